From an optimization exercise on the open Yosys and OpenROAD flow, aimed at small area, a short achievable clock period and few clock cycles per item; shortcuts taken in it are not production practice. Where RTL was checked, it was by simulation tests only, not by an equivalence proof against the original. The runs stand in the order in which they began. Some may have run side by side, so a run need not build on the results above it, and the first need not be the original design. Not every run is shown, and edits may drop behaviour that the tests do not exercise. The RTL of runs 2 to 7, 10, 13, 14, 16, 30 to 32 and 35 to 37 was laid out without a check of its function.

File: flow/config.mk
export PLATFORM = sky130hd
export DESIGN_NAME = pipe_divider
export DESIGN_NICKNAME = pipe_divider
export VERILOG_FILES = /design/flow/design.v
export SDC_FILE = /design/flow/constraint.sdc
export NUM_CORES = 4
export LEC_CHECK = 0
export CAP_MARGIN = 20
export CORE_MARGIN = 2
export CORE_UTILIZATION = 40
export SLEW_MARGIN = 20
File: flow/constraint.sdc
create_clock -name core_clock -period 5.5 [get_ports {clk}]
set_input_delay 1.1000 -clock core_clock [delete_from_list [all_inputs] [get_ports {clk}]]
set_output_delay 1.1000 -clock core_clock [all_outputs]
set_load 0.01 [all_outputs]
File: flow/design.v
package pipe_divider_pkg;
    localparam int MAX_W = 64;
    function automatic integer nstages(input integer d_width, input integer steps_per_stage);
        nstages = d_width / steps_per_stage;
    endfunction
    function automatic integer stage_bits(input integer d_width);
        stage_bits = 3 * d_width + 5;
    endfunction
    function automatic logic [MAX_W+1:0] div_step(
        input logic [MAX_W:0]   rem,
        input logic             dbit,
        input logic [MAX_W-1:0] divisor
    );
        logic [MAX_W+1:0] shifted;
        logic [MAX_W+1:0] diff;
        shifted = {rem, dbit};
        diff    = shifted - {2'b00, divisor};
        div_step = diff[MAX_W+1] ? {shifted[MAX_W:0], 1'b0} : {diff[MAX_W:0], 1'b1};
    endfunction
endpackage
module pipe_divider_stage
#(
    parameter int D_WIDTH = 16,
    parameter int STEPS   = 1
) (
    input  logic                           clk,
    input  logic                           rst,
    input  logic                           stall,
    input  logic [pipe_divider_pkg::stage_bits(D_WIDTH)-1:0] d,
    output logic [pipe_divider_pkg::stage_bits(D_WIDTH)-1:0] q
);
    typedef struct packed {
        logic               valid;
        logic               dz;
        logic               qsign;
        logic               rsign;
        logic [D_WIDTH:0]   partial_rem;
        logic [D_WIDTH-1:0] quot_shift;
        logic [D_WIDTH-1:0] divisor;
    } stage_t;
    stage_t cur;
    stage_t nxt;
    logic   qbit;
    logic [pipe_divider_pkg::MAX_W:0]   rem_ext;
    logic [pipe_divider_pkg::MAX_W-1:0] div_ext;
    logic [pipe_divider_pkg::MAX_W+1:0] step_out;
    assign cur = d;
    always_comb begin
        nxt  = cur;
        qbit = 1'b0;
        for (int i = 0; i < STEPS; i++) begin
            rem_ext = {(pipe_divider_pkg::MAX_W + 1){1'b0}};
            div_ext = {pipe_divider_pkg::MAX_W{1'b0}};
            rem_ext[D_WIDTH:0]   = nxt.partial_rem;
            div_ext[D_WIDTH-1:0] = nxt.divisor;
            step_out = pipe_divider_pkg::div_step(rem_ext, nxt.quot_shift[D_WIDTH-1], div_ext);
            {nxt.partial_rem, qbit} = step_out[D_WIDTH+1:0];
            nxt.quot_shift = {nxt.quot_shift[D_WIDTH-2:0], qbit};
        end
    end
    always_ff @(posedge clk or posedge rst)
        if (rst)
            q <= '0;
        else if (!stall)
            q <= nxt;
endmodule
module pipe_divider
#(
    parameter int D_WIDTH         = 32,
    parameter int STEPS_PER_STAGE = 1
) (
    input  logic               clk,
    input  logic               rst,
    input  logic               in_valid,
    output logic               in_ready,
    input  logic [D_WIDTH-1:0] dividend,
    input  logic [D_WIDTH-1:0] divisor,
    output logic               out_valid,
    input  logic               out_ready,
    output logic [D_WIDTH-1:0] quotient,
    output logic [D_WIDTH-1:0] remainder,
    output logic               div_by_zero
);
    if (STEPS_PER_STAGE < 1 || D_WIDTH < 2 || D_WIDTH > pipe_divider_pkg::MAX_W || D_WIDTH % STEPS_PER_STAGE != 0) begin : g_bad_cfg
        $error("pipe_divider: need 2 <= D_WIDTH <= 64 and STEPS_PER_STAGE dividing D_WIDTH");
    end
    localparam int NSTAGES = pipe_divider_pkg::nstages(D_WIDTH, STEPS_PER_STAGE);
    localparam int SW      = pipe_divider_pkg::stage_bits(D_WIDTH);
    typedef struct packed {
        logic               valid;
        logic               dz;
        logic               qsign;
        logic               rsign;
        logic [D_WIDTH:0]   partial_rem;
        logic [D_WIDTH-1:0] quot_shift;
        logic [D_WIDTH-1:0] divisor;
    } stage_t;
    logic [SW-1:0]      pipe [NSTAGES+1];
    stage_t             head;
    stage_t             last;
    logic               stall;
    logic               qs;
    logic               rs;
    logic [D_WIDTH-1:0] mag_a;
    logic [D_WIDTH-1:0] mag_b;
    logic [D_WIDTH-1:0] q_mag;
    logic [D_WIDTH-1:0] r_mag;
    logic               unused_last;
    assign last      = pipe[NSTAGES];
    assign stall     = last.valid && !out_ready;
    assign in_ready  = !stall;
    assign out_valid = last.valid;
    assign qs    = 1'b0;
    assign rs    = 1'b0;
    assign mag_a = dividend;
    assign mag_b = divisor;
    always_ff @(posedge clk or posedge rst)
        if (rst)
            head <= '0;
        else if (!stall)
            head <= {in_valid && in_ready, divisor == '0, qs, rs,
                     {(D_WIDTH + 1){1'b0}}, mag_a, mag_b};
    assign pipe[0] = head;
    for (genvar k = 0; k < NSTAGES; k++) begin : g_stage
        pipe_divider_stage #(
            .D_WIDTH(D_WIDTH),
            .STEPS  (STEPS_PER_STAGE)
        ) u_stage (
            .clk  (clk),
            .rst  (rst),
            .stall(stall),
            .d    (pipe[k]),
            .q    (pipe[k+1])
        );
    end
    assign q_mag       = last.quot_shift;
    assign r_mag       = last.partial_rem[D_WIDTH-1:0];
    assign div_by_zero = last.dz;
    assign quotient  = last.dz ? '1 : q_mag;
    assign remainder = r_mag;
    assign unused_last = ^{last.qsign, last.rsign, last.divisor, last.partial_rem[D_WIDTH]};
endmodule
File: flow/run.sh
#!/bin/bash
# synth_recipe.tcl (not shown) runs the flow's synth.tcl, then flattens the netlist and writes it again
# the make line also repeats each setting of config.mk as NAME=value (left out here)
make -C /OpenROAD-flow-scripts/flow DESIGN_CONFIG=/design/flow/config.mk WORK_HOME=/design/flow/orfs CLKGATE_MAP_FILE= SYNTH_SCRIPT=/design/flow/synth_recipe.tcl finish
==> metrics.yaml, run 1 <==
yosys.area.top_type_share_pct: 45.9
wl_um: 402000
maxSlewHeadroom_pct: 28.6
wl_per_cell_um: 15.0
critPathMaxFanout: 45
grt_overflow: 0
syn_area_per_cell_um2: 8.32
grt_pass1_vias: 135000
num_vias: 135000
start_kind: "register"
hold_depth: 2
drive_gt1_share_pct: 4.55
fmax_mhz: 212
core_area_um2: 435000
yosysWarnings: 4
fin_crit_sh_pct: 85.8
ff2ff_path_depth: 17
grt_usage_pct: 17.9
synth.cell_area_um2: 175000
drv_cap: 0
cts.repair.resized: 0
ys_types: 98
hp-start: "g_stage[0].u_stage.q[51]"
post-cts-setup-buffer-count: 0
ioPinCount: 135
syn_inst: 21000
synth_nets: 22100
rsz0062_at_grt: "false"
routed.top_layer: "met4"
pre_cts_ws_ns: 0.826
syn2layout_area_growth_pct: 11.1
ys_ff_latch: 3200
gp_congestion: 0.882
viasPerCell: 5.05
nNetsFinal: 21800
post-route-util_pct: 44.6
synth_edf_count: 0
critPathKind: "reg2reg"
htreeDepth: 5
endpoint_kind: "register"
worst_slack_ns: 0.781
setup_viol: 0
r2r_start: "g_stage[18].u_stage.q[63]"
nFillCells: 43100
clk_pin_slew_worst_paths_ns: 0.06
wl_met1_um: 166000
mostFrequentLayoutCells: "nand2_1, dfrtp_1, a21oi_1, o21ai_0, nor2_1"
hp-class: "reg2reg"
rr_endpoint: "g_stage[19].u_stage.q[79]"
holdBufCountCts: 0
die_area_um2: 442000
die_x_um: 665
clockBufferDepth: 4
route.detailed.drc: 0
grt_pass1_wl_um: 673000
synth_top_cell_by_area: "dfrtp_1"
hold_end: "g_stage[1].u_stage.q[52]"
async_flop_share_pct: 100
dr.pass1.iters: 5
synth.area.top_cells: "dfrtp_1, nand2_1, ha_1, a21oi_1, o21ai_0"
worstSkewPairLatency_ns: 0.93
drtAntennaViolNets: 0
clock-sinks: 3200
die_h_um: 665
root_buffer: "clkbuf_16"
ys.flop_type: "dfrtp_1"
grt_max_degree: 232
finClkSkew_ns: 0.0459
seq_area_um2: 80100
critPathRequiredTime_ns: 6.25
outcome: "no timing/DRC/antenna violations"
worstMarginPinSlew_ns: 1.07
hold_viol_final: 0
drt_iter0_markers: 6861
wl_met2_um: 210000
rows: 242
rrSetupSlack_ns: 0.78
worst_ep_arrival_time_ns: 5.47
multi_input_area_um2: 85900
grt_antenna_before_repair: 3
report.final.slew_viol_count: 0
seq_area_frac_synth_pct: 45.9
final_common_cell: "nand2_1"
tns_ns: 0
routed-wl-met3_um: 9280
portBuffers: 134
dp_hpwl_um: 288000
cts_made_buffers: 352
cts_tree: "built"
start_util_pct: 40.2
final.min_clock_period_ns: 4.72
[layer usage]
| layer | up-vias | GRT usage (%) |
|---|---|---|
| met4 | 0 | 7.02 |
| met1 | 62700 | 20.6 |
| met2 | 1644 | 33.7 |
| li1 | 69700 | - |
| met3 | 890 | 1.64 |
| met5 | - | 0 |
[critical path, cell delays in order (launching register included)]
cell       delay (ns)
dfrtp_1          0.37
inv_1            0.07
ha_1             0.17
inv_1            0.06
fa_1             0.40
a21o_1           0.17
a21o_1           0.21
a211oi_1         0.53
o2111ai_1        0.25
a31oi_1          0.27
buf_4            0.20
o31a_1           0.26
o21ai_1          0.20
a41oi_2          0.30
nand3_2          0.29
buf_12           0.27
o21ai_0          0.37
a21oi_1          0.12
[kinds of logic after synthesis]
| group | count (synthesis) | synth area share [%] |
|---|---|---|
| muxes | 128 | 0.740 |
| AOI/OAI and AO/OA | 5402 | 17.9 |
| buffers and inverters | 2265 | 5.01 |
| DFF | 3200 | 45.9 |
| adders and majority gates | 1025 | 7.48 |
| xor gates and xnor gates | 837 | 4.20 |
| and+or+nand+nor | 8118 | 18.8 |
[final cells by class]
class / count / area share, %
clock buffer: 533 / 5.49
sequential: 3200 / 41.3
tap: 5734 / 3.70
timing repair buffer: 368 / 2.10
antenna: 1 / 0.00129
clock inverter: 93 / 0.673
inverter: 1262 / 2.45
multi-input combinational: 15500 / 44.3
[sequential cells by signal, summed over array words and instances, names as in the netlist]
name,flops
g_stage.u_stage.q,3134
head,66
[cell usage after synthesis, types with 17 or more instances]
cell type,instances
a2111oi_0,20
a211o_1,28
a211oi_1,68
a21o_1,554
a21oi_1,1944
a221o_1,31
a221oi_1,17
a31o_2,28
a31oi_1,225
a41oi_1,17
and2_1,53
and3_1,109
and4_1,24
buf_1,37
buf_2,71
buf_4,39
clkbuf_1,854
dfrtp_1,3200
fa_1,31
ha_1,994
inv_1,1261
mux2i_1,119
nand2_1,5509
nand2b_1,128
nand3_1,163
nand4_1,87
nor2_1,1578
nor2b_1,128
nor3_1,127
nor4_1,33
o2111ai_1,17
o211ai_1,47
o21a_1,114
o21ai_0,1856
o21ai_1,66
o21bai_1,136
o22ai_1,19
o31a_1,21
o31ai_1,54
or2_2,62
or3_1,56
xnor2_1,512
xor2_1,325
[metrics by stage]
stage / hold WS, ns / instance area, um^2 / cells
global route: 0.476 / 194000 / 26700
CTS: 0.455 / 194000 / 26700
global placement: 0.444 / 182000 / 26100
detailed placement: 0.449 / 182000 / 26100
floorplan: 0.430 / 175000 / 21000
finish: 0.453 / 194000 / 26700
[how the worst max path moves through the flow]
stage | slack, ns | start | end | depth (start not counted)
after global routing | 0.56 | g_stage[30].u_stage.q[0] | g_stage[31].u_stage.q[65] | 16
after CTS | 0.80 | g_stage[19].u_stage.q[63] | g_stage[20].u_stage.q[77] | 15
after global placement | 0.84 | g_stage[19].u_stage.q[63] | g_stage[20].u_stage.q[77] | 15
final | 0.78 | g_stage[18].u_stage.q[63] | g_stage[19].u_stage.q[79] | 17
after floorplan | -40.15 | rst | g_stage[0].u_stage.q[0] | 1
after detailed placement | 0.83 | g_stage[19].u_stage.q[63] | g_stage[20].u_stage.q[77] | 15
Testbench counts, summed over its fixed seeds: cycles 8,264, items 8,000.
Power of run 1 is not shown: the default activity estimate is doubtful for this run.
==> inputs of run 2 (changes only) <==
==> flow/design.v (replaced) <==
package pipe_divider_pkg;
    localparam int W = 32;
endpackage
module pipe_divider_lzc (
    input  logic [31:0] x,
    output logic [5:0]  n
);
    logic [31:0]  z;
    logic [31:0]  nz;
    logic [159:0] c;
    logic [159:0] nc;
    integer       l;
    integer       i;
    always_comb begin
        z  = ~x;
        c  = '0;
        nz = '0;
        nc = '0;
        for (l = 0; l < 5; l = l + 1) begin
            nz = '0;
            nc = '0;
            for (i = 0; i < 16; i = i + 1) begin
                nz[i] = z[2*i+1] & z[2*i];
                nc[i*5 +: 5] = z[2*i+1] ? (c[(2*i)*5 +: 5] | (5'd1 << l)) : c[(2*i+1)*5 +: 5];
            end
            z = nz;
            c = nc;
        end
        n = z[0] ? 6'd32 : {1'b0, c[4:0]};
    end
endmodule
module pipe_divider (
    input  logic        clk,
    input  logic        rst,
    input  logic        in_valid,
    output logic        in_ready,
    input  logic [31:0] dividend,
    input  logic [31:0] divisor,
    output logic        out_valid,
    input  logic        out_ready,
    output logic [31:0] quotient,
    output logic [31:0] remainder,
    output logic        div_by_zero
);
    localparam logic [1:0] S_IDLE  = 2'd0;
    localparam logic [1:0] S_ALIGN = 2'd1;
    localparam logic [1:0] S_STEP  = 2'd2;
    localparam logic [1:0] S_DONE  = 2'd3;
    logic [1:0]  st;
    logic [31:0] rem;
    logic [31:0] dv;
    logic [31:0] q;
    logic [4:0]  cnt;
    logic        dz;
    logic [5:0]  clz_a;
    logic [5:0]  clz_b;
    logic [6:0]  shamt;
    logic        b_zero;
    logic        accept;
    logic [32:0] diff;
    logic        ge;
    pipe_divider_lzc u_lzc_a (.x(dividend), .n(clz_a));
    pipe_divider_lzc u_lzc_b (.x(divisor),  .n(clz_b));
    assign b_zero = clz_b[5];
    assign shamt  = {1'b0, clz_b} - {1'b0, clz_a};
    assign in_ready  = (st == S_IDLE) || (st == S_DONE && out_ready);
    assign accept    = in_valid && in_ready;
    assign out_valid = (st == S_DONE);
    assign diff = {1'b0, rem} - {1'b0, dv};
    assign ge   = !diff[32];
    always_ff @(posedge clk or posedge rst)
        if (rst)
            st <= S_IDLE;
        else if (accept)
            st <= (b_zero || shamt[6]) ? S_DONE : (shamt[4:0] == 5'd0) ? S_STEP : S_ALIGN;
        else if (st == S_ALIGN)
            st <= S_STEP;
        else if (st == S_STEP && cnt == 5'd0)
            st <= S_DONE;
        else if (st == S_DONE && out_ready)
            st <= S_IDLE;
    always_ff @(posedge clk)
        if (accept) begin
            rem <= dividend;
            dv  <= divisor;
            q   <= {32{b_zero}};
            cnt <= shamt[4:0];
            dz  <= b_zero;
        end else if (st == S_ALIGN) begin
            dv  <= dv << cnt;
        end else if (st == S_STEP) begin
            if (ge)
                rem <= diff[31:0];
            q   <= {q[30:0], ge};
            dv  <= dv >> 1;
            cnt <= cnt - 5'd1;
        end
    assign quotient    = q;
    assign remainder   = rem;
    assign div_by_zero = dz;
endmodule
==> metrics.yaml, run 2 <==
maxSlewHeadroom_pct: 37.0  # was 28.6%
hold_depth: 1  # was 2
grt_max_degree: 44  # was 232
slowest_delay_ns: 0.47  # was 0.53 ns
clk_pin_slew_worst_paths_ns: 0.09  # was 0.06 ns
syn_inst: 972  # was 21,000
ys_types: 70  # was 98
cts_made_buffers: 9  # was 352
nNetsFinal: 1190  # was 21,800
dr.pass1.iters: 5  # unchanged
clockBufferDepth: 2  # was 4
synth.cell_area_um2: 8740  # was 175,000 um^2
critPathKind: "in2reg"  # was reg2reg
synthTopCellsByCount: "edfxtp_1, nand2_1, nor2_1"  # was nand2_1, dfrtp_1, a21oi_1
grt_usage_pct: 24.6  # was 17.9%
start_kind: "input port"  # was register
grt_pass1_vias: 7901  # was 135,000
report.final.slew_viol_count: 0  # unchanged
wl_um: 28700  # was 402,000 um
post-cts-setup-buffer-count: 0  # unchanged
critPathMaxFanout: 4  # was 45
drv_cap: 0  # unchanged
worstSkewPairLatency_ns: 0.37  # was 0.93 ns
critPathSlowestCell: "clkdlybuf4s50_1"  # was a211oi_1
async_flop_share_pct: 1.92  # was 100%
cpMostUsedCell: "a21oi_1"
rsz0062_at_grt: "false"  # unchanged
root_buffer: "clkbuf_16"  # unchanged
outcome: "no timing/DRC/antenna violations"  # unchanged
critPathRequiredTime_ns: 5.75  # was 6.25 ns
final.min_clock_period_ns: 4.62  # was 4.72 ns
seq_area_frac_synth_pct: 35.6  # was 45.9%
syn_area_per_cell_um2: 8.99  # was 8.32 um^2
hold_viol_final: 0  # unchanged
fin_crit_sh_pct: 84.1  # was 85.8%
clock-sinks: 104  # was 3,200
drt_iter0_markers: 798  # was 6,861
die_h_um: 152  # was 665 um
cts_tree: "built"  # unchanged
dp_hpwl_um: 21800  # was 288,000 um
ys_ff_latch: 104  # was 3,200
grt_pass1_wl_um: 45400  # was 673,000 um
path_cells: "clkdlybuf4s50_1 -> nor4_2 -> and2_1 -> nand4_1 -> and2_1 -> nand3_1 -> o22ai_1 -> a21oi_1 -> ha_1 -> inv_1 -> fa_1 -> a21o_1 -> a21oi_1 -> xnor2_1 -> nor4bb_1 -> a21oi_1 -> nor3b_1 -> o22ai_1"  # was inv_1 -> ha_1 -> inv_1 -> fa_1 -> a21o_1 -> a21o_1 -> a211oi_1 -> o2111ai_1 -> a31oi_1 -> buf_4 -> o31a_1 -> o21ai_1 -> a41oi_2 -> nand3_2 -> buf_12 -> o21ai_0 -> a21oi_1
reg.largest.list: "dv (32), q (32), rem (32)"  # was g_stage.u_stage.q (3134), head (66)
core_area_um2: 21600  # was 435,000 um^2
antennaDiodeCount: 0  # was 1
nFillCells: 2101  # was 43,100
rows: 54  # was 242
route.detailed.drc: 0  # unchanged
seq_area_um2: 3110  # was 80,100 um^2
grt_overflow: 0  # unchanged
yosysWarnings: 2  # was 4
hold_slack_ns: 0.557  # was 0.453 ns
cts.repair.resized: 0  # unchanged
drive_gt1_share_pct: 7.73  # was 4.55%
die_x_um: 152  # was 665 um
gp_congestion: 0.932  # was 0.882
mostFrequentLayoutCells: "clkdlybuf4s50_1, edfxtp_1, nand2_1, nor2_1, a21oi_1"  # was nand2_1, dfrtp_1, a21oi_1, o21ai_0, nor2_1
endpoint_kind: "register"  # unchanged
worstMarginPinSlew_ns: 0.945  # was 1.07 ns
num_vias: 8186  # was 135,000
final_common_cell: "clkdlybuf4s50_1"  # was nand2_1
holdBufCountCts: 0  # unchanged
grt_antenna_before_repair: 0  # was 3
start_util_pct: 40.4  # was 40.2%
viasPerCell: 5.99  # was 5.05
worst_ep_arrival_time_ns: 4.87  # was 5.47 ns
synth_nets: 1081  # was 22,100
fmax_mhz: 216  # was 212 MHz
drtAntennaViolNets: 0  # unchanged
ioPinCount: 135  # unchanged
finClkSkew_ns: 0.00611  # was 0.0459 ns
ff2ff_path_depth: 10  # was 17
multi_input_area_um2: 5180  # was 85,900 um^2
ys.flop_type: "edfxtp_1"  # was dfrtp_1
wl_per_cell_um: 21.0  # was 15.0 um
yosys.area.top_type_share_pct: 35.0  # was 45.9%
setup_viol: 0  # unchanged
synth_top_cell_by_area: "edfxtp_1"  # was dfrtp_1
hp-class: "reg2reg"  # unchanged
portBuffers: 134  # unchanged
tns_ns: 0  # unchanged
die_area_um2: 23100  # was 442,000 um^2
synth_most_common_cell: "edfxtp_1"  # was nand2_1
synth.area.top_cells: "edfxtp_1, mux4_2, ha_1, a21oi_1, a21o_1"  # was dfrtp_1, nand2_1, ha_1, a21oi_1, o21ai_0
syn2layout_area_growth_pct: 22.1  # was 11.1%
htreeDepth: 3  # was 5
synth_edf_count: 102  # was 0
## run 2: cell types whose count changed after synthesis, sizes merged, moves of 129 or more
cell    change
a21o      -502
a21oi    -1856
a31oi     -216
clkbuf    -826
dfrtp    -3198
ha        -955
inv      -1201
nand2    -5410
nand3     -143
nor2     -1484
o21ai    -1858
o21bai    -129
xnor2     -499
xor2      -317
## run 2: critical path, delay by kind of cell
kind / cells / cell delay (ns)
AO/OA/AOI/OAI: 6 / 1.07
adder cells (fa/ha/maj): 2 / 0.60
XOR/XNOR: 1 / 0.17
buffers and inverters: 2 / 0.53
AND/OR/NAND/NOR: 7 / 1.39
## run 2: kinds of logic after synthesis
family | share of synthesized area [%]
AOI/OAI and AO/OA | 24.2
xor gates and xnor gates | 2.10
adders and majority gates | 6.04
buffers and inverters | 5.40
DFF | 35.6
muxes | 10.1
and+or+nand+nor | 16.5
## run 2: metal layers
layer  global-route usage, %  up-vias  wire, um
met1                    34.8     3883     12700
met4                    8.95        0       841
met3                    3.76       47      2030
li1                        -     3883         -
met5                       0        -         0
met2                    38.4      373     13100
## run 2: cell type report
class                   count  area share, %
multi-input cells         754           48.6
flip-flops and latches    104           29.2
repair buffers            151           13.9
well taps                 280           3.28
inverters                  61           2.15
clock buffers               9           2.11
clock inverters             7          0.832
## run 2: worst paths after layout
| path | end | start | slack (ns) |
|---|---|---|---|
| setup / recovery | st[1] | divisor[14] | 0.88 |
| hold / removal | q[24] | q[23] | 0.56 |
| setup reg to reg | rem[12] | dv[0] | 1.51 |
| hold reg to reg | q[24] | q[23] | 0.56 |
| max in group asynchronous | st[1] | rst | 4.49 |
| min in group asynchronous | st[0] | rst | 0.89 |
## run 2: metrics by stage
stage	setup slack (ns)	utilization, %	instance area, um^2	instances
final	0.877	49.4	10700	1366
after global routing	0.536	49.4	10700	1366
after CTS	0.905	49.4	10700	1366
after detailed placement	0.523	47.9	10400	1350
after global placement	0.644	47.9	10400	1350
after floorplan	0.601	-	8740	972
Power of run 2 is not shown: the default activity estimate is doubtful for this run.
==> inputs of run 3 (changes only) <==
--- a/flow/config.mk
+++ b/flow/config.mk
@@ -7,2 +7,3 @@
 export LEC_CHECK = 0
+export ABC_CLOCK_PERIOD_IN_PS = 2500
 export CAP_MARGIN = 20
@@ -10,2 +11,3 @@
 export CORE_UTILIZATION = 40
+export SETUP_SLACK_MARGIN = 2.0
 export SLEW_MARGIN = 20
==> metrics.yaml, run 3 <==
outcome: "no timing/DRC/antenna violations"  # unchanged
critPathKind: "in2reg"  # unchanged
seq_area_frac_synth_pct: 35.6  # unchanged
cpMostUsedCell: "o22ai_1"  # was a21oi_1
wl_um: 29500  # was 28,700 um
fmax_mhz: 263  # was 216 MHz
final_area_um2: 11100  # was 10,700 um^2
synth.area.top_cells: "edfxtp_1, mux4_2, ha_1, a21oi_1, a21o_1"  # unchanged
htreeDepth: 3  # unchanged
critPathMaxFanout: 4  # unchanged
grt_pass1_vias: 8198  # was 7,901
drive_gt1_share_pct: 16.0  # was 7.73%
clk_pin_slew_worst_paths_ns: 0.09  # about the same
drtAntennaViolNets: 0  # unchanged
final.min_clock_period_ns: 3.81  # was 4.62 ns
drt_iter0_markers: 690  # was 798
route.detailed.drc: 0  # unchanged
yosysWarnings: 2  # unchanged
grt_pass1_wl_um: 45800  # was 45,400 um
endpoint_kind: "register"  # unchanged
final_common_cell: "edfxtp_1"  # was clkdlybuf4s50_1
maxSlewHeadroom_pct: 36.6  # was 37.0%
dp_hpwl_um: 21600  # was 21,800 um
syn2layout_area_growth_pct: 27.0  # was 22.1%
setup_viol: 0  # unchanged
drv_cap: 0  # unchanged
nFillCells: 2096  # was 2,101
dr.pass1.iters: 7  # was 5
grt_max_degree: 78  # was 44
synth_most_common_cell: "edfxtp_1"  # unchanged
rsz0062_at_grt: "true"  # was false
ys.flop_type: "edfxtp_1"  # unchanged
clock-sinks: 104  # unchanged
synth_nets: 1081  # unchanged
reg.largest.list: "dv (32), q (32), rem (32)"  # unchanged
start_util_pct: 40.4  # unchanged
path_cells: "dlygate4sd2_1 -> nor4_4 -> and2_4 -> inv_1 -> o32a_1 -> o22ai_1 -> ha_2 -> inv_2 -> fa_2 -> a21o_1 -> a21oi_2 -> xnor2_2 -> nor4bb_1 -> a21oi_1 -> nor3b_2 -> o22ai_1"  # was clkdlybuf4s50_1 -> nor4_2 -> and2_1 -> nand4_1 -> and2_1 -> nand3_1 -> o22ai_1 -> a21oi_1 -> ha_1 -> inv_1 -> fa_1 -> a21o_1 -> a21oi_1 -> xnor2_1 -> nor4bb_1 -> a21oi_1 -> nor3b_1 -> o22ai_1
grt_overflow: 0  # unchanged
async_flop_share_pct: 1.92  # unchanged
viasPerCell: 6.05  # was 5.99
tns_ns: 0  # unchanged
nNetsFinal: 1219  # was 1,190
antennaDiodeCount: 0  # unchanged
critPathSlowestCell: "fa_2"  # was clkdlybuf4s50_1
die_x_um: 152  # unchanged
worst_ep_arrival_time_ns: 4.09  # was 4.87 ns
yosys.area.top_type_share_pct: 35.0  # unchanged
fin_crit_sh_pct: 69.2  # was 84.1%
finClkSkew_ns: 0.0121  # was 0.00611 ns
slowest_delay_ns: 0.33  # was 0.47 ns
start_kind: "input port"  # unchanged
cts_made_buffers: 9  # unchanged
synth_top_cell_by_area: "edfxtp_1"  # unchanged
synthTopCellsByCount: "edfxtp_1, nand2_1, nor2_1"  # unchanged
hold_viol_final: 0  # unchanged
syn_inst: 972  # unchanged
cts_tree: "built"  # unchanged
rows: 54  # unchanged
grt_usage_pct: 24.9  # was 24.6%
core_area_um2: 21600  # unchanged
synth_edf_count: 102  # unchanged
die_area_um2: 23100  # unchanged
root_buffer: "clkbuf_16"  # unchanged
place_area_um2: 10400  # about the same
ioPinCount: 135  # unchanged
syn_area_per_cell_um2: 8.99  # unchanged
worstSkewPairLatency_ns: 0.37  # about the same
multi_input_area_um2: 5480  # was 5180 um^2
die_h_um: 152  # unchanged
gp_congestion: 0.934  # was 0.932
num_vias: 8445  # was 8,186
mostFrequentLayoutCells: "edfxtp_1, nand2_1, nor2_1, a21oi_1, clkdlybuf4s50_1"  # was clkdlybuf4s50_1, edfxtp_1, nand2_1, nor2_1, a21oi_1
clockBufferDepth: 2  # unchanged
critPathRequiredTime_ns: 5.79  # was 5.75 ns
seq_area_um2: 3110  # unchanged
grt_antenna_before_repair: 1  # was 0
ys_ff_latch: 104  # unchanged
worstMarginPinSlew_ns: 0.951  # was 0.945 ns
synth.cell_area_um2: 8740  # unchanged
hp-class: "reg2reg"  # unchanged
report.final.slew_viol_count: 0  # unchanged
ys_types: 70  # unchanged
wl_per_cell_um: 21.1  # was 21.0 um
portBuffers: 134  # unchanged
[run 3: cell counts after synthesis]
Identical to the previous run, type by type.
[run 3: per-layer routing]
| metal | global-route usage [%] | wire length (um) | vias up |
|---|---|---|---|
| met3 | 4.99 | 2100 | 56 |
| li1 | - | - | 3933 |
| met2 | 39.0 | 13400 | 358 |
| met1 | 34.3 | 13100 | 4098 |
| met5 | 0 | 0 | - |
| met4 | 8.99 | 939 | 0 |
[run 3: timing repair]
item / 4_1_cts / 5_1_grt
setup buffers: 22 / 8
gates resized for setup: 166 / 21
setup endpoints to repair: 37 / 32
hold buffers: 0 / 0
hold endpoints to repair: 0 / 0
pin swaps: 39 / 21
[run 3: worst max-delay path, delay by kind of cell]
kind	cells	cell delay, ns
simple gates	4	0.96
compound gates	6	1.03
fa+ha+maj	2	0.53
buf+inv	3	0.37
xor+xnor	1	0.09
[run 3: final cells by class]
cell class | instances | area share [%]
Clock inverter | 7 | 0.845
Sequential cell | 104 | 28.0
Tap cell | 280 | 3.16
Multi-Input combinational cell | 754 | 49.4
Clock buffer | 9 | 2.03
Inverter | 61 | 2.06
Timing Repair Buffer | 180 | 14.5
[run 3: logic make-up (layout without fill, tap and decap cells)]
| family | Yosys count | count (layout) | share of synthesized area (%) |
|---|---|---|---|
| buf+inv | 114 | 257 | 5.40 |
| mux | 54 | 54 | 10.1 |
| xor+xnor | 21 | 21 | 2.10 |
| flops | 104 | 104 | 35.6 |
| compound gates | 324 | 324 | 24.2 |
| simple gates | 314 | 314 | 16.5 |
| fa+ha+maj | 41 | 41 | 6.04 |
[run 3: per-stage QoR]
step           worst slack [ns]  util, %  cells  hold WS [ns]
4_1_cts                    1.75     50.9   1387         0.551
5_1_grt                    1.53     51.4   1395         0.574
6_report                   1.69     51.4   1395         0.545
3_3_place_gp              0.504     48.0   1349         0.527
3_5_place_dp              0.500     48.0   1349         0.535
2_1_floorplan              1.64        -    972         0.573
[run 3: final timing paths]
kind | from | end | slack, ns | cells after the start
setup / recovery | dividend[26] | st[1] | 1.69 | 16
hold / removal | q[25] | q[26] | 0.55 | 1
setup reg to reg | dv[0] | rem[13] | 2.27 | 10
hold reg to reg | q[25] | q[26] | 0.55 | 1
max in group asynchronous | rst | st[0] | 4.47 | 2
min in group asynchronous | rst | st[1] | 0.91 | 2
Power of run 3 is not shown: the default activity estimate is doubtful for this run.
==> inputs of run 4 (changes only) <==
--- a/flow/design.v
+++ b/flow/design.v
@@ -54,7 +54,14 @@
     logic        dz;
+    logic        fin;      
+    logic [4:0]  ca;       
+    logic [4:0]  cb;       
     logic [5:0]  clz_a;
     logic [5:0]  clz_b;
-    logic [6:0]  shamt;
+    logic [31:0] a_smear;
     logic        b_zero;
+    logic        b_wider;
     logic        accept;
+    logic [4:0]  shamt;
+    logic        sh_zero;
+    logic        step;
     logic [32:0] diff;
@@ -63,7 +70,15 @@
     pipe_divider_lzc u_lzc_b (.x(divisor),  .n(clz_b));
-    assign b_zero = clz_b[5];
-    assign shamt  = {1'b0, clz_b} - {1'b0, clz_a};
-    assign in_ready  = (st == S_IDLE) || (st == S_DONE && out_ready);
+    always_comb begin
+        a_smear[31] = dividend[31];
+        for (int i = 30; i >= 0; i--)
+            a_smear[i] = a_smear[i+1] | dividend[i];
+    end
+    assign b_wider = |(divisor & ~a_smear);
+    assign b_zero  = ~|divisor;
+    assign out_valid = (st == S_DONE) || (st == S_ALIGN && fin);
+    assign in_ready  = (st == S_IDLE) || (out_valid && out_ready);
     assign accept    = in_valid && in_ready;
-    assign out_valid = (st == S_DONE);
+    assign shamt   = cb - ca;
+    assign sh_zero = (cb == ca);
+    assign step    = (st == S_STEP) || (st == S_ALIGN && !fin && sh_zero);
     assign diff = {1'b0, rem} - {1'b0, dv};
@@ -74,8 +89,8 @@
         else if (accept)
-            st <= (b_zero || shamt[6]) ? S_DONE : (shamt[4:0] == 5'd0) ? S_STEP : S_ALIGN;
-        else if (st == S_ALIGN)
-            st <= S_STEP;
+            st <= S_ALIGN;
+        else if (st == S_ALIGN && !fin)
+            st <= sh_zero ? S_DONE : S_STEP;
         else if (st == S_STEP && cnt == 5'd0)
             st <= S_DONE;
-        else if (st == S_DONE && out_ready)
+        else if (out_valid && out_ready)
             st <= S_IDLE;
@@ -86,7 +101,10 @@
             q   <= {32{b_zero}};
-            cnt <= shamt[4:0];
             dz  <= b_zero;
-        end else if (st == S_ALIGN) begin
-            dv  <= dv << cnt;
-        end else if (st == S_STEP) begin
+            fin <= b_zero || b_wider;
+            ca  <= clz_a[4:0];
+            cb  <= clz_b[4:0];
+        end else if (st == S_ALIGN && !fin && !sh_zero) begin
+            dv  <= dv << shamt;
+            cnt <= shamt;
+        end else if (step) begin
             if (ge)
==> metrics.yaml, run 4 <==
drt_iter0_markers: 852  # was 690
worstMarginPinSlew_ns: 0.842  # was 0.951 ns
grt_max_degree: 78  # unchanged
pre_cts_ws_ns: 1.27  # was 0.500 ns
setup_viol: 0  # unchanged
die_h_um: 154  # was 152 um
hp-class: "reg2reg"  # unchanged
htreeDepth: 4  # was 3
syn_area_per_cell_um2: 9.01  # was 8.99 um^2
tns_ns: 0  # unchanged
syn_inst: 998  # was 972
maxSlewHeadroom_pct: 43.1  # was 36.6%
core_area_um2: 22000  # was 21,600 um^2
syn2layout_area_growth_pct: 26.8  # was 27.0%
rsz0062_at_grt: "true"  # unchanged
reg.largest.list: "dv (32), q (32), rem (32)"  # unchanged
die_area_um2: 23700  # was 23,100 um^2
clock-sinks: 115  # was 104
viasPerCell: 6.03  # was 6.05
synth_nets: 1105  # was 1,081
gp_congestion: 0.942  # was 0.934
start_kind: "input port"  # unchanged
clk_pin_slew_worst_paths_ns: 0.06  # was 0.09 ns
synthTopCellsByCount: "edfxtp_1, nor2_1, nand2_1"  # was edfxtp_1, nand2_1, nor2_1
dr.pass1.iters: 5  # was 7
start_util_pct: 40.9  # was 40.4%
ys.flop_type: "edfxtp_1"  # unchanged
worstSkewPairLatency_ns: 0.43  # was 0.37 ns
wl_um: 30600  # was 29,500 um
critPathRequiredTime_ns: 5.61  # was 5.79 ns
grt_pass1_wl_um: 46900  # was 45,800 um
outcome: "no timing/DRC/antenna violations"  # unchanged
nFillCells: 2003  # was 2,096
report.final.slew_viol_count: 0  # unchanged
endpoint_kind: "register"  # unchanged
num_vias: 8549  # was 8,445
drtAntennaViolNets: 0  # unchanged
ys_ff_latch: 115  # was 104
synth.cell_area_um2: 8990  # was 8740 um^2
ys_types: 68  # was 70
async_flop_share_pct: 1.74  # was 1.92%
yosys.area.top_type_share_pct: 37.8  # was 35.0%
wl_per_cell_um: 21.6  # was 21.1 um
critPathMaxFanout: 5  # was 4
synth.area.top_cells: "edfxtp_1, ha_1, a21oi_1, mux4_2, nor2_1"  # was edfxtp_1, mux4_2, ha_1, a21oi_1, a21o_1
worst_ep_arrival_time_ns: 3.60  # was 4.09 ns
synth_top_cell_by_area: "edfxtp_1"  # unchanged
worst_slack_ns: 2.00  # was 1.69 ns
rows: 54  # unchanged
grt_usage_pct: 25.9  # was 24.9%
holdBufCountCts: 0  # unchanged
final.min_clock_period_ns: 3.50  # was 3.81 ns
synth_edf_count: 113  # was 102
grt_antenna_before_repair: 0  # was 1
fin_crit_sh_pct: 63.6  # was 69.2%
critPathSlowestCell: "o41ai_1"  # was fa_2
portBuffers: 134  # unchanged
root_buffer: "clkbuf_16"  # unchanged
drv_cap: 0  # unchanged
slowest_delay_ns: 0.77  # was 0.33 ns
grt_overflow: 0  # unchanged
ioPinCount: 135  # unchanged
synth_most_common_cell: "edfxtp_1"  # unchanged
die_x_um: 154  # was 152 um
drive_gt1_share_pct: 9.05  # was 16.0%
clockBufferDepth: 2  # unchanged
seq_area_frac_synth_pct: 38.3  # was 35.6%
place_area_um2: 10700  # was 10,400 um^2
antennaDiodeCount: 0  # unchanged
path_cells: "clkdlybuf4s50_1 -> nor2_1 -> nand2_1 -> or3_1 -> nor4_1 -> buf_4 -> o31ai_1 -> o41ai_1"  # was dlygate4sd2_1 -> nor4_4 -> and2_4 -> inv_1 -> o32a_1 -> o22ai_1 -> ha_2 -> inv_2 -> fa_2 -> a21o_1 -> a21oi_2 -> xnor2_2 -> nor4bb_1 -> a21oi_1 -> nor3b_2 -> o22ai_1
mostFrequentLayoutCells: "clkdlybuf4s50_1, edfxtp_1, nor2_1, nand2_1, a21oi_1"  # was edfxtp_1, nand2_1, nor2_1, a21oi_1, clkdlybuf4s50_1
yosysWarnings: 2  # unchanged
finClkSkew_ns: 0.00862  # was 0.0121 ns
cts_made_buffers: 17  # was 9
hold_viol_final: 0  # unchanged
grt_pass1_vias: 7909  # was 8,198
cts_tree: "built"  # unchanged
critPathKind: "in2reg"  # unchanged
dp_hpwl_um: 23100  # was 21,600 um
final_common_cell: "clkdlybuf4s50_1"  # was edfxtp_1
route.detailed.drc: 0  # unchanged
final_area_um2: 11400  # was 11,100 um^2
fmax_mhz: 286  # was 263 MHz
nNetsFinal: 1232  # was 1,219
## run 4: through the flow
stage | hold WS (ns) | util [%] | cells
detailed placement | 0.532 | 48.6 | 1378
global route | 0.577 | 51.9 | 1418
CTS | 0.547 | 51.7 | 1418
floorplan | 0.497 | - | 998
global placement | 0.532 | 48.6 | 1378
finish | 0.549 | 51.9 | 1418
## run 4: kinds of logic after synthesis
| family | after synthesis | synth area share (%) |
|---|---|---|
| mux | 47 | 8.05 |
| buf+inv | 119 | 5.07 |
| xor+xnor | 29 | 2.83 |
| flops | 115 | 38.3 |
| compound gates | 332 | 24.1 |
| simple gates | 317 | 16.1 |
| fa+ha+maj | 39 | 5.60 |
## run 4: metal layers
metal	vias up	global-route usage, %	share of wire (%)
li1	3999	-	-
met1	4107	38.7	45
met2	409	39.2	45
met3	34	4.65	8.5
met4	0	6.14	1.5
met5	-	0	0
## run 4: area by class of cell
type,count,area (um^2),share of cell area [%]
well taps,280,350,3.08
repair buffers,158,1560,13.7
clock inverters,14,179,1.57
multi-input cells,764,5170,45.4
flip-flops and latches,115,3440,30.2
clock buffers,18,429,3.77
inverters,69,260,2.28
## run 4: repair_timing
action	4_1_cts	5_1_grt
resized for setup	5	10
setup buffers	8	0
setup endpoints to repair	87	103
pin swaps	1	0
## run 4: worst max-delay path: cells and delay by family
kind / cells / cell delay (ns)
compound gates: 2 / 0.88
buf+inv: 2 / 0.69
simple gates: 4 / 0.93
## run 4: path summary, 6_finish.rpt
kind	startpoint	to	slack, ns	cells past startpoint
min in group asynchronous	rst	st[1]	0.84	2
min reg2reg	st[1]	st[1]	0.55	2
min	st[1]	st[1]	0.55	2
max in group asynchronous	rst	st[0]	4.55	2
max reg2reg	dv[0]	rem[6]	2.19	12
max	dividend[30]	ca[1]	2.00	8
Power of run 4 is not shown: the default activity estimate is doubtful for this run.
==> inputs of run 5 (changes only) <==
--- a/flow/config.mk
+++ b/flow/config.mk
@@ -7,3 +7,2 @@
 export LEC_CHECK = 0
-export ABC_CLOCK_PERIOD_IN_PS = 2500
 export CAP_MARGIN = 20
@@ -11,3 +10,3 @@
 export CORE_UTILIZATION = 40
-export SETUP_SLACK_MARGIN = 2.0
+export SETUP_SLACK_MARGIN = 2.5
 export SLEW_MARGIN = 20
==> metrics.yaml, run 5 <==
ff2ff_path_depth: 11  # was 12
cts_made_buffers: 17  # unchanged
endpoint_kind: "register"  # unchanged
die_area_um2: 23700  # unchanged
clock-sinks: 115  # unchanged
seq_area_um2: 3440  # unchanged
ys_ff_latch: 115  # unchanged
finClkSkew_ns: 0.0121  # was 0.00862 ns
wl_per_cell_um: 21.9  # was 21.6 um
drive_gt1_share_pct: 18.5  # was 9.05%
gp_congestion: 0.980  # was 0.942
yosys.area.top_type_share_pct: 37.8  # unchanged
worstMarginPinSlew_ns: 0.836  # was 0.842 ns
final.min_clock_period_ns: 3.07  # was 3.50 ns
synth_edf_count: 113  # unchanged
antennaDiodeCount: 0  # unchanged
hold_depth: 1  # was 2
hp-start: "q[12]"  # was st[1]
critPathRequiredTime_ns: 5.68  # was 5.61 ns
rrSetupSlack_ns: 2.43  # was 2.19 ns
dr.pass1.iters: 5  # unchanged
num_vias: 8833  # was 8,549
r2r_start: "cb[0]"  # was dv[0]
fmax_mhz: 325  # was 286 MHz
synthTopCellsByCount: "edfxtp_1, nor2_1, nand2_1"  # unchanged
maxSlewHeadroom_pct: 44.3  # was 43.1%
synth.cell_area_um2: 8990  # unchanged
viasPerCell: 6.07  # was 6.03
wl_um: 31900  # was 30,600 um
ys_types: 68  # unchanged
tns_ns: 0  # unchanged
rr_endpoint: "dv[27]"  # was rem[6]
rows: 54  # unchanged
grt_overflow: 0  # unchanged
hold_end: "q[13]"  # was st[1]
seq_area_frac_synth_pct: 38.3  # unchanged
reg.largest.list: "dv (32), q (32), rem (32)"  # unchanged
hold_viol_final: 0  # unchanged
ys.flop_type: "edfxtp_1"  # unchanged
portBuffers: 134  # unchanged
critPathKind: "reg2reg"  # was in2reg
htreeDepth: 4  # unchanged
yosysWarnings: 2  # unchanged
fin_crit_sh_pct: 55.9  # was 63.6%
clk_pin_slew_worst_paths_ns: 0.06  # about the same
setup_viol: 0  # unchanged
clockBufferDepth: 2  # unchanged
mostFrequentLayoutCells: "clkdlybuf4s50_1, edfxtp_1, nor2_1, nand2_1, a21oi_1"  # unchanged
synth.area.top_cells: "edfxtp_1, ha_1, a21oi_1, mux4_2, nor2_1"  # unchanged
drtAntennaViolNets: 0  # unchanged
core_area_um2: 22000  # unchanged
place_inst: 1376  # was 1,378
grt_usage_pct: 26.9  # was 25.9%
die_h_um: 154  # unchanged
nFillCells: 1934  # was 2,003
ioPinCount: 135  # unchanged
die_x_um: 154  # unchanged
worst_ep_arrival_time_ns: 3.25  # was 3.60 ns
synth_most_common_cell: "edfxtp_1"  # unchanged
critPathMaxFanout: 6  # was 5
root_buffer: "clkbuf_16"  # unchanged
grt_pass1_wl_um: 49200  # was 46,900 um
start_util_pct: 40.9  # unchanged
route.detailed.drc: 0  # unchanged
hp-class: "reg2reg"  # unchanged
start_kind: "register"  # was input port
synth_nets: 1105  # unchanged
multi_input_area_um2: 5660  # was 5170 um^2
grt_antenna_before_repair: 0  # unchanged
syn2layout_area_growth_pct: 36.9  # was 26.8%
final_cells: 1456  # was 1,418
dp_hpwl_um: 22700  # was 23,100 um
report.final.slew_viol_count: 0  # unchanged
rsz0062_at_grt: "true"  # unchanged
final_common_cell: "clkdlybuf4s50_1"  # unchanged
cts_tree: "built"  # unchanged
worstSkewPairLatency_ns: 0.43  # about the same
grt_pass1_vias: 8437  # was 7,909
drv_cap: 0  # unchanged
drt_iter0_markers: 990  # was 852
syn_inst: 998  # unchanged
synth_top_cell_by_area: "edfxtp_1"  # unchanged
outcome: "no timing/DRC/antenna violations"  # unchanged
grt_max_degree: 63  # was 78
nNetsFinal: 1270  # was 1,232
async_flop_share_pct: 1.74  # unchanged
syn_area_per_cell_um2: 9.01  # unchanged
holdBufCountCts: 0  # unchanged
[run 5: cell types whose count changed in the layout (fill, tap and decap cells not counted), sizes merged]
cell           before  now
buf                24   60
clkinv              3    5
bufinv              3    4
clkbuf             18   19
clkinvlp            6    3
dlymetal6s2s        0    9
clkdlybuf4s50     133  123
inv                71   72
nand3              18   19
[run 5: cell type report]
cell class | instances | share of cell area, %
multi-input cells | 765 | 46.0
flip-flops and latches | 115 | 28.0
repair buffers | 194 | 15.8
clock buffers | 18 | 3.49
well taps | 280 | 2.85
inverters | 69 | 2.14
clock inverters | 14 | 1.65
repair inverters | 1 | 0.0610
[run 5: kinds of logic after synthesis]
group | synth area share, %
AOI/OAI and AO/OA | 24.1
adders and majority gates | 5.60
and+or+nand+nor | 16.1
muxes | 8.05
DFF | 38.3
xor gates and xnor gates | 2.83
buffers and inverters | 5.07
[run 5: timing repair]
action                                  4_1_cts  5_1_grt
endpoints found under the setup margin      148      143
setup buffers                                22       22
pin swaps                                    20       42
hold endpoints to repair                      0        0
gates resized for setup                      74       76
gates cloned                                  3        1
[run 5: critical path: stages (launching register included)]
cell and delay [ns]:
edfxtp_1 0.37, inv_2 0.08, ha_4 0.12, inv_2 0.04
fa_2 0.61, buf_8 0.16, mux4_2 0.54, mux2i_2 0.23
nand2_1 0.11, o211ai_1 0.19, a21oi_1 0.11, a221o_1 0.27
[run 5: routing by layer]
metal | GRT usage, % | part of all wire, %
met1 | 39.0 | 44
met4 | 8.59 | 3.0
met5 | 0 | 0
met2 | 40.9 | 44
met3 | 5.02 | 8.3
[run 5: how the worst max path moves through the flow]
stage	from	to	slack (ns)	depth (start not counted)
floorplan	out_ready	rem[0]	2.53	6
global placement	out_ready	rem[10]	1.45	7
detailed placement	out_ready	rem[7]	1.43	7
CTS	cb[0]	dv[28]	2.36	13
global route	cb[0]	dv[27]	2.29	11
finish	cb[0]	dv[27]	2.43	11
[run 5: per-stage QoR]
step           cell area [um^2]  hold WS [ns]  utilization (%)  worst slack, ns
2_1_floorplan              9050         0.509                -             2.53
3_3_place_gp              10700         0.530             48.6             1.45
3_5_place_dp              10700         0.534             48.6             1.43
4_1_cts                   11800         0.550             53.8             2.36
5_1_grt                   12300         0.566             56.0             2.29
6_report                  12300         0.546             56.0             2.43
Power of run 5 is not shown: the default activity estimate is doubtful for this run.
==> inputs of run 6 (changes only) <==
--- a/flow/config.mk
+++ b/flow/config.mk
@@ -10,3 +10,3 @@
 export CORE_UTILIZATION = 40
-export SETUP_SLACK_MARGIN = 2.5
+export SETUP_SLACK_MARGIN = 3.0
 export SLEW_MARGIN = 20
==> metrics.yaml, run 6 <==
outcome: "no timing/DRC/antenna violations"  # unchanged
dr.pass1.iters: 5  # unchanged
synth.area.top_cells: "edfxtp_1, ha_1, a21oi_1, mux4_2, nor2_1"  # unchanged
path_cells: "inv_2 -> ha_4 -> inv_2 -> fa_2 -> buf_12 -> buf_12 -> buf_16 -> mux4_2 -> nand2_2 -> nand2_2 -> o211ai_1 -> a21oi_1 -> a221o_1"  # was inv_2 -> ha_4 -> inv_2 -> fa_2 -> buf_8 -> mux4_2 -> mux2i_2 -> nand2_1 -> o211ai_1 -> a21oi_1 -> a221o_1
seq_area_frac_synth_pct: 38.3  # unchanged
root_buffer: "clkbuf_16"  # unchanged
critPathRequiredTime_ns: 5.68  # about the same
final.min_clock_period_ns: 3.15  # was 3.07 ns
die_h_um: 154  # unchanged
synth_edf_count: 113  # unchanged
report.final.slew_viol_count: 0  # unchanged
syn2layout_area_growth_pct: 52.3  # was 36.9%
mostFrequentLayoutCells: "edfxtp_1, nor2_1, buf_4, nand2_1, a21oi_1"  # was clkdlybuf4s50_1, edfxtp_1, nor2_1, nand2_1, a21oi_1
hp-class: "reg2reg"  # unchanged
worst_ep_arrival_time_ns: 3.33  # was 3.25 ns
wl_per_cell_um: 23.4  # was 21.9 um
ioPinCount: 135  # unchanged
route.detailed.drc: 0  # unchanged
synth_most_common_cell: "edfxtp_1"  # unchanged
die_x_um: 154  # unchanged
ys.flop_type: "edfxtp_1"  # unchanged
num_vias: 9510  # was 8,833
core_area_um2: 22000  # unchanged
wl_um: 35800  # was 31,900 um
critPathMaxFanout: 4  # was 6
grt_pass1_wl_um: 53800  # was 49,200 um
critPathSlowestCell: "fa_2"  # unchanged
grt_usage_pct: 29.8  # was 26.9%
htreeDepth: 4  # unchanged
synthTopCellsByCount: "edfxtp_1, nor2_1, nand2_1"  # unchanged
grt_overflow: 0  # unchanged
clockBufferDepth: 2  # unchanged
synth_nets: 1105  # unchanged
holdBufCountCts: 0  # unchanged
fin_crit_sh_pct: 57.2  # was 55.9%
fmax_mhz: 318  # was 325 MHz
drive_gt1_share_pct: 32.2  # was 18.5%
die_area_um2: 23700  # unchanged
portBuffers: 134  # unchanged
start_util_pct: 40.9  # unchanged
tns_ns: 0  # unchanged
drtAntennaViolNets: 0  # unchanged
ys_ff_latch: 115  # unchanged
worstMarginPinSlew_ns: 0.713  # was 0.836 ns
drt_iter0_markers: 916  # was 990
dp_hpwl_um: 22900  # was 22,700 um
hold_slack_ns: 0.550  # was 0.546 ns
finClkSkew_ns: 0.0142  # was 0.0121 ns
endpoint_kind: "register"  # unchanged
cts_made_buffers: 17  # unchanged
synth_top_cell_by_area: "edfxtp_1"  # unchanged
yosysWarnings: 2  # unchanged
critPathKind: "reg2reg"  # unchanged
rsz0062_at_grt: "true"  # unchanged
post-route-util_pct: 62.3  # was 56.0%
rows: 54  # unchanged
start_kind: "register"  # unchanged
cts_tree: "built"  # unchanged
slowest_delay_ns: 0.58  # was 0.61 ns
grt_antenna_before_repair: 1  # was 0
async_flop_share_pct: 1.74  # unchanged
gp_congestion: 0.969  # was 0.980
syn_area_per_cell_um2: 9.01  # unchanged
grt_max_degree: 60  # was 63
viasPerCell: 6.21  # was 6.07
clock-sinks: 115  # unchanged
grt_pass1_vias: 9068  # was 8,437
clk_pin_slew_worst_paths_ns: 0.06  # about the same
ys_types: 68  # unchanged
synth.cell_area_um2: 8990  # unchanged
reg.largest.list: "dv (32), q (32), rem (32)"  # unchanged
maxSlewHeadroom_pct: 52.3  # was 44.3%
worstSkewPairLatency_ns: 0.44  # was 0.43 ns
nNetsFinal: 1344  # was 1,270
syn_inst: 998  # unchanged
drv_cap: 0  # unchanged
setup_viol: 0  # unchanged
final_common_cell: "edfxtp_1"  # was clkdlybuf4s50_1
yosys.area.top_type_share_pct: 37.8  # unchanged
hold_viol_final: 0  # unchanged
-- run 6: metrics by stage --
step           instance area (um^2)  setup WS [ns]  std cells
6_report                      13700           2.35       1531
3_3_place_gp                  10800           1.52       1374
4_1_cts                       13200           2.41       1510
3_5_place_dp                  10800           1.45       1374
2_1_floorplan                  9240           2.53        998
5_1_grt                       13700           2.30       1531
-- run 6: area by class of cell --
cell class	instances	area, um^2
diodes	1	2.50
repair inverters	1	7.51
inverters	69	263
fillers	1739	8270
well taps	280	350
clock buffers	17	425
clock inverters	15	206
repair buffers	267	2720
multi-input cells	766	6260
flip-flops and latches	115	3440
-- run 6: logic make-up after synthesis --
family / after synthesis / synth area share, %
flops: 115 / 38.3
fa+ha+maj: 39 / 5.60
buf+inv: 119 / 5.07
mux: 47 / 8.05
simple gates: 317 / 16.1
xor+xnor: 29 / 2.83
compound gates: 332 / 24.1
-- run 6: final timing paths --
path | from | to | slack, ns | cells past startpoint
max in group asynchronous | rst | st[1] | 4.55 | 2
worst max register to register | cb[0] | dv[28] | 2.35 | 13
min in group asynchronous | rst | st[0] | 0.82 | 2
worst min register to register | q[24] | q[25] | 0.55 | 1
worst max-delay path | cb[0] | dv[28] | 2.35 | 13
worst min-delay path | q[24] | q[25] | 0.55 | 1
-- run 6: timing repair --
item,4_1_cts,5_1_grt
pin swaps,71,58
setup endpoints to repair,189,145
gates cloned,7,0
resized for setup,329,122
setup buffers,97,20
endpoints found under the hold margin,0,0
-- run 6: per-layer routing --
| layer | vias up | part of all wire, % | GRT usage (%) |
|---|---|---|---|
| met3 | 63 | 10 | 6.34 |
| met5 | - | 0 | 0 |
| li1 | 4234 | - | - |
| met4 | 0 | 2.7 | 8.99 |
| met2 | 580 | 46 | 46.5 |
| met1 | 4633 | 41 | 41.7 |
-- run 6: critical path: cells and delay by family, from the launching register on --
kind	cells	cell delay, ns
mux	1	0.52
simple gates	2	0.20
compound gates	3	0.64
flops	1	0.38
fa+ha+maj	2	0.70
buf+inv	5	0.46
Power of run 6 is not shown: the default activity estimate is doubtful for this run.
==> inputs of run 7 (changes only) <==
==> flow/design.v (replaced) <==
package pipe_divider_pkg;
    localparam int W = 32;
endpackage
module pipe_divider_lzc (
    input  logic [31:0] x,
    output logic [5:0]  n
);
    logic [31:0]  z;
    logic [31:0]  nz;
    logic [159:0] c;
    logic [159:0] nc;
    integer       l;
    integer       i;
    always_comb begin
        z  = ~x;
        c  = '0;
        nz = '0;
        nc = '0;
        for (l = 0; l < 5; l = l + 1) begin
            nz = '0;
            nc = '0;
            for (i = 0; i < 16; i = i + 1) begin
                nz[i] = z[2*i+1] & z[2*i];
                nc[i*5 +: 5] = z[2*i+1] ? (c[(2*i)*5 +: 5] | (5'd1 << l)) : c[(2*i+1)*5 +: 5];
            end
            z = nz;
            c = nc;
        end
        n = z[0] ? 6'd32 : {1'b0, c[4:0]};
    end
endmodule
module pipe_divider (
    input  logic        clk,
    input  logic        rst,
    input  logic        in_valid,
    output logic        in_ready,
    input  logic [31:0] dividend,
    input  logic [31:0] divisor,
    output logic        out_valid,
    input  logic        out_ready,
    output logic [31:0] quotient,
    output logic [31:0] remainder,
    output logic        div_by_zero
);
    logic        busy;
    logic        done;
    logic [31:0] rem;
    logic [32:0] dv;
    logic [31:0] q;
    logic [3:0]  cnt;
    logic        dz;
    logic [5:0]  clz_a;
    logic [5:0]  clz_b;
    logic [6:0]  shamt;
    logic        b_zero;
    logic        accept;
    logic [33:0] d1;
    logic        ge1;
    logic [31:0] r1;
    logic [32:0] d2;
    logic        ge2;
    logic [31:0] r2;
    pipe_divider_lzc u_lzc_a (.x(dividend), .n(clz_a));
    pipe_divider_lzc u_lzc_b (.x(divisor),  .n(clz_b));
    assign b_zero = clz_b[5];
    assign shamt  = {1'b0, clz_b} - {1'b0, clz_a};
    assign in_ready  = !busy && (!done || out_ready);
    assign accept    = in_valid && in_ready;
    assign out_valid = done;
    assign d1  = {2'b00, rem} - {1'b0, dv};
    assign ge1 = !d1[33];
    assign r1  = ge1 ? d1[31:0] : rem;
    assign d2  = {1'b0, r1} - {1'b0, dv[32:1]};
    assign ge2 = !d2[32];
    assign r2  = ge2 ? d2[31:0] : r1;
    always_ff @(posedge clk or posedge rst)
        if (rst) begin
            busy <= 1'b0;
            done <= 1'b0;
        end else if (accept) begin
            busy <= !(b_zero || shamt[6]);
            done <= b_zero || shamt[6];
        end else if (busy) begin
            busy <= (cnt != 4'd0);
            done <= (cnt == 4'd0);
        end else if (out_ready) begin
            done <= 1'b0;
        end
    always_ff @(posedge clk)
        if (accept) begin
            rem <= dividend;
            dv  <= {divisor, 1'b0} << {shamt[4:1], 1'b0};
            q   <= {32{b_zero}};
            cnt <= shamt[4:1];
            dz  <= b_zero;
        end else if (busy) begin
            rem <= r2;
            q   <= {q[29:0], ge1, ge2};
            dv  <= dv >> 2;
            cnt <= cnt - 4'd1;
        end
    assign quotient    = q;
    assign remainder   = rem;
    assign div_by_zero = dz;
endmodule
--- a/flow/config.mk
+++ b/flow/config.mk
@@ -10,3 +10,3 @@
 export CORE_UTILIZATION = 40
-export SETUP_SLACK_MARGIN = 3.0
+export SETUP_SLACK_MARGIN = 1.7
 export SLEW_MARGIN = 20
==> metrics.yaml, run 7 <==
outcome: "no timing/DRC/antenna violations"  # unchanged
ys_types: 81  # was 68
wl_per_cell_um: 22.0  # was 23.4 um
grt_max_degree: 93  # was 60
synth_xor_area_share_pct: 5.11  # was 2.83%
drt_iter0_markers: 878  # was 916
gp_congestion: 0.932  # was 0.969
rrSetupSlack_ns: 0.13  # was 2.35 ns
final.min_clock_period_ns: 5.37  # was 3.15 ns
critPathRequiredTime_ns: 5.59  # was 5.68 ns
synth.area.mux_share_pct: 10.4  # was 8.05%
ys.flop_type: "edfxtp_1"  # unchanged
synth_top_cell_by_area: "edfxtp_1"  # unchanged
drtAntennaViolNets: 0  # unchanged
maxSlewHeadroom_pct: 30.0  # was 52.3%
synthTopCellsByCount: "a21oi_1, edfxtp_1, nand2_1"  # was edfxtp_1, nor2_1, nand2_1
grt_antenna_before_repair: 0  # was 1
hold_end: "q[11]"  # was q[25]
clockBufferDepth: 2  # unchanged
portBuffers: 134  # unchanged
synth_nets: 1270  # was 1,105
clock-sinks: 104  # was 115
wl_um: 39600  # was 35,800 um
syn2layout_area_growth_pct: 58.6  # was 52.3%
synth.cell_area_um2: 10100  # was 8990 um^2
cts_made_buffers: 9  # was 17
fin_crit_sh_pct: 97.7  # was 57.2%
dp_hpwl_um: 26500  # was 22,900 um
route.detailed.drc: 0  # unchanged
worstMarginPinSlew_ns: 1.05  # was 0.713 ns
async_flop_share_pct: 1.92  # was 1.74%
antennaDiodeCount: 0  # was 1
drv_cap: 0  # unchanged
num_vias: 10600  # was 9,510
regMostFlops: "dv"
synth_comb_area_leader: "compound AO/OA/AOI/OAI gates"  # unchanged
grt_overflow: 0  # unchanged
finClkSkew_ns: 0.0119  # was 0.0142 ns
largest_reg_flops: 33
mostFrequentLayoutCells: "buf_4, edfxtp_1, a21oi_1, clkdlybuf4s50_1, nor2_1"  # was edfxtp_1, nor2_1, buf_4, nand2_1, a21oi_1
hold_viol_final: 0  # unchanged
nFillCells: 1981  # was 1,739
die_area_um2: 26500  # was 23,700 um^2
syn_inst: 1129  # was 998
syn_area_per_cell_um2: 8.93  # was 9.01 um^2
root_buffer: "clkbuf_16"  # unchanged
cts_tree: "built"  # unchanged
yosysWarnings: 2  # unchanged
critPathMaxFanout: 7  # was 4
fmax_mhz: 186  # was 318 MHz
worst_ep_arrival_time_ns: 5.46  # was 3.33 ns
endpoint_kind: "register"  # unchanged
grt_usage_pct: 28.1  # was 29.8%
core_area_um2: 25000  # was 22,000 um^2
viasPerCell: 5.90  # was 6.21
start_util_pct: 40.4  # was 40.9%
report.final.slew_viol_count: 0  # unchanged
die_x_um: 163  # was 154 um
nNetsFinal: 1610  # was 1,344
rr_endpoint: "rem[2]"  # was dv[28]
r2r_start: "rem[19]"  # was cb[0]
synthAdderAreaFrac_pct: 9.28  # was 5.60%
reg.largest.list: "dv (33), q (32), rem (32)"  # was dv (32), q (32), rem (32)
rows: 58  # was 54
worstSkewPairLatency_ns: 0.37  # was 0.44 ns
ys_ff_latch: 104  # was 115
ioPinCount: 135  # unchanged
setup_viol: 0  # unchanged
hp-class: "reg2reg"  # unchanged
seq_area_frac_synth_pct: 30.9  # was 38.3%
grt_pass1_wl_um: 57800  # was 53,800 um
hold_depth: 1  # unchanged
grt_pass1_vias: 10500  # was 9,068
dr.pass1.iters: 6  # was 5
synth_most_common_cell: "a21oi_1"  # was edfxtp_1
synth.area.top_cells: "edfxtp_1, ha_1, mux2i_1, a21oi_1, a21o_1"  # was edfxtp_1, ha_1, a21oi_1, mux4_2, nor2_1
die_h_um: 163  # was 154 um
final_common_cell: "buf_4"  # was edfxtp_1
synth_edf_count: 102  # was 113
ff2ff_path_depth: 23  # was 13
yosys.area.top_type_share_pct: 30.4  # was 37.8%
rsz0062_at_grt: "true"  # unchanged
critPathKind: "reg2reg"  # unchanged
holdBufCountCts: 0  # unchanged
synth_compound_area_share_pct: 25.0  # was 24.1%
hp-start: "q[9]"  # was q[24]
start_kind: "register"  # unchanged
synth_simple_gate_area_share_pct: 14.2  # was 16.1%
drive_gt1_share_pct: 38.9  # was 32.2%
post-route-util_pct: 64.1  # was 62.3%
worst_slack_ns: 0.127  # was 2.35 ns
pre_cts_ws_ns: -0.254  # was 1.45 ns
htreeDepth: 3  # was 4
clk_pin_slew_worst_paths_ns: 0.09  # was 0.06 ns
==> run 7: changes by cell type in the layout (fill, tap and decap cells not counted), moves of 14 or more <==
cell | previous run | this run
nand2_2 | 16 | 2
dlymetal6s2s_1 | 28 | 2
xnor2_1 | 10 | 34
clkdlybuf4s50_1 | 49 | 72
mux2_4 | 2 | 19
ha_4 | 4 | 20
mux2i_4 | 8 | 33
mux4_2 | 20 | 0
ha_1 | 31 | 48
buf_4 | 82 | 179
==> run 7: area by class of cell <==
| class | instances | area [um^2] | share of cell area [%] |
|---|---|---|---|
| multi-input combinational | 906 | 8290 | 51.9 |
| timing repair buffer | 379 | 3600 | 22.5 |
| sequential | 104 | 3110 | 19.5 |
| tap | 330 | 413 | 2.58 |
| inverter | 69 | 259 | 1.62 |
| clock buffer | 9 | 225 | 1.41 |
| clock inverter | 7 | 91.3 | 0.571 |
==> run 7: kinds of logic (layout without fill, tap and decap cells) <==
| kind of cell | Yosys count | count (layout) |
|---|---|---|
| compound gates | 382 | 382 |
| xor+xnor | 58 | 58 |
| fa+ha+maj | 73 | 73 |
| buf+inv | 119 | 464 |
| flops | 104 | 104 |
| mux | 98 | 98 |
| simple gates | 295 | 295 |
==> run 7: worst max-delay path by stage <==
stage | from | to | slack [ns] | depth (start not counted)
floorplan | rem[4] | rem[24] | 0.55 | 23
global placement | dividend[7] | dv[29] | -0.17 | 15
detailed placement | dividend[7] | dv[29] | -0.25 | 15
CTS | rem[2] | rem[19] | 0.23 | 22
global route | dv[5] | rem[31] | -0.05 | 25
finish | rem[19] | rem[2] | 0.13 | 23
==> run 7: metal layers <==
layer	GRT usage (%)	vias to the layer above	wire, um
met1	36.3	5203	16500
li1	-	4907	-
met3	4.15	104	2260
met2	47.9	433	19200
met4	10.1	0	1620
met5	0	-	0
==> run 7: worst max-delay path: stages, from the launching register on <==
cell      delay [ns]
edfxtp_1        0.48
ha_4            0.35
nand4_1         0.18
or3_4           0.43
o2111a_2        0.32
nor2_4          0.12
o41ai_4         0.08
buf_4           0.17
buf_8           0.14
buf_4           0.13
mux2_4          0.32
ha_4            0.27
o211ai_1        0.08
o211ai_1        0.30
a221oi_2        0.13
o211ai_1        0.35
o211ai_2        0.14
a21oi_2         0.28
a31o_2          0.27
buf_12          0.15
buf_12          0.12
a21oi_1         0.06
o21ai_1         0.12
o21ai_1         0.07
==> run 7: what timing repair did <==
| action | 4_1_cts | 5_1_grt |
|---|---|---|
| cloned | 6 | 0 |
| pin swaps | 73 | 58 |
| setup buffers | 75 | 30 |
| gates resized for setup | 369 | 137 |
| hold endpoints to repair | 0 | 0 |
| endpoints found under the setup margin | 71 | 71 |
==> run 7: stage by stage <==
step	instance area (um^2)	instances	setup TNS (ns)	hold WS, ns
CTS	15200	1774	0	0.553
global route	16000	1804	-0.207	0.571
floorplan	10500	1129	0	0.478
detailed placement	13000	1677	-1.11	0.532
finish	16000	1804	0	0.549
global placement	13000	1677	-0.521	0.524
Power of run 7 is left out: the tool's default activity adds up to more than one toggle a clock period on the data nets, which glitch-free logic cannot reach.
==> inputs of run 8 (changes only) <==
==> flow/design.v (replaced) <==
package pipe_divider_pkg;
    localparam int W = 32;
endpackage
module pipe_divider_lzc (
    input  logic [31:0] x,
    output logic [5:0]  n
);
    logic [31:0]  z;
    logic [31:0]  nz;
    logic [159:0] c;
    logic [159:0] nc;
    integer       l;
    integer       i;
    always_comb begin
        z  = ~x;
        c  = '0;
        nz = '0;
        nc = '0;
        for (l = 0; l < 5; l = l + 1) begin
            nz = '0;
            nc = '0;
            for (i = 0; i < 16; i = i + 1) begin
                nz[i] = z[2*i+1] & z[2*i];
                nc[i*5 +: 5] = z[2*i+1] ? (c[(2*i)*5 +: 5] | (5'd1 << l)) : c[(2*i+1)*5 +: 5];
            end
            z = nz;
            c = nc;
        end
        n = z[0] ? 6'd32 : {1'b0, c[4:0]};
    end
endmodule
module pipe_divider (
    input  logic        clk,
    input  logic        rst,
    input  logic        in_valid,
    output logic        in_ready,
    input  logic [31:0] dividend,
    input  logic [31:0] divisor,
    output logic        out_valid,
    input  logic        out_ready,
    output logic [31:0] quotient,
    output logic [31:0] remainder,
    output logic        div_by_zero
);
    localparam logic [1:0] S_IDLE  = 2'd0;
    localparam logic [1:0] S_ALIGN = 2'd1;
    localparam logic [1:0] S_STEP  = 2'd2;
    localparam logic [1:0] S_DONE  = 2'd3;
    logic [1:0]  st;
    logic [31:0] rem;      
    logic [31:0] dv;       
    logic [31:0] q;        
    logic [4:0]  cnt;      
    logic        dz;
    logic [5:0]  ca;       
    logic [5:0]  cb;       
    logic [5:0]  clz_a;
    logic [5:0]  clz_b;
    logic        accept;
    logic        fin;
    logic [4:0]  shamt;
    logic        sh_zero;
    logic        step;
    logic [31:0] diff;
    logic        ge;
    pipe_divider_lzc u_lzc_a (.x(dividend), .n(clz_a));
    pipe_divider_lzc u_lzc_b (.x(divisor),  .n(clz_b));
    assign fin     = dz || (cb < ca);
    assign shamt   = cb[4:0] - ca[4:0];
    assign sh_zero = (cb == ca);
    assign out_valid = (st == S_DONE) || (st == S_ALIGN && fin);
    assign in_ready  = (st == S_IDLE) || (out_valid && out_ready);
    assign accept    = in_valid && in_ready;
    assign step      = (st == S_STEP) || (st == S_ALIGN && !fin && sh_zero);
    assign ge   = rem >= dv;
    assign diff = rem - dv;
    always_ff @(posedge clk or posedge rst)
        if (rst)
            st <= S_IDLE;
        else if (accept)
            st <= S_ALIGN;
        else if (st == S_ALIGN)
            st <= (fin && out_ready) ? S_IDLE : (fin || sh_zero) ? S_DONE : S_STEP;
        else if (st == S_STEP && cnt == 5'd0)
            st <= S_DONE;
        else if (out_valid && out_ready)
            st <= S_IDLE;
    always_ff @(posedge clk) begin
        ca <= clz_a;
        cb <= clz_b;
        if (accept)
            dv <= divisor;
        else if (st == S_ALIGN)
            dv <= dv << shamt;
        else
            dv <= dv >> 1;
        if (st == S_ALIGN)
            cnt <= shamt;
        else
            cnt <= cnt - 5'd1;
    end
    always_ff @(posedge clk) begin
        if (accept) begin
            rem <= dividend;
            q   <= {32{divisor == 32'd0}};
            dz  <= (divisor == 32'd0);
        end else if (step) begin
            if (ge)
                rem <= diff;
            q   <= {q[30:0], ge};
        end
    end
    assign quotient    = q;
    assign remainder   = rem;
    assign div_by_zero = dz;
endmodule
--- a/flow/config.mk
+++ b/flow/config.mk
@@ -10,3 +10,3 @@
 export CORE_UTILIZATION = 40
-export SETUP_SLACK_MARGIN = 1.7
+export SETUP_SLACK_MARGIN = 3.0
 export SLEW_MARGIN = 20
==> metrics.yaml, run 8 <==
critPathCapture: "in_ready"  # was rem[2]
syn2layout_area_growth_pct: 54.9  # was 58.6%
synthAdderAreaFrac_pct: 6.12  # was 9.28%
hold_slack_ns: 0.503  # was 0.549 ns
worst_slack_ns: 2.30  # was 0.127 ns
ioPinCount: 135  # unchanged
yosys.area.top_type_share_pct: 23.3  # was 30.4%
rr_endpoint: "dv[13]"  # was rem[2]
reg.largest.list: "dv (32), q (32), rem (32)"  # was dv (33), q (32), rem (32)
worstMarginPinSlew_ns: 1.00  # was 1.05 ns
worst_ep_arrival_time_ns: 2.10  # was 5.46 ns
wl_met1_um: 14400  # was 16,500 um
root_buffer: "clkbuf_16"  # unchanged
ys_types: 71  # was 81
synth.cell_area_um2: 8620  # was 10,100 um^2
syn_area_per_cell_um2: 8.54  # was 8.93 um^2
tns_ns: 0  # unchanged
grt_max_degree: 54  # was 93
finClkSkew_ns: 0.0120  # was 0.0119 ns
outcome: "no timing/DRC/antenna violations"  # unchanged
endpoint_kind: "output port"  # was register
clk_pin_slew_worst_paths_ns: 0.06  # was 0.09 ns
synth_simple_gate_area_share_pct: 18.0  # was 14.2%
die_h_um: 151  # was 163 um
drt_iter0_markers: 964  # was 878
multi_input_area_um2: 6240  # was 8290 um^2
die_x_um: 151  # was 163 um
async_flop_share_pct: 1.72  # was 1.92%
synthTopCellsByCount: "nor2_1, nand2_1, a21oi_1"  # was a21oi_1, edfxtp_1, nand2_1
grt_pass1_wl_um: 46400  # was 57,800 um
clock-sinks: 116  # was 104
die_area_um2: 22700  # was 26,500 um^2
num_vias: 9307  # was 10,600
drive_gt1_share_pct: 31.1  # was 38.9%
critPathMaxFanout: 4  # was 7
r2r_start: "cb[0]"  # was rem[19]
path_cells: "inv_1 -> ha_4 -> a21oi_1 -> a21bo_4 -> nor3b_4 -> a21oi_2 -> o32a_1 -> buf_2"  # was ha_4 -> nand4_1 -> or3_4 -> o2111a_2 -> nor2_4 -> o41ai_4 -> buf_4 -> buf_8 -> buf_4 -> mux2_4 -> ha_4 -> o211ai_1 -> o211ai_1 -> a221oi_2 -> o211ai_1 -> o211ai_2 -> a21oi_2 -> a31o_2 -> buf_12 -> buf_12 -> a21oi_1 -> o21ai_1 -> o21ai_1
synth_nets: 1119  # was 1,270
synth_compound_area_share_pct: 22.1  # was 25.0%
report.final.slew_viol_count: 0  # unchanged
slowest_delay_ns: 0.34  # was 0.48 ns
hp-start: "cnt[2]"  # was q[9]
final.min_clock_period_ns: 3.20  # was 5.37 ns
cts_made_buffers: 17  # was 9
antennaDiodeCount: 0  # unchanged
critPathSlowestCell: "dfxtp_1"  # was edfxtp_1
htreeDepth: 4  # was 3
ff2ff_path_depth: 11  # was 23
maxSlewHeadroom_pct: 32.8  # was 30.0%
synth_edf_count: 67  # was 102
synth_xor_area_share_pct: 3.74  # was 5.11%
grt_usage_pct: 26.9  # was 28.1%
wl_met2_um: 15800  # was 19,200 um
synth_most_common_cell: "nor2_1"  # was a21oi_1
rrSetupSlack_ns: 2.49  # was 0.13 ns
rows: 53  # was 58
cp.buffers_inverters: 2  # was 5
yosysWarnings: 2  # unchanged
final_common_cell: "nand2_1"  # was buf_4
critPathRequiredTime_ns: 4.40  # was 5.59 ns
synth.area.top_cells: "edfxtp_1, dfxtp_1, a21oi_1, ha_1, nor2_1"  # was edfxtp_1, ha_1, mux2i_1, a21oi_1, a21o_1
grt_antenna_before_repair: 0  # unchanged
nFillCells: 1695  # was 1,981
dp_hpwl_um: 21900  # was 26,500 um
seq_area_um2: 3040  # was 3110 um^2
gp_congestion: 0.907  # was 0.932
synth_comb_area_leader: "compound AO/OA/AOI/OAI gates"  # unchanged
drtAntennaViolNets: 0  # unchanged
nNetsFinal: 1357  # was 1,610
grt_overflow: 0  # unchanged
worstSkewPairLatency_ns: 0.43  # was 0.37 ns
fin_crit_sh_pct: 58.2  # was 97.7%
hp-class: "reg2reg"  # unchanged
dr.pass1.iters: 7  # was 6
portBuffers: 134  # unchanged
critical_path_depth: 8  # was 23
crit_start: "ca[3]"  # was rem[19]
critPathKind: "reg2out"  # was reg2reg
routed-wl-met3_um: 2830  # was 2260 um
fmax_mhz: 313  # was 186 MHz
critPathTopFamily: "compound AO/OA/AOI/OAI gates"  # unchanged
wl_um: 34400  # was 39,600 um
synth.area.mux_share_pct: 9.55  # was 10.4%
synth_top_cell_by_area: "edfxtp_1"  # unchanged
pre_cts_ws_ns: 1.65  # was -0.254 ns
ys_ff_latch: 116  # was 104
setup_viol: 0  # unchanged
grt_pass1_vias: 8269  # was 10,500
seq_area_frac_synth_pct: 34.8  # was 30.9%
routed.top_layer: "met4"  # unchanged
syn_inst: 1010  # was 1,129
clockBufferDepth: 2  # unchanged
start_kind: "register"  # unchanged
viasPerCell: 6.06  # was 5.90
wl_per_cell_um: 22.4  # was 22.0 um
drv_cap: 0  # unchanged
mostFrequentLayoutCells: "nand2_1, nor2_1, a21oi_1, clkdlybuf4s50_1, buf_4"  # was buf_4, edfxtp_1, a21oi_1, clkdlybuf4s50_1, nor2_1
hold_viol_final: 0  # unchanged
route.detailed.drc: 0  # unchanged
start_util_pct: 40.9  # was 40.4%
core_area_um2: 21100  # was 25,000 um^2
rsz0062_at_grt: "true"  # unchanged
cts_tree: "built"  # unchanged
ys.flop_type: "edfxtp_1"  # unchanged
[run 8: changes by cell type after synthesis, moves of 15 or more]
cell and delta:
a31oi_1 -15, o21ai_0 -16, mux2_2 -16, dfxtp_1 +47
o21ai_1 -15, a21o_1 -19, nand2_1 +23, mux4_2 +18
buf_2 +20, mux2i_1 -33, edfxtp_1 -35, clkbuf_1 -15
nor2_1 +29, ha_1 -31
[run 8: per-layer routing]
metal | track usage [%] | vias to the layer above
li1 | - | 4197
met2 | 42.5 | 524
met3 | 4.22 | 104
met1 | 37.3 | 4482
met5 | 0 | -
met4 | 10.5 | 0
[run 8: how the worst min path moves through the flow]
stage / cells past startpoint / end
final: 2 / cnt[2]
after global routing: 2 / cnt[2]
after CTS: 2 / cnt[2]
after detailed placement: 2 / cnt[2]
after global placement: 2 / cnt[2]
after floorplan: 2 / cnt[2]
[run 8: cells by family (layout without fill, tap and decap cells)]
family,after synthesis,in the layout
adder cells (fa/ha/maj),41,41
flip-flops,116,116
XOR/XNOR,36,36
AND/OR/NAND/NOR,343,345
AO/OA/AOI/OAI,298,300
buffers and inverters,117,364
multiplexers,59,59
[run 8: final cells by class]
cell class                      count  area share, %
Multi-Input combinational cell    781           46.7
Clock buffer                       17           3.19
Inverter                           65           2.02
Tap cell                          275           2.58
Clock inverter                     15           1.35
Timing Repair Buffer              264           21.2
Timing Repair inverter              3          0.253
Sequential cell                   116           22.8
[run 8: what timing repair did]
| action | in CTS | in global routing |
|---|---|---|
| endpoints found under the setup margin | 182 | 180 |
| pin swaps | 38 | 72 |
| hold buffers | 0 | 0 |
| gates resized for setup | 155 | 231 |
| setup buffers | 38 | 68 |
| gates cloned | 5 | 13 |
[run 8: worst min-delay path: stages, from the launching register on]
cell and delay (ns):
dfxtp_1 0.31, nand2b_1 0.06, a31oi_1 0.08
[run 8: stage by stage]
stage / util [%] / instances / cell area, um^2
floorplan: - / 1010 / 8690
global placement: 48.4 / 1380 / 10200
detailed placement: 48.4 / 1380 / 10200
CTS: 55.7 / 1455 / 11700
global route: 63.3 / 1536 / 13400
finish: 63.3 / 1536 / 13400
Testbench counts for the RTL of run 8, summed over its fixed seeds: cycles 69,732, items 8,000.
Power of run 8 is not shown: the default activity estimate is doubtful for this run.
==> inputs of run 9 (changes only) <==
--- a/flow/config.mk
+++ b/flow/config.mk
@@ -10,3 +10,3 @@
 export CORE_UTILIZATION = 40
-export SETUP_SLACK_MARGIN = 3.0
+export SETUP_SLACK_MARGIN = 2.5
 export SLEW_MARGIN = 20
==> metrics.yaml, run 9 <==
wl_um: 31100  # was 34,400 um
grt_usage_pct: 26.7  # was 26.9%
critPathTopFamily: "compound AO/OA/AOI/OAI gates"  # unchanged
nNetsFinal: 1266  # was 1,357
portBuffers: 134  # unchanged
hold_depth: 2  # unchanged
hp-start: "cnt[2]"  # unchanged
viasPerCell: 5.94  # was 6.06
yosys.area.top_type_share_pct: 23.3  # unchanged
worstSkewPairLatency_ns: 0.44  # was 0.43 ns
num_vias: 8579  # was 9,307
htreeDepth: 4  # unchanged
start_util_pct: 40.9  # unchanged
endpoint_kind: "output port"  # unchanged
drv_cap: 0  # unchanged
syn_inst: 1010  # unchanged
grt_busiest_layer: "met2"  # unchanged
final_common_cell: "clkdlybuf4s50_1"  # was nand2_1
wl_per_cell_um: 21.5  # was 22.4 um
ff2ff_path_depth: 9  # was 11
drtAntennaViolNets: 0  # unchanged
rr_endpoint: "q[14]"  # was dv[13]
grt_pass1_wl_um: 45600  # was 46,400 um
hold_end: "cnt[2]"  # unchanged
rsz0062_at_grt: "true"  # unchanged
r2r_start: "st[1]"  # was cb[0]
ioPinCount: 135  # unchanged
post-route-util_pct: 53.8  # was 63.3%
yosysWarnings: 2  # unchanged
synth.area.top_cells: "edfxtp_1, dfxtp_1, a21oi_1, ha_1, nor2_1"  # unchanged
fmax_mhz: 307  # was 313 MHz
ys_ff_latch: 116  # unchanged
critPathSlowestCell: "ha_4"  # was dfxtp_1
place_area_um2: 10200  # about the same
start_kind: "register"  # unchanged
die_h_um: 151  # unchanged
grtUsageMet3_pct: 4.91  # was 4.22%
path_cells: "inv_1 -> ha_4 -> a21oi_1 -> a21bo_4 -> nor3b_4 -> a21oi_2 -> o32a_1 -> buf_2"  # unchanged
report.final.slew_viol_count: 0  # unchanged
grt_max_degree: 59  # was 54
dp_hpwl_um: 22000  # was 21,900 um
drt_iter0_markers: 884  # was 964
grt_antenna_before_repair: 0  # unchanged
syn_area_per_cell_um2: 8.54  # unchanged
async_flop_share_pct: 1.72  # unchanged
die_area_um2: 22700  # unchanged
final_area_um2: 11300  # was 13,400 um^2
use_met2_pct: 41.2  # was 42.5%
synth_edf_count: 67  # unchanged
synth_most_common_cell: "nor2_1"  # unchanged
gp_congestion: 0.945  # was 0.907
grt_pass1_vias: 8078  # was 8,269
synth_top_cell_by_area: "edfxtp_1"  # unchanged
worst_ep_arrival_time_ns: 2.15  # was 2.10 ns
critPathMaxFanout: 5  # was 4
die_x_um: 151  # unchanged
cts_tree: "built"  # unchanged
hp-class: "reg2reg"  # unchanged
ys_types: 71  # unchanged
tns_ns: 0  # unchanged
setup_viol: 0  # unchanged
antennaDiodeCount: 0  # unchanged
route.detailed.drc: 0  # unchanged
critPathKind: "reg2out"  # unchanged
rows: 53  # unchanged
core_area_um2: 21100  # unchanged
critPathRequiredTime_ns: 4.40  # about the same
holdBufCountCts: 0  # unchanged
grt_overflow: 0  # unchanged
synth_nets: 1119  # unchanged
cts_made_buffers: 17  # unchanged
root_buffer: "clkbuf_16"  # unchanged
syn2layout_area_growth_pct: 31.6  # was 54.9%
reg.largest.list: "dv (32), q (32), rem (32)"  # unchanged
rrSetupSlack_ns: 2.44  # was 2.49 ns
drive_gt1_share_pct: 13.2  # was 31.1%
fin_crit_sh_pct: 59.1  # was 58.2%
worstMarginPinSlew_ns: 0.995  # was 1.00 ns
finClkSkew_ns: 0.00927  # was 0.0120 ns
outcome: "no timing/DRC/antenna violations"  # unchanged
mostFrequentLayoutCells: "clkdlybuf4s50_1, nor2_1, nand2_1, a21oi_1, edfxtp_1"  # was nand2_1, nor2_1, a21oi_1, clkdlybuf4s50_1, buf_4
slowest_delay_ns: 0.33  # was 0.34 ns
synth.cell_area_um2: 8620  # unchanged
met1_usage_pct: 37.6  # was 37.3%
clock-sinks: 116  # unchanged
synthTopCellsByCount: "nor2_1, nand2_1, a21oi_1"  # unchanged
hold_viol_final: 0  # unchanged
clockBufferDepth: 2  # unchanged
dr.pass1.iters: 7  # unchanged
cp.buffers_inverters: 2  # unchanged
clk_pin_slew_worst_paths_ns: 0.06  # about the same
seq_area_frac_synth_pct: 34.8  # unchanged
ys.flop_type: "edfxtp_1"  # unchanged
final.min_clock_period_ns: 3.25  # was 3.20 ns
maxSlewHeadroom_pct: 33.3  # was 32.8%
run 9: cell counts after synthesis:
Identical to the previous run, type by type.
run 9: logic make-up (layout without fill, tap and decap cells):
family / count (synthesis) / in the layout / share of synthesized area [%]
buffers and inverters: 117 / 274 / 5.69
adder cells (fa/ha/maj): 41 / 41 / 6.12
XOR/XNOR: 36 / 36 / 3.74
multiplexers: 59 / 59 / 9.55
AO/OA/AOI/OAI: 298 / 299 / 22.1
AND/OR/NAND/NOR: 343 / 345 / 18.0
flip-flops: 116 / 116 / 34.8
run 9: layout make-up:
class / instances / area, um^2
clock buffer: 17 / 425
clock inverter: 15 / 194
fill: 1981 / 9750
inverter: 65 / 246
multi-input combinational: 780 / 5360
sequential: 116 / 3010
tap: 275 / 344
timing repair buffer: 177 / 1770
run 9: worst min-delay path: stages, from the launching register on:
cell	delay (ns)
dfxtp_1	0.32
nand2b_1	0.07
a31oi_1	0.07
run 9: repair_timing:
action / 4_1_cts / 5_1_grt
setup endpoints to repair: 111 / 109
pin swaps: 11 / 18
resized for setup: 39 / 31
cloned: 2 / 3
setup buffers: 13 / 12
run 9: how the worst max path moves through the flow:
| stage | endpoint | slack (ns) | start | depth (start not counted) |
|---|---|---|---|---|
| after global routing | in_ready | 2.19 | ca[3] | 8 |
| after CTS | in_ready | 2.23 | cb[0] | 10 |
| after detailed placement | q[22] | 1.63 | out_ready | 9 |
| after floorplan | rem[0] | 1.25 | cb[0] | 10 |
| after global placement | q[19] | 1.67 | out_ready | 9 |
| final | in_ready | 2.25 | ca[3] | 8 |
run 9: layer usage:
metal,vias to the layer above,part of all wire [%]
met4,0,2.8
met1,4096,44
met3,66,7.9
met2,401,45
met5,-,0
li1,4016,-
run 9: through the flow:
stage                     std cells  hold slack [ns]  worst slack (ns)
after global routing           1445            0.535              2.19
after floorplan                1010            0.472              1.25
after detailed placement       1383            0.504              1.63
after global placement         1383            0.493              1.67
final                          1445            0.512              2.25
after CTS                      1430            0.516              2.23
Power of run 9 is not shown: the default activity estimate is doubtful for this run.
==> inputs of run 10 (changes only) <==
--- a/flow/design.v
+++ b/flow/design.v
@@ -54,10 +54,10 @@
     logic        dz;
-    logic [5:0]  ca;       
-    logic [5:0]  cb;       
+    logic [4:0]  sh;       
+    logic        fin;      
+    logic        shz;      
     logic [5:0]  clz_a;
     logic [5:0]  clz_b;
+    logic [6:0]  sh_in;
+    logic        b_zero;
     logic        accept;
-    logic        fin;
-    logic [4:0]  shamt;
-    logic        sh_zero;
     logic        step;
@@ -67,5 +67,4 @@
     pipe_divider_lzc u_lzc_b (.x(divisor),  .n(clz_b));
-    assign fin     = dz || (cb < ca);
-    assign shamt   = cb[4:0] - ca[4:0];
-    assign sh_zero = (cb == ca);
+    assign b_zero = (divisor == 32'd0);
+    assign sh_in  = {1'b0, clz_b} - {1'b0, clz_a};
     assign out_valid = (st == S_DONE) || (st == S_ALIGN && fin);
@@ -73,3 +72,3 @@
     assign accept    = in_valid && in_ready;
-    assign step      = (st == S_STEP) || (st == S_ALIGN && !fin && sh_zero);
+    assign step      = (st == S_STEP) || (st == S_ALIGN && !fin && shz);
     assign ge   = rem >= dv;
@@ -82,3 +81,3 @@
         else if (st == S_ALIGN)
-            st <= (fin && out_ready) ? S_IDLE : (fin || sh_zero) ? S_DONE : S_STEP;
+            st <= (fin && out_ready) ? S_IDLE : (fin || shz) ? S_DONE : S_STEP;
         else if (st == S_STEP && cnt == 5'd0)
@@ -88,4 +87,5 @@
     always_ff @(posedge clk) begin
-        ca <= clz_a;
-        cb <= clz_b;
+        sh  <= sh_in[4:0];
+        fin <= b_zero || sh_in[6];
+        shz <= (sh_in[4:0] == 5'd0);
         if (accept)
@@ -93,3 +93,3 @@
         else if (st == S_ALIGN)
-            dv <= dv << shamt;
+            dv <= dv << sh;
         else
@@ -97,3 +97,3 @@
         if (st == S_ALIGN)
-            cnt <= shamt;
+            cnt <= sh;
         else
@@ -104,4 +104,4 @@
             rem <= dividend;
-            q   <= {32{divisor == 32'd0}};
-            dz  <= (divisor == 32'd0);
+            q   <= {32{b_zero}};
+            dz  <= b_zero;
         end else if (step) begin
==> metrics.yaml, run 10 <==
die_area_um2: 22900  # was 22,700 um^2
syn_inst: 978  # was 1,010
drive_gt1_share_pct: 19.2  # was 13.2%
clock-sinks: 111  # was 116
seq_area_frac_synth_pct: 33.5  # was 34.8%
wl_per_cell_um: 21.2  # was 21.5 um
worstMarginPinSlew_ns: 1.02  # was 0.995 ns
die_x_um: 151  # about the same
gp_congestion: 0.912  # was 0.945
critPathKind: "in2reg"  # was reg2out
synth_most_common_cell: "nor2_1"  # unchanged
reg.largest.list: "dv (32), q (32), rem (32)"  # unchanged
synth_nets: 1087  # was 1,119
hp-start: "cnt[0]"  # was cnt[2]
mostFrequentLayoutCells: "nor2_1, a21oi_1, nand2_1, clkdlybuf4s50_1, edfxtp_1"  # was clkdlybuf4s50_1, nor2_1, nand2_1, a21oi_1, edfxtp_1
portBuffers: 134  # unchanged
hp-class: "reg2reg"  # unchanged
cts_tree: "built"  # unchanged
report.final.slew_viol_count: 0  # unchanged
core_area_um2: 21200  # was 21,100 um^2
synth_edf_count: 67  # unchanged
synthTopCellsByCount: "nor2_1, a21oi_1, nand2_1"  # was nor2_1, nand2_1, a21oi_1
syn2layout_area_growth_pct: 29.2  # was 31.6%
clockBufferDepth: 2  # unchanged
synth_top_cell_by_area: "edfxtp_1"  # unchanged
nFillCells: 1954  # was 1,981
seq_area_um2: 2910  # was 3010 um^2
route.detailed.drc: 0  # unchanged
root_buffer: "clkbuf_16"  # unchanged
wl_um: 29800  # was 31,100 um
ioPinCount: 135  # unchanged
rows: 53  # unchanged
yosysWarnings: 2  # unchanged
maxSlewHeadroom_pct: 31.8  # was 33.3%
nNetsFinal: 1235  # was 1,266
crit_start: "divisor[14]"  # was ca[3]
dr.pass1.iters: 6  # was 7
drv_cap: 0  # unchanged
antennaDiodeCount: 0  # unchanged
num_vias: 8299  # was 8,579
die_h_um: 151  # about the same
grt_max_degree: 71  # was 59
grt_antenna_before_repair: 0  # unchanged
outcome: "no timing/DRC/antenna violations"  # unchanged
multi_input_area_um2: 5740  # was 5360 um^2
critPathMaxFanout: 3  # was 5
grt_pass1_wl_um: 44900  # was 45,600 um
synth.cell_area_um2: 8670  # was 8620 um^2
yosys.area.top_type_share_pct: 23.2  # was 23.3%
worst_ep_arrival_time_ns: 3.84  # was 2.15 ns
tns_ns: 0  # unchanged
start_util_pct: 41.0  # was 40.9%
final.min_clock_period_ns: 3.58  # was 3.25 ns
worstSkewPairLatency_ns: 0.37  # was 0.44 ns
rsz0062_at_grt: "true"  # unchanged
final_common_cell: "nor2_1"  # was clkdlybuf4s50_1
hold_viol_final: 0  # unchanged
syn_area_per_cell_um2: 8.87  # was 8.54 um^2
r2r_start: "sh[0]"  # was st[1]
finClkSkew_ns: 0.0127  # was 0.00927 ns
async_flop_share_pct: 1.80  # was 1.72%
drtAntennaViolNets: 0  # unchanged
grt_overflow: 0  # unchanged
fmax_mhz: 279  # was 307 MHz
clk_pin_slew_worst_paths_ns: 0.09  # was 0.06 ns
synth.area.top_cells: "edfxtp_1, dfxtp_1, ha_1, a21oi_1, mux4_2"  # was edfxtp_1, dfxtp_1, a21oi_1, ha_1, nor2_1
fin_crit_sh_pct: 65.1  # was 59.1%
htreeDepth: 3  # was 4
grt_usage_pct: 26.0  # was 26.7%
start_kind: "input port"  # was register
setup_viol: 0  # unchanged
ys.flop_type: "edfxtp_1"  # unchanged
holdBufCountCts: 0  # unchanged
drt_iter0_markers: 759  # was 884
viasPerCell: 5.90  # was 5.94
critPathRequiredTime_ns: 5.76  # was 4.40 ns
ys_ff_latch: 111  # was 116
dp_hpwl_um: 21400  # was 22,000 um
cts_made_buffers: 9  # was 17
grt_pass1_vias: 8063  # was 8,078
ys_types: 86  # was 71
endpoint_kind: "register"  # was output port
==> run 10: changes by cell type after synthesis, moves of 7 or more <==
cell | before | now
o22ai_1 | 16 | 4
o21a_1 | 6 | 13
nor3_1 | 39 | 31
buf_2 | 22 | 15
o211ai_1 | 13 | 5
a21oi_1 | 106 | 97
a211oi_1 | 10 | 19
xnor2_1 | 21 | 13
nor2_1 | 113 | 104
nand2_1 | 108 | 76
o21ai_1 | 4 | 18
==> run 10: cell families (layout without fill, tap and decap cells) <==
family                   count (synthesis)  after routing  synth area share (%)
adder cells (fa/ha/maj)                 41             41                  6.09
AO/OA/AOI/OAI                          311            311                  23.5
multiplexers                            65             65                  11.1
XOR/XNOR                                31             31                  3.13
AND/OR/NAND/NOR                        303            306                  16.7
flip-flops                             111            111                  33.5
buffers and inverters                  116            266                  5.97
==> run 10: metal layers <==
metal	routed length, um	track usage [%]	vias up	share of wire (%)
li1	-	-	3936	-
met1	13100	35.4	4005	44
met2	13800	40.4	298	46
met3	1900	4.73	60	6.4
met4	1020	11.0	0	3.4
met5	0	0	-	0
==> run 10: final cells by class <==
cell class / count / area share (%)
well taps: 275 / 3.07
inverters: 61 / 2.07
repair buffers: 189 / 15.2
clock inverters: 7 / 0.491
flip-flops and latches: 111 / 25.9
multi-input cells: 754 / 51.2
clock buffers: 9 / 2.01
==> run 10: stage by stage <==
stage	utilization, %	cells	setup WS, ns	hold slack (ns)	cell area [um^2]
floorplan	-	978	1.88	0.429	8720
global placement	48.2	1342	1.00	0.451	10200
detailed placement	48.2	1342	0.918	0.470	10200
CTS	52.2	1399	1.96	0.488	11000
global route	53.0	1406	1.76	0.498	11200
finish	53.0	1406	1.92	0.484	11200
==> run 10: repair_timing <==
item	in CTS	in global routing
pin swaps	33	34
setup buffers	38	7
setup endpoints to repair	105	78
resized for setup	165	72
gates cloned	3	0
==> run 10: final timing paths <==
check                      slack, ns      to  depth (start not counted)
min reg2reg                     0.48  cnt[0]                          1
max reg2reg                     2.39  dv[17]                          6
min                             0.48  cnt[0]                          1
max                             1.92     shz                         15
min in group asynchronous       0.87   st[0]                          2
max in group asynchronous       4.52   st[1]                          2
==> run 10: worst max-delay path, stage by stage <==
cell and delay (ns):
buf_8 0.10, or4_4 0.54, nor2_4 0.16, nand4_4 0.11, or2b_1 0.19, o32ai_1 0.08, a31oi_1 0.19, ha_2 0.20
inv_2 0.04, fa_2 0.36, a21o_1 0.18, a21oi_2 0.21, xnor2_2 0.15, nor2_1 0.06, nor4b_2 0.15
Power of run 10 is not shown: the default activity estimate is doubtful for this run.
==> inputs of run 11 (changes only) <==
--- a/flow/design.v
+++ b/flow/design.v
@@ -54,10 +54,10 @@
     logic        dz;
-    logic [4:0]  sh;       
-    logic        fin;      
-    logic        shz;      
+    logic [5:0]  ca;       
+    logic [5:0]  cb;       
     logic [5:0]  clz_a;
     logic [5:0]  clz_b;
-    logic [6:0]  sh_in;
-    logic        b_zero;
     logic        accept;
+    logic        fin;
+    logic [4:0]  shamt;
+    logic        sh_zero;
     logic        step;
@@ -67,4 +67,5 @@
     pipe_divider_lzc u_lzc_b (.x(divisor),  .n(clz_b));
-    assign b_zero = (divisor == 32'd0);
-    assign sh_in  = {1'b0, clz_b} - {1'b0, clz_a};
+    assign fin     = dz || (cb < ca);
+    assign shamt   = cb[4:0] - ca[4:0];
+    assign sh_zero = (cb == ca);
     assign out_valid = (st == S_DONE) || (st == S_ALIGN && fin);
@@ -72,3 +73,3 @@
     assign accept    = in_valid && in_ready;
-    assign step      = (st == S_STEP) || (st == S_ALIGN && !fin && shz);
+    assign step      = (st == S_STEP) || (st == S_ALIGN && !fin && sh_zero);
     assign ge   = rem >= dv;
@@ -81,3 +82,3 @@
         else if (st == S_ALIGN)
-            st <= (fin && out_ready) ? S_IDLE : (fin || shz) ? S_DONE : S_STEP;
+            st <= (fin && out_ready) ? S_IDLE : (fin || sh_zero) ? S_DONE : S_STEP;
         else if (st == S_STEP && cnt == 5'd0)
@@ -87,5 +88,4 @@
     always_ff @(posedge clk) begin
-        sh  <= sh_in[4:0];
-        fin <= b_zero || sh_in[6];
-        shz <= (sh_in[4:0] == 5'd0);
+        ca <= clz_a;
+        cb <= clz_b;
         if (accept)
@@ -93,3 +93,3 @@
         else if (st == S_ALIGN)
-            dv <= dv << sh;
+            dv <= dv << shamt;
         else
@@ -97,3 +97,3 @@
         if (st == S_ALIGN)
-            cnt <= sh;
+            cnt <= shamt;
         else
@@ -104,4 +104,4 @@
             rem <= dividend;
-            q   <= {32{b_zero}};
-            dz  <= b_zero;
+            q   <= {32{divisor == 32'd0}};
+            dz  <= (divisor == 32'd0);
         end else if (step) begin
--- a/flow/config.mk
+++ b/flow/config.mk
@@ -9,3 +9,3 @@
 export CORE_MARGIN = 2
-export CORE_UTILIZATION = 40
+export CORE_UTILIZATION = 60
 export SETUP_SLACK_MARGIN = 2.5
==> metrics.yaml, run 11 <==
critPathRequiredTime_ns: 4.40  # was 5.76 ns
final_area_um2: 11300  # was 11,200 um^2
die_area_um2: 15300  # was 22,900 um^2
die_h_um: 124  # was 151 um
nNetsFinal: 1274  # was 1,235
clockBufferDepth: 2  # unchanged
ys.flop_type: "edfxtp_1"  # unchanged
critPathKind: "reg2out"  # was in2reg
yosys.area.top_type_share_pct: 23.3  # was 23.2%
grt_antenna_before_repair: 0  # unchanged
num_vias: 9098  # was 8,299
hold_depth: 2  # was 1
synthTopCellsByCount: "nor2_1, nand2_1, a21oi_1"  # was nor2_1, a21oi_1, nand2_1
report.final.slew_viol_count: 0  # unchanged
drtAntennaViolNets: 0  # unchanged
critPathMaxFanout: 2  # was 3
grt_pass1_wl_um: 45900  # was 44,900 um
holdBufCountCts: 0  # unchanged
hp-class: "reg2reg"  # unchanged
rsz0062_at_grt: "true"  # unchanged
antennaDiodeCount: 0  # unchanged
core_area_um2: 13900  # was 21,200 um^2
async_flop_share_pct: 1.72  # was 1.80%
clk_pin_slew_worst_paths_ns: 0.06  # was 0.09 ns
worstMarginPinSlew_ns: 0.945  # was 1.02 ns
start_kind: "register"  # was input port
maxSlewHeadroom_pct: 36.7  # was 31.8%
synth_edf_count: 67  # unchanged
outcome: "no timing/DRC/antenna violations"  # unchanged
syn2layout_area_growth_pct: 31.3  # was 29.2%
grt_overflow: 0  # unchanged
ff2ff_path_depth: 10  # was 6
synth.area.top_cells: "edfxtp_1, dfxtp_1, a21oi_1, ha_1, nor2_1"  # was edfxtp_1, dfxtp_1, ha_1, a21oi_1, mux4_2
slowest_delay_ns: 0.36  # was 0.54 ns
ys_types: 71  # was 86
wl_per_cell_um: 22.9  # was 21.2 um
hp-start: "cnt[2]"  # was cnt[0]
dp_hpwl_um: 20500  # was 21,400 um
fin_crit_sh_pct: 58.5  # was 65.1%
grt_pass1_vias: 8403  # was 8,063
worst_ep_arrival_time_ns: 2.12  # was 3.84 ns
clock-sinks: 116  # was 111
fmax_mhz: 311  # was 279 MHz
place_area_um2: 10100  # was 10,200 um^2
drv_cap: 0  # unchanged
cp.buffers_inverters: 2  # unchanged
seq_area_frac_synth_pct: 34.8  # was 33.5%
hold_end: "cnt[2]"  # was cnt[0]
syn_inst: 1010  # was 978
yosysWarnings: 2  # unchanged
critPathSlowestCell: "dfxtp_4"  # was or4_4
final.min_clock_period_ns: 3.22  # was 3.58 ns
r2r_start: "ca[0]"  # was sh[0]
critPathTopFamily: "compound AO/OA/AOI/OAI gates"  # was simple AND/OR/NAND/NOR gates
synth_top_cell_by_area: "edfxtp_1"  # unchanged
htreeDepth: 4  # was 3
dr.pass1.iters: 7  # was 6
ys_ff_latch: 116  # was 111
endpoint_kind: "output port"  # was register
mostFrequentLayoutCells: "clkdlybuf4s50_1, nor2_1, nand2_1, a21oi_1, edfxtp_1"  # was nor2_1, a21oi_1, nand2_1, clkdlybuf4s50_1, edfxtp_1
drive_gt1_share_pct: 14.9  # was 19.2%
crit_start: "ca[0]"  # was divisor[14]
rr_endpoint: "dv[13]"  # was dv[17]
portBuffers: 134  # unchanged
gp_congestion: 0.982  # was 0.912
viasPerCell: 6.70  # was 5.90
path_cells: "ha_4 -> inv_2 -> fa_2 -> nand3_2 -> a21bo_4 -> nor3b_4 -> a21oi_2 -> o32a_1 -> buf_2"  # was buf_8 -> or4_4 -> nor2_4 -> nand4_4 -> or2b_1 -> o32ai_1 -> a31oi_1 -> ha_2 -> inv_2 -> fa_2 -> a21o_1 -> a21oi_2 -> xnor2_2 -> nor2_1 -> nor4b_2
final_common_cell: "clkdlybuf4s50_1"  # was nor2_1
synth.cell_area_um2: 8620  # was 8670 um^2
setup_viol: 0  # unchanged
route.detailed.drc: 0  # unchanged
die_x_um: 124  # was 151 um
finClkSkew_ns: 0.00924  # was 0.0127 ns
grt_max_degree: 43  # was 71
grt_usage_pct: 40.2  # was 26.0%
drt_iter0_markers: 1427  # was 759
rrSetupSlack_ns: 2.47  # was 2.39 ns
cts_made_buffers: 17  # was 9
syn_area_per_cell_um2: 8.54  # was 8.87 um^2
reg.largest.list: "dv (32), q (32), rem (32)"  # unchanged
tns_ns: 0  # unchanged
wl_um: 31100  # was 29,800 um
worstSkewPairLatency_ns: 0.43  # was 0.37 ns
ioPinCount: 135  # unchanged
rows: 43  # was 53
synth_nets: 1119  # was 1,087
start_util_pct: 61.9  # was 41.0%
synth_most_common_cell: "nor2_1"  # unchanged
cts_tree: "built"  # unchanged
root_buffer: "clkbuf_16"  # unchanged
hold_viol_final: 0  # unchanged
run 11: changes by cell type after synthesis, moves of 9 or more:
cell      before  now
o22ai_1        4   16
nor2_1       104  113
a211oi_1      19   10
o21ai_1       18    4
a21oi_1       97  106
nand2_1       76  108
run 11: per-stage QoR:
stage / worst slack, ns / hold slack (ns) / std cells / util [%]
after floorplan: 1.25 / 0.472 / 1010 / -
after global placement: 1.42 / 0.489 / 1284 / 72.3
after detailed placement: 1.35 / 0.496 / 1284 / 72.3
after CTS: 2.25 / 0.508 / 1337 / 78.7
after global routing: 2.24 / 0.521 / 1358 / 81.2
final: 2.28 / 0.512 / 1358 / 81.2
run 11: final cells by class:
cell class / instances / area, um^2
Timing Repair Buffer: 182 / 1780
Tap cell: 180 / 225
Multi-Input combinational cell: 783 / 5460
Inverter: 65 / 249
Sequential cell: 116 / 3010
Fill cell: 903 / 2610
Clock buffer: 19 / 443
Clock inverter: 13 / 150
run 11: how the worst max path moves through the flow:
stage | to | slack (ns) | depth (start not counted)
detailed placement | q[11] | 1.35 | 8
CTS | in_ready | 2.25 | 5
finish | in_ready | 2.28 | 9
global route | in_ready | 2.24 | 10
global placement | q[24] | 1.42 | 8
floorplan | rem[0] | 1.25 | 10
run 11: logic make-up (layout without fill, tap and decap cells):
group | Yosys count | in the layout | synth area share (%)
adder cells (fa/ha/maj) | 41 | 41 | 6.12
flip-flops | 116 | 116 | 34.8
buffers and inverters | 117 | 279 | 5.69
AO/OA/AOI/OAI | 298 | 300 | 22.1
XOR/XNOR | 36 | 36 | 3.74
AND/OR/NAND/NOR | 343 | 347 | 18.0
multiplexers | 59 | 59 | 9.55
run 11: per-layer routing:
| metal | part of all wire [%] | up-vias | GRT usage (%) |
|---|---|---|---|
| met5 | 0 | - | 0 |
| met4 | 4.9 | 0 | 16.2 |
| met3 | 12 | 141 | 10.0 |
| met1 | 38 | 4242 | 54.1 |
| li1 | - | 4027 | - |
| met2 | 44 | 688 | 62.4 |
run 11: repair_timing:
action	CTS	global route
setup buffers	15	20
pin swaps	12	21
gates cloned	6	1
setup endpoints to repair	116	106
gates resized for setup	37	49
run 11: worst reg2reg max path, cell delays in order, from the launching register on:
cell	delay (ns)
dfxtp_4	0.37
ha_4	0.14
inv_2	0.04
fa_2	0.67
buf_12	0.17
buf_12	0.13
mux4_2	0.54
mux2i_1	0.27
mux2i_1	0.21
a221oi_1	0.32
nor2_1	0.06
Testbench counts for the RTL of run 11, summed over its fixed seeds: cycles 69,732, items 8,000.
Power of run 11 is not shown: the default activity estimate is doubtful for this run.
==> inputs of run 12 (changes only) <==
--- a/flow/config.mk
+++ b/flow/config.mk
@@ -9,4 +9,4 @@
 export CORE_MARGIN = 2
-export CORE_UTILIZATION = 60
-export SETUP_SLACK_MARGIN = 2.5
+export CORE_UTILIZATION = 40
+export SETUP_SLACK_MARGIN = 2.2
 export SLEW_MARGIN = 20
==> metrics.yaml, run 12 <==
outcome: "no timing/DRC/antenna violations"  # unchanged
path_cells: "clkdlybuf4s50_1 -> nand2_1 -> a21oi_1 -> o32a_1 -> clkbuf_2"  # was ha_4 -> inv_2 -> fa_2 -> nand3_2 -> a21bo_4 -> nor3b_4 -> a21oi_2 -> o32a_1 -> buf_2
syn_area_per_cell_um2: 8.54  # unchanged
grt_overflow: 0  # unchanged
setup_viol: 0  # unchanged
place_inst: 1383  # was 1,284
synth_most_common_cell: "nor2_1"  # unchanged
mostFrequentLayoutCells: "clkdlybuf4s50_1, nor2_1, nand2_1, a21oi_1, edfxtp_1"  # unchanged
hp-start: "cnt[2]"  # unchanged
gp_congestion: 0.945  # was 0.982
htreeDepth: 4  # unchanged
rsz0062_at_grt: "true"  # unchanged
clk_pin_slew_worst_paths_ns: 0.06  # about the same
viasPerCell: 5.91  # was 6.70
synth.cell_area_um2: 8620  # unchanged
synth.area.top_cells: "edfxtp_1, dfxtp_1, a21oi_1, ha_1, nor2_1"  # unchanged
critPathSlowestCell: "clkdlybuf4s50_1"  # was dfxtp_4
worstMarginPinSlew_ns: 0.936  # was 0.945 ns
hold_depth: 2  # unchanged
reg.largest.list: "dv (32), q (32), rem (32)"  # unchanged
grt_pass1_wl_um: 44600  # was 45,900 um
final.min_clock_period_ns: 3.26  # was 3.22 ns
drtAntennaViolNets: 0  # unchanged
ioPinCount: 135  # unchanged
critPathMaxFanout: 4  # was 2
crit_start: "out_ready"  # was ca[0]
rr_endpoint: "rem[0]"  # was dv[13]
ff2ff_path_depth: 9  # was 10
clockBufferDepth: 2  # unchanged
drive_gt1_share_pct: 9.63  # was 14.9%
synthTopCellsByCount: "nor2_1, nand2_1, a21oi_1"  # unchanged
place_area_um2: 10200  # was 10,100 um^2
die_h_um: 151  # was 124 um
syn2layout_area_growth_pct: 27.7  # was 31.3%
grt_antenna_before_repair: 0  # unchanged
worstSkewPairLatency_ns: 0.44  # was 0.43 ns
num_vias: 8446  # was 9,098
report.final.slew_viol_count: 0  # unchanged
drt_iter0_markers: 897  # was 1,427
cp.buffers_inverters: 2  # unchanged
worst_ep_arrival_time_ns: 2.16  # was 2.12 ns
drv_cap: 0  # unchanged
start_kind: "input port"  # was register
ys_ff_latch: 116  # unchanged
root_buffer: "clkbuf_16"  # unchanged
antennaDiodeCount: 0  # unchanged
clock-sinks: 116  # unchanged
tns_ns: 0  # unchanged
grt_pass1_vias: 8000  # was 8,403
endpoint_kind: "output port"  # unchanged
critPathTopFamily: "buffers and inverters"  # was compound AO/OA/AOI/OAI gates
final_cells: 1428  # was 1,358
critPathRequiredTime_ns: 4.40  # about the same
core_area_um2: 21100  # was 13,900 um^2
dp_hpwl_um: 22000  # was 20,500 um
ys.flop_type: "edfxtp_1"  # unchanged
critical_path_depth: 5  # was 9
yosys.area.top_type_share_pct: 23.3  # unchanged
die_area_um2: 22700  # was 15,300 um^2
yosysWarnings: 2  # unchanged
cts_made_buffers: 17  # unchanged
holdBufCountCts: 0  # unchanged
portBuffers: 134  # unchanged
cts_tree: "built"  # unchanged
rows: 53  # was 43
final_common_cell: "clkdlybuf4s50_1"  # unchanged
wl_um: 30100  # was 31,100 um
finClkSkew_ns: 0.0101  # was 0.00924 ns
start_util_pct: 40.9  # was 61.9%
critPathKind: "in2out"  # was reg2out
maxSlewHeadroom_pct: 37.3  # was 36.7%
die_x_um: 151  # was 124 um
synth_top_cell_by_area: "edfxtp_1"  # unchanged
rrSetupSlack_ns: 2.24  # was 2.47 ns
grt_usage_pct: 26.0  # was 40.2%
seq_area_frac_synth_pct: 34.8  # unchanged
slowest_delay_ns: 0.52  # was 0.36 ns
nNetsFinal: 1249  # was 1,274
hold_viol_final: 0  # unchanged
synth_edf_count: 67  # unchanged
syn_inst: 1010  # unchanged
fin_crit_sh_pct: 59.3  # was 58.5%
final_area_um2: 11000  # was 11,300 um^2
hp-class: "reg2reg"  # unchanged
dr.pass1.iters: 6  # was 7
async_flop_share_pct: 1.72  # unchanged
ys_types: 71  # unchanged
wl_per_cell_um: 21.1  # was 22.9 um
fmax_mhz: 306  # was 311 MHz
hold_end: "cnt[2]"  # unchanged
grt_max_degree: 59  # was 43
r2r_start: "dv[7]"  # was ca[0]
synth_nets: 1119  # unchanged
route.detailed.drc: 0  # unchanged
## run 12: cell counts after synthesis
Identical to the previous run, type by type.
## run 12: worst max-delay path by stage
stage / to / slack, ns
3_5_place_dp: q[22] / 1.63
2_1_floorplan: rem[0] / 1.25
5_1_grt: dv[31] / 2.15
6_report: in_ready / 2.24
4_1_cts: in_ready / 2.09
3_3_place_gp: q[19] / 1.67
## run 12: logic make-up after synthesis
family,synth area share (%)
DFF,34.8
and+or+nand+nor,18.0
buffers and inverters,5.69
muxes,9.55
adders and majority gates,6.12
AOI/OAI and AO/OA,22.1
xor gates and xnor gates,3.74
## run 12: tightest hold or removal path: stages (launching register included)
cell      delay (ns)
dfxtp_1         0.32
nand2b_1        0.07
a31oi_1         0.07
## run 12: layout make-up
type | instances | area (um^2)
repair buffers | 161 | 1560
fillers | 2006 | 10100
multi-input cells | 779 | 5240
flip-flops and latches | 116 | 3000
clock inverters | 15 | 194
well taps | 275 | 344
inverters | 65 | 246
clock buffers | 17 | 425
## run 12: per-layer routing
| metal | GRT usage (%) | vias to the layer above | routed length, um |
|---|---|---|---|
| li1 | - | 3971 | - |
| met1 | 36.9 | 4020 | 13500 |
| met2 | 39.2 | 385 | 13400 |
| met3 | 4.55 | 70 | 2190 |
| met4 | 10.8 | 0 | 1020 |
| met5 | 0 | - | 0 |
## run 12: metrics by stage
| stage | setup slack [ns] | hold WS, ns | utilization (%) |
|---|---|---|---|
| after detailed placement | 1.63 | 0.504 | 48.5 |
| after CTS | 2.09 | 0.516 | 51.7 |
| after floorplan | 1.25 | 0.472 | - |
| after global placement | 1.67 | 0.493 | 48.5 |
| after global routing | 2.15 | 0.535 | 52.2 |
| final | 2.24 | 0.512 | 52.2 |
## run 12: what timing repair did
item | in CTS | in global routing
setup buffers | 4 | 7
resized for setup | 11 | 12
gates cloned | 0 | 2
hold endpoints to repair | 0 | 0
pin swaps | 4 | 4
endpoints found under the setup margin | 76 | 90
Power of run 12 is not shown: the default activity estimate is doubtful for this run.
==> inputs of run 13 (changes only) <==
--- a/flow/design.v
+++ b/flow/design.v
@@ -50,22 +50,24 @@
     logic [31:0] rem;      
-    logic [31:0] dv;       
+    logic [32:0] dv;       
     logic [31:0] q;        
-    logic [4:0]  cnt;      
+    logic [3:0]  cnt;      
     logic        dz;
-    logic [5:0]  ca;       
-    logic [5:0]  cb;       
+    logic [3:0]  sh;       
+    logic        fin;      
+    logic        shz;      
     logic [5:0]  clz_a;
     logic [5:0]  clz_b;
+    logic [6:0]  sh_in;
+    logic        b_zero;
     logic        accept;
-    logic        fin;
-    logic [4:0]  shamt;
-    logic        sh_zero;
     logic        step;
-    logic [31:0] diff;
-    logic        ge;
+    logic [33:0] d3;       
+    logic [31:0] r1, r2, r3;
+    logic        c1, c2, c3;
+    logic [31:0] rn;
+    logic [1:0]  qd;
     pipe_divider_lzc u_lzc_a (.x(dividend), .n(clz_a));
     pipe_divider_lzc u_lzc_b (.x(divisor),  .n(clz_b));
-    assign fin     = dz || (cb < ca);
-    assign shamt   = cb[4:0] - ca[4:0];
-    assign sh_zero = (cb == ca);
+    assign b_zero = (divisor == 32'd0);
+    assign sh_in  = {1'b0, clz_b} - {1'b0, clz_a};
     assign out_valid = (st == S_DONE) || (st == S_ALIGN && fin);
@@ -73,5 +75,12 @@
     assign accept    = in_valid && in_ready;
-    assign step      = (st == S_STEP) || (st == S_ALIGN && !fin && sh_zero);
-    assign ge   = rem >= dv;
-    assign diff = rem - dv;
+    assign step      = (st == S_STEP) || (st == S_ALIGN && !fin && shz);
+    assign d3 = {1'b0, dv} + {2'b00, dv[32:1]};
+    assign c1 = {1'b0, rem} >= dv[32:1];
+    assign c2 = {1'b0, rem} >= dv;
+    assign c3 = {2'b00, rem} >= d3;
+    assign r1 = rem - dv[32:1];
+    assign r2 = rem - dv[31:0];
+    assign r3 = rem - d3[31:0];
+    assign qd = c3 ? 2'd3 : c2 ? 2'd2 : c1 ? 2'd1 : 2'd0;
+    assign rn = c3 ? r3 : c2 ? r2 : r1;
     always_ff @(posedge clk or posedge rst)
@@ -82,4 +91,4 @@
         else if (st == S_ALIGN)
-            st <= (fin && out_ready) ? S_IDLE : (fin || sh_zero) ? S_DONE : S_STEP;
-        else if (st == S_STEP && cnt == 5'd0)
+            st <= (fin && out_ready) ? S_IDLE : (fin || shz) ? S_DONE : S_STEP;
+        else if (st == S_STEP && cnt == 4'd0)
             st <= S_DONE;
@@ -88,14 +97,15 @@
     always_ff @(posedge clk) begin
-        ca <= clz_a;
-        cb <= clz_b;
+        sh  <= sh_in[4:1];
+        fin <= b_zero || sh_in[6];
+        shz <= (sh_in[4:1] == 4'd0);
         if (accept)
-            dv <= divisor;
+            dv <= {divisor, 1'b0};
         else if (st == S_ALIGN)
-            dv <= dv << shamt;
+            dv <= dv << {sh, 1'b0};
         else
-            dv <= dv >> 1;
+            dv <= dv >> 2;
         if (st == S_ALIGN)
-            cnt <= shamt;
+            cnt <= sh;
         else
-            cnt <= cnt - 5'd1;
+            cnt <= cnt - 4'd1;
     end
@@ -104,8 +114,8 @@
             rem <= dividend;
-            q   <= {32{divisor == 32'd0}};
-            dz  <= (divisor == 32'd0);
+            q   <= {32{b_zero}};
+            dz  <= b_zero;
         end else if (step) begin
-            if (ge)
-                rem <= diff;
-            q   <= {q[30:0], ge};
+            if (c1)
+                rem <= rn;
+            q   <= {q[29:0], qd};
         end
--- a/flow/config.mk
+++ b/flow/config.mk
@@ -10,3 +10,3 @@
 export CORE_UTILIZATION = 40
-export SETUP_SLACK_MARGIN = 2.2
+export SETUP_SLACK_MARGIN = 2.0
 export SLEW_MARGIN = 20
==> metrics.yaml, run 13 <==
setup_viol: 0  # unchanged
ioPinCount: 135  # unchanged
nFillCells: 3344  # was 2,006
synthTopCellsByCount: "nand2_1, nor2_1, a21oi_1"  # was nor2_1, nand2_1, a21oi_1
nNetsFinal: 2199  # was 1,249
largest_reg_flops: 33
final_common_cell: "nand2_1"  # was clkdlybuf4s50_1
tns_ns: 0  # unchanged
routed-wl-met3_um: 3600  # was 2190 um
wl_um: 53700  # was 30,100 um
routed.top_layer: "met4"  # unchanged
cts_made_buffers: 9  # was 17
ys.flop_type: "edfxtp_1"  # unchanged
syn2layout_area_growth_pct: 26.7  # was 27.7%
path_cells: "ha_4 -> fa_2 -> a21o_1 -> a221o_1 -> o2111ai_2 -> a21oi_2 -> o21ai_2 -> a21oi_2 -> o31a_1 -> nor4b_2 -> nor3b_2 -> ha_1 -> nand3_2 -> nor2_2 -> and3_4 -> a31oi_4 -> a221oi_4 -> buf_6 -> buf_4 -> o21ai_4 -> buf_6 -> a31oi_1 -> a22oi_1"  # was clkdlybuf4s50_1 -> nand2_1 -> a21oi_1 -> o32a_1 -> clkbuf_2
portBuffers: 134  # unchanged
multi_input_area_um2: 11300  # was 5240 um^2
endpoint_kind: "register"  # was output port
place_area_um2: 16200  # was 10,200 um^2
synth_edf_count: 69  # was 67
critPathSlowestCell: "dfxtp_4"  # was clkdlybuf4s50_1
reg.largest.list: "dv (33), q (32), rem (32)"  # was dv (32), q (32), rem (32)
dr.pass1.iters: 6  # unchanged
rows: 68  # was 53
synth_most_common_cell: "nand2_1"  # was nor2_1
grt_overflow: 0  # unchanged
mostFrequentLayoutCells: "nand2_1, nor2_1, a21oi_1, ha_1, o21ai_0"  # was clkdlybuf4s50_1, nor2_1, nand2_1, a21oi_1, edfxtp_1
critPathKind: "reg2reg"  # was in2out
regMostFlops: "dv"
root_buffer: "clkbuf_16"  # unchanged
report.final.slew_viol_count: 0  # unchanged
synth_top_cell_by_area: "edfxtp_1"  # unchanged
rrSetupSlack_ns: 0.53  # was 2.24 ns
core_area_um2: 34500  # was 21,100 um^2
hold_slack_ns: 0.473  # was 0.512 ns
grt_pass1_vias: 14000  # was 8,000
antennaDiodeCount: 0  # unchanged
grt_pass1_wl_um: 80500  # was 44,600 um
dp_hpwl_um: 41800  # was 22,000 um
ys_ff_latch: 110  # was 116
die_x_um: 191  # was 151 um
outcome: "no timing/DRC/antenna violations"  # unchanged
grt_usage_pct: 28.6  # was 26.0%
synth.cell_area_um2: 14000  # was 8620 um^2
maxSlewHeadroom_pct: 24.3  # was 37.3%
seq_area_frac_synth_pct: 20.7  # was 34.8%
drive_gt1_share_pct: 15.9  # was 9.63%
num_vias: 15000  # was 8,446
finClkSkew_ns: 0.0184  # was 0.0101 ns
yosysWarnings: 2  # unchanged
worst_ep_arrival_time_ns: 5.10  # was 2.16 ns
gp_congestion: 0.984  # was 0.945
drv_cap: 0  # unchanged
drt_iter0_markers: 1543  # was 897
die_h_um: 191  # was 151 um
start_kind: "register"  # was input port
wl_met1_um: 24300  # was 13,500 um
critPathMaxFanout: 6  # was 4
wl_per_cell_um: 21.9  # was 21.1 um
async_flop_share_pct: 1.82  # was 1.72%
grt_antenna_before_repair: 0  # unchanged
htreeDepth: 3  # was 4
hp-class: "reg2reg"  # unchanged
hold_viol_final: 0  # unchanged
route.detailed.drc: 0  # unchanged
fin_crit_sh_pct: 90.4  # was 59.3%
rsz0062_at_grt: "true"  # unchanged
wl_met2_um: 23900  # was 13,400 um
start_util_pct: 40.6  # was 40.9%
worstSkewPairLatency_ns: 0.39  # was 0.44 ns
grt_max_degree: 113  # was 59
clockBufferDepth: 2  # unchanged
syn_inst: 1811  # was 1,010
syn_area_per_cell_um2: 7.73  # was 8.54 um^2
clock-sinks: 110  # was 116
synth_nets: 2020  # was 1,119
die_area_um2: 36500  # was 22,700 um^2
seq_area_um2: 2920  # was 3000 um^2
slowest_delay_ns: 0.38  # was 0.52 ns
worstMarginPinSlew_ns: 1.13  # was 0.936 ns
clk_pin_slew_worst_paths_ns: 0.09  # was 0.06 ns
final_area_um2: 17700  # was 11,000 um^2
fmax_mhz: 201  # was 306 MHz
cts_tree: "built"  # unchanged
synth.area.top_cells: "edfxtp_1, ha_1, a21oi_1, dfxtp_1, nand2_1"  # was edfxtp_1, dfxtp_1, a21oi_1, ha_1, nor2_1
critPathRequiredTime_ns: 5.63  # was 4.40 ns
final.min_clock_period_ns: 4.97  # was 3.26 ns
viasPerCell: 6.14  # was 5.91
yosys.area.top_type_share_pct: 14.8  # was 23.3%
drtAntennaViolNets: 0  # unchanged
ys_types: 93  # was 71
[run 13: layout make-up]
cell class / instances / area share [%]
clock buffers: 11 / 1.44
clock inverters: 5 / 0.318
inverters: 96 / 2.03
multi-input cells: 1530 / 63.7
flip-flops and latches: 110 / 16.5
well taps: 455 / 3.21
repair buffers: 243 / 12.8
[run 13: per-layer routing]
layer	up-vias	GRT usage, %
met5	-	0
met4	0	10.4
met3	91	2.75
met2	597	45.3
met1	7188	40.2
li1	7160	-
[run 13: path summary, 6_finish.rpt]
kind,to,start,cells past startpoint
min in group asynchronous,st[1],rst,2
setup / recovery,rem[22],dv[1],23
hold reg to reg,cnt[0],cnt[0],1
hold / removal,cnt[0],cnt[0],1
max in group asynchronous,st[0],rst,2
setup reg to reg,rem[22],dv[1],23
[run 13: metrics by stage]
stage,setup WS [ns],util (%),std cells
2_1_floorplan,0.853,-,1811
3_3_place_gp,0.0772,46.9,2369
3_5_place_dp,0.00542,46.9,2369
4_1_cts,0.527,50.0,2430
5_1_grt,0.307,51.4,2450
6_report,0.526,51.4,2450
[run 13: cell families (layout without fill, tap and decap cells)]
group,Yosys count,in the layout,synth area share [%]
AO/OA/AOI/OAI,643,645,30.4
AND/OR/NAND/NOR,586,586,20.1
buffers and inverters,173,355,5.02
adder cells (fa/ha/maj),141,141,12.9
flip-flops,110,110,20.7
XOR/XNOR,99,99,6.20
multiplexers,59,59,4.70
[run 13: worst max-delay path: cells and delay by family (launching register included)]
kind | cells | cell delay (ns)
compound gates | 12 | 2.28
fa+ha+maj | 3 | 0.83
simple gates | 5 | 0.82
buf+inv | 3 | 0.42
flops | 1 | 0.38
[run 13: timing repair]
item                       in CTS  in global routing
setup buffers                  42                 19
cloned                          3                  1
resized for setup             158                 80
hold buffers                    0                  0
setup endpoints to repair      73                 71
pin swaps                      50                 48
Power of run 13 is not shown: default switching activity piles up to over one toggle a cycle in this logic, so the estimate is an artifact.
==> inputs of run 14 (changes only) <==
--- a/flow/design.v
+++ b/flow/design.v
@@ -63,5 +63,7 @@
     logic        step;
-    logic [33:0] d3;       
-    logic [31:0] r1, r2, r3;
-    logic        c1, c2, c3;
+    logic [33:0] d1;
+    logic        c1;
+    logic [31:0] r1;
+    logic [32:0] d2;
+    logic        c2;
     logic [31:0] rn;
@@ -76,11 +78,9 @@
     assign step      = (st == S_STEP) || (st == S_ALIGN && !fin && shz);
-    assign d3 = {1'b0, dv} + {2'b00, dv[32:1]};
-    assign c1 = {1'b0, rem} >= dv[32:1];
-    assign c2 = {1'b0, rem} >= dv;
-    assign c3 = {2'b00, rem} >= d3;
-    assign r1 = rem - dv[32:1];
-    assign r2 = rem - dv[31:0];
-    assign r3 = rem - d3[31:0];
-    assign qd = c3 ? 2'd3 : c2 ? 2'd2 : c1 ? 2'd1 : 2'd0;
-    assign rn = c3 ? r3 : c2 ? r2 : r1;
+    assign c1 = {1'b0, rem} >= dv;
+    assign d1 = {2'b00, rem} - {1'b0, dv};
+    assign r1 = c1 ? d1[31:0] : rem;
+    assign c2 = r1 >= dv[32:1];
+    assign d2 = {1'b0, r1} - {1'b0, dv[32:1]};
+    assign rn = c2 ? d2[31:0] : r1;
+    assign qd = {c1, c2};
     always_ff @(posedge clk or posedge rst)
@@ -117,4 +117,3 @@
         end else if (step) begin
-            if (c1)
-                rem <= rn;
+            rem <= rn;
             q   <= {q[29:0], qd};
--- a/flow/config.mk
+++ b/flow/config.mk
@@ -10,3 +10,3 @@
 export CORE_UTILIZATION = 40
-export SETUP_SLACK_MARGIN = 2.0
+export SETUP_SLACK_MARGIN = 1.5
 export SLEW_MARGIN = 20
==> metrics.yaml, run 14 <==
drive_gt1_share_pct: 24.7  # was 15.9%
route.detailed.drc: 0  # unchanged
hp-class: "reg2reg"  # unchanged
worstSkewPairLatency_ns: 0.38  # was 0.39 ns
synth.cell_area_um2: 10600  # was 14,000 um^2
grt_max_degree: 59  # was 113
syn_inst: 1348  # was 1,811
critPathRequiredTime_ns: 5.63  # about the same
rows: 59  # was 68
critPathMaxFanout: 6  # unchanged
ioPinCount: 135  # unchanged
die_h_um: 167  # was 191 um
num_vias: 11700  # was 15,000
drt_iter0_markers: 1484  # was 1,543
fin_crit_sh_pct: 91.7  # was 90.4%
drv_cap: 0  # unchanged
grt_usage_pct: 29.3  # was 28.6%
ys.flop_type: "edfxtp_1"  # unchanged
htreeDepth: 3  # unchanged
tns_ns: 0  # unchanged
async_flop_share_pct: 1.82  # unchanged
clockBufferDepth: 2  # unchanged
cts_tree: "built"  # unchanged
largest_reg_flops: 33  # unchanged
grt_overflow: 0  # unchanged
viasPerCell: 6.08  # was 6.14
clk_pin_slew_worst_paths_ns: 0.09  # about the same
ys_ff_latch: 110  # unchanged
wl_um: 42000  # was 53,700 um
rsz0062_at_grt: "true"  # unchanged
cts_made_buffers: 9  # unchanged
nNetsFinal: 1725  # was 2,199
setup_viol: 0  # unchanged
yosys.area.top_type_share_pct: 19.5  # was 14.8%
core_area_um2: 26100  # was 34,500 um^2
final_area_um2: 15100  # was 17,700 um^2
outcome: "no timing/DRC/antenna violations"  # unchanged
pre_cts_ws_ns: 0.0794  # was 0.00542 ns
final.min_clock_period_ns: 5.04  # was 4.97 ns
maxSlewHeadroom_pct: 49.6  # was 24.3%
wl_per_cell_um: 21.8  # was 21.9 um
synth_top_cell_by_area: "edfxtp_1"  # unchanged
syn2layout_area_growth_pct: 41.4  # was 26.7%
dp_hpwl_um: 30700  # was 41,800 um
start_util_pct: 40.7  # was 40.6%
place_area_um2: 12900  # was 16,200 um^2
hold_viol_final: 0  # unchanged
synth_edf_count: 69  # unchanged
worst_slack_ns: 0.456  # was 0.526 ns
report.final.slew_viol_count: 0  # unchanged
critPathKind: "reg2reg"  # unchanged
reg.largest.list: "dv (33), q (32), rem (32)"  # unchanged
finClkSkew_ns: 0.0142  # was 0.0184 ns
holdBufCountCts: 0  # unchanged
mostFrequentLayoutCells: "nor2_1, buf_4, clkdlybuf4s50_1, a21oi_1, nand2_1"  # was nand2_1, nor2_1, a21oi_1, ha_1, o21ai_0
hold_slack_ns: 0.480  # was 0.473 ns
synth_nets: 1490  # was 2,020
yosysWarnings: 2  # unchanged
syn_area_per_cell_um2: 7.90  # was 7.73 um^2
worst_ep_arrival_time_ns: 5.18  # was 5.10 ns
start_kind: "register"  # unchanged
drtAntennaViolNets: 0  # unchanged
worstMarginPinSlew_ns: 0.737  # was 1.13 ns
nFillCells: 2364  # was 3,344
synth.area.top_cells: "edfxtp_1, ha_1, dfxtp_1, a21oi_1, nor2_1"  # was edfxtp_1, ha_1, a21oi_1, dfxtp_1, nand2_1
grt_antenna_before_repair: 0  # unchanged
antennaDiodeCount: 0  # unchanged
die_x_um: 167  # was 191 um
synth_most_common_cell: "a21oi_1"  # was nand2_1
die_area_um2: 27900  # was 36,500 um^2
grt_pass1_vias: 11200  # was 14,000
clock-sinks: 110  # unchanged
grt_pass1_wl_um: 64100  # was 80,500 um
fmax_mhz: 198  # was 201 MHz
dr.pass1.iters: 16  # was 6
regMostFlops: "dv"  # unchanged
portBuffers: 134  # unchanged
synthTopCellsByCount: "a21oi_1, nor2_1, nand2_1"  # was nand2_1, nor2_1, a21oi_1
seq_area_frac_synth_pct: 27.3  # was 20.7%
endpoint_kind: "register"  # unchanged
gp_congestion: 0.945  # was 0.984
root_buffer: "clkbuf_16"  # unchanged
ys_types: 86  # was 93
-- run 14: path summary, 6_finish.rpt --
kind / depth (start not counted) / endpoint / start / slack, ns
setup / recovery: 22 / rem[29] / dv[21] / 0.46
hold / removal: 1 / cnt[0] / cnt[0] / 0.48
setup reg to reg: 22 / rem[29] / dv[21] / 0.46
hold reg to reg: 1 / cnt[0] / cnt[0] / 0.48
max in group asynchronous: 2 / st[1] / rst / 4.54
min in group asynchronous: 2 / st[0] / rst / 0.86
-- run 14: timing repair --
item | 4_1_cts | 5_1_grt
resized for setup | 177 | 60
setup endpoints to repair | 36 | 37
pin swaps | 62 | 34
gates cloned | 7 | 1
setup buffers | 61 | 12
-- run 14: logic make-up (layout without fill, tap and decap cells) --
| logic type | count (synthesis) | in the layout | share of synthesized area, % |
|---|---|---|---|
| flops | 110 | 110 | 27.3 |
| simple gates | 438 | 438 | 19.0 |
| xor+xnor | 60 | 60 | 4.94 |
| mux | 60 | 60 | 6.49 |
| buf+inv | 146 | 386 | 5.55 |
| fa+ha+maj | 74 | 74 | 8.91 |
| compound gates | 460 | 460 | 27.9 |
-- run 14: area by class of cell --
class / count / area (um^2) / area share [%]
clock inverter: 7 / 88.8 / 0.590
sequential: 110 / 2930 / 19.5
inverter: 76 / 292 / 1.94
multi-input combinational: 1092 / 8260 / 54.9
timing repair buffer: 294 / 2840 / 18.9
clock buffer: 9 / 225 / 1.50
tap: 335 / 419 / 2.78
-- run 14: routing by layer --
metal | global-route usage [%] | up-vias | share of wire, %
met2 | 46.3 | 578 | 45
li1 | - | 5453 | -
met1 | 40.5 | 5569 | 44
met4 | 10.2 | 0 | 3.3
met5 | 0 | - | 0
met3 | 5.32 | 88 | 8.1
-- run 14: per-stage QoR --
stage / util, % / cells
after floorplan: - / 1348
after global placement: 49.4 / 1826
after detailed placement: 49.4 / 1826
after CTS: 56.1 / 1910
after global routing: 57.6 / 1923
final: 57.6 / 1923
-- run 14: worst max-delay path, stage by stage (launching register included) --
cell      delay (ns)
dfxtp_1         0.44
inv_1           0.17
ha_1            0.32
nand4_1         0.15
nor4_2          0.35
a31oi_1         0.12
o21ai_1         0.12
a22o_1          0.18
a31o_4          0.16
buf_12          0.13
buf_16          0.13
mux2_4          0.35
ha_4            0.27
a21o_1          0.21
a211oi_4        0.21
a211oi_2        0.12
nor2_2          0.15
o211ai_1        0.13
buf_4           0.17
a311o_1         0.33
a21o_1          0.17
xor2_1          0.14
a221o_1         0.29
Power of run 14 is left out for the same reason.
==> inputs of run 15 (changes only) <==
==> flow/design.v: back to that of run 8 <==
--- a/flow/config.mk
+++ b/flow/config.mk
@@ -10,3 +10,4 @@
 export CORE_UTILIZATION = 40
-export SETUP_SLACK_MARGIN = 1.5
+export CTS_BUF_LIST = sky130_fd_sc_hd__clkbuf_8
+export SETUP_SLACK_MARGIN = 2.2
 export SLEW_MARGIN = 20
==> metrics.yaml, run 15 <==
final_common_cell: "clkdlybuf4s50_1"
rr_endpoint: "rem[20]"  # was rem[29]
die_h_um: 151  # was 167 um
fin_crit_sh_pct: 59.8  # was 91.7%
async_flop_share_pct: 1.72  # was 1.82%
syn_inst: 1010  # was 1,348
syn2layout_area_growth_pct: 25.4  # was 41.4%
r2r_start: "rem[0]"  # was dv[21]
dr.pass1.iters: 6  # was 16
antennaDiodeCount: 0  # unchanged
clock-sinks: 116  # was 110
synth_most_common_cell: "nor2_1"  # was a21oi_1
grt_max_degree: 59  # unchanged
clockBufferDepth: 2  # unchanged
mostFrequentLayoutCells: "clkdlybuf4s50_1, nor2_1, nand2_1, a21oi_1, edfxtp_1"  # was nor2_1, buf_4, clkdlybuf4s50_1, a21oi_1, nand2_1
reg.largest.list: "dv (32), q (32), rem (32)"  # was dv (33), q (32), rem (32)
htreeDepth: 4  # was 3
holdBufCountCts: 0  # unchanged
rsz0062_at_grt: "true"  # unchanged
ff2ff_path_depth: 12  # was 22
finClkSkew_ns: 0.0127  # was 0.0142 ns
gp_congestion: 0.945  # about the same
portBuffers: 134  # unchanged
tns_ns: 0  # unchanged
fmax_mhz: 304  # was 198 MHz
synth_edf_count: 67  # was 69
die_area_um2: 22700  # was 27,900 um^2
route.detailed.drc: 0  # unchanged
rrSetupSlack_ns: 2.30  # was 0.46 ns
outcome: "no timing/DRC/antenna violations"  # unchanged
drt_iter0_markers: 850  # was 1,484
clk_pin_slew_worst_paths_ns: 0.08  # was 0.09 ns
hp-class: "reg2reg"  # unchanged
grt_pass1_wl_um: 44500  # was 64,100 um
cts_made_buffers: 17  # was 9
yosysWarnings: 2  # unchanged
drive_gt1_share_pct: 9.63  # was 24.7%
dp_hpwl_um: 22000  # was 30,700 um
nNetsFinal: 1249  # was 1,725
hp-start: "cnt[2]"  # was cnt[0]
maxSlewHeadroom_pct: 35.2  # was 49.6%
report.final.slew_viol_count: 0  # unchanged
synth_top_cell_by_area: "edfxtp_1"  # unchanged
setup_viol: 0  # unchanged
final.min_clock_period_ns: 3.29  # was 5.04 ns
drtAntennaViolNets: 0  # unchanged
yosys.area.top_type_share_pct: 23.3  # was 19.5%
rows: 53  # was 59
grt_pass1_vias: 7985  # was 11,200
ys_types: 71  # was 86
ys.flop_type: "edfxtp_1"  # unchanged
seq_area_frac_synth_pct: 34.8  # was 27.3%
hold_end: "cnt[2]"  # was cnt[0]
cts_tree: "built"  # unchanged
worstMarginPinSlew_ns: 0.968  # was 0.737 ns
drv_cap: 0  # unchanged
hold_depth: 2  # was 1
wl_um: 29500  # was 42,000 um
synth.cell_area_um2: 8620  # was 10,600 um^2
worstSkewPairLatency_ns: 0.47  # was 0.38 ns
root_buffer: "clkbuf_8"  # was clkbuf_16
syn_area_per_cell_um2: 8.54  # was 7.90 um^2
start_kind: "register"  # unchanged
critPathMaxFanout: 5  # was 6
nFillCells: 2025  # was 2,364
start_util_pct: 40.9  # was 40.7%
grt_overflow: 0  # unchanged
ys_ff_latch: 116  # was 110
synthTopCellsByCount: "nor2_1, nand2_1, a21oi_1"  # was a21oi_1, nor2_1, nand2_1
synth_nets: 1119  # was 1,490
ioPinCount: 135  # unchanged
wl_per_cell_um: 20.6  # was 21.8 um
critPathKind: "reg2out"  # was reg2reg
synth.area.top_cells: "edfxtp_1, dfxtp_1, a21oi_1, ha_1, nor2_1"  # was edfxtp_1, ha_1, dfxtp_1, a21oi_1, nor2_1
core_area_um2: 21100  # was 26,100 um^2
critPathRequiredTime_ns: 4.40  # was 5.63 ns
viasPerCell: 5.84  # was 6.08
grt_usage_pct: 26.0  # was 29.3%
endpoint_kind: "output port"  # was register
hold_viol_final: 0  # unchanged
grt_antenna_before_repair: 0  # unchanged
worst_ep_arrival_time_ns: 2.19  # was 5.18 ns
num_vias: 8337  # was 11,700
die_x_um: 151  # was 167 um
-- run 15: area by class of cell --
cell class	instances	area, um^2	area share (%)
flip-flops and latches	116	3000	27.8
clock buffers	17	234	2.17
repair buffers	161	1550	14.4
inverters	65	244	2.26
well taps	275	344	3.18
multi-input cells	779	5230	48.4
clock inverters	15	194	1.79
-- run 15: worst max-delay path: stages (launching register included) --
cell      delay [ns]
dfxtp_1         0.32
inv_1           0.10
ha_4            0.33
a21oi_1         0.10
a21bo_4         0.25
nor3b_4         0.21
a21oi_1         0.09
o32a_1          0.18
clkbuf_2        0.13
-- run 15: logic make-up (layout without fill, tap and decap cells) --
group                    count (synthesis)  in the layout  share of synthesized area (%)
AO/OA/AOI/OAI                          298            298                           22.1
XOR/XNOR                                36             36                           3.74
adder cells (fa/ha/maj)                 41             41                           6.12
buffers and inverters                  117            258                           5.69
flip-flops                             116            116                           34.8
multiplexers                            59             59                           9.55
AND/OR/NAND/NOR                        343            345                           18.0
-- run 15: timing repair --
| action | CTS | global route |
|---|---|---|
| gates cloned | 0 | 2 |
| setup endpoints to repair | 76 | 85 |
| setup buffers | 4 | 7 |
| resized for setup | 11 | 9 |
| pin swaps | 3 | 3 |
-- run 15: stage by stage --
step                      hold WS [ns]  std cells  instance area (um^2)  worst slack (ns)  utilization [%]
after detailed placement         0.504       1383                 10200              1.63             48.5
after global routing             0.538       1428                 10800              2.09             51.2
after global placement           0.493       1383                 10200              1.67             48.5
after CTS                        0.519       1419                 10700              2.03             50.8
final                            0.516       1428                 10800              2.21             51.2
after floorplan                  0.472       1010                  8640              1.25                -
-- run 15: routing by layer --
metal / GRT usage (%) / vias up / part of all wire, %
li1: - / 3982 / -
met1: 36.3 / 3955 / 45
met2: 39.8 / 340 / 45
met3: 5.69 / 60 / 6.7
met4: 9.49 / 0 / 2.9
met5: 0 / - / 0
-- run 15: worst max path at each step --
stage,cells after the start,end,startpoint
floorplan,10,rem[0],cb[0]
detailed placement,9,q[22],out_ready
global route,9,in_ready,ca[0]
global placement,9,q[19],out_ready
finish,8,in_ready,ca[3]
CTS,10,in_ready,cb[0]
Testbench counts for the RTL of run 15, summed over its fixed seeds: cycles 69,732, items 8,000.
Power of run 15 is not shown: the default activity estimate is doubtful for this run.
==> inputs of run 16 (changes only) <==
--- a/flow/design.v
+++ b/flow/design.v
@@ -44,7 +44,6 @@
 );
-    localparam logic [1:0] S_IDLE  = 2'd0;
-    localparam logic [1:0] S_ALIGN = 2'd1;
-    localparam logic [1:0] S_STEP  = 2'd2;
-    localparam logic [1:0] S_DONE  = 2'd3;
-    logic [1:0]  st;
+    logic        s_idle;
+    logic        s_align;
+    logic        s_step;
+    logic        s_done;
     logic [31:0] rem;      
@@ -54,11 +53,14 @@
     logic        dz;
-    logic [5:0]  ca;       
-    logic [5:0]  cb;       
+    logic [4:0]  ca;       
+    logic [4:0]  cb;       
+    logic        shz;      
     logic [5:0]  clz_a;
     logic [5:0]  clz_b;
+    logic        b_zero;
+    logic        fin;
     logic        accept;
-    logic        fin;
+    logic        leave;
     logic [4:0]  shamt;
-    logic        sh_zero;
     logic        step;
+    logic        last;
     logic [31:0] diff;
@@ -67,9 +69,11 @@
     pipe_divider_lzc u_lzc_b (.x(divisor),  .n(clz_b));
-    assign fin     = dz || (cb < ca);
-    assign shamt   = cb[4:0] - ca[4:0];
-    assign sh_zero = (cb == ca);
-    assign out_valid = (st == S_DONE) || (st == S_ALIGN && fin);
-    assign in_ready  = (st == S_IDLE) || (out_valid && out_ready);
+    assign b_zero = (divisor == 32'd0);
+    assign fin    = b_zero || (clz_b < clz_a);
+    assign out_valid = s_done;
+    assign leave     = s_done && out_ready;
+    assign in_ready  = s_idle || leave;
     assign accept    = in_valid && in_ready;
-    assign step      = (st == S_STEP) || (st == S_ALIGN && !fin && sh_zero);
+    assign shamt = cb - ca;
+    assign step  = s_step || (s_align && shz);
+    assign last  = s_step ? (cnt == 5'd0) : shz;
     assign ge   = rem >= dv;
@@ -77,18 +81,20 @@
     always_ff @(posedge clk or posedge rst)
-        if (rst)
-            st <= S_IDLE;
-        else if (accept)
-            st <= S_ALIGN;
-        else if (st == S_ALIGN)
-            st <= (fin && out_ready) ? S_IDLE : (fin || sh_zero) ? S_DONE : S_STEP;
-        else if (st == S_STEP && cnt == 5'd0)
-            st <= S_DONE;
-        else if (out_valid && out_ready)
-            st <= S_IDLE;
+        if (rst) begin
+            s_idle  <= 1'b1;
+            s_align <= 1'b0;
+            s_step  <= 1'b0;
+            s_done  <= 1'b0;
+        end else begin
+            s_idle  <= (s_idle || leave) && !in_valid;
+            s_align <= accept && !fin;
+            s_step  <= (s_align && !shz) || (s_step && cnt != 5'd0);
+            s_done  <= (accept && fin) || ((s_align || s_step) && last) || (s_done && !out_ready);
+        end
     always_ff @(posedge clk) begin
-        ca <= clz_a;
-        cb <= clz_b;
+        ca  <= clz_a[4:0];
+        cb  <= clz_b[4:0];
+        shz <= (clz_a == clz_b);
         if (accept)
             dv <= divisor;
-        else if (st == S_ALIGN)
+        else if (s_align)
             dv <= dv << shamt;
@@ -96,3 +102,3 @@
             dv <= dv >> 1;
-        if (st == S_ALIGN)
+        if (s_align)
             cnt <= shamt;
@@ -104,4 +110,4 @@
             rem <= dividend;
-            q   <= {32{divisor == 32'd0}};
-            dz  <= (divisor == 32'd0);
+            q   <= {32{b_zero}};
+            dz  <= b_zero;
         end else if (step) begin
==> flow/flow/run.sh (new file) <==
#!/bin/bash
# Standard layout (standard.sh, unchanged synthesis and steps), except that the
# port buffers that global placement inserts use the smallest plain buffer instead of
# the delay buffer buffer_ports picks by default. Each port still gets its own buffer.
set -euo pipefail
export BUFFER_PORTS_ARGS="-buffer_cell sky130_fd_sc_hd__buf_1"
bash standard.sh > standard.log 2>&1
==> flow/standard.sh (new file) <==
#!/bin/bash
# synth_recipe.tcl (not shown) runs the flow's synth.tcl, then flattens the netlist and writes it again
# the make line also repeats each setting of config.mk as NAME=value (left out here)
make -C /OpenROAD-flow-scripts/flow DESIGN_CONFIG=/design/flow/config.mk WORK_HOME=/design/flow/orfs CLKGATE_MAP_FILE= SYNTH_SCRIPT=/design/flow/synth_recipe.tcl "${@:-finish}"
removed: flow/run.sh
==> metrics.yaml, run 16 <==
worstMarginPinSlew_ns: 0.868  # was 0.968 ns
htreeDepth: 4  # unchanged
synth_top_cell_by_area: "edfxtp_1"  # unchanged
route.detailed.drc: 0  # unchanged
dr.pass1.iters: 7  # was 6
start_kind: "input port"  # was register
endpoint_kind: "register"  # was output port
reg.largest.list: "dv (32), q (32), rem (32)"  # unchanged
root_buffer: "clkbuf_8"  # unchanged
syn_area_per_cell_um2: 8.75  # was 8.54 um^2
critPathRequiredTime_ns: 5.83  # was 4.40 ns
final.min_clock_period_ns: 3.28  # was 3.29 ns
yosys.area.top_type_share_pct: 22.9  # was 23.3%
ioPinCount: 135  # unchanged
num_vias: 8430  # was 8,337
nNetsFinal: 1244  # was 1,249
synth.cell_area_um2: 8790  # was 8620 um^2
wl_um: 29200  # was 29,500 um
outcome: "no timing/DRC/antenna violations"  # unchanged
hold_viol_final: 0  # unchanged
seq_area_frac_synth_pct: 34.5  # was 34.8%
final_common_cell: "buf_1"  # was clkdlybuf4s50_1
place_area_um2: 9550  # was 10,200 um^2
drv_cap: 0  # unchanged
synth_most_common_cell: "nor2_1"  # unchanged
synth.area.top_cells: "edfxtp_1, dfxtp_1, mux4_2, ha_1, nor2_1"  # was edfxtp_1, dfxtp_1, a21oi_1, ha_1, nor2_1
worst_ep_arrival_time_ns: 3.61  # was 2.19 ns
syn2layout_area_growth_pct: 16.6  # was 25.4%
finClkSkew_ns: 0.0151  # was 0.0127 ns
critPathKind: "in2reg"  # was reg2out
viasPerCell: 5.92  # was 5.84
seq_area_um2: 3040  # was 3000 um^2
die_x_um: 152  # was 151 um
grt_usage_pct: 24.7  # was 26.0%
cts_made_buffers: 17  # unchanged
antennaDiodeCount: 0  # unchanged
rsz0062_at_grt: "true"  # unchanged
yosysWarnings: 2  # unchanged
ys.flop_type: "edfxtp_1"  # unchanged
drt_iter0_markers: 986  # was 850
mostFrequentLayoutCells: "buf_1, nor2_1, nand2_1, a21oi_1, inv_1"  # was clkdlybuf4s50_1, nor2_1, nand2_1, a21oi_1, edfxtp_1
grt_overflow: 0  # unchanged
grt_max_degree: 65  # was 59
wl_per_cell_um: 20.5  # was 20.6 um
ys_types: 68  # was 71
core_area_um2: 21700  # was 21,100 um^2
dp_hpwl_um: 21900  # was 22,000 um
maxSlewHeadroom_pct: 41.7  # was 35.2%
drive_gt1_share_pct: 10.6  # was 9.63%
multi_input_area_um2: 5460  # was 5230 um^2
ys_ff_latch: 117  # was 116
synth_nets: 1119  # unchanged
grt_pass1_wl_um: 44800  # was 44,500 um
final_area_um2: 10200  # was 10,800 um^2
fmax_mhz: 305  # was 304 MHz
post-route-util_pct: 47.2  # was 51.2%
grt_antenna_before_repair: 0  # unchanged
portBuffers: 134  # unchanged
holdBufCountCts: 0  # unchanged
clockBufferDepth: 2  # unchanged
hp-class: "reg2reg"  # unchanged
die_area_um2: 23200  # was 22,700 um^2
start_util_pct: 40.5  # was 40.9%
tns_ns: 0  # unchanged
worstSkewPairLatency_ns: 0.46  # was 0.47 ns
setup_viol: 0  # unchanged
async_flop_share_pct: 3.42  # was 1.72%
nFillCells: 2119  # was 2,025
critPathMaxFanout: 4  # was 5
gp_congestion: 0.973  # was 0.945
syn_inst: 1005  # was 1,010
clk_pin_slew_worst_paths_ns: 0.07  # was 0.08 ns
report.final.slew_viol_count: 0  # unchanged
cts_tree: "built"  # unchanged
grt_pass1_vias: 7972  # was 7,985
fin_crit_sh_pct: 59.6  # was 59.8%
die_h_um: 152  # was 151 um
rows: 54  # was 53
clock-sinks: 117  # was 116
synth_edf_count: 67  # unchanged
synthTopCellsByCount: "nor2_1, nand2_1, a21oi_1"  # unchanged
drtAntennaViolNets: 0  # unchanged
[run 16: cell count changes after synthesis, moves of 7 or more]
cell / previous run / this run
mux4_2: 18 / 26
nand3_1: 12 / 27
a31oi_1: 4 / 11
o31ai_1: 2 / 11
o22ai_1: 16 / 1
nor3_1: 39 / 20
a21o_1: 36 / 48
o21ai_0: 46 / 56
clkbuf_1: 21 / 31
a21oi_1: 106 / 82
a211oi_1: 10 / 3
buf_2: 22 / 5
[run 16: final timing paths]
check	cells after the start	from	to	slack (ns)
setup / recovery	15	divisor[5]	s_done	2.22
max in group asynchronous	2	rst	s_idle	4.72
hold reg to reg	1	shz	s_step	0.44
min in group asynchronous	2	rst	s_step	0.52
hold / removal	1	shz	s_step	0.44
setup reg to reg	10	dv[17]	rem[16]	2.32
[run 16: layout make-up]
type | count | area share (%)
multi-input cells | 770 | 53.3
clock buffers | 17 | 2.28
flip-flops and latches | 117 | 29.6
repair buffers | 156 | 7.00
well taps | 280 | 3.42
clock inverters | 15 | 1.86
inverters | 68 | 2.49
[run 16: per-stage QoR]
| stage | hold WS [ns] | instances | worst slack [ns] |
|---|---|---|---|
| after global routing | 0.472 | 1423 | 2.10 |
| after floorplan | 0.408 | 1005 | 2.12 |
| after CTS | 0.435 | 1412 | 2.08 |
| after detailed placement | 0.427 | 1377 | 1.21 |
| final | 0.440 | 1423 | 2.22 |
| after global placement | 0.416 | 1377 | 1.35 |
[run 16: metal layers]
| layer | part of all wire [%] | global-route usage (%) |
|---|---|---|
| met2 | 45 | 38.5 |
| met3 | 7.3 | 4.95 |
| met4 | 3.5 | 9.79 |
| met5 | 0 | 0 |
| met1 | 44 | 33.7 |
[run 16: cells by family after synthesis]
family	count (synthesis)	share of synthesized area [%]
xor+xnor	32	3.44
flops	117	34.5
simple gates	337	17.3
compound gates	296	22.0
mux	58	10.3
fa+ha+maj	46	6.72
buf+inv	119	5.71
[run 16: worst max-delay path, stage by stage]
cell	delay (ns)
buf_1	0.12
or4_4	0.58
nor4b_4	0.22
buf_4	0.18
a21oi_2	0.08
nor2b_4	0.15
nand3_1	0.09
o41ai_1	0.11
ha_1	0.31
a21oi_1	0.06
nor2_1	0.12
a211oi_2	0.07
nor2_1	0.10
nor2_1	0.04
a221o_1	0.27
[run 16: timing repair]
item,4_1_cts,5_1_grt
resized for setup,5,17
gates cloned,1,0
setup buffers,2,10
endpoints found under the setup margin,50,40
pin swaps,3,13
Power of run 16 is not shown: the default activity estimate is doubtful for this run.
==> inputs of run 17 (changes only) <==
==> flow/design.v: back to that of run 8 <==
==> metrics.yaml, run 17 <==
async_flop_share_pct: 1.72  # was 3.42%
wl_um: 29000  # was 29,200 um
rows: 53  # was 54
ys_ff_latch: 116  # was 117
seq_area_frac_synth_pct: 34.8  # was 34.5%
synth.area.top_cells: "edfxtp_1, dfxtp_1, a21oi_1, ha_1, nor2_1"  # was edfxtp_1, dfxtp_1, mux4_2, ha_1, nor2_1
drt_iter0_markers: 671  # was 986
ys_types: 71  # was 68
die_h_um: 151  # was 152 um
grt_pass1_wl_um: 42800  # was 44,800 um
reg.largest.list: "dv (32), q (32), rem (32)"  # unchanged
cp.buffers_inverters: 3  # was 2
worstSkewPairLatency_ns: 0.48  # was 0.46 ns
viasPerCell: 5.88  # was 5.92
die_x_um: 151  # was 152 um
synth_nets: 1119  # unchanged
gp_congestion: 0.942  # was 0.973
drv_cap: 0  # unchanged
dr.pass1.iters: 5  # was 7
report.final.slew_viol_count: 0  # unchanged
endpoint_kind: "output port"  # was register
syn_inst: 1010  # was 1,005
grt_pass1_vias: 7778  # was 7,972
hold_viol_final: 0  # unchanged
critPathMaxFanout: 3  # was 4
root_buffer: "clkbuf_8"  # unchanged
r2r_start: "st[1]"  # was dv[17]
path_cells: "inv_1 -> ha_2 -> inv_2 -> fa_2 -> nand3_2 -> a21bo_4 -> nor3b_4 -> a21oi_1 -> o32a_1 -> buf_1"  # was buf_1 -> or4_4 -> nor4b_4 -> buf_4 -> a21oi_2 -> nor2b_4 -> nand3_1 -> o41ai_1 -> ha_1 -> a21oi_1 -> nor2_1 -> a211oi_2 -> nor2_1 -> nor2_1 -> a221o_1
rr_endpoint: "dv[31]"  # was rem[16]
finClkSkew_ns: 0.0142  # was 0.0151 ns
start_kind: "register"  # was input port
die_area_um2: 22700  # was 23,200 um^2
mostFrequentLayoutCells: "buf_1, nor2_1, nand2_1, a21oi_1, edfxtp_1"  # was buf_1, nor2_1, nand2_1, a21oi_1, inv_1
grt_overflow: 0  # unchanged
cts_tree: "built"  # unchanged
synth_most_common_cell: "nor2_1"  # unchanged
worst_ep_arrival_time_ns: 2.29  # was 3.61 ns
clk_pin_slew_worst_paths_ns: 0.09  # was 0.07 ns
worstMarginPinSlew_ns: 0.973  # was 0.868 ns
yosys.area.top_type_share_pct: 23.3  # was 22.9%
htreeDepth: 4  # unchanged
final.min_clock_period_ns: 3.39  # was 3.28 ns
ioPinCount: 135  # unchanged
cts_made_buffers: 17  # unchanged
antennaDiodeCount: 0  # unchanged
grt_usage_pct: 24.8  # was 24.7%
clockBufferDepth: 2  # unchanged
ff2ff_path_depth: 8  # was 10
rsz0062_at_grt: "true"  # unchanged
synthTopCellsByCount: "nor2_1, nand2_1, a21oi_1"  # unchanged
post-route-util_pct: 47.1  # was 47.2%
wl_per_cell_um: 20.3  # was 20.5 um
setup_viol: 0  # unchanged
num_vias: 8387  # was 8,430
core_area_um2: 21100  # was 21,700 um^2
final_common_cell: "buf_1"  # unchanged
drtAntennaViolNets: 0  # unchanged
fmax_mhz: 295  # was 305 MHz
grt_antenna_before_repair: 0  # unchanged
critical_path_depth: 10  # was 15
hp-class: "in2async"  # was reg2reg
nNetsFinal: 1248  # was 1,244
slowest_delay_ns: 0.32  # was 0.58 ns
critPathSlowestCell: "dfxtp_1"  # was or4_4
grt_max_degree: 60  # was 65
syn2layout_area_growth_pct: 15.2  # was 16.6%
fin_crit_sh_pct: 61.7  # was 59.6%
start_util_pct: 40.9  # was 40.5%
ys.flop_type: "edfxtp_1"  # unchanged
portBuffers: 134  # unchanged
maxSlewHeadroom_pct: 34.8  # was 41.7%
drive_gt1_share_pct: 9.29  # was 10.6%
synth.cell_area_um2: 8620  # was 8790 um^2
dp_hpwl_um: 21500  # was 21,900 um
crit_start: "cb[0]"  # was divisor[5]
critPathCapture: "in_ready"  # was s_done
synth_top_cell_by_area: "edfxtp_1"  # unchanged
syn_area_per_cell_um2: 8.54  # was 8.75 um^2
route.detailed.drc: 0  # unchanged
nFillCells: 2135  # was 2,119
outcome: "no timing/DRC/antenna violations"  # unchanged
clock-sinks: 116  # was 117
yosysWarnings: 2  # unchanged
tns_ns: 0  # unchanged
critPathTopFamily: "compound AO/OA/AOI/OAI gates"  # was simple AND/OR/NAND/NOR gates
synth_edf_count: 67  # unchanged
rrSetupSlack_ns: 2.27  # was 2.32 ns
critPathRequiredTime_ns: 4.40  # was 5.83 ns
critPathKind: "reg2out"  # was in2reg
run 17: cell count changes in the layout (fill, tap and decap cells not counted), sizes merged, moves of 9 or more:
cell   delta
o21ai    -10
o22ai    +15
nand3    -15
o31ai     -9
nor3     +19
a21oi    +21
a21o     -12
run 17: metal layers:
metal  vias up  wire (um)  track usage [%]
met2       367      13000             38.2
met4         0        895             9.30
met3        55       2260             4.61
met5         -          0                0
li1       3971          -                -
met1      3994      12800             34.8
run 17: kinds of logic after synthesis:
logic type               Yosys count  share of synthesized area [%]
AO/OA/AOI/OAI                    298                           22.1
XOR/XNOR                          36                           3.74
multiplexers                      59                           9.55
buffers and inverters            117                           5.69
adder cells (fa/ha/maj)           41                           6.12
flip-flops                       116                           34.8
AND/OR/NAND/NOR                  343                           18.0
run 17: repair_timing:
item | in CTS | in global routing
gates cloned | 0 | 2
setup buffers | 3 | 11
resized for setup | 4 | 10
pin swaps | 1 | 2
hold buffers | 0 | 0
setup endpoints to repair | 54 | 49
run 17: area by class of cell:
class	instances	area, um^2	area share, %
sequential	116	3000	30.2
clock inverter	15	133	1.34
multi-input combinational	779	5240	52.8
inverter	65	244	2.46
tap	275	344	3.47
clock buffer	17	234	2.36
timing repair buffer	160	729	7.35
run 17: stage by stage:
stage               setup slack [ns]  cell area, um^2  hold slack [ns]  cells
finish                          2.11             9930            0.440   1427
global placement                1.79             9340            0.490   1378
CTS                             2.07             9770            0.423   1414
floorplan                       1.25             8640            0.472   1010
detailed placement              1.85             9360            0.492   1379
global route                    2.02             9930            0.429   1427
run 17: how the worst min path moves through the flow:
stage / endpoint / slack, ns / depth (start not counted)
global route: st[1] / 0.43 / 2
CTS: st[1] / 0.42 / 2
global placement: cnt[2] / 0.49 / 2
finish: st[1] / 0.44 / 2
floorplan: cnt[2] / 0.47 / 2
detailed placement: cnt[2] / 0.49 / 2
run 17: worst reg2reg max path: stages (launching register included):
cell and delay, ns:
dfrtp_1 0.44, inv_1 0.11, nand2_1 0.05, buf_4 0.25
o311ai_2 0.58, a21o_4 0.52, inv_2 0.33, buf_6 0.31
a221o_1 0.39
Testbench counts for the RTL of run 17, summed over its fixed seeds: cycles 69,732, items 8,000.
Power of run 17 is not shown: the default activity estimate is doubtful for this run.
==> inputs of run 18 (changes only) <==
--- a/flow/design.v
+++ b/flow/design.v
@@ -44,7 +44,6 @@
 );
-    localparam logic [1:0] S_IDLE  = 2'd0;
-    localparam logic [1:0] S_ALIGN = 2'd1;
-    localparam logic [1:0] S_STEP  = 2'd2;
-    localparam logic [1:0] S_DONE  = 2'd3;
-    logic [1:0]  st;
+    logic        s_idle;
+    logic        s_align;
+    logic        s_step;
+    logic        s_done;
     logic [31:0] rem;      
@@ -54,11 +53,15 @@
     logic        dz;
-    logic [5:0]  ca;       
-    logic [5:0]  cb;       
+    logic [4:0]  ca;       
+    logic [4:0]  cb;       
+    logic        shz;      
     logic [5:0]  clz_a;
     logic [5:0]  clz_b;
+    logic [31:0] a_smear;
+    logic        b_zero;
+    logic        fin;
     logic        accept;
-    logic        fin;
+    logic        leave;
     logic [4:0]  shamt;
-    logic        sh_zero;
     logic        step;
+    logic        last;
     logic [31:0] diff;
@@ -67,9 +70,16 @@
     pipe_divider_lzc u_lzc_b (.x(divisor),  .n(clz_b));
-    assign fin     = dz || (cb < ca);
-    assign shamt   = cb[4:0] - ca[4:0];
-    assign sh_zero = (cb == ca);
-    assign out_valid = (st == S_DONE) || (st == S_ALIGN && fin);
-    assign in_ready  = (st == S_IDLE) || (out_valid && out_ready);
+    always_comb begin
+        a_smear[31] = dividend[31];
+        for (int i = 30; i >= 0; i--)
+            a_smear[i] = a_smear[i+1] | dividend[i];
+    end
+    assign b_zero = (divisor == 32'd0);
+    assign fin    = b_zero || |(divisor & ~a_smear);
+    assign out_valid = s_done;
+    assign leave     = s_done && out_ready;
+    assign in_ready  = s_idle || leave;
     assign accept    = in_valid && in_ready;
-    assign step      = (st == S_STEP) || (st == S_ALIGN && !fin && sh_zero);
+    assign shamt = cb - ca;
+    assign step  = s_step || (s_align && shz);
+    assign last  = s_step ? (cnt == 5'd0) : shz;
     assign ge   = rem >= dv;
@@ -77,18 +87,20 @@
     always_ff @(posedge clk or posedge rst)
-        if (rst)
-            st <= S_IDLE;
-        else if (accept)
-            st <= S_ALIGN;
-        else if (st == S_ALIGN)
-            st <= (fin && out_ready) ? S_IDLE : (fin || sh_zero) ? S_DONE : S_STEP;
-        else if (st == S_STEP && cnt == 5'd0)
-            st <= S_DONE;
-        else if (out_valid && out_ready)
-            st <= S_IDLE;
+        if (rst) begin
+            s_idle  <= 1'b1;
+            s_align <= 1'b0;
+            s_step  <= 1'b0;
+            s_done  <= 1'b0;
+        end else begin
+            s_idle  <= (s_idle || leave) && !in_valid;
+            s_align <= accept && !fin;
+            s_step  <= (s_align && !shz) || (s_step && cnt != 5'd0);
+            s_done  <= (accept && fin) || ((s_align || s_step) && last) || (s_done && !out_ready);
+        end
     always_ff @(posedge clk) begin
-        ca <= clz_a;
-        cb <= clz_b;
+        ca  <= clz_a[4:0];
+        cb  <= clz_b[4:0];
+        shz <= (clz_a == clz_b);
         if (accept)
             dv <= divisor;
-        else if (st == S_ALIGN)
+        else if (s_align)
             dv <= dv << shamt;
@@ -96,3 +108,3 @@
             dv <= dv >> 1;
-        if (st == S_ALIGN)
+        if (s_align)
             cnt <= shamt;
@@ -104,4 +116,4 @@
             rem <= dividend;
-            q   <= {32{divisor == 32'd0}};
-            dz  <= (divisor == 32'd0);
+            q   <= {32{b_zero}};
+            dz  <= b_zero;
         end else if (step) begin
==> metrics.yaml, run 18 <==
portBuffers: 134  # unchanged
hp-start: "cnt[0]"
rows: 54  # was 53
wl_um: 29900  # was 29,000 um
synth.cell_area_um2: 8820  # was 8620 um^2
critPathSlowestCell: "fa_1"  # was dfxtp_1
ioPinCount: 135  # unchanged
grt_overflow: 0  # unchanged
use_met2_pct: 40.7  # was 38.2%
syn2layout_area_growth_pct: 15.3  # was 15.2%
maxSlewHeadroom_pct: 31.9  # was 34.8%
yosys.area.top_type_share_pct: 22.8  # was 23.3%
worstSkewPairLatency_ns: 0.46  # was 0.48 ns
cts_made_buffers: 17  # unchanged
finClkSkew_ns: 0.0133  # was 0.0142 ns
crit_start: "rem[0]"  # was cb[0]
dp_hpwl_um: 22100  # was 21,500 um
ys_types: 73  # was 71
tns_ns: 0  # unchanged
num_vias: 8373  # was 8,387
synth_most_common_cell: "nor2_1"  # unchanged
grt_antenna_before_repair: 2  # was 0
rsz0062_at_grt: "true"  # unchanged
fin_crit_sh_pct: 59.0  # was 61.7%
final_common_cell: "buf_1"  # unchanged
wl_per_cell_um: 21.2  # was 20.3 um
seq_area_frac_synth_pct: 34.4  # was 34.8%
start_util_pct: 40.5  # was 40.9%
synth_top_cell_by_area: "edfxtp_1"  # unchanged
nNetsFinal: 1223  # was 1,248
htreeDepth: 4  # unchanged
endpoint_kind: "register"  # was output port
final.min_clock_period_ns: 3.24  # was 3.39 ns
die_x_um: 152  # was 151 um
critPathMaxFanout: 8  # was 3
setup_viol: 0  # unchanged
route.detailed.drc: 0  # unchanged
outcome: "no timing/DRC/antenna violations"  # unchanged
synth_nets: 1101  # was 1,119
clock-sinks: 117  # was 116
die_area_um2: 23300  # was 22,700 um^2
reg.largest.list: "dv (32), q (32), rem (32)"  # unchanged
grtUsageMet3_pct: 6.09  # was 4.61%
hp-class: "reg2reg"  # was in2async
clk_pin_slew_worst_paths_ns: 0.08  # was 0.09 ns
cp.buffers_inverters: 1  # was 3
syn_area_per_cell_um2: 8.88  # was 8.54 um^2
die_h_um: 152  # was 151 um
critPathKind: "reg2reg"  # was reg2out
drt_iter0_markers: 899  # was 671
worst_ep_arrival_time_ns: 3.39  # was 2.29 ns
holdBufCountCts: 0  # unchanged
critPathRequiredTime_ns: 5.64  # was 4.40 ns
core_area_um2: 21800  # was 21,100 um^2
ys_ff_latch: 117  # was 116
synth_edf_count: 67  # unchanged
root_buffer: "clkbuf_8"  # unchanged
grt_pass1_wl_um: 46300  # was 42,800 um
start_kind: "register"  # unchanged
fmax_mhz: 308  # was 295 MHz
synthTopCellsByCount: "nor2_1, a21oi_1, inv_1"  # was nor2_1, nand2_1, a21oi_1
syn_inst: 993  # was 1,010
met1_usage_pct: 33.8  # was 34.8%
mostFrequentLayoutCells: "buf_1, nor2_1, a21oi_1, inv_1, nand2_1"  # was buf_1, nor2_1, nand2_1, a21oi_1, edfxtp_1
dr.pass1.iters: 5  # unchanged
path_cells: "inv_1 -> ha_1 -> fa_1 -> nor2b_1 -> o31a_1 -> o311a_1 -> a21oi_2 -> o211ai_1 -> a21oi_1 -> o31ai_4 -> and2_2"  # was inv_1 -> ha_2 -> inv_2 -> fa_2 -> nand3_2 -> a21bo_4 -> nor3b_4 -> a21oi_1 -> o32a_1 -> buf_1
critPathTopFamily: "compound AO/OA/AOI/OAI gates"  # unchanged
grt_usage_pct: 25.3  # was 24.8%
gp_congestion: 0.955  # was 0.942
viasPerCell: 5.94  # was 5.88
worstMarginPinSlew_ns: 1.02  # was 0.973 ns
async_flop_share_pct: 3.42  # was 1.72%
ys.flop_type: "edfxtp_1"  # unchanged
cts_tree: "built"  # unchanged
synth.area.top_cells: "edfxtp_1, dfxtp_1, a21oi_1, ha_1, mux4_2"  # was edfxtp_1, dfxtp_1, a21oi_1, ha_1, nor2_1
r2r_start: "rem[0]"  # was st[1]
grt_busiest_layer: "met2"  # unchanged
drv_cap: 0  # unchanged
grt_pass1_vias: 8122  # was 7,778
clockBufferDepth: 2  # unchanged
hold_viol_final: 0  # unchanged
drive_gt1_share_pct: 9.22  # was 9.29%
yosysWarnings: 2  # unchanged
grt_max_degree: 71  # was 60
slowest_delay_ns: 0.43  # was 0.32 ns
drtAntennaViolNets: 0  # unchanged
nFillCells: 2206  # was 2,135
report.final.slew_viol_count: 0  # unchanged
-- run 18: cell families (layout without fill, tap and decap cells) --
kind of cell	count (synthesis)	count (layout)	synth area share, %
other	0	2	0
muxes	66	66	10.5
AOI/OAI and AO/OA	320	320	23.9
DFF	117	117	34.4
and+or+nand+nor	283	286	15.6
xor gates and xnor gates	41	41	4.07
buffers and inverters	126	258	5.65
adders and majority gates	40	40	5.85
-- run 18: timing repair --
action / CTS / global route
resized for setup: 5 / 14
endpoints found under the setup margin: 49 / 49
pin swaps: 1 / 4
gates cloned: 1 / 2
setup buffers: 4 / 1
-- run 18: metal layers --
metal / vias to the layer above / routed length, um
li1: 3933 / -
met1: 4038 / 12800
met2: 353 / 13900
met3: 49 / 2410
met4: 0 / 750
met5: - / 0
-- run 18: per-stage QoR --
| stage | area, um^2 | cells | hold WS [ns] | util, % | worst slack (ns) |
|---|---|---|---|---|---|
| CTS | 10100 | 1405 | 0.476 | 46.3 | 2.24 |
| global route | 10200 | 1410 | 0.489 | 46.7 | 2.13 |
| floorplan | 8820 | 993 | 0.408 | - | 2.44 |
| finish | 10200 | 1410 | 0.474 | 46.7 | 2.26 |
| detailed placement | 9580 | 1368 | 0.464 | 44.0 | 1.74 |
| global placement | 9580 | 1368 | 0.454 | 44.0 | 1.80 |
-- run 18: cell type report --
| cell class | instances | area, um^2 | area share [%] |
|---|---|---|---|
| Sequential cell | 117 | 3030 | 29.8 |
| Multi-Input combinational cell | 753 | 5430 | 53.3 |
| Clock buffer | 19 | 262 | 2.57 |
| Timing Repair Buffer | 151 | 658 | 6.47 |
| Antenna cell | 2 | 5.00 | 0.0492 |
| Inverter | 75 | 282 | 2.77 |
| Clock inverter | 13 | 154 | 1.51 |
| Tap cell | 280 | 350 | 3.44 |
-- run 18: worst reg2reg max path, delay by kind of cell, from the launching register on --
family,cells,cell delay [ns]
flops,1,0.34
compound gates,6,1.32
simple gates,2,0.56
buf+inv,1,0.04
fa+ha+maj,2,0.65
-- run 18: worst paths after layout --
kind,endpoint,slack [ns],cells past startpoint
max,rem[8],2.26,11
min,cnt[0],0.47,1
max reg2reg,rem[8],2.26,11
min reg2reg,cnt[0],0.47,1
max in group asynchronous,s_idle,4.79,2
min in group asynchronous,s_step,0.48,2
Testbench counts for the RTL of run 18, summed over its fixed seeds: cycles 69,732, items 8,000.
Power of run 18 is not shown: the default activity estimate is doubtful for this run.
==> inputs of run 19 (changes only) <==
--- a/flow/config.mk
+++ b/flow/config.mk
@@ -7,2 +7,3 @@
 export LEC_CHECK = 0
+export ABC_AREA = 1
 export CAP_MARGIN = 20
==> metrics.yaml, run 19 <==
die_x_um: 155  # was 152 um
die_area_um2: 24100  # was 23,300 um^2
root_buffer: "clkbuf_8"  # unchanged
drt_iter0_markers: 1143  # was 899
hold_viol_final: 0  # unchanged
critPathRequiredTime_ns: 5.86  # was 5.64 ns
nNetsFinal: 1531  # was 1,223
yosys.area.top_type_share_pct: 22.0  # was 22.8%
maxSlewHeadroom_pct: 33.7  # was 31.9%
endpoint_kind: "register"  # unchanged
ys.flop_type: "edfxtp_1"  # unchanged
synth_top_cell_by_area: "edfxtp_1"  # unchanged
synth.cell_area_um2: 9160  # was 8820 um^2
finClkSkew_ns: 0.0235  # was 0.0133 ns
pre_cts_ws_ns: 1.92  # was 1.74 ns
syn_inst: 1316  # was 993
worst_slack_ns: 2.39  # was 2.26 ns
yosysWarnings: 2  # unchanged
final_common_cell: "nand2_1"  # was buf_1
hp-class: "reg2reg"  # unchanged
rows: 55  # was 54
num_vias: 9454  # was 8,373
synth_edf_count: 67  # unchanged
grt_pass1_wl_um: 49300  # was 46,300 um
worstMarginPinSlew_ns: 0.992  # was 1.02 ns
fmax_mhz: 321  # was 308 MHz
nFillCells: 2386  # was 2,206
grt_overflow: 0  # unchanged
synth.area.top_cells: "edfxtp_1, nand2_1, dfxtp_1, o21ai_0, inv_1"  # was edfxtp_1, dfxtp_1, a21oi_1, ha_1, mux4_2
final.min_clock_period_ns: 3.11  # was 3.24 ns
ys_ff_latch: 117  # unchanged
htreeDepth: 4  # unchanged
start_kind: "register"  # unchanged
critPathMaxFanout: 34  # was 8
wl_per_cell_um: 18.9  # was 21.2 um
synthTopCellsByCount: "nand2_1, inv_1, o21ai_0"  # was nor2_1, a21oi_1, inv_1
post-cts-setup-buffer-count: 0  # was 4
viasPerCell: 5.49  # was 5.94
start_util_pct: 40.6  # was 40.5%
critPathKind: "reg2reg"  # unchanged
tns_ns: 0  # unchanged
seq_area_frac_synth_pct: 33.1  # was 34.4%
core_area_um2: 22600  # was 21,800 um^2
wl_um: 32500  # was 29,900 um
clk_pin_slew_worst_paths_ns: 0.09  # was 0.08 ns
grt_max_degree: 87  # was 71
syn_area_per_cell_um2: 6.96  # was 8.88 um^2
portBuffers: 134  # unchanged
fin_crit_sh_pct: 56.6  # was 59.0%
drtAntennaViolNets: 0  # unchanged
dp_hpwl_um: 25600  # was 22,100 um
post-route-util_pct: 45.5  # was 46.7%
outcome: "no timing/DRC/antenna violations"  # unchanged
gp_congestion: 0.991  # was 0.955
ys_types: 57  # was 73
setup_viol: 0  # unchanged
drive_gt1_share_pct: 6.62  # was 9.22%
grt_usage_pct: 26.8  # was 25.3%
die_h_um: 155  # was 152 um
reg.largest.list: "dv (32), q (32), rem (32)"  # unchanged
cts_made_buffers: 17  # unchanged
grt_antenna_before_repair: 0  # was 2
worstSkewPairLatency_ns: 0.46  # about the same
report.final.slew_viol_count: 0  # unchanged
drv_cap: 0  # unchanged
route.detailed.drc: 0  # unchanged
clockBufferDepth: 2  # unchanged
worst_ep_arrival_time_ns: 3.47  # was 3.39 ns
async_flop_share_pct: 3.42  # unchanged
ioPinCount: 135  # unchanged
grt_pass1_vias: 8641  # was 8,122
synth_most_common_cell: "nand2_1"  # was nor2_1
dr.pass1.iters: 5  # unchanged
rsz0062_at_grt: "true"  # unchanged
cts_tree: "built"  # unchanged
synth_nets: 1424  # was 1,101
mostFrequentLayoutCells: "nand2_1, inv_1, buf_1, o21ai_0, nor2_1"  # was buf_1, nor2_1, a21oi_1, inv_1, nand2_1
clock-sinks: 117  # unchanged
syn2layout_area_growth_pct: 12.1  # was 15.3%
-- run 19: changes by cell type after synthesis, sizes merged, moves of 14 or more --
| cell | delta |
|---|---|
| xor2 | -16 |
| a211oi | -14 |
| nand2 | +308 |
| inv | +81 |
| mux4 | -21 |
| mux2i | -27 |
| a21o | -42 |
| o21ai | +90 |
| nor2b | -17 |
| o221ai | +16 |
| buf | +14 |
| nand3 | +59 |
-- run 19: worst paths after layout --
kind | start | endpoint | cells past startpoint | slack [ns]
max reg2reg | ca[0] | dv[27] | 12 | 2.39
min reg2reg | shz | s_step | 1 | 0.46
min | shz | s_step | 1 | 0.46
min in group asynchronous | rst | s_done | 2 | 0.49
max in group asynchronous | rst | s_idle | 2 | 4.79
max | ca[0] | dv[27] | 12 | 2.39
-- run 19: cells by family (layout without fill, tap and decap cells) --
kind of cell	Yosys count	in the layout	synth area share [%]
muxes	14	14	1.53
AOI/OAI and AO/OA	320	320	20.2
buffers and inverters	210	330	9.01
DFF	117	117	33.1
adders and majority gates	40	40	5.63
other	0	1	0
xor gates and xnor gates	13	13	1.32
and+or+nand+nor	602	602	29.2
-- run 19: per-layer routing --
metal / global-route usage (%) / part of all wire, % / wire length [um]
met1: 36.7 / 44 / 14400
met2: 42.2 / 44 / 14400
met5: 0 / 0 / 0
met4: 7.30 / 2.0 / 635
met3: 6.41 / 9.5 / 3080
-- run 19: area by class of cell --
type / instances / area (um^2) / area share (%)
Antenna cell: 1 / 2.50 / 0.0244
Sequential cell: 117 / 3030 / 29.6
Timing Repair Buffer: 140 / 548 / 5.34
Clock buffer: 17 / 234 / 2.28
Multi-Input combinational cell: 989 / 5320 / 51.8
Inverter: 158 / 597 / 5.81
Tap cell: 285 / 357 / 3.47
Clock inverter: 15 / 176 / 1.72
-- run 19: worst max-delay path, stage by stage, from the launching register on --
cell	delay, ns
dfxtp_1	0.33
ha_1	0.17
inv_1	0.05
fa_1	0.42
xnor2_2	0.14
buf_4	0.35
inv_2	0.29
nand2_1	0.14
o21ai_1	0.08
o21ai_0	0.73
o22ai_1	0.17
nand2_1	0.10
nand2_1	0.05
-- run 19: repair_timing --
action	in CTS	in global routing
hold buffers	0	0
resized for setup	1	3
pin swaps	0	0
setup endpoints to repair	32	41
-- run 19: metrics by stage --
step                cells  hold WS (ns)  area (um^2)
floorplan            1316         0.408         9170
global placement     1689         0.443         9850
detailed placement   1689         0.429         9850
CTS                  1721         0.453        10300
global route         1721         0.492        10300
finish               1722         0.458        10300
Power of run 19 is not shown: the default activity estimate is doubtful for this run.
==> inputs of run 20 (changes only) <==
--- a/flow/config.mk
+++ b/flow/config.mk
@@ -7,3 +7,2 @@
 export LEC_CHECK = 0
-export ABC_AREA = 1
 export CAP_MARGIN = 20
@@ -12,3 +11,3 @@
 export CTS_BUF_LIST = sky130_fd_sc_hd__clkbuf_8
-export SETUP_SLACK_MARGIN = 2.2
+export SETUP_SLACK_MARGIN = 1.8
 export SLEW_MARGIN = 20
==> metrics.yaml, run 20 <==
outcome: "no timing/DRC/antenna violations"  # unchanged
synth_edf_count: 67  # unchanged
drive_gt1_share_pct: 8.01  # was 6.62%
synth_nets: 1101  # was 1,424
worst_ep_arrival_time_ns: 3.69  # was 3.47 ns
finClkSkew_ns: 0.0116  # was 0.0235 ns
nNetsFinal: 1219  # was 1,531
portBuffers: 134  # unchanged
hp-class: "reg2reg"  # unchanged
num_vias: 8316  # was 9,454
grt_pass1_wl_um: 45900  # was 49,300 um
worst_slack_ns: 2.10  # was 2.39 ns
syn2layout_area_growth_pct: 13.8  # was 12.1%
clockBufferDepth: 2  # unchanged
syn_area_per_cell_um2: 8.88  # was 6.96 um^2
routed.top_layer: "met4"  # unchanged
antennaDiodeCount: 0  # was 1
hold_viol_final: 0  # unchanged
root_buffer: "clkbuf_8"  # unchanged
rows: 54  # was 55
critPathKind: "reg2reg"  # unchanged
critPathMaxFanout: 20  # was 34
syn_inst: 993  # was 1,316
fin_crit_sh_pct: 61.7  # was 56.6%
synthTopCellsByCount: "nor2_1, a21oi_1, inv_1"  # was nand2_1, inv_1, o21ai_0
cts_tree: "built"  # unchanged
hold_slack_ns: 0.483  # was 0.458 ns
path_cells: "inv_1 -> ha_1 -> inv_1 -> fa_4 -> mux4_2 -> mux2i_1 -> mux2i_1 -> a222oi_1 -> a21oi_1"  # was ha_1 -> inv_1 -> fa_1 -> xnor2_2 -> buf_4 -> inv_2 -> nand2_1 -> o21ai_1 -> o21ai_0 -> o22ai_1 -> nand2_1 -> nand2_1
htreeDepth: 4  # unchanged
synth.cell_area_um2: 8820  # was 9160 um^2
critPathRequiredTime_ns: 5.80  # was 5.86 ns
die_h_um: 152  # was 155 um
dp_hpwl_um: 22600  # was 25,600 um
worstSkewPairLatency_ns: 0.45  # was 0.46 ns
seq_area_frac_synth_pct: 34.4  # was 33.1%
ys_types: 73  # was 57
wl_met2_um: 13800  # was 14,400 um
drtAntennaViolNets: 0  # unchanged
rsz0062_at_grt: "false"  # was true
clock-sinks: 117  # unchanged
holdBufCountCts: 0  # unchanged
final.min_clock_period_ns: 3.40  # was 3.11 ns
grt_usage_pct: 25.1  # was 26.8%
grt_antenna_before_repair: 0  # unchanged
drv_cap: 0  # unchanged
dr.pass1.iters: 6  # was 5
start_util_pct: 40.5  # was 40.6%
critPathSlowestCell: "fa_4"  # was o21ai_0
drt_iter0_markers: 888  # was 1,143
gp_congestion: 0.993  # was 0.991
wl_per_cell_um: 21.0  # was 18.9 um
grt_max_degree: 75  # was 87
grt_overflow: 0  # unchanged
ys.flop_type: "edfxtp_1"  # unchanged
tns_ns: 0  # unchanged
pre_cts_ws_ns: 1.85  # was 1.92 ns
worstMarginPinSlew_ns: 1.07  # was 0.992 ns
core_area_um2: 21800  # was 22,600 um^2
grt_pass1_vias: 8063  # was 8,641
maxSlewHeadroom_pct: 28.8  # was 33.7%
die_x_um: 152  # was 155 um
wl_um: 29500  # was 32,500 um
viasPerCell: 5.92  # was 5.49
die_area_um2: 23300  # was 24,100 um^2
yosysWarnings: 2  # unchanged
report.final.slew_viol_count: 0  # unchanged
reg.largest.list: "dv (32), q (32), rem (32)"  # unchanged
fmax_mhz: 295  # was 321 MHz
final_common_cell: "buf_1"  # was nand2_1
async_flop_share_pct: 3.42  # unchanged
synth_top_cell_by_area: "edfxtp_1"  # unchanged
routed-wl-met3_um: 2120  # was 3080 um
wl_met1_um: 12400  # was 14,400 um
yosys.area.top_type_share_pct: 22.8  # was 22.0%
clk_pin_slew_worst_paths_ns: 0.08  # was 0.09 ns
ys_ff_latch: 117  # unchanged
synth.area.top_cells: "edfxtp_1, dfxtp_1, a21oi_1, ha_1, mux4_2"  # was edfxtp_1, nand2_1, dfxtp_1, o21ai_0, inv_1
cts_made_buffers: 17  # unchanged
mostFrequentLayoutCells: "buf_1, nor2_1, a21oi_1, inv_1, nand2_1"  # was nand2_1, inv_1, buf_1, o21ai_0, nor2_1
route.detailed.drc: 0  # unchanged
start_kind: "register"  # unchanged
ioPinCount: 135  # unchanged
synth_most_common_cell: "nor2_1"  # was nand2_1
endpoint_kind: "register"  # unchanged
setup_viol: 0  # unchanged
slowest_delay_ns: 1.10  # was 0.73 ns
run 20: changes by cell type after synthesis, moves of 14 or more:
cell and change:
nor2b_1 +17, mux2i_1 +27, mux4_2 +21, a21o_1 +42, inv_1 -73, nand3_1 -56
o21ai_0 -78, a211oi_1 +14, o221ai_1 -16, a21oi_1 +15, nand2_1 -303, xor2_1 +16
run 20: area by class of cell:
cell class / instances / area, um^2
clock buffers: 21 / 289
clock inverters: 11 / 121
fillers: 2193 / 11700
inverters: 75 / 282
multi-input cells: 750 / 5320
flip-flops and latches: 117 / 3030
well taps: 280 / 350
repair buffers: 150 / 634
run 20: stage by stage:
stage               instance area, um^2  instances  utilization [%]
floorplan                          8820        993                -
global placement                   9600       1371             44.1
detailed placement                 9600       1371             44.1
CTS                               10000       1403             46.0
global route                      10000       1404             46.1
finish                            10000       1404             46.1
run 20: what timing repair did:
action / 4_1_cts / 5_1_grt
setup buffers: 0 / 1
resized for setup: 0 / 4
endpoints found under the setup margin: 0 / 32
run 20: kinds of logic after synthesis:
kind of cell | share of synthesized area (%)
compound gates | 23.9
simple gates | 15.6
buf+inv | 5.65
flops | 34.4
mux | 10.5
xor+xnor | 4.07
fa+ha+maj | 5.85
run 20: final timing paths:
path                            slack, ns  startpoint  cells after the start      to
worst min-delay path                 0.48      cnt[0]                      1  cnt[0]
worst max-delay path                 2.10       cb[0]                      9  dv[19]
worst min register to register       0.48      cnt[0]                      1  cnt[0]
max in group asynchronous            4.77         rst                      2  s_idle
min in group asynchronous            0.50         rst                      2  s_done
worst max register to register       2.10       cb[0]                      9  dv[19]
run 20: worst max-delay path, delay by kind of cell, from the launching register on:
kind / cells / cell delay [ns]
adders and majority gates: 2 / 1.22
DFF: 1 / 0.30
buffers and inverters: 2 / 0.10
AOI/OAI and AO/OA: 2 / 0.67
muxes: 3 / 0.93
run 20: metal layers:
metal / global-route usage [%] / vias up
met4: 11.3 / 0
met1: 33.5 / 3967
met5: 0 / -
met3: 4.75 / 68
li1: - / 3916
met2: 39.9 / 365
Power of run 20 is not shown: the default activity estimate is doubtful for this run.
==> inputs of run 21 (changes only) <==
==> flow/flow/run.sh (replaced) <==
#!/bin/bash
# Standard layout (standard.sh: same synthesis script and steps), except:
# - the port buffers that global placement inserts use the smallest plain buffer instead
#   of the delay buffer buffer_ports picks by default; each port still gets its own buffer;
# - no adder-cell mapping (ADDER_MAP_FILE empty), so ABC maps the arithmetic as plain gates.
set -euo pipefail
export BUFFER_PORTS_ARGS="-buffer_cell sky130_fd_sc_hd__buf_1"
bash standard.sh ADDER_MAP_FILE= finish > standard.log 2>&1
--- a/flow/config.mk
+++ b/flow/config.mk
@@ -11,3 +11,3 @@
 export CTS_BUF_LIST = sky130_fd_sc_hd__clkbuf_8
-export SETUP_SLACK_MARGIN = 1.8
+export SETUP_SLACK_MARGIN = 2.2
 export SLEW_MARGIN = 20
==> metrics.yaml, run 21 <==
gp_congestion: 0.961  # was 0.993
grt_pass1_vias: 8137  # was 8,063
async_flop_share_pct: 3.42  # unchanged
maxSlewHeadroom_pct: 35.7  # was 28.8%
route.detailed.drc: 0  # unchanged
synth_most_common_cell: "nor2_1"  # unchanged
endpoint_kind: "register"  # unchanged
viasPerCell: 5.86  # was 5.92
drv_cap: 0  # unchanged
synth_edf_count: 67  # unchanged
grt_usage_pct: 25.8  # was 25.1%
drtAntennaViolNets: 0  # unchanged
yosysWarnings: 2  # unchanged
syn2layout_area_growth_pct: 18.5  # was 13.8%
worstMarginPinSlew_ns: 0.964  # was 1.07 ns
rows: 53  # was 54
synth_top_cell_by_area: "edfxtp_1"  # unchanged
dr.pass1.iters: 7  # was 6
worst_ep_arrival_time_ns: 3.47  # was 3.69 ns
synth.area.top_cells: "edfxtp_1, dfxtp_1, mux2i_1, a21oi_1, nor2_1"  # was edfxtp_1, dfxtp_1, a21oi_1, ha_1, mux4_2
die_x_um: 151  # was 152 um
worstSkewPairLatency_ns: 0.47  # was 0.45 ns
final_common_cell: "buf_1"  # unchanged
setup_viol: 0  # unchanged
cts_tree: "built"  # unchanged
htreeDepth: 4  # unchanged
die_h_um: 151  # was 152 um
finClkSkew_ns: 0.0211  # was 0.0116 ns
clk_pin_slew_worst_paths_ns: 0.10  # was 0.08 ns
drt_iter0_markers: 948  # was 888
fmax_mhz: 304  # was 295 MHz
cts_made_buffers: 17  # unchanged
report.final.slew_viol_count: 0  # unchanged
seq_area_frac_synth_pct: 34.9  # was 34.4%
rsz0062_at_grt: "true"  # was false
critPathKind: "reg2reg"  # unchanged
critPathMaxFanout: 5  # was 20
synth.cell_area_um2: 8690  # was 8820 um^2
final.min_clock_period_ns: 3.29  # was 3.40 ns
root_buffer: "clkbuf_8"  # unchanged
synthTopCellsByCount: "nor2_1, nand2_1, a21oi_1"  # was nor2_1, a21oi_1, inv_1
grt_antenna_before_repair: 0  # unchanged
syn_area_per_cell_um2: 8.19  # was 8.88 um^2
tns_ns: 0  # unchanged
path_cells: "nor2b_4 -> maj3_2 -> a221o_1 -> a21oi_4 -> o21ai_4 -> o31a_1 -> o31ai_4 -> maj3_2 -> a31oi_4 -> a21oi_4 -> buf_6 -> buf_12"  # was inv_1 -> ha_1 -> inv_1 -> fa_4 -> mux4_2 -> mux2i_1 -> mux2i_1 -> a222oi_1 -> a21oi_1
core_area_um2: 21200  # was 21,800 um^2
clockBufferDepth: 2  # unchanged
grt_max_degree: 76  # was 75
ioPinCount: 135  # unchanged
start_util_pct: 41.1  # was 40.5%
ys_ff_latch: 117  # unchanged
fin_crit_sh_pct: 59.8  # was 61.7%
syn_inst: 1061  # was 993
wl_um: 29200  # was 29,500 um
reg.largest.list: "dv (32), q (32), rem (32)"  # unchanged
clock-sinks: 117  # unchanged
die_area_um2: 22900  # was 23,300 um^2
antennaDiodeCount: 0  # unchanged
mostFrequentLayoutCells: "buf_1, nor2_1, nand2_1, a21oi_1, o21ai_0"  # was buf_1, nor2_1, a21oi_1, inv_1, nand2_1
hp-class: "in2async"  # was reg2reg
synth_nets: 1129  # was 1,101
ys.flop_type: "edfxtp_1"  # unchanged
wl_per_cell_um: 19.7  # was 21.0 um
dp_hpwl_um: 21400  # was 22,600 um
critPathRequiredTime_ns: 5.69  # was 5.80 ns
grt_overflow: 0  # unchanged
holdBufCountCts: 0  # unchanged
ys_types: 69  # was 73
yosys.area.top_type_share_pct: 23.1  # was 22.8%
drive_gt1_share_pct: 9.54  # was 8.01%
start_kind: "register"  # unchanged
outcome: "no timing/DRC/antenna violations"  # unchanged
portBuffers: 134  # unchanged
nNetsFinal: 1260  # was 1,219
slowest_delay_ns: 0.38  # was 1.10 ns
num_vias: 8670  # was 8,316
grt_pass1_wl_um: 45000  # was 45,900 um
critPathSlowestCell: "a221o_1"  # was fa_4
hold_viol_final: 0  # unchanged
-- run 21: cell types whose count changed in the layout (fill, tap and decap cells not counted), sizes merged, moves of 14 or more --
cell / previous run / this run
inv: 80 / 60
nor2b: 17 / 37
xnor2: 19 / 39
o21ai: 55 / 84
nand2b: 8 / 27
mux2i: 41 / 55
nand2: 73 / 91
maj3: 0 / 31
mux4: 21 / 1
ha: 38 / 0
nor2: 99 / 118
-- run 21: final cells by class --
class	count	area, um^2
Inverter	51	191
Sequential cell	117	3040
Timing Repair Buffer	163	802
Tap cell	275	344
Clock buffer	17	234
Fill cell	2107	10900
Clock inverter	15	151
Multi-Input combinational cell	842	5540
-- run 21: worst paths after layout --
path,from,to,slack (ns),cells past startpoint
max in group asynchronous,rst,s_idle,4.80,2
setup reg to reg,dv[0],rem[18],2.21,12
min in group core_clock,shz,s_step,0.47,1
hold reg to reg,shz,s_step,0.47,1
hold / removal,rst,s_done,0.47,2
setup / recovery,dv[0],rem[18],2.21,12
-- run 21: repair_timing --
action,in CTS,in global routing
setup endpoints to repair,60,57
cloned,3,0
gates resized for setup,23,11
setup buffers,10,3
pin swaps,4,6
-- run 21: cell families after synthesis --
logic type | synth area share [%]
and+or+nand+nor | 19.9
AOI/OAI and AO/OA | 23.5
DFF | 34.9
buffers and inverters | 4.46
xor gates and xnor gates | 6.95
muxes | 6.59
adders and majority gates | 3.66
-- run 21: metrics by stage --
stage / worst slack (ns) / hold slack (ns) / instances / area (um^2) / util, %
floorplan: 2.21 / 0.408 / 1061 / 8730 / -
global placement: 1.60 / 0.437 / 1432 / 9550 / 45.1
detailed placement: 1.56 / 0.460 / 1432 / 9550 / 45.2
CTS: 2.15 / 0.450 / 1477 / 10200 / 48.3
global route: 2.12 / 0.470 / 1480 / 10300 / 48.7
finish: 2.21 / 0.466 / 1480 / 10300 / 48.7
-- run 21: worst max-delay path, delay by kind of cell, from the launching register on --
family	cells	cell delay (ns)
AO/OA/AOI/OAI	7	1.59
buffers and inverters	2	0.29
adder cells (fa/ha/maj)	2	0.65
flip-flops	1	0.35
AND/OR/NAND/NOR	1	0.12
-- run 21: layer usage --
metal  up-vias  track usage, %  routed length, um
met5         -               0                  0
met4         0            8.97                769
met3        61            5.06               2330
met2       356            40.8              13400
met1      4145            35.2              12700
li1       4108               -                  -
Power of run 21 is not shown: the default activity estimate is doubtful for this run.
==> inputs of run 22 (changes only) <==
==> flow/flow/run.sh (replaced) <==
#!/bin/bash
# Standard layout (standard.sh, unchanged synthesis and steps), except that the
# port buffers that global placement inserts use the smallest plain buffer instead of
# the delay buffer buffer_ports picks by default. Each port still gets its own buffer.
set -euo pipefail
export BUFFER_PORTS_ARGS="-buffer_cell sky130_fd_sc_hd__buf_1"
bash standard.sh > standard.log 2>&1
--- a/flow/config.mk
+++ b/flow/config.mk
@@ -7,2 +7,3 @@
 export LEC_CHECK = 0
+export ABC_AREA = 1
 export CAP_MARGIN = 20
@@ -11,3 +12,3 @@
 export CTS_BUF_LIST = sky130_fd_sc_hd__clkbuf_8
-export SETUP_SLACK_MARGIN = 2.2
+export SETUP_SLACK_MARGIN = 2.5
 export SLEW_MARGIN = 20
==> metrics.yaml, run 22 <==
start_util_pct: 40.6  # was 41.1%
drtAntennaViolNets: 0  # unchanged
drt_iter0_markers: 951  # was 948
rrSetupSlack_ns: 2.63  # was 2.21 ns
die_h_um: 155  # was 151 um
synth_most_common_cell: "nand2_1"  # was nor2_1
outcome: "no timing/DRC/antenna violations"  # unchanged
portBuffers: 134  # unchanged
nFillCells: 2382  # was 2,107
gp_congestion: 0.953  # was 0.961
ys_types: 57  # was 69
drv_cap: 0  # unchanged
worst_ep_arrival_time_ns: 3.04  # was 3.47 ns
critPathKind: "reg2reg"  # unchanged
mostFrequentLayoutCells: "nand2_1, inv_1, buf_1, o21ai_0, nor2_1"  # was buf_1, nor2_1, nand2_1, a21oi_1, o21ai_0
ioPinCount: 135  # unchanged
die_area_um2: 24100  # was 22,900 um^2
dr.pass1.iters: 7  # unchanged
rsz0062_at_grt: "false"  # was true
htreeDepth: 4  # unchanged
ys_ff_latch: 117  # unchanged
seq_area_um2: 3030  # was 3040 um^2
synth.cell_area_um2: 9160  # was 8690 um^2
ys.flop_type: "edfxtp_1"  # unchanged
reg.largest.list: "dv (32), q (32), rem (32)"  # unchanged
seq_area_frac_synth_pct: 33.1  # was 34.9%
syn2layout_area_growth_pct: 13.7  # was 18.5%
wl_um: 33400  # was 29,200 um
final_common_cell: "nand2_1"  # was buf_1
rows: 55  # was 53
cts_made_buffers: 17  # unchanged
dp_hpwl_um: 25600  # was 21,400 um
endpoint_kind: "register"  # unchanged
nNetsFinal: 1539  # was 1,260
tns_ns: 0  # unchanged
clk_pin_slew_worst_paths_ns: 0.08  # was 0.10 ns
drive_gt1_share_pct: 7.55  # was 9.54%
multi_input_area_um2: 5370  # was 5540 um^2
fmax_mhz: 348  # was 304 MHz
yosysWarnings: 2  # unchanged
synth_top_cell_by_area: "edfxtp_1"  # unchanged
clock-sinks: 117  # unchanged
antennaDiodeCount: 0  # unchanged
grt_pass1_wl_um: 51000  # was 45,000 um
route.detailed.drc: 0  # unchanged
root_buffer: "clkbuf_8"  # unchanged
worstSkewPairLatency_ns: 0.47  # about the same
die_x_um: 155  # was 151 um
syn_inst: 1316  # was 1,061
grt_usage_pct: 27.9  # was 25.8%
synthTopCellsByCount: "nand2_1, inv_1, o21ai_0"  # was nor2_1, nand2_1, a21oi_1
worstMarginPinSlew_ns: 0.860  # was 0.964 ns
hp-class: "reg2reg"  # was in2async
yosys.area.top_type_share_pct: 22.0  # was 23.1%
fin_crit_sh_pct: 52.3  # was 59.8%
final.min_clock_period_ns: 2.87  # was 3.29 ns
setup_viol: 0  # unchanged
grt_pass1_vias: 8950  # was 8,137
hold_viol_final: 0  # unchanged
num_vias: 9533  # was 8,670
finClkSkew_ns: 0.0151  # was 0.0211 ns
wl_per_cell_um: 19.3  # was 19.7 um
async_flop_share_pct: 3.42  # unchanged
maxSlewHeadroom_pct: 42.6  # was 35.7%
clockBufferDepth: 2  # unchanged
report.final.slew_viol_count: 0  # unchanged
critPathRequiredTime_ns: 5.67  # was 5.69 ns
core_area_um2: 22600  # was 21,200 um^2
grt_antenna_before_repair: 0  # unchanged
grt_overflow: 0  # unchanged
cts_tree: "built"  # unchanged
critPathMaxFanout: 16  # was 5
synth_nets: 1424  # was 1,129
viasPerCell: 5.51  # was 5.86
synth_edf_count: 67  # unchanged
syn_area_per_cell_um2: 6.96  # was 8.19 um^2
start_kind: "register"  # unchanged
grt_max_degree: 63  # was 76
synth.area.top_cells: "edfxtp_1, nand2_1, dfxtp_1, o21ai_0, inv_1"  # was edfxtp_1, dfxtp_1, mux2i_1, a21oi_1, nor2_1
holdBufCountCts: 0  # unchanged
-- run 22: cell types whose count changed after synthesis, sizes merged, moves of 29 or more --
cell   before  now
maj3       31    0
nand2      91  381
a21o       36    7
xnor2      39    7
nand3      27   74
mux2i      55   14
o21ai      84  145
ha          0   38
nor2b      37    0
inv        48  156
-- run 22: final timing paths --
| kind | from | depth (start not counted) | end |
|---|---|---|---|
| hold reg to reg | cnt[0] | 1 | cnt[0] |
| hold / removal | cnt[0] | 1 | cnt[0] |
| max in group asynchronous | rst | 2 | s_idle |
| setup reg to reg | rem[0] | 12 | rem[21] |
| min in group asynchronous | rst | 2 | s_done |
| setup / recovery | rem[0] | 12 | rem[21] |
-- run 22: critical path, stage by stage (launching register included) --
cell and delay (ns):
edfxtp_1 0.37, inv_1 0.06, ha_1 0.21, fa_1 0.40, nand3b_1 0.17, nand2_1 0.13
a21oi_2 0.11, o21bai_2 0.26, a21o_1 0.24, nand2_1 0.09, nand3_2 0.20, o21a_4 0.17
buf_12 0.16
-- run 22: stage by stage --
stage / utilization [%] / instances / cell area [um^2] / setup slack (ns) / hold slack (ns)
2_1_floorplan: - / 1316 / 9170 / 2.59 / 0.408
3_3_place_gp: 43.6 / 1689 / 9850 / 1.60 / 0.439
3_5_place_dp: 43.6 / 1689 / 9850 / 1.49 / 0.446
4_1_cts: 46.0 / 1729 / 10400 / 2.50 / 0.456
5_1_grt: 46.1 / 1729 / 10400 / 2.51 / 0.459
6_report: 46.1 / 1729 / 10400 / 2.63 / 0.461
-- run 22: layout make-up --
type,instances,share of cell area (%)
multi-input cells,990,51.5
flip-flops and latches,117,29.1
repair buffers,146,6.13
inverters,158,5.82
well taps,285,3.42
clock buffers,17,2.25
clock inverters,15,1.65
repair inverters,1,0.0721
-- run 22: cell families after synthesis --
logic type | share of synthesized area [%]
xor gates and xnor gates | 1.32
and+or+nand+nor | 29.2
DFF | 33.1
adders and majority gates | 5.63
muxes | 1.53
buffers and inverters | 9.01
AOI/OAI and AO/OA | 20.2
-- run 22: what timing repair did --
action                     in CTS  in global routing
gates cloned                    2                  0
pin swaps                       2                  0
setup buffers                   6                  0
gates resized for setup         7                 14
setup endpoints to repair      68                 55
hold endpoints to repair        0                  0
-- run 22: metal layers --
metal	track usage, %	vias up	wire, um
met5	0	-	0
met3	6.13	62	3150
met4	10.5	0	1130
met1	38.5	4347	14800
met2	42.8	446	14300
li1	-	4678	-
Power of run 22 is not shown: the default activity estimate is doubtful for this run.
==> inputs of run 23 (changes only) <==
==> flow/flow/run.sh (replaced) <==
#!/bin/bash
# Standard layout (standard.sh: same synthesis script and steps), except:
# - the port buffers that global placement inserts use the smallest plain buffer instead
#   of the delay buffer buffer_ports picks by default; each port still gets its own buffer;
# - no adder-cell mapping (ADDER_MAP_FILE empty), so ABC maps the arithmetic as plain gates.
set -euo pipefail
export BUFFER_PORTS_ARGS="-buffer_cell sky130_fd_sc_hd__buf_1"
bash standard.sh ADDER_MAP_FILE= finish > standard.log 2>&1
--- a/flow/config.mk
+++ b/flow/config.mk
@@ -12,3 +12,3 @@
 export CTS_BUF_LIST = sky130_fd_sc_hd__clkbuf_8
-export SETUP_SLACK_MARGIN = 2.5
+export SETUP_SLACK_MARGIN = 2.2
 export SLEW_MARGIN = 20
==> metrics.yaml, run 23 <==
synth.area.mux_share_pct: 0  # was 1.53%
post-cts-setup-buffer-count: 0  # was 6
cp.buffers_inverters: 1  # was 2
route.detailed.drc: 0  # unchanged
ys_ff_latch: 117  # unchanged
path_cells: "inv_1 -> nand2_1 -> nand2_1 -> o21ai_0 -> a21oi_1 -> o21ai_0 -> nor3b_1 -> a21boi_4"  # was inv_1 -> ha_1 -> fa_1 -> nand3b_1 -> nand2_1 -> a21oi_2 -> o21bai_2 -> a21o_1 -> nand2_1 -> nand3_2 -> o21a_4 -> buf_12
wl_per_cell_um: 17.4  # was 19.3 um
hp-start: "shz"  # was cnt[0]
antennaDiodeCount: 0  # unchanged
portBuffers: 134  # unchanged
final.min_clock_period_ns: 3.05  # was 2.87 ns
synth_nets: 1722  # was 1,424
nFillCells: 2658  # was 2,382
drv_cap: 0  # unchanged
syn_area_per_cell_um2: 5.93  # was 6.96 um^2
start_util_pct: 40.6  # about the same
hp-class: "reg2reg"  # unchanged
report.final.slew_viol_count: 0  # unchanged
tns_ns: 0  # unchanged
critPathKind: "reg2reg"  # unchanged
synth.area.top_cells: "nand2_1, edfxtp_1, dfxtp_1, inv_1, nand3_1"  # was edfxtp_1, nand2_1, dfxtp_1, o21ai_0, inv_1
drt_iter0_markers: 1048  # was 951
reg.largest.list: "dv (32), q (32), rem (32)"  # unchanged
cts_tree: "built"  # unchanged
met1_usage_pct: 37.6  # was 38.5%
ioPinCount: 135  # unchanged
synth_comb_area_leader: "simple AND/OR/NAND/NOR gates"  # unchanged
place_area_um2: 10500  # was 9850 um^2
grt_busiest_layer: "met2"  # unchanged
multi_input_area_um2: 5700  # was 5370 um^2
root_buffer: "clkbuf_8"  # unchanged
use_met2_pct: 44.7  # was 42.8%
critPathMaxFanout: 16  # unchanged
die_h_um: 161  # was 155 um
dr.pass1.iters: 6  # was 7
fmax_mhz: 328  # was 348 MHz
async_flop_share_pct: 3.42  # unchanged
die_area_um2: 25800  # was 24,100 um^2
rrSetupSlack_ns: 2.45  # was 2.63 ns
grt_usage_pct: 28.2  # was 27.9%
yosys.area.top_type_share_pct: 25.8  # was 22.0%
grt_pass1_vias: 10100  # was 8,950
grt_max_degree: 51  # was 63
ys_types: 50  # was 57
drive_gt1_share_pct: 5.80  # was 7.55%
grt_pass1_wl_um: 55600  # was 51,000 um
syn2layout_area_growth_pct: 11.3  # was 13.7%
rsz0062_at_grt: "false"  # unchanged
synth_simple_gate_area_share_pct: 43.4  # was 29.2%
holdBufCountCts: 0  # unchanged
rows: 57  # was 55
synth_top_cell_by_area: "nand2_1"  # was edfxtp_1
worstMarginPinSlew_ns: 0.935  # was 0.860 ns
post-route-util_pct: 45.1  # was 46.1%
dp_hpwl_um: 28800  # was 25,600 um
yosysWarnings: 2  # unchanged
die_x_um: 161  # was 155 um
mostFrequentLayoutCells: "nand2_1, inv_1, nand3_1, buf_1, nor2_1"  # was nand2_1, inv_1, buf_1, o21ai_0, nor2_1
maxSlewHeadroom_pct: 37.5  # was 42.6%
grt_antenna_before_repair: 0  # unchanged
rr_endpoint: "rem[2]"  # was rem[21]
hold_depth: 1  # unchanged
synthAdderAreaFrac_pct: 0  # was 5.63%
final_area_um2: 10900  # was 10,400 um^2
start_kind: "register"  # unchanged
syn_inst: 1654  # was 1,316
hold_viol_final: 0  # unchanged
viasPerCell: 5.31  # was 5.51
synth.cell_area_um2: 9810  # was 9160 um^2
synth_compound_area_share_pct: 13.2  # was 20.2%
r2r_start: "dv[27]"  # was rem[0]
fin_crit_sh_pct: 55.4  # was 52.3%
num_vias: 11100  # was 9,533
nNetsFinal: 1830  # was 1,539
htreeDepth: 4  # unchanged
seq_area_frac_synth_pct: 30.9  # was 33.1%
grt_overflow: 0  # unchanged
wl_um: 36600  # was 33,400 um
critPathTopFamily: "compound AO/OA/AOI/OAI gates"  # unchanged
critPathSlowestCell: "a21boi_4"  # was fa_1
slowest_delay_ns: 0.65  # was 0.40 ns
ff2ff_path_depth: 8  # was 12
final_common_cell: "nand2_1"  # unchanged
clockBufferDepth: 2  # unchanged
clk_pin_slew_worst_paths_ns: 0.08  # about the same
setup_viol: 0  # unchanged
endpoint_kind: "register"  # unchanged
outcome: "no timing/DRC/antenna violations"  # unchanged
critPathRequiredTime_ns: 5.61  # was 5.67 ns
drtAntennaViolNets: 0  # unchanged
worstSkewPairLatency_ns: 0.48  # was 0.47 ns
synth_edf_count: 67  # unchanged
gp_congestion: 0.966  # was 0.953
synth_most_common_cell: "nand2_1"  # unchanged
hold_end: "s_step"  # was cnt[0]
synthTopCellsByCount: "nand2_1, inv_1, nand3_1"  # was nand2_1, inv_1, o21ai_0
synth_xor_area_share_pct: 1.07  # was 1.32%
clock-sinks: 117  # unchanged
worst_ep_arrival_time_ns: 3.16  # was 3.04 ns
grtUsageMet3_pct: 5.42  # was 6.13%
cts_made_buffers: 17  # unchanged
core_area_um2: 24200  # was 22,600 um^2
ys.flop_type: "edfxtp_1"  # unchanged
seq_area_um2: 3030  # unchanged
finClkSkew_ns: 0.0201  # was 0.0151 ns
==> run 23: layer usage <==
metal  wire length [um]  vias up
met4               1490        0
met3               3030       78
met1              16000     5052
li1                   -     5502
met2              16000      505
met5                  0        -
==> run 23: layout make-up <==
class	instances	share of cell area, %
multi-input cells	1271	52.2
inverters	217	7.52
clock inverters	15	1.67
flip-flops and latches	117	27.8
clock buffers	17	2.14
well taps	324	3.72
repair buffers	138	4.89
==> run 23: worst max-delay path by stage <==
| stage | start | endpoint | slack [ns] | cells past startpoint |
|---|---|---|---|---|
| 3_3_place_gp | out_ready | q[4] | 1.67 | 7 |
| 4_1_cts | out_ready | rem[0] | 2.26 | 7 |
| 5_1_grt | cb[1] | dv[30] | 2.32 | 13 |
| 3_5_place_dp | out_ready | q[26] | 1.55 | 7 |
| 6_report | dv[27] | rem[2] | 2.45 | 8 |
| 2_1_floorplan | out_ready | rem[0] | 2.33 | 6 |
==> run 23: timing repair <==
item	4_1_cts	5_1_grt
endpoints found under the hold margin	0	0
resized for setup	1	2
cloned	1	0
setup endpoints to repair	45	51
==> run 23: worst reg2reg max path, delay by kind of cell (launching register included) <==
family / cells / cell delay, ns
DFF: 1 / 0.52
AOI/OAI and AO/OA: 4 / 1.55
buffers and inverters: 1 / 0.07
and+or+nand+nor: 3 / 0.54
==> run 23: kinds of logic after synthesis <==
logic type / count (synthesis)
compound gates: 236
xor+xnor: 12
buf+inv: 267
flops: 117
simple gates: 1022
==> run 23: metrics by stage <==
stage	hold WS (ns)	cells	setup WS, ns
6_report	0.453	2099	2.45
5_1_grt	0.497	2099	2.32
3_3_place_gp	0.444	2066	1.67
2_1_floorplan	0.408	1654	2.33
4_1_cts	0.449	2099	2.26
3_5_place_dp	0.461	2066	1.55
Power of run 23 is not shown: the default activity estimate is doubtful for this run.
==> inputs of run 24 (changes only) <==
==> flow/flow/run.sh (replaced) <==
#!/bin/bash
# Standard layout (standard.sh, unchanged synthesis and steps), except that the
# port buffers that global placement inserts use the smallest plain buffer instead of
# the delay buffer buffer_ports picks by default. Each port still gets its own buffer.
set -euo pipefail
export BUFFER_PORTS_ARGS="-buffer_cell sky130_fd_sc_hd__buf_1"
bash standard.sh > standard.log 2>&1
--- a/flow/config.mk
+++ b/flow/config.mk
@@ -12,3 +12,3 @@
 export CTS_BUF_LIST = sky130_fd_sc_hd__clkbuf_8
-export SETUP_SLACK_MARGIN = 2.2
+export SETUP_SLACK_MARGIN = 3.1
 export SLEW_MARGIN = 20
==> metrics.yaml, run 24 <==
grt_antenna_before_repair: 0  # unchanged
synth.area.top_cells: "edfxtp_1, nand2_1, dfxtp_1, o21ai_0, inv_1"  # was nand2_1, edfxtp_1, dfxtp_1, inv_1, nand3_1
holdBufCountCts: 0  # unchanged
synth_edf_count: 67  # unchanged
synthTopCellsByCount: "nand2_1, inv_1, o21ai_0"  # was nand2_1, inv_1, nand3_1
synth.cell_area_um2: 9160  # was 9810 um^2
grt_pass1_vias: 9255  # was 10,100
start_util_pct: 40.6  # about the same
drtAntennaViolNets: 0  # unchanged
synth_top_cell_by_area: "edfxtp_1"  # was nand2_1
drt_iter0_markers: 1226  # was 1,048
reg.largest.list: "dv (32), q (32), rem (32)"  # unchanged
synth_nets: 1424  # was 1,722
mostFrequentLayoutCells: "nand2_1, inv_1, buf_1, o21ai_0, nor2_1"  # was nand2_1, inv_1, nand3_1, buf_1, nor2_1
seq_area_frac_synth_pct: 33.1  # was 30.9%
hold_viol_final: 0  # unchanged
worstSkewPairLatency_ns: 0.48  # about the same
async_flop_share_pct: 3.42  # unchanged
dp_hpwl_um: 25600  # was 28,800 um
syn_inst: 1316  # was 1,654
grt_max_degree: 99  # was 51
fin_crit_sh_pct: 47.2  # was 55.4%
start_kind: "input port"  # was register
post-route-util_pct: 55.5  # was 45.1%
die_area_um2: 24100  # was 25,800 um^2
grt_pass1_wl_um: 52400  # was 55,600 um
finClkSkew_ns: 0.0231  # was 0.0201 ns
drive_gt1_share_pct: 25.4  # was 5.80%
critPathKind: "in2out"  # was reg2reg
tns_ns: 0  # unchanged
synth_most_common_cell: "nand2_1"  # unchanged
worst_ep_arrival_time_ns: 1.49  # was 3.16 ns
syn_area_per_cell_um2: 6.96  # was 5.93 um^2
route.detailed.drc: 0  # unchanged
root_buffer: "clkbuf_8"  # unchanged
yosysWarnings: 2  # unchanged
gp_congestion: 1.03  # was 0.966
clock-sinks: 117  # unchanged
final_common_cell: "nand2_1"  # unchanged
grt_overflow: 0  # unchanged
hold_depth: 1  # unchanged
final.min_clock_period_ns: 2.59  # was 3.05 ns
clockBufferDepth: 2  # unchanged
grt_usage_pct: 28.7  # was 28.2%
yosys.area.top_type_share_pct: 22.0  # was 25.8%
worstMarginPinSlew_ns: 0.912  # was 0.935 ns
rsz0062_at_grt: "true"  # was false
cts_tree: "built"  # unchanged
ff2ff_path_depth: 12  # was 8
endpoint_kind: "output port"  # was register
rows: 55  # was 57
maxSlewHeadroom_pct: 39.1  # was 37.5%
cts_made_buffers: 17  # unchanged
setup_viol: 0  # unchanged
ioPinCount: 135  # unchanged
outcome: "no timing/DRC/antenna violations"  # unchanged
wl_per_cell_um: 20.6  # was 17.4 um
viasPerCell: 5.77  # was 5.31
die_x_um: 155  # was 161 um
hp-class: "reg2reg"  # unchanged
ys_ff_latch: 117  # unchanged
portBuffers: 134  # unchanged
critPathRequiredTime_ns: 4.40  # was 5.61 ns
drv_cap: 0  # unchanged
wl_um: 37600  # was 36,600 um
antennaDiodeCount: 0  # unchanged
fmax_mhz: 385  # was 328 MHz
htreeDepth: 4  # unchanged
core_area_um2: 22600  # was 24,200 um^2
clk_pin_slew_worst_paths_ns: 0.08  # about the same
dr.pass1.iters: 6  # unchanged
hold_slack_ns: 0.455  # was 0.453 ns
syn2layout_area_growth_pct: 36.8  # was 11.3%
nNetsFinal: 1631  # was 1,830
ys.flop_type: "edfxtp_1"  # unchanged
critPathMaxFanout: 2  # was 16
report.final.slew_viol_count: 0  # unchanged
ys_types: 57  # was 50
die_h_um: 155  # was 161 um
num_vias: 10500  # was 11,100
## run 24: cell count changes in the layout (fill, tap and decap cells not counted), moves of 22 or more
cell,previous run,this run
buf_4,4,68
nand2_2,16,39
nand2_1,671,333
nand3_1,147,58
ha_4,0,22
a21oi_1,109,65
nor2_1,131,79
inv_1,203,133
## run 24: final timing paths
check	end	startpoint	slack, ns
worst min register to register	cnt[0]	cnt[0]	0.45
max in group asynchronous	s_idle	rst	4.80
worst max register to register	dv[30]	ca[0]	2.93
worst min-delay path	cnt[0]	cnt[0]	0.45
worst max-delay path	in_ready	out_ready	2.91
min in group asynchronous	s_done	rst	0.47
## run 24: logic make-up after synthesis
| group | share of synthesized area (%) |
|---|---|
| muxes | 1.53 |
| buffers and inverters | 9.01 |
| DFF | 33.1 |
| and+or+nand+nor | 29.2 |
| adders and majority gates | 5.63 |
| xor gates and xnor gates | 1.32 |
| AOI/OAI and AO/OA | 20.2 |
## run 24: metal layers
| metal | global-route usage [%] | wire length, um | vias up |
|---|---|---|---|
| met5 | 2.07 | 57 | - |
| met4 | 10.5 | 1630 | 2 |
| met3 | 7.27 | 3960 | 127 |
| met2 | 44.4 | 16700 | 685 |
| met1 | 38.5 | 15200 | 4835 |
| li1 | - | - | 4861 |
## run 24: final cells by class
cell class	count	area, um^2
fill	2152	10000
multi-input combinational	992	6500
sequential	117	3040
timing repair buffer	234	1570
inverter	158	643
tap	285	357
clock buffer	17	234
clock inverter	15	149
timing repair inverter	3	35.0
## run 24: through the flow
step	setup WS, ns	cells	instance area (um^2)
2_1_floorplan	3.01	1316	9230
3_3_place_gp	1.96	1689	9890
3_5_place_dp	1.89	1689	9890
4_1_cts	2.92	1759	11200
5_1_grt	2.86	1821	12500
6_report	2.91	1821	12500
## run 24: repair_timing
item / 4_1_cts / 5_1_grt
resized for setup: 113 / 219
pin swaps: 14 / 64
setup buffers: 31 / 59
gates cloned: 7 / 3
endpoints found under the setup margin: 128 / 121
## run 24: critical path: stages
cell and delay (ns):
buf_6 0.10, a21oi_4 0.12, inv_2 0.06, buf_6 0.12
Power of run 24 is not shown: the default activity estimate is doubtful for this run.
==> inputs of run 25 (changes only) <==
--- a/flow/config.mk
+++ b/flow/config.mk
@@ -12,3 +12,3 @@
 export CTS_BUF_LIST = sky130_fd_sc_hd__clkbuf_8
-export SETUP_SLACK_MARGIN = 3.1
+export SETUP_SLACK_MARGIN = 2.8
 export SLEW_MARGIN = 20
==> metrics.yaml, run 25 <==
pre_cts_ws_ns: 2.07  # was 1.89 ns
final.min_clock_period_ns: 2.67  # was 2.59 ns
fin_crit_sh_pct: 48.6  # was 47.2%
grt_pass1_wl_um: 50400  # was 52,400 um
nNetsFinal: 1544  # was 1,631
synth_edf_count: 67  # unchanged
syn_area_per_cell_um2: 6.96  # unchanged
viasPerCell: 5.55  # was 5.77
gp_congestion: 1.01  # was 1.03
die_h_um: 155  # unchanged
place_area_um2: 9870  # was 9890 um^2
num_vias: 9627  # was 10,500
worstMarginPinSlew_ns: 0.880  # was 0.912 ns
slowest_delay_ns: 0.16  # was 0.12 ns
wl_um: 33300  # was 37,600 um
critPathKind: "in2out"  # unchanged
yosys.area.top_type_share_pct: 22.0  # unchanged
grt_pass1_vias: 8874  # was 9,255
rsz0062_at_grt: "true"  # unchanged
portBuffers: 134  # unchanged
grt_usage_pct: 27.5  # was 28.7%
dr.pass1.iters: 9  # was 6
dp_hpwl_um: 25600  # about the same
rows: 55  # unchanged
report.final.slew_viol_count: 0  # unchanged
worst_slack_ns: 2.83  # was 2.91 ns
core_area_um2: 22600  # unchanged
grt_antenna_before_repair: 0  # unchanged
die_area_um2: 24100  # unchanged
cts_tree: "built"  # unchanged
seq_area_frac_synth_pct: 33.1  # unchanged
grt_max_degree: 69  # was 99
yosysWarnings: 2  # unchanged
outcome: "no timing/DRC/antenna violations"  # unchanged
critPathSlowestCell: "a21oi_2"  # was a21oi_4
ys_ff_latch: 117  # unchanged
critPathRequiredTime_ns: 4.40  # about the same
synthTopCellsByCount: "nand2_1, inv_1, o21ai_0"  # unchanged
place_inst: 1689  # unchanged
antennaDiodeCount: 0  # unchanged
drive_gt1_share_pct: 9.11  # was 25.4%
synth_top_cell_by_area: "edfxtp_1"  # unchanged
clk_pin_slew_worst_paths_ns: 0.09  # was 0.08 ns
drv_cap: 0  # unchanged
start_util_pct: 40.6  # unchanged
reg.largest.list: "dv (32), q (32), rem (32)"  # unchanged
drt_iter0_markers: 1060  # was 1,226
clockBufferDepth: 2  # unchanged
clock-sinks: 117  # unchanged
ys_types: 57  # unchanged
route.detailed.drc: 0  # unchanged
synth.area.top_cells: "edfxtp_1, nand2_1, dfxtp_1, o21ai_0, inv_1"  # unchanged
synth_nets: 1424  # unchanged
cts_made_buffers: 17  # unchanged
tns_ns: 0  # unchanged
worstSkewPairLatency_ns: 0.47  # was 0.48 ns
die_x_um: 155  # unchanged
endpoint_kind: "output port"  # unchanged
syn_inst: 1316  # unchanged
setup_viol: 0  # unchanged
ys.flop_type: "edfxtp_1"  # unchanged
hp-class: "reg2reg"  # unchanged
drtAntennaViolNets: 0  # unchanged
maxSlewHeadroom_pct: 41.3  # was 39.1%
wl_per_cell_um: 19.2  # was 20.6 um
worst_ep_arrival_time_ns: 1.57  # was 1.49 ns
final_cells: 1734  # was 1,821
htreeDepth: 4  # unchanged
ioPinCount: 135  # unchanged
async_flop_share_pct: 3.42  # unchanged
mostFrequentLayoutCells: "nand2_1, inv_1, buf_1, o21ai_0, nor2_1"  # unchanged
start_kind: "input port"  # unchanged
grt_overflow: 0  # unchanged
synth.cell_area_um2: 9160  # unchanged
critPathMaxFanout: 2  # unchanged
root_buffer: "clkbuf_8"  # unchanged
final_common_cell: "nand2_1"  # unchanged
final_area_um2: 10600  # was 12,500 um^2
synth_most_common_cell: "nand2_1"  # unchanged
fmax_mhz: 374  # was 385 MHz
syn2layout_area_growth_pct: 15.7  # was 36.8%
hold_viol_final: 0  # unchanged
finClkSkew_ns: 0.0225  # was 0.0231 ns
path_cells: "buf_1 -> a21oi_2 -> inv_2 -> buf_6"  # was buf_6 -> a21oi_4 -> inv_2 -> buf_6
-- run 25: metrics by stage --
| step | hold WS [ns] | util (%) |
|---|---|---|
| finish | 0.464 | 47.0 |
| global route | 0.470 | 47.0 |
| CTS | 0.464 | 46.2 |
| detailed placement | 0.449 | 43.7 |
| global placement | 0.442 | 43.7 |
| floorplan | 0.408 | - |
-- run 25: critical path: cells and delay by family --
family	cells	cell delay [ns]
buf+inv	3	0.31
compound gates	1	0.16
-- run 25: routing by layer --
metal	vias to the layer above	GRT usage [%]	routed length (um)
li1	4686	-	-
met1	4408	38.7	14800
met2	477	41.6	14500
met3	56	6.38	2980
met4	0	9.44	994
met5	-	0	0
-- run 25: path summary, 6_finish.rpt --
| path | startpoint | to | slack [ns] | cells past startpoint |
|---|---|---|---|---|
| max | out_ready | in_ready | 2.83 | 4 |
| min | cnt[0] | cnt[0] | 0.46 | 1 |
| max reg2reg | cb[0] | dv[26] | 2.88 | 12 |
| min reg2reg | cnt[0] | cnt[0] | 0.46 | 1 |
| max in group asynchronous | rst | s_idle | 4.79 | 2 |
| min in group asynchronous | rst | s_align | 0.48 | 2 |
-- run 25: kinds of logic after synthesis --
family | after synthesis | share of synthesized area (%)
AO/OA/AOI/OAI | 320 | 20.2
XOR/XNOR | 13 | 1.32
adder cells (fa/ha/maj) | 40 | 5.63
buffers and inverters | 210 | 9.01
flip-flops | 117 | 33.1
multiplexers | 14 | 1.53
AND/OR/NAND/NOR | 602 | 29.2
-- run 25: area by class of cell --
class	count	area, um^2
fill	2406	12000
clock buffer	17	234
sequential	117	3030
clock inverter	15	178
multi-input combinational	990	5490
tap	285	357
timing repair buffer	152	703
inverter	158	612
-- run 25: what timing repair did --
action                                  in CTS  in global routing
endpoints found under the setup margin      94                 59
pin swaps                                    2                  3
setup buffers                                5                  7
gates resized for setup                     23                 36
hold buffers                                 0                  0
cloned                                       1                  0
Power of run 25 is not shown: the default activity estimate is doubtful for this run.
==> inputs of run 26 (changes only) <==
--- a/flow/config.mk
+++ b/flow/config.mk
@@ -10,5 +10,5 @@
 export CORE_MARGIN = 2
-export CORE_UTILIZATION = 40
+export CORE_UTILIZATION = 55
 export CTS_BUF_LIST = sky130_fd_sc_hd__clkbuf_8
-export SETUP_SLACK_MARGIN = 2.8
+export SETUP_SLACK_MARGIN = 2.7
 export SLEW_MARGIN = 20
==> metrics.yaml, run 26 <==
outcome: "no timing/DRC/antenna violations"  # unchanged
grt_pass1_wl_um: 47500  # was 50,400 um
gp_congestion: 0.940  # was 1.01
synth_edf_count: 67  # unchanged
cts_made_buffers: 17  # unchanged
report.final.slew_viol_count: 0  # unchanged
path_cells: "inv_1 -> ha_1 -> fa_1 -> nand3b_1 -> nand2_1 -> a21oi_2 -> o21bai_2 -> a21o_1 -> nand2_1 -> nand3_2 -> o21a_4 -> buf_12"  # was buf_1 -> a21oi_2 -> inv_2 -> buf_6
drv_cap: 0  # unchanged
critPathTopFamily: "compound AO/OA/AOI/OAI gates"  # was buffers and inverters
hp-start: "cnt[0]"  # unchanged
dr.pass1.iters: 8  # was 9
critPathMaxFanout: 14  # was 2
grt_max_degree: 71  # was 69
yosys.area.top_type_share_pct: 22.0  # unchanged
die_x_um: 133  # was 155 um
synth.area.top_cells: "edfxtp_1, nand2_1, dfxtp_1, o21ai_0, inv_1"  # unchanged
post-route-util_pct: 63.7  # was 47.0%
worstSkewPairLatency_ns: 0.47  # about the same
ys_ff_latch: 117  # unchanged
rr_endpoint: "rem[0]"  # was dv[26]
critPathSlowestCell: "fa_1"  # was a21oi_2
ys_types: 57  # unchanged
cpMostUsedCell: "nand2_1"
final_cells: 1667  # was 1,734
synthTopCellsByCount: "nand2_1, inv_1, o21ai_0"  # unchanged
finClkSkew_ns: 0.0161  # was 0.0225 ns
syn2layout_area_growth_pct: 14.1  # was 15.7%
synthAdderAreaFrac_pct: 5.63  # unchanged
maxSlewHeadroom_pct: 57.2  # was 41.3%
worstMarginPinSlew_ns: 0.636  # was 0.880 ns
grt_pass1_vias: 8632  # was 8,874
portBuffers: 134  # unchanged
htreeDepth: 4  # unchanged
rsz0062_at_grt: "true"  # unchanged
clockBufferDepth: 2  # unchanged
synth_comb_area_leader: "simple AND/OR/NAND/NOR gates"  # unchanged
synth_compound_area_share_pct: 20.2  # unchanged
start_kind: "register"  # was input port
drtAntennaViolNets: 0  # unchanged
async_flop_share_pct: 3.42  # unchanged
yosysWarnings: 2  # unchanged
grt_usage_pct: 35.3  # was 27.5%
grt_overflow: 0  # unchanged
ioPinCount: 135  # unchanged
dp_hpwl_um: 23800  # was 25,600 um
die_area_um2: 17700  # was 24,100 um^2
rows: 47  # was 55
syn_area_per_cell_um2: 6.96  # unchanged
synth_xor_area_share_pct: 1.32  # unchanged
die_h_um: 133  # was 155 um
synth.area.mux_share_pct: 1.53  # unchanged
ys.flop_type: "edfxtp_1"  # unchanged
syn_inst: 1316  # unchanged
fmax_mhz: 364  # was 374 MHz
place_inst: 1623  # was 1,689
nNetsFinal: 1542  # was 1,544
fin_crit_sh_pct: 49.9  # was 48.6%
slowest_delay_ns: 0.39  # was 0.16 ns
hold_depth: 1  # unchanged
wl_per_cell_um: 19.0  # was 19.2 um
synth_top_cell_by_area: "edfxtp_1"  # unchanged
hold_end: "cnt[0]"  # unchanged
tns_ns: 0  # unchanged
setup_viol: 0  # unchanged
reg.largest.list: "dv (32), q (32), rem (32)"  # unchanged
endpoint_kind: "register"  # was output port
seq_area_frac_synth_pct: 33.1  # unchanged
grt_antenna_before_repair: 0  # unchanged
route.detailed.drc: 0  # unchanged
num_vias: 9692  # was 9,627
r2r_start: "rem[0]"  # was cb[0]
root_buffer: "clkbuf_8"  # unchanged
mostFrequentLayoutCells: "nand2_1, inv_1, buf_1, o21ai_0, nor2_1"  # unchanged
core_area_um2: 16400  # was 22,600 um^2
clock-sinks: 117  # unchanged
antennaDiodeCount: 0  # unchanged
drive_gt1_share_pct: 8.09  # was 9.11%
cp.buffers_inverters: 2  # was 3
synth.cell_area_um2: 9160  # unchanged
final.min_clock_period_ns: 2.75  # was 2.67 ns
ff2ff_path_depth: 12  # unchanged
worst_ep_arrival_time_ns: 2.93  # was 1.57 ns
clk_pin_slew_worst_paths_ns: 0.09  # about the same
wl_um: 31600  # was 33,300 um
final_common_cell: "nand2_1"  # unchanged
start_util_pct: 55.8  # was 40.6%
synth_most_common_cell: "nand2_1"  # unchanged
drt_iter0_markers: 1228  # was 1,060
synth_nets: 1424  # unchanged
critPathRequiredTime_ns: 5.69  # was 4.40 ns
rrSetupSlack_ns: 2.75  # was 2.88 ns
critPathKind: "reg2reg"  # was in2out
hp-class: "reg2reg"  # unchanged
cts_tree: "built"  # unchanged
synth_simple_gate_area_share_pct: 29.2  # unchanged
hold_viol_final: 0  # unchanged
viasPerCell: 5.81  # was 5.55
-- run 26: cell count changes in the layout (fill, tap and decap cells not counted), sizes merged, moves of 2 or more --
| cell | delta |
|---|---|
| buf | -5 |
| bufinv | +2 |
| clkinv | -2 |
| clkinvlp | +2 |
-- run 26: worst max path at each step --
stage,start,endpoint,depth (start not counted)
2_1_floorplan,out_ready,rem[0],7
3_3_place_gp,out_ready,rem[3],7
3_5_place_dp,out_ready,rem[3],7
4_1_cts,rem[0],rem[12],11
5_1_grt,rem[0],rem[11],12
6_report,rem[0],rem[0],12
-- run 26: final cells by class --
| cell class | instances | area (um^2) |
|---|---|---|
| sequential | 117 | 3040 |
| inverter | 158 | 616 |
| fill | 1579 | 5950 |
| clock buffer | 17 | 234 |
| tap | 220 | 275 |
| timing repair buffer | 148 | 687 |
| timing repair inverter | 1 | 5.00 |
| clock inverter | 15 | 185 |
| multi-input combinational | 991 | 5420 |
-- run 26: repair_timing --
item	4_1_cts	5_1_grt
setup buffers	4	3
gates cloned	2	2
gates resized for setup	15	28
endpoints found under the setup margin	56	59
endpoints found under the hold margin	0	0
hold buffers	0	0
pin swaps	0	2
-- run 26: per-stage QoR --
stage	worst slack [ns]	hold slack, ns	instance area (um^2)
floorplan	2.75	0.408	9180
global placement	2.22	0.444	9770
detailed placement	2.17	0.451	9770
CTS	2.71	0.453	10300
global route	2.64	0.462	10500
finish	2.75	0.463	10500
-- run 26: logic make-up after synthesis --
kind of cell / after synthesis
and+or+nand+nor: 602
AOI/OAI and AO/OA: 320
buffers and inverters: 210
DFF: 117
adders and majority gates: 40
muxes: 14
xor gates and xnor gates: 13
-- run 26: per-layer routing --
layer	up-vias	track usage (%)	routed length, um
met2	560	52.0	13600
met4	0	13.1	962
li1	4685	-	-
met1	4389	49.7	13600
met5	-	0	0
met3	58	9.20	3420
Power of run 26 is not shown: the default activity estimate is doubtful for this run.
==> inputs of run 27 (changes only) <==
--- a/flow/config.mk
+++ b/flow/config.mk
@@ -10,5 +10,5 @@
 export CORE_MARGIN = 2
-export CORE_UTILIZATION = 55
+export CORE_UTILIZATION = 40
 export CTS_BUF_LIST = sky130_fd_sc_hd__clkbuf_8
-export SETUP_SLACK_MARGIN = 2.7
+export SETUP_SLACK_MARGIN = 2.65
 export SLEW_MARGIN = 20
==> metrics.yaml, run 27 <==
start_util_pct: 40.6  # was 55.8%
synth.area.mux_share_pct: 1.53  # unchanged
root_buffer: "clkbuf_8"  # unchanged
gp_congestion: 0.993  # was 0.940
ys.flop_type: "edfxtp_1"  # unchanged
synth.area.top_cells: "edfxtp_1, nand2_1, dfxtp_1, o21ai_0, inv_1"  # unchanged
synthTopCellsByCount: "nand2_1, inv_1, o21ai_0"  # unchanged
grt_usage_pct: 27.7  # was 35.3%
rows: 55  # was 47
endpoint_kind: "output port"  # was register
reg.largest.list: "dv (32), q (32), rem (32)"  # unchanged
fin_crit_sh_pct: 49.7  # was 49.9%
hold_viol_final: 0  # unchanged
synth_top_cell_by_area: "edfxtp_1"  # unchanged
die_h_um: 155  # was 133 um
dp_hpwl_um: 25500  # was 23,800 um
grt_max_degree: 87  # was 71
wl_per_cell_um: 19.3  # was 19.0 um
nNetsFinal: 1544  # was 1,542
syn_area_per_cell_um2: 6.96  # unchanged
met1_usage_pct: 38.2  # was 49.7%
synth_compound_area_share_pct: 20.2  # unchanged
die_area_um2: 24100  # was 17,700 um^2
final.min_clock_period_ns: 2.73  # was 2.75 ns
drv_cap: 0  # unchanged
critPathMaxFanout: 2  # was 14
holdBufCountCts: 0  # unchanged
fmax_mhz: 366  # was 364 MHz
clock-sinks: 117  # unchanged
viasPerCell: 5.55  # was 5.81
synth_nets: 1424  # unchanged
synth.cell_area_um2: 9160  # unchanged
grt_pass1_wl_um: 50700  # was 47,500 um
synth_simple_gate_area_share_pct: 29.2  # unchanged
async_flop_share_pct: 3.42  # unchanged
ioPinCount: 135  # unchanged
setup_viol: 0  # unchanged
grt_pass1_vias: 8832  # was 8,632
tns_ns: 0  # unchanged
worst_ep_arrival_time_ns: 1.63  # was 2.93 ns
grt_overflow: 0  # unchanged
die_x_um: 155  # was 133 um
clk_pin_slew_worst_paths_ns: 0.08  # was 0.09 ns
clockBufferDepth: 2  # unchanged
worstSkewPairLatency_ns: 0.47  # about the same
ys_types: 57  # unchanged
syn2layout_area_growth_pct: 14.3  # was 14.1%
hp-class: "reg2reg"  # unchanged
drt_iter0_markers: 1050  # was 1,228
report.final.slew_viol_count: 0  # unchanged
grt_busiest_layer: "met2"  # unchanged
portBuffers: 134  # unchanged
critPathKind: "in2out"  # was reg2reg
synth_most_common_cell: "nand2_1"  # unchanged
synth_comb_area_leader: "simple AND/OR/NAND/NOR gates"  # unchanged
synth_xor_area_share_pct: 1.32  # unchanged
cts_tree: "built"  # unchanged
wl_um: 33500  # was 31,600 um
antennaDiodeCount: 0  # unchanged
drtAntennaViolNets: 0  # unchanged
core_area_um2: 22600  # was 16,400 um^2
worstMarginPinSlew_ns: 0.900  # was 0.636 ns
synthAdderAreaFrac_pct: 5.63  # unchanged
dr.pass1.iters: 5  # was 8
htreeDepth: 4  # unchanged
maxSlewHeadroom_pct: 40.0  # was 57.2%
route.detailed.drc: 0  # unchanged
grtUsageMet3_pct: 7.72  # was 9.20%
synth_edf_count: 67  # unchanged
seq_area_frac_synth_pct: 33.1  # unchanged
syn_inst: 1316  # unchanged
grt_antenna_before_repair: 0  # unchanged
cts_made_buffers: 17  # unchanged
drive_gt1_share_pct: 8.01  # was 8.09%
rsz0062_at_grt: "true"  # unchanged
critPathRequiredTime_ns: 4.40  # was 5.69 ns
mostFrequentLayoutCells: "nand2_1, inv_1, buf_1, o21ai_0, nor2_1"  # unchanged
ys_ff_latch: 117  # unchanged
finClkSkew_ns: 0.0162  # was 0.0161 ns
use_met2_pct: 42.6  # was 52.0%
yosysWarnings: 2  # unchanged
num_vias: 9629  # was 9,692
yosys.area.top_type_share_pct: 22.0  # unchanged
outcome: "no timing/DRC/antenna violations"  # unchanged
final_common_cell: "nand2_1"  # unchanged
start_kind: "input port"  # was register
-- run 27: what timing repair did --
action | in CTS | in global routing
cloned | 3 | 0
gates resized for setup | 15 | 16
pin swaps | 1 | 0
setup buffers | 4 | 7
setup endpoints to repair | 96 | 91
-- run 27: routing by layer --
layer	wire length (um)	up-vias
met1	14600	4430
li1	-	4686
met2	14800	469
met5	0	-
met4	713	0
met3	3380	44
-- run 27: kinds of logic after synthesis --
group                    count (synthesis)
AO/OA/AOI/OAI                          320
XOR/XNOR                                13
adder cells (fa/ha/maj)                 40
AND/OR/NAND/NOR                        602
multiplexers                            14
buffers and inverters                  210
flip-flops                             117
-- run 27: metrics by stage --
step	cells	setup WS [ns]	cell area, um^2	hold WS (ns)	utilization, %
floorplan	1316	2.75	9180	0.408	-
global placement	1688	1.88	9850	0.438	43.6
detailed placement	1688	1.80	9850	0.437	43.6
CTS	1727	2.69	10400	0.459	46.0
global route	1734	2.61	10500	0.467	46.4
finish	1734	2.77	10500	0.462	46.4
-- run 27: worst paths after layout --
path	startpoint	cells past startpoint	slack, ns	endpoint
max reg2reg	ca[1]	13	2.78	dv[17]
max	out_ready	4	2.77	in_ready
min	cnt[0]	1	0.46	cnt[0]
min reg2reg	cnt[0]	1	0.46	cnt[0]
max in group asynchronous	rst	2	4.78	s_idle
min in group asynchronous	rst	2	0.48	s_done
-- run 27: cell type report --
type	instances	area, um^2
Sequential cell	117	3040
Inverter	158	608
Clock inverter	15	154
Clock buffer	17	234
Timing Repair inverter	1	5.00
Timing Repair Buffer	150	659
Tap cell	285	357
Multi-Input combinational cell	991	5420
Fill cell	2377	12100
-- run 27: worst max-delay path, stage by stage --
cell and delay (ns):
buf_1 0.08, a21oi_1 0.20, inv_1 0.11, buf_1 0.14
Power of run 27 is not shown: the default activity estimate is doubtful for this run.
==> inputs of run 28 (changes only) <==
--- a/flow/config.mk
+++ b/flow/config.mk
@@ -10,5 +10,5 @@
 export CORE_MARGIN = 2
-export CORE_UTILIZATION = 40
+export CORE_UTILIZATION = 30
 export CTS_BUF_LIST = sky130_fd_sc_hd__clkbuf_8
-export SETUP_SLACK_MARGIN = 2.65
+export SETUP_SLACK_MARGIN = 2.8
 export SLEW_MARGIN = 20
==> metrics.yaml, run 28 <==
synth_comb_area_leader: "simple AND/OR/NAND/NOR gates"  # unchanged
synth.cell_area_um2: 9160  # unchanged
rsz0062_at_grt: "true"  # unchanged
fin_crit_sh_pct: 48.8  # was 49.7%
synth.area.mux_share_pct: 1.53  # unchanged
clockBufferDepth: 2  # unchanged
clk_pin_slew_worst_paths_ns: 0.09  # was 0.08 ns
cts_made_buffers: 17  # unchanged
grt_overflow: 0  # unchanged
fmax_mhz: 373  # was 366 MHz
viasPerCell: 5.26  # was 5.55
finClkSkew_ns: 0.0142  # was 0.0162 ns
dp_hpwl_um: 26200  # was 25,500 um
critPathMaxFanout: 5  # was 2
critPathRequiredTime_ns: 5.68  # was 4.40 ns
start_kind: "register"  # was input port
hold_viol_final: 0  # unchanged
htreeDepth: 4  # unchanged
tns_ns: 0  # unchanged
grt_pass1_vias: 8802  # was 8,832
drt_iter0_markers: 1132  # was 1,050
grt_antenna_before_repair: 1  # was 0
synth.area.top_cells: "edfxtp_1, nand2_1, dfxtp_1, o21ai_0, inv_1"  # unchanged
start_util_pct: 30.7  # was 40.6%
hp-start: "cnt[0]"  # unchanged
synth_most_common_cell: "nand2_1"  # unchanged
syn2layout_area_growth_pct: 19.0  # was 14.3%
grt_pass1_wl_um: 50200  # was 50,700 um
antennaDiodeCount: 0  # unchanged
hold_depth: 1  # unchanged
maxSlewHeadroom_pct: 39.8  # was 40.0%
die_x_um: 179  # was 155 um
yosys.area.top_type_share_pct: 22.0  # unchanged
critPathKind: "reg2reg"  # was in2out
outcome: "no timing/DRC/antenna violations"  # unchanged
hp-class: "reg2reg"  # unchanged
ys.flop_type: "edfxtp_1"  # unchanged
ff2ff_path_depth: 11  # was 13
die_area_um2: 32000  # was 24,100 um^2
syn_area_per_cell_um2: 6.96  # unchanged
wl_per_cell_um: 18.6  # was 19.3 um
mostFrequentLayoutCells: "nand2_1, inv_1, buf_1, o21ai_0, nor2_1"  # unchanged
rows: 63  # was 55
r2r_start: "dv[9]"  # was ca[1]
drv_cap: 0  # unchanged
core_area_um2: 29900  # was 22,600 um^2
final.min_clock_period_ns: 2.68  # was 2.73 ns
rr_endpoint: "rem[27]"  # was dv[17]
reg.largest.list: "dv (32), q (32), rem (32)"  # unchanged
num_vias: 9722  # was 9,629
hold_end: "cnt[0]"  # unchanged
grt_usage_pct: 20.8  # was 27.7%
endpoint_kind: "register"  # was output port
portBuffers: 134  # unchanged
root_buffer: "clkbuf_8"  # unchanged
rrSetupSlack_ns: 2.82  # was 2.78 ns
route.detailed.drc: 0  # unchanged
drtAntennaViolNets: 0  # unchanged
synth_top_cell_by_area: "edfxtp_1"  # unchanged
ioPinCount: 135  # unchanged
async_flop_share_pct: 3.42  # unchanged
die_h_um: 179  # was 155 um
synth_edf_count: 67  # unchanged
final_common_cell: "nand2_1"  # unchanged
synth_compound_area_share_pct: 20.2  # unchanged
nNetsFinal: 1554  # was 1,544
ys_types: 57  # unchanged
synthAdderAreaFrac_pct: 5.63  # unchanged
synth_xor_area_share_pct: 1.32  # unchanged
syn_inst: 1316  # unchanged
ys_ff_latch: 117  # unchanged
wl_um: 34400  # was 33,500 um
cts_tree: "built"  # unchanged
synth_nets: 1424  # unchanged
worst_ep_arrival_time_ns: 2.86  # was 1.63 ns
synth_simple_gate_area_share_pct: 29.2  # unchanged
report.final.slew_viol_count: 0  # unchanged
worstMarginPinSlew_ns: 0.902  # was 0.900 ns
gp_congestion: 0.982  # was 0.993
drive_gt1_share_pct: 9.80  # was 8.01%
synthTopCellsByCount: "nand2_1, inv_1, o21ai_0"  # unchanged
setup_viol: 0  # unchanged
grt_max_degree: 73  # was 87
clock-sinks: 117  # unchanged
yosysWarnings: 2  # unchanged
dr.pass1.iters: 6  # was 5
worstSkewPairLatency_ns: 0.46  # was 0.47 ns
seq_area_frac_synth_pct: 33.1  # unchanged
run 28: layer usage:
layer | up-vias | wire length (um) | track usage [%]
met2 | 458 | 15400 | 32.2
li1 | 4723 | - | -
met5 | - | 0 | 0
met4 | 0 | 548 | 5.35
met3 | 39 | 3730 | 5.77
met1 | 4502 | 14700 | 28.5
run 28: timing repair:
action,in CTS,in global routing
setup endpoints to repair,98,104
cloned,1,4
setup buffers,5,14
pin swaps,0,6
endpoints found under the hold margin,0,0
resized for setup,23,42
hold buffers,0,0
run 28: cell families (layout without fill, tap and decap cells):
family | after synthesis | count (layout)
AO/OA/AOI/OAI | 320 | 321
XOR/XNOR | 13 | 13
flip-flops | 117 | 117
AND/OR/NAND/NOR | 602 | 603
multiplexers | 14 | 14
buffers and inverters | 210 | 351
adder cells (fa/ha/maj) | 40 | 40
run 28: per-stage QoR:
step	instance area, um^2	hold WS (ns)	cells	setup slack [ns]	util (%)
5_1_grt	10900	0.478	1849	2.71	36.5
4_1_cts	10500	0.474	1831	2.70	35.3
3_5_place_dp	9990	0.457	1793	1.83	33.4
6_report	10900	0.465	1849	2.82	36.5
2_1_floorplan	9190	0.408	1316	2.86	-
3_3_place_gp	9990	0.446	1793	1.85	33.4
run 28: critical path, stage by stage (launching register included):
cell     delay [ns]
dfxtp_1        0.34
inv_1          0.10
ha_1           0.37
nand2_1        0.15
nor2_1         0.17
inv_1          0.09
o31ai_1        0.57
nand4_1        0.26
nand2_1        0.13
nand2_1        0.05
nand3_1        0.09
o21ai_0        0.09
run 28: worst max path at each step:
| stage | slack, ns | from | cells past startpoint | to |
|---|---|---|---|---|
| 2_1_floorplan | 2.86 | out_ready | 7 | rem[0] |
| 3_3_place_gp | 1.85 | out_ready | 8 | q[0] |
| 5_1_grt | 2.71 | cb[0] | 13 | dv[24] |
| 6_report | 2.82 | dv[9] | 11 | rem[27] |
| 3_5_place_dp | 1.83 | out_ready | 8 | q[19] |
| 4_1_cts | 2.70 | out_ready | 8 | q[7] |
run 28: area by class of cell:
class / count / area (um^2)
multi-input combinational: 991 / 5520
tap: 390 / 488
clock buffer: 17 / 234
sequential: 117 / 3040
timing repair buffer: 160 / 820
clock inverter: 15 / 169
timing repair inverter: 1 / 11.3
fill: 3195 / 19000
inverter: 158 / 623
Power of run 28 is not shown: the default activity estimate is doubtful for this run.
==> inputs of run 29 (changes only) <==
--- a/flow/config.mk
+++ b/flow/config.mk
@@ -10,4 +10,5 @@
 export CORE_MARGIN = 2
-export CORE_UTILIZATION = 30
+export CORE_UTILIZATION = 40
 export CTS_BUF_LIST = sky130_fd_sc_hd__clkbuf_8
+export GPL_TIMING_DRIVEN = 0
 export SETUP_SLACK_MARGIN = 2.8
==> metrics.yaml, run 29 <==
viasPerCell: 5.66  # was 5.26
clock-sinks: 117  # unchanged
grt_max_degree: 36  # was 73
grt_overflow: 0  # unchanged
root_buffer: "clkbuf_8"  # unchanged
yosys.area.top_type_share_pct: 22.0  # unchanged
drtAntennaViolNets: 0  # unchanged
ioPinCount: 135  # unchanged
worst_ep_arrival_time_ns: 3.12  # was 2.86 ns
rsz0062_at_grt: "true"  # unchanged
maxSlewHeadroom_pct: 40.9  # was 39.8%
multi_input_area_um2: 5520  # about the same
synth_nets: 1424  # unchanged
rr_endpoint: "dv[29]"  # was rem[27]
die_x_um: 155  # was 179 um
final.min_clock_period_ns: 2.73  # was 2.68 ns
ys_types: 57  # unchanged
dp_hpwl_um: 28900  # was 26,200 um
seq_area_um2: 3030  # was 3040 um^2
synth.area.top_cells: "edfxtp_1, nand2_1, dfxtp_1, o21ai_0, inv_1"  # unchanged
setup_viol: 0  # unchanged
nNetsFinal: 1590  # was 1,554
drt_iter0_markers: 1021  # was 1,132
seq_area_frac_synth_pct: 33.1  # unchanged
ys_ff_latch: 117  # unchanged
die_area_um2: 24100  # was 32,000 um^2
synth_edf_count: 67  # unchanged
tns_ns: 0  # unchanged
yosysWarnings: 2  # unchanged
dr.pass1.iters: 6  # unchanged
grt_pass1_wl_um: 54400  # was 50,200 um
report.final.slew_viol_count: 0  # unchanged
fmax_mhz: 367  # was 373 MHz
cts_tree: "built"  # unchanged
grt_usage_pct: 30.2  # was 20.8%
synthTopCellsByCount: "nand2_1, inv_1, o21ai_0"  # unchanged
syn_inst: 1316  # unchanged
outcome: "no timing/DRC/antenna violations"  # unchanged
finClkSkew_ns: 0.0183  # was 0.0142 ns
syn2layout_area_growth_pct: 17.6  # was 19.0%
final_common_cell: "nand2_1"  # unchanged
critPathRequiredTime_ns: 5.90  # was 5.68 ns
start_kind: "register"  # unchanged
htreeDepth: 4  # unchanged
async_flop_share_pct: 3.42  # unchanged
wl_um: 36700  # was 34,400 um
portBuffers: 134  # unchanged
nFillCells: 2388  # was 3,195
ys.flop_type: "edfxtp_1"  # unchanged
drive_gt1_share_pct: 10.6  # was 9.80%
synth_top_cell_by_area: "edfxtp_1"  # unchanged
reg.largest.list: "dv (32), q (32), rem (32)"  # unchanged
clockBufferDepth: 2  # unchanged
critPathCapture: "dv[29]"  # was rem[27]
synth.cell_area_um2: 9160  # unchanged
rows: 55  # was 63
route.detailed.drc: 0  # unchanged
synth_most_common_cell: "nand2_1"  # unchanged
critPathKind: "reg2reg"  # unchanged
grt_pass1_vias: 9138  # was 8,802
core_area_um2: 22600  # was 29,900 um^2
worstMarginPinSlew_ns: 0.887  # was 0.902 ns
critPathMaxFanout: 10  # was 5
rrSetupSlack_ns: 2.77  # was 2.82 ns
num_vias: 10100  # was 9,722
holdBufCountCts: 0  # unchanged
hold_viol_final: 0  # unchanged
start_util_pct: 40.6  # was 30.7%
ff2ff_path_depth: 11  # unchanged
mostFrequentLayoutCells: "nand2_1, inv_1, buf_1, o21ai_0, nor2_1"  # unchanged
gp_congestion: 0.968  # was 0.982
worstSkewPairLatency_ns: 0.47  # was 0.46 ns
cts_made_buffers: 17  # unchanged
clk_pin_slew_worst_paths_ns: 0.09  # about the same
hp-class: "in2async"  # was reg2reg
endpoint_kind: "register"  # unchanged
drv_cap: 0  # unchanged
wl_per_cell_um: 20.6  # was 18.6 um
r2r_start: "cb[0]"  # was dv[9]
fin_crit_sh_pct: 49.6  # was 48.8%
syn_area_per_cell_um2: 6.96  # unchanged
die_h_um: 155  # was 179 um
grt_antenna_before_repair: 0  # was 1
crit_start: "cb[0]"  # was dv[9]
==> run 29: what timing repair did <==
item                                    4_1_cts  5_1_grt
gates resized for setup                      21       54
cloned                                        2        0
endpoints found under the setup margin       54       59
pin swaps                                     3        3
setup buffers                                 5        6
==> run 29: logic make-up after synthesis <==
family / Yosys count / synth area share (%)
AND/OR/NAND/NOR: 602 / 29.2
AO/OA/AOI/OAI: 320 / 20.2
buffers and inverters: 210 / 9.01
flip-flops: 117 / 33.1
adder cells (fa/ha/maj): 40 / 5.63
multiplexers: 14 / 1.53
XOR/XNOR: 13 / 1.32
==> run 29: worst min-delay path by stage <==
stage / start / endpoint / slack [ns] / depth (start not counted)
4_1_cts: rst / s_align / 0.45 / 2
3_5_place_dp: cnt[0] / cnt[0] / 0.45 / 1
3_3_place_gp: cnt[0] / cnt[0] / 0.44 / 1
6_report: rst / s_done / 0.47 / 2
5_1_grt: rst / s_align / 0.46 / 2
2_1_floorplan: shz / s_step / 0.41 / 1
==> run 29: routing by layer <==
layer	wire length (um)	vias up	track usage (%)	part of all wire (%)
met1	16200	4653	42.8	44
met2	15900	573	46.4	43
met3	3780	57	6.27	10
met5	0	-	0	0
met4	920	0	8.87	2.5
li1	-	4797	-	-
==> run 29: metrics by stage <==
stage          cells  hold WS, ns  worst slack (ns)  util [%]  instance area (um^2)
6_report        1781        0.471              2.77      47.7                 10800
5_1_grt         1780        0.459              2.69      47.7                 10800
4_1_cts         1774        0.448              2.81      46.8                 10600
3_5_place_dp    1735        0.451              2.10      44.5                 10000
3_3_place_gp    1735        0.443              2.09      44.5                 10000
2_1_floorplan   1316        0.408              2.86         -                  9190
==> run 29: area by class of cell <==
| type | count | share of cell area, % |
|---|---|---|
| Antenna cell | 1 | 0.0232 |
| Buffer | 52 | 2.68 |
| Clock buffer | 17 | 2.17 |
| Clock inverter | 15 | 1.36 |
| Inverter | 158 | 5.56 |
| Multi-Input combinational cell | 991 | 51.2 |
| Sequential cell | 117 | 28.2 |
| Tap cell | 285 | 3.31 |
| Timing Repair Buffer | 145 | 5.55 |
==> run 29: worst max-delay path, stage by stage, from the launching register on <==
cell,delay (ns)
dfxtp_1,0.32
inv_1,0.04
ha_1,0.25
buf_2,0.17
buf_2,0.21
o21ai_0,0.50
mux2i_1,0.20
o21ai_0,0.38
mux2i_2,0.19
nor2_1,0.22
a21oi_1,0.06
o21ai_1,0.12
Power of run 29 is not shown: the default activity estimate is doubtful for this run.
==> inputs of run 30 (changes only) <==
--- a/flow/design.v
+++ b/flow/design.v
@@ -56,2 +56,3 @@
     logic        shz;      
+    logic        pf;       
     logic [5:0]  clz_a;
@@ -66,2 +67,3 @@
     logic        last;
+    logic        finish;
     logic [31:0] diff;
@@ -84,2 +86,3 @@
     assign last  = s_step ? (cnt == 5'd0) : shz;
+    assign finish = (s_align || s_step) && last;
     assign ge   = rem >= dv;
@@ -92,7 +95,9 @@
             s_done  <= 1'b0;
+            pf      <= 1'b0;
         end else begin
             s_idle  <= (s_idle || leave) && !in_valid;
-            s_align <= accept && !fin;
-            s_step  <= (s_align && !shz) || (s_step && cnt != 5'd0);
-            s_done  <= (accept && fin) || ((s_align || s_step) && last) || (s_done && !out_ready);
+            s_align <= accept && !fin && !pf;
+            s_step  <= (s_align && !shz) || (s_step && cnt != 5'd0) || (accept && !fin && pf);
+            s_done  <= (accept && fin) || finish || (s_done && !out_ready);
+            pf      <= finish && in_valid;
         end
@@ -102,5 +107,5 @@
         shz <= (clz_a == clz_b);
-        if (accept)
+        if ((accept && !pf) || finish)
             dv <= divisor;
-        else if (s_align)
+        else if (s_align || (s_done && pf))
             dv <= dv << shamt;
@@ -108,3 +113,3 @@
             dv <= dv >> 1;
-        if (s_align)
+        if (s_align || (s_done && pf))
             cnt <= shamt;
--- a/flow/config.mk
+++ b/flow/config.mk
@@ -12,3 +12,2 @@
 export CTS_BUF_LIST = sky130_fd_sc_hd__clkbuf_8
-export GPL_TIMING_DRIVEN = 0
 export SETUP_SLACK_MARGIN = 2.8
==> metrics.yaml, run 30 <==
portBuffers: 134  # unchanged
dr.pass1.iters: 6  # unchanged
synth.cell_area_um2: 9450  # was 9160 um^2
cts_tree: "built"  # unchanged
grt_usage_pct: 28.2  # was 30.2%
grt_overflow: 0  # unchanged
wl_per_cell_um: 19.0  # was 20.6 um
grt_antenna_before_repair: 0  # unchanged
drt_iter0_markers: 1046  # was 1,021
nNetsFinal: 1659  # was 1,590
yosysWarnings: 2  # unchanged
synth_simple_gate_area_share_pct: 31.5  # was 29.2%
synth.area.top_cells: "edfxtp_1, nand2_1, dfxtp_1, inv_1, o21ai_0"  # was edfxtp_1, nand2_1, dfxtp_1, o21ai_0, inv_1
synthAdderAreaFrac_pct: 5.32  # was 5.63%
synth_compound_area_share_pct: 18.5  # was 20.2%
critPathMaxFanout: 3  # was 10
critPathKind: "in2out"  # was reg2reg
nFillCells: 2474  # was 2,388
async_flop_share_pct: 4.24  # was 3.42%
maxSlewHeadroom_pct: 57.5  # was 40.9%
clockBufferDepth: 2  # unchanged
ys.flop_type: "edfxtp_1"  # unchanged
r2r_start: "cb[0]"  # unchanged
tns_ns: 0  # unchanged
drtAntennaViolNets: 0  # unchanged
clock-sinks: 118  # was 117
synth_comb_area_leader: "simple AND/OR/NAND/NOR gates"  # unchanged
worstMarginPinSlew_ns: 0.637  # was 0.887 ns
synth_most_common_cell: "nand2_1"  # unchanged
num_vias: 10200  # was 10,100
synth_edf_count: 67  # unchanged
syn2layout_area_growth_pct: 18.5  # was 17.6%
cts_made_buffers: 17  # unchanged
grt_max_degree: 56  # was 36
worstSkewPairLatency_ns: 0.47  # about the same
die_area_um2: 24900  # was 24,100 um^2
finClkSkew_ns: 0.0216  # was 0.0183 ns
wl_um: 35800  # was 36,700 um
ioPinCount: 135  # unchanged
setup_viol: 0  # unchanged
clk_pin_slew_worst_paths_ns: 0.08  # was 0.09 ns
fin_crit_sh_pct: 48.1  # was 49.6%
route.detailed.drc: 0  # unchanged
start_util_pct: 40.5  # was 40.6%
root_buffer: "clkbuf_8"  # unchanged
gp_congestion: 0.976  # was 0.968
core_area_um2: 23300  # was 22,600 um^2
ys_ff_latch: 118  # was 117
crit_start: "out_ready"  # was cb[0]
worst_ep_arrival_time_ns: 1.55  # was 3.12 ns
hp-start: "cnt[4]"
syn_inst: 1408  # was 1,316
die_x_um: 158  # was 155 um
dp_hpwl_um: 27500  # was 28,900 um
htreeDepth: 4  # unchanged
synthTopCellsByCount: "nand2_1, inv_1, nor2_1"  # was nand2_1, inv_1, o21ai_0
start_kind: "input port"  # was register
final_common_cell: "nand2_1"  # unchanged
antennaDiodeCount: 0  # was 1
syn_area_per_cell_um2: 6.71  # was 6.96 um^2
synth_nets: 1515  # was 1,424
grt_pass1_vias: 9130  # was 9,138
yosys.area.top_type_share_pct: 21.3  # was 22.0%
viasPerCell: 5.42  # was 5.66
holdBufCountCts: 0  # unchanged
grt_pass1_wl_um: 52300  # was 54,400 um
synth_xor_area_share_pct: 1.77  # was 1.32%
synth_top_cell_by_area: "edfxtp_1"  # unchanged
mostFrequentLayoutCells: "nand2_1, inv_1, buf_1, nor2_1, o21ai_0"  # was nand2_1, inv_1, buf_1, o21ai_0, nor2_1
endpoint_kind: "output port"  # was register
drv_cap: 0  # unchanged
ys_types: 56  # was 57
hold_viol_final: 0  # unchanged
rsz0062_at_grt: "true"  # unchanged
hold_slack_ns: 0.492  # was 0.471 ns
rows: 56  # was 55
final.min_clock_period_ns: 2.65  # was 2.73 ns
seq_area_frac_synth_pct: 32.4  # was 33.1%
drive_gt1_share_pct: 10.7  # was 10.6%
die_h_um: 158  # was 155 um
fmax_mhz: 378  # was 367 MHz
synth.area.mux_share_pct: 1.16  # was 1.53%
reg.largest.list: "dv (32), q (32), rem (32)"  # unchanged
report.final.slew_viol_count: 0  # unchanged
outcome: "no timing/DRC/antenna violations"  # unchanged
critPathRequiredTime_ns: 4.40  # was 5.90 ns
hp-class: "reg2reg"  # was in2async
-- run 30: changes by cell type in the layout (fill, tap and decap cells not counted), moves of 10 or more --
cell / previous run / this run
nand2_1: 372 / 408
o21ai_1: 27 / 49
nand3_1: 69 / 90
nor2_1: 86 / 106
buf_2: 17 / 1
a22oi_1: 4 / 19
clkbuf_1: 15 / 0
o221ai_1: 16 / 2
buf_4: 10 / 22
o211ai_1: 13 / 25
a21oi_1: 81 / 71
o22ai_1: 14 / 4
-- run 30: kinds of logic (layout without fill, tap and decap cells) --
kind of cell / after synthesis / after routing
AO/OA/AOI/OAI: 309 / 309
XOR/XNOR: 14 / 14
adder cells (fa/ha/maj): 39 / 39
buffers and inverters: 224 / 380
flip-flops: 118 / 118
multiplexers: 11 / 11
AND/OR/NAND/NOR: 693 / 694
-- run 30: final timing paths --
path	to	slack, ns	cells past startpoint
max	in_ready	2.85	4
min	cnt[4]	0.49	2
max reg2reg	dv[30]	2.90	13
min reg2reg	cnt[4]	0.49	2
max in group asynchronous	s_idle	4.76	2
min in group asynchronous	pf	0.50	2
-- run 30: critical path: stages --
cell	delay (ns)
buf_4	0.13
a21oi_4	0.14
inv_1	0.05
buf_2	0.13
-- run 30: layout make-up --
class | count | area, um^2 | share of cell area (%)
tap | 319 | 399 | 3.56
clock buffer | 17 | 234 | 2.09
clock inverter | 15 | 158 | 1.41
timing repair buffer | 171 | 978 | 8.73
timing repair inverter | 3 | 22.5 | 0.201
sequential | 118 | 3060 | 27.3
multi-input combinational | 1067 | 5680 | 50.7
inverter | 174 | 674 | 6.02
-- run 30: stage by stage --
step / util (%) / cells / area (um^2) / setup WS [ns]
final: 48.0 / 1884 / 11200 / 2.85
after global routing: 48.0 / 1884 / 11200 / 2.70
after CTS: 46.2 / 1861 / 10800 / 2.71
after detailed placement: 43.8 / 1820 / 10200 / 2.21
after global placement: 43.8 / 1820 / 10200 / 2.24
after floorplan: - / 1408 / 9470 / 2.82
-- run 30: timing repair --
action,CTS,global route
cloned,3,5
setup buffers,6,18
resized for setup,14,56
pin swaps,2,10
setup endpoints to repair,80,141
-- run 30: per-layer routing --
layer / wire, um / up-vias / global-route usage (%)
met5: 0 / - / 0
met4: 793 / 0 / 6.67
met3: 2960 / 49 / 5.15
met2: 16200 / 478 / 45.0
met1: 15800 / 4689 / 39.4
li1: - / 4997 / -
Power of run 30 is not shown: the default activity estimate is doubtful for this run.
==> inputs of run 31 (changes only) <==
--- a/flow/design.v
+++ b/flow/design.v
@@ -59,3 +59,2 @@
     logic [5:0]  clz_b;
-    logic [31:0] a_smear;
     logic        b_zero;
@@ -72,9 +71,4 @@
     pipe_divider_lzc u_lzc_b (.x(divisor),  .n(clz_b));
-    always_comb begin
-        a_smear[31] = dividend[31];
-        for (int i = 30; i >= 0; i--)
-            a_smear[i] = a_smear[i+1] | dividend[i];
-    end
-    assign b_zero = (divisor == 32'd0);
-    assign fin    = b_zero || |(divisor & ~a_smear);
+    assign b_zero = clz_b[5];
+    assign fin    = b_zero || (clz_b < clz_a);
     assign out_valid = s_done;
==> metrics.yaml, run 31 <==
drtAntennaViolNets: 0  # unchanged
grt_usage_pct: 25.6  # was 28.2%
nNetsFinal: 1809  # was 1,659
final_common_cell: "nand2_1"  # unchanged
num_vias: 10500  # was 10,200
syn2layout_area_growth_pct: 21.0  # was 18.5%
die_x_um: 159  # was 158 um
wl_per_cell_um: 16.5  # was 19.0 um
synthTopCellsByCount: "nand2_1, inv_1, nand3_1"  # was nand2_1, inv_1, nor2_1
crit_start: "dividend[31]"  # was out_ready
rows: 56  # unchanged
nFillCells: 2493  # was 2,474
critPathKind: "in2reg"  # was in2out
grt_overflow: 0  # unchanged
wl_um: 33500  # was 35,800 um
synth_compound_area_share_pct: 11.5  # was 18.5%
async_flop_share_pct: 4.24  # unchanged
final.min_clock_period_ns: 2.80  # was 2.65 ns
final_area_um2: 11600  # was 11,200 um^2
die_h_um: 159  # was 158 um
clk_pin_slew_worst_paths_ns: 0.08  # about the same
critPathMaxFanout: 4  # was 3
hp-start: "shz"  # was cnt[4]
synth.area.top_cells: "nand2_1, edfxtp_1, dfxtp_1, inv_1, nand3_1"  # was edfxtp_1, nand2_1, dfxtp_1, inv_1, o21ai_0
synth_top_cell_by_area: "nand2_1"  # was edfxtp_1
root_buffer: "clkbuf_8"  # unchanged
ys_types: 43  # was 56
syn_area_per_cell_um2: 6.26  # was 6.71 um^2
rsz0062_at_grt: "true"  # unchanged
drv_cap: 0  # unchanged
worstSkewPairLatency_ns: 0.47  # about the same
start_util_pct: 40.8  # was 40.5%
outcome: "no timing/DRC/antenna violations"  # unchanged
ioPinCount: 135  # unchanged
synth.area.mux_share_pct: 0.104  # was 1.16%
tns_ns: 0  # unchanged
die_area_um2: 25300  # was 24,900 um^2
worstMarginPinSlew_ns: 0.712  # was 0.637 ns
place_area_um2: 10400  # was 10,200 um^2
clockBufferDepth: 2  # unchanged
fin_crit_sh_pct: 50.9  # was 48.1%
hold_viol_final: 0  # unchanged
htreeDepth: 4  # unchanged
synthAdderAreaFrac_pct: 6.02  # was 5.32%
route.detailed.drc: 0  # unchanged
yosys.area.top_type_share_pct: 21.9  # was 21.3%
synth_nets: 1646  # was 1,515
multi_input_area_um2: 5760  # was 5680 um^2
clock-sinks: 118  # unchanged
grt_max_degree: 71  # was 56
worst_ep_arrival_time_ns: 3.14  # was 1.55 ns
portBuffers: 134  # unchanged
hp-class: "reg2reg"  # unchanged
synth_simple_gate_area_share_pct: 37.6  # was 31.5%
cts_made_buffers: 17  # unchanged
drive_gt1_share_pct: 12.3  # was 10.7%
mostFrequentLayoutCells: "nand2_1, inv_1, nand3_1, buf_1, nor2_1"  # was nand2_1, inv_1, buf_1, nor2_1, o21ai_0
syn_inst: 1533  # was 1,408
seq_area_um2: 3070  # was 3060 um^2
core_area_um2: 23500  # was 23,300 um^2
post-route-util_pct: 49.3  # was 48.0%
cts_tree: "built"  # unchanged
seq_area_frac_synth_pct: 31.9  # was 32.4%
dr.pass1.iters: 5  # was 6
reg.largest.list: "dv (32), q (32), rem (32)"  # unchanged
finClkSkew_ns: 0.0130  # was 0.0216 ns
r2r_start: "dv[4]"  # was cb[0]
maxSlewHeadroom_pct: 52.5  # was 57.5%
drt_iter0_markers: 1195  # was 1,046
grt_pass1_wl_um: 51100  # was 52,300 um
ys.flop_type: "edfxtp_1"  # unchanged
viasPerCell: 5.17  # was 5.42
setup_viol: 0  # unchanged
synth_comb_area_leader: "simple AND/OR/NAND/NOR gates"  # unchanged
synth.cell_area_um2: 9600  # was 9450 um^2
critPathRequiredTime_ns: 5.84  # was 4.40 ns
endpoint_kind: "register"  # was output port
synth_xor_area_share_pct: 1.15  # was 1.77%
synth_most_common_cell: "nand2_1"  # unchanged
gp_congestion: 0.927  # was 0.976
synth_edf_count: 67  # unchanged
start_kind: "input port"  # unchanged
grt_antenna_before_repair: 0  # unchanged
grt_pass1_vias: 9534  # was 9,130
dp_hpwl_um: 25100  # was 27,500 um
ys_ff_latch: 118  # unchanged
yosysWarnings: 2  # unchanged
fmax_mhz: 357  # was 378 MHz
report.final.slew_viol_count: 0  # unchanged
## run 31: cells by family (layout without fill, tap and decap cells)
logic type      count (synthesis)  in the layout
compound gates                199            199
other cells                     0              1
xor+xnor                       10             10
flops                         118            118
simple gates                  876            877
mux                             1              1
fa+ha+maj                      45             45
buf+inv                       284            459
## run 31: critical path: stages
cell      delay, ns
buf_8          0.11
nor2_4         0.15
nand2_4        0.09
nor2_4         0.13
inv_2          0.05
nor3_4         0.25
buf_4          0.16
buf_4          0.12
buf_4          0.10
nand2_1        0.06
nand3_2        0.08
ha_1           0.14
nand3_2        0.08
o211ai_1       0.25
nand2_1        0.12
nand2_1        0.08
o211ai_1       0.08
## run 31: stage by stage
stage / hold WS [ns] / std cells / setup slack [ns]
floorplan: 0.440 / 1533 / 2.61
global placement: 0.475 / 1942 / 2.06
detailed placement: 0.473 / 1942 / 2.02
CTS: 0.486 / 2006 / 2.75
global route: 0.498 / 2028 / 2.55
finish: 0.491 / 2029 / 2.70
## run 31: per-layer routing
layer,GRT usage (%),vias to the layer above,routed length [um]
met4,8.51,0,951
met2,41.8,413,15200
met1,35.4,4771,15200
met5,0,-,0
met3,3.13,51,2070
li1,-,5252,-
## run 31: worst paths after layout
path,depth (start not counted),to,slack [ns]
min in group asynchronous,2,s_done,0.50
setup / recovery,17,s_done,2.70
hold reg to reg,1,s_step,0.49
max in group asynchronous,2,s_idle,4.76
hold / removal,1,s_step,0.49
setup reg to reg,12,rem[16],2.91
## run 31: timing repair
item | CTS | global route
cloned | 2 | 2
setup endpoints to repair | 65 | 94
hold buffers | 0 | 0
setup buffers | 30 | 20
pin swaps | 23 | 45
gates resized for setup | 46 | 79
## run 31: area by class of cell
class	count	share of cell area [%]
multi-input combinational	1132	49.6
sequential	118	26.4
timing repair buffer	195	9.32
inverter	230	7.54
tap	319	3.44
clock buffer	17	2.01
clock inverter	15	1.58
timing repair inverter	2	0.129
antenna	1	0.0215
Power of run 31 is not shown: the default activity estimate is doubtful for this run.
==> inputs of run 32 (changes only) <==
--- a/flow/design.v
+++ b/flow/design.v
@@ -56,3 +56,2 @@
     logic        shz;      
-    logic        pf;       
     logic [5:0]  clz_a;
@@ -66,3 +65,2 @@
     logic        last;
-    logic        finish;
     logic [31:0] diff;
@@ -80,3 +78,2 @@
     assign last  = s_step ? (cnt == 5'd0) : shz;
-    assign finish = (s_align || s_step) && last;
     assign ge   = rem >= dv;
@@ -89,9 +86,7 @@
             s_done  <= 1'b0;
-            pf      <= 1'b0;
         end else begin
             s_idle  <= (s_idle || leave) && !in_valid;
-            s_align <= accept && !fin && !pf;
-            s_step  <= (s_align && !shz) || (s_step && cnt != 5'd0) || (accept && !fin && pf);
-            s_done  <= (accept && fin) || finish || (s_done && !out_ready);
-            pf      <= finish && in_valid;
+            s_align <= accept && !fin;
+            s_step  <= (s_align && !shz) || (s_step && cnt != 5'd0);
+            s_done  <= (accept && fin) || ((s_align || s_step) && last) || (s_done && !out_ready);
         end
@@ -101,5 +96,5 @@
         shz <= (clz_a == clz_b);
-        if ((accept && !pf) || finish)
+        if (accept)
             dv <= divisor;
-        else if (s_align || (s_done && pf))
+        else if (s_align)
             dv <= dv << shamt;
@@ -107,3 +102,3 @@
             dv <= dv >> 1;
-        if (s_align || (s_done && pf))
+        if (s_align)
             cnt <= shamt;
==> metrics.yaml, run 32 <==
holdBufCountCts: 0  # unchanged
finClkSkew_ns: 0.0271  # was 0.0130 ns
grtUsageMet3_pct: 4.87  # was 3.13%
grt_pass1_wl_um: 50000  # was 51,100 um
ys_ff_latch: 117  # was 118
cpMostUsedCell: "nor2_1"
endpoint_kind: "register"  # unchanged
grt_antenna_before_repair: 0  # unchanged
hold_slack_ns: 0.453  # was 0.491 ns
ys.flop_type: "edfxtp_1"  # unchanged
worstMarginPinSlew_ns: 0.697  # was 0.712 ns
cts_tree: "built"  # unchanged
drtAntennaViolNets: 0  # unchanged
use_met2_pct: 43.1  # was 41.8%
synth_most_common_cell: "nand2_1"  # unchanged
clock-sinks: 117  # was 118
mostFrequentLayoutCells: "nand2_1, inv_1, nand3_1, buf_1, nor2_1"  # unchanged
cp.buffers_inverters: 1  # was 5
start_kind: "input port"  # unchanged
syn_inst: 1538  # was 1,533
cts_made_buffers: 17  # unchanged
report.final.slew_viol_count: 0  # unchanged
critPathMaxFanout: 5  # was 4
nFillCells: 2517  # was 2,493
drive_gt1_share_pct: 7.76  # was 12.3%
syn2layout_area_growth_pct: 17.0  # was 21.0%
slowest_delay_ns: 0.29  # was 0.25 ns
grt_pass1_vias: 9313  # was 9,534
rows: 56  # unchanged
synth_edf_count: 67  # unchanged
fmax_mhz: 368  # was 357 MHz
critPathTopFamily: "simple AND/OR/NAND/NOR gates"  # unchanged
final.min_clock_period_ns: 2.71  # was 2.80 ns
synth.area.top_cells: "nand2_1, edfxtp_1, dfxtp_1, nand3_1, inv_1"  # was nand2_1, edfxtp_1, dfxtp_1, inv_1, nand3_1
hp-class: "reg2reg"  # unchanged
num_vias: 10300  # was 10,500
grt_busiest_layer: "met2"  # unchanged
yosys.area.top_type_share_pct: 23.9  # was 21.9%
dr.pass1.iters: 6  # was 5
outcome: "no timing/DRC/antenna violations"  # unchanged
wl_um: 33000  # was 33,500 um
fin_crit_sh_pct: 49.4  # was 50.9%
met1_usage_pct: 34.9  # was 35.4%
htreeDepth: 4  # unchanged
dp_hpwl_um: 24900  # was 25,100 um
core_area_um2: 23500  # about the same
gp_congestion: 0.916  # was 0.927
grt_max_degree: 70  # was 71
place_inst: 1945  # was 1,942
worstSkewPairLatency_ns: 0.48  # was 0.47 ns
drt_iter0_markers: 968  # was 1,195
die_x_um: 159  # about the same
seq_area_frac_synth_pct: 31.8  # was 31.9%
antennaDiodeCount: 0  # was 1
synthTopCellsByCount: "nand2_1, inv_1, nand3_1"  # unchanged
maxSlewHeadroom_pct: 53.5  # was 52.5%
drv_cap: 0  # unchanged
grt_usage_pct: 26.3  # was 25.6%
setup_viol: 0  # unchanged
final_common_cell: "nand2_1"  # unchanged
clockBufferDepth: 2  # unchanged
grt_overflow: 0  # unchanged
path_cells: "buf_1 -> nor2_1 -> nand3_1 -> nor2_4 -> nand2_4 -> nand2_2 -> ha_1 -> nand2_1 -> nor2_1 -> o21ai_1 -> o211ai_1 -> nor3b_2"  # was buf_8 -> nor2_4 -> nand2_4 -> nor2_4 -> inv_2 -> nor3_4 -> buf_4 -> buf_4 -> buf_4 -> nand2_1 -> nand3_2 -> ha_1 -> nand3_2 -> o211ai_1 -> nand2_1 -> nand2_1 -> o211ai_1
portBuffers: 134  # unchanged
hold_viol_final: 0  # unchanged
root_buffer: "clkbuf_8"  # unchanged
yosysWarnings: 2  # unchanged
start_util_pct: 40.7  # was 40.8%
ys_types: 47  # was 43
ioPinCount: 135  # unchanged
rsz0062_at_grt: "true"  # unchanged
synth_nets: 1652  # was 1,646
final_cells: 1995  # was 2,029
async_flop_share_pct: 3.42  # was 4.24%
tns_ns: 0  # unchanged
critPathKind: "in2reg"  # unchanged
rrSetupSlack_ns: 2.88  # was 2.91 ns
viasPerCell: 5.18  # was 5.17
critPathSlowestCell: "nor2_1"  # was nor3_4
critPathRequiredTime_ns: 5.83  # was 5.84 ns
die_area_um2: 25100  # was 25,300 um^2
clk_pin_slew_worst_paths_ns: 0.08  # about the same
wl_per_cell_um: 16.5  # about the same
synth_top_cell_by_area: "nand2_1"  # unchanged
synth.cell_area_um2: 9550  # was 9600 um^2
route.detailed.drc: 0  # unchanged
reg.largest.list: "dv (32), q (32), rem (32)"  # unchanged
die_h_um: 159  # about the same
worst_ep_arrival_time_ns: 3.04  # was 3.14 ns
syn_area_per_cell_um2: 6.21  # was 6.26 um^2
nNetsFinal: 1777  # was 1,809
run 32: what timing repair did:
action,CTS,global route
setup buffers,4,12
endpoints found under the setup margin,62,92
pin swaps,3,11
resized for setup,17,32
gates cloned,1,1
run 32: path summary, 6_finish.rpt:
| check | start | endpoint | cells past startpoint |
|---|---|---|---|
| hold reg to reg | shz | s_step | 1 |
| min in group asynchronous | rst | s_done | 2 |
| setup / recovery | dividend[19] | s_align | 12 |
| hold / removal | shz | s_step | 1 |
| setup reg to reg | cb[0] | dv[30] | 12 |
| max in group asynchronous | rst | s_idle | 2 |
run 32: cell type report:
cell class	count	area [um^2]	area share, %
sequential	117	3030	27.1
timing repair buffer	158	758	6.78
tap	319	399	3.57
inverter	214	818	7.32
clock inverter	15	155	1.39
clock buffer	17	234	2.09
multi-input combinational	1154	5770	51.6
timing repair inverter	1	7.51	0.0672
run 32: logic make-up (layout without fill, tap and decap cells):
logic type | after synthesis | count (layout) | synth area share (%)
compound gates | 173 | 173 | 10.2
xor+xnor | 9 | 10 | 0.982
fa+ha+maj | 46 | 46 | 6.18
buf+inv | 268 | 405 | 11.1
flops | 117 | 117 | 31.8
simple gates | 925 | 925 | 39.8
run 32: metrics by stage:
step                      area, um^2  setup slack, ns  util, %
after floorplan                 9680             2.76        -
after global placement         10400             2.08     44.3
after detailed placement       10400             2.10     44.4
after CTS                      10900             2.79     46.6
after global routing           11200             2.70     47.6
final                          11200             2.79     47.6
run 32: per-layer routing:
layer  wire [um]  up-vias
li1            -     5188
met1       14400     4692
met4         922        0
met3        2330       66
met5           0        -
met2       15400      390
run 32: worst reg2reg max path, cell delays in order (launching register included):
cell	delay, ns
dfxtp_1	0.31
inv_1	0.08
ha_4	0.13
inv_1	0.06
fa_2	0.70
buf_4	0.31
o211ai_1	0.16
nand3_1	0.15
nand3_1	0.18
nand3_1	0.16
nand2_1	0.06
nand2_1	0.05
nand2_1	0.05
Power of run 32 is not shown: the default activity estimate is doubtful for this run.
==> inputs of run 33 (changes only) <==
--- a/flow/design.v
+++ b/flow/design.v
@@ -58,2 +58,3 @@
     logic [5:0]  clz_b;
+    logic [31:0] a_smear;
     logic        b_zero;
@@ -69,4 +70,9 @@
     pipe_divider_lzc u_lzc_b (.x(divisor),  .n(clz_b));
-    assign b_zero = clz_b[5];
-    assign fin    = b_zero || (clz_b < clz_a);
+    always_comb begin
+        a_smear[31] = dividend[31];
+        for (int i = 30; i >= 0; i--)
+            a_smear[i] = a_smear[i+1] | dividend[i];
+    end
+    assign b_zero = (divisor == 32'd0);
+    assign fin    = b_zero || |(divisor & ~a_smear);
     assign out_valid = s_done;
--- a/flow/config.mk
+++ b/flow/config.mk
@@ -12,2 +12,4 @@
 export CTS_BUF_LIST = sky130_fd_sc_hd__clkbuf_8
+export CTS_CLUSTER_DIAMETER = 120
+export CTS_CLUSTER_SIZE = 40
 export SETUP_SLACK_MARGIN = 2.8
==> metrics.yaml, run 33 <==
drt_iter0_markers: 1060  # was 968
synth_most_common_cell: "nand2_1"  # unchanged
ioPinCount: 135  # unchanged
rows: 55  # was 56
drive_gt1_share_pct: 9.11  # was 7.76%
wl_per_cell_um: 19.2  # was 16.5 um
report.final.slew_viol_count: 0  # unchanged
grt_pass1_wl_um: 50400  # was 50,000 um
nNetsFinal: 1544  # was 1,777
ys.flop_type: "edfxtp_1"  # unchanged
start_util_pct: 40.6  # was 40.7%
r2r_start: "cb[0]"  # unchanged
synthTopCellsByCount: "nand2_1, inv_1, o21ai_0"  # was nand2_1, inv_1, nand3_1
root_buffer: "clkbuf_8"  # unchanged
die_h_um: 155  # was 159 um
synth_top_cell_by_area: "edfxtp_1"  # was nand2_1
maxSlewHeadroom_pct: 41.3  # was 53.5%
die_area_um2: 24100  # was 25,100 um^2
critPathKind: "in2out"  # was in2reg
seq_area_frac_synth_pct: 33.1  # was 31.8%
syn_inst: 1316  # was 1,538
syn2layout_area_growth_pct: 15.7  # was 17.0%
grt_antenna_before_repair: 0  # unchanged
outcome: "no timing/DRC/antenna violations"  # unchanged
clockBufferDepth: 2  # unchanged
cts_made_buffers: 17  # unchanged
tns_ns: 0  # unchanged
drv_cap: 0  # unchanged
synth.area.top_cells: "edfxtp_1, nand2_1, dfxtp_1, o21ai_0, inv_1"  # was nand2_1, edfxtp_1, dfxtp_1, nand3_1, inv_1
route.detailed.drc: 0  # unchanged
hold_depth: 1  # unchanged
synth_edf_count: 67  # unchanged
synth.cell_area_um2: 9160  # was 9550 um^2
portBuffers: 134  # unchanged
final.min_clock_period_ns: 2.67  # was 2.71 ns
rr_endpoint: "dv[26]"  # was dv[30]
hp-start: "cnt[0]"  # was shz
ys_ff_latch: 117  # unchanged
rsz0062_at_grt: "true"  # unchanged
clock-sinks: 117  # unchanged
grt_pass1_vias: 8874  # was 9,313
grt_overflow: 0  # unchanged
worstMarginPinSlew_ns: 0.880  # was 0.697 ns
rrSetupSlack_ns: 2.88  # about the same
grt_max_degree: 69  # was 70
yosysWarnings: 2  # unchanged
worst_ep_arrival_time_ns: 1.57  # was 3.04 ns
hp-class: "reg2reg"  # unchanged
drtAntennaViolNets: 0  # unchanged
endpoint_kind: "output port"  # was register
ff2ff_path_depth: 12  # unchanged
final_common_cell: "nand2_1"  # unchanged
cts_tree: "built"  # unchanged
syn_area_per_cell_um2: 6.96  # was 6.21 um^2
viasPerCell: 5.55  # was 5.18
critPathRequiredTime_ns: 4.40  # was 5.83 ns
hold_viol_final: 0  # unchanged
ys_types: 57  # was 47
htreeDepth: 4  # unchanged
clk_pin_slew_worst_paths_ns: 0.09  # was 0.08 ns
critPathMaxFanout: 2  # was 5
wl_um: 33300  # was 33,000 um
fmax_mhz: 374  # was 368 MHz
fin_crit_sh_pct: 48.6  # was 49.4%
reg.largest.list: "dv (32), q (32), rem (32)"  # unchanged
hold_end: "cnt[0]"  # was s_step
grt_usage_pct: 27.5  # was 26.3%
dp_hpwl_um: 25600  # was 24,900 um
finClkSkew_ns: 0.0225  # was 0.0271 ns
num_vias: 9627  # was 10,300
mostFrequentLayoutCells: "nand2_1, inv_1, buf_1, o21ai_0, nor2_1"  # was nand2_1, inv_1, nand3_1, buf_1, nor2_1
antennaDiodeCount: 0  # unchanged
die_x_um: 155  # was 159 um
core_area_um2: 22600  # was 23,500 um^2
synth_nets: 1424  # was 1,652
setup_viol: 0  # unchanged
dr.pass1.iters: 9  # was 6
start_kind: "input port"  # unchanged
async_flop_share_pct: 3.42  # unchanged
worstSkewPairLatency_ns: 0.47  # was 0.48 ns
yosys.area.top_type_share_pct: 22.0  # was 23.9%
gp_congestion: 1.01  # was 0.916
==> run 33: changes by cell type after synthesis, sizes merged, moves of 11 or more <==
cell	before	now
a21oi	65	85
inv	213	156
mux2i	0	14
nand2	610	381
nand3	179	74
o211ai	25	13
o21ai	64	145
o221ai	1	16
o22ai	3	14
==> run 33: through the flow <==
stage	utilization, %	hold slack (ns)	setup WS (ns)	std cells	cell area, um^2
floorplan	-	0.408	2.86	1316	9190
global placement	43.7	0.442	2.10	1689	9870
detailed placement	43.7	0.449	2.07	1689	9870
CTS	46.2	0.464	2.76	1727	10400
global route	47.0	0.470	2.76	1734	10600
finish	47.0	0.464	2.83	1734	10600
==> run 33: repair_timing <==
item	CTS	global route
setup buffers	5	7
hold endpoints to repair	0	0
resized for setup	23	36
pin swaps	2	3
hold buffers	0	0
gates cloned	1	0
setup endpoints to repair	94	59
==> run 33: kinds of logic after synthesis <==
kind of cell / synth area share (%)
multiplexers: 1.53
flip-flops: 33.1
buffers and inverters: 9.01
adder cells (fa/ha/maj): 5.63
XOR/XNOR: 1.32
AO/OA/AOI/OAI: 20.2
AND/OR/NAND/NOR: 29.2
==> run 33: final cells by class <==
cell class                 count  area, um^2
sequential                   117        3030
multi-input combinational    990        5490
fill                        2406       12000
inverter                     158         612
clock inverter                15         178
timing repair buffer         152         703
clock buffer                  17         234
tap                          285         357
==> run 33: how the worst max path moves through the flow <==
stage / from / to / slack (ns)
floorplan: out_ready / rem[0] / 2.86
global placement: out_ready / rem[30] / 2.10
detailed placement: out_ready / rem[31] / 2.07
CTS: out_ready / in_ready / 2.76
global route: ca[1] / dv[17] / 2.76
finish: out_ready / in_ready / 2.83
==> run 33: per-layer routing <==
layer  vias up  track usage, %  routed length, um
li1       4686               -                  -
met1      4408            38.7              14800
met2       477            41.6              14500
met3        56            6.38               2980
met4         0            9.44                994
met5         -               0                  0
==> run 33: critical path: stages <==
cell     delay, ns
buf_1         0.09
a21oi_2       0.16
inv_2         0.09
buf_6         0.13
Testbench counts for the RTL of run 33, summed over its fixed seeds: cycles 69,732, items 8,000.
Power of run 33 is not shown: the default activity estimate is doubtful for this run.
==> inputs of run 34 (changes only) <==
==> flow/flow/run.sh (replaced) <==
#!/bin/bash
# Standard layout (standard.sh: same synthesis script and steps), except:
# - the port buffers that global placement inserts use the smallest plain buffer instead
#   of the delay buffer buffer_ports picks by default; each port still gets its own buffer;
# - clock tree synthesis runs without dummy load cells.
set -euo pipefail
export BUFFER_PORTS_ARGS="-buffer_cell sky130_fd_sc_hd__buf_1"
export CTS_ARGS="-sink_clustering_enable -repair_clock_nets -buf_list sky130_fd_sc_hd__clkbuf_8 -dont_use_dummy_load"
bash standard.sh > standard.log 2>&1
--- a/flow/config.mk
+++ b/flow/config.mk
@@ -12,4 +12,2 @@
 export CTS_BUF_LIST = sky130_fd_sc_hd__clkbuf_8
-export CTS_CLUSTER_DIAMETER = 120
-export CTS_CLUSTER_SIZE = 40
 export SETUP_SLACK_MARGIN = 2.8
==> metrics.yaml, run 34 <==
outcome: "no timing/DRC/antenna violations"  # unchanged
async_flop_share_pct: 3.42  # unchanged
final_cells: 1719  # was 1,734
report.final.slew_viol_count: 0  # unchanged
worstMarginPinSlew_ns: 0.902  # was 0.880 ns
maxSlewHeadroom_pct: 39.8  # was 41.3%
critPathKind: "in2out"  # unchanged
wl_um: 33600  # was 33,300 um
gp_congestion: 1.01  # unchanged
pre_cts_ws_ns: 2.07  # unchanged
tns_ns: 0  # unchanged
clk_pin_slew_worst_paths_ns: 0.06  # was 0.09 ns
dr.pass1.iters: 6  # was 9
grt_overflow: 0  # unchanged
yosys.area.top_type_share_pct: 22.0  # unchanged
fmax_mhz: 374  # unchanged
clock-sinks: 117  # unchanged
grt_antenna_before_repair: 0  # unchanged
critPathMaxFanout: 2  # unchanged
portBuffers: 134  # unchanged
syn_area_per_cell_um2: 6.96  # unchanged
final.min_clock_period_ns: 2.67  # unchanged
ys.flop_type: "edfxtp_1"  # unchanged
clockBufferDepth: 2  # unchanged
drv_cap: 0  # unchanged
setup_viol: 0  # unchanged
synth_edf_count: 67  # unchanged
wl_per_cell_um: 19.6  # was 19.2 um
start_kind: "input port"  # unchanged
root_buffer: "clkbuf_8"  # unchanged
place_inst: 1689  # unchanged
synth.area.top_cells: "edfxtp_1, nand2_1, dfxtp_1, o21ai_0, inv_1"  # unchanged
die_h_um: 155  # unchanged
cts_made_buffers: 17  # unchanged
die_x_um: 155  # unchanged
grt_pass1_wl_um: 50300  # was 50,400 um
ys_types: 57  # unchanged
synth_nets: 1424  # unchanged
reg.largest.list: "dv (32), q (32), rem (32)"  # unchanged
critPathSlowestCell: "a21oi_2"  # unchanged
mostFrequentLayoutCells: "nand2_1, inv_1, buf_1, o21ai_0, nor2_1"  # unchanged
rsz0062_at_grt: "true"  # unchanged
ys_ff_latch: 117  # unchanged
seq_area_um2: 3030  # unchanged
final_common_cell: "nand2_1"  # unchanged
nFillCells: 2416  # was 2,406
holdBufCountCts: 0  # unchanged
finClkSkew_ns: 0.0372  # was 0.0225 ns
multi_input_area_um2: 5510  # was 5490 um^2
hold_viol_final: 0  # unchanged
num_vias: 9634  # was 9,627
worst_ep_arrival_time_ns: 1.57  # about the same
syn_inst: 1316  # unchanged
antennaDiodeCount: 0  # unchanged
synth.cell_area_um2: 9160  # unchanged
cp.buffers_inverters: 3  # unchanged
synth_most_common_cell: "nand2_1"  # unchanged
hp-class: "reg2reg"  # unchanged
seq_area_frac_synth_pct: 33.1  # unchanged
drive_gt1_share_pct: 8.16  # was 9.11%
critPathTopFamily: "buffers and inverters"  # unchanged
grt_usage_pct: 27.5  # about the same
start_util_pct: 40.6  # unchanged
route.detailed.drc: 0  # unchanged
grt_pass1_vias: 8861  # was 8,874
fin_crit_sh_pct: 48.6  # unchanged
drtAntennaViolNets: 0  # unchanged
dp_hpwl_um: 25600  # unchanged
grt_max_degree: 69  # unchanged
die_area_um2: 24100  # unchanged
core_area_um2: 22600  # unchanged
drt_iter0_markers: 1007  # was 1,060
viasPerCell: 5.60  # was 5.55
cts_tree: "built"  # unchanged
yosysWarnings: 2  # unchanged
endpoint_kind: "output port"  # unchanged
path_cells: "buf_1 -> a21oi_2 -> inv_2 -> buf_6"  # unchanged
critPathRequiredTime_ns: 4.40  # about the same
syn2layout_area_growth_pct: 14.0  # was 15.7%
worst_slack_ns: 2.83  # unchanged
slowest_delay_ns: 0.16  # about the same
synthTopCellsByCount: "nand2_1, inv_1, o21ai_0"  # unchanged
synth_top_cell_by_area: "edfxtp_1"  # unchanged
htreeDepth: 4  # unchanged
worstSkewPairLatency_ns: 0.46  # was 0.47 ns
ioPinCount: 135  # unchanged
rows: 55  # unchanged
nNetsFinal: 1544  # unchanged
==> run 34: changes by cell type in the layout (fill, tap and decap cells not counted), moves of 2 or more <==
| cell | change |
|---|---|
| buf_4 | -2 |
| clkinv_8 | -4 |
| inv_6 | -2 |
| inv_8 | -7 |
==> run 34: repair_timing <==
item | 4_1_cts | 5_1_grt
setup buffers | 4 | 6
endpoints found under the setup margin | 95 | 58
pin swaps | 2 | 5
resized for setup | 26 | 37
cloned | 2 | 1
==> run 34: final timing paths <==
kind | startpoint | to | slack [ns] | cells after the start
max | out_ready | in_ready | 2.83 | 4
max in group asynchronous | rst | s_idle | 4.76 | 2
max reg2reg | cb[0] | dv[26] | 2.84 | 12
min in group asynchronous | rst | s_done | 0.51 | 2
min | shz | s_step | 0.45 | 1
min reg2reg | shz | s_step | 0.45 | 1
==> run 34: through the flow <==
| step | area [um^2] | utilization (%) | hold WS, ns |
|---|---|---|---|
| after global placement | 9870 | 43.7 | 0.442 |
| after floorplan | 9190 | - | 0.408 |
| after CTS | 10300 | 45.4 | 0.457 |
| after global routing | 10400 | 46.3 | 0.470 |
| after detailed placement | 9870 | 43.7 | 0.449 |
| final | 10400 | 46.3 | 0.451 |
==> run 34: area by class of cell <==
type / count / area share, %
multi-input combinational: 992 / 52.8
tap: 285 / 3.41
inverter: 158 / 5.92
clock buffer: 17 / 2.24
timing repair buffer: 150 / 6.61
sequential: 117 / 29.0
==> run 34: cell families (layout without fill, tap and decap cells) <==
group / count (synthesis) / in the layout / synth area share (%)
AO/OA/AOI/OAI: 320 / 322 / 20.2
buffers and inverters: 210 / 325 / 9.01
AND/OR/NAND/NOR: 602 / 603 / 29.2
adder cells (fa/ha/maj): 40 / 40 / 5.63
XOR/XNOR: 13 / 13 / 1.32
multiplexers: 14 / 14 / 1.53
flip-flops: 117 / 117 / 33.1
==> run 34: worst register-to-register path: cells and delay by family, from the launching register on <==
kind                       cells  cell delay, ns
AOI/OAI and AO/OA              3            0.65
adders and majority gates      2            0.62
buffers and inverters          4            0.49
muxes                          1            0.33
DFF                            1            0.29
and+or+nand+nor                2            0.18
==> run 34: per-layer routing <==
| layer | routed length, um | global-route usage (%) | vias to the layer above |
|---|---|---|---|
| met5 | 0 | 0 | - |
| met4 | 1070 | 10.0 | 0 |
| met3 | 2980 | 5.99 | 56 |
| met2 | 14600 | 41.4 | 475 |
| met1 | 15000 | 38.9 | 4437 |
| li1 | - | - | 4666 |
Power of run 34 is not shown: the default activity estimate is doubtful for this run.
==> inputs of run 35 (changes only) <==
--- a/flow/design.v
+++ b/flow/design.v
@@ -56,2 +56,3 @@
     logic        shz;      
+    logic        pf;       
     logic [5:0]  clz_a;
@@ -66,2 +67,3 @@
     logic        last;
+    logic        finish;
     logic [31:0] diff;
@@ -84,2 +86,3 @@
     assign last  = s_step ? (cnt == 5'd0) : shz;
+    assign finish = (s_align || s_step) && last;
     assign ge   = rem >= dv;
@@ -92,7 +95,9 @@
             s_done  <= 1'b0;
+            pf      <= 1'b0;
         end else begin
             s_idle  <= (s_idle || leave) && !in_valid;
-            s_align <= accept && !fin;
-            s_step  <= (s_align && !shz) || (s_step && cnt != 5'd0);
-            s_done  <= (accept && fin) || ((s_align || s_step) && last) || (s_done && !out_ready);
+            s_align <= accept && !fin && !pf;
+            s_step  <= (s_align && !shz) || (s_step && cnt != 5'd0) || (accept && !fin && pf);
+            s_done  <= (accept && fin) || finish || (s_done && !out_ready);
+            pf      <= finish && in_valid;
         end
@@ -102,5 +107,5 @@
         shz <= (clz_a == clz_b);
-        if (accept)
+        if ((accept && !pf) || finish)
             dv <= divisor;
-        else if (s_align)
+        else if (s_align || (s_done && pf))
             dv <= dv << shamt;
@@ -108,3 +113,3 @@
             dv <= dv >> 1;
-        if (s_align)
+        if (s_align || (s_done && pf))
             cnt <= shamt;
--- a/flow/config.mk
+++ b/flow/config.mk
@@ -12,3 +12,3 @@
 export CTS_BUF_LIST = sky130_fd_sc_hd__clkbuf_8
-export SETUP_SLACK_MARGIN = 2.8
+export SETUP_SLACK_MARGIN = 2.9
 export SLEW_MARGIN = 20
==> metrics.yaml, run 35 <==
viasPerCell: 5.44  # was 5.60
wl_per_cell_um: 19.2  # was 19.6 um
drv_cap: 0  # unchanged
die_area_um2: 24900  # was 24,100 um^2
rrSetupSlack_ns: 2.96  # was 2.84 ns
htreeDepth: 4  # unchanged
synth_nets: 1515  # was 1,424
reg.largest.list: "dv (32), q (32), rem (32)"  # unchanged
pre_cts_ws_ns: 1.91  # was 2.07 ns
clock-sinks: 118  # was 117
core_area_um2: 23300  # was 22,600 um^2
finClkSkew_ns: 0.0455  # was 0.0372 ns
grt_usage_pct: 28.5  # was 27.5%
outcome: "no timing/DRC/antenna violations"  # unchanged
die_h_um: 158  # was 155 um
route.detailed.drc: 0  # unchanged
grt_pass1_vias: 9312  # was 8,861
grt_max_degree: 43  # was 69
worstMarginPinSlew_ns: 0.575  # was 0.902 ns
endpoint_kind: "output port"  # unchanged
ys_types: 56  # was 57
start_kind: "input port"  # unchanged
hold_slack_ns: 0.491  # was 0.451 ns
ff2ff_path_depth: 13  # was 12
tns_ns: 0  # unchanged
hp-class: "reg2reg"  # unchanged
holdBufCountCts: 0  # unchanged
dp_hpwl_um: 27200  # was 25,600 um
critPathKind: "in2out"  # unchanged
maxSlewHeadroom_pct: 61.5  # was 39.8%
crit_start: "out_ready"  # unchanged
setup_viol: 0  # unchanged
synth_edf_count: 67  # unchanged
synth_top_cell_by_area: "edfxtp_1"  # unchanged
antennaDiodeCount: 0  # unchanged
critPathCapture: "in_ready"  # unchanged
final_area_um2: 11200  # was 10,400 um^2
synth.cell_area_um2: 9450  # was 9160 um^2
nNetsFinal: 1657  # was 1,544
root_buffer: "clkbuf_8"  # unchanged
portBuffers: 134  # unchanged
wl_um: 35800  # was 33,600 um
syn_area_per_cell_um2: 6.71  # was 6.96 um^2
ys.flop_type: "edfxtp_1"  # unchanged
slowest_delay_ns: 0.16  # about the same
yosysWarnings: 2  # unchanged
drt_iter0_markers: 1027  # was 1,007
worstSkewPairLatency_ns: 0.47  # was 0.46 ns
cts_made_buffers: 17  # unchanged
rr_endpoint: "dv[30]"  # was dv[26]
use_met2_pct: 44.0  # was 41.4%
die_x_um: 158  # was 155 um
seq_area_frac_synth_pct: 32.4  # was 33.1%
ys_ff_latch: 118  # was 117
async_flop_share_pct: 4.24  # was 3.42%
final_common_cell: "nand2_1"  # unchanged
grt_antenna_before_repair: 0  # unchanged
final.min_clock_period_ns: 2.65  # was 2.67 ns
grtUsageMet3_pct: 7.12  # was 5.99%
r2r_start: "cb[0]"  # unchanged
rows: 56  # was 55
met1_usage_pct: 38.8  # was 38.9%
critPathSlowestCell: "a21oi_4"  # was a21oi_2
synth_most_common_cell: "nand2_1"  # unchanged
place_area_um2: 10200  # was 9870 um^2
critPathRequiredTime_ns: 4.40  # about the same
fmax_mhz: 378  # was 374 MHz
grt_busiest_layer: "met2"  # unchanged
fin_crit_sh_pct: 48.1  # was 48.6%
mostFrequentLayoutCells: "nand2_1, inv_1, buf_1, nor2_1, o21ai_0"  # was nand2_1, inv_1, buf_1, o21ai_0, nor2_1
rsz0062_at_grt: "true"  # unchanged
worst_slack_ns: 2.85  # was 2.83 ns
ioPinCount: 135  # unchanged
drtAntennaViolNets: 0  # unchanged
clk_pin_slew_worst_paths_ns: 0.06  # about the same
yosys.area.top_type_share_pct: 21.3  # was 22.0%
hp-start: "cnt[4]"  # was shz
synth.area.top_cells: "edfxtp_1, nand2_1, dfxtp_1, inv_1, o21ai_0"  # was edfxtp_1, nand2_1, dfxtp_1, o21ai_0, inv_1
grt_pass1_wl_um: 52900  # was 50,300 um
grt_overflow: 0  # unchanged
syn_inst: 1408  # was 1,316
num_vias: 10200  # was 9,634
dr.pass1.iters: 5  # was 6
hold_viol_final: 0  # unchanged
report.final.slew_viol_count: 0  # unchanged
start_util_pct: 40.5  # was 40.6%
gp_congestion: 0.914  # was 1.01
worst_ep_arrival_time_ns: 1.55  # was 1.57 ns
drive_gt1_share_pct: 12.0  # was 8.16%
synthTopCellsByCount: "nand2_1, inv_1, nor2_1"  # was nand2_1, inv_1, o21ai_0
nFillCells: 2498  # was 2,416
cts_tree: "built"  # unchanged
path_cells: "buf_8 -> a21oi_4 -> inv_1 -> buf_2"  # was buf_1 -> a21oi_2 -> inv_2 -> buf_6
syn2layout_area_growth_pct: 18.5  # was 14.0%
critPathMaxFanout: 3  # was 2
clockBufferDepth: 2  # unchanged
==> run 35: cell types whose count changed after synthesis, moves of 14 or more <==
| cell | delta |
|---|---|
| a22oi_1 | +15 |
| nand2_1 | +37 |
| nand3_1 | +24 |
| nor2_1 | +26 |
| o21ai_0 | -16 |
| o21ai_1 | +29 |
| o221ai_1 | -14 |
==> run 35: repair_timing <==
action	CTS	global route
endpoints found under the setup margin	141	123
gates cloned	4	2
resized for setup	32	73
pin swaps	5	21
setup buffers	11	16
==> run 35: cell type report <==
| cell class | count | area [um^2] | share of cell area (%) |
|---|---|---|---|
| timing repair inverter | 3 | 22.5 | 0.201 |
| timing repair buffer | 169 | 906 | 8.09 |
| inverter | 174 | 676 | 6.03 |
| sequential | 118 | 3060 | 27.3 |
| multi-input combinational | 1067 | 5900 | 52.7 |
| clock buffer | 17 | 234 | 2.09 |
| tap | 319 | 399 | 3.56 |
==> run 35: per-stage QoR <==
stage / cells / util, %
6_report: 1867 / 48.0
5_1_grt: 1867 / 48.0
4_1_cts: 1849 / 46.1
3_5_place_dp: 1817 / 43.8
3_3_place_gp: 1817 / 43.8
2_1_floorplan: 1408 / -
==> run 35: logic make-up (layout without fill, tap and decap cells) <==
| logic type | after synthesis | count (layout) | synth area share, % |
|---|---|---|---|
| xor gates and xnor gates | 14 | 14 | 1.77 |
| muxes | 11 | 11 | 1.16 |
| AOI/OAI and AO/OA | 309 | 309 | 18.5 |
| DFF | 118 | 118 | 32.4 |
| adders and majority gates | 39 | 39 | 5.32 |
| buffers and inverters | 224 | 363 | 9.40 |
| and+or+nand+nor | 693 | 694 | 31.5 |
==> run 35: metal layers <==
metal	routed length, um	part of all wire [%]	vias up
li1	-	-	4970
met1	15300	43	4567
met4	1110	3.1	0
met3	3730	10	83
met5	0	0	-
met2	15600	44	542
==> run 35: critical path: cells and delay by family <==
| family | cells | cell delay, ns |
|---|---|---|
| compound gates | 1 | 0.16 |
| buf+inv | 3 | 0.28 |
==> run 35: worst min path at each step <==
| stage | end | cells after the start |
|---|---|---|
| after floorplan | cnt[4] | 2 |
| after detailed placement | cnt[4] | 2 |
| after global routing | pf | 2 |
| final | cnt[4] | 2 |
| after CTS | s_step | 2 |
| after global placement | cnt[4] | 2 |
Power of run 35 is not shown: the default activity estimate is doubtful for this run.
==> inputs of run 36 (changes only) <==
--- a/flow/config.mk
+++ b/flow/config.mk
@@ -12,3 +12,3 @@
 export CTS_BUF_LIST = sky130_fd_sc_hd__clkbuf_8
-export SETUP_SLACK_MARGIN = 2.9
+export SETUP_SLACK_MARGIN = 2.8
 export SLEW_MARGIN = 20
==> metrics.yaml, run 36 <==
critPathRequiredTime_ns: 5.68  # was 4.40 ns
clk_pin_slew_worst_paths_ns: 0.06  # about the same
final_area_um2: 11000  # was 11,200 um^2
rsz0062_at_grt: "true"  # unchanged
place_area_um2: 10200  # about the same
dp_hpwl_um: 27500  # was 27,200 um
worstSkewPairLatency_ns: 0.47  # about the same
rows: 56  # unchanged
htreeDepth: 4  # unchanged
worstMarginPinSlew_ns: 0.615  # was 0.575 ns
wl_met1_um: 16000  # was 15,300 um
critPathKind: "reg2reg"  # was in2out
holdBufCountCts: 0  # unchanged
endpoint_kind: "register"  # was output port
cts_made_buffers: 17  # unchanged
synth_top_cell_by_area: "edfxtp_1"  # unchanged
routed-wl-met3_um: 2950  # was 3730 um
syn2layout_area_growth_pct: 16.3  # was 18.5%
reg.largest.list: "dv (32), q (32), rem (32)"  # unchanged
ys.flop_type: "edfxtp_1"  # unchanged
synth_nets: 1515  # unchanged
drv_cap: 0  # unchanged
hold_slack_ns: 0.488  # was 0.491 ns
syn_area_per_cell_um2: 6.71  # unchanged
nFillCells: 2503  # was 2,498
crit_start: "cb[0]"  # was out_ready
synth_edf_count: 67  # unchanged
hold_viol_final: 0  # unchanged
start_util_pct: 40.5  # unchanged
wl_per_cell_um: 19.1  # was 19.2 um
yosysWarnings: 2  # unchanged
r2r_start: "cb[0]"  # unchanged
dr.pass1.iters: 5  # unchanged
root_buffer: "clkbuf_8"  # unchanged
ys_ff_latch: 118  # unchanged
synthTopCellsByCount: "nand2_1, inv_1, nor2_1"  # unchanged
clockBufferDepth: 2  # unchanged
report.final.slew_viol_count: 0  # unchanged
seq_area_frac_synth_pct: 32.4  # unchanged
hp-class: "reg2reg"  # unchanged
grt_overflow: 0  # unchanged
routed.top_layer: "met4"  # unchanged
worst_slack_ns: 2.79  # was 2.85 ns
maxSlewHeadroom_pct: 59.0  # was 61.5%
fin_crit_sh_pct: 49.2  # was 48.1%
synth.cell_area_um2: 9450  # unchanged
drtAntennaViolNets: 0  # unchanged
synth_most_common_cell: "nand2_1"  # unchanged
final_common_cell: "nand2_1"  # unchanged
hold_depth: 2  # unchanged
wl_um: 35700  # was 35,800 um
synth.area.top_cells: "edfxtp_1, nand2_1, dfxtp_1, inv_1, o21ai_0"  # unchanged
fmax_mhz: 369  # was 378 MHz
setup_viol: 0  # unchanged
async_flop_share_pct: 4.24  # unchanged
tns_ns: 0  # unchanged
pre_cts_ws_ns: 2.21  # was 1.91 ns
outcome: "no timing/DRC/antenna violations"  # unchanged
worst_ep_arrival_time_ns: 2.89  # was 1.55 ns
die_x_um: 158  # unchanged
finClkSkew_ns: 0.0546  # was 0.0455 ns
start_kind: "register"  # was input port
grt_antenna_before_repair: 0  # unchanged
grt_pass1_wl_um: 52200  # was 52,900 um
grt_pass1_vias: 9065  # was 9,312
mostFrequentLayoutCells: "nand2_1, inv_1, buf_1, nor2_1, o21ai_0"  # unchanged
antennaDiodeCount: 0  # unchanged
grt_max_degree: 56  # was 43
route.detailed.drc: 0  # unchanged
multi_input_area_um2: 5640  # was 5900 um^2
drive_gt1_share_pct: 9.35  # was 12.0%
die_h_um: 158  # unchanged
gp_congestion: 0.976  # was 0.914
grt_usage_pct: 28.2  # was 28.5%
clock-sinks: 118  # unchanged
nNetsFinal: 1660  # was 1,657
ff2ff_path_depth: 14  # was 13
viasPerCell: 5.41  # was 5.44
cts_tree: "built"  # unchanged
hp-start: "cnt[4]"  # unchanged
ioPinCount: 135  # unchanged
final.min_clock_period_ns: 2.71  # was 2.65 ns
core_area_um2: 23300  # unchanged
syn_inst: 1408  # unchanged
num_vias: 10100  # was 10,200
seq_area_um2: 3060  # about the same
wl_met2_um: 16000  # was 15,600 um
portBuffers: 134  # unchanged
drt_iter0_markers: 1018  # was 1,027
ys_types: 56  # unchanged
yosys.area.top_type_share_pct: 21.3  # unchanged
critPathMaxFanout: 4  # was 3
die_area_um2: 24900  # unchanged
==> run 36: metal layers <==
metal,GRT usage [%],vias up
met5,0,-
met4,6.28,0
met3,5.04,42
met2,44.5,444
met1,40.1,4649
li1,-,4982
==> run 36: kinds of logic (layout without fill, tap and decap cells) <==
family / count (synthesis) / count (layout) / share of synthesized area [%]
flops: 118 / 118 / 32.4
compound gates: 309 / 309 / 18.5
mux: 11 / 11 / 1.16
fa+ha+maj: 39 / 39 / 5.32
buf+inv: 224 / 365 / 9.40
simple gates: 693 / 695 / 31.5
xor+xnor: 14 / 14 / 1.77
==> run 36: per-stage QoR <==
step / util (%) / cells
finish: 47.1 / 1870
detailed placement: 43.8 / 1820
global placement: 43.8 / 1820
global route: 47.1 / 1870
floorplan: - / 1408
CTS: 45.6 / 1847
==> run 36: final cells by class <==
type,instances,share of cell area (%)
multi-input combinational,1068,51.3
sequential,118,27.9
timing repair buffer,170,8.68
inverter,174,6.13
tap,319,3.63
clock buffer,17,2.13
timing repair inverter,4,0.250
==> run 36: final timing paths <==
kind,end,slack (ns)
hold reg to reg,cnt[4],0.49
min in group asynchronous,pf,0.52
setup / recovery,dv[30],2.79
max in group asynchronous,s_idle,4.74
setup reg to reg,dv[30],2.79
hold / removal,cnt[4],0.49
==> run 36: timing repair <==
item	in CTS	in global routing
gates resized for setup	17	41
pin swaps	2	8
setup buffers	6	17
gates cloned	4	6
endpoints found under the setup margin	83	137
==> run 36: worst max-delay path, cell delays in order (launching register included) <==
cell,delay (ns)
dfxtp_2,0.32
inv_2,0.05
ha_4,0.12
inv_2,0.04
fa_2,0.65
buf_12,0.13
clkbuf_16,0.12
o211ai_1,0.08
o21ai_1,0.14
o21ai_0,0.19
or2_1,0.27
nand3_1,0.13
o21ai_1,0.08
nand2_1,0.07
nand2_1,0.05
Power of run 36 is not shown: the default activity estimate is doubtful for this run.
==> inputs of run 37 (changes only) <==
--- a/flow/design.v
+++ b/flow/design.v
@@ -44,3 +44,3 @@
 );
-    logic        s_idle;
+    logic        s_busy;
     logic        s_align;
@@ -56,3 +56,2 @@
     logic        shz;      
-    logic        pf;       
     logic [5:0]  clz_a;
@@ -67,3 +66,2 @@
     logic        last;
-    logic        finish;
     logic [31:0] diff;
@@ -81,3 +79,3 @@
     assign leave     = s_done && out_ready;
-    assign in_ready  = s_idle || leave;
+    assign in_ready  = !s_busy || leave;
     assign accept    = in_valid && in_ready;
@@ -86,3 +84,2 @@
     assign last  = s_step ? (cnt == 5'd0) : shz;
-    assign finish = (s_align || s_step) && last;
     assign ge   = rem >= dv;
@@ -91,3 +88,3 @@
         if (rst) begin
-            s_idle  <= 1'b1;
+            s_busy  <= 1'b0;
             s_align <= 1'b0;
@@ -95,9 +92,7 @@
             s_done  <= 1'b0;
-            pf      <= 1'b0;
         end else begin
-            s_idle  <= (s_idle || leave) && !in_valid;
-            s_align <= accept && !fin && !pf;
-            s_step  <= (s_align && !shz) || (s_step && cnt != 5'd0) || (accept && !fin && pf);
-            s_done  <= (accept && fin) || finish || (s_done && !out_ready);
-            pf      <= finish && in_valid;
+            s_busy  <= (s_busy && !leave) || in_valid;
+            s_align <= accept && !fin;
+            s_step  <= (s_align && !shz) || (s_step && cnt != 5'd0);
+            s_done  <= (accept && fin) || ((s_align || s_step) && last) || (s_done && !out_ready);
         end
@@ -107,5 +102,5 @@
         shz <= (clz_a == clz_b);
-        if ((accept && !pf) || finish)
+        if (accept)
             dv <= divisor;
-        else if (s_align || (s_done && pf))
+        else if (s_align)
             dv <= dv << shamt;
@@ -113,3 +108,3 @@
             dv <= dv >> 1;
-        if (s_align || (s_done && pf))
+        if (s_align)
             cnt <= shamt;
==> flow/flow/run.sh (replaced) <==
#!/bin/bash
# Standard layout (standard.sh, unchanged synthesis and steps), except that the
# port buffers that global placement inserts use the smallest plain buffer instead of
# the delay buffer buffer_ports picks by default. Each port still gets its own buffer.
set -euo pipefail
export BUFFER_PORTS_ARGS="-buffer_cell sky130_fd_sc_hd__buf_1"
bash standard.sh > standard.log 2>&1
==> metrics.yaml, run 37 <==
hold_depth: 1  # was 2
r2r_start: "rem[28]"  # was cb[0]
met1_usage_pct: 38.1  # was 40.1%
hp-class: "reg2reg"  # unchanged
async_flop_share_pct: 3.42  # was 4.24%
dp_hpwl_um: 25900  # was 27,500 um
grt_max_degree: 73  # was 56
start_util_pct: 40.7  # was 40.5%
reg.largest.list: "dv (32), q (32), rem (32)"  # unchanged
synth_edf_count: 67  # unchanged
worst_ep_arrival_time_ns: 2.88  # was 2.89 ns
final_common_cell: "nand2_1"  # unchanged
grtUsageMet3_pct: 5.68  # was 5.04%
ys_ff_latch: 117  # was 118
crit_start: "rem[28]"  # was cb[0]
die_area_um2: 24200  # was 24,900 um^2
route.detailed.drc: 0  # unchanged
setup_viol: 0  # unchanged
wl_per_cell_um: 19.7  # was 19.1 um
syn2layout_area_growth_pct: 18.3  # was 16.3%
grt_pass1_vias: 9305  # was 9,065
die_h_um: 156  # was 158 um
outcome: "no timing/DRC/antenna violations"  # unchanged
root_buffer: "clkbuf_8"  # unchanged
endpoint_kind: "register"  # unchanged
ff2ff_path_depth: 11  # was 14
ys_types: 58  # was 56
critPathRequiredTime_ns: 5.67  # was 5.68 ns
dr.pass1.iters: 5  # unchanged
clock-sinks: 117  # was 118
viasPerCell: 5.61  # was 5.41
finClkSkew_ns: 0.0190  # was 0.0546 ns
hp-start: "shz"  # was cnt[4]
drv_cap: 0  # unchanged
wl_um: 34600  # was 35,700 um
fmax_mhz: 370  # was 369 MHz
fin_crit_sh_pct: 49.2  # about the same
holdBufCountCts: 0  # unchanged
report.final.slew_viol_count: 0  # unchanged
synthTopCellsByCount: "nand2_1, inv_1, o21ai_0"  # was nand2_1, inv_1, nor2_1
tns_ns: 0  # unchanged
synth.area.top_cells: "edfxtp_1, nand2_1, dfxtp_1, o21ai_0, inv_1"  # was edfxtp_1, nand2_1, dfxtp_1, inv_1, o21ai_0
htreeDepth: 4  # unchanged
antennaDiodeCount: 0  # unchanged
grt_overflow: 0  # unchanged
rsz0062_at_grt: "true"  # unchanged
nNetsFinal: 1569  # was 1,660
num_vias: 9867  # was 10,100
syn_inst: 1326  # was 1,408
grt_busiest_layer: "met2"  # unchanged
synth.cell_area_um2: 9180  # was 9450 um^2
drive_gt1_share_pct: 10.9  # was 9.35%
grt_pass1_wl_um: 51800  # was 52,200 um
synth_most_common_cell: "nand2_1"  # unchanged
seq_area_frac_synth_pct: 33.0  # was 32.4%
use_met2_pct: 44.2  # was 44.5%
grt_usage_pct: 28.1  # was 28.2%
cts_tree: "built"  # unchanged
critPathMaxFanout: 8  # was 4
clockBufferDepth: 2  # unchanged
hold_viol_final: 0  # unchanged
worstMarginPinSlew_ns: 0.898  # was 0.615 ns
core_area_um2: 22600  # was 23,300 um^2
rows: 55  # was 56
die_x_um: 156  # was 158 um
ioPinCount: 135  # unchanged
maxSlewHeadroom_pct: 39.9  # was 59.0%
critPathKind: "reg2reg"  # unchanged
grt_antenna_before_repair: 0  # unchanged
worstSkewPairLatency_ns: 0.47  # about the same
ys.flop_type: "edfxtp_1"  # unchanged
clk_pin_slew_worst_paths_ns: 0.09  # was 0.06 ns
drt_iter0_markers: 932  # was 1,018
syn_area_per_cell_um2: 6.93  # was 6.71 um^2
synth_top_cell_by_area: "edfxtp_1"  # unchanged
start_kind: "register"  # unchanged
synth_nets: 1434  # was 1,515
mostFrequentLayoutCells: "nand2_1, inv_1, buf_1, o21ai_0, nor2_1"  # was nand2_1, inv_1, buf_1, nor2_1, o21ai_0
portBuffers: 134  # unchanged
drtAntennaViolNets: 0  # unchanged
cts_made_buffers: 17  # unchanged
final.min_clock_period_ns: 2.71  # about the same
yosysWarnings: 2  # unchanged
gp_congestion: 0.963  # was 0.976
yosys.area.top_type_share_pct: 21.9  # was 21.3%
-- run 37: cell types whose count changed after synthesis, sizes merged, moves of 5 or more --
cell	previous run	this run
nor2	128	103
a22oi	19	2
nand3	98	75
o22ai	4	14
o21bai	4	10
nand2	421	394
a21oi	73	88
o211ai	25	12
o21ai	157	143
inv	174	158
o311ai	2	7
o221ai	2	16
a21boi	6	0
-- run 37: area by class of cell --
class                           instances  area (um^2)
Clock buffer                           18          248
Clock inverter                         14          150
Fill cell                            2385        11700
Inverter                              160          611
Multi-Input combinational cell       1000         5550
Sequential cell                       117         3030
Tap cell                              285          357
Timing Repair Buffer                  165          918
-- run 37: repair_timing --
action	in CTS	in global routing
pin swaps	7	5
setup buffers	11	6
gates cloned	5	2
setup endpoints to repair	97	63
gates resized for setup	36	31
-- run 37: worst max-delay path: stages, from the launching register on --
cell and delay [ns]:
edfxtp_1 0.44, ha_1 0.43, nand2_1 0.10, inv_1 0.08
nand3_1 0.19, nor4_4 0.30, nand3_1 0.17, nand3_4 0.16
nor2_4 0.05, a21oi_4 0.14, buf_12 0.17, buf_12 0.16
-- run 37: per-layer routing --
| metal | up-vias | wire length (um) |
|---|---|---|
| met3 | 77 | 3200 |
| li1 | 4741 | - |
| met1 | 4556 | 14900 |
| met4 | 0 | 1170 |
| met2 | 493 | 15400 |
| met5 | - | 0 |
-- run 37: cells by family after synthesis --
family,count (synthesis),share of synthesized area (%)
and+or+nand+nor,620,29.2
AOI/OAI and AO/OA,315,20.1
buffers and inverters,210,9.27
DFF,117,33.0
adders and majority gates,40,5.61
xor gates and xnor gates,12,1.43
muxes,12,1.31
-- run 37: path summary, 6_finish.rpt --
| check | endpoint | slack (ns) |
|---|---|---|
| min reg2reg | s_step | 0.45 |
| max reg2reg | rem[11] | 2.79 |
| max in group asynchronous | s_align | 4.85 |
| max | rem[11] | 2.79 |
| min | s_step | 0.45 |
| min in group asynchronous | s_step | 0.49 |
-- run 37: through the flow --
stage / worst slack [ns] / utilization, % / instances / hold slack (ns) / area (um^2)
floorplan: 2.68 / - / 1326 / 0.408 / 9210
finish: 2.79 / 48.1 / 1759 / 0.450 / 10900
global placement: 2.20 / 43.8 / 1703 / 0.431 / 9880
CTS: 2.75 / 47.1 / 1751 / 0.457 / 10600
global route: 2.68 / 48.1 / 1759 / 0.474 / 10900
detailed placement: 2.20 / 43.8 / 1703 / 0.440 / 9880
Power of run 37 is not shown: the default activity estimate is doubtful for this run.

## re-timing with driven ports
In the flow no input, the clock included, has a driving cell. The finished layouts below were timed again as built, in two steps.
Step 1 sets driving cells, clkbuf_16 on the clock port and buf_2 on the other inputs (assumed; they add their load-dependent delay and slew).
Step 2 moves the port delays by t, midway between the first and last clock arrival at a register: inputs arrive t later, outputs are due t later. That takes back most of the time a late clock gives input paths.
a / b / c = ideal / step 1 / step 2; a / b = the first two.
run | shift t [ns] | setup WS [ns] | worst setup path after step 2 | slew at the worst register clock pin (ns)
run 1 | 1.020 | 0.781 / 0.781 / 0.781 | register to register | 0.06 / 0.06
run 2 | 0.418 | 0.877 / 0.905 / 0.486 | input to register | 0.09 / 0.09
run 3 | 0.411 | 1.692 / 1.712 / 1.301 | input to register | 0.09 / 0.09
run 4 | 0.470 | 2.004 / 2.017 / 1.547 | input to register | 0.06 / 0.06
run 5 | 0.471 | 2.427 / 2.427 / 2.053 | input to register | 0.07 / 0.07
run 6 | 0.477 | 2.354 / 2.354 / 2.275 | input to register | 0.07 / 0.07
run 7 | 0.412 | 0.127 / 0.127 / 0.127 | register to register | 0.09 / 0.09
run 8 | 0.472 | 2.301 / 2.257 / 2.310 | input to register | 0.06 / 0.06
run 9 | 0.481 | 2.247 / 2.199 / 2.017 | input to register | 0.07 / 0.07
run 10 | 0.408 | 1.921 / 1.928 / 1.519 | input to register | 0.09 / 0.09
run 11 | 0.466 | 2.283 / 2.238 / 2.100 | input to register | 0.06 / 0.06
run 12 | 0.480 | 2.236 / 2.206 / 1.820 | input to register | 0.07 / 0.07
run 13 | 0.428 | 0.526 / 0.526 / 0.526 | register to register | 0.09 / 0.09
run 14 | 0.416 | 0.456 / 0.456 / 0.456 | register to register | 0.09 / 0.09
run 15 | 0.508 | 2.212 / 2.168 / 1.792 | input to register | 0.09 / 0.09
run 16 | 0.492 | 2.221 / 2.235 / 1.743 | input to register | 0.08 / 0.08
run 17 | 0.508 | 2.108 / 2.068 / 1.944 | input to register | 0.09 / 0.09
run 18 | 0.492 | 2.256 / 2.256 / 1.931 | input to register | 0.08 / 0.08
run 19 | 0.493 | 2.385 / 2.385 / 2.025 | input to register | 0.10 / 0.10
run 20 | 0.485 | 2.105 / 2.105 / 1.837 | input to register | 0.08 / 0.08
run 21 | 0.510 | 2.214 / 2.214 / 1.955 | input to register | 0.10 / 0.10
run 22 | 0.506 | 2.626 / 2.626 / 2.284 | input to register | 0.10 / 0.10
run 23 | 0.510 | 2.452 / 2.452 / 2.041 | input to register | 0.09 / 0.09
run 24 | 0.516 | 2.906 / 2.874 / 2.587 | input to register | 0.10 / 0.10
run 25 | 0.504 | 2.826 / 2.802 / 2.429 | input to register | 0.11 / 0.11
run 26 | 0.507 | 2.754 / 2.754 / 2.332 | input to register | 0.09 / 0.09
run 27 | 0.504 | 2.768 / 2.744 / 2.386 | input to register | 0.10 / 0.10
run 28 | 0.492 | 2.818 / 2.809 / 2.421 | input to register | 0.09 / 0.09
run 29 | 0.506 | 2.774 / 2.774 / 2.393 | input to register | 0.10 / 0.10
run 30 | 0.505 | 2.854 / 2.831 / 2.431 | input to register | 0.10 / 0.10
run 31 | 0.506 | 2.701 / 2.699 / 2.193 | input to register | 0.10 / 0.10
run 32 | 0.510 | 2.786 / 2.810 / 2.301 | input to register | 0.11 / 0.11
run 33 | 0.504 | 2.826 / 2.802 / 2.429 | input to register | 0.11 / 0.11
run 34 | 0.484 | 2.826 / 2.802 / 2.389 | input to register | 0.10 / 0.10
run 35 | 0.494 | 2.854 / 2.813 / 2.470 | input to register | 0.10 / 0.10
run 36 | 0.487 | 2.792 / 2.792 / 2.454 | input to register | 0.11 / 0.11
run 37 | 0.498 | 2.795 / 2.795 / 2.384 | input to register | 0.09 / 0.09
After both steps setup and hold are still met in every run listed. For run 31, which loses most, drivers alone change the setup slack by -0.002 ns; drivers and shift together by -0.508 ns.
